This design comes from an exercise in tuning for small area on the open sky130 flow, not from production work. RTL that was checked went through simulation tests only; none was proved equivalent to the original. The runs stand in the order in which they began. Some may have run side by side, so a run need not build on the results above it, and the first need not be the original design. Some runs may be left out. An edit can pass the tests and still lose a function that they never use. Only the layout flow was run in runs 12, 17, 18, 29 and 31; the RTL was not checked for function there. Power figures rest on the tool's default switching activity, not on a simulated workload.

$ cat flow/run.sh
#!/bin/bash
# synth_recipe.tcl (not shown) runs the flow's synth.tcl, then flattens the netlist and writes it again
# the make line also repeats each setting of config.mk as NAME=value (left out here)
make -C /OpenROAD-flow-scripts/flow DESIGN_CONFIG=/design/flow/config.mk WORK_HOME=/design/flow/orfs CLKGATE_MAP_FILE= SYNTH_SCRIPT=/design/flow/synth_recipe.tcl finish
$ cat flow/config.mk
export PLATFORM = sky130hd
export DESIGN_NAME = adventureTop
export DESIGN_NICKNAME = adventureTop
export VERILOG_FILES = /design/flow/design.v
export SDC_FILE = /design/flow/constraint.sdc
export NUM_CORES = 4
export LEC_CHECK = 0
export CAP_MARGIN = 20
export CORE_MARGIN = 2
export CORE_UTILIZATION = 40
export SLEW_MARGIN = 20
$ cat flow/constraint.sdc
create_clock -name core_clock -period 5.0 [get_ports {turn}]
set_input_delay 1.0000 -clock core_clock [delete_from_list [all_inputs] [get_ports {turn}]]
set_output_delay 1.0000 -clock core_clock [all_outputs]
set_load 0.01 [all_outputs]
$ cat flow/design.v
package adventurePkg;
	typedef logic [9:0] pixelX_t;
	typedef logic [8:0] pixelY_t;
	typedef logic [3:0] roomCoord_t;
	typedef struct packed {
		logic [2:0] red;
		logic [2:0] green;
		logic [1:0] blue;
	} color_t;
	typedef enum logic [1:0] {
		HELD_NONE   = 2'd0,
		HELD_YELLOW = 2'd1,
		HELD_BLACK  = 2'd2
	} heldKey_t;
	localparam int STEP_PERIOD  = 16;
	localparam int STEP_COUNT_W = $clog2(STEP_PERIOD);
	localparam pixelX_t X_MAX        = 10'd624;
	localparam pixelX_t X_MIN        = 10'd16;
	localparam pixelY_t Y_MAX        = 9'd470;
	localparam pixelY_t Y_MIN        = 9'd10;
	localparam pixelX_t ENTRY_LEFT   = 10'd20;
	localparam pixelX_t ENTRY_RIGHT  = 10'd619;
	localparam pixelY_t ENTRY_TOP    = 9'd14;
	localparam pixelY_t ENTRY_BOTTOM = 9'd466;
	localparam roomCoord_t ROOM_LIMIT = 4'd8;
	localparam int PUSH_BACK = 7;
	localparam pixelX_t START_X         = 10'd320;
	localparam pixelY_t START_Y         = 9'd380;
	localparam roomCoord_t START_ROOM_X = 4'd3;
	localparam roomCoord_t START_ROOM_Y = 4'd5;
	localparam int PLAYER_HALF = 9;
	localparam pixelX_t YELLOW_KEY_X         = 10'd128;
	localparam pixelY_t YELLOW_KEY_Y         = 9'd220;
	localparam roomCoord_t YELLOW_KEY_ROOM_X = 4'd3;
	localparam roomCoord_t YELLOW_KEY_ROOM_Y = 4'd5;
	localparam pixelX_t BLACK_KEY_X          = 10'd128;
	localparam pixelY_t BLACK_KEY_Y          = 9'd220;
	localparam roomCoord_t BLACK_KEY_ROOM_X  = 4'd4;
	localparam roomCoord_t BLACK_KEY_ROOM_Y  = 4'd7;
	localparam int KEY_W        = 32;
	localparam int KEY_H        = 8;
	localparam int KEY_ROW      = 4;     
	localparam int CARRY_OFFSET = 15;
	localparam pixelX_t GATE_X = 10'd304;
	localparam pixelY_t GATE_Y = 9'd280;
	localparam int GATE_BARS   = 4;
	localparam int GATE_PITCH  = 10;
	localparam int GATE_BAR_W  = 5;
	localparam int GATE_BAR_H  = 80;
	localparam roomCoord_t YELLOW_CASTLE_X = 4'd3;
	localparam roomCoord_t YELLOW_CASTLE_Y = 4'd5;
	localparam roomCoord_t BLACK_CASTLE_X  = 4'd1;
	localparam roomCoord_t BLACK_CASTLE_Y  = 4'd3;
	localparam pixelX_t UNLOCK_X_LO  = 10'd288;
	localparam pixelX_t UNLOCK_X_HI  = 10'd352;
	localparam pixelY_t UNLOCK_Y     = 9'd360;
	localparam pixelY_t GATE_BLOCK_Y = 9'd352;
	localparam color_t COLOR_YELLOW     = 8'hFC;
	localparam color_t COLOR_BLACK      = 8'h00;
	localparam color_t COLOR_MAZE       = 8'h27;
	localparam color_t COLOR_GREEN      = 8'h1C;
	localparam color_t COLOR_DEFAULT    = 8'hFF;
	localparam color_t COLOR_KEY_ROOM   = 8'hF0;
	localparam color_t COLOR_CHALICE    = 8'h87;
	localparam color_t COLOR_BLACK_YARD = 8'hCC;
	localparam color_t COLOR_LEFT_HALL  = 8'h78;
	localparam color_t COLOR_RIGHT_HALL = 8'h90;
endpackage
import adventurePkg::*;
module stepTimer (
	input  logic turn,
	input  logic rst,
	output logic step
);
	logic [STEP_COUNT_W-1:0] count;
	always_ff @(posedge turn) begin
		if (rst) begin
			count <= '0;
			step <= 1'b0;
		end else if (count == STEP_COUNT_W'(STEP_PERIOD - 1)) begin
			count <= '0;
			step <= 1'b1;
		end else begin
			count <= count + STEP_COUNT_W'(1);
			step <= 1'b0;
		end
	end
endmodule
import adventurePkg::*;
module playerMotion (
	input  logic       turn,
	input  logic       rst,
	input  logic       step,
	input  logic [3:0] buttons,
	input  logic       bump,
	output adventurePkg::pixelX_t    v_playerX,
	output adventurePkg::pixelY_t    v_playerY,
	output adventurePkg::roomCoord_t v_roomX,
	output adventurePkg::roomCoord_t v_roomY,
	output adventurePkg::color_t     v_roomColor
);
	logic moveRight;
	logic moveDown;
	logic moveUp;
	logic moveLeft;
	adventurePkg::roomCoord_t rightRoomX;
	adventurePkg::roomCoord_t rightRoomY;
	adventurePkg::roomCoord_t leftRoomX;
	adventurePkg::roomCoord_t leftRoomY;
	function automatic adventurePkg::color_t roomLookup(input adventurePkg::roomCoord_t x,
			input adventurePkg::roomCoord_t y);
		if (x == 4'd3 && y <= 4'd5)
			roomLookup = COLOR_YELLOW;
		else if (x == 4'd4 && y == 4'd7)
			roomLookup = COLOR_KEY_ROOM;
		else if (x == 4'd1 && y == 4'd1)
			roomLookup = COLOR_CHALICE;
		else if (x == 4'd1 && y == 4'd2)
			roomLookup = COLOR_BLACK_YARD;
		else if (x == 4'd1 && y == 4'd3)
			roomLookup = COLOR_BLACK;
		else if (x == 4'd1 || (x == 4'd2 && y < 4'd6))
			roomLookup = COLOR_MAZE;
		else if (x == 4'd2 && y == 4'd6)
			roomLookup = COLOR_LEFT_HALL;
		else if (x == 4'd3 && y == 4'd6)
			roomLookup = COLOR_GREEN;
		else if (x == 4'd4 && y == 4'd6)
			roomLookup = COLOR_RIGHT_HALL;
		else
			roomLookup = COLOR_DEFAULT;
	endfunction
	assign moveRight = buttons[0];
	assign moveDown  = buttons[1];
	assign moveUp    = buttons[2];
	assign moveLeft  = buttons[3];
	always_comb begin
		rightRoomX = v_roomX + adventurePkg::roomCoord_t'(1);
		rightRoomY = v_roomY;
		leftRoomX = v_roomX - adventurePkg::roomCoord_t'(1);
		leftRoomY = v_roomY;
		if (v_roomX == 4'd1 && v_roomY == 4'd6) begin
			rightRoomX = 4'd1;
			rightRoomY = 4'd4;
			leftRoomX = 4'd2;
			leftRoomY = 4'd4;
		end else if (v_roomX == 4'd2 && v_roomY == 4'd5) begin
			rightRoomX = 4'd1;
			rightRoomY = 4'd5;
		end else if (v_roomX == 4'd2 && v_roomY == 4'd4) begin
			rightRoomX = 4'd1;
			rightRoomY = 4'd6;
		end else if (v_roomX == 4'd1 && v_roomY == 4'd5) begin
			leftRoomX = 4'd2;
			leftRoomY = 4'd5;
		end else if (v_roomX == 4'd1 && v_roomY == 4'd4) begin
			leftRoomX = 4'd1;
			leftRoomY = 4'd6;
		end
	end
	always_ff @(posedge turn) begin
		if (rst) begin
			v_playerX <= START_X;
			v_playerY <= START_Y;
			v_roomX <= START_ROOM_X;
			v_roomY <= START_ROOM_Y;
			v_roomColor <= roomLookup(START_ROOM_X, START_ROOM_Y);
		end else if (step) begin
			if (moveRight && v_playerX < X_MAX)
				v_playerX <= bump ? v_playerX - adventurePkg::pixelX_t'(PUSH_BACK) : v_playerX + 10'd1;
			if (moveDown && v_playerY < Y_MAX)
				v_playerY <= bump ? v_playerY - adventurePkg::pixelY_t'(PUSH_BACK) : v_playerY + 9'd1;
			if (moveUp && v_playerY > Y_MIN)
				v_playerY <= bump ? v_playerY + adventurePkg::pixelY_t'(PUSH_BACK) : v_playerY - 9'd1;
			if (moveLeft && v_playerX > X_MIN)
				v_playerX <= bump ? v_playerX + adventurePkg::pixelX_t'(PUSH_BACK) : v_playerX - 10'd1;
			if (v_playerX >= X_MAX && v_roomX != ROOM_LIMIT) begin
				v_roomX <= rightRoomX;
				v_roomY <= rightRoomY;
				v_playerX <= ENTRY_LEFT;
			end else if (v_playerY >= Y_MAX && v_roomY != ROOM_LIMIT) begin
				v_roomY <= v_roomY + adventurePkg::roomCoord_t'(1);
				v_playerY <= ENTRY_TOP;
			end else if (v_playerY <= Y_MIN && v_roomY != '0) begin
				v_roomY <= v_roomY - adventurePkg::roomCoord_t'(1);
				v_playerY <= ENTRY_BOTTOM;
			end else if (v_playerX <= X_MIN && v_roomX != '0) begin
				v_roomX <= leftRoomX;
				v_roomY <= leftRoomY;
				v_playerX <= ENTRY_RIGHT;
			end
			v_roomColor <= roomLookup(v_roomX, v_roomY);
		end
	end
endmodule
import adventurePkg::*;
module keyTracker (
	input  logic turn,
	input  logic rst,
	input  logic step,
	input  adventurePkg::pixelX_t    v_playerX,
	input  adventurePkg::pixelY_t    v_playerY,
	input  adventurePkg::roomCoord_t v_roomX,
	input  adventurePkg::roomCoord_t v_roomY,
	output adventurePkg::pixelX_t    v_yellowKeyX,
	output adventurePkg::pixelY_t    v_yellowKeyY,
	output adventurePkg::pixelX_t    v_blackKeyX,
	output adventurePkg::pixelY_t    v_blackKeyY,
	output logic          v_yellowUsed,
	output logic          v_blackUsed,
	output adventurePkg::heldKey_t   v_held
);
	logic inYellowKeyRoom;
	logic inBlackKeyRoom;
	logic atUnlockSpot;
	function automatic logic onKey(input adventurePkg::pixelX_t px, input adventurePkg::pixelY_t py,
			input adventurePkg::pixelX_t kx, input adventurePkg::pixelY_t ky);
		onKey = px > kx && px < kx + adventurePkg::pixelX_t'(KEY_W)
			&& py > ky - adventurePkg::pixelY_t'(KEY_ROW) && py < ky + adventurePkg::pixelY_t'(KEY_H);
	endfunction
	assign inYellowKeyRoom = v_roomX == YELLOW_KEY_ROOM_X && v_roomY == YELLOW_KEY_ROOM_Y;
	assign inBlackKeyRoom  = v_roomX == BLACK_KEY_ROOM_X && v_roomY == BLACK_KEY_ROOM_Y;
	assign atUnlockSpot = v_playerX > UNLOCK_X_LO && v_playerX < UNLOCK_X_HI
		&& v_playerY < UNLOCK_Y;
	always_ff @(posedge turn) begin
		if (rst) begin
			v_yellowKeyX <= YELLOW_KEY_X;
			v_yellowKeyY <= YELLOW_KEY_Y;
			v_blackKeyX <= BLACK_KEY_X;
			v_blackKeyY <= BLACK_KEY_Y;
			v_yellowUsed <= 1'b0;
			v_blackUsed <= 1'b0;
			v_held <= HELD_NONE;
		end else if (step) begin
			if (inYellowKeyRoom && !v_yellowUsed
					&& onKey(v_playerX, v_playerY, v_yellowKeyX, v_yellowKeyY))
				v_held <= HELD_YELLOW;
			if (inBlackKeyRoom && !v_blackUsed
					&& onKey(v_playerX, v_playerY, v_blackKeyX, v_blackKeyY))
				v_held <= HELD_BLACK;
			if (v_held == HELD_YELLOW) begin
				v_yellowKeyX <= v_playerX + adventurePkg::pixelX_t'(CARRY_OFFSET);
				v_yellowKeyY <= v_playerY;
				if (v_roomX == YELLOW_CASTLE_X && v_roomY == YELLOW_CASTLE_Y && atUnlockSpot)
					v_yellowUsed <= 1'b1;
			end
			if (v_held == HELD_BLACK) begin
				v_blackKeyX <= v_playerX + adventurePkg::pixelX_t'(CARRY_OFFSET);
				v_blackKeyY <= v_playerY;
				if (v_roomX == BLACK_CASTLE_X && v_roomY == BLACK_CASTLE_Y && atUnlockSpot)
					v_blackUsed <= 1'b1;
			end
		end
	end
endmodule
import adventurePkg::*;
module pixelCompositor (
	input  logic       turn,
	input  logic       rst,
	input  adventurePkg::pixelX_t    pixelX,
	input  adventurePkg::pixelY_t    pixelY,
	input  logic       blank,
	input  adventurePkg::color_t     mapPixel,
	input  adventurePkg::pixelX_t    v_playerX,
	input  adventurePkg::pixelY_t    v_playerY,
	input  adventurePkg::roomCoord_t v_roomX,
	input  adventurePkg::roomCoord_t v_roomY,
	input  adventurePkg::color_t     v_roomColor,
	input  adventurePkg::pixelX_t    v_yellowKeyX,
	input  adventurePkg::pixelY_t    v_yellowKeyY,
	input  adventurePkg::pixelX_t    v_blackKeyX,
	input  adventurePkg::pixelY_t    v_blackKeyY,
	input  logic          v_yellowUsed,
	input  logic          v_blackUsed,
	input  adventurePkg::heldKey_t   v_held,
	output adventurePkg::color_t     color,
	output logic       bump
);
	logic inYellowCastle;
	logic inBlackCastle;
	logic gateShown;
	logic gateBar;
	logic yellowHit;
	logic blackHit;
	logic playerHit;
	logic gateZone;
	function automatic logic spanX(input adventurePkg::pixelX_t px, input adventurePkg::pixelX_t kx, input int lo,
			input int hi);
		spanX = px >= kx + adventurePkg::pixelX_t'(lo) && px <= kx + adventurePkg::pixelX_t'(hi);
	endfunction
	function automatic logic keyShape(input adventurePkg::pixelX_t px, input adventurePkg::pixelY_t py,
			input adventurePkg::pixelX_t kx, input adventurePkg::pixelY_t ky);
		logic topRow;
		logic midRow;
		logic lowRow;
		topRow = py >= ky - adventurePkg::pixelY_t'(KEY_ROW) && py < ky;
		midRow = py >= ky && py < ky + adventurePkg::pixelY_t'(KEY_ROW);
		lowRow = py >= ky + adventurePkg::pixelY_t'(KEY_ROW) && py < ky + adventurePkg::pixelY_t'(KEY_H);
		keyShape = (topRow && spanX(px, kx, 22, KEY_W))
			|| (midRow && (spanX(px, kx, 0, 24) || spanX(px, kx, 28, KEY_W)))
			|| (lowRow && (spanX(px, kx, 0, 4) || spanX(px, kx, 8, 12)
				|| spanX(px, kx, 22, KEY_W)));
	endfunction
	assign inYellowCastle = v_roomX == YELLOW_CASTLE_X && v_roomY == YELLOW_CASTLE_Y;
	assign inBlackCastle  = v_roomX == BLACK_CASTLE_X && v_roomY == BLACK_CASTLE_Y;
	assign gateShown = (inYellowCastle && !v_yellowUsed) || (inBlackCastle && !v_blackUsed);
	always_comb begin
		gateBar = 1'b0;
		for (int i = 0; i < GATE_BARS; i++) begin
			if (pixelX >= GATE_X + adventurePkg::pixelX_t'(i * GATE_PITCH)
					&& pixelX < GATE_X + adventurePkg::pixelX_t'(i * GATE_PITCH + GATE_BAR_W))
				gateBar = 1'b1;
		end
		gateBar = gateBar && pixelY >= GATE_Y && pixelY <= GATE_Y + adventurePkg::pixelY_t'(GATE_BAR_H);
	end
	assign yellowHit = !v_yellowUsed
		&& ((v_roomX == YELLOW_KEY_ROOM_X && v_roomY == YELLOW_KEY_ROOM_Y)
			|| v_held == HELD_YELLOW)
		&& keyShape(pixelX, pixelY, v_yellowKeyX, v_yellowKeyY);
	assign blackHit = !v_blackUsed
		&& ((v_roomX == BLACK_KEY_ROOM_X && v_roomY == BLACK_KEY_ROOM_Y)
			|| v_held == HELD_BLACK)
		&& keyShape(pixelX, pixelY, v_blackKeyX, v_blackKeyY);
	assign playerHit = pixelX >= v_playerX - adventurePkg::pixelX_t'(PLAYER_HALF)
		&& pixelX < v_playerX + adventurePkg::pixelX_t'(PLAYER_HALF)
		&& pixelY >= v_playerY - adventurePkg::pixelY_t'(PLAYER_HALF)
		&& pixelY < v_playerY + adventurePkg::pixelY_t'(PLAYER_HALF);
	assign gateZone = v_playerX > UNLOCK_X_LO && v_playerY < GATE_BLOCK_Y;
	always_ff @(posedge turn) begin
		if (rst) begin
			color <= '0;
			bump <= 1'b0;
		end else if (blank) begin
			color <= '0;
		end else begin
			if (gateShown && gateBar)
				color <= COLOR_BLACK;
			else if (yellowHit)
				color <= COLOR_YELLOW;
			else if (blackHit)
				color <= COLOR_BLACK;
			else if (playerHit)
				color <= v_roomColor;
			else
				color <= mapPixel;
			if (playerHit) begin
				if (inYellowCastle && gateZone)
					bump <= !v_yellowUsed;
				else if (inBlackCastle && gateZone)
					bump <= !v_blackUsed;
				else
					bump <= mapPixel == v_roomColor;
			end
		end
	end
endmodule
import adventurePkg::*;
module adventureTop (
	input  logic       turn,
	input  logic       rst,
	input  logic [3:0] buttons,
	input  adventurePkg::pixelX_t    pixelX,
	input  adventurePkg::pixelY_t    pixelY,
	input  logic       blank,
	input  adventurePkg::color_t     mapPixel,
	output adventurePkg::color_t     color,
	output adventurePkg::roomCoord_t roomX,
	output adventurePkg::roomCoord_t roomY,
	output adventurePkg::color_t     roomColor
);
	logic step;
	logic bump;
	adventurePkg::pixelX_t    v_playerX;
	adventurePkg::pixelY_t    v_playerY;
	adventurePkg::roomCoord_t v_roomX;
	adventurePkg::roomCoord_t v_roomY;
	adventurePkg::color_t     v_roomColor;
	adventurePkg::pixelX_t    v_yellowKeyX;
	adventurePkg::pixelY_t    v_yellowKeyY;
	adventurePkg::pixelX_t    v_blackKeyX;
	adventurePkg::pixelY_t    v_blackKeyY;
	logic       v_yellowUsed;
	logic       v_blackUsed;
	adventurePkg::heldKey_t   v_held;
	stepTimer uStep (
		.turn (turn),
		.rst  (rst),
		.step (step)
	);
	playerMotion uPlayer (
		.turn    (turn),
		.rst     (rst),
		.step    (step),
		.buttons (buttons),
		.bump    (bump),
		.v_playerX   (v_playerX),
		.v_playerY   (v_playerY),
		.v_roomX     (v_roomX),
		.v_roomY     (v_roomY),
		.v_roomColor (v_roomColor)
	);
	keyTracker uKeys (
		.turn (turn),
		.rst  (rst),
		.step (step),
		.v_playerX   (v_playerX),
		.v_playerY   (v_playerY),
		.v_roomX     (v_roomX),
		.v_roomY     (v_roomY),
		.v_yellowKeyX (v_yellowKeyX),
		.v_yellowKeyY (v_yellowKeyY),
		.v_blackKeyX  (v_blackKeyX),
		.v_blackKeyY  (v_blackKeyY),
		.v_yellowUsed (v_yellowUsed),
		.v_blackUsed  (v_blackUsed),
		.v_held       (v_held)
	);
	pixelCompositor uRender (
		.turn     (turn),
		.rst      (rst),
		.pixelX   (pixelX),
		.pixelY   (pixelY),
		.blank    (blank),
		.mapPixel (mapPixel),
		.v_playerX   (v_playerX),
		.v_playerY   (v_playerY),
		.v_roomX     (v_roomX),
		.v_roomY     (v_roomY),
		.v_roomColor (v_roomColor),
		.v_yellowKeyX (v_yellowKeyX),
		.v_yellowKeyY (v_yellowKeyY),
		.v_blackKeyX  (v_blackKeyX),
		.v_blackKeyY  (v_blackKeyY),
		.v_yellowUsed (v_yellowUsed),
		.v_blackUsed  (v_blackUsed),
		.v_held       (v_held),
		.color    (color),
		.bump     (bump)
	);
	assign roomX     = v_roomX;
	assign roomY     = v_roomY;
	assign roomColor = v_roomColor;
endmodule
==> run summary, run 1 <==
Run status: timing/DRC/antenna clean
DIE AREA: 37500 um2
Yosys cell types: 82
Max-slew headroom: 27.9%
Initial Util: 40.6%
DR top layer: met5
P&R area growth vs syn: 10.9%
Vias: 14.3k
Clk root buf: clkbuf_16
Avg WL per Cell: 20.1 um
WL met2: 21.6 mm
Clk slew on worst S/H paths: 0.08 ns
Final Cell Area: 16000 um2
RSZ-0062 raised after global routing: false
Vias in the first global route: 13.7k
VDD IR-drop max: 0.118 mV
Port Buffers: 57
Gpl congestion: 0.925
Core area: 35500 um2
Most frequent cells in the layout: ha_1, a21oi_1, nand2_1, xnor2_1, nor2_1
Post-Syn Area per Cell: 7.72 um2
Clock Skews: 0.0101 ns
Hpwl dp: 36.8 mm
First-pass GRT wire length: 75.7 mm
Crit. End Element: register
Minimum clock period: 4.33 ns
Period Utilization, post-route: 86.7%
Final Max Tran Viols: 0
Die width: 194 um
Metal3 WL: 2.35 mm
Async S/R FF share, synth: 0%
Maxcap violations: 0
# rows: 69
XOR/XNOR share of the synthesized area: 8.95%
Final nets: 2280
Min-Delay Path Class: reg -> reg
Hold Vio Cnt, Final: 0
Tot Pwr: 1.95 mW
CTS Hold Bufs: 0
Layout cell share with drive strength beyond 1: 4.90%
Clock tree sinks: 90
GRT Total Usage: 24.9%
Ant. Diodes: 0
CTS tree: done
Lkg Pwr: 6.61 nW
Initial antenna violation count: 1
I/O pin cnt: 58
CP Cell Sequence: clkdlybuf4s50_1 > buf_4 > ha_1 > nand4_1 > nor4b_1 > nand3_1 > a221oi_1 > a211oi_1 > o211ai_1 > o22ai_1
Ys flop type: dfxtp_1
Drt initial violations: 1051
Die height: 194 um
Post-CTS Repair Setup Buffers: 0
Worst EP required: 5.20 ns
Worst r2r src: uKeys.v_blackKeyX[3]
Commonest non-fill, non-tap cell in the layout: ha_1
Cell area power density: 122 nW/um2
DR pass1 iterations: 5
Post-CTS resize count: 0
Hold Startpoint: uKeys.v_yellowKeyY[1]
Final Util: 45.0%
Post-synth EDFFs: 0
Adder-Cell Fraction of Synth Area: 29.0%
Crit path from: pixelX[8]
Crit path max fanout: 11
Post-DRT Antenna Nets: 0
Crit Path Class: in -> reg
Cell count after synthesis: 1865
Num CTS Buffers: 9
Post-synthesis mux area share: 0.913%
DP Area: 15600 um2
Clock Path Buffers: 2
Total wire length: 47.9 mm
Critical Path Source Type: primary input
Post-synthesis simple-gate area fraction: 18.2%
Worst Path Arrival: 4.54 ns
Syn Std Cell Area: 14400 um2
Slowest stage delay, CP: 0.84 ns
Fmax: 231 MHz
Clock Latency Late Sink: 0.36 ns
Yosys warnings: 4
M1 WL: 22.6 mm
Main combinational cell family by area after synthesis: adder cells
Critical path's slowest cell: clkdlybuf4s50_1
Sequential-to-total area share from yosys stat: 12.5%
GRT overflow: 0
Setup-failing EPs final: 0
Worst-margin pin slew: 1.08 ns
DRC: 0
Post-synthesis compound-gate area fraction: 25.6%
H-tree depth: 3
Syn_nets: 2233
Via/cell ratio: 6.00
Fin Setup TNS: 0 ns
FF+latch count, synth: 90
Largest net degree at the start of global routing: 41
-- cell type report --
| class | count | area, um2 |
|---|---|---|
| Sequential cell | 90 | 1800 |
| Timing Repair Buffer | 108 | 948 |
| Clock buffer | 9 | 225 |
| Clock inverter | 7 | 98.8 |
| Inverter | 107 | 402 |
| Multi-Input combinational cell | 1596 | 11900 |
| Fill cell | 3587 | 19500 |
| Tap cell | 461 | 577 |
-- stage by stage --
stage               hold WS (ns)  std cells  setup slack [ns]
floorplan                  0.436       1865              1.56
finish                     0.458       2378             0.666
detailed placement         0.453       2362             0.286
global route               0.492       2378             0.425
global placement           0.446       2362             0.434
CTS                        0.463       2378             0.662
-- cell families (layout without fill, tap and decap cells) --
kind of cell,Yosys count,after routing
and+or+nand+nor,533,533
AOI/OAI and AO/OA,569,569
muxes,13,13
DFF,90,90
xor gates and xnor gates,147,147
buffers and inverters,179,231
adders and majority gates,334,334
-- flip-flops by register name, summed over array words and instances (netlist names) --
signal / cells
uKeys.v_blackKeyX: 10
uKeys.v_blackKeyY: 9
uKeys.v_blackUsed: 1
uKeys.v_held: 2
uKeys.v_yellowKeyX: 10
uKeys.v_yellowKeyY: 9
uKeys.v_yellowUsed: 1
uPlayer.v_playerX: 10
uPlayer.v_playerY: 9
uPlayer.v_roomColor: 7
uPlayer.v_roomX: 4
uPlayer.v_roomY: 4
uRender.bump: 1
uRender.color: 8
uStep.count: 4
uStep.step: 1
-- cell usage after synthesis (all sizes together) (7+ instances only) --
cell | number | area, um2
a2111oi | 9 | 78.8
a211o | 11 | 96.3
a211oi | 46 | 363
a21o | 27 | 203
a21oi | 177 | 886
a221o | 7 | 70.1
a221oi | 17 | 149
a31oi | 19 | 119
and2 | 8 | 50.1
and3 | 14 | 87.6
buf | 18 | 86.3
clkbuf | 54 | 203
dfxtp | 90 | 1800
ha | 334 | 4180
inv | 105 | 394
mux2i | 12 | 120
nand2 | 156 | 586
nand2b | 24 | 150
nand3 | 59 | 295
nand3b | 8 | 60.1
nand4 | 30 | 188
nor2 | 112 | 423
nor2b | 29 | 181
nor3 | 40 | 200
nor3b | 10 | 80.1
nor4 | 10 | 62.6
o211ai | 31 | 233
o21a | 13 | 97.6
o21ai | 116 | 592
o21bai | 10 | 75.1
o221ai | 8 | 70.1
o22ai | 15 | 93.8
o31ai | 12 | 90.1
or2 | 7 | 43.8
or3 | 7 | 43.8
xnor2 | 125 | 1090
xor2 | 22 | 193
-- per-layer routing --
layer,track usage (%),up-vias
met4,8.43,2
li1,-,6987
met5,0,-
met1,34.4,6757
met2,40.8,446
met3,2.16,71
-- worst paths after layout --
check	depth (start not counted)	endpoint	slack, ns
setup / recovery	10	uRender.color[5]	0.67
hold / removal	2	uKeys.v_yellowKeyY[1]	0.46
setup reg to reg	14	uRender.color[1]	0.70
hold reg to reg	2	uKeys.v_yellowKeyY[1]	0.46
-- power breakdown --
group / leakage [nW] / total (mW) / internal (mW) / switching (mW)
logic: 5.72 / 0.428 / 0.173 / 0.255
clock network: 0.162 / 0.790 / 0.445 / 0.346
registers: 0.728 / 0.728 / 0.724 / 0.00414
total: 6.61 / 1.95 / 1.34 / 0.605
-- worst max-delay path, delay by kind of cell --
kind | cells | cell delay, ns
adders and majority gates | 1 | 0.31
buffers and inverters | 2 | 1.26
and+or+nand+nor | 3 | 0.64
AOI/OAI and AO/OA | 4 | 1.31
==> run 2, diff against run 1 <==
==> flow/design.v (replaced) <==
package adventurePkg;
	typedef logic [9:0] pixelX_t;
	typedef logic [8:0] pixelY_t;
	typedef logic [3:0] roomCoord_t;
	typedef struct packed {
		logic [2:0] red;
		logic [2:0] green;
		logic [1:0] blue;
	} color_t;
	typedef enum logic [1:0] {
		HELD_NONE   = 2'd0,
		HELD_YELLOW = 2'd1,
		HELD_BLACK  = 2'd2
	} heldKey_t;
	localparam int STEP_PERIOD  = 16;
	localparam int STEP_COUNT_W = $clog2(STEP_PERIOD);
	localparam pixelX_t X_MAX        = 10'd624;
	localparam pixelX_t X_MIN        = 10'd16;
	localparam pixelY_t Y_MAX        = 9'd470;
	localparam pixelY_t Y_MIN        = 9'd10;
	localparam pixelX_t ENTRY_LEFT   = 10'd20;
	localparam pixelX_t ENTRY_RIGHT  = 10'd619;
	localparam pixelY_t ENTRY_TOP    = 9'd14;
	localparam pixelY_t ENTRY_BOTTOM = 9'd466;
	localparam roomCoord_t ROOM_LIMIT = 4'd8;
	localparam int PUSH_BACK = 7;
	localparam pixelX_t START_X         = 10'd320;
	localparam pixelY_t START_Y         = 9'd380;
	localparam roomCoord_t START_ROOM_X = 4'd3;
	localparam roomCoord_t START_ROOM_Y = 4'd5;
	localparam int PLAYER_HALF = 9;
	localparam pixelX_t YELLOW_KEY_X         = 10'd128;
	localparam pixelY_t YELLOW_KEY_Y         = 9'd220;
	localparam roomCoord_t YELLOW_KEY_ROOM_X = 4'd3;
	localparam roomCoord_t YELLOW_KEY_ROOM_Y = 4'd5;
	localparam pixelX_t BLACK_KEY_X          = 10'd128;
	localparam pixelY_t BLACK_KEY_Y          = 9'd220;
	localparam roomCoord_t BLACK_KEY_ROOM_X  = 4'd4;
	localparam roomCoord_t BLACK_KEY_ROOM_Y  = 4'd7;
	localparam int KEY_W        = 32;
	localparam int KEY_H        = 8;
	localparam int KEY_ROW      = 4;     
	localparam int CARRY_OFFSET = 15;
	localparam pixelX_t GATE_X = 10'd304;
	localparam pixelY_t GATE_Y = 9'd280;
	localparam int GATE_BARS   = 4;
	localparam int GATE_PITCH  = 10;
	localparam int GATE_BAR_W  = 5;
	localparam int GATE_BAR_H  = 80;
	localparam roomCoord_t YELLOW_CASTLE_X = 4'd3;
	localparam roomCoord_t YELLOW_CASTLE_Y = 4'd5;
	localparam roomCoord_t BLACK_CASTLE_X  = 4'd1;
	localparam roomCoord_t BLACK_CASTLE_Y  = 4'd3;
	localparam pixelX_t UNLOCK_X_LO  = 10'd288;
	localparam pixelX_t UNLOCK_X_HI  = 10'd352;
	localparam pixelY_t UNLOCK_Y     = 9'd360;
	localparam pixelY_t GATE_BLOCK_Y = 9'd352;
	localparam color_t COLOR_YELLOW     = 8'hFC;
	localparam color_t COLOR_BLACK      = 8'h00;
	localparam color_t COLOR_MAZE       = 8'h27;
	localparam color_t COLOR_GREEN      = 8'h1C;
	localparam color_t COLOR_DEFAULT    = 8'hFF;
	localparam color_t COLOR_KEY_ROOM   = 8'hF0;
	localparam color_t COLOR_CHALICE    = 8'h87;
	localparam color_t COLOR_BLACK_YARD = 8'hCC;
	localparam color_t COLOR_LEFT_HALL  = 8'h78;
	localparam color_t COLOR_RIGHT_HALL = 8'h90;
endpackage
import adventurePkg::*;
module adventureTop (
	input  logic       turn,
	input  logic       rst,
	input  logic [3:0] buttons,
	input  adventurePkg::pixelX_t    pixelX,
	input  adventurePkg::pixelY_t    pixelY,
	input  logic       blank,
	input  adventurePkg::color_t     mapPixel,
	output adventurePkg::color_t     color,
	output adventurePkg::roomCoord_t roomX,
	output adventurePkg::roomCoord_t roomY,
	output adventurePkg::color_t     roomColor
);
	logic [3:0] count;
	logic       step;
	logic       bump;
	logic [9:0] pX;
	logic [8:0] pY;
	logic [9:0] cX, oX;
	logic [8:0] cY, oY;
	logic       yU, bU;
	logic [1:0] held;
	function automatic logic [9:0] sub10(input logic [9:0] a, input logic [9:0] b);
		logic c;
		c = 1'b1;
		for (int i = 0; i < 10; i++) begin
			sub10[i] = a[i] ^ ~b[i] ^ c;
			c = (a[i] & ~b[i]) | (a[i] & c) | (~b[i] & c);
		end
	endfunction
	function automatic logic [8:0] sub9(input logic [8:0] a, input logic [8:0] b);
		logic c;
		c = 1'b1;
		for (int i = 0; i < 9; i++) begin
			sub9[i] = a[i] ^ ~b[i] ^ c;
			c = (a[i] & ~b[i]) | (a[i] & c) | (~b[i] & c);
		end
	endfunction
	function automatic logic [9:0] add10(input logic [9:0] a, input logic [9:0] b);
		logic c;
		c = 1'b0;
		for (int i = 0; i < 10; i++) begin
			add10[i] = a[i] ^ b[i] ^ c;
			c = (a[i] & b[i]) | (a[i] & c) | (b[i] & c);
		end
	endfunction
	function automatic logic [8:0] add9(input logic [8:0] a, input logic [8:0] b);
		logic c;
		c = 1'b0;
		for (int i = 0; i < 9; i++) begin
			add9[i] = a[i] ^ b[i] ^ c;
			c = (a[i] & b[i]) | (a[i] & c) | (b[i] & c);
		end
	endfunction
	function automatic adventurePkg::color_t roomLookup(input logic [3:0] x, input logic [3:0] y);
		if (x == 4'd3 && y <= 4'd5)
			roomLookup = COLOR_YELLOW;
		else if (x == 4'd4 && y == 4'd7)
			roomLookup = COLOR_KEY_ROOM;
		else if (x == 4'd1 && y == 4'd1)
			roomLookup = COLOR_CHALICE;
		else if (x == 4'd1 && y == 4'd2)
			roomLookup = COLOR_BLACK_YARD;
		else if (x == 4'd1 && y == 4'd3)
			roomLookup = COLOR_BLACK;
		else if (x == 4'd1 || (x == 4'd2 && y < 4'd6))
			roomLookup = COLOR_MAZE;
		else if (x == 4'd2 && y == 4'd6)
			roomLookup = COLOR_LEFT_HALL;
		else if (x == 4'd3 && y == 4'd6)
			roomLookup = COLOR_GREEN;
		else if (x == 4'd4 && y == 4'd6)
			roomLookup = COLOR_RIGHT_HALL;
		else
			roomLookup = COLOR_DEFAULT;
	endfunction
	function automatic logic keyShape(input logic [9:0] dx, input logic [8:0] dy,
			input logic [9:0] kx, input logic [8:0] ky);
		logic top, mid, low;
		logic sA, sB, sC, sD, sE;
		sA = !(kx >= 10'd977 && kx <= 10'd986);    
		sB = !(kx >= 10'd985 && kx <= 10'd1008);   
		sC = !(kx >= 10'd977 && kx <= 10'd980);    
		sD = !(kx >= 10'd1005 && kx <= 10'd1008);  
		sE = !(kx >= 10'd997 && kx <= 10'd1000);   
		top = ky >= 9'd4 && dy >= 9'd508;
		mid = ky <= 9'd507 && dy <= 9'd3;
		low = !(ky >= 9'd504 && ky <= 9'd507) && dy >= 9'd4 && dy <= 9'd7;
		keyShape = (top && sA && dx >= 10'd37 && dx <= 10'd47)
			|| (mid && ((sB && dx >= 10'd15 && dx <= 10'd39) || (sC && dx >= 10'd43 && dx <= 10'd47)))
			|| (low && ((sD && dx >= 10'd15 && dx <= 10'd19) || (sE && dx >= 10'd23 && dx <= 10'd27)
				|| (sA && dx >= 10'd37 && dx <= 10'd47)));
	endfunction
	logic [9:0] dpX, dcX, doX;
	logic [8:0] dpY, dcY, doY;
	logic inYRoom, inBRoom, inBCastle;
	logic gateBar, gateShown, gateZone;
	logic shapeC, shapeO, yellowHit, blackHit, playerHit;
	assign dpX = sub10(pixelX, pX);
	assign dpY = sub9(pixelY, pY);
	assign dcX = sub10(pixelX, cX);
	assign dcY = sub9(pixelY, cY);
	assign doX = sub10(pixelX, oX);
	assign doY = sub9(pixelY, oY);
	assign inYRoom   = roomX == 4'd3 && roomY == 4'd5;
	assign inBRoom   = roomX == 4'd4 && roomY == 4'd7;
	assign inBCastle = roomX == 4'd1 && roomY == 4'd3;
	assign gateShown = (inYRoom && !yU) || (inBCastle && !bU);
	assign gateBar = ((pixelX >= 10'd304 && pixelX < 10'd309) || (pixelX >= 10'd314 && pixelX < 10'd319)
		|| (pixelX >= 10'd324 && pixelX < 10'd329) || (pixelX >= 10'd334 && pixelX < 10'd339))
		&& pixelY >= 9'd280 && pixelY <= 9'd360;
	assign shapeC = keyShape(dcX, dcY, cX, cY);
	assign shapeO = keyShape(doX, doY, oX, oY);
	assign yellowHit = !yU && (inYRoom || held == 2'd1) && (held == 2'd1 ? shapeC : shapeO);
	assign blackHit  = !bU && (inBRoom || held == 2'd2) && (held == 2'd2 ? shapeC : shapeO);
	assign playerHit = pX >= 10'd9 && pX <= 10'd1014 && (dpX >= 10'd1015 || dpX <= 10'd8)
		&& pY >= 9'd9 && pY <= 9'd502 && (dpY >= 9'd503 || dpY <= 9'd8);
	assign gateZone = pX > 10'd288 && pY < 9'd352;
	always_ff @(posedge turn) begin
		if (rst) begin
			color <= '0;
			bump <= 1'b0;
		end else if (blank) begin
			color <= '0;
		end else begin
			if (gateShown && gateBar)
				color <= COLOR_BLACK;
			else if (yellowHit)
				color <= COLOR_YELLOW;
			else if (blackHit)
				color <= COLOR_BLACK;
			else if (playerHit)
				color <= roomColor;
			else
				color <= mapPixel;
			if (playerHit) begin
				if (inYRoom && gateZone)
					bump <= !yU;
				else if (inBCastle && gateZone)
					bump <= !bU;
				else
					bump <= mapPixel == roomColor;
			end
		end
	end
	always_ff @(posedge turn) begin
		if (rst) begin
			count <= '0;
			step <= 1'b0;
		end else begin
			count <= count + 4'd1;
			step <= count == 4'd15;
		end
	end
	logic [3:0] rightRoomX, rightRoomY, leftRoomX, leftRoomY;
	logic [9:0] nX;
	logic [8:0] nY;
	always_comb begin
		rightRoomX = roomX + 4'd1;
		rightRoomY = roomY;
		leftRoomX = roomX - 4'd1;
		leftRoomY = roomY;
		if (roomX == 4'd1 && roomY == 4'd6) begin
			rightRoomX = 4'd1;
			rightRoomY = 4'd4;
			leftRoomX = 4'd2;
			leftRoomY = 4'd4;
		end else if (roomX == 4'd2 && roomY == 4'd5) begin
			rightRoomX = 4'd1;
			rightRoomY = 4'd5;
		end else if (roomX == 4'd2 && roomY == 4'd4) begin
			rightRoomX = 4'd1;
			rightRoomY = 4'd6;
		end else if (roomX == 4'd1 && roomY == 4'd5) begin
			leftRoomX = 4'd2;
			leftRoomY = 4'd5;
		end else if (roomX == 4'd1 && roomY == 4'd4) begin
			leftRoomX = 4'd1;
			leftRoomY = 4'd6;
		end
	end
	always_comb begin
		nX = pX;
		if (buttons[3] && pX > 10'd16)
			nX = add10(pX, bump ? 10'd7 : 10'h3FF);
		else if (buttons[0] && pX < 10'd624)
			nX = add10(pX, bump ? 10'h3F9 : 10'd1);
		nY = pY;
		if (buttons[2] && pY > 9'd10)
			nY = add9(pY, bump ? 9'd7 : 9'h1FF);
		else if (buttons[1] && pY < 9'd470)
			nY = add9(pY, bump ? 9'h1F9 : 9'd1);
	end
	always_ff @(posedge turn) begin
		if (rst) begin
			pX <= START_X;
			pY <= START_Y;
			roomX <= START_ROOM_X;
			roomY <= START_ROOM_Y;
			roomColor <= COLOR_YELLOW;
		end else if (step) begin
			pX <= nX;
			pY <= nY;
			if (pX >= 10'd624 && roomX != 4'd8) begin
				roomX <= rightRoomX;
				roomY <= rightRoomY;
				pX <= 10'd20;
			end else if (pY >= 9'd470 && roomY != 4'd8) begin
				roomY <= roomY + 4'd1;
				pY <= 9'd14;
			end else if (pY <= 9'd10 && roomY != 4'd0) begin
				roomY <= roomY - 4'd1;
				pY <= 9'd466;
			end else if (pX <= 10'd16 && roomX != 4'd0) begin
				roomX <= leftRoomX;
				roomY <= leftRoomY;
				pX <= 10'd619;
			end
			roomColor <= roomLookup(roomX, roomY);
		end
	end
	logic onO, atUnlock, pickO;
	logic [9:0] dkX;
	logic [8:0] dkY;
	assign dkX = sub10(pX, oX);
	assign dkY = sub9(pY, oY);
	assign onO = (oX <= 10'd976 || oX >= 10'd1009) && dkX >= 10'd16 && dkX <= 10'd46
		&& oY >= 9'd4 && oY <= 9'd503 && (dkY >= 9'd509 || dkY <= 9'd7);
	assign atUnlock = pX > 10'd288 && pX < 10'd352 && pY < 9'd360;
	assign pickO = onO && (held == 2'd1 ? (inBRoom && !bU) : (inYRoom && !yU));
	always_ff @(posedge turn) begin
		if (rst) begin
			cX <= YELLOW_KEY_X - 10'd15;
			cY <= YELLOW_KEY_Y;
			oX <= YELLOW_KEY_X - 10'd15;
			oY <= YELLOW_KEY_Y;
			yU <= 1'b0;
			bU <= 1'b0;
			held <= 2'd0;
		end else if (step) begin
			if (held == 2'd0) begin
				if (pickO)
					held <= 2'd1;
				else if (inBRoom && onO)
					held <= 2'd2;
			end else begin
				if (pickO) begin
					held <= ~held;
					cX <= oX;
					cY <= oY;
					oX <= pX;
					oY <= pY;
				end else begin
					cX <= pX;
					cY <= pY;
				end
				if (held == 2'd1 && inYRoom && atUnlock)
					yU <= 1'b1;
				if (held == 2'd2 && inBCastle && atUnlock)
					bU <= 1'b1;
			end
		end
	end
endmodule
==> run 2 against run 1 <==
  * The layout now fails its checks (setup timing)
  * Routed wire length is 47% lower
  * Setup slack lost 1.2 ns
  * Core utilization grew 5.2 points
  * First-iteration DRC count decreased by 51%
  * Final area down 34%
  * Hold slack got worse by 0.0024 ns
  * Flip-flop and latch count unchanged
  * Critical endpoint is now color[4]
==> run summary, run 2 <==
Run status: complete, but fails checks
Blocking Checks: setup timing
Setup-failing EPs final: 9 (+9)
Maxcap violations: 0 (unchanged)
Layout cell share with drive strength beyond 1: 17.4% (+13 points)
Hpwl dp: 19.0 mm (-48%)
Most numerous cell on the critical path: fa_2
Gpl congestion: 0.870 (-6.0%)
Minimum clock period: 5.58 ns (+1.25 ns)
H-tree depth: 3 (unchanged)
Largest regs: cX x10, oX x10, pX x10
Syn_nets: 1160 (-48%)
Area fraction of the dominant cell type after synthesis: 21.0% (-8.1 points)
Drt initial violations: 519 (-51%)
CP Cell Sequence: buf_12 > inv_16 > buf_4 > ha_4 > inv_2 > fa_2 > fa_2 > fa_2 > fa_2 > fa_2 > fa_2 > fa_2 > or4_4 > a211o_1 > o211ai_4 > nand4_1 > a211o_1 > o21ai_1
Ys flop type: dfxtp_1
Final Util: 50.2% (+5.2 points)
Lkg Pwr: 4.20 nW (-36%)
GRT overflow: 0 (unchanged)
Slowest stage delay, CP: 0.55 ns (-0.29 ns)
Vias in the first global route: 7653 (-44%)
Final nets: 1256 (-45%)
Num CTS Buffers: 9 (unchanged)
Post-synth EDFFs: 0 (unchanged)
P&R area growth vs syn: 22.7%
Yosys warnings: 1 (-3)
Tot Pwr: 1.69 mW (-13%)
Clk root buf: clkbuf_16
Worst Path Arrival: 5.87 ns (+1.33 ns)
DIE AREA: 22700 um2 (-40%)
# rows: 53 (-23%)
Most frequent cells in the layout: inv_1, dfxtp_1, nor2_1, nand2_1, buf_4
GRT Total Usage: 23.2% (-1.8 points)
Leading area contributor after synthesis: dfxtp_1
Hold Vio Cnt, Final: 0 (unchanged)
DRC: 0 (unchanged)
Initial Util: 40.9% (+0.30 points)
Yosys cell types: 84 (+2.4%)
Die width: 151 um (-22%)
Syn Std Cell Area: 8590 um2 (-40%)
Worst-margin pin slew: 1.19 ns (+0.112 ns)
Commonest non-fill, non-tap cell in the layout: inv_1
Final Max Tran Viols: 0 (unchanged)
CTS tree: done
Crit path max fanout: 6 (-5)
Period Utilization, post-route: 112% (+25 points)
Sequential-to-total area share from yosys stat: 21.0% (+8.5 points)
Most frequent cell after synthesis: inv_1
Final Cell Area: 10500 um2 (-34%)
Crit. End Element: register
Top cells by area, synth: dfxtp_1, fa_1, mux2i_1, inv_1, ha_1
Via/cell ratio: 5.64 (-5.9%)
Die height: 151 um (-22%)
Avg WL per Cell: 18.2 um (-9.4%)
I/O pin cnt: 58 (unchanged)
Clk slew on worst S/H paths: 0.06 ns (-0.02 ns)
Max-slew headroom: 20.3% (-7.6 points)
Largest net degree at the start of global routing: 52 (+27%)
Vias: 7869 (-45%)
Min-Delay Path Class: reg -> reg
Initial antenna violation count: 1 (unchanged)
Clock Latency Late Sink: 0.36 ns (about the same)
DR pass1 iterations: 5 (unchanged)
Total wire length: 25.4 mm (-47%)
RSZ-0062 raised after global routing: true
Clock Skews: 0.0117 ns (+0.00159 ns)
Core area: 21000 um2 (-41%)
VDD IR-drop max: 0.162 mV (+38%)
First-pass GRT wire length: 40.9 mm (-46%)
CTS Hold Bufs: 0 (unchanged)
Cell area power density: 161 nW/um2 (+32%)
Worst EP required: 5.28 ns (+0.08 ns)
Final worst slack: -0.583 ns (-1.25 ns)
Cell count after synthesis: 1017 (-45%)
Fmax: 179 MHz (-22%)
Worst path bufs/invs: 4 (+2)
Post-DRT Antenna Nets: 0 (unchanged)
Async S/R FF share, synth: 0% (unchanged)
Post-Syn Area per Cell: 8.45 um2 (+9.5%)
Clock tree sinks: 90 (unchanged)
DP Area: 9840 um2 (-37%)
Family with the most delay on the worst path: adder cells
Critical Path Source Type: primary input
FF+latch count, synth: 90 (unchanged)
Critical path's slowest cell: or4_4
Top cells by count, synth: inv_1, dfxtp_1, nor2_1
Port Buffers: 57 (unchanged)
Crit Path Class: in -> reg
Clock Path Buffers: 2 (unchanged)
-- run 2: power breakdown --
part	internal, mW	total (mW)	switching, mW	leakage, nW
logic	0.125	0.262	0.136	3.32
registers	0.721	0.724	0.00285	0.729
clock network	0.392	0.708	0.316	0.151
-- run 2: area by class of cell --
class / count / area, um2
Fill cell: 2016 / 10500
Sequential cell: 90 / 1800
Multi-Input combinational cell: 771 / 6420
Timing Repair Buffer: 140 / 1270
Inverter: 101 / 395
Clock buffer: 9 / 225
Tap cell: 275 / 344
Antenna cell: 1 / 2.50
Clock inverter: 7 / 75.1
-- run 2: final timing paths --
path | startpoint | to | slack, ns | depth (start not counted)
setup / recovery | pixelY[0] | color[4] | -0.58 | 18
hold / removal | count[0] | count[0] | 0.46 | 1
setup reg to reg | oY[0] | color[4] | -0.23 | 16
hold reg to reg | count[0] | count[0] | 0.46 | 1
-- run 2: cell families after synthesis --
group,Yosys count,share of synthesized area [%]
adder cells (fa/ha/maj),109,23.0
buffers and inverters,156,7.57
flip-flops,90,21.0
multiplexers,40,4.66
AND/OR/NAND/NOR,326,18.9
XOR/XNOR,25,2.87
AO/OA/AOI/OAI,271,22.0
-- run 2: worst reg2reg max path: stages, from the launching register on --
cell and delay (ns):
dfxtp_1 0.37, buf_4 0.16, ha_4 0.14, inv_2 0.03, fa_2 0.35, fa_2 0.36, fa_2 0.41, fa_2 0.41
fa_2 0.40, fa_2 0.40, fa_2 0.45, or4_4 0.55, a211o_1 0.31, o211ai_4 0.22, nand4_1 0.13, a211o_1 0.34
o21ai_1 0.11
-- run 2: per-layer routing --
metal  up-vias  global-route usage [%]  wire (um)
met5         -                       0          0
met2       193                    36.8      11800
met3        37                    3.58       1220
met1      3817                    32.3      11800
li1       3822                       -          -
met4         0                    7.59        601
-- run 2: repair_timing --
item	CTS	global route
resized for setup	41	43
gates cloned	2	0
setup endpoints to repair	48	48
setup buffers	9	6
pin swaps	18	29
-- run 2: through the flow --
step,std cells,setup TNS [ns],hold WS (ns),setup WS (ns)
finish,1394,-4.48,0.456,-0.583
global route,1393,-6.11,0.515,-0.758
CTS,1388,-4.58,0.458,-0.599
detailed placement,1361,-16.16,0.447,-1.27
global placement,1361,-14.10,0.433,-1.19
floorplan,1017,-2.49,0.418,-0.334
==> run 3, diff against run 2 <==
--- a/flow/design.v
+++ b/flow/design.v
@@ -80,97 +80,157 @@
 	output adventurePkg::roomCoord_t roomY,
 	output adventurePkg::color_t     roomColor
 );
+	localparam int KX = -9;
+	localparam int KY = -9;
 	logic [3:0] count;
 	logic       step;
 	logic       bump;
-	logic [9:0] pX;
-	logic [8:0] pY;
-	logic [9:0] cX, oX;
-	logic [8:0] cY, oY;
+	logic [9:0] px_n, cx_n, ox_n;
+	logic [8:0] py_n, cy_n, oy_n;
 	logic       yU, bU;
 	logic [1:0] held;
-	function automatic logic [9:0] sub10(input logic [9:0] a, input logic [9:0] b);
+	logic [3:0] rc;      
+	function automatic logic [9:0] add10(input logic [9:0] a, input logic [9:0] b);
 		logic c;
-		c = 1'b1;
+		c = 1'b0;
 		for (int i = 0; i < 10; i++) begin
-			sub10[i] = a[i] ^ ~b[i] ^ c;
-			c = (a[i] & ~b[i]) | (a[i] & c) | (~b[i] & c);
+			add10[i] = a[i] ^ b[i] ^ c;
+			c = (a[i] & b[i]) | (a[i] & c) | (b[i] & c);
 		end
 	endfunction
-	function automatic logic [8:0] sub9(input logic [8:0] a, input logic [8:0] b);
+	function automatic logic [8:0] add9(input logic [8:0] a, input logic [8:0] b);
 		logic c;
-		c = 1'b1;
+		c = 1'b0;
 		for (int i = 0; i < 9; i++) begin
-			sub9[i] = a[i] ^ ~b[i] ^ c;
-			c = (a[i] & ~b[i]) | (a[i] & c) | (~b[i] & c);
+			add9[i] = a[i] ^ b[i] ^ c;
+			c = (a[i] & b[i]) | (a[i] & c) | (b[i] & c);
 		end
 	endfunction
-	function automatic logic [9:0] add10(input logic [9:0] a, input logic [9:0] b);
+	function automatic logic [6:0] add6(input logic [5:0] a, input logic [5:0] b);
 		logic c;
 		c = 1'b0;
-		for (int i = 0; i < 10; i++) begin
-			add10[i] = a[i] ^ b[i] ^ c;
+		for (int i = 0; i < 6; i++) begin
+			add6[i] = a[i] ^ b[i] ^ c;
 			c = (a[i] & b[i]) | (a[i] & c) | (b[i] & c);
 		end
+		add6[6] = c;
 	endfunction
-	function automatic logic [8:0] add9(input logic [8:0] a, input logic [8:0] b);
+	function automatic logic [5:0] add5(input logic [4:0] a, input logic [4:0] b);
 		logic c;
 		c = 1'b0;
-		for (int i = 0; i < 9; i++) begin
-			add9[i] = a[i] ^ b[i] ^ c;
+		for (int i = 0; i < 5; i++) begin
+			add5[i] = a[i] ^ b[i] ^ c;
 			c = (a[i] & b[i]) | (a[i] & c) | (b[i] & c);
 		end
+		add5[5] = c;
+	endfunction
+	function automatic logic hz5(input logic [4:0] a, input logic [4:0] b, input logic cin);
+		hz5 = ((a[0] ^ b[0]) == cin);
+		for (int i = 1; i < 5; i++)
+			hz5 = hz5 && ((a[i] ^ b[i]) == (a[i-1] | b[i-1]));
+	endfunction
+	function automatic logic hz4(input logic [3:0] a, input logic [3:0] b, input logic cin);
+		hz4 = ((a[0] ^ b[0]) == cin);
+		for (int i = 1; i < 4; i++)
+			hz4 = hz4 && ((a[i] ^ b[i]) == (a[i-1] | b[i-1]));
+	endfunction
+	function automatic logic in10(input logic [9:0] v, input int lo, input int hi);
+		logic [9:0] l, h;
+		l = 10'(lo);
+		h = 10'(hi);
+		if (l <= h)
+			in10 = v >= l && v <= h;
+		else
+			in10 = v >= l || v <= h;
+	endfunction
+	function automatic logic in9(input logic [8:0] v, input int lo, input int hi);
+		logic [8:0] l, h;
+		l = 9'(lo);
+		h = 9'(hi);
+		if (l <= h)
+			in9 = v >= l && v <= h;
+		else
+			in9 = v >= l || v <= h;
+	endfunction
+	function automatic logic pxIn(input logic [9:0] v, input int lo, input int hi);
+		pxIn = in10(v, -(hi + KX), -(lo + KX));
+	endfunction
+	function automatic logic pyIn(input logic [8:0] v, input int lo, input int hi);
+		pyIn = in9(v, -(hi + KY), -(lo + KY));
+	endfunction
+	function automatic logic [9:0] pxRep(input int x);
+		pxRep = 10'(-(x + KX));
+	endfunction
+	function automatic logic [8:0] pyRep(input int y);
+		pyRep = 9'(-(y + KY));
 	endfunction
-	function automatic adventurePkg::color_t roomLookup(input logic [3:0] x, input logic [3:0] y);
+	function automatic logic [3:0] roomCode(input logic [3:0] x, input logic [3:0] y);
+		adventurePkg::color_t c;
 		if (x == 4'd3 && y <= 4'd5)
-			roomLookup = COLOR_YELLOW;
+			c = COLOR_YELLOW;
 		else if (x == 4'd4 && y == 4'd7)
-			roomLookup = COLOR_KEY_ROOM;
+			c = COLOR_KEY_ROOM;
 		else if (x == 4'd1 && y == 4'd1)
-			roomLookup = COLOR_CHALICE;
+			c = COLOR_CHALICE;
 		else if (x == 4'd1 && y == 4'd2)
-			roomLookup = COLOR_BLACK_YARD;
+			c = COLOR_BLACK_YARD;
 		else if (x == 4'd1 && y == 4'd3)
-			roomLookup = COLOR_BLACK;
+			c = COLOR_BLACK;
 		else if (x == 4'd1 || (x == 4'd2 && y < 4'd6))
-			roomLookup = COLOR_MAZE;
+			c = COLOR_MAZE;
 		else if (x == 4'd2 && y == 4'd6)
-			roomLookup = COLOR_LEFT_HALL;
+			c = COLOR_LEFT_HALL;
 		else if (x == 4'd3 && y == 4'd6)
-			roomLookup = COLOR_GREEN;
+			c = COLOR_GREEN;
 		else if (x == 4'd4 && y == 4'd6)
-			roomLookup = COLOR_RIGHT_HALL;
+			c = COLOR_RIGHT_HALL;
 		else
-			roomLookup = COLOR_DEFAULT;
+			c = COLOR_DEFAULT;
+		roomCode = {c[7], c[5], c[3], c[1]};
 	endfunction
-	function automatic logic keyShape(input logic [9:0] dx, input logic [8:0] dy,
-			input logic [9:0] kx, input logic [8:0] ky);
+	assign roomColor[7] = rc[3];
+	assign roomColor[5] = rc[2];
+	assign roomColor[3] = rc[1];
+	assign roomColor[1] = rc[0];
+	assign roomColor[0] = rc[0];
+	assign roomColor[2] = rc[0] | (rc[1] & (rc[3] | ~rc[2]));
+	assign roomColor[4] = rc[2] ? (rc[3] | ~rc[0]) : ((rc[3] ^ rc[1]) & ~rc[0]);
+	assign roomColor[6] = (rc[2] & (rc[3] | ~rc[0])) | (rc[3] & rc[1] & ~rc[0]);
+	function automatic logic keyShape(input logic [5:0] e, input logic ez,
+			input logic [4:0] f, input logic fz, input logic [9:0] kx, input logic [8:0] ky);
 		logic top, mid, low;
 		logic sA, sB, sC, sD, sE;
-		sA = !(kx >= 10'd977 && kx <= 10'd986);    
-		sB = !(kx >= 10'd985 && kx <= 10'd1008);   
-		sC = !(kx >= 10'd977 && kx <= 10'd980);    
-		sD = !(kx >= 10'd1005 && kx <= 10'd1008);  
-		sE = !(kx >= 10'd997 && kx <= 10'd1000);   
-		top = ky >= 9'd4 && dy >= 9'd508;
-		mid = ky <= 9'd507 && dy <= 9'd3;
-		low = !(ky >= 9'd504 && ky <= 9'd507) && dy >= 9'd4 && dy <= 9'd7;
-		keyShape = (top && sA && dx >= 10'd37 && dx <= 10'd47)
-			|| (mid && ((sB && dx >= 10'd15 && dx <= 10'd39) || (sC && dx >= 10'd43 && dx <= 10'd47)))
-			|| (low && ((sD && dx >= 10'd15 && dx <= 10'd19) || (sE && dx >= 10'd23 && dx <= 10'd27)
-				|| (sA && dx >= 10'd37 && dx <= 10'd47)));
+		sA = !in10(kx, 47, 56);    
+		sB = !in10(kx, 25, 48);    
+		sC = !in10(kx, 53, 56);    
+		sD = !in10(kx, 25, 28);    
+		sE = !in10(kx, 33, 36);    
+		top = fz && f >= 5'd5 && f <= 5'd8 && !in9(ky, 6, 9);
+		mid = fz && f >= 5'd9 && f <= 5'd12 && !in9(ky, 10, 13);
+		low = fz && f >= 5'd13 && f <= 5'd16 && !in9(ky, 14, 17);
+		keyShape = ez && ((top && sA && e >= 6'd46 && e <= 6'd56)
+			|| (mid && ((sB && e >= 6'd24 && e <= 6'd48) || (sC && e >= 6'd52 && e <= 6'd56)))
+			|| (low && ((sD && e >= 6'd24 && e <= 6'd28) || (sE && e >= 6'd32 && e <= 6'd36)
+				|| (sA && e >= 6'd46 && e <= 6'd56))));
 	endfunction
-	logic [9:0] dpX, dcX, doX;
-	logic [8:0] dpY, dcY, doY;
+	logic [6:0] ecX, eoX;
+	logic [5:0] epX, epY, ecY, eoY;
+	logic ecXz, eoXz, epXz, epYz, ecYz, eoYz;
 	logic inYRoom, inBRoom, inBCastle;
 	logic gateBar, gateShown, gateZone;
 	logic shapeC, shapeO, yellowHit, blackHit, playerHit;
-	assign dpX = sub10(pixelX, pX);
-	assign dpY = sub9(pixelY, pY);
-	assign dcX = sub10(pixelX, cX);
-	assign dcY = sub9(pixelY, cY);
-	assign doX = sub10(pixelX, oX);
-	assign doY = sub9(pixelY, oY);
+	assign epX = add5(pixelX[4:0], px_n[4:0]);   
+	assign epXz = hz5(pixelX[9:5], px_n[9:5], epX[5]);
+	assign epY = add5(pixelY[4:0], py_n[4:0]);   
+	assign epYz = hz4(pixelY[8:5], py_n[8:5], epY[5]);
+	assign ecX = add6(pixelX[5:0], cx_n[5:0]);
+	assign ecXz = hz4(pixelX[9:6], cx_n[9:6], ecX[6]);
+	assign ecY = add5(pixelY[4:0], cy_n[4:0]);
+	assign ecYz = hz4(pixelY[8:5], cy_n[8:5], ecY[5]);
+	assign eoX = add6(pixelX[5:0], ox_n[5:0]);
+	assign eoXz = hz4(pixelX[9:6], ox_n[9:6], eoX[6]);
+	assign eoY = add5(pixelY[4:0], oy_n[4:0]);
+	assign eoYz = hz4(pixelY[8:5], oy_n[8:5], eoY[5]);
 	assign inYRoom   = roomX == 4'd3 && roomY == 4'd5;
 	assign inBRoom   = roomX == 4'd4 && roomY == 4'd7;
 	assign inBCastle = roomX == 4'd1 && roomY == 4'd3;
@@ -178,13 +238,13 @@
 	assign gateBar = ((pixelX >= 10'd304 && pixelX < 10'd309) || (pixelX >= 10'd314 && pixelX < 10'd319)
 		|| (pixelX >= 10'd324 && pixelX < 10'd329) || (pixelX >= 10'd334 && pixelX < 10'd339))
 		&& pixelY >= 9'd280 && pixelY <= 9'd360;
-	assign shapeC = keyShape(dcX, dcY, cX, cY);
-	assign shapeO = keyShape(doX, doY, oX, oY);
+	assign shapeC = keyShape(ecX[5:0], ecXz, ecY[4:0], ecYz, cx_n, cy_n);
+	assign shapeO = keyShape(eoX[5:0], eoXz, eoY[4:0], eoYz, ox_n, oy_n);
 	assign yellowHit = !yU && (inYRoom || held == 2'd1) && (held == 2'd1 ? shapeC : shapeO);
 	assign blackHit  = !bU && (inBRoom || held == 2'd2) && (held == 2'd2 ? shapeC : shapeO);
-	assign playerHit = pX >= 10'd9 && pX <= 10'd1014 && (dpX >= 10'd1015 || dpX <= 10'd8)
-		&& pY >= 9'd9 && pY <= 9'd502 && (dpY >= 9'd503 || dpY <= 9'd8);
-	assign gateZone = pX > 10'd288 && pY < 9'd352;
+	assign playerHit = pxIn(px_n, 9, 1014) && epXz && epX[4:0] <= 5'd17
+		&& pyIn(py_n, 9, 502) && epYz && epY[4:0] <= 5'd17;
+	assign gateZone = pxIn(px_n, 289, 1023) && pyIn(py_n, 0, 351);
 	always_ff @(posedge turn) begin
 		if (rst) begin
 			color <= '0;
@@ -249,60 +309,60 @@
 		end
 	end
 	always_comb begin
-		nX = pX;
-		if (buttons[3] && pX > 10'd16)
-			nX = add10(pX, bump ? 10'd7 : 10'h3FF);
-		else if (buttons[0] && pX < 10'd624)
-			nX = add10(pX, bump ? 10'h3F9 : 10'd1);
-		nY = pY;
-		if (buttons[2] && pY > 9'd10)
-			nY = add9(pY, bump ? 9'd7 : 9'h1FF);
-		else if (buttons[1] && pY < 9'd470)
-			nY = add9(pY, bump ? 9'h1F9 : 9'd1);
+		nX = px_n;
+		if (buttons[3] && pxIn(px_n, 17, 1023))
+			nX = add10(px_n, bump ? 10'h3F9 : 10'd1);
+		else if (buttons[0] && pxIn(px_n, 0, 623))
+			nX = add10(px_n, bump ? 10'd7 : 10'h3FF);
+		nY = py_n;
+		if (buttons[2] && pyIn(py_n, 11, 511))
+			nY = add9(py_n, bump ? 9'h1F9 : 9'd1);
+		else if (buttons[1] && pyIn(py_n, 0, 469))
+			nY = add9(py_n, bump ? 9'd7 : 9'h1FF);
 	end
 	always_ff @(posedge turn) begin
 		if (rst) begin
-			pX <= START_X;
-			pY <= START_Y;
+			px_n <= pxRep(START_X);
+			py_n <= pyRep(START_Y);
 			roomX <= START_ROOM_X;
 			roomY <= START_ROOM_Y;
-			roomColor <= COLOR_YELLOW;
+			rc <= roomCode(START_ROOM_X, START_ROOM_Y);
 		end else if (step) begin
-			pX <= nX;
-			pY <= nY;
-			if (pX >= 10'd624 && roomX != 4'd8) begin
+			px_n <= nX;
+			py_n <= nY;
+			if (pxIn(px_n, 624, 1023) && roomX != 4'd8) begin
 				roomX <= rightRoomX;
 				roomY <= rightRoomY;
-				pX <= 10'd20;
-			end else if (pY >= 9'd470 && roomY != 4'd8) begin
+				px_n <= pxRep(ENTRY_LEFT);
+			end else if (pyIn(py_n, 470, 511) && roomY != 4'd8) begin
 				roomY <= roomY + 4'd1;
-				pY <= 9'd14;
-			end else if (pY <= 9'd10 && roomY != 4'd0) begin
+				py_n <= pyRep(ENTRY_TOP);
+			end else if (pyIn(py_n, 0, 10) && roomY != 4'd0) begin
 				roomY <= roomY - 4'd1;
-				pY <= 9'd466;
-			end else if (pX <= 10'd16 && roomX != 4'd0) begin
+				py_n <= pyRep(ENTRY_BOTTOM);
+			end else if (pxIn(px_n, 0, 16) && roomX != 4'd0) begin
 				roomX <= leftRoomX;
 				roomY <= leftRoomY;
-				pX <= 10'd619;
+				px_n <= pxRep(ENTRY_RIGHT);
 			end
-			roomColor <= roomLookup(roomX, roomY);
+			rc <= roomCode(roomX, roomY);
 		end
 	end
 	logic onO, atUnlock, pickO;
 	logic [9:0] dkX;
 	logic [8:0] dkY;
-	assign dkX = sub10(pX, oX);
-	assign dkY = sub9(pY, oY);
-	assign onO = (oX <= 10'd976 || oX >= 10'd1009) && dkX >= 10'd16 && dkX <= 10'd46
-		&& oY >= 9'd4 && oY <= 9'd503 && (dkY >= 9'd509 || dkY <= 9'd7);
-	assign atUnlock = pX > 10'd288 && pX < 10'd352 && pY < 9'd360;
+	assign dkX = add10(ox_n, ~px_n);
+	assign dkY = add9(oy_n, ~py_n);
+	assign onO = !pxIn(ox_n, 977, 1008) && in10(dkX, 15, 45)
+		&& in9(oy_n, -503 - KY, -4 - KY) && in9(dkY, -4, 6);
+	assign atUnlock = pxIn(px_n, 289, 351) && pyIn(py_n, 0, 359);
 	assign pickO = onO && (held == 2'd1 ? (inBRoom && !bU) : (inYRoom && !yU));
 	always_ff @(posedge turn) begin
 		if (rst) begin
-			cX <= YELLOW_KEY_X - 10'd15;
-			cY <= YELLOW_KEY_Y;
-			oX <= YELLOW_KEY_X - 10'd15;
-			oY <= YELLOW_KEY_Y;
+			cx_n <= pxRep(YELLOW_KEY_X - 15);
+			cy_n <= pyRep(YELLOW_KEY_Y);
+			ox_n <= pxRep(YELLOW_KEY_X - 15);
+			oy_n <= pyRep(YELLOW_KEY_Y);
 			yU <= 1'b0;
 			bU <= 1'b0;
 			held <= 2'd0;
@@ -315,13 +375,13 @@
 			end else begin
 				if (pickO) begin
 					held <= ~held;
-					cX <= oX;
-					cY <= oY;
-					oX <= pX;
-					oY <= pY;
+					cx_n <= ox_n;
+					cy_n <= oy_n;
+					ox_n <= px_n;
+					oy_n <= py_n;
 				end else begin
-					cX <= pX;
-					cY <= pY;
+					cx_n <= px_n;
+					cy_n <= py_n;
 				end
 				if (held == 2'd1 && inYRoom && atUnlock)
 					yU <= 1'b1;
==> run 3 against run 2 <==
  * Still fails the layout checks on setup timing
  * Critical path depth grew 2
  * Flip-flop and latch count fell by 3
  * First-iteration DRC count increased by 7.1%
  * Clock skew is 0.0010 ns lower
  * Synthesized cell count grew 6.1%
  * Final area grew 1.9%
  * Via count grew 7.6%
  * Routed wire length up 6.6%
  * Critical path type is now reg -> reg
  * Highest routed layer unchanged
==> run summary, run 3 <==
Pre-CTS setup slack: -0.426 ns (+0.848 ns)
Final worst slack: -0.105 ns (+0.479 ns)
Maxcap violations: 0 (unchanged)
Fin Setup TNS: -1.39 ns (+3.09 ns)
RSZ-0062 raised after global routing: true
Async S/R FF share, synth: 0% (unchanged)
Total wire length: 27.1 mm (+6.6%)
H-tree depth: 3 (unchanged)
Yosys warnings: 1 (unchanged)
Post-DRT Antenna Nets: 0 (unchanged)
Ys flop type: dfxtp_1
Layout cell share with drive strength beyond 1: 16.6% (-0.83 points)
Clock Latency Late Sink: 0.36 ns (about the same)
Lkg Pwr: 4.24 nW (+1.0%)
Cell count after synthesis: 1079 (+6.1%)
Yosys cell types: 85 (+1.2%)
Post-Syn Area per Cell: 8.09 um2 (-4.2%)
Via/cell ratio: 5.87 (+4.0%)
Largest net degree at the start of global routing: 37 (-29%)
Vias: 8469 (+7.6%)
First-pass GRT wire length: 43.3 mm (+5.9%)
Fmax: 196 MHz (+9.4%)
Most frequent cells in the layout: inv_1, nor2_1, dfxtp_1, nand2_1, a21oi_1
Gpl congestion: 0.903 (+3.8%)
Area fraction of the dominant cell type after synthesis: 19.9% (-1.0 points)
Post-synthesis compound-gate area fraction: 22.5% (+0.55 points)
Worst EP required: 5.22 ns (-0.06 ns)
Hold Vio Cnt, Final: 0 (unchanged)
Vias in the first global route: 8132 (+6.3%)
Setup-failing EPs final: 30 (+21)
Blocking Checks: setup timing
Crit path max fanout: 7 (+1)
Syn Std Cell Area: 8730 um2 (+1.6%)
Worst Path Arrival: 5.32 ns (-0.55 ns)
Initial Util: 40.4% (-0.48 points)
DR top layer: met4
Final nets: 1305 (+3.9%)
Period Utilization, post-route: 102% (-9.6 points)
Tot Pwr: 1.76 mW (+4.1%)
# rows: 54 (+1.9%)
I/O pin cnt: 58 (unchanged)
DRC: 0 (unchanged)
Port Buffers: 57 (unchanged)
Clock Skews: 0.0107 ns (-0.00104 ns)
Minimum clock period: 5.10 ns (-0.479 ns)
Worst-margin pin slew: 0.899 ns (-0.294 ns)
DIE AREA: 23000 um2 (+1.6%)
Leading area contributor after synthesis: dfxtp_1
Hold path depth: 1 (unchanged)
Clk root buf: clkbuf_16
Die width: 152 um (+0.80%)
Core area: 21600 um2 (+2.9%)
Adder-Cell Fraction of Synth Area: 21.8% (-1.3 points)
Metal3 WL: 1.28 mm (+4.2%)
XOR/XNOR share of the synthesized area: 4.82% (+1.9 points)
Num CTS Buffers: 9 (unchanged)
Syn_nets: 1227 (+5.8%)
Max-slew headroom: 38.5% (+18 points)
Largest regs: cx_n x10, ox_n x10, px_n x10
VDD IR-drop max: 0.177 mV (+9.3%)
Final Util: 49.7% (-0.47 points)
M1 WL: 12.1 mm (+2.6%)
Final Max Tran Viols: 0 (unchanged)
CTS tree: done
FF+latch count, synth: 87 (-3.3%)
Clock tree sinks: 87 (-3.3%)
Reg2Reg Depth: 20 (+4)
Post-synthesis simple-gate area fraction: 19.7% (+0.77 points)
GRT overflow: 0 (unchanged)
Post-synthesis mux area share: 3.80% (-0.86 points)
DR pass1 iterations: 5 (unchanged)
Sequential-to-total area share from yosys stat: 19.9% (-1.0 points)
Post-synth EDFFs: 0 (unchanged)
GRT Total Usage: 24.2% (+1.1 points)
Die height: 152 um (+0.80%)
Most frequent cell after synthesis: inv_1
Top cells by count, synth: inv_1, nand2_1, nor2_1
Crit Path Class: reg -> reg
CTS Hold Bufs: 0 (unchanged)
Crit. End Element: register
Clk slew on worst S/H paths: 0.07 ns (about the same)
Ant. Diodes: 0 (-1)
Commonest non-fill, non-tap cell in the layout: inv_1
P&R area growth vs syn: 23.0%
WL met2: 12.6 mm (+6.6%)
Clock Path Buffers: 2 (unchanged)
Initial antenna violation count: 0 (-1)
Cell area power density: 164 nW/um2 (+2.2%)
Min-Delay Path Class: reg -> reg
Avg WL per Cell: 18.8 um (+3.0%)
Main combinational cell family by area after synthesis: compound AO/OA/AOI/OAI gates
Top cells by area, synth: dfxtp_1, fa_1, ha_1, a21oi_1, inv_1
Run status: complete, but fails checks
Critical Path Source Type: register
Drt initial violations: 556 (+7.1%)
Hpwl dp: 20.1 mm (+6.0%)
[run 3: stage by stage]
step	hold slack, ns	std cells	area (um2)
after CTS	0.448	1441	10500
after floorplan	0.418	1079	8800
after global routing	0.485	1442	10700
after global placement	0.430	1414	9870
final	0.447	1442	10700
after detailed placement	0.438	1414	9870
[run 3: final timing paths]
path                 start  endpoint  slack, ns
setup / recovery   py_n[0]   cy_n[6]      -0.10
hold / removal    count[0]  count[0]       0.45
setup reg to reg   py_n[0]   cy_n[6]      -0.10
hold reg to reg   count[0]  count[0]       0.45
[run 3: report_power, final]
part | total, mW | switching, mW | internal [mW] | leakage [nW]
registers | 0.698 | 0.00208 | 0.696 | 0.704
clock network | 0.810 | 0.319 | 0.491 | 0.166
logic | 0.256 | 0.137 | 0.118 | 3.37
total | 1.76 | 0.458 | 1.30 | 4.24
[run 3: critical path, cell delays in order (launching register included)]
cell      delay, ns
dfxtp_4        0.36
inv_4          0.04
ha_4           0.15
inv_2          0.04
fa_2           0.18
inv_2          0.04
fa_2           0.33
fa_2           0.34
fa_2           0.35
fa_2           0.35
fa_2           0.36
fa_1           0.49
or4_4          0.43
a311oi_2       0.19
mux2i_1        0.15
nor4b_2        0.30
o21a_2         0.24
buf_6          0.13
buf_12         0.14
mux2i_2        0.26
a211oi_1       0.10
[run 3: what timing repair did]
action / CTS / global route
pin swaps: 19 / 30
cloned: 5 / 1
resized for setup: 48 / 52
setup buffers: 6 / 2
endpoints found under the setup margin: 44 / 48
[run 3: logic make-up (layout without fill, tap and decap cells)]
family / after synthesis / after routing
adder cells (fa/ha/maj): 114 / 114
XOR/XNOR: 48 / 48
AND/OR/NAND/NOR: 343 / 346
multiplexers: 33 / 33
buffers and inverters: 162 / 242
flip-flops: 87 / 87
AO/OA/AOI/OAI: 292 / 292
[run 3: cell type report]
| class | count | area [um2] |
|---|---|---|
| Clock buffer | 9 | 225 |
| Inverter | 98 | 370 |
| Sequential cell | 87 | 1750 |
| Multi-Input combinational cell | 833 | 6720 |
| Clock inverter | 7 | 120 |
| Timing Repair Buffer | 128 | 1200 |
| Tap cell | 280 | 350 |
| Fill cell | 2100 | 10900 |
[run 3: routing by layer]
metal | track usage [%] | vias to the layer above
met5 | 0 | -
met2 | 38.6 | 260
li1 | - | 4032
met1 | 32.5 | 4113
met3 | 3.59 | 64
met4 | 11.1 | 0
==> run 4, diff against run 3 <==
--- a/flow/design.v
+++ b/flow/design.v
@@ -348,7 +348,7 @@
 			rc <= roomCode(roomX, roomY);
 		end
 	end
-	logic onO, atUnlock, pickO;
+	logic onO, atUnlock, pickO, pick;
 	logic [9:0] dkX;
 	logic [8:0] dkY;
 	assign dkX = add10(ox_n, ~px_n);
@@ -356,7 +356,14 @@
 	assign onO = !pxIn(ox_n, 977, 1008) && in10(dkX, 15, 45)
 		&& in9(oy_n, -503 - KY, -4 - KY) && in9(dkY, -4, 6);
 	assign atUnlock = pxIn(px_n, 289, 351) && pyIn(py_n, 0, 359);
-	assign pickO = onO && (held == 2'd1 ? (inBRoom && !bU) : (inYRoom && !yU));
+	assign pickO = onO && (held == 2'd1 ? (inBRoom && !bU)
+		: held == 2'd2 ? (inYRoom && !yU) : (inYRoom || inBRoom));
+	always_ff @(posedge turn) begin
+		if (rst)
+			pick <= 1'b0;
+		else
+			pick <= pickO;
+	end
 	always_ff @(posedge turn) begin
 		if (rst) begin
 			cx_n <= pxRep(YELLOW_KEY_X - 15);
@@ -368,12 +375,10 @@
 			held <= 2'd0;
 		end else if (step) begin
 			if (held == 2'd0) begin
-				if (pickO)
-					held <= 2'd1;
-				else if (inBRoom && onO)
-					held <= 2'd2;
+				if (pick)
+					held <= inYRoom ? 2'd1 : 2'd2;
 			end else begin
-				if (pickO) begin
+				if (pick) begin
 					held <= ~held;
 					cx_n <= ox_n;
 					cy_n <= oy_n;
==> run 4 against run 3 <==
  * Largest power group is now sequential cells
  * Maximum frequency up 7.5%
  * Critical endpoint is now color[5]
  * Routed wire length down 3.1%
  * Clock skew down 0.0038 ns
  * Now clean on timing, DRC and antenna
==> run summary, run 4 <==
Yosys cell types: 77 (-9.4%)
Minimum clock period: 4.75 ns (-0.358 ns)
Most frequent cells in the layout: inv_1, nand2_1, dfxtp_1, nor2_1, buf_4
Clk slew on worst S/H paths: 0.07 ns (about the same)
Vias in the first global route: 7881 (-3.1%)
Max-slew headroom: 31.5% (-7.0 points)
Core area: 21200 um2 (-1.9%)
Ant. Diodes: 0 (unchanged)
Clock Skews: 0.00688 ns (-0.00380 ns)
Final Util: 48.6% (-1.1 points)
CTS tree: done
Min-Delay Path Class: reg -> reg
Worst-margin pin slew: 1.02 ns (+0.119 ns)
Clock Latency Late Sink: 0.36 ns (about the same)
FF+latch count, synth: 88 (+1.1%)
Worst EP required: 5.29 ns (+0.07 ns)
Tot Pwr: 1.66 mW (-5.9%)
Fmax: 211 MHz (+7.5%)
Drt initial violations: 460 (-17%)
Largest regs: cx_n x10, ox_n x10, px_n x10
Sequential-to-total area share from yosys stat: 20.2% (+0.27 points)
# rows: 53 (-1.9%)
Initial Util: 41.1% (+0.68 points)
Critical Path Source Type: primary input
RSZ-0062 raised after global routing: false
Top cells by count, synth: inv_1, nand2_1, dfxtp_1
Async S/R FF share, synth: 0% (unchanged)
Run status: timing/DRC/antenna clean
Syn Std Cell Area: 8710 um2 (-0.20%)
Final nets: 1289 (-1.2%)
Hold WS: 0.454 ns (+0.00742 ns)
Total wire length: 26.3 mm (-3.1%)
Die width: 152 um (about the same)
Clock tree sinks: 88 (+1.1%)
Hpwl dp: 20.1 mm (about the same)
Setup-failing EPs final: 0 (-100%)
Lkg Pwr: 4.25 nW (+0.28%)
Leading area contributor after synthesis: dfxtp_1
Commonest non-fill, non-tap cell in the layout: inv_1
I/O pin cnt: 58 (unchanged)
Crit Path Class: in -> reg
Num CTS Buffers: 9 (unchanged)
DR pass1 iterations: 5 (unchanged)
Post-DRT Antenna Nets: 0 (unchanged)
Worst Path Arrival: 5.03 ns (-0.29 ns)
Gpl congestion: 0.907 (+0.43%)
Maxcap violations: 0 (unchanged)
Post-synth EDFFs: 0 (unchanged)
Port Buffers: 57 (unchanged)
Pre-CTS setup slack: -0.753 ns (-0.327 ns)
First-pass GRT wire length: 42.2 mm (-2.5%)
Avg WL per Cell: 18.5 um (-1.7%)
Cell count after synthesis: 1063 (-1.5%)
Ys flop type: dfxtp_1
Final Cell Area: 10300 um2 (-4.0%)
GRT overflow: 0 (unchanged)
Syn_nets: 1211 (-1.3%)
Yosys warnings: 1 (unchanged)
Post-Syn Area per Cell: 8.20 um2 (+1.3%)
VDD IR-drop max: 0.156 mV (-12%)
Top cells by area, synth: dfxtp_1, fa_1, ha_1, inv_1, o21ai_0
CTS Hold Bufs: 0 (unchanged)
Initial antenna violation count: 0 (unchanged)
Layout cell share with drive strength beyond 1: 11.5% (-5.1 points)
P&R area growth vs syn: 18.4%
Clk root buf: clkbuf_16
Hold Vio Cnt, Final: 0 (unchanged)
Die height: 152 um (about the same)
H-tree depth: 3 (unchanged)
Via/cell ratio: 5.82 (-0.95%)
Period Utilization, post-route: 94.9% (-7.2 points)
Final Max Tran Viols: 0 (unchanged)
DIE AREA: 23000 um2 (-0.20%)
Final worst slack: 0.253 ns (+0.358 ns)
DRC: 0 (unchanged)
DP Area: 9870 um2 (about the same)
Most frequent cell after synthesis: inv_1
Clock Path Buffers: 2 (unchanged)
Vias: 8266 (-2.4%)
Area fraction of the dominant cell type after synthesis: 20.2% (+0.27 points)
Largest net degree at the start of global routing: 37 (unchanged)
Crit. End Element: register
Crit path max fanout: 6 (-1)
GRT Total Usage: 23.8% (-0.49 points)
Cell area power density: 161 nW/um2 (-2.0%)
-- run 4: cell count changes in the layout (fill, tap and decap cells not counted), moves of 8 or more --
cell / before / now
nand2_2: 15 / 0
nor2_1: 91 / 69
mux2i_2: 8 / 0
nand2_1: 77 / 93
o21ai_0: 45 / 64
o211ai_1: 29 / 37
xor2_1: 22 / 14
-- run 4: routing by layer --
metal | wire (um) | global-route usage [%]
met1 | 12000 | 32.6
met2 | 12300 | 38.6
met3 | 1270 | 2.96
met4 | 660 | 8.43
met5 | 0 | 0
-- run 4: cell type report --
cell class              count  area (um2)
clock inverters             6        50.0
clock buffers              10         239
fillers                  2100       10900
inverters                 100         375
repair buffers            124        1080
well taps                 275         344
flip-flops and latches     88        1760
multi-input cells         818        6460
-- run 4: logic make-up (layout without fill, tap and decap cells) --
| group | after synthesis | in the layout | share of synthesized area, % |
|---|---|---|---|
| AOI/OAI and AO/OA | 297 | 297 | 22.8 |
| xor gates and xnor gates | 44 | 44 | 4.74 |
| adders and majority gates | 114 | 114 | 21.8 |
| buffers and inverters | 157 | 240 | 7.08 |
| DFF | 88 | 88 | 20.2 |
| muxes | 33 | 33 | 3.83 |
| and+or+nand+nor | 330 | 330 | 19.5 |
-- run 4: final timing paths --
path,endpoint,startpoint,cells after the start,slack [ns]
worst min register to register,count[0],count[0],1,0.45
worst min-delay path,count[0],count[0],1,0.45
worst max-delay path,color[5],pixelX[2],17,0.25
worst max register to register,pick,py_n[0],16,0.30
-- run 4: where the power goes --
part | switching (mW) | total (mW) | internal [mW] | leakage, nW
Combinational | 0.140 | 0.270 | 0.130 | 3.40
Clock | 0.326 | 0.682 | 0.356 | 0.136
Sequential | 0.00233 | 0.707 | 0.705 | 0.712
-- run 4: through the flow --
stage / setup TNS [ns] / std cells
after floorplan: 0 / 1063
after global placement: -5.08 / 1402
after detailed placement: -5.69 / 1402
after CTS: 0 / 1420
after global routing: 0 / 1421
final: 0 / 1421
-- run 4: repair_timing --
item                       4_1_cts  5_1_grt
setup buffers                    2        1
gates resized for setup         17       24
pin swaps                        8        8
setup endpoints to repair        8        9
-- run 4: worst max-delay path, cell delays in order --
cell and delay, ns:
clkdlybuf4s50_1 0.48, inv_1 0.11, fa_2 0.41, fa_2 0.36
fa_2 0.34, fa_2 0.53, or3b_4 0.38, a32oi_1 0.20
a221oi_2 0.07, o32ai_2 0.31, buf_4 0.17, buf_4 0.10
a21oi_1 0.07, nor3_2 0.13, o211ai_1 0.10, buf_4 0.20
o21ai_1 0.07
==> run 5, diff against run 4 <==
--- a/flow/config.mk
+++ b/flow/config.mk
@@ -7,5 +7,5 @@
 export LEC_CHECK = 0
 export CAP_MARGIN = 20
 export CORE_MARGIN = 2
-export CORE_UTILIZATION = 40
+export CORE_UTILIZATION = 70
 export SLEW_MARGIN = 20
==> run 5 against run 4 <==
  * Routed wire length up 0.53%
  * Sequential share of layout area rose by 0.38 points
  * Register-to-register slack worse by 0.07 ns
  * Setup slack got worse by 0.046 ns
  * Core utilization is 35 points higher
  * Die area shrank 42%
  * Critical path depth fell by 2
  * Hold slack got worse by 0.0053 ns
  * Global-route usage increased by 17 points
  * First-iteration DRC count grew 93%
  * Synthesized cell count unchanged
  * Critical endpoint is now color[3]
==> run summary, run 5 <==
Run status: timing/DRC/antenna clean
Critical path depth: 15 (-2)
Vias: 8842 (+7.0%)
Setup-failing EPs final: 0 (unchanged)
Fmax: 209 MHz (-0.96%)
Top cells by count, synth: inv_1, nand2_1, dfxtp_1
Avg WL per Cell: 20.2 um (+9.5%)
Post-synthesis mux area share: 3.83% (unchanged)
Largest net degree at the start of global routing: 53 (+43%)
Post-DRT Antenna Nets: 0 (unchanged)
Area occupied by multi-input gates: 6430 um2 (-0.46%)
Worst EP required: 5.29 ns (about the same)
Post-synthesis compound-gate area fraction: 22.8% (unchanged)
Final nets: 1279 (-0.78%)
Final Max Tran Viols: 0 (unchanged)
I/O pin cnt: 58 (unchanged)
Worst Setup EP: color[3]
Syn Std Cell Area: 8710 um2 (unchanged)
Vias in the first global route: 8548 (+8.5%)
P&R area growth vs syn: 15.8%
Worst-margin pin slew: 1.16 ns (+0.146 ns)
CTS tree: done
Minimum clock period: 4.79 ns (+0.0459 ns)
Top cells by area, synth: dfxtp_1, fa_1, ha_1, inv_1, o21ai_0
Syn_nets: 1211 (unchanged)
XOR/XNOR share of the synthesized area: 4.74% (unchanged)
Via/cell ratio: 6.78 (+17%)
Part of the power in registers: 41.4% (-1.2 points)
Yosys cell types: 77 (unchanged)
Leading area contributor after synthesis: dfxtp_1
VDD IR-drop max: 0.118 mV (-25%)
Worst Path Arrival: 5.08 ns (+0.05 ns)
Worst path bufs/invs: 4 (-1)
Comb pwr share: 15.5% (-0.8 points)
Crit. End Element: register
Family with the most delay on the worst path: adder cells
DR pass1 iterations: 6 (+1)
Crit path max fanout: 6 (unchanged)
Pre-CTS setup slack: -0.755 ns (-0.00158 ns)
Clock tree sinks: 88 (unchanged)
Die height: 116 um (-24%)
Largest regs: cx_n x10, ox_n x10, px_n x10
Adder-Cell Fraction of Synth Area: 21.8% (unchanged)
Hold WS: 0.449 ns (-0.00530 ns)
Clk root buf: clkbuf_16
Sequential-to-total area share from yosys stat: 20.2% (unchanged)
Die width: 116 um (-24%)
Crit path from: pixelX[2]
Post-synthesis simple-gate area fraction: 19.5% (unchanged)
Min-Delay Path Class: reg -> reg
Ant. Diodes: 0 (unchanged)
Reg-to-reg endpoint: pick
Fill cell total of the finished layout: 755 (-64%)
Total wire length: 26.4 mm (+0.53%)
Core area: 12100 um2 (-43%)
Lkg Pwr: 4.19 nW (-1.4%)
Layout cell share with drive strength beyond 1: 10.2% (-1.3 points)
DRC: 0 (unchanged)
GRT overflow: 0 (unchanged)
Ys flop type: dfxtp_1
Yosys warnings: 1 (unchanged)
Async S/R FF share, synth: 0% (unchanged)
Gpl congestion: 0.968 (+6.8%)
Clk slew on worst S/H paths: 0.08 ns (about the same)
Worst r2r src: py_n[0]
Hold Vio Cnt, Final: 0 (unchanged)
Final worst slack: 0.207 ns (-0.0459 ns)
Area fraction of the dominant cell type after synthesis: 20.2% (unchanged)
Cell Int Power: 1.23 mW (+3.3%)
Clock share of power: 43.0% (+1.9 points)
Cell area power density: 169 nW/um2 (+5.2%)
Reg2Reg Depth: 16 (unchanged)
DIE AREA: 13400 um2 (-42%)
# rows: 40 (-25%)
Slowest stage delay, CP: 0.50 ns (-0.03 ns)
H-tree depth: 3 (unchanged)
Maxcap violations: 0 (unchanged)
Drt initial violations: 889 (+93%)
Post-synth EDFFs: 0 (unchanged)
Initial Util: 72.2% (+31 points)
Sw Ratio: 27.9% (-0.33 points)
Clock Path Buffers: 2 (unchanged)
Main combinational cell family by area after synthesis: compound AO/OA/AOI/OAI gates
Period Utilization, post-route: 95.9% (+0.92 points)
Fin Setup TNS: 0 ns (unchanged)
Commonest non-fill, non-tap cell in the layout: inv_1
Critical path's slowest cell: fa_1
NetSw: 0.475 mW (+1.6%)
Initial antenna violation count: 0 (unchanged)
Clock Latency Late Sink: 0.36 ns (about the same)
Crit Path Class: in -> reg
First-pass GRT wire length: 42.6 mm (+0.85%)
Clock Skews: 0.0142 ns (+0.00730 ns)
Num CTS Buffers: 9 (unchanged)
Hpwl dp: 19.4 mm (-3.6%)
FF+latch count, synth: 88 (unchanged)
Final Util: 83.6% (+35 points)
Post-Syn Area per Cell: 8.20 um2 (unchanged)
Most frequent cell after synthesis: inv_1
Port Buffers: 57 (unchanged)
GRT Total Usage: 40.8% (+17 points)
Critical Path Source Type: primary input
CP Cell Sequence: clkdlybuf4s50_1 > inv_1 > buf_4 > fa_1 > fa_2 > fa_2 > fa_1 > nor3b_2 > a22oi_1 > a2111oi_1 > buf_4 > a21oi_1 > a2111oi_2 > o211ai_1 > o21ai_1
CTS Hold Bufs: 0 (unchanged)
Storage cell area: 1760 um2 (unchanged)
Worst reg-to-reg setup slack: 0.23 ns (-0.07 ns)
Max-slew headroom: 21.7% (-9.8 points)
Cell count after synthesis: 1063 (unchanged)
Most frequent cells in the layout: inv_1, nand2_1, dfxtp_1, nor2_1, o21ai_0
[run 5: cell counts after synthesis]
Identical to the previous run, type by type.
[run 5: layout make-up]
| type | instances | share of cell area [%] |
|---|---|---|
| sequential | 88 | 17.5 |
| timing repair buffer | 114 | 9.87 |
| clock inverter | 7 | 0.831 |
| tap | 168 | 2.08 |
| clock buffer | 9 | 2.23 |
| inverter | 100 | 3.72 |
| multi-input combinational | 818 | 63.8 |
[run 5: metal layers]
layer	wire length, um	track usage, %	up-vias	share of wire [%]
met3	2840	8.21	118	11
li1	-	-	3973	-
met5	0	0	-	0
met2	12100	65.1	581	46
met1	10100	53.4	4170	38
met4	1300	19.8	0	4.9
[run 5: how the worst min path moves through the flow]
stage,to,start,cells after the start
floorplan,count[0],count[0],1
global placement,count[0],count[0],1
detailed placement,count[0],count[0],1
CTS,count[0],count[0],1
global route,count[0],count[0],1
finish,count[0],count[0],1
[run 5: kinds of logic after synthesis]
group | count (synthesis)
AND/OR/NAND/NOR | 330
AO/OA/AOI/OAI | 297
buffers and inverters | 157
adder cells (fa/ha/maj) | 114
flip-flops | 88
XOR/XNOR | 44
multiplexers | 33
[run 5: metrics by stage]
step	instance area [um2]	total power, mW	std cells
floorplan	8720	0.869	1063
global placement	9670	0.965	1287
detailed placement	9670	0.972	1287
CTS	10000	1.69	1303
global route	10100	1.76	1304
finish	10100	1.71	1304
[run 5: power groups by stage]
| stage | clock network [mW] | logic, mW | registers (mW) |
|---|---|---|---|
| finish | 0.734 | 0.265 | 0.707 |
| floorplan | 0 | 0.144 | 0.724 |
| global placement | 0 | 0.242 | 0.723 |
| global route | 0.760 | 0.288 | 0.707 |
| detailed placement | 0 | 0.249 | 0.724 |
| CTS | 0.728 | 0.256 | 0.707 |
[run 5: what timing repair did]
item,4_1_cts,5_1_grt
resized for setup,23,9
setup endpoints to repair,8,8
pin swaps,10,4
setup buffers,0,0
==> run 6, diff against run 5 <==
--- a/flow/config.mk
+++ b/flow/config.mk
@@ -5,7 +5,9 @@
 export SDC_FILE = /design/flow/constraint.sdc
 export NUM_CORES = 4
 export LEC_CHECK = 0
-export CAP_MARGIN = 20
+export CAP_MARGIN = 0
 export CORE_MARGIN = 2
 export CORE_UTILIZATION = 70
-export SLEW_MARGIN = 20
+export CTS_BUF_LIST = sky130_fd_sc_hd__clkbuf_8
+export GPL_TIMING_DRIVEN = 0
+export SLEW_MARGIN = 0
==> run 6 against run 5 <==
  * Core utilization down 2.3 points
  * Synthesized area unchanged
  * Clock skew down 0.0030 ns
  * Register-to-register slack worse by 0.05 ns
  * Die area unchanged
  * Via count down 0.84%
  * Largest cell class unchanged
==> run summary, run 6 <==
Run status: timing/DRC/antenna clean
Most frequent cell after synthesis: inv_1
DIE AREA: 13400 um2 (unchanged)
Fmax: 207 MHz (-0.72%)
Minimum clock period: 4.83 ns (+0.0347 ns)
First-pass GRT wire length: 42.1 mm (-1.0%)
I/O pin cnt: 58 (unchanged)
Commonest non-fill, non-tap cell in the layout: inv_1
RSZ-0062 raised after global routing: false
Yosys cell types: 77 (unchanged)
Core area: 12100 um2 (unchanged)
Final Max Tran Viols: 0 (unchanged)
Drt initial violations: 799 (-10%)
Top cells by count, synth: inv_1, nand2_1, dfxtp_1
Layout cell share with drive strength beyond 1: 6.33% (-3.9 points)
P&R area growth vs syn: 12.5%
# rows: 40 (unchanged)
Ant. Diodes: 0 (unchanged)
Largest regs: cx_n x10, ox_n x10, px_n x10
Worst Path Arrival: 5.15 ns (+0.07 ns)
Sequential-to-total area share from yosys stat: 20.2% (unchanged)
Crit. End Element: register
M2 GR Usage: 63.6% (-1.5 points)
Hpwl dp: 20.5 mm (+5.7%)
Min-Delay Path Class: reg -> reg
Lkg Pwr: 4.03 nW (-3.8%)
Final nets: 1280 (+0.078%)
Port Buffers: 56 (-1.8%)
Critical path's slowest cell: fa_2
GRT Total Usage: 41.0% (+0.13 points)
Cell Int Power: 1.00 mW (-19%)
Slowest stage delay, CP: 0.61 ns (+0.11 ns)
Post-synth EDFFs: 0 (unchanged)
Cell count after synthesis: 1063 (unchanged)
Comb pwr share: 16.9% (+1.4 points)
Sw Ratio: 31.2% (+3.3 points)
Clock Skews: 0.0112 ns (-0.00302 ns)
Yosys warnings: 1 (unchanged)
H-tree depth: 3 (unchanged)
Worst-margin pin slew: 1.12 ns (-0.0406 ns)
NetSw: 0.454 mW (-4.4%)
Clock tree sinks: 88 (unchanged)
Setup-failing EPs final: 0 (unchanged)
Vias in the first global route: 8220 (-3.8%)
CP Cell Sequence: clkbuf_4 > ha_1 > fa_1 > inv_1 > fa_1 > fa_1 > fa_1 > fa_2 > nor3b_1 > a22oi_1 > a2111oi_2 > a21oi_1 > a2111oi_2 > o211ai_1 > buf_4 > o21ai_0
Area fraction of the dominant cell type after synthesis: 20.2% (unchanged)
Vias: 8768 (-0.84%)
Clock Path Buffers: 2 (unchanged)
Initial antenna violation count: 0 (unchanged)
Async S/R FF share, synth: 0% (unchanged)
Post-Syn Area per Cell: 8.20 um2 (unchanged)
Clk slew on worst S/H paths: 0.10 ns (+0.02 ns)
Worst path bufs/invs: 3 (-1)
Max-slew headroom: 24.4% (+2.7 points)
Met1 Usage GRT: 55.0% (+1.5 points)
Crit Path Class: in -> reg
FF+latch count, synth: 88 (unchanged)
Ys flop type: dfxtp_1
Gpl congestion: 0.982 (+1.4%)
Crit path max fanout: 6 (unchanged)
Leading area contributor after synthesis: dfxtp_1
Critical Path Source Type: primary input
Fill cell total of the finished layout: 843 (+12%)
Hold WS: 0.457 ns (+0.00815 ns)
Via/cell ratio: 6.72 (-0.91%)
Die width: 116 um (unchanged)
DP Area: 9490 um2 (-1.9%)
Post-DRT Antenna Nets: 0 (unchanged)
Part of the power in registers: 48.5% (+7.1 points)
Most numerous cell on the critical path: fa_1
Clk root buf: clkbuf_8
Period Utilization, post-route: 96.5% (+0.69 points)
Largest net degree at the start of global routing: 19 (-64%)
Family with the most delay on the worst path: adder cells
VDD IR-drop max: 0.151 mV (+29%)
Num CTS Buffers: 9 (unchanged)
Die height: 116 um (unchanged)
GR peak layer: met2
Worst EP required: 5.32 ns (+0.03 ns)
CTS tree: done
Initial Util: 72.2% (unchanged)
Syn_nets: 1211 (unchanged)
DRC: 0 (unchanged)
Avg WL per Cell: 20.3 um (+0.11%)
Placed Cells incl. Taps: 1287 (unchanged)
Most frequent cells in the layout: inv_1, nand2_1, dfxtp_1, nor2_1, o21ai_0
GRT overflow: 0 (unchanged)
Cell area power density: 149 nW/um2 (-12%)
Total wire length: 26.5 mm (+0.19%)
Top cells by area, synth: dfxtp_1, fa_1, ha_1, inv_1, o21ai_0
Syn Std Cell Area: 8710 um2 (unchanged)
Clock Latency Late Sink: 0.41 ns (+0.05 ns)
Clock share of power: 34.6% (-8.4 points)
DR pass1 iterations: 6 (unchanged)
Hold Vio Cnt, Final: 0 (unchanged)
Maxcap violations: 0 (unchanged)
Met3 global-route usage: 7.01% (-1.2 points)
Fin Setup TNS: 0 ns (unchanged)
Tot Pwr: 1.46 mW (-15%)
Non-Filler Instances: 1305 (+0.077%)
Final Cell Area: 9810 um2 (-2.8%)
## run 6: kinds of logic (layout without fill, tap and decap cells)
| logic type | count (synthesis) | in the layout | synth area share [%] |
|---|---|---|---|
| AO/OA/AOI/OAI | 297 | 297 | 22.8 |
| XOR/XNOR | 44 | 44 | 4.74 |
| adder cells (fa/ha/maj) | 114 | 114 | 21.8 |
| buffers and inverters | 157 | 231 | 7.08 |
| flip-flops | 88 | 88 | 20.2 |
| multiplexers | 33 | 33 | 3.83 |
| AND/OR/NAND/NOR | 330 | 330 | 19.5 |
## run 6: final cells by class
class                           instances  area [um2]  area share, %
Clock buffer                            9         124           1.26
Multi-Input combinational cell        818        6450           65.8
Clock inverter                          7        60.1          0.612
Buffer                                 57         241           2.46
Timing Repair Buffer                   58         574           5.86
Tap cell                              168         210           2.14
Sequential cell                        88        1770           18.0
Inverter                              100         375           3.83
## run 6: through the flow
| stage | utilization [%] | setup slack [ns] |
|---|---|---|
| 4_1_cts | 80.7 | 0.0174 |
| 2_1_floorplan | - | 0.0428 |
| 6_report | 81.3 | 0.173 |
| 5_1_grt | 81.3 | 0.00426 |
| 3_3_place_gp | 78.7 | -1.07 |
| 3_5_place_dp | 78.7 | -1.15 |
## run 6: final timing paths
check | start | endpoint | slack [ns] | cells after the start
hold / removal | count[0] | count[0] | 0.46 | 1
hold reg to reg | count[0] | count[0] | 0.46 | 1
setup / recovery | pixelX[0] | color[3] | 0.17 | 16
setup reg to reg | py_n[0] | pick | 0.18 | 15
## run 6: worst reg2reg max path, stage by stage (launching register included)
cell	delay, ns
dfxtp_4	0.43
inv_1	0.12
ha_1	0.21
inv_1	0.06
fa_1	0.15
inv_1	0.05
fa_1	0.39
fa_1	0.39
fa_1	0.39
fa_1	0.40
fa_1	0.39
fa_1	0.49
or4_4	0.45
o41ai_4	0.48
o21ai_2	0.12
a2111oi_2	0.21
## run 6: what timing repair did
item / 4_1_cts / 5_1_grt
pin swaps: 5 / 5
hold buffers: 0 / 0
setup buffers: 1 / 1
gates resized for setup: 25 / 20
endpoints found under the setup margin: 9 / 10
## run 6: layer usage
layer  wire (um)  vias up
li1            -     3980
met1       10400     4152
met2       11900      537
met3        2780       99
met4        1410        0
met5           0        -
## run 6: power groups by stage
stage          logic, mW  clock network [mW]  registers [mW]
2_1_floorplan      0.144                   0           0.724
3_3_place_gp       0.225                   0           0.723
3_5_place_dp       0.231                   0           0.723
4_1_cts            0.237               0.495           0.706
5_1_grt            0.266               0.526           0.707
6_report           0.246               0.504           0.706
==> run 7, diff against run 6 <==
--- a/flow/design.v
+++ b/flow/design.v
@@ -80,8 +80,10 @@
 	output adventurePkg::roomCoord_t roomY,
 	output adventurePkg::color_t     roomColor
 );
-	localparam int KX = -9;
-	localparam int KY = -9;
+	localparam int KX = -16;
+	localparam int KY = -20;
+	localparam int OX = 15 - KX;   
+	localparam int QY = -KY;       
 	logic [3:0] count;
 	logic       step;
 	logic       bump;
@@ -200,18 +202,18 @@
 			input logic [4:0] f, input logic fz, input logic [9:0] kx, input logic [8:0] ky);
 		logic top, mid, low;
 		logic sA, sB, sC, sD, sE;
-		sA = !in10(kx, 47, 56);    
-		sB = !in10(kx, 25, 48);    
-		sC = !in10(kx, 53, 56);    
-		sD = !in10(kx, 25, 28);    
-		sE = !in10(kx, 33, 36);    
-		top = fz && f >= 5'd5 && f <= 5'd8 && !in9(ky, 6, 9);
-		mid = fz && f >= 5'd9 && f <= 5'd12 && !in9(ky, 10, 13);
-		low = fz && f >= 5'd13 && f <= 5'd16 && !in9(ky, 14, 17);
-		keyShape = ez && ((top && sA && e >= 6'd46 && e <= 6'd56)
-			|| (mid && ((sB && e >= 6'd24 && e <= 6'd48) || (sC && e >= 6'd52 && e <= 6'd56)))
-			|| (low && ((sD && e >= 6'd24 && e <= 6'd28) || (sE && e >= 6'd32 && e <= 6'd36)
-				|| (sA && e >= 6'd46 && e <= 6'd56))));
+		sA = !in10(kx, OX + 23, OX + 32);   
+		sB = !in10(kx, OX + 1, OX + 24);    
+		sC = !in10(kx, OX + 29, OX + 32);   
+		sD = !in10(kx, OX + 1, OX + 4);     
+		sE = !in10(kx, OX + 9, OX + 12);    
+		top = fz && f >= 5'(QY - 4) && f <= 5'(QY - 1) && !in9(ky, QY - 3, QY);
+		mid = fz && f >= 5'(QY) && f <= 5'(QY + 3) && !in9(ky, QY + 1, QY + 4);
+		low = fz && f >= 5'(QY + 4) && f <= 5'(QY + 7) && !in9(ky, QY + 5, QY + 8);
+		keyShape = ez && ((top && sA && e >= 6'(OX + 22) && e <= 6'(OX + 32))
+			|| (mid && ((sB && e >= 6'(OX) && e <= 6'(OX + 24)) || (sC && e >= 6'(OX + 28) && e <= 6'(OX + 32))))
+			|| (low && ((sD && e >= 6'(OX) && e <= 6'(OX + 4)) || (sE && e >= 6'(OX + 8) && e <= 6'(OX + 12))
+				|| (sA && e >= 6'(OX + 22) && e <= 6'(OX + 32)))));
 	endfunction
 	logic [6:0] ecX, eoX;
 	logic [5:0] epX, epY, ecY, eoY;
@@ -235,15 +237,17 @@
 	assign inBRoom   = roomX == 4'd4 && roomY == 4'd7;
 	assign inBCastle = roomX == 4'd1 && roomY == 4'd3;
 	assign gateShown = (inYRoom && !yU) || (inBCastle && !bU);
-	assign gateBar = ((pixelX >= 10'd304 && pixelX < 10'd309) || (pixelX >= 10'd314 && pixelX < 10'd319)
-		|| (pixelX >= 10'd324 && pixelX < 10'd329) || (pixelX >= 10'd334 && pixelX < 10'd339))
+	assign gateBar = ((pixelX[9:6] == 4'd4 && ((pixelX[5:0] >= 6'd48 && pixelX[5:0] <= 6'd52)
+			|| (pixelX[5:0] >= 6'd58 && pixelX[5:0] <= 6'd62)))
+		|| (pixelX[9:6] == 4'd5 && ((pixelX[5:0] >= 6'd4 && pixelX[5:0] <= 6'd8)
+			|| (pixelX[5:0] >= 6'd14 && pixelX[5:0] <= 6'd18))))
 		&& pixelY >= 9'd280 && pixelY <= 9'd360;
 	assign shapeC = keyShape(ecX[5:0], ecXz, ecY[4:0], ecYz, cx_n, cy_n);
 	assign shapeO = keyShape(eoX[5:0], eoXz, eoY[4:0], eoYz, ox_n, oy_n);
 	assign yellowHit = !yU && (inYRoom || held == 2'd1) && (held == 2'd1 ? shapeC : shapeO);
 	assign blackHit  = !bU && (inBRoom || held == 2'd2) && (held == 2'd2 ? shapeC : shapeO);
-	assign playerHit = pxIn(px_n, 9, 1014) && epXz && epX[4:0] <= 5'd17
-		&& pyIn(py_n, 9, 502) && epYz && epY[4:0] <= 5'd17;
+	assign playerHit = pxIn(px_n, 9, 1014) && epXz && epX[4:0] >= 5'(OX - 24) && epX[4:0] <= 5'(OX - 7)
+		&& pyIn(py_n, 9, 502) && epYz && epY[4:0] >= 5'(QY - 9) && epY[4:0] <= 5'(QY + 8);
 	assign gateZone = pxIn(px_n, 289, 1023) && pyIn(py_n, 0, 351);
 	always_ff @(posedge turn) begin
 		if (rst) begin
@@ -308,17 +312,23 @@
 			leftRoomY = 4'd6;
 		end
 	end
+	logic mvX, mvY, negX, negY;
+	logic [9:0] dX;
+	logic [8:0] dY;
+	logic goR, goD, goU, goL;
 	always_comb begin
-		nX = px_n;
-		if (buttons[3] && pxIn(px_n, 17, 1023))
-			nX = add10(px_n, bump ? 10'h3F9 : 10'd1);
-		else if (buttons[0] && pxIn(px_n, 0, 623))
-			nX = add10(px_n, bump ? 10'd7 : 10'h3FF);
-		nY = py_n;
-		if (buttons[2] && pyIn(py_n, 11, 511))
-			nY = add9(py_n, bump ? 9'h1F9 : 9'd1);
-		else if (buttons[1] && pyIn(py_n, 0, 469))
-			nY = add9(py_n, bump ? 9'd7 : 9'h1FF);
+		mvX = step && ((buttons[3] && pxIn(px_n, 17, 1023)) || (buttons[0] && pxIn(px_n, 0, 623)));
+		negX = (buttons[3] && pxIn(px_n, 17, 1023)) ? bump : !bump;
+		dX = {{7{mvX & negX}}, {2{mvX & (bump ^ negX)}}, mvX};
+		nX = add10(px_n, dX);
+		mvY = step && ((buttons[2] && pyIn(py_n, 11, 511)) || (buttons[1] && pyIn(py_n, 0, 469)));
+		negY = (buttons[2] && pyIn(py_n, 11, 511)) ? bump : !bump;
+		dY = {{6{mvY & negY}}, {2{mvY & (bump ^ negY)}}, mvY};
+		nY = add9(py_n, dY);
+		goR = step && pxIn(px_n, 624, 1023) && roomX != 4'd8;
+		goD = step && !goR && pyIn(py_n, 470, 511) && roomY != 4'd8;
+		goU = step && !goR && !goD && pyIn(py_n, 0, 10) && roomY != 4'd0;
+		goL = step && !goR && !goD && !goU && pxIn(px_n, 0, 16) && roomX != 4'd0;
 	end
 	always_ff @(posedge turn) begin
 		if (rst) begin
@@ -327,25 +337,22 @@
 			roomX <= START_ROOM_X;
 			roomY <= START_ROOM_Y;
 			rc <= roomCode(START_ROOM_X, START_ROOM_Y);
-		end else if (step) begin
-			px_n <= nX;
-			py_n <= nY;
-			if (pxIn(px_n, 624, 1023) && roomX != 4'd8) begin
+		end else begin
+			px_n <= goR ? pxRep(ENTRY_LEFT) : goL ? pxRep(ENTRY_RIGHT) : nX;
+			py_n <= goD ? pyRep(ENTRY_TOP) : goU ? pyRep(ENTRY_BOTTOM) : nY;
+			if (goR) begin
 				roomX <= rightRoomX;
 				roomY <= rightRoomY;
-				px_n <= pxRep(ENTRY_LEFT);
-			end else if (pyIn(py_n, 470, 511) && roomY != 4'd8) begin
+			end else if (goD) begin
 				roomY <= roomY + 4'd1;
-				py_n <= pyRep(ENTRY_TOP);
-			end else if (pyIn(py_n, 0, 10) && roomY != 4'd0) begin
+			end else if (goU) begin
 				roomY <= roomY - 4'd1;
-				py_n <= pyRep(ENTRY_BOTTOM);
-			end else if (pxIn(px_n, 0, 16) && roomX != 4'd0) begin
+			end else if (goL) begin
 				roomX <= leftRoomX;
 				roomY <= leftRoomY;
-				px_n <= pxRep(ENTRY_RIGHT);
 			end
-			rc <= roomCode(roomX, roomY);
+			if (step)
+				rc <= roomCode(roomX, roomY);
 		end
 	end
 	logic onO, atUnlock, pickO, pick;
@@ -358,16 +365,19 @@
 	assign atUnlock = pxIn(px_n, 289, 351) && pyIn(py_n, 0, 359);
 	assign pickO = onO && (held == 2'd1 ? (inBRoom && !bU)
 		: held == 2'd2 ? (inYRoom && !yU) : (inYRoom || inBRoom));
+	always_ff @(posedge turn)
+		pick <= pickO;
 	always_ff @(posedge turn) begin
-		if (rst)
-			pick <= 1'b0;
-		else
-			pick <= pickO;
+		if (step && pick) begin
+			cx_n <= ox_n;
+			cy_n <= oy_n;
+		end else if (step && held != 2'd0) begin
+			cx_n <= px_n;
+			cy_n <= py_n;
+		end
 	end
 	always_ff @(posedge turn) begin
 		if (rst) begin
-			cx_n <= pxRep(YELLOW_KEY_X - 15);
-			cy_n <= pyRep(YELLOW_KEY_Y);
 			ox_n <= pxRep(YELLOW_KEY_X - 15);
 			oy_n <= pyRep(YELLOW_KEY_Y);
 			yU <= 1'b0;
@@ -380,13 +390,8 @@
 			end else begin
 				if (pick) begin
 					held <= ~held;
-					cx_n <= ox_n;
-					cy_n <= oy_n;
 					ox_n <= px_n;
 					oy_n <= py_n;
-				end else begin
-					cx_n <= px_n;
-					cy_n <= py_n;
 				end
 				if (held == 2'd1 && inYRoom && atUnlock)
 					yU <= 1'b1;
--- a/flow/config.mk
+++ b/flow/config.mk
@@ -9,5 +9,4 @@
 export CORE_MARGIN = 2
 export CORE_UTILIZATION = 70
 export CTS_BUF_LIST = sky130_fd_sc_hd__clkbuf_8
-export GPL_TIMING_DRIVEN = 0
 export SLEW_MARGIN = 0
==> run 7 against run 6 <==
  * Still clean on timing, DRC and antenna
  * Sequential power grew 3.1%
  * Hold slack gained 0.0053 ns
  * Total power grew 0.72%
  * Maximum frequency shrank 0.48%
  * Routed wire length shrank 18%
  * Clock skew is essentially flat
  * Synthesized cell count shrank 19%
  * Critical path depth grew 1
  * Die area shrank 14%
  * Highest routed layer unchanged
==> run summary, run 7 <==
Run status: timing/DRC/antenna clean
Area occupied by multi-input gates: 5180 um2 (-20%)
Fin Setup TNS: 0 ns (unchanged)
Cell count after synthesis: 865 (-19%)
Most frequent cell after synthesis: nand2_1
Maxcap violations: 0 (unchanged)
Clk root buf: clkbuf_8
Storage cell area: 1950 um2 (+11%)
Initial antenna violation count: 0 (unchanged)
Top cells by area, synth: dfxtp_1, fa_1, edfxtp_1, ha_1, nand2_1
First-pass GRT wire length: 35.1 mm (-17%)
Crit. End Element: register
DRC: 0 (unchanged)
CTS Hold Bufs: 0 (unchanged)
Syn_nets: 994 (-18%)
Final Max Tran Viols: 0 (unchanged)
Minimum clock period: 4.85 ns (+0.0234 ns)
Die height: 107 um (-7.1%)
Most numerous cell on the critical path: fa_1
Gpl congestion: 0.996 (+1.4%)
Layout cell share with drive strength beyond 1: 11.7% (+5.4 points)
Family with the most delay on the worst path: adder cells
Sequential-to-total area share from yosys stat: 26.1% (+5.9 points)
Max-slew headroom: 14.0% (-10 points)
Setup-failing EPs final: 0 (unchanged)
DIE AREA: 11500 um2 (-14%)
Final nets: 1064 (-17%)
# rows: 37 (-7.5%)
Critical path depth: 17 (+1)
Top cells by count, synth: nand2_1, inv_1, dfxtp_1
Most frequent cells in the layout: nand2_1, inv_1, dfxtp_1, nor2_1, clkdlybuf4s50_1
Port Buffers: 57 (+1.8%)
Worst Path Arrival: 5.18 ns (+0.03 ns)
Clock tree sinks: 88 (unchanged)
Fill cell total of the finished layout: 633 (-25%)
I/O pin cnt: 58 (unchanged)
Fmax: 206 MHz (-0.48%)
Worst path bufs/invs: 5 (+2)
Die width: 107 um (-7.1%)
Worst reg-to-reg setup slack: 0.17 ns (about the same)
Vias: 7015 (-20%)
DR pass1 iterations: 7 (+1)
Commonest non-fill, non-tap cell in the layout: nand2_1
GRT Total Usage: 39.3% (-1.7 points)
Crit path from: pixelX[1]
GRT overflow: 0 (unchanged)
Drt initial violations: 764 (-4.4%)
Worst EP required: 5.33 ns (about the same)
Largest net degree at the start of global routing: 39 (+20)
Largest regs: cx_n x10, ox_n x10, px_n x10
Cell area power density: 169 nW/um2 (+14%)
VDD IR-drop max: 0.185 mV (+22%)
FF+latch count, synth: 88 (unchanged)
Num CTS Buffers: 9 (unchanged)
Area fraction of the dominant cell type after synthesis: 18.5% (-1.8 points)
Clock Latency Late Sink: 0.38 ns (-0.03 ns)
Post-synth EDFFs: 19 (+19)
Hold Vio Cnt, Final: 0 (unchanged)
Crit path max fanout: 7 (+1)
Critical Path Source Type: primary input
Hpwl dp: 16.3 mm (-21%)
Lkg Pwr: 3.60 nW (-11%)
Yosys cell types: 76 (-1.3%)
CP Cell Sequence: clkdlybuf4s50_1 > buf_4 > fa_1 > inv_1 > fa_2 > fa_2 > fa_1 > inv_1 > fa_1 > inv_2 > nand4_1 > o21ai_2 > nor3b_2 > o31a_1 > or3_1 > a211o_4 > nand2_1
Slowest stage delay, CP: 0.52 ns (-0.09 ns)
CTS tree: done
Initial Util: 72.1% (-0.10 points)
P&R area growth vs syn: 16.2%
Reg2Reg Depth: 21 (+6)
Min-Delay Path Class: reg -> reg
Syn Std Cell Area: 7480 um2 (-14%)
Yosys warnings: 1 (unchanged)
Ant. Diodes: 0 (unchanged)
Ys flop type: dfxtp_1
Async S/R FF share, synth: 0% (unchanged)
H-tree depth: 3 (unchanged)
Worst Setup EP: color[7]
Crit Path Class: in -> reg
Avg WL per Cell: 20.2 um (-0.47%)
Reg-to-reg endpoint: px_n[9]
Worst-margin pin slew: 1.29 ns (+0.163 ns)
Core area: 10400 um2 (-14%)
Clk slew on worst S/H paths: 0.10 ns (about the same)
Leading area contributor after synthesis: dfxtp_1
Total wire length: 21.7 mm (-18%)
Clock Path Buffers: 2 (unchanged)
Post-Syn Area per Cell: 8.65 um2 (+5.5%)
Worst r2r src: px_n[0]
Via/cell ratio: 6.52 (-3.0%)
Critical path's slowest cell: clkdlybuf4s50_1
Period Utilization, post-route: 97.0% (+0.47 points)
Clock Skews: 0.0107 ns (-0.000438 ns)
Vias in the first global route: 6997 (-15%)
Post-DRT Antenna Nets: 0 (unchanged)
Tot Pwr: 1.47 mW (+0.72%)
-- run 7: per-stage QoR --
stage	area (um2)	worst slack [ns]	hold slack [ns]	utilization (%)	std cells
6_report	8690	0.149	0.463	83.8	1076
5_1_grt	8690	-0.107	0.472	83.8	1076
4_1_cts	8520	-0.0233	0.460	82.1	1073
3_5_place_dp	8310	-0.548	0.441	80.1	1057
3_3_place_gp	8310	-0.378	0.429	80.1	1057
2_1_floorplan	7480	0.303	0.418	-	865
-- run 7: area by class of cell --
| class | count | share of cell area, % |
|---|---|---|
| timing repair buffer | 93 | 9.75 |
| clock buffer | 10 | 1.58 |
| tap | 136 | 1.96 |
| sequential | 88 | 22.5 |
| multi-input combinational | 652 | 59.6 |
| clock inverter | 6 | 0.706 |
| inverter | 91 | 3.93 |
-- run 7: cells by family (layout without fill, tap and decap cells) --
| family | Yosys count | count (layout) | synth area share, % |
|---|---|---|---|
| buf+inv | 125 | 200 | 6.71 |
| fa+ha+maj | 96 | 96 | 21.6 |
| flops | 88 | 88 | 26.1 |
| xor+xnor | 51 | 51 | 5.97 |
| simple gates | 291 | 291 | 19.3 |
| compound gates | 196 | 196 | 17.6 |
| mux | 18 | 18 | 2.63 |
-- run 7: worst reg2reg max path: cells and delay by family (launching register included) --
kind / cells / cell delay, ns
fa+ha+maj: 8 / 2.39
simple gates: 2 / 0.77
compound gates: 5 / 0.67
flops: 1 / 0.32
xor+xnor: 2 / 0.31
buf+inv: 4 / 0.26
-- run 7: repair_timing --
item / 4_1_cts / 5_1_grt
gates resized for setup: 2 / 38
pin swaps: 1 / 17
endpoints found under the setup margin: 8 / 12
setup buffers: 0 / 3
-- run 7: power breakdown --
group          switching [mW]  total (mW)  internal [mW]
logic                   0.120       0.223          0.103
registers             0.00259       0.728          0.726
clock network           0.273       0.516          0.243
-- run 7: per-layer routing --
layer / up-vias / GRT usage, % / share of wire [%] / routed length (um)
met4: 0 / 16.1 / 4.5 / 973
met2: 439 / 67.3 / 48 / 10400
met1: 3288 / 49.0 / 39 / 8420
met5: - / 0 / 0 / 0
met3: 110 / 6.96 / 8.6 / 1870
li1: 3178 / - / - / -
-- run 7: worst min-delay path by stage --
stage                        start        to  slack, ns  cells past startpoint
final                     count[0]  count[0]       0.46                      1
after global routing      count[0]  count[0]       0.47                      1
after CTS                 count[0]  count[0]       0.46                      1
after detailed placement  count[0]  count[0]       0.44                      1
after global placement    count[0]  count[0]       0.43                      1
after floorplan           count[0]  count[0]       0.42                      1
==> run 8, diff against run 7 <==
--- a/flow/config.mk
+++ b/flow/config.mk
@@ -9,4 +9,6 @@
 export CORE_MARGIN = 2
 export CORE_UTILIZATION = 70
 export CTS_BUF_LIST = sky130_fd_sc_hd__clkbuf_8
+export GPL_TIMING_DRIVEN = 0
+export SETUP_SLACK_MARGIN = 0.15
 export SLEW_MARGIN = 0
==> run 8 against run 7 <==
  * Still clean on timing, DRC and antenna
  * Register-to-register slack better by 0.02 ns
  * Die area unchanged
  * First-iteration DRC count up 15%
  * Via count up 4.4%
  * Hold slack better by 0.011 ns
  * Highest routed layer unchanged
==> run summary, run 8 <==
Maxcap violations: 0 (unchanged)
Critical Path Source Type: register
First-pass GRT wire length: 36.4 mm (+3.6%)
Clk root buf: clkbuf_8
Worst r2r src: py_n[0]
Most frequent cell after synthesis: nand2_1
Clock Path Buffers: 2 (unchanged)
Crit Path Class: reg -> reg
Most numerous cell on the critical path: fa_1
Reg-to-reg endpoint: pick
RSZ-0062 raised after global routing: true
Run status: timing/DRC/antenna clean
Port Buffers: 57 (unchanged)
Minimum clock period: 4.81 ns (-0.0443 ns)
Worst reg-to-reg setup slack: 0.19 ns (+0.02 ns)
Syn_nets: 994 (unchanged)
Clock Latency Late Sink: 0.38 ns (about the same)
Syn Std Cell Area: 7480 um2 (unchanged)
Comb pwr share: 14.5% (-0.7 points)
Die height: 107 um (unchanged)
Initial antenna violation count: 0 (unchanged)
Final nets: 1067 (+0.28%)
Avg WL per Cell: 21.5 um (+6.6%)
Worst Path Arrival: 5.07 ns (-0.11 ns)
GRT overflow: 0 (unchanged)
Top cells by area, synth: dfxtp_1, fa_1, edfxtp_1, ha_1, nand2_1
Largest net degree at the start of global routing: 20 (-49%)
Sequential-to-total area share from yosys stat: 26.1% (unchanged)
Leading area contributor after synthesis: dfxtp_1
Gpl congestion: 0.942 (-5.4%)
# rows: 37 (unchanged)
I/O pin cnt: 58 (unchanged)
Largest regs: cx_n x10, ox_n x10, px_n x10
Most frequent cells in the layout: nand2_1, inv_1, nor2_1, dfxtp_1, clkdlybuf4s50_1
Slowest stage delay, CP: 0.46 ns (-0.06 ns)
Area fraction of the dominant cell type after synthesis: 18.5% (unchanged)
CTS tree: done
Via/cell ratio: 6.80 (+4.3%)
DRC: 0 (unchanged)
Min-Delay Path Class: reg -> reg
Clk slew on worst S/H paths: 0.09 ns (about the same)
Max-slew headroom: 31.5% (+17 points)
Initial Util: 72.1% (unchanged)
Worst EP required: 5.26 ns (-0.07 ns)
Sw Ratio: 26.9% (-0.049 points)
Yosys warnings: 1 (unchanged)
Critical path's slowest cell: fa_1
Part of the power in registers: 48.9% (-0.7 points)
Final Max Tran Viols: 0 (unchanged)
P&R area growth vs syn: 15.7%
CP Cell Sequence: inv_1 > ha_1 > inv_1 > fa_1 > inv_1 > fa_1 > fa_1 > fa_1 > fa_1 > fa_1 > fa_1 > or4_1 > nor4_1 > a41oi_1 > nor4_2
Worst Setup EP: pick
Clock tree sinks: 88 (unchanged)
Reg2Reg Depth: 15 (-29%)
Post-synth EDFFs: 19 (unchanged)
Total wire length: 23.2 mm (+6.8%)
Worst-margin pin slew: 1.03 ns (-0.260 ns)
DIE AREA: 11500 um2 (unchanged)
Cell area power density: 172 nW/um2 (+1.7%)
FF+latch count, synth: 88 (unchanged)
GRT Total Usage: 41.1% (+1.8 points)
Yosys cell types: 76 (unchanged)
Vias in the first global route: 7323 (+4.7%)
Lkg Pwr: 3.52 nW (-2.3%)
Cell count after synthesis: 865 (unchanged)
Hpwl dp: 16.9 mm (+4.1%)
Drt initial violations: 876 (+15%)
Layout cell share with drive strength beyond 1: 10.3% (-1.4 points)
CTS Hold Bufs: 0 (unchanged)
Crit. End Element: register
Tot Pwr: 1.49 mW (+1.4%)
Fmax: 208 MHz (+0.92%)
VDD IR-drop max: 0.170 mV (-8.3%)
Post-DRT Antenna Nets: 0 (unchanged)
Setup-failing EPs final: 0 (unchanged)
NetSw: 0.400 mW (+1.2%)
Async S/R FF share, synth: 0% (unchanged)
Top cells by count, synth: nand2_1, inv_1, dfxtp_1
Commonest non-fill, non-tap cell in the layout: nand2_1
Fill cell total of the finished layout: 627 (-0.95%)
Period Utilization, post-route: 96.1% (-0.89 points)
Post-Syn Area per Cell: 8.65 um2 (unchanged)
Hold Vio Cnt, Final: 0 (unchanged)
Crit path from: py_n[0]
DR pass1 iterations: 6 (-1)
Die width: 107 um (unchanged)
Ys flop type: dfxtp_1
Fin Setup TNS: 0 ns (unchanged)
Vias: 7327 (+4.4%)
Cell Int Power: 1.09 mW (+1.4%)
Num CTS Buffers: 9 (unchanged)
Clock share of power: 36.5% (+1.3 points)
Clock Skews: 0.0139 ns (+0.00318 ns)
H-tree depth: 3 (unchanged)
Ant. Diodes: 0 (unchanged)
Crit path max fanout: 7 (unchanged)
Core area: 10400 um2 (unchanged)
run 8: cell count changes in the layout (fill, tap and decap cells not counted), moves of 3 or more:
cell	delta
buf_2	+4
buf_4	-28
clkbuf_1	+27
dfxtp_1	-4
dfxtp_2	+3
run 8: worst min-delay path by stage:
stage                     cells after the start  slack, ns  startpoint  endpoint
final                                         1       0.47    count[0]  count[0]
after global routing                          1       0.50    count[0]  count[0]
after CTS                                     1       0.47    count[0]  count[0]
after detailed placement                      1       0.46    count[0]  count[0]
after global placement                        1       0.43    count[0]  count[0]
after floorplan                               1       0.42    count[0]  count[0]
run 8: power groups by stage:
stage,Combinational [mW],Sequential [mW],Clock [mW]
after floorplan,0.114,0.746,0
after global placement,0.186,0.744,0
after detailed placement,0.197,0.745,0
after CTS,0.201,0.728,0.530
after global routing,0.231,0.728,0.572
final,0.216,0.727,0.543
run 8: layer usage:
layer	vias up	part of all wire [%]	track usage, %
met4	0	6.6	22.3
met2	567	47	68.4
met1	3437	36	48.9
met5	-	0	0
li1	3174	-	-
met3	149	10	10.0
run 8: critical path, delay by kind of cell, from the launching register on:
| family | cells | cell delay (ns) |
|---|---|---|
| DFF | 1 | 0.40 |
| adders and majority gates | 8 | 2.81 |
| AOI/OAI and AO/OA | 1 | 0.15 |
| and+or+nand+nor | 3 | 1.13 |
| buffers and inverters | 3 | 0.21 |
run 8: stage by stage:
stage                     hold slack [ns]  setup slack, ns  cells  instance area (um2)  util (%)
after floorplan                     0.418            0.303    865                 7480         -
after global placement              0.427            -1.05   1058                 8220      79.3
after detailed placement            0.456            -1.16   1058                 8220      79.3
after CTS                           0.474            0.152   1074                 8500      81.9
after global routing                0.505           0.0551   1078                 8660      83.5
final                               0.473            0.194   1078                 8660      83.5
run 8: layout make-up:
| cell class | instances | area, um2 | area share (%) |
|---|---|---|---|
| Inverter | 91 | 342 | 3.95 |
| Timing Repair Buffer | 62 | 597 | 6.89 |
| Buffer | 34 | 160 | 1.85 |
| Multi-Input combinational cell | 652 | 5220 | 60.3 |
| Tap cell | 136 | 170 | 1.97 |
| Clock inverter | 3 | 41.3 | 0.477 |
| Clock buffer | 12 | 165 | 1.91 |
| Sequential cell | 88 | 1960 | 22.7 |
run 8: repair_timing:
| item | 4_1_cts | 5_1_grt |
|---|---|---|
| gates resized for setup | 31 | 32 |
| setup endpoints to repair | 11 | 14 |
| gates cloned | 0 | 0 |
| endpoints found under the hold margin | 0 | 0 |
| pin swaps | 7 | 15 |
| setup buffers | 1 | 4 |
run 8: logic make-up (layout without fill, tap and decap cells):
logic type	Yosys count	in the layout	synth area share (%)
simple gates	291	291	19.3
compound gates	196	196	17.6
buf+inv	125	202	6.71
fa+ha+maj	96	96	21.6
flops	88	88	26.1
xor+xnor	51	51	5.97
mux	18	18	2.63
==> run 9, diff against run 8 <==
==> flow/flow/run.sh (new file) <==
#!/bin/bash
# Layout flow: the standard flow, except that the port buffers are the
# smallest buffer cell (the standard flow picks a larger delay buffer).
# The flow's output goes to standard.log here; each step's log is kept in
# orfs/logs/ by the flow scripts.
set -o pipefail
bash standard.sh finish "BUFFER_PORTS_ARGS=-buffer_cell sky130_fd_sc_hd__buf_1" > standard.log 2>&1
==> flow/standard.sh (new file) <==
#!/bin/bash
# synth_recipe.tcl (not shown) runs the flow's synth.tcl, then flattens the netlist and writes it again
# the make line also repeats each setting of config.mk as NAME=value (left out here)
make -C /OpenROAD-flow-scripts/flow DESIGN_CONFIG=/design/flow/config.mk WORK_HOME=/design/flow/orfs CLKGATE_MAP_FILE= SYNTH_SCRIPT=/design/flow/synth_recipe.tcl "${@:-finish}"
removed: flow/run.sh
==> run 9 against run 8 <==
  * Flip-flop and latch count unchanged
  * Synthesized area did not move
  * Clock power is 4% lower
  * Critical endpoint is now px_n[9]
  * Final cell count rose by 0.93%
  * Highest routed layer unchanged
  * Total power shrank 3.1%
  * Via count decreased by 0.19%
  * Hold slack gained 0.0095 ns
  * Clock skew fell by 0.0049 ns
  * Final area fell by 3.3%
  * Maximum frequency is 2.0% lower
  * Largest power group unchanged
  * First-iteration DRC count up 11%
  * Combinational power shrank 12%
  * Still clean
==> run summary, run 9 <==
Run status: timing/DRC/antenna clean
Adder-Cell Fraction of Synth Area: 21.6% (unchanged)
Vias: 7313 (-0.19%)
Final Util: 80.7% (-2.8 points)
Setup-failing EPs final: 0 (unchanged)
DR pass1 iterations: 6 (unchanged)
XOR/XNOR share of the synthesized area: 5.97% (unchanged)
I/O pin cnt: 58 (unchanged)
Reg2Reg Depth: 21 (+6)
Hold path depth: 1 (unchanged)
Post-synth EDFFs: 19 (unchanged)
Die height: 107 um (unchanged)
Lkg Pwr: 3.39 nW (-3.6%)
Maxcap violations: 0 (unchanged)
Most frequent cells in the layout: nand2_1, inv_1, nor2_1, dfxtp_1, buf_1
Worst path bufs/invs: 5 (+2)
Yosys cell types: 76 (unchanged)
Top cells by area, synth: dfxtp_1, fa_1, edfxtp_1, ha_1, nand2_1
Crit Path Class: reg -> reg
VDD IR-drop max: 0.135 mV (-20%)
Async S/R FF share, synth: 0% (unchanged)
Fmax: 204 MHz (-2.0%)
Cell area power density: 172 nW/um2 (+0.20%)
Most numerous cell on the critical path: fa_2
Drt initial violations: 972 (+11%)
Port Buffers: 57 (unchanged)
Ant. Diodes: 0 (unchanged)
Critical path's slowest cell: or4_4
GRT Total Usage: 38.4% (-2.7 points)
Minimum clock period: 4.90 ns (+0.0971 ns)
Slowest stage delay, CP: 0.53 ns (+0.07 ns)
Post-synthesis simple-gate area fraction: 19.3% (unchanged)
Crit. End Element: register
Metal3 WL: 2.25 mm (-6.9%)
Area fraction of the dominant cell type after synthesis: 18.5% (unchanged)
Num CTS Buffers: 9 (unchanged)
Period Utilization, post-route: 98.1% (+1.9 points)
Avg WL per Cell: 20.9 um (-3.0%)
Post-Syn Area per Cell: 8.65 um2 (unchanged)
Gpl congestion: 0.951 (+0.97%)
Largest regs: cx_n x10, ox_n x10, px_n x10
Most frequent cell after synthesis: nand2_1
Clock Path Buffers: 2 (unchanged)
Worst-margin pin slew: 0.998 ns (-0.0287 ns)
WL met2: 10.8 mm (-0.73%)
RSZ-0062 raised after global routing: true
GRT overflow: 0 (unchanged)
CP Cell Sequence: buf_6 > or4_4 > a211o_4 > nand2_4 > a21oi_4 > ha_2 > fa_2 > fa_2 > inv_2 > fa_2 > fa_2 > inv_2 > fa_2 > inv_2 > fa_2 > inv_2 > fa_2 > fa_2 > xnor2_2 > xnor2_1 > o21ai_1
Yosys warnings: 1 (unchanged)
Clk slew on worst S/H paths: 0.10 ns (about the same)
Placed Cells incl. Taps: 1058 (unchanged)
Initial Util: 72.1% (unchanged)
Layout cell share with drive strength beyond 1: 11.6% (+1.3 points)
Worst reg-to-reg setup slack: 0.1 ns (-0.10 ns)
Die width: 107 um (unchanged)
Critical path depth: 21 (+6)
Ys flop type: dfxtp_1
Clk root buf: clkbuf_8
Worst Path Arrival: 5.17 ns (+0.10 ns)
Leading area contributor after synthesis: dfxtp_1
Hpwl dp: 16.6 mm (-1.9%)
Clock tree sinks: 88 (unchanged)
Max-slew headroom: 33.4% (+1.9 points)
Vias in the first global route: 6938 (-5.3%)
Top cells by count, synth: nand2_1, inv_1, dfxtp_1
Fill cell total of the finished layout: 686 (+9.4%)
# rows: 37 (unchanged)
Commonest non-fill, non-tap cell in the layout: nand2_1
Final nets: 1076 (+0.84%)
Post-synthesis compound-gate area fraction: 17.6% (unchanged)
Post-synthesis mux area share: 2.63% (unchanged)
Sequential-to-total area share from yosys stat: 26.1% (unchanged)
DR top layer: met4
Critical Path Source Type: register
Min-Delay Path Class: reg -> reg
DIE AREA: 11500 um2 (unchanged)
CTS tree: done
H-tree depth: 3 (unchanged)
Main combinational cell family by area after synthesis: adder cells
FF+latch count, synth: 88 (unchanged)
DRC: 0 (unchanged)
Syn_nets: 994 (unchanged)
Crit path max fanout: 4 (-3)
Family with the most delay on the worst path: adder cells
Cell count after synthesis: 865 (unchanged)
Final Max Tran Viols: 0 (unchanged)
Initial antenna violation count: 0 (unchanged)
Clock Skews: 0.00897 ns (-0.00494 ns)
CTS Hold Bufs: 0 (unchanged)
First-pass GRT wire length: 34.1 mm (-6.2%)
Core area: 10400 um2 (unchanged)
Hold Vio Cnt, Final: 0 (unchanged)
Total wire length: 22.7 mm (-2.1%)
Syn Std Cell Area: 7480 um2 (unchanged)
Largest net degree at the start of global routing: 20 (unchanged)
Post-DRT Antenna Nets: 0 (unchanged)
P&R area growth vs syn: 11.9%
Via/cell ratio: 6.72 (-1.1%)
Clock Latency Late Sink: 0.39 ns (about the same)
M1 WL: 8.23 mm (-2.1%)
Non-Filler Instances: 1088 (+0.93%)
Worst EP required: 5.27 ns (about the same)
run 9: cell counts after synthesis:
No cell type changed its count.
run 9: what timing repair did:
action / in CTS / in global routing
endpoints found under the hold margin: 0 / 0
pin swaps: 8 / 19
resized for setup: 27 / 33
endpoints found under the setup margin: 11 / 14
setup buffers: 3 / 11
run 9: cells by family after synthesis:
group | count (synthesis)
simple gates | 291
compound gates | 196
buf+inv | 125
fa+ha+maj | 96
flops | 88
xor+xnor | 51
mux | 18
run 9: metrics by stage:
stage	hold slack (ns)	cell area (um2)	setup slack, ns	setup TNS, ns	total power [mW]
after floorplan	0.418	7480	0.303	0	0.860
after global placement	0.428	7870	-0.721	-3.77	0.909
after detailed placement	0.466	7870	-0.841	-5.22	0.917
after CTS	0.479	8170	0.162	0	1.42
after global routing	0.505	8370	0.0309	0	1.47
final	0.483	8370	0.0965	0	1.44
run 9: worst register-to-register path, stage by stage (launching register included):
cell,delay (ns)
dfxtp_2,0.34
buf_6,0.12
or4_4,0.53
a211o_4,0.37
nand2_4,0.11
a21oi_4,0.08
ha_2,0.20
fa_2,0.34
fa_2,0.35
inv_2,0.07
fa_2,0.23
fa_2,0.22
inv_2,0.05
fa_2,0.33
inv_2,0.07
fa_2,0.20
inv_2,0.05
fa_2,0.37
fa_2,0.38
xnor2_2,0.15
xnor2_1,0.13
o21ai_1,0.09
run 9: cell type report:
cell class	count	area (um2)	area share, %
clock buffers	9	124	1.48
plain buffers	34	160	1.91
flip-flops and latches	88	1970	23.5
well taps	136	170	2.03
repair buffers	71	324	3.87
clock inverters	7	71.3	0.852
inverters	91	342	4.08
multi-input cells	652	5220	62.3
run 9: worst paths after layout:
check,from,to
hold reg to reg,count[0],count[0]
setup / recovery,px_n[9],px_n[9]
setup reg to reg,px_n[9],px_n[9]
hold / removal,count[0],count[0]
run 9: per-layer routing:
layer	track usage [%]	vias up
li1	-	3204
met4	18.5	0
met3	5.75	152
met5	0	-
met1	46.9	3419
met2	66.5	538
run 9: power breakdown:
| part | internal, mW | total [mW] | switching (mW) |
|---|---|---|---|
| combinational | 0.0745 | 0.191 | 0.116 |
| sequential | 0.725 | 0.727 | 0.00208 |
| clock | 0.232 | 0.523 | 0.291 |
| total | 1.03 | 1.44 | 0.409 |
==> run 10, diff against run 9 <==
==> flow/flow/run.sh (replaced) <==
#!/bin/bash
# Layout flow: the standard flow, except that the port buffers are the
# smallest buffer cell and clock tree synthesis uses larger sink clusters and
# no dummy loads. The flow's output goes to standard.log here; each step's
# log is kept in orfs/logs/ by the flow scripts.
set -o pipefail
bash standard.sh finish "BUFFER_PORTS_ARGS=-buffer_cell sky130_fd_sc_hd__buf_1" \
	"CTS_ARGS=-sink_clustering_enable -repair_clock_nets -buf_list sky130_fd_sc_hd__clkbuf_8 -dont_use_dummy_load -sink_clustering_size 20 -sink_clustering_max_diameter 80" \
	> standard.log 2>&1
==> run 10 against run 9 <==
  * Flip-flop and latch count did not move
  * Count of clock-buffer cells in the layout did not move
  * Die area did not move
  * Final cell count fell by 0.74%
  * Critical path depth did not move
  * First-iteration DRC count fell by 5.7%
  * Largest cell class unchanged
  * Clock power fell by 22%
  * Hold slack got worse by 0.0071 ns
  * Via count fell by 2.6%
  * Non-clock buffer count fell by 1
  * Global-route usage fell by 0.64 points
==> run summary, run 10 <==
GRT Total Usage: 37.8% (-0.64 points)
Final Util: 80.1% (-0.66 points)
NetSw: 0.365 mW (-11%)
Worst reg-to-reg setup slack: 0.08 ns (-0.02 ns)
Clock tree sinks: 88 (unchanged)
Sw Ratio: 27.5% (-0.96 points)
DP Area: 7870 um2 (unchanged)
Post-Syn Area per Cell: 8.65 um2 (unchanged)
Most frequent cells in the layout: nand2_1, inv_1, nor2_1, dfxtp_1, buf_1
Hold Vio Cnt, Final: 0 (unchanged)
Crit Path Class: reg -> reg
Run status: timing/DRC/antenna clean
CTS tree: done
Initial antenna violation count: 0 (unchanged)
Lkg Pwr: 3.36 nW (-0.86%)
Worst Path Arrival: 5.18 ns (about the same)
Sequential-to-total area share from yosys stat: 26.1% (unchanged)
Cell Int Power: 0.963 mW (-6.6%)
Largest regs: cx_n x10, ox_n x10, px_n x10
P&R area growth vs syn: 11.0%
Async S/R FF share, synth: 0% (unchanged)
Period Utilization, post-route: 98.5% (+0.40 points)
Hold WS: 0.476 ns (-0.00706 ns)
Leading area contributor after synthesis: dfxtp_1
CTS Hold Bufs: 0 (unchanged)
Post-DRT Antenna Nets: 0 (unchanged)
Maxcap violations: 0 (unchanged)
Via/cell ratio: 6.59 (-1.9%)
Cell area power density: 160 nW/um2 (-7.1%)
Yosys cell types: 76 (unchanged)
Clock share of power: 30.7% (-5.6 points)
Comb pwr share: 14.5% (+1.3 points)
Post-synth EDFFs: 19 (unchanged)
H-tree depth: 3 (unchanged)
DIE AREA: 11500 um2 (unchanged)
Max-slew headroom: 31.1% (-2.4 points)
Top cells by count, synth: nand2_1, inv_1, dfxtp_1
Most frequent cell after synthesis: nand2_1
Layout cell share with drive strength beyond 1: 10.9% (-0.64 points)
Setup-failing EPs final: 0 (unchanged)
Largest net degree at the start of global routing: 20 (unchanged)
Placed Cells incl. Taps: 1058 (unchanged)
Crit. End Element: register
Clock Skews: 0.0231 ns (+0.0141 ns)
Fmax: 203 MHz (-0.41%)
GRT overflow: 0 (unchanged)
Clock Latency Late Sink: 0.38 ns (about the same)
Final Max Tran Viols: 0 (unchanged)
Area occupied by multi-input gates: 5220 um2 (+0.17%)
Drt initial violations: 917 (-5.7%)
Avg WL per Cell: 20.3 um (-2.6%)
Top cells by area, synth: dfxtp_1, fa_1, edfxtp_1, ha_1, nand2_1
Final nets: 1075 (-0.093%)
Syn_nets: 994 (unchanged)
Gpl congestion: 0.951 (unchanged)
Ys flop type: dfxtp_1
Worst-margin pin slew: 1.03 ns (+0.0354 ns)
Syn Std Cell Area: 7480 um2 (unchanged)
Crit path max fanout: 3 (-1)
Worst EP required: 5.25 ns (-0.02 ns)
Die height: 107 um (unchanged)
Commonest non-fill, non-tap cell in the layout: nand2_1
VDD IR-drop max: 0.145 mV (+7.7%)
Storage cell area: 1960 um2 (-0.19%)
Part of the power in registers: 54.8% (+4.3 points)
Yosys warnings: 1 (unchanged)
Clk slew on worst S/H paths: 0.09 ns (about the same)
Non-Filler Instances: 1080 (-0.74%)
Pre-CTS setup slack: -0.841 ns (unchanged)
Ant. Diodes: 0 (unchanged)
Vias in the first global route: 6872 (-0.95%)
Area fraction of the dominant cell type after synthesis: 18.5% (unchanged)
Initial Util: 72.1% (unchanged)
Num CTS Buffers: 9 (unchanged)
Min-Delay Path Class: reg -> reg
First-pass GRT wire length: 33.5 mm (-1.8%)
Fin Setup TNS: 0 ns (unchanged)
FF+latch count, synth: 88 (unchanged)
Clk root buf: clkbuf_8
RSZ-0062 raised after global routing: true
Cell count after synthesis: 865 (unchanged)
Vias: 7122 (-2.6%)
Final Cell Area: 8300 um2 (-0.82%)
I/O pin cnt: 58 (unchanged)
Final worst slack: 0.0764 ns (-0.0200 ns)
# rows: 37 (unchanged)
Tot Pwr: 1.33 mW (-7.8%)
Hpwl dp: 16.6 mm (unchanged)
DR pass1 iterations: 7 (+1)
Die width: 107 um (unchanged)
Core area: 10400 um2 (unchanged)
DRC: 0 (unchanged)
Clock Path Buffers: 2 (unchanged)
Port Buffers: 57 (unchanged)
Fill cell total of the finished layout: 692 (+0.87%)
Minimum clock period: 4.92 ns (+0.0200 ns)
Critical Path Source Type: register
Total wire length: 21.9 mm (-3.4%)
==> run 10: cells by family after synthesis <==
group	after synthesis	share of synthesized area (%)
AO/OA/AOI/OAI	196	17.6
XOR/XNOR	51	5.97
adder cells (fa/ha/maj)	96	21.6
buffers and inverters	125	6.71
flip-flops	88	26.1
multiplexers	18	2.63
AND/OR/NAND/NOR	291	19.3
==> run 10: worst paths after layout <==
kind,endpoint,depth (start not counted),from
max reg2reg,px_n[9],21,px_n[9]
min reg2reg,count[0],1,count[0]
min,count[0],1,count[0]
max,px_n[9],21,px_n[9]
==> run 10: timing repair <==
action                                 CTS  global route
setup buffers                            3            10
gates resized for setup                 30            31
pin swaps                               11            24
endpoints found under the hold margin    0             0
setup endpoints to repair               11            14
==> run 10: area by class of cell <==
class	instances	area share [%]
inverters	91	4.11
clock buffers	9	1.49
flip-flops and latches	88	23.6
plain buffers	34	1.99
multi-input cells	652	62.9
repair buffers	70	3.81
well taps	136	2.05
==> run 10: per-layer routing <==
| layer | vias to the layer above | track usage (%) | share of wire (%) |
|---|---|---|---|
| met2 | 486 | 65.3 | 48 |
| met5 | - | 0 | 0 |
| met3 | 115 | 5.63 | 9.7 |
| met1 | 3331 | 46.4 | 37 |
| li1 | 3190 | - | - |
| met4 | 0 | 17.7 | 5.3 |
==> run 10: critical path, stage by stage (launching register included) <==
cell and delay (ns):
dfxtp_2 0.34, buf_8 0.12, or4_4 0.52, a211o_4 0.37, nand2_4 0.10, a21oi_4 0.07
ha_2 0.21, fa_2 0.36, fa_2 0.37, inv_2 0.07, fa_2 0.21, fa_2 0.21
inv_2 0.04, fa_2 0.33, inv_2 0.07, fa_2 0.19, inv_2 0.04, fa_2 0.38
fa_2 0.37, xnor2_2 0.14, xnor2_1 0.18, o21ai_1 0.07
==> run 10: power by group through the flow <==
stage | clock, mW | sequential (mW) | combinational, mW
2_1_floorplan | 0 | 0.746 | 0.114
3_3_place_gp | 0 | 0.744 | 0.165
3_5_place_dp | 0 | 0.744 | 0.173
4_1_cts | 0.397 | 0.728 | 0.177
5_1_grt | 0.425 | 0.728 | 0.209
6_report | 0.408 | 0.727 | 0.193
==> run 11, diff against run 10 <==
==> flow/flow/run.sh (replaced) <==
#!/bin/bash
# Layout flow: the standard flow, except that the port buffers are the
# smallest buffer cell and clock tree synthesis uses larger sink clusters and
# no dummy loads. The flow's output goes to standard.log here; each step's
# log is kept in orfs/logs/ by the flow scripts.
set -o pipefail
bash standard.sh finish "BUFFER_PORTS_ARGS=-buffer_cell sky130_fd_sc_hd__buf_1" \
	"CTS_ARGS=-sink_clustering_enable -repair_clock_nets -buf_list sky130_fd_sc_hd__clkbuf_16 -dont_use_dummy_load -sink_clustering_size 30 -sink_clustering_max_diameter 120" \
	> standard.log 2>&1
==> run 11 against run 10 <==
  * Combinational power about the same
  * Global-route usage increased by 0.92 points
  * Synthesized cell count unchanged
  * Final cell count decreased by 0.46%
  * Sequential power about the same
  * Final area increased by 0.51%
  * Clock skew decreased by 0.0078 ns
  * Sequential share of layout area decreased by 0.15 points
  * Non-clock buffer count decreased by 5
  * Clock power increased by 42%
  * Critical path depth unchanged
  * Hold slack improved by 0.0059 ns
  * Largest cell class unchanged
==> run summary, run 11 <==
# rows: 37 (unchanged)
Hold Startpoint: count[0]
Cell count after synthesis: 865 (unchanged)
Critical path's slowest cell: or4_4
Clk slew on worst S/H paths: 0.06 ns (-0.03 ns)
Period Utilization, post-route: 96.6% (-1.9 points)
Reg2Reg Depth: 21 (unchanged)
Min-Delay Path Class: reg -> reg
Lkg Pwr: 3.38 nW (+0.40%)
Post-Syn Area per Cell: 8.65 um2 (unchanged)
Total wire length: 22.3 mm (+1.4%)
Top cells by area, synth: dfxtp_1, fa_1, edfxtp_1, ha_1, nand2_1
Largest net degree at the start of global routing: 20 (unchanged)
Minimum clock period: 4.83 ns (-0.0959 ns)
P&R area growth vs syn: 11.6%
CP Cell Sequence: buf_6 > or4_4 > a211o_4 > nand2_4 > a21oi_4 > ha_2 > fa_2 > fa_2 > inv_2 > fa_2 > fa_2 > inv_2 > fa_2 > inv_2 > fa_2 > inv_2 > fa_2 > fa_2 > xnor2_2 > xnor2_1 > o21ai_1
DR pass1 iterations: 5 (-2)
RSZ-0062 raised after global routing: true
Hpwl dp: 16.6 mm (unchanged)
Worst EP required: 5.21 ns (-0.04 ns)
FF+latch count, synth: 88 (unchanged)
VDD IR-drop max: 0.147 mV (+1.1%)
Fin Setup TNS: 0 ns (unchanged)
Final Util: 80.5% (+0.41 points)
Worst reg-to-reg setup slack: 0.17 ns (+0.10 ns)
Sequential-to-total area share from yosys stat: 26.1% (unchanged)
Vias: 7213 (+1.3%)
Yosys warnings: 1 (unchanged)
Storage cell area: 1960 um2 (-0.13%)
Hold Vio Cnt, Final: 0 (unchanged)
Hold WS: 0.481 ns (+0.00589 ns)
Clock Path Buffers: 2 (unchanged)
Die height: 107 um (unchanged)
Drt initial violations: 817 (-11%)
Area occupied by multi-input gates: 5200 um2 (-0.41%)
Async S/R FF share, synth: 0% (unchanged)
Initial antenna violation count: 0 (unchanged)
Post-DRT Antenna Nets: 0 (unchanged)
Most frequent cell after synthesis: nand2_1
Port Buffers: 57 (unchanged)
Final nets: 1070 (-0.47%)
Gpl congestion: 0.951 (unchanged)
Syn Std Cell Area: 7480 um2 (unchanged)
Reg-to-reg endpoint: px_n[9]
Crit path max fanout: 3 (unchanged)
H-tree depth: 3 (unchanged)
Yosys cell types: 76 (unchanged)
Worst Path Arrival: 5.04 ns (-0.14 ns)
First-pass GRT wire length: 34.4 mm (+2.6%)
Maxcap violations: 0 (unchanged)
Top cells by count, synth: nand2_1, inv_1, dfxtp_1
Die width: 107 um (unchanged)
Leading area contributor after synthesis: dfxtp_1
Crit Path Class: reg -> reg
DIE AREA: 11500 um2 (unchanged)
Area fraction of the dominant cell type after synthesis: 18.5% (unchanged)
Fmax: 207 MHz (+2.0%)
Clk root buf: clkbuf_16
Syn_nets: 994 (unchanged)
Fill cell total of the finished layout: 677 (-2.2%)
GRT overflow: 0 (unchanged)
Run status: timing/DRC/antenna clean
Crit. End Element: register
Layout cell share with drive strength beyond 1: 10.3% (-0.58 points)
Clock Skews: 0.0153 ns (-0.00778 ns)
Slowest stage delay, CP: 0.54 ns (+0.02 ns)
Commonest non-fill, non-tap cell in the layout: nand2_1
Ys flop type: dfxtp_1
Post-synth EDFFs: 19 (unchanged)
Ant. Diodes: 0 (unchanged)
I/O pin cnt: 58 (unchanged)
Crit path from: px_n[9]
Most frequent cells in the layout: nand2_1, inv_1, nor2_1, dfxtp_1, buf_1
Tot Pwr: 1.50 mW (+13%)
DRC: 0 (unchanged)
Critical Path Source Type: register
Clock Latency Late Sink: 0.35 ns (-0.03 ns)
Worst r2r src: px_n[9]
Setup-failing EPs final: 0 (unchanged)
GRT Total Usage: 38.7% (+0.92 points)
Final Max Tran Viols: 0 (unchanged)
CTS tree: done
Via/cell ratio: 6.71 (+1.7%)
Max-slew headroom: 33.0% (+1.9 points)
Num CTS Buffers: 9 (unchanged)
Worst Setup EP: px_n[9]
Cell area power density: 180 nW/um2 (+13%)
Most numerous cell on the critical path: fa_2
Clock tree sinks: 88 (unchanged)
CTS Hold Bufs: 0 (unchanged)
Largest regs: cx_n x10, ox_n x10, px_n x10
Vias in the first global route: 7021 (+2.2%)
Core area: 10400 um2 (unchanged)
Worst-margin pin slew: 1.00 ns (-0.0291 ns)
Avg WL per Cell: 20.7 um (+1.9%)
Initial Util: 72.1% (unchanged)
-- run 11: cell counts after synthesis --
No cell type changed its count.
-- run 11: kinds of logic after synthesis --
logic type,share of synthesized area (%)
and+or+nand+nor,19.3
adders and majority gates,21.6
buffers and inverters,6.71
DFF,26.1
xor gates and xnor gates,5.97
muxes,2.63
AOI/OAI and AO/OA,17.6
-- run 11: worst min-delay path by stage --
stage,to,depth (start not counted)
6_report,count[0],1
5_1_grt,count[0],1
4_1_cts,count[0],1
3_5_place_dp,count[0],1
3_3_place_gp,count[0],1
2_1_floorplan,count[0],1
-- run 11: critical path, delay by kind of cell, from the launching register on --
family	cells	cell delay, ns
adders and majority gates	9	2.52
and+or+nand+nor	2	0.64
AOI/OAI and AO/OA	3	0.51
buffers and inverters	5	0.37
DFF	1	0.33
xor gates and xnor gates	2	0.31
-- run 11: layout make-up --
type                       instances  area share, %
buffer                            34           1.93
clock buffer                       9           2.70
inverter                          91           4.09
multi-input combinational        652           62.3
sequential                        88           23.5
tap                              136           2.04
timing repair buffer              65           3.42
-- run 11: per-layer routing --
metal | wire, um | global-route usage (%)
met1 | 8240 | 46.7
met3 | 2060 | 6.23
met5 | 0 | 0
met4 | 1220 | 21.3
met2 | 10700 | 66.0
-- run 11: metrics by stage --
step	cells	cell area, um2	worst slack, ns
after floorplan	865	7480	0.303
after global placement	1058	7870	-0.721
final	1075	8350	0.172
after CTS	1070	8190	0.151
after global routing	1075	8350	0.0507
after detailed placement	1058	7870	-0.841
-- run 11: power by group --
| group | leakage (nW) | internal (mW) | switching [mW] |
|---|---|---|---|
| sequential | 0.725 | 0.727 | 0.00201 |
| combinational | 2.54 | 0.0755 | 0.117 |
| clock | 0.111 | 0.317 | 0.263 |
-- run 11: timing repair --
item,CTS,global route
gates resized for setup,24,34
pin swaps,8,12
setup buffers,3,5
endpoints found under the setup margin,11,14
gates cloned,0,0
==> run 12, diff against run 11 <==
--- a/flow/design.v
+++ b/flow/design.v
@@ -166,25 +166,41 @@
 	function automatic logic [8:0] pyRep(input int y);
 		pyRep = 9'(-(y + KY));
 	endfunction
+	function automatic logic isR(input logic [3:0] v, input int k);
+		if (k == 0)
+			isR = !v[3] && v[2:0] == 3'd0;
+		else if (k == 8)
+			isR = v[3];
+		else
+			isR = v[2:0] == 3'(k);
+	endfunction
+	function automatic logic [3:0] incR(input logic [3:0] v);
+		incR = {v[2] & v[1] & v[0], v[2] ^ (v[1] & v[0]), v[1] ^ v[0], !v[0]};
+	endfunction
+	function automatic logic [3:0] decR(input logic [3:0] v);
+		decR = {1'b0, v[2] ^ (!v[1] & !v[0]), !(v[1] ^ v[0]), !v[0]};
+	endfunction
 	function automatic logic [3:0] roomCode(input logic [3:0] x, input logic [3:0] y);
 		adventurePkg::color_t c;
-		if (x == 4'd3 && y <= 4'd5)
+		logic yLow;   
+		yLow = !y[3] && !(y[2] && y[1]);
+		if (isR(x, 3) && yLow)
 			c = COLOR_YELLOW;
-		else if (x == 4'd4 && y == 4'd7)
+		else if (isR(x, 4) && isR(y, 7))
 			c = COLOR_KEY_ROOM;
-		else if (x == 4'd1 && y == 4'd1)
+		else if (isR(x, 1) && isR(y, 1))
 			c = COLOR_CHALICE;
-		else if (x == 4'd1 && y == 4'd2)
+		else if (isR(x, 1) && isR(y, 2))
 			c = COLOR_BLACK_YARD;
-		else if (x == 4'd1 && y == 4'd3)
+		else if (isR(x, 1) && isR(y, 3))
 			c = COLOR_BLACK;
-		else if (x == 4'd1 || (x == 4'd2 && y < 4'd6))
+		else if (isR(x, 1) || (isR(x, 2) && yLow))
 			c = COLOR_MAZE;
-		else if (x == 4'd2 && y == 4'd6)
+		else if (isR(x, 2) && isR(y, 6))
 			c = COLOR_LEFT_HALL;
-		else if (x == 4'd3 && y == 4'd6)
+		else if (isR(x, 3) && isR(y, 6))
 			c = COLOR_GREEN;
-		else if (x == 4'd4 && y == 4'd6)
+		else if (isR(x, 4) && isR(y, 6))
 			c = COLOR_RIGHT_HALL;
 		else
 			c = COLOR_DEFAULT;
@@ -233,9 +249,9 @@
 	assign eoXz = hz4(pixelX[9:6], ox_n[9:6], eoX[6]);
 	assign eoY = add5(pixelY[4:0], oy_n[4:0]);
 	assign eoYz = hz4(pixelY[8:5], oy_n[8:5], eoY[5]);
-	assign inYRoom   = roomX == 4'd3 && roomY == 4'd5;
-	assign inBRoom   = roomX == 4'd4 && roomY == 4'd7;
-	assign inBCastle = roomX == 4'd1 && roomY == 4'd3;
+	assign inYRoom   = isR(roomX, 3) && isR(roomY, 5);
+	assign inBRoom   = isR(roomX, 4) && isR(roomY, 7);
+	assign inBCastle = isR(roomX, 1) && isR(roomY, 3);
 	assign gateShown = (inYRoom && !yU) || (inBCastle && !bU);
 	assign gateBar = ((pixelX[9:6] == 4'd4 && ((pixelX[5:0] >= 6'd48 && pixelX[5:0] <= 6'd52)
 			|| (pixelX[5:0] >= 6'd58 && pixelX[5:0] <= 6'd62)))
@@ -289,46 +305,74 @@
 	logic [9:0] nX;
 	logic [8:0] nY;
 	always_comb begin
-		rightRoomX = roomX + 4'd1;
+		rightRoomX = incR(roomX);
 		rightRoomY = roomY;
-		leftRoomX = roomX - 4'd1;
+		leftRoomX = decR(roomX);
 		leftRoomY = roomY;
-		if (roomX == 4'd1 && roomY == 4'd6) begin
+		if (isR(roomX, 1) && isR(roomY, 6)) begin
 			rightRoomX = 4'd1;
 			rightRoomY = 4'd4;
 			leftRoomX = 4'd2;
 			leftRoomY = 4'd4;
-		end else if (roomX == 4'd2 && roomY == 4'd5) begin
+		end else if (isR(roomX, 2) && isR(roomY, 5)) begin
 			rightRoomX = 4'd1;
 			rightRoomY = 4'd5;
-		end else if (roomX == 4'd2 && roomY == 4'd4) begin
+		end else if (isR(roomX, 2) && isR(roomY, 4)) begin
 			rightRoomX = 4'd1;
 			rightRoomY = 4'd6;
-		end else if (roomX == 4'd1 && roomY == 4'd5) begin
+		end else if (isR(roomX, 1) && isR(roomY, 5)) begin
 			leftRoomX = 4'd2;
 			leftRoomY = 4'd5;
-		end else if (roomX == 4'd1 && roomY == 4'd4) begin
+		end else if (isR(roomX, 1) && isR(roomY, 4)) begin
 			leftRoomX = 4'd1;
 			leftRoomY = 4'd6;
 		end
 	end
+	function automatic logic [9:0] move10(input logic [9:0] x, input logic mv, input logic neg,
+			input logic big);
+		logic down, c3, inc, dec, t, z;
+		down = neg ^ big;
+		c3 = down ? (x[2:0] != 3'd0) : (x[2:0] == 3'd7);
+		inc = mv && !neg && c3;
+		dec = mv && neg && !c3;
+		move10[2:0] = !mv ? x[2:0] : down ? x[2:0] - 3'd1 : x[2:0] + 3'd1;
+		t = 1'b1;
+		z = 1'b1;
+		for (int i = 3; i < 10; i++) begin
+			move10[i] = x[i] ^ ((inc && t) || (dec && z));
+			t = t && x[i];
+			z = z && !x[i];
+		end
+	endfunction
+	function automatic logic [8:0] move9(input logic [8:0] x, input logic mv, input logic neg,
+			input logic big);
+		logic down, c3, inc, dec, t, z;
+		down = neg ^ big;
+		c3 = down ? (x[2:0] != 3'd0) : (x[2:0] == 3'd7);
+		inc = mv && !neg && c3;
+		dec = mv && neg && !c3;
+		move9[2:0] = !mv ? x[2:0] : down ? x[2:0] - 3'd1 : x[2:0] + 3'd1;
+		t = 1'b1;
+		z = 1'b1;
+		for (int i = 3; i < 9; i++) begin
+			move9[i] = x[i] ^ ((inc && t) || (dec && z));
+			t = t && x[i];
+			z = z && !x[i];
+		end
+	endfunction
 	logic mvX, mvY, negX, negY;
-	logic [9:0] dX;
-	logic [8:0] dY;
 	logic goR, goD, goU, goL;
 	always_comb begin
 		mvX = step && ((buttons[3] && pxIn(px_n, 17, 1023)) || (buttons[0] && pxIn(px_n, 0, 623)));
 		negX = (buttons[3] && pxIn(px_n, 17, 1023)) ? bump : !bump;
-		dX = {{7{mvX & negX}}, {2{mvX & (bump ^ negX)}}, mvX};
-		nX = add10(px_n, dX);
+		nX = move10(px_n, mvX, negX, bump);
 		mvY = step && ((buttons[2] && pyIn(py_n, 11, 511)) || (buttons[1] && pyIn(py_n, 0, 469)));
 		negY = (buttons[2] && pyIn(py_n, 11, 511)) ? bump : !bump;
-		dY = {{6{mvY & negY}}, {2{mvY & (bump ^ negY)}}, mvY};
-		nY = add9(py_n, dY);
-		goR = step && pxIn(px_n, 624, 1023) && roomX != 4'd8;
-		goD = step && !goR && pyIn(py_n, 470, 511) && roomY != 4'd8;
-		goU = step && !goR && !goD && pyIn(py_n, 0, 10) && roomY != 4'd0;
-		goL = step && !goR && !goD && !goU && pxIn(px_n, 0, 16) && roomX != 4'd0;
+		nY = move9(py_n, mvY, negY, bump);
+		goR = step && pxIn(px_n, 624, 1023) && !isR(roomX, 8);
+		goD = step && !goR && pyIn(py_n, 470, 511) && !isR(roomY, 8);
+		goU = step && !goR && !goD && pyIn(py_n, 0, 10) && !isR(roomY, 0);
+		goL = step && !goR && !goD && !goU && pxIn(px_n, 0, 16) && !isR(roomX, 0);
 	end
 	always_ff @(posedge turn) begin
 		if (rst) begin
@@ -344,9 +388,9 @@
 				roomX <= rightRoomX;
 				roomY <= rightRoomY;
 			end else if (goD) begin
-				roomY <= roomY + 4'd1;
+				roomY <= incR(roomY);
 			end else if (goU) begin
-				roomY <= roomY - 4'd1;
+				roomY <= decR(roomY);
 			end else if (goL) begin
 				roomX <= leftRoomX;
 				roomY <= leftRoomY;
@@ -355,18 +399,20 @@
 				rc <= roomCode(roomX, roomY);
 		end
 	end
-	logic onO, atUnlock, pickO, pick;
+	logic onO, atUnlock, pick;
 	logic [9:0] dkX;
 	logic [8:0] dkY;
 	assign dkX = add10(ox_n, ~px_n);
 	assign dkY = add9(oy_n, ~py_n);
-	assign onO = !pxIn(ox_n, 977, 1008) && in10(dkX, 15, 45)
-		&& in9(oy_n, -503 - KY, -4 - KY) && in9(dkY, -4, 6);
+	logic onX, onY;
+	always_ff @(posedge turn) begin
+		onX <= !pxIn(ox_n, 977, 1008) && in10(dkX, 15, 45);
+		onY <= in9(oy_n, -503 - KY, -4 - KY) && in9(dkY, -4, 6);
+	end
+	assign onO = onX && onY;
 	assign atUnlock = pxIn(px_n, 289, 351) && pyIn(py_n, 0, 359);
-	assign pickO = onO && (held == 2'd1 ? (inBRoom && !bU)
+	assign pick = onO && (held == 2'd1 ? (inBRoom && !bU)
 		: held == 2'd2 ? (inYRoom && !yU) : (inYRoom || inBRoom));
-	always_ff @(posedge turn)
-		pick <= pickO;
 	always_ff @(posedge turn) begin
 		if (step && pick) begin
 			cx_n <= ox_n;
==> flow/flow/run.sh (replaced) <==
#!/bin/bash
# Layout flow: the standard flow, except that the port buffers are the
# smallest buffer cell and clock tree synthesis uses larger sink clusters and
# no dummy loads. The flow's output goes to standard.log here; each step's
# log is kept in orfs/logs/ by the flow scripts.
set -o pipefail
bash standard.sh finish "BUFFER_PORTS_ARGS=-buffer_cell sky130_fd_sc_hd__buf_1" \
	"CTS_ARGS=-sink_clustering_enable -repair_clock_nets -buf_list sky130_fd_sc_hd__clkbuf_8 -dont_use_dummy_load -sink_clustering_size 20 -sink_clustering_max_diameter 80" \
	> standard.log 2>&1
==> run 12 against run 11 <==
  * Still clean
  * Via count up 3.4%
  * Combinational power fell by 6%
  * Maximum frequency rose by 0.65%
  * Clock skew rose by 0.015 ns
  * Die area is 4.7% higher
  * Sequential share of layout area down 0.077 points
  * Largest cell class unchanged
==> run summary, run 12 <==
Setup-failing EPs final: 0 (unchanged)
Yosys cell types: 94 (+24%)
Post-DRT Antenna Nets: 0 (unchanged)
Family with the most delay on the worst path: adder cells
H-tree depth: 3 (unchanged)
Most numerous cell on the critical path: fa_1
Clock Path Buffers: 2 (unchanged)
Lkg Pwr: 3.31 nW (-1.9%)
Ant. Diodes: 0 (unchanged)
Min-Delay Path Class: reg -> reg
Cell Int Power: 0.966 mW (-14%)
Post-synthesis compound-gate area fraction: 20.2% (+2.6 points)
Layout cell share with drive strength beyond 1: 7.13% (-3.2 points)
Worst Path Arrival: 5.09 ns (+0.05 ns)
GRT overflow: 0 (unchanged)
Gpl congestion: 1.00 (+5.2%)
Yosys warnings: 1 (unchanged)
Most frequent cells in the layout: nand2_1, inv_1, dfxtp_1, buf_1, o21ai_0
Storage cell area: 1970 um2 (+0.70%)
FF+latch count, synth: 89 (+1.1%)
Max-slew headroom: 42.5% (+9.5 points)
Final Max Tran Viols: 0 (unchanged)
Worst-margin pin slew: 0.856 ns (-0.148 ns)
XOR/XNOR share of the synthesized area: 6.76% (+0.79 points)
Syn Std Cell Area: 7850 um2 (+4.9%)
Placed Cells incl. Taps: 1113 (+5.2%)
Crit path max fanout: 6 (+3)
Run status: timing/DRC/antenna clean
Cell area power density: 157 nW/um2 (-13%)
Adder-Cell Fraction of Synth Area: 18.0% (-3.7 points)
DIE AREA: 12100 um2 (+4.7%)
Largest net degree at the start of global routing: 20 (unchanged)
Total wire length: 22.5 mm (+1.1%)
Clock Skews: 0.0303 ns (+0.0150 ns)
Clock Latency Late Sink: 0.38 ns (+0.03 ns)
Vias in the first global route: 7288 (+3.8%)
Clock share of power: 30.6% (-8.1 points)
Area fraction of the dominant cell type after synthesis: 17.9% (-0.61 points)
Clock tree sinks: 89 (+1.1%)
Reg-to-reg endpoint: onY
Sequential-to-total area share from yosys stat: 25.1% (-0.96 points)
Post-synth EDFFs: 19 (unchanged)
Avg WL per Cell: 20.1 um (-3.1%)
First-pass GRT wire length: 35.9 mm (+4.4%)
Most frequent cell after synthesis: nand2_1
Top cells by count, synth: nand2_1, inv_1, dfxtp_1
Num CTS Buffers: 9 (unchanged)
Maxcap violations: 0 (unchanged)
Worst EP required: 5.29 ns (+0.08 ns)
Critical path's slowest cell: a2111oi_0
Slowest stage delay, CP: 0.55 ns (about the same)
DRC: 0 (unchanged)
Ys flop type: dfxtp_1
Fill cell total of the finished layout: 810 (+20%)
P&R area growth vs syn: 7.45%
Main combinational cell family by area after synthesis: simple AND/OR/NAND/NOR gates
Hold path endpoint: count[0]
Syn_nets: 1038 (+4.4%)
Crit. End Element: register
Clk slew on worst S/H paths: 0.08 ns (+0.02 ns)
Drt initial violations: 720 (-12%)
# rows: 38 (+2.7%)
Final worst slack: 0.204 ns (+0.0313 ns)
Hold Startpoint: count[0]
DR pass1 iterations: 6 (+1)
Critical Path Source Type: primary input
Post-CTS Repair Setup Buffers: 0 (-3)
Sw Ratio: 26.8% (+1.4 points)
CTS Hold Bufs: 0 (unchanged)
NetSw: 0.354 mW (-7.3%)
Crit Path Class: in -> reg
Fmax: 208 MHz (+0.65%)
Period Utilization, post-route: 95.9% (-0.63 points)
I/O pin cnt: 58 (unchanged)
CP Cell Sequence: buf_1 > ha_1 > inv_1 > fa_1 > fa_1 > fa_1 > fa_1 > xnor2_1 > or4_1 > a2111oi_0 > o311a_1 > o31ai_2 > a21bo_2 > o21ai_1
Core area: 10900 um2 (+5.0%)
Pre-CTS setup slack: -0.326 ns (+0.515 ns)
Die height: 110 um (+2.3%)
Worst r2r src: py_n[0]
Post-synthesis simple-gate area fraction: 20.4% (+1.1 points)
VDD IR-drop max: 0.132 mV (-9.9%)
Async S/R FF share, synth: 0% (unchanged)
Largest regs: cx_n x10, ox_n x10, px_n x10
Die width: 110 um (+2.3%)
Initial antenna violation count: 0 (unchanged)
Post-synthesis mux area share: 2.77% (+0.15 points)
Hold path depth: 1 (unchanged)
Hold WS: 0.453 ns (-0.0283 ns)
Reg2Reg Depth: 13 (-38%)
Tot Pwr: 1.32 mW (-12%)
Minimum clock period: 4.80 ns (-0.0313 ns)
Part of the power in registers: 55.7% (+7.2 points)
Worst path bufs/invs: 2 (-3)
Commonest non-fill, non-tap cell in the layout: nand2_1
Initial Util: 72.1% (about the same)
Non-Filler Instances: 1122 (+4.4%)
Post-Syn Area per Cell: 8.56 um2 (-1.0%)
Final nets: 1105 (+3.3%)
Worst reg-to-reg setup slack: 0.27 ns (+0.10 ns)
Leading area contributor after synthesis: dfxtp_1
Area occupied by multi-input gates: 5410 um2 (+3.9%)
Hpwl dp: 17.7 mm (+6.2%)
Vias: 7457 (+3.4%)
Clk root buf: clkbuf_8
Port Buffers: 56 (-1.8%)
Cell count after synthesis: 917 (+6.0%)
Comb pwr share: 13.6% (+0.8 points)
Top cells by area, synth: dfxtp_1, fa_1, edfxtp_1, ha_1, xnor2_1
Via/cell ratio: 6.65 (-0.95%)
GRT Total Usage: 39.1% (+0.45 points)
CTS tree: done
Hold Vio Cnt, Final: 0 (unchanged)
RSZ-0062 raised after global routing: false
-- run 12: cell types whose count changed after synthesis, moves of 7 or more --
cell / previous run / this run
nand2_1: 94 / 102
xnor2_1: 30 / 45
nand3_1: 20 / 27
o21ai_0: 49 / 58
xor2_1: 21 / 13
fa_1: 56 / 43
nand4_1: 6 / 14
nor2_1: 65 / 49
a21oi_1: 37 / 44
mux2i_1: 5 / 15
-- run 12: final cells by class --
cell class	count	share of cell area, %
sequential	89	23.4
buffer	39	2.54
tap	140	2.08
multi-input combinational	702	64.1
inverter	87	3.87
clock buffer	9	1.47
timing repair buffer	56	2.52
-- run 12: worst max-delay path by stage --
| stage | slack (ns) | startpoint | endpoint | depth (start not counted) |
|---|---|---|---|---|
| after floorplan | 0.48 | pixelX[0] | color[0] | 15 |
| after global placement | -0.19 | pixelX[1] | color[3] | 14 |
| after detailed placement | -0.33 | pixelX[0] | color[5] | 15 |
| after CTS | 0.14 | pixelX[0] | color[5] | 16 |
| after global routing | 0.15 | pixelX[0] | color[1] | 16 |
| final | 0.20 | pixelY[0] | color[5] | 14 |
-- run 12: routing by layer --
metal	part of all wire [%]	global-route usage, %	wire [um]	vias to the layer above
met2	48	65.6	10900	420
met5	0	0	0	-
li1	-	-	-	3402
met3	8.6	6.40	1950	84
met1	39	48.5	8690	3551
met4	4.4	19.8	1000	0
-- run 12: through the flow --
stage	utilization, %	area, um2	TNS [ns]
4_1_cts	76.9	8370	0
2_1_floorplan	-	7850	0
3_3_place_gp	75.6	8230	-1.40
5_1_grt	77.4	8430	0
3_5_place_dp	75.6	8230	-2.38
6_report	77.4	8430	0
-- run 12: power groups by stage --
stage	clock (mW)	sequential [mW]	combinational, mW
final	0.404	0.736	0.180
after global routing	0.426	0.736	0.197
after CTS	0.399	0.736	0.173
after detailed placement	0	0.753	0.172
after global placement	0	0.752	0.164
after floorplan	0	0.754	0.113
-- run 12: cells by family after synthesis --
logic type,after synthesis
xor gates and xnor gates,59
and+or+nand+nor,309
DFF,89
adders and majority gates,87
buffers and inverters,126
AOI/OAI and AO/OA,226
muxes,21
-- run 12: repair_timing --
action                                  in CTS  in global routing
resized for setup                            3                 21
cloned                                       0                  0
endpoints found under the setup margin       9                 10
pin swaps                                    0                  4
==> run 13, diff against run 12 <==
--- a/flow/design.v
+++ b/flow/design.v
@@ -328,47 +328,19 @@
 			leftRoomY = 4'd6;
 		end
 	end
-	function automatic logic [9:0] move10(input logic [9:0] x, input logic mv, input logic neg,
-			input logic big);
-		logic down, c3, inc, dec, t, z;
-		down = neg ^ big;
-		c3 = down ? (x[2:0] != 3'd0) : (x[2:0] == 3'd7);
-		inc = mv && !neg && c3;
-		dec = mv && neg && !c3;
-		move10[2:0] = !mv ? x[2:0] : down ? x[2:0] - 3'd1 : x[2:0] + 3'd1;
-		t = 1'b1;
-		z = 1'b1;
-		for (int i = 3; i < 10; i++) begin
-			move10[i] = x[i] ^ ((inc && t) || (dec && z));
-			t = t && x[i];
-			z = z && !x[i];
-		end
-	endfunction
-	function automatic logic [8:0] move9(input logic [8:0] x, input logic mv, input logic neg,
-			input logic big);
-		logic down, c3, inc, dec, t, z;
-		down = neg ^ big;
-		c3 = down ? (x[2:0] != 3'd0) : (x[2:0] == 3'd7);
-		inc = mv && !neg && c3;
-		dec = mv && neg && !c3;
-		move9[2:0] = !mv ? x[2:0] : down ? x[2:0] - 3'd1 : x[2:0] + 3'd1;
-		t = 1'b1;
-		z = 1'b1;
-		for (int i = 3; i < 9; i++) begin
-			move9[i] = x[i] ^ ((inc && t) || (dec && z));
-			t = t && x[i];
-			z = z && !x[i];
-		end
-	endfunction
 	logic mvX, mvY, negX, negY;
+	logic [9:0] dX;
+	logic [8:0] dY;
 	logic goR, goD, goU, goL;
 	always_comb begin
 		mvX = step && ((buttons[3] && pxIn(px_n, 17, 1023)) || (buttons[0] && pxIn(px_n, 0, 623)));
 		negX = (buttons[3] && pxIn(px_n, 17, 1023)) ? bump : !bump;
-		nX = move10(px_n, mvX, negX, bump);
+		dX = {{7{mvX & negX}}, {2{mvX & (bump ^ negX)}}, mvX};
+		nX = add10(px_n, dX);
 		mvY = step && ((buttons[2] && pyIn(py_n, 11, 511)) || (buttons[1] && pyIn(py_n, 0, 469)));
 		negY = (buttons[2] && pyIn(py_n, 11, 511)) ? bump : !bump;
-		nY = move9(py_n, mvY, negY, bump);
+		dY = {{6{mvY & negY}}, {2{mvY & (bump ^ negY)}}, mvY};
+		nY = add9(py_n, dY);
 		goR = step && pxIn(px_n, 624, 1023) && !isR(roomX, 8);
 		goD = step && !goR && pyIn(py_n, 470, 511) && !isR(roomY, 8);
 		goU = step && !goR && !goD && pyIn(py_n, 0, 10) && !isR(roomY, 0);
@@ -399,20 +371,18 @@
 				rc <= roomCode(roomX, roomY);
 		end
 	end
-	logic onO, atUnlock, pick;
+	logic onO, atUnlock, pickO, pick;
 	logic [9:0] dkX;
 	logic [8:0] dkY;
 	assign dkX = add10(ox_n, ~px_n);
 	assign dkY = add9(oy_n, ~py_n);
-	logic onX, onY;
-	always_ff @(posedge turn) begin
-		onX <= !pxIn(ox_n, 977, 1008) && in10(dkX, 15, 45);
-		onY <= in9(oy_n, -503 - KY, -4 - KY) && in9(dkY, -4, 6);
-	end
-	assign onO = onX && onY;
+	assign onO = !pxIn(ox_n, 977, 1008) && in10(dkX, 15, 45)
+		&& in9(oy_n, -503 - KY, -4 - KY) && in9(dkY, -4, 6);
 	assign atUnlock = pxIn(px_n, 289, 351) && pyIn(py_n, 0, 359);
-	assign pick = onO && (held == 2'd1 ? (inBRoom && !bU)
+	assign pickO = onO && (held == 2'd1 ? (inBRoom && !bU)
 		: held == 2'd2 ? (inYRoom && !yU) : (inYRoom || inBRoom));
+	always_ff @(posedge turn)
+		pick <= pickO;
 	always_ff @(posedge turn) begin
 		if (step && pick) begin
 			cx_n <= ox_n;
==> run 13 against run 12 <==
  * Non-clock buffer count unchanged
  * Final cell count down 5.1%
  * Still clean
  * Critical path depth up 7
  * Setup slack worse by 0.045 ns
  * Flip-flop and latch count down 1
  * Sequential share of layout area up 0.29 points
  * Highest routed layer unchanged
  * Largest cell class unchanged
  * Clock power up 1%
  * Synthesized cell count down 7.0%
  * Combinational power up 6%
==> run summary, run 13 <==
Worst-margin pin slew: 1.03 ns (+0.173 ns)
# rows: 37 (-2.6%)
Clock Latency Late Sink: 0.39 ns (about the same)
Fmax: 207 MHz (-0.94%)
I/O pin cnt: 58 (unchanged)
Clk root buf: clkbuf_8
Layout cell share with drive strength beyond 1: 10.1% (+3.0 points)
P&R area growth vs syn: 9.85%
Period Utilization, post-route: 96.8% (+0.91 points)
Commonest non-fill, non-tap cell in the layout: inv_1
RSZ-0062 raised after global routing: true
DR pass1 iterations: 5 (-1)
Vias: 6938 (-7.0%)
FF+latch count, synth: 88 (-1.1%)
Cell area power density: 160 nW/um2 (+1.9%)
H-tree depth: 3 (unchanged)
Vias in the first global route: 6873 (-5.7%)
Fill cell total of the finished layout: 710 (-12%)
Drt initial violations: 568 (-21%)
Most numerous cell on the critical path: fa_2
Worst path bufs/invs: 4 (+2)
VDD IR-drop max: 0.149 mV (+12%)
Worst reg-to-reg setup slack: 0.16 ns (-0.11 ns)
Cell count after synthesis: 853 (-7.0%)
Hold Startpoint: count[0]
Family with the most delay on the worst path: adder cells
Crit path max fanout: 4 (-2)
Hpwl dp: 16.6 mm (-5.9%)
Clock tree sinks: 88 (-1.1%)
Clk slew on worst S/H paths: 0.08 ns (about the same)
Worst r2r src: px_n[0]
Clock Path Buffers: 2 (unchanged)
Final nets: 1067 (-3.4%)
Syn_nets: 989 (-4.7%)
First-pass GRT wire length: 34.3 mm (-4.5%)
Die width: 108 um (-1.8%)
Worst Path Arrival: 5.09 ns (about the same)
CP Cell Sequence: or4_4 > o211ai_4 > a32oi_4 > o21ai_2 > a21oi_2 > ha_2 > fa_2 > fa_2 > inv_2 > fa_2 > fa_2 > inv_1 > fa_1 > inv_1 > fa_1 > inv_1 > fa_2 > fa_2 > xor2_2 > xnor2_1 > o21ai_1
GRT Total Usage: 38.5% (-0.67 points)
Avg WL per Cell: 20.3 um (+1.1%)
Minimum clock period: 4.84 ns (+0.0454 ns)
Worst EP required: 5.25 ns (-0.04 ns)
Slowest stage delay, CP: 0.55 ns (about the same)
Final Max Tran Viols: 0 (unchanged)
Initial Util: 72.6% (+0.49 points)
Die height: 108 um (-1.8%)
Critical path's slowest cell: or4_4
DRC: 0 (unchanged)
Critical Path Source Type: register
Maxcap violations: 0 (unchanged)
Final Util: 79.7% (+2.3 points)
DP Area: 7940 um2 (-3.5%)
DIE AREA: 11600 um2 (-3.6%)
Crit path from: px_n[0]
CTS Hold Bufs: 0 (unchanged)
Min-Delay Path Class: reg -> reg
Yosys cell types: 82 (-13%)
Hold Vio Cnt, Final: 0 (unchanged)
Largest regs: cx_n x10, ox_n x10, px_n x10
Sequential-to-total area share from yosys stat: 25.8% (+0.70 points)
Gpl congestion: 0.965 (-3.6%)
Largest net degree at the start of global routing: 20 (unchanged)
CTS tree: done
Clock Skews: 0.0244 ns (-0.00591 ns)
Setup-failing EPs final: 0 (unchanged)
Initial antenna violation count: 0 (unchanged)
Max-slew headroom: 31.0% (-12 points)
Top cells by area, synth: dfxtp_1, fa_1, ha_1, edfxtp_1, inv_1
Port Buffers: 56 (unchanged)
Core area: 10400 um2 (-4.3%)
Area fraction of the dominant cell type after synthesis: 18.3% (+0.42 points)
Total wire length: 21.6 mm (-4.1%)
Lkg Pwr: 3.37 nW (+1.8%)
Num CTS Buffers: 9 (unchanged)
Post-synth EDFFs: 19 (unchanged)
Via/cell ratio: 6.51 (-2.0%)
Ant. Diodes: 0 (unchanged)
Most frequent cell after synthesis: inv_1
Final Cell Area: 8300 um2 (-1.5%)
Leading area contributor after synthesis: dfxtp_1
Yosys warnings: 1 (unchanged)
Crit. End Element: register
Crit Path Class: reg -> reg
Most frequent cells in the layout: inv_1, nand2_1, dfxtp_1, o21ai_0, buf_1
Ys flop type: dfxtp_1
Syn Std Cell Area: 7560 um2 (-3.7%)
Run status: timing/DRC/antenna clean
Top cells by count, synth: inv_1, nand2_1, dfxtp_1
GRT overflow: 0 (unchanged)
Async S/R FF share, synth: 0% (unchanged)
Post-DRT Antenna Nets: 0 (unchanged)
Post-Syn Area per Cell: 8.86 um2 (+3.5%)
-- run 13: cell count changes in the layout (fill, tap and decap cells not counted), sizes merged, moves of 5 or more --
cell	previous run	this run
fa	43	56
inv	86	101
nand2	103	89
nand2b	11	4
nand3	28	21
nand4	14	9
nor2	49	40
nor4	9	14
xnor2	45	35
-- run 13: report_power, final --
part	internal, mW	total, mW	switching [mW]
clock	0.162	0.408	0.247
combinational	0.0765	0.190	0.114
sequential	0.724	0.726	0.00195
-- run 13: metal layers --
layer | part of all wire (%) | global-route usage [%] | up-vias
met5 | 0 | 0 | -
met4 | 4.9 | 21.2 | 0
met3 | 8.0 | 6.17 | 86
met2 | 49 | 64.9 | 382
met1 | 39 | 47.1 | 3311
li1 | - | - | 3159
-- run 13: path summary, 6_finish.rpt --
path	endpoint	depth (start not counted)
max reg2reg	px_n[9]	21
min reg2reg	count[0]	1
max	px_n[9]	21
min	count[0]	1
-- run 13: through the flow --
step / setup slack [ns] / hold slack [ns] / setup TNS, ns / std cells / power, mW
2_1_floorplan: 0.254 / 0.402 / 0 / 853 / 0.861
3_3_place_gp: -0.355 / 0.413 / -2.81 / 1045 / 0.910
3_5_place_dp: -0.471 / 0.448 / -3.71 / 1045 / 0.919
4_1_cts: 0.0759 / 0.459 / 0 / 1058 / 1.31
5_1_grt: -0.0134 / 0.465 / -0.0134 / 1065 / 1.36
6_report: 0.158 / 0.451 / 0 / 1065 / 1.32
-- run 13: worst reg2reg max path: stages, from the launching register on --
cell,delay [ns]
dfxtp_4,0.36
or4_4,0.55
o211ai_4,0.19
a32oi_4,0.08
o21ai_2,0.19
a21oi_2,0.09
ha_2,0.22
fa_2,0.35
fa_2,0.35
inv_2,0.06
fa_2,0.19
fa_2,0.18
inv_1,0.05
fa_1,0.38
inv_1,0.09
fa_1,0.16
inv_1,0.05
fa_2,0.34
fa_2,0.39
xor2_2,0.20
xnor2_1,0.17
o21ai_1,0.07
-- run 13: area by class of cell --
type / count / area [um2] / area share (%)
inverters: 101 / 379 / 4.57
well taps: 136 / 170 / 2.05
flip-flops and latches: 88 / 1970 / 23.7
plain buffers: 28 / 158 / 1.90
clock buffers: 9 / 124 / 1.49
repair buffers: 67 / 295 / 3.56
multi-input cells: 636 / 5210 / 62.7
-- run 13: cells by family (layout without fill, tap and decap cells) --
| family | count (synthesis) | in the layout | share of synthesized area, % |
|---|---|---|---|
| compound gates | 205 | 205 | 17.9 |
| xor+xnor | 50 | 50 | 6.16 |
| fa+ha+maj | 103 | 103 | 22.6 |
| buf+inv | 129 | 205 | 7.07 |
| flops | 88 | 88 | 25.8 |
| mux | 19 | 19 | 2.62 |
| simple gates | 259 | 259 | 17.8 |
-- run 13: timing repair --
item                                    in CTS  in global routing
endpoints found under the setup margin      11                 14
gates resized for setup                     14                 34
setup buffers                                4                  7
endpoints found under the hold margin        0                  0
pin swaps                                    7                 11
==> run 14, diff against run 13 <==
--- a/flow/design.v
+++ b/flow/design.v
@@ -328,19 +328,47 @@
 			leftRoomY = 4'd6;
 		end
 	end
+	function automatic logic [9:0] move10(input logic [9:0] x, input logic mv, input logic neg,
+			input logic big);
+		logic down, c3, inc, dec, t, z;
+		down = neg ^ big;
+		c3 = down ? (x[2:0] != 3'd0) : (x[2:0] == 3'd7);
+		inc = mv && !neg && c3;
+		dec = mv && neg && !c3;
+		move10[2:0] = !mv ? x[2:0] : down ? x[2:0] - 3'd1 : x[2:0] + 3'd1;
+		t = 1'b1;
+		z = 1'b1;
+		for (int i = 3; i < 10; i++) begin
+			move10[i] = x[i] ^ ((inc && t) || (dec && z));
+			t = t && x[i];
+			z = z && !x[i];
+		end
+	endfunction
+	function automatic logic [8:0] move9(input logic [8:0] x, input logic mv, input logic neg,
+			input logic big);
+		logic down, c3, inc, dec, t, z;
+		down = neg ^ big;
+		c3 = down ? (x[2:0] != 3'd0) : (x[2:0] == 3'd7);
+		inc = mv && !neg && c3;
+		dec = mv && neg && !c3;
+		move9[2:0] = !mv ? x[2:0] : down ? x[2:0] - 3'd1 : x[2:0] + 3'd1;
+		t = 1'b1;
+		z = 1'b1;
+		for (int i = 3; i < 9; i++) begin
+			move9[i] = x[i] ^ ((inc && t) || (dec && z));
+			t = t && x[i];
+			z = z && !x[i];
+		end
+	endfunction
 	logic mvX, mvY, negX, negY;
-	logic [9:0] dX;
-	logic [8:0] dY;
 	logic goR, goD, goU, goL;
 	always_comb begin
 		mvX = step && ((buttons[3] && pxIn(px_n, 17, 1023)) || (buttons[0] && pxIn(px_n, 0, 623)));
 		negX = (buttons[3] && pxIn(px_n, 17, 1023)) ? bump : !bump;
-		dX = {{7{mvX & negX}}, {2{mvX & (bump ^ negX)}}, mvX};
-		nX = add10(px_n, dX);
+		nX = move10(px_n, mvX, negX, bump);
 		mvY = step && ((buttons[2] && pyIn(py_n, 11, 511)) || (buttons[1] && pyIn(py_n, 0, 469)));
 		negY = (buttons[2] && pyIn(py_n, 11, 511)) ? bump : !bump;
-		dY = {{6{mvY & negY}}, {2{mvY & (bump ^ negY)}}, mvY};
-		nY = add9(py_n, dY);
+		nY = move9(py_n, mvY, negY, bump);
 		goR = step && pxIn(px_n, 624, 1023) && !isR(roomX, 8);
 		goD = step && !goR && pyIn(py_n, 470, 511) && !isR(roomY, 8);
 		goU = step && !goR && !goD && pyIn(py_n, 0, 10) && !isR(roomY, 0);
==> run 14 against run 13 <==
  * Critical endpoint is now color[5]
  * Total power about the same
  * Still clean
  * Core utilization fell by 0.67 points
  * Routed wire length rose by 3.3%
  * Non-clock buffer count increased by 3
  * Critical path type is now in -> reg
  * Highest routed layer unchanged
  * Critical path depth decreased by 4
  * Combinational power hardly changed
==> run summary, run 14 <==
Run status: timing/DRC/antenna clean
Yosys cell types: 77 (-6.1%)
Family with the most delay on the worst path: adder cells
Clock Latency Late Sink: 0.39 ns (about the same)
Die width: 108 um (about the same)
VDD IR-drop max: 0.175 mV (+17%)
DRC: 0 (unchanged)
Clk root buf: clkbuf_8
Part of the power in registers: 54.9% (about the same)
Clock tree sinks: 88 (unchanged)
Port Buffers: 56 (unchanged)
Hpwl dp: 17.1 mm (+3.1%)
Comb pwr share: 14.2% (-0.2 points)
# rows: 37 (unchanged)
Top cells by area, synth: dfxtp_1, fa_1, edfxtp_1, ha_1, xnor2_1
Top cells by count, synth: nand2_1, inv_1, dfxtp_1
CTS tree: done
Gpl congestion: 0.957 (-0.85%)
Vias in the first global route: 7360 (+7.1%)
Total wire length: 22.3 mm (+3.3%)
Lkg Pwr: 3.31 nW (-1.8%)
Die height: 108 um (about the same)
First-pass GRT wire length: 35.6 mm (+3.8%)
DP Area: 7950 um2 (+0.11%)
Sw Ratio: 27.5% (+0.11 points)
XOR/XNOR share of the synthesized area: 7.36% (+1.2 points)
Syn_nets: 1022 (+3.3%)
Yosys warnings: 1 (unchanged)
Setup-failing EPs final: 0 (unchanged)
Core area: 10400 um2 (unchanged)
Initial Util: 72.6% (+0.084 points)
Clock Skews: 0.0272 ns (+0.00280 ns)
RSZ-0062 raised after global routing: true
Largest net degree at the start of global routing: 20 (unchanged)
Vias: 7417 (+6.9%)
Post-synthesis simple-gate area fraction: 19.9% (+2.1 points)
Cell count after synthesis: 901 (+5.6%)
Area fraction of the dominant cell type after synthesis: 18.3% (-0.021 points)
Crit Path Class: in -> reg
CP Cell Sequence: buf_2 > ha_1 > fa_1 > inv_1 > fa_1 > fa_1 > fa_1 > inv_1 > fa_2 > nor3b_1 > mux2i_1 > o21ai_1 > a2111oi_2 > o21ai_2 > o32ai_2 > nand2_2 > o21ai_1
Critical Path Source Type: primary input
Final Max Tran Viols: 0 (unchanged)
Worst EP required: 5.33 ns (+0.08 ns)
Ys flop type: dfxtp_1
Clk slew on worst S/H paths: 0.10 ns (+0.02 ns)
Hold Vio Cnt, Final: 0 (unchanged)
Post-DRT Antenna Nets: 0 (unchanged)
NetSw: 0.364 mW (+0.44%)
Adder-Cell Fraction of Synth Area: 18.7% (-3.9 points)
Post-synthesis mux area share: 3.16% (+0.54 points)
Crit path max fanout: 6 (+2)
Most frequent cell after synthesis: nand2_1
DR pass1 iterations: 6 (+1)
Pre-CTS setup slack: -0.793 ns (-0.322 ns)
Minimum clock period: 4.76 ns (-0.0837 ns)
Maxcap violations: 0 (unchanged)
Leading area contributor after synthesis: dfxtp_1
Commonest non-fill, non-tap cell in the layout: nand2_1
Cell Int Power: 0.961 mW (-0.11%)
Clock share of power: 30.9% (about the same)
Largest regs: cx_n x10, ox_n x10, px_n x10
Drt initial violations: 837 (+47%)
Clock Path Buffers: 2 (unchanged)
P&R area growth vs syn: 8.80%
Post-synth EDFFs: 19 (unchanged)
Fin Setup TNS: 0 ns (unchanged)
H-tree depth: 3 (unchanged)
GRT overflow: 0 (unchanged)
Final worst slack: 0.242 ns (+0.0837 ns)
DIE AREA: 11700 um2 (+0.11%)
Fmax: 210 MHz (+1.8%)
GRT Total Usage: 39.5% (+1.1 points)
Final Cell Area: 8230 um2 (-0.84%)
Layout cell share with drive strength beyond 1: 7.42% (-2.7 points)
Most frequent cells in the layout: nand2_1, inv_1, dfxtp_1, buf_1, nor2_1
Critical path's slowest cell: fa_2
Crit. End Element: register
Post-synthesis compound-gate area fraction: 18.5% (+0.57 points)
Async S/R FF share, synth: 0% (unchanged)
Final nets: 1093 (+2.4%)
Syn Std Cell Area: 7570 um2 (+0.12%)
Initial antenna violation count: 0 (unchanged)
I/O pin cnt: 58 (unchanged)
Max-slew headroom: 37.4% (+6.4 points)
Num CTS Buffers: 9 (unchanged)
Cell area power density: 161 nW/um2 (+0.89%)
Fill cell total of the finished layout: 719 (+1.3%)
Worst-margin pin slew: 0.938 ns (-0.0901 ns)
Most numerous cell on the critical path: fa_1
Non-Filler Instances: 1106 (+3.8%)
Avg WL per Cell: 20.2 um (-0.52%)
FF+latch count, synth: 88 (unchanged)
Worst path bufs/invs: 3 (-1)
Main combinational cell family by area after synthesis: simple AND/OR/NAND/NOR gates
Worst Path Arrival: 5.08 ns (about the same)
Min-Delay Path Class: reg -> reg
Post-Syn Area per Cell: 8.40 um2 (-5.2%)
Period Utilization, post-route: 95.2% (-1.7 points)
Ant. Diodes: 0 (unchanged)
Slowest stage delay, CP: 0.44 ns (-0.11 ns)
Placed Cells incl. Taps: 1093 (+4.6%)
Final Util: 79.0% (-0.67 points)
Sequential-to-total area share from yosys stat: 25.8% (-0.030 points)
Via/cell ratio: 6.71 (+2.9%)
==> run 14: cell count changes after synthesis, sizes merged, moves of 6 or more <==
cell	before	now
fa	56	43
inv	101	87
nand2	89	101
a31oi	4	12
nand4	9	16
xnor2	35	47
clkbuf	21	30
nor2	40	52
a21oi	43	49
==> run 14: worst register-to-register path: cells and delay by family, from the launching register on <==
| kind | cells | cell delay, ns |
|---|---|---|
| adder cells (fa/ha/maj) | 8 | 2.66 |
| AND/OR/NAND/NOR | 3 | 1.08 |
| flip-flops | 1 | 0.38 |
| buffers and inverters | 4 | 0.35 |
| AO/OA/AOI/OAI | 1 | 0.11 |
==> run 14: area by class of cell <==
class / instances / area [um2] / share of cell area (%)
plain buffers: 38 / 185 / 2.25
clock buffers: 9 / 124 / 1.50
inverters: 88 / 334 / 4.06
repair buffers: 60 / 243 / 2.95
well taps: 136 / 170 / 2.07
multi-input cells: 687 / 5220 / 63.4
flip-flops and latches: 88 / 1960 / 23.8
==> run 14: cell families (layout without fill, tap and decap cells) <==
group | count (synthesis) | in the layout
AOI/OAI and AO/OA | 215 | 215
xor gates and xnor gates | 62 | 62
adders and majority gates | 87 | 87
buffers and inverters | 126 | 195
DFF | 88 | 88
muxes | 23 | 23
and+or+nand+nor | 300 | 300
==> run 14: repair_timing <==
item,4_1_cts,5_1_grt
resized for setup,10,37
pin swaps,3,11
setup endpoints to repair,9,9
setup buffers,1,3
hold buffers,0,0
==> run 14: power by group through the flow <==
| stage | registers, mW | logic [mW] | clock network (mW) |
|---|---|---|---|
| 4_1_cts | 0.728 | 0.177 | 0.402 |
| 3_3_place_gp | 0.744 | 0.163 | 0 |
| 6_report | 0.728 | 0.188 | 0.409 |
| 5_1_grt | 0.728 | 0.205 | 0.424 |
| 3_5_place_dp | 0.745 | 0.174 | 0 |
| 2_1_floorplan | 0.746 | 0.115 | 0 |
==> run 14: stage by stage <==
step / hold slack (ns) / power, mW
detailed placement: 0.443 / 0.919
global placement: 0.413 / 0.907
finish: 0.461 / 1.33
floorplan: 0.402 / 0.860
global route: 0.493 / 1.36
CTS: 0.466 / 1.31
==> run 14: final timing paths <==
check | to | startpoint | cells past startpoint | slack [ns]
worst min register to register | count[0] | count[0] | 1 | 0.46
worst max-delay path | color[5] | pixelX[0] | 17 | 0.24
worst min-delay path | count[0] | count[0] | 1 | 0.46
worst max register to register | pick | py_n[0] | 16 | 0.31
==> run 14: routing by layer <==
layer	routed length (um)	part of all wire (%)	up-vias	track usage [%]
met2	10500	47	471	66.2
met4	1530	6.8	0	24.9
met3	1860	8.3	130	7.17
met1	8460	38	3475	47.0
met5	0	0	-	0
li1	-	-	3341	-
==> run 15, diff against run 14 <==
--- a/flow/config.mk
+++ b/flow/config.mk
@@ -10,5 +10,6 @@
 export CORE_UTILIZATION = 70
 export CTS_BUF_LIST = sky130_fd_sc_hd__clkbuf_8
 export GPL_TIMING_DRIVEN = 0
-export SETUP_SLACK_MARGIN = 0.15
+export SETUP_SLACK_MARGIN = 0.08
 export SLEW_MARGIN = 0
+export TNS_END_PERCENT = 5
==> run 15 against run 14 <==
  * Sequential share of layout area up 0.13 points
  * Highest routed layer unchanged
  * Critical path depth did not move
  * Final cell count decreased by 0.18%
  * Total power about the same
  * Critical path type unchanged
==> run summary, run 15 <==
Area occupied by multi-input gates: 5190 um2 (-0.48%)
NetSw: 0.365 mW (+0.16%)
VDD IR-drop max: 0.175 mV (about the same)
Top cells by area, synth: dfxtp_1, fa_1, edfxtp_1, ha_1, xnor2_1
Total wire length: 22.2 mm (-0.65%)
Cell count after synthesis: 901 (unchanged)
RSZ-0062 raised after global routing: true
Gpl congestion: 0.957 (unchanged)
Most frequent cell after synthesis: nand2_1
Clk root buf: clkbuf_8
GRT overflow: 0 (unchanged)
CTS Hold Bufs: 0 (unchanged)
Worst reg-to-reg setup slack: 0.32 ns (about the same)
Syn Std Cell Area: 7570 um2 (unchanged)
Lkg Pwr: 3.30 nW (-0.34%)
Final Cell Area: 8180 um2 (-0.65%)
Via/cell ratio: 6.70 (about the same)
Post-DRT Antenna Nets: 0 (unchanged)
Hold Vio Cnt, Final: 0 (unchanged)
Hold path depth: 1 (unchanged)
Clk slew on worst S/H paths: 0.10 ns (about the same)
Avg WL per Cell: 20.1 um (-0.47%)
Core area: 10400 um2 (unchanged)
Run status: timing/DRC/antenna clean
Critical Path Source Type: primary input
Post-synth EDFFs: 19 (unchanged)
First-pass GRT wire length: 35.6 mm (about the same)
Clock tree sinks: 88 (unchanged)
Crit. End Element: register
GRT Total Usage: 39.5% (about the same)
Sw Ratio: 27.5% (+0.041 points)
Top cells by count, synth: nand2_1, inv_1, dfxtp_1
Largest regs: cx_n x10, ox_n x10, px_n x10
Maxcap violations: 0 (unchanged)
Most frequent cells in the layout: nand2_1, inv_1, dfxtp_1, buf_1, nor2_1
Hpwl dp: 17.1 mm (unchanged)
Worst r2r src: py_n[0]
Port Buffers: 56 (unchanged)
Worst EP required: 5.28 ns (-0.05 ns)
Die width: 108 um (unchanged)
Cell Int Power: 0.961 mW (about the same)
Die height: 108 um (unchanged)
Family with the most delay on the worst path: adder cells
Critical path's slowest cell: fa_1
Most numerous cell on the critical path: fa_1
Clock share of power: 30.9% (about the same)
Min-Delay Path Class: reg -> reg
Critical path depth: 17 (unchanged)
Num CTS Buffers: 9 (unchanged)
CTS tree: done
FF+latch count, synth: 88 (unchanged)
Crit path max fanout: 8 (+2)
Post-Syn Area per Cell: 8.40 um2 (unchanged)
Area fraction of the dominant cell type after synthesis: 18.3% (unchanged)
Storage cell area: 1950 um2 (-0.13%)
Layout cell share with drive strength beyond 1: 6.51% (-0.91 points)
Reg2Reg Depth: 16 (unchanged)
Period Utilization, post-route: 96.2% (+0.99 points)
Final Max Tran Viols: 0 (unchanged)
Final Util: 78.5% (-0.52 points)
Vias: 7399 (-0.24%)
Clock Path Buffers: 2 (unchanged)
Drt initial violations: 835 (-0.24%)
Initial Util: 72.6% (unchanged)
Max-slew headroom: 37.0% (-0.34 points)
Sequential-to-total area share from yosys stat: 25.8% (unchanged)
Fmax: 208 MHz (-1.0%)
Async S/R FF share, synth: 0% (unchanged)
Vias in the first global route: 7357 (-0.041%)
H-tree depth: 3 (unchanged)
Comb pwr share: 14.1% (about the same)
Crit Path Class: in -> reg
Worst-margin pin slew: 0.944 ns (+0.00509 ns)
Worst Path Arrival: 5.09 ns (about the same)
Part of the power in registers: 54.9% (about the same)
Ys flop type: dfxtp_1
DIE AREA: 11700 um2 (unchanged)
Final nets: 1091 (-0.18%)
I/O pin cnt: 58 (unchanged)
Crit path from: pixelX[0]
Cell area power density: 162 nW/um2 (+0.67%)
Minimum clock period: 4.81 ns (+0.0496 ns)
DRC: 0 (unchanged)
Fill cell total of the finished layout: 737 (+2.5%)
Clock Skews: 0.0251 ns (-0.00207 ns)
Hold Startpoint: count[0]
Worst path bufs/invs: 3 (unchanged)
Setup-failing EPs final: 0 (unchanged)
Initial antenna violation count: 0 (unchanged)
CP Cell Sequence: buf_2 > ha_1 > fa_1 > inv_1 > fa_1 > fa_1 > fa_1 > inv_1 > fa_1 > or3_4 > o221ai_2 > a221oi_2 > o22ai_2 > a32oi_2 > o22a_1 > o21ai_4 > o21ai_0
Ant. Diodes: 0 (unchanged)
Leading area contributor after synthesis: dfxtp_1
Yosys warnings: 1 (unchanged)
Yosys cell types: 77 (unchanged)
Largest net degree at the start of global routing: 20 (unchanged)
DP Area: 7950 um2 (unchanged)
Clock Latency Late Sink: 0.40 ns (about the same)
Syn_nets: 1022 (unchanged)
P&R area growth vs syn: 8.09%
Slowest stage delay, CP: 0.50 ns (+0.06 ns)
DR pass1 iterations: 6 (unchanged)
# rows: 37 (unchanged)
Commonest non-fill, non-tap cell in the layout: nand2_1
==> run 15: cell counts after synthesis <==
No cell type changed its count.
==> run 15: cell families (layout without fill, tap and decap cells) <==
group | after synthesis | in the layout | synth area share (%)
adders and majority gates | 87 | 87 | 18.7
and+or+nand+nor | 300 | 300 | 19.9
DFF | 88 | 88 | 25.8
AOI/OAI and AO/OA | 215 | 215 | 18.5
xor gates and xnor gates | 62 | 62 | 7.36
buffers and inverters | 126 | 193 | 6.61
muxes | 23 | 23 | 3.16
==> run 15: layer usage <==
layer	vias up	global-route usage (%)	routed length (um)
met1	3439	47.0	8380
li1	3342	-	-
met4	0	24.9	1520
met5	-	0	0
met2	486	66.1	10400
met3	132	7.17	1900
==> run 15: power groups by stage <==
stage | Clock, mW | Sequential [mW] | Combinational [mW]
detailed placement | 0 | 0.745 | 0.174
CTS | 0.402 | 0.728 | 0.176
global placement | 0 | 0.744 | 0.163
finish | 0.410 | 0.728 | 0.187
global route | 0.424 | 0.729 | 0.203
floorplan | 0 | 0.746 | 0.115
==> run 15: repair_timing <==
| item | CTS | global route |
|---|---|---|
| setup buffers | 1 | 1 |
| gates cloned | 0 | 0 |
| endpoints found under the hold margin | 0 | 0 |
| pin swaps | 3 | 6 |
| setup endpoints to repair | 9 | 9 |
| gates resized for setup | 8 | 19 |
==> run 15: through the flow <==
| stage | setup TNS (ns) | hold slack [ns] | power [mW] | worst slack [ns] | std cells |
|---|---|---|---|---|---|
| CTS | 0 | 0.466 | 1.31 | 0.0952 | 1103 |
| detailed placement | -5.74 | 0.443 | 0.919 | -0.793 | 1093 |
| finish | 0 | 0.462 | 1.33 | 0.192 | 1104 |
| global route | 0 | 0.493 | 1.36 | 0.0457 | 1104 |
| floorplan | 0 | 0.402 | 0.860 | 0.445 | 901 |
| global placement | -3.96 | 0.413 | 0.907 | -0.557 | 1093 |
==> run 15: final cells by class <==
cell class / count / share of cell area (%)
multi-input cells: 687 / 63.5
flip-flops and latches: 88 / 23.9
inverters: 88 / 4.08
repair buffers: 58 / 2.78
plain buffers: 38 / 2.13
well taps: 136 / 2.08
clock buffers: 9 / 1.51
==> run 15: final timing paths <==
path / end
worst min register to register: count[0]
worst min-delay path: count[0]
worst max register to register: pick
worst max-delay path: color[2]
==> run 16, diff against run 15 <==
--- a/flow/config.mk
+++ b/flow/config.mk
@@ -10,6 +10,5 @@
 export CORE_UTILIZATION = 70
 export CTS_BUF_LIST = sky130_fd_sc_hd__clkbuf_8
 export GPL_TIMING_DRIVEN = 0
-export SETUP_SLACK_MARGIN = 0.08
+export SETUP_SLACK_MARGIN = 0.03
 export SLEW_MARGIN = 0
-export TNS_END_PERCENT = 5
==> run 16 against run 15 <==
  * Still clean on timing, DRC and antenna
  * Total power decreased by 0.16%
  * Core utilization decreased by 0.16 points
  * Flip-flop and latch count unchanged
  * Combinational power about the same
  * Routed wire length increased by 0.44%
  * Synthesized area unchanged
  * Count of clock-buffer cells in the layout unchanged
  * First-iteration DRC count increased by 6.5%
  * Clock power about the same
  * Critical path type unchanged
  * Largest cell class unchanged
  * Largest power group unchanged
==> run summary, run 16 <==
Run status: timing/DRC/antenna clean
Tot Pwr: 1.32 mW (-0.16%)
FF+latch count, synth: 88 (unchanged)
CTS Hold Bufs: 0 (unchanged)
DR pass1 iterations: 6 (unchanged)
Drt initial violations: 889 (+6.5%)
Area fraction of the dominant cell type after synthesis: 18.3% (unchanged)
Worst Setup EP: color[5]
Crit. End Element: register
Async S/R FF share, synth: 0% (unchanged)
Clock tree sinks: 88 (unchanged)
Max-slew headroom: 36.1% (-0.91 points)
Die height: 108 um (unchanged)
Die width: 108 um (unchanged)
Hold WS: 0.461 ns (-0.000795 ns)
Clock Latency Late Sink: 0.39 ns (about the same)
Crit path from: pixelX[0]
Non-Filler Instances: 1103 (-0.091%)
Vias: 7378 (-0.28%)
Gpl congestion: 0.957 (unchanged)
Largest net degree at the start of global routing: 20 (unchanged)
Worst Path Arrival: 5.12 ns (+0.03 ns)
Cell count after synthesis: 901 (unchanged)
Vias in the first global route: 7357 (unchanged)
I/O pin cnt: 58 (unchanged)
Sequential-to-total area share from yosys stat: 25.8% (unchanged)
GRT Total Usage: 39.5% (unchanged)
Setup-failing EPs final: 0 (unchanged)
Core area: 10400 um2 (unchanged)
Syn Std Cell Area: 7570 um2 (unchanged)
GRT overflow: 0 (unchanged)
Clock Skews: 0.0281 ns (+0.00303 ns)
First-pass GRT wire length: 35.6 mm (unchanged)
Worst r2r src: py_n[0]
Fin Setup TNS: 0 ns (unchanged)
Post-DRT Antenna Nets: 0 (unchanged)
Maxcap violations: 0 (unchanged)
Clk slew on worst S/H paths: 0.10 ns (about the same)
Clk root buf: clkbuf_8
Lkg Pwr: 3.29 nW (-0.17%)
Top cells by count, synth: nand2_1, inv_1, dfxtp_1
Largest regs: cx_n x10, ox_n x10, px_n x10
Final nets: 1090 (-0.092%)
Initial antenna violation count: 0 (unchanged)
Initial Util: 72.6% (unchanged)
Port Buffers: 56 (unchanged)
Syn_nets: 1022 (unchanged)
Final Util: 78.4% (-0.16 points)
Total wire length: 22.3 mm (+0.44%)
Fmax: 206 MHz (-0.91%)
Hpwl dp: 17.1 mm (unchanged)
Commonest non-fill, non-tap cell in the layout: nand2_1
Minimum clock period: 4.85 ns (+0.0443 ns)
DIE AREA: 11700 um2 (unchanged)
Min-Delay Path Class: reg -> reg
Critical Path Source Type: primary input
Via/cell ratio: 6.69 (-0.19%)
H-tree depth: 3 (unchanged)
VDD IR-drop max: 0.175 mV (+0.38%)
Num CTS Buffers: 9 (unchanged)
# rows: 37 (unchanged)
Ant. Diodes: 0 (unchanged)
Crit path max fanout: 8 (unchanged)
Avg WL per Cell: 20.2 um (+0.53%)
Post-synth EDFFs: 19 (unchanged)
Period Utilization, post-route: 97.0% (+0.89 points)
Worst EP required: 5.27 ns (about the same)
Reg2Reg Depth: 16 (unchanged)
Worst-margin pin slew: 0.957 ns (+0.0136 ns)
Hold Vio Cnt, Final: 0 (unchanged)
Layout cell share with drive strength beyond 1: 6.20% (-0.30 points)
Post-Syn Area per Cell: 8.40 um2 (unchanged)
Cell area power density: 162 nW/um2 (about the same)
Yosys warnings: 1 (unchanged)
Worst reg-to-reg setup slack: 0.26 ns (-0.06 ns)
RSZ-0062 raised after global routing: true
Final Max Tran Viols: 0 (unchanged)
Yosys cell types: 77 (unchanged)
DRC: 0 (unchanged)
Clock Path Buffers: 2 (unchanged)
CTS tree: done
Reg-to-reg endpoint: pick
Ys flop type: dfxtp_1
Top cells by area, synth: dfxtp_1, fa_1, edfxtp_1, ha_1, xnor2_1
Leading area contributor after synthesis: dfxtp_1
Placed Cells incl. Taps: 1093 (unchanged)
P&R area growth vs syn: 7.87%
Most frequent cell after synthesis: nand2_1
Fill cell total of the finished layout: 743 (+0.81%)
Crit Path Class: in -> reg
Most frequent cells in the layout: nand2_1, inv_1, dfxtp_1, buf_1, nor2_1
run 16: cell counts after synthesis:
No cell type changed its count.
run 16: layout make-up:
type | instances | area [um2] | area share [%]
Timing Repair Buffer | 57 | 220 | 2.70
Sequential cell | 88 | 1950 | 23.9
Inverter | 88 | 330 | 4.05
Buffer | 38 | 174 | 2.13
Tap cell | 136 | 170 | 2.08
Multi-Input combinational cell | 687 | 5190 | 63.6
Clock buffer | 9 | 124 | 1.52
run 16: worst max-delay path: stages:
cell,delay (ns)
buf_2,0.16
ha_1,0.18
fa_1,0.18
inv_1,0.06
fa_1,0.39
fa_1,0.40
fa_1,0.38
inv_1,0.08
fa_1,0.50
or3_1,0.48
o221ai_2,0.21
a221oi_2,0.11
o22ai_2,0.14
a32oi_2,0.18
o22a_1,0.27
o21ai_4,0.28
o21ai_0,0.15
run 16: report_power, final:
group          switching [mW]  internal [mW]
logic                   0.114         0.0727
clock network           0.247          0.162
registers             0.00235          0.726
run 16: how the worst min path moves through the flow:
stage | startpoint | end | slack, ns | cells past startpoint
2_1_floorplan | count[0] | count[0] | 0.40 | 1
3_3_place_gp | count[0] | count[0] | 0.41 | 1
3_5_place_dp | count[0] | count[0] | 0.44 | 1
4_1_cts | count[0] | count[0] | 0.47 | 1
5_1_grt | count[0] | count[0] | 0.49 | 1
6_report | count[0] | count[0] | 0.46 | 1
run 16: stage by stage:
stage / area (um2) / setup slack, ns
4_1_cts: 8100 / 0.0500
5_1_grt: 8160 / 0.0175
3_3_place_gp: 7950 / -0.557
3_5_place_dp: 7950 / -0.793
6_report: 8160 / 0.148
2_1_floorplan: 7570 / 0.445
run 16: logic make-up (layout without fill, tap and decap cells):
logic type                 count (synthesis)  in the layout  share of synthesized area [%]
AOI/OAI and AO/OA                        215            215                           18.5
xor gates and xnor gates                  62             62                           7.36
adders and majority gates                 87             87                           18.7
buffers and inverters                    126            192                           6.61
DFF                                       88             88                           25.8
muxes                                     23             23                           3.16
and+or+nand+nor                          300            300                           19.9
run 16: routing by layer:
| layer | vias to the layer above | wire (um) | global-route usage [%] | part of all wire (%) |
|---|---|---|---|---|
| met4 | 0 | 1420 | 24.9 | 6.4 |
| li1 | 3329 | - | - | - |
| met2 | 452 | 10500 | 66.1 | 47 |
| met5 | - | 0 | 0 | 0 |
| met3 | 123 | 1800 | 7.17 | 8.1 |
| met1 | 3474 | 8560 | 47.0 | 38 |
run 16: repair_timing:
item,CTS,global route
pin swaps,2,5
setup buffers,1,0
gates resized for setup,8,16
endpoints found under the setup margin,9,9
==> run 17, diff against run 16 <==
--- a/flow/design.v
+++ b/flow/design.v
@@ -81,7 +81,7 @@
 	output adventurePkg::color_t     roomColor
 );
 	localparam int KX = -16;
-	localparam int KY = -20;
+	localparam int KY = -15;
 	localparam int OX = 15 - KX;   
 	localparam int QY = -KY;       
 	logic [3:0] count;
--- a/flow/config.mk
+++ b/flow/config.mk
@@ -10,5 +10,5 @@
 export CORE_UTILIZATION = 70
 export CTS_BUF_LIST = sky130_fd_sc_hd__clkbuf_8
 export GPL_TIMING_DRIVEN = 0
-export SETUP_SLACK_MARGIN = 0.03
+export SETUP_SLACK_MARGIN = 0.08
 export SLEW_MARGIN = 0
==> run 17 against run 16 <==
  * Die area rose by 1.1%
  * Maximum frequency rose by 1.3%
  * Final area rose by 0.90%
  * Core utilization fell by 1.7 points
  * Clock power fell by 3%
  * Combinational power rose by 6%
  * Critical path type is now reg -> reg
  * Still clean on timing, DRC and antenna
==> run summary, run 17 <==
Setup-failing EPs final: 0 (unchanged)
VDD IR-drop max: 0.154 mV (-12%)
Hpwl dp: 17.3 mm (+0.84%)
Most frequent cells in the layout: nand2_1, inv_1, dfxtp_1, buf_1, nor2_1
Critical Path Source Type: register
Clock share of power: 29.9% (-1.0 points)
CTS Hold Bufs: 0 (unchanged)
Avg WL per Cell: 19.9 um (-1.2%)
Num CTS Buffers: 9 (unchanged)
Final nets: 1096 (+0.55%)
Sequential-to-total area share from yosys stat: 25.5% (-0.30 points)
Clock tree sinks: 88 (unchanged)
Initial antenna violation count: 0 (unchanged)
Minimum clock period: 4.79 ns (-0.0602 ns)
Post-Syn Area per Cell: 8.43 um2 (+0.38%)
Layout cell share with drive strength beyond 1: 6.06% (-0.14 points)
Die width: 109 um (+0.56%)
Ant. Diodes: 0 (unchanged)
Clock Skews: 0.0232 ns (-0.00489 ns)
Area fraction of the dominant cell type after synthesis: 18.0% (-0.21 points)
Syn_nets: 1029 (+0.68%)
Total wire length: 22.2 mm (-0.33%)
DIE AREA: 11800 um2 (+1.1%)
Period Utilization, post-route: 95.8% (-1.2 points)
Commonest non-fill, non-tap cell in the layout: nand2_1
Part of the power in registers: 55.1% (about the same)
Vias in the first global route: 7282 (-1.0%)
DR pass1 iterations: 6 (unchanged)
FF+latch count, synth: 88 (unchanged)
Worst Path Arrival: 5.05 ns (-0.07 ns)
Drt initial violations: 830 (-6.6%)
Port Buffers: 57 (+1.8%)
Crit Path Class: reg -> reg
Clock Latency Late Sink: 0.37 ns (-0.02 ns)
Core area: 10700 um2 (+3.2%)
Sw Ratio: 26.9% (-0.56 points)
GRT Total Usage: 39.3% (-0.20 points)
Top cells by area, synth: dfxtp_1, fa_1, edfxtp_1, ha_1, nand2_1
Top cells by count, synth: nand2_1, inv_1, dfxtp_1
I/O pin cnt: 58 (unchanged)
RSZ-0062 raised after global routing: true
Cell count after synthesis: 908 (+0.78%)
DRC: 0 (unchanged)
Vias: 7308 (-0.95%)
Cell area power density: 160 nW/um2 (-1.1%)
Leading area contributor after synthesis: dfxtp_1
Met3 global-route usage: 8.32% (+1.1 points)
Comb pwr share: 15.0% (+0.9 points)
Via/cell ratio: 6.57 (-1.8%)
Clk slew on worst S/H paths: 0.08 ns (-0.02 ns)
P&R area growth vs syn: 7.60%
Tot Pwr: 1.32 mW (-0.19%)
Run status: timing/DRC/antenna clean
Pre-CTS setup slack: -0.716 ns (+0.0773 ns)
CTS tree: done
Post-DRT Antenna Nets: 0 (unchanged)
Gpl congestion: 0.942 (-1.5%)
Final Cell Area: 8240 um2 (+0.90%)
Worst EP required: 5.26 ns (about the same)
DP Area: 8060 um2 (+1.3%)
GRT overflow: 0 (unchanged)
Largest regs: cx_n x10, ox_n x10, px_n x10
First-pass GRT wire length: 35.9 mm (+0.86%)
Clk root buf: clkbuf_8
Worst-margin pin slew: 0.925 ns (-0.0323 ns)
Cell Int Power: 0.966 mW (+0.58%)
H-tree depth: 3 (unchanged)
Min-Delay Path Class: reg -> reg
Largest net degree at the start of global routing: 14 (-30%)
Max-slew headroom: 38.1% (+2.0 points)
Lkg Pwr: 3.34 nW (+1.4%)
Crit. End Element: register
Post-synth EDFFs: 19 (unchanged)
M2 GR Usage: 66.5% (+0.39 points)
Maxcap violations: 0 (unchanged)
Final worst slack: 0.208 ns (+0.0602 ns)
Post-CTS Repair Setup Buffers: 0 (-1)
Fin Setup TNS: 0 ns (unchanged)
Met1 Usage GRT: 48.3% (+1.3 points)
GR peak layer: met2
Initial Util: 71.2% (-1.4 points)
Async S/R FF share, synth: 0% (unchanged)
Yosys cell types: 78 (+1.3%)
Yosys warnings: 1 (unchanged)
Ys flop type: dfxtp_1
Hold Vio Cnt, Final: 0 (unchanged)
Crit path max fanout: 10 (+2)
Fmax: 209 MHz (+1.3%)
Syn Std Cell Area: 7650 um2 (+1.2%)
Die height: 109 um (+0.56%)
NetSw: 0.355 mW (-2.2%)
Final Max Tran Viols: 0 (unchanged)
# rows: 38 (+2.7%)
Clock Path Buffers: 2 (unchanged)
Most frequent cell after synthesis: nand2_1
[run 17: cell types whose count changed after synthesis, moves of 6 or more]
cell,before,now
mux2i_1,16,8
o21ai_1,10,3
xor2_1,14,24
nand3_1,22,28
xnor2_1,47,39
a21oi_1,48,40
a22oi_1,0,7
mux2_2,7,13
clkbuf_1,29,35
nand2_1,101,108
[run 17: metrics by stage]
stage | util (%) | cells | hold slack (ns)
2_1_floorplan | - | 908 | 0.418
3_3_place_gp | 74.9 | 1105 | 0.429
3_5_place_dp | 75.0 | 1106 | 0.446
4_1_cts | 76.4 | 1115 | 0.460
5_1_grt | 76.7 | 1113 | 0.490
6_report | 76.7 | 1113 | 0.456
[run 17: power by group through the flow]
| stage | sequential (mW) | clock (mW) | combinational, mW |
|---|---|---|---|
| 2_1_floorplan | 0.746 | 0 | 0.126 |
| 3_3_place_gp | 0.744 | 0 | 0.179 |
| 3_5_place_dp | 0.744 | 0 | 0.189 |
| 4_1_cts | 0.728 | 0.390 | 0.191 |
| 5_1_grt | 0.728 | 0.415 | 0.218 |
| 6_report | 0.728 | 0.395 | 0.198 |
[run 17: layout make-up]
type | instances | area (um2)
multi-input combinational | 687 | 5220
buffer | 42 | 199
inverter | 89 | 334
timing repair buffer | 58 | 228
sequential | 88 | 1950
clock buffer | 9 | 124
fill | 807 | 2510
tap | 140 | 175
[run 17: kinds of logic after synthesis]
logic type | after synthesis | synth area share (%)
simple gates | 308 | 20.0
compound gates | 206 | 18.5
buf+inv | 133 | 6.88
flops | 88 | 25.5
fa+ha+maj | 87 | 18.4
xor+xnor | 64 | 7.52
mux | 22 | 3.15
[run 17: repair_timing]
action                                  CTS  global route
endpoints found under the setup margin    9            10
gates resized for setup                  14            12
pin swaps                                 3             3
[run 17: metal layers]
layer | up-vias | share of wire [%]
met3 | 86 | 8.9
li1 | 3340 | -
met5 | - | 0
met1 | 3462 | 40
met4 | 0 | 4.1
met2 | 420 | 47
[run 17: worst max-delay path, stage by stage, from the launching register on]
cell and delay [ns]:
dfxtp_1 0.51, clkbuf_4 0.31, inv_1 0.10, fa_1 0.46
fa_1 0.40, fa_1 0.40, fa_1 0.39, fa_1 0.37
inv_1 0.07, fa_1 0.15, inv_1 0.05, fa_1 0.35
inv_1 0.08, fa_1 0.18, xnor2_1 0.08, xnor2_1 0.16
a21oi_1 0.15, nand4_1 0.11, a2111oi_2 0.36
[run 17: path summary, 6_finish.rpt]
check,start,endpoint,slack [ns],cells past startpoint
min,count[0],count[0],0.46,1
min reg2reg,count[0],count[0],0.46,1
max reg2reg,px_n[1],pick,0.21,18
max,px_n[1],pick,0.21,18
==> run 18, diff against run 17 <==
--- a/flow/design.v
+++ b/flow/design.v
@@ -80,8 +80,8 @@
 	output adventurePkg::roomCoord_t roomY,
 	output adventurePkg::color_t     roomColor
 );
-	localparam int KX = -16;
-	localparam int KY = -15;
+	localparam int KX = -15;
+	localparam int KY = -13;
 	localparam int OX = 15 - KX;   
 	localparam int QY = -KY;       
 	logic [3:0] count;
==> run 18 against run 17 <==
  * Still clean on timing, DRC and antenna
  * Synthesized area about the same
  * Core utilization grew 1.1 points
  * Flip-flop and latch count is the same
  * Critical path type is now in -> reg
  * Critical endpoint is now color[6]
==> run summary, run 18 <==
Run status: timing/DRC/antenna clean
Hold Vio Cnt, Final: 0 (unchanged)
Cell count after synthesis: 906 (-0.22%)
# rows: 38 (unchanged)
VDD IR-drop max: 0.132 mV (-14%)
Initial Util: 71.3% (about the same)
Cell area power density: 160 nW/um2 (about the same)
Fin Setup TNS: 0 ns (unchanged)
Final Cell Area: 8350 um2 (+1.4%)
H-tree depth: 3 (unchanged)
Async S/R FF share, synth: 0% (unchanged)
Tot Pwr: 1.34 mW (+1.5%)
Max-slew headroom: 36.6% (-1.5 points)
Crit Path Class: in -> reg
Hold WS: 0.451 ns (-0.00526 ns)
Worst EP required: 5.30 ns (+0.04 ns)
Most frequent cell after synthesis: nand2_1
Core area: 10700 um2 (unchanged)
Die height: 109 um (about the same)
Hpwl dp: 17.4 mm (+0.91%)
DIE AREA: 11800 um2 (about the same)
Post-DRT Antenna Nets: 0 (unchanged)
Clock tree sinks: 88 (unchanged)
Final nets: 1095 (-0.091%)
Vias: 7566 (+3.5%)
Drt initial violations: 996 (+20%)
Clock Latency Late Sink: 0.37 ns (about the same)
Min-Delay Path Class: reg -> reg
Gpl congestion: 1.01 (+6.7%)
Fmax: 209 MHz (about the same)
Minimum clock period: 4.80 ns (+0.00453 ns)
Clock Skews: 0.0210 ns (-0.00219 ns)
Crit. End Element: register
Worst-margin pin slew: 0.951 ns (+0.0258 ns)
P&R area growth vs syn: 9.10%
Area fraction of the dominant cell type after synthesis: 18.0% (about the same)
Cell Int Power: 0.971 mW (+0.52%)
Clk root buf: clkbuf_8
Setup-failing EPs final: 0 (unchanged)
Num CTS Buffers: 9 (unchanged)
Clock share of power: 29.7% (-0.2 points)
CTS tree: done
Lkg Pwr: 3.41 nW (+1.9%)
Critical Path Source Type: primary input
Commonest non-fill, non-tap cell in the layout: nand2_1
Final Max Tran Viols: 0 (unchanged)
Leading area contributor after synthesis: dfxtp_1
First-pass GRT wire length: 35.7 mm (-0.35%)
Worst Path Arrival: 5.10 ns (+0.05 ns)
DR pass1 iterations: 8 (+2)
Period Utilization, post-route: 95.9% (about the same)
DP Area: 8040 um2 (-0.17%)
Top cells by count, synth: nand2_1, inv_1, dfxtp_1
Area occupied by multi-input gates: 5400 um2 (+3.4%)
Syn Std Cell Area: 7660 um2 (about the same)
GRT Total Usage: 39.5% (+0.20 points)
Clock Path Buffers: 2 (unchanged)
Port Buffers: 56 (-1.8%)
Comb pwr share: 16.0% (+1.0 points)
Syn_nets: 1027 (-0.19%)
I/O pin cnt: 58 (unchanged)
Post-synth EDFFs: 19 (unchanged)
Total wire length: 23.0 mm (+3.4%)
Post-Syn Area per Cell: 8.45 um2 (+0.24%)
Sequential-to-total area share from yosys stat: 25.5% (about the same)
Clk slew on worst S/H paths: 0.09 ns (about the same)
Top cells by area, synth: dfxtp_1, fa_1, edfxtp_1, ha_1, xnor2_1
Avg WL per Cell: 20.7 um (+3.5%)
Ys flop type: dfxtp_1
Initial antenna violation count: 0 (unchanged)
CTS Hold Bufs: 0 (unchanged)
DRC: 0 (unchanged)
Largest regs: cx_n x10, ox_n x10, px_n x10
GRT overflow: 0 (unchanged)
Die width: 109 um (about the same)
Maxcap violations: 0 (unchanged)
NetSw: 0.370 mW (+4.1%)
Crit path max fanout: 6 (-4)
FF+latch count, synth: 88 (unchanged)
Vias in the first global route: 7372 (+1.2%)
Via/cell ratio: 6.80 (+3.6%)
Sw Ratio: 27.6% (+0.69 points)
Yosys cell types: 78 (unchanged)
Storage cell area: 1960 um2 (+0.32%)
Largest net degree at the start of global routing: 20 (+6)
Fill cell total of the finished layout: 790 (-2.1%)
Part of the power in registers: 54.2% (-0.9 points)
Most frequent cells in the layout: nand2_1, inv_1, dfxtp_1, nor2_1, buf_1
Yosys warnings: 1 (unchanged)
Layout cell share with drive strength beyond 1: 7.41% (+1.3 points)
Ant. Diodes: 0 (unchanged)
[run 18: cell types whose count changed after synthesis, sizes merged, moves of 8 or more]
cell and delta:
nand3 -9, o21ai +9, o31ai +8, inv -9
nor2 +9, a31oi +8, nand2 -15
[run 18: cells by family (layout without fill, tap and decap cells)]
family / Yosys count / in the layout / synth area share, %
buffers and inverters: 120 / 186 / 6.13
muxes: 21 / 21 / 2.86
adders and majority gates: 87 / 87 / 18.4
xor gates and xnor gates: 64 / 64 / 7.52
AOI/OAI and AO/OA: 225 / 225 / 19.6
DFF: 88 / 88 / 25.5
and+or+nand+nor: 301 / 301 / 20.0
[run 18: power by group through the flow]
| stage | Sequential (mW) | Combinational (mW) | Clock (mW) |
|---|---|---|---|
| after floorplan | 0.746 | 0.128 | 0 |
| after global placement | 0.744 | 0.181 | 0 |
| after detailed placement | 0.744 | 0.191 | 0 |
| after CTS | 0.728 | 0.195 | 0.397 |
| after global routing | 0.727 | 0.233 | 0.420 |
| final | 0.727 | 0.215 | 0.399 |
[run 18: worst max-delay path: stages]
cell	delay (ns)
buf_2	0.16
ha_1	0.20
fa_1	0.19
inv_1	0.06
fa_1	0.38
fa_1	0.41
fa_2	0.37
fa_2	0.53
a2111oi_4	0.37
o31ai_4	0.17
nor4_2	0.31
a221oi_2	0.10
or3b_2	0.48
a21bo_2	0.28
o21ai_0	0.08
[run 18: layout make-up]
class | instances | share of cell area [%]
multi-input combinational | 698 | 64.6
sequential | 88 | 23.5
inverter | 81 | 3.68
timing repair buffer | 57 | 2.64
tap | 140 | 2.10
buffer | 39 | 1.98
clock buffer | 9 | 1.48
[run 18: path summary, 6_finish.rpt]
check | start | depth (start not counted) | endpoint | slack (ns)
max | pixelX[0] | 15 | color[6] | 0.20
min | count[0] | 1 | count[0] | 0.45
max reg2reg | py_n[0] | 15 | pick | 0.22
min reg2reg | count[0] | 1 | count[0] | 0.45
[run 18: stage by stage]
stage          util (%)  setup WS, ns  cells
3_5_place_dp       74.8        -0.784   1102
4_1_cts            76.3         0.119   1111
2_1_floorplan         -         0.406    906
3_3_place_gp       74.8        -0.645   1102
6_report           77.7         0.204   1112
5_1_grt            77.7       -0.0236   1112
[run 18: per-layer routing]
metal  track usage (%)  vias to the layer above  wire length (um)
met5                 0                        -                 0
met3              7.72                      138              1960
met1              46.9                     3558              8800
li1                  -                     3381                 -
met2              66.0                      489             10800
met4              24.1                        0              1370
[run 18: repair_timing]
| action | in CTS | in global routing |
|---|---|---|
| pin swaps | 0 | 5 |
| setup endpoints to repair | 9 | 9 |
| gates resized for setup | 11 | 28 |
| setup buffers | 0 | 1 |
==> run 19, diff against run 18 <==
--- a/flow/design.v
+++ b/flow/design.v
@@ -80,8 +80,8 @@
 	output adventurePkg::roomCoord_t roomY,
 	output adventurePkg::color_t     roomColor
 );
-	localparam int KX = -15;
-	localparam int KY = -13;
+	localparam int KX = -16;
+	localparam int KY = -20;
 	localparam int OX = 15 - KX;   
 	localparam int QY = -KY;       
 	logic [3:0] count;
==> flow/flow/run.sh (replaced) <==
#!/bin/bash
# Layout flow: the standard flow, except that the port buffers are the
# smallest buffer cell and clock tree synthesis uses larger sink clusters and
# no dummy loads. The flow's output goes to standard.log here; each step's
# log is kept in orfs/logs/ by the flow scripts.
set -o pipefail
bash standard.sh finish "BUFFER_PORTS_ARGS=-buffer_cell sky130_fd_sc_hd__buf_1" \
	"CTS_ARGS=-sink_clustering_enable -repair_clock_nets -buf_list sky130_fd_sc_hd__clkbuf_4 sky130_fd_sc_hd__clkbuf_8 -root_buf sky130_fd_sc_hd__clkbuf_8 -dont_use_dummy_load -sink_clustering_size 10 -sink_clustering_max_diameter 50" \
	> standard.log 2>&1
==> run 19 against run 18 <==
  * The flow now stops in clock tree synthesis (4_1_cts)
  * Synthesized area is 1.2% lower
  * Synthesized cell count is 0.55% lower
==> run summary, run 19 <==
Async S/R FF share, synth: 0% (unchanged)
Syn_nets: 1022 (-0.49%)
Sequential-to-total area share from yosys stat: 25.8% (+0.30 points)
Die height: 108 um (-0.56%)
Most frequent cell after synthesis: nand2_1
Syn Std Cell Area: 7570 um2 (-1.2%)
Die width: 108 um (-0.56%)
Initial Util: 72.6% (+1.4 points)
Ys flop type: dfxtp_1
Post-Syn Area per Cell: 8.40 um2 (-0.61%)
Yosys cell types: 77 (-1.3%)
Leading area contributor after synthesis: dfxtp_1
Port Buffers: 56 (unchanged)
# rows: 37 (-2.6%)
Top cells by area, synth: dfxtp_1, fa_1, edfxtp_1, ha_1, xnor2_1
Yosys warnings: 1 (unchanged)
Hpwl dp: 17.1 mm (-1.7%)
Fail Step: clock tree synthesis (4_1_cts)
Gpl congestion: 0.957 (-4.8%)
Err: [ERROR STA-0564] clock_tree_synthesis positional arguments not supported.
Cell count after synthesis: 901 (-0.55%)
FF+latch count, synth: 88 (unchanged)
I/O pin cnt: 58 (unchanged)
Area fraction of the dominant cell type after synthesis: 18.3% (+0.21 points)
Top cells by count, synth: nand2_1, inv_1, dfxtp_1
Placed Cells incl. Taps: 1093 (-0.82%)
Run status: stopped before the end
Post-synth EDFFs: 19 (unchanged)
-- run 19: power by group through the flow --
stage               clock network (mW)  logic (mW)  registers, mW
global placement                     0       0.163          0.744
floorplan                            0       0.115          0.746
detailed placement                   0       0.174          0.745
-- run 19: cell families after synthesis --
| family | after synthesis | synth area share [%] |
|---|---|---|
| buf+inv | 126 | 6.61 |
| mux | 23 | 3.16 |
| xor+xnor | 62 | 7.36 |
| simple gates | 300 | 19.9 |
| fa+ha+maj | 87 | 18.7 |
| compound gates | 215 | 18.5 |
| flops | 88 | 25.8 |
-- run 19: stage by stage --
| stage | worst slack (ns) | area, um2 | power (mW) |
|---|---|---|---|
| after floorplan | 0.445 | 7570 | 0.860 |
| after global placement | -0.557 | 7950 | 0.907 |
| after detailed placement | -0.793 | 7950 | 0.919 |
-- run 19: worst min path at each step --
stage / slack (ns) / endpoint / from / cells after the start
after global placement: 0.41 / count[0] / count[0] / 1
after floorplan: 0.40 / count[0] / count[0] / 1
after detailed placement: 0.44 / count[0] / count[0] / 1
==> run 20, diff against run 19 <==
==> flow/flow/run.sh (replaced) <==
#!/bin/bash
# Layout flow: the standard flow, except that the port buffers are the
# smallest buffer cell and clock tree synthesis uses larger sink clusters and
# no dummy loads. The flow's output goes to standard.log here; each step's
# log is kept in orfs/logs/ by the flow scripts.
set -o pipefail
bash standard.sh finish "BUFFER_PORTS_ARGS=-buffer_cell sky130_fd_sc_hd__buf_1" \
	"CTS_ARGS=-sink_clustering_enable -repair_clock_nets -buf_list {sky130_fd_sc_hd__clkbuf_4 sky130_fd_sc_hd__clkbuf_8} -root_buf sky130_fd_sc_hd__clkbuf_8 -dont_use_dummy_load -sink_clustering_size 10 -sink_clustering_max_diameter 50" \
	> standard.log 2>&1
==> run 20 against run 19 <==
  * Now clean on timing, DRC and antenna
  * Synthesized cell count is the same
  * Synthesized area did not move
==> run summary, run 20 <==
Sequential-to-total area share from yosys stat: 25.8% (unchanged)
Hold Startpoint: count[0]
Initial Util: 72.6% (unchanged)
GRT Total Usage: 39.5%
GRT overflow: 0
Maxcap violations: 0
Top cells by area, synth: dfxtp_1, fa_1, edfxtp_1, ha_1, xnor2_1
Pre-CTS setup slack: -0.793 ns (unchanged)
Clock Latency Late Sink: 0.40 ns
Post-Syn Area per Cell: 8.40 um2 (unchanged)
Avg WL per Cell: 20.1 um
Crit path max fanout: 8
Via/cell ratio: 6.70
Gpl congestion: 0.957 (unchanged)
Initial antenna violation count: 0
Clk root buf: clkbuf_8
Largest net degree at the start of global routing: 20
Post-synth EDFFs: 19 (unchanged)
VDD IR-drop max: 0.175 mV
Reg-to-reg endpoint: pick
Reg2Reg Depth: 16
Setup-failing EPs final: 0
DR pass1 iterations: 6
Syn_nets: 1022 (unchanged)
Clock Skews: 0.0251 ns
Critical Path Source Type: primary input
Layout cell share with drive strength beyond 1: 6.51%
RSZ-0062 raised after global routing: true
Vias: 7399
Fmax: 208 MHz
Final Util: 78.5%
DRC: 0
# rows: 37 (unchanged)
Cell count after synthesis: 901 (unchanged)
Post-DRT Antenna Nets: 0
Top cells by count, synth: nand2_1, inv_1, dfxtp_1
Hpwl dp: 17.1 mm (unchanged)
Clock tree sinks: 88
CTS tree: done
Placed Cells incl. Taps: 1093 (unchanged)
FF+latch count, synth: 88 (unchanged)
Clock Path Buffers: 2
Most frequent cells in the layout: nand2_1, inv_1, dfxtp_1, buf_1, nor2_1
Cell area power density: 162 nW/um2
CTS Hold Bufs: 0
Largest regs: cx_n x10, ox_n x10, px_n x10
Area fraction of the dominant cell type after synthesis: 18.3% (unchanged)
Period Utilization, post-route: 96.2%
H-tree depth: 3
Async S/R FF share, synth: 0% (unchanged)
DP Area: 7950 um2 (unchanged)
Yosys warnings: 1 (unchanged)
Run status: timing/DRC/antenna clean
Worst reg-to-reg setup slack: 0.32 ns
First-pass GRT wire length: 35.6 mm
DIE AREA: 11700 um2
Max-slew headroom: 37.0%
Clk slew on worst S/H paths: 0.10 ns
Drt initial violations: 835
Non-Filler Instances: 1104
I/O pin cnt: 58 (unchanged)
Hold WS: 0.462 ns
Commonest non-fill, non-tap cell in the layout: nand2_1
Crit Path Class: in -> reg
Yosys cell types: 77 (unchanged)
Vias in the first global route: 7357
Leading area contributor after synthesis: dfxtp_1
Worst Path Arrival: 5.09 ns
Most frequent cell after synthesis: nand2_1
Lkg Pwr: 3.30 nW
Ant. Diodes: 0
Final Max Tran Viols: 0
Worst r2r src: py_n[0]
Total wire length: 22.2 mm
Hold path endpoint: count[0]
P&R area growth vs syn: 8.09%
Hold Vio Cnt, Final: 0
Final Cell Area: 8180 um2
Hold path depth: 1
Worst EP required: 5.28 ns
Num CTS Buffers: 9
Port Buffers: 56 (unchanged)
Die width: 108 um (unchanged)
Worst-margin pin slew: 0.944 ns
Core area: 10400 um2
Final nets: 1091
Min-Delay Path Class: reg -> reg
Die height: 108 um (unchanged)
Final worst slack: 0.192 ns
Ys flop type: dfxtp_1
Crit. End Element: register
Syn Std Cell Area: 7570 um2 (unchanged)
Minimum clock period: 4.81 ns
run 20: cell counts after synthesis:
Identical to the previous run, type by type.
run 20: logic make-up after synthesis:
| group | after synthesis | share of synthesized area, % |
|---|---|---|
| and+or+nand+nor | 300 | 19.9 |
| AOI/OAI and AO/OA | 215 | 18.5 |
| buffers and inverters | 126 | 6.61 |
| DFF | 88 | 25.8 |
| adders and majority gates | 87 | 18.7 |
| xor gates and xnor gates | 62 | 7.36 |
| muxes | 23 | 3.16 |
run 20: cell type report:
cell class,instances,area (um2)
multi-input combinational,687,5190
fill,737,2240
timing repair buffer,58,228
tap,136,170
inverter,88,334
clock buffer,9,124
buffer,38,174
sequential,88,1950
run 20: worst max path at each step:
stage                         start  endpoint  slack [ns]  depth (start not counted)
after floorplan             py_n[0]      pick        0.45                         16
after global placement    pixelX[1]  color[6]       -0.56                         16
after detailed placement  pixelX[1]  color[5]       -0.79                         16
after CTS                 pixelX[0]  color[5]         0.1                         17
after global routing      pixelX[0]  color[2]        0.05                         17
final                     pixelX[0]  color[2]        0.19                         17
run 20: timing repair:
action | in CTS | in global routing
pin swaps | 3 | 6
gates resized for setup | 8 | 19
endpoints found under the setup margin | 9 | 9
setup buffers | 1 | 1
run 20: power breakdown:
part	internal [mW]	total, mW	switching (mW)
clock	0.162	0.410	0.248
sequential	0.726	0.728	0.00236
combinational	0.0734	0.187	0.114
run 20: critical path: stages:
cell and delay, ns:
buf_2 0.15, ha_1 0.18, fa_1 0.18, inv_1 0.06, fa_1 0.38, fa_1 0.39, fa_1 0.37, inv_1 0.08
fa_1 0.50, or3_4 0.45, o221ai_2 0.19, a221oi_2 0.11, o22ai_2 0.14, a32oi_2 0.19, o22a_1 0.27, o21ai_4 0.28
o21ai_0 0.15
run 20: layer usage:
layer	routed length [um]	vias up	part of all wire (%)	global-route usage (%)
met5	0	-	0	0
met2	10400	486	47	66.1
li1	-	3342	-	-
met3	1900	132	8.6	7.17
met4	1520	0	6.9	24.9
met1	8380	3439	38	47.0
run 20: through the flow:
stage | total power [mW] | TNS, ns
after floorplan | 0.860 | 0
final | 1.33 | 0
after CTS | 1.31 | 0
after global routing | 1.36 | 0
after detailed placement | 0.919 | -5.74
after global placement | 0.907 | -3.96
==> run 21, diff against run 20 <==
==> flow/flow/run.sh (replaced) <==
#!/bin/bash
# Layout flow: the standard flow, except that the port buffers are the
# smallest buffer cell and clock tree synthesis uses larger sink clusters and
# no dummy loads. The flow's output goes to standard.log here; each step's
# log is kept in orfs/logs/ by the flow scripts.
set -o pipefail
bash standard.sh finish "BUFFER_PORTS_ARGS=-buffer_cell sky130_fd_sc_hd__buf_1" \
	"CTS_ARGS=-sink_clustering_enable -repair_clock_nets -buf_list sky130_fd_sc_hd__clkbuf_8 -dont_use_dummy_load -sink_clustering_size 20 -sink_clustering_max_diameter 80" \
	> standard.log 2>&1
==> run 21 against run 20 <==
  * Still clean
  * Sequential share of layout area did not move
  * Flip-flop and latch count stayed put
  * Clock skew did not move
  * Global-route usage did not move
  * Final cell count unchanged
  * Clock power about the same
  * Hold slack is the same
  * Synthesized area stayed put
  * Via count unchanged
  * Non-clock buffer count stayed put
  * Final area is the same
  * Maximum frequency did not move
  * Highest routed layer unchanged
==> run summary, run 21 <==
Hold path endpoint: count[0]
Max-slew headroom: 37.0% (unchanged)
Final Max Tran Viols: 0 (unchanged)
Largest regs: cx_n x10, ox_n x10, px_n x10
Worst-margin pin slew: 0.944 ns (unchanged)
Final nets: 1091 (unchanged)
Reg2Reg Depth: 16 (unchanged)
Hold path depth: 1 (unchanged)
Clock Latency Late Sink: 0.40 ns (about the same)
Crit Path Class: in -> reg
Drt initial violations: 835 (unchanged)
Final Util: 78.5% (unchanged)
Hold WS: 0.462 ns (unchanged)
Lkg Pwr: 3.30 nW (unchanged)
Minimum clock period: 4.81 ns (unchanged)
Top cells by count, synth: nand2_1, inv_1, dfxtp_1
Die width: 108 um (unchanged)
Area occupied by multi-input gates: 5190 um2 (unchanged)
Period Utilization, post-route: 96.2% (unchanged)
Fmax: 208 MHz (unchanged)
Post-synth EDFFs: 19 (unchanged)
Reg-to-reg endpoint: pick
GRT Total Usage: 39.5% (unchanged)
CTS tree: done
Clk slew on worst S/H paths: 0.10 ns (about the same)
Hold Vio Cnt, Final: 0 (unchanged)
Most frequent cells in the layout: nand2_1, inv_1, dfxtp_1, buf_1, nor2_1
Crit. End Element: register
I/O pin cnt: 58 (unchanged)
Most frequent cell after synthesis: nand2_1
Critical Path Source Type: primary input
VDD IR-drop max: 0.175 mV (unchanged)
Final Cell Area: 8180 um2 (unchanged)
Total wire length: 22.2 mm (unchanged)
Worst EP required: 5.28 ns (about the same)
First-pass GRT wire length: 35.6 mm (unchanged)
Initial antenna violation count: 0 (unchanged)
H-tree depth: 3 (unchanged)
P&R area growth vs syn: 8.09% (unchanged)
DRC: 0 (unchanged)
Yosys cell types: 77 (unchanged)
Async S/R FF share, synth: 0% (unchanged)
# rows: 37 (unchanged)
Hold Startpoint: count[0]
Via/cell ratio: 6.70 (unchanged)
Hpwl dp: 17.1 mm (unchanged)
Ys flop type: dfxtp_1
Fill cell total of the finished layout: 737 (unchanged)
Sequential-to-total area share from yosys stat: 25.8% (unchanged)
Worst reg-to-reg setup slack: 0.32 ns (about the same)
RSZ-0062 raised after global routing: true
Cell area power density: 162 nW/um2 (unchanged)
Initial Util: 72.6% (unchanged)
Syn_nets: 1022 (unchanged)
Setup-failing EPs final: 0 (unchanged)
Core area: 10400 um2 (unchanged)
Largest net degree at the start of global routing: 20 (unchanged)
Leading area contributor after synthesis: dfxtp_1
Layout cell share with drive strength beyond 1: 6.51% (unchanged)
Storage cell area: 1950 um2 (unchanged)
Run status: timing/DRC/antenna clean
Avg WL per Cell: 20.1 um (unchanged)
Cell count after synthesis: 901 (unchanged)
GRT overflow: 0 (unchanged)
Syn Std Cell Area: 7570 um2 (unchanged)
Post-DRT Antenna Nets: 0 (unchanged)
CTS Hold Bufs: 0 (unchanged)
Gpl congestion: 0.957 (unchanged)
Clock Skews: 0.0251 ns (unchanged)
Clock tree sinks: 88 (unchanged)
DR pass1 iterations: 6 (unchanged)
Vias in the first global route: 7357 (unchanged)
Worst r2r src: py_n[0]
Num CTS Buffers: 9 (unchanged)
Area fraction of the dominant cell type after synthesis: 18.3% (unchanged)
Tot Pwr: 1.33 mW (unchanged)
Port Buffers: 56 (unchanged)
DP Area: 7950 um2 (unchanged)
Min-Delay Path Class: reg -> reg
Commonest non-fill, non-tap cell in the layout: nand2_1
Die height: 108 um (unchanged)
Post-Syn Area per Cell: 8.40 um2 (unchanged)
Clock Path Buffers: 2 (unchanged)
Top cells by area, synth: dfxtp_1, fa_1, edfxtp_1, ha_1, xnor2_1
Clk root buf: clkbuf_8
Yosys warnings: 1 (unchanged)
Vias: 7399 (unchanged)
DIE AREA: 11700 um2 (unchanged)
Worst Path Arrival: 5.09 ns (about the same)
Maxcap violations: 0 (unchanged)
FF+latch count, synth: 88 (unchanged)
Crit path max fanout: 8 (unchanged)
Ant. Diodes: 0 (unchanged)
run 21: routing by layer:
metal	vias up	routed length, um	part of all wire, %	global-route usage [%]
met5	-	0	0	0
met4	0	1520	6.9	24.9
met3	132	1900	8.6	7.17
met2	486	10400	47	66.1
met1	3439	8380	38	47.0
li1	3342	-	-	-
run 21: cell families (layout without fill, tap and decap cells):
family,Yosys count,count (layout),synth area share (%)
muxes,23,23,3.16
xor gates and xnor gates,62,62,7.36
buffers and inverters,126,193,6.61
adders and majority gates,87,87,18.7
and+or+nand+nor,300,300,19.9
AOI/OAI and AO/OA,215,215,18.5
DFF,88,88,25.8
run 21: stage by stage:
stage | cells | worst slack (ns) | setup TNS (ns)
floorplan | 901 | 0.445 | 0
global placement | 1093 | -0.557 | -3.96
detailed placement | 1093 | -0.793 | -5.74
CTS | 1103 | 0.0952 | 0
global route | 1104 | 0.0457 | 0
finish | 1104 | 0.192 | 0
run 21: how the worst max path moves through the flow:
stage                    from  endpoint  slack, ns  cells past startpoint
floorplan             py_n[0]      pick       0.45                     16
global placement    pixelX[1]  color[6]      -0.56                     16
detailed placement  pixelX[1]  color[5]      -0.79                     16
CTS                 pixelX[0]  color[5]        0.1                     17
global route        pixelX[0]  color[2]       0.05                     17
finish              pixelX[0]  color[2]       0.19                     17
run 21: where the power goes:
part	leakage, nW	total, mW	switching, mW	internal [mW]
combinational	2.51	0.187	0.114	0.0734
sequential	0.724	0.728	0.00236	0.726
clock	0.0647	0.410	0.248	0.162
run 21: area by class of cell:
cell class	count	share of cell area [%]
Clock buffer	9	1.51
Sequential cell	88	23.9
Timing Repair Buffer	58	2.78
Multi-Input combinational cell	687	63.5
Buffer	38	2.13
Inverter	88	4.08
Tap cell	136	2.08
run 21: critical path: stages:
cell and delay [ns]:
buf_2 0.15, ha_1 0.18, fa_1 0.18, inv_1 0.06
fa_1 0.38, fa_1 0.39, fa_1 0.37, inv_1 0.08
fa_1 0.50, or3_4 0.45, o221ai_2 0.19, a221oi_2 0.11
o22ai_2 0.14, a32oi_2 0.19, o22a_1 0.27, o21ai_4 0.28
o21ai_0 0.15
run 21: what timing repair did:
action,4_1_cts,5_1_grt
gates resized for setup,8,19
pin swaps,3,6
setup buffers,1,1
setup endpoints to repair,9,9
==> run 22, diff against run 21 <==
--- a/flow/config.mk
+++ b/flow/config.mk
@@ -7,7 +7,7 @@
 export LEC_CHECK = 0
 export CAP_MARGIN = 0
 export CORE_MARGIN = 2
-export CORE_UTILIZATION = 70
+export CORE_UTILIZATION = 80
 export CTS_BUF_LIST = sky130_fd_sc_hd__clkbuf_8
 export GPL_TIMING_DRIVEN = 0
 export SETUP_SLACK_MARGIN = 0.08
==> run 22 against run 21 <==
  * The layout now fails its checks (setup timing)
  * First-iteration DRC count increased by 84%
  * Routed wire length rose by 17%
  * Die area fell by 12%
  * Register-to-register slack worse by 0.47 ns
  * Critical path depth is the same
  * Count of clock-buffer cells in the layout unchanged
  * Sequential power about the same
  * Final area is 0.17% higher
  * Via count is 9.5% higher
  * Synthesized cell count unchanged
  * Critical endpoint is now color[1]
==> run summary, run 22 <==
Run status: complete, but fails checks
Blocking Checks: setup timing
DR pass1 iterations: 11 (+5)
Crit. End Element: register
Initial antenna violation count: 0 (unchanged)
DRC: 0 (unchanged)
Cell count after synthesis: 901 (unchanged)
Fill cell total of the finished layout: 432 (-41%)
Fmax: 191 MHz (-8.2%)
Hold path depth: 1 (unchanged)
Critical path's slowest cell: a2111oi_1
Vias in the first global route: 7580 (+3.0%)
Total wire length: 25.8 mm (+17%)
Hold Vio Cnt, Final: 0 (unchanged)
Via/cell ratio: 7.51 (+12%)
Post-synth EDFFs: 19 (unchanged)
Yosys cell types: 77 (unchanged)
Critical Path Source Type: primary input
Most frequent cell after synthesis: nand2_1
Min-Delay Path Class: reg -> reg
Ys flop type: dfxtp_1
Final nets: 1091 (unchanged)
Reg2Reg Depth: 16 (unchanged)
Final Util: 89.1% (+11 points)
Crit path max fanout: 8 (unchanged)
Crit path from: pixelX[0]
Largest regs: cx_n x10, ox_n x10, px_n x10
Worst path bufs/invs: 3 (unchanged)
CTS tree: done
Lkg Pwr: 3.30 nW (about the same)
Setup-failing EPs final: 9 (+9)
Clk root buf: clkbuf_8
Hold path endpoint: count[0]
Final Max Tran Viols: 0 (unchanged)
Fin Setup TNS: -1.80 ns (-1.80 ns)
Leading area contributor after synthesis: dfxtp_1
DP Area: 7920 um2 (-0.42%)
Max-slew headroom: 29.8% (-7.3 points)
Syn_nets: 1022 (unchanged)
Slowest stage delay, CP: 0.88 ns (+0.38 ns)
CP Cell Sequence: buf_2 > ha_1 > fa_1 > inv_1 > fa_1 > fa_1 > fa_1 > inv_1 > fa_1 > nand2b_1 > a21oi_1 > a2111oi_1 > nor3_1 > o21ai_1 > o22a_1 > o21ai_4 > nor3_1
Worst EP required: 5.31 ns (+0.03 ns)
Clock Path Buffers: 2 (unchanged)
Post-Syn Area per Cell: 8.40 um2 (unchanged)
Clock Latency Late Sink: 0.38 ns (-0.02 ns)
Die width: 101 um (-6.2%)
Largest net degree at the start of global routing: 20 (unchanged)
Avg WL per Cell: 23.9 um (+19%)
Worst reg-to-reg setup slack: -0.15 ns (-0.47 ns)
Top cells by area, synth: dfxtp_1, fa_1, edfxtp_1, ha_1, xnor2_1
Most numerous cell on the critical path: fa_1
Clock Skews: 0.0461 ns (+0.0210 ns)
Hold Startpoint: count[0]
Minimum clock period: 5.24 ns (+0.431 ns)
Vias: 8100 (+9.5%)
Final Cell Area: 8190 um2 (+0.17%)
FF+latch count, synth: 88 (unchanged)
Initial Util: 82.3% (+9.6 points)
Async S/R FF share, synth: 0% (unchanged)
Clk slew on worst S/H paths: 0.11 ns (about the same)
VDD IR-drop max: 0.144 mV (-18%)
Port Buffers: 56 (unchanged)
Final worst slack: -0.238 ns (-0.431 ns)
# rows: 35 (-5.4%)
Period Utilization, post-route: 105% (+8.6 points)
I/O pin cnt: 58 (unchanged)
Commonest non-fill, non-tap cell in the layout: nand2_1
P&R area growth vs syn: 8.27%
Gpl congestion: 0.971 (+1.5%)
Ant. Diodes: 0 (unchanged)
Post-DRT Antenna Nets: 0 (unchanged)
Reg-to-reg endpoint: pick
GRT overflow: 0 (unchanged)
Die height: 101 um (-6.2%)
CTS Hold Bufs: 0 (unchanged)
H-tree depth: 3 (unchanged)
DIE AREA: 10300 um2 (-12%)
Sequential-to-total area share from yosys stat: 25.8% (unchanged)
Layout cell share with drive strength beyond 1: 7.13% (+0.62 points)
First-pass GRT wire length: 37.6 mm (+5.7%)
Hpwl dp: 17.3 mm (+1.0%)
Worst Path Arrival: 5.55 ns (+0.46 ns)
Worst r2r src: py_n[0]
Top cells by count, synth: nand2_1, inv_1, dfxtp_1
Syn Std Cell Area: 7570 um2 (unchanged)
Cell area power density: 162 nW/um2 (about the same)
Family with the most delay on the worst path: adder cells
Worst-margin pin slew: 1.04 ns (+0.0969 ns)
Maxcap violations: 0 (unchanged)
Core area: 9200 um2 (-12%)
Drt initial violations: 1538 (+84%)
Crit Path Class: in -> reg
Most frequent cells in the layout: nand2_1, inv_1, dfxtp_1, buf_1, nor2_1
Yosys warnings: 1 (unchanged)
GRT Total Usage: 47.3% (+7.7 points)
Area fraction of the dominant cell type after synthesis: 18.3% (unchanged)
Clock tree sinks: 88 (unchanged)
Num CTS Buffers: 9 (unchanged)
[run 22: cell counts after synthesis]
Identical to the previous run, type by type.
[run 22: cell type report]
type	count	area [um2]	area share, %
flip-flops and latches	88	1960	23.9
plain buffers	38	183	2.23
repair buffers	58	228	2.78
well taps	111	139	1.70
inverters	88	334	4.08
multi-input cells	687	5230	63.8
clock buffers	9	124	1.51
[run 22: worst max path at each step]
| stage | to | slack (ns) | cells after the start |
|---|---|---|---|
| global route | color[0] | -0.70 | 17 |
| detailed placement | color[3] | -0.72 | 16 |
| finish | color[1] | -0.24 | 17 |
| CTS | pick | 0.05 | 16 |
| floorplan | pick | 0.45 | 16 |
| global placement | color[6] | -0.58 | 16 |
[run 22: report_power, final]
| part | switching (mW) | leakage [nW] | internal [mW] |
|---|---|---|---|
| registers | 0.00238 | 0.725 | 0.725 |
| clock network | 0.242 | 0.0647 | 0.162 |
| logic | 0.121 | 2.51 | 0.0746 |
[run 22: logic make-up (layout without fill, tap and decap cells)]
| logic type | count (synthesis) | after routing | share of synthesized area, % |
|---|---|---|---|
| and+or+nand+nor | 300 | 300 | 19.9 |
| AOI/OAI and AO/OA | 215 | 215 | 18.5 |
| buffers and inverters | 126 | 193 | 6.61 |
| DFF | 88 | 88 | 25.8 |
| adders and majority gates | 87 | 87 | 18.7 |
| xor gates and xnor gates | 62 | 62 | 7.36 |
| muxes | 23 | 23 | 3.16 |
[run 22: stage by stage]
stage | total power [mW] | instances | hold slack [ns] | setup slack, ns
after global routing | 1.35 | 1079 | 0.494 | -0.702
after CTS | 1.29 | 1078 | 0.470 | 0.0477
after global placement | 0.906 | 1068 | 0.412 | -0.580
final | 1.33 | 1079 | 0.469 | -0.238
after floorplan | 0.860 | 901 | 0.402 | 0.445
after detailed placement | 0.919 | 1068 | 0.445 | -0.715
[run 22: repair_timing]
action,4_1_cts,5_1_grt
resized for setup,11,28
setup endpoints to repair,9,9
pin swaps,2,4
setup buffers,1,1
[run 22: metal layers]
metal	track usage [%]	vias up	share of wire, %	wire (um)
li1	-	3334	-	-
met3	13.9	297	15	3760
met5	0	-	0	0
met1	55.0	3651	32	8240
met2	75.8	818	43	11200
met4	31.4	0	10	2630
==> run 23, diff against run 22 <==
--- a/flow/design.v
+++ b/flow/design.v
@@ -301,33 +301,8 @@
 			step <= count == 4'd15;
 		end
 	end
-	logic [3:0] rightRoomX, rightRoomY, leftRoomX, leftRoomY;
 	logic [9:0] nX;
 	logic [8:0] nY;
-	always_comb begin
-		rightRoomX = incR(roomX);
-		rightRoomY = roomY;
-		leftRoomX = decR(roomX);
-		leftRoomY = roomY;
-		if (isR(roomX, 1) && isR(roomY, 6)) begin
-			rightRoomX = 4'd1;
-			rightRoomY = 4'd4;
-			leftRoomX = 4'd2;
-			leftRoomY = 4'd4;
-		end else if (isR(roomX, 2) && isR(roomY, 5)) begin
-			rightRoomX = 4'd1;
-			rightRoomY = 4'd5;
-		end else if (isR(roomX, 2) && isR(roomY, 4)) begin
-			rightRoomX = 4'd1;
-			rightRoomY = 4'd6;
-		end else if (isR(roomX, 1) && isR(roomY, 5)) begin
-			leftRoomX = 4'd2;
-			leftRoomY = 4'd5;
-		end else if (isR(roomX, 1) && isR(roomY, 4)) begin
-			leftRoomX = 4'd1;
-			leftRoomY = 4'd6;
-		end
-	end
 	function automatic logic [9:0] move10(input logic [9:0] x, input logic mv, input logic neg,
 			input logic big);
 		logic down, c3, inc, dec, t, z;
@@ -374,6 +349,16 @@
 		goU = step && !goR && !goD && pyIn(py_n, 0, 10) && !isR(roomY, 0);
 		goL = step && !goR && !goD && !goU && pxIn(px_n, 0, 16) && !isR(roomX, 0);
 	end
+	logic xUp, xDown, ySwap;
+	always_comb begin
+		xUp = (goR && !(isR(roomX, 1) && isR(roomY, 6))
+				&& !(isR(roomX, 2) && (isR(roomY, 4) || isR(roomY, 5))))
+			|| (goL && isR(roomX, 1) && (isR(roomY, 5) || isR(roomY, 6)));
+		xDown = (goR && isR(roomX, 2) && (isR(roomY, 4) || isR(roomY, 5)))
+			|| (goL && !(isR(roomX, 1) && (isR(roomY, 4) || isR(roomY, 5) || isR(roomY, 6))));
+		ySwap = (goR && ((isR(roomX, 1) && isR(roomY, 6)) || (isR(roomX, 2) && isR(roomY, 4))))
+			|| (goL && isR(roomX, 1) && (isR(roomY, 4) || isR(roomY, 6)));
+	end
 	always_ff @(posedge turn) begin
 		if (rst) begin
 			px_n <= pxRep(START_X);
@@ -384,17 +369,8 @@
 		end else begin
 			px_n <= goR ? pxRep(ENTRY_LEFT) : goL ? pxRep(ENTRY_RIGHT) : nX;
 			py_n <= goD ? pyRep(ENTRY_TOP) : goU ? pyRep(ENTRY_BOTTOM) : nY;
-			if (goR) begin
-				roomX <= rightRoomX;
-				roomY <= rightRoomY;
-			end else if (goD) begin
-				roomY <= incR(roomY);
-			end else if (goU) begin
-				roomY <= decR(roomY);
-			end else if (goL) begin
-				roomX <= leftRoomX;
-				roomY <= leftRoomY;
-			end
+			roomX <= xUp ? incR(roomX) : xDown ? decR(roomX) : roomX;
+			roomY <= goD ? incR(roomY) : goU ? decR(roomY) : {roomY[3:2], roomY[1] ^ ySwap, roomY[0]};
 			if (step)
 				rc <= roomCode(roomX, roomY);
 		end
--- a/flow/config.mk
+++ b/flow/config.mk
@@ -7,7 +7,7 @@
 export LEC_CHECK = 0
 export CAP_MARGIN = 0
 export CORE_MARGIN = 2
-export CORE_UTILIZATION = 80
+export CORE_UTILIZATION = 70
 export CTS_BUF_LIST = sky130_fd_sc_hd__clkbuf_8
 export GPL_TIMING_DRIVEN = 0
 export SETUP_SLACK_MARGIN = 0.08
==> run 23 against run 22 <==
  * The run now finishes clean
  * Clock skew decreased by 0.019 ns
  * First-iteration DRC count decreased by 45%
  * Register-to-register slack improved by 0.51 ns
  * Setup slack improved by 0.42 ns
  * Non-clock buffer count decreased by 5
  * Clock power decreased by 3%
  * Count of clock-buffer cells in the layout unchanged
  * Die area increased by 12%
  * Largest power group unchanged
  * Highest routed layer unchanged
==> run summary, run 23 <==
Core area: 10300 um2 (+12%)
Setup-failing EPs final: 0 (-9)
Commonest non-fill, non-tap cell in the layout: nand2_1
CTS Hold Bufs: 0 (unchanged)
Port Buffers: 56 (unchanged)
Syn Std Cell Area: 7460 um2 (-1.4%)
Pre-CTS setup slack: -0.971 ns (-0.256 ns)
Num CTS Buffers: 9 (unchanged)
Clock tree sinks: 88 (unchanged)
RSZ-0062 raised after global routing: false
Worst EP required: 5.29 ns (-0.02 ns)
Lkg Pwr: 3.18 nW (-3.6%)
GRT Total Usage: 39.9% (-7.4 points)
DR pass1 iterations: 8 (-3)
Yosys cell types: 77 (unchanged)
Drt initial violations: 849 (-45%)
DP Area: 7840 um2 (-0.95%)
Ant. Diodes: 0 (unchanged)
Final nets: 1064 (-2.5%)
Vias in the first global route: 7236 (-4.5%)
Post-Syn Area per Cell: 8.51 um2 (+1.4%)
Area fraction of the dominant cell type after synthesis: 18.5% (+0.27 points)
Top cells by area, synth: dfxtp_1, fa_1, edfxtp_1, ha_1, xnor2_1
Cell count after synthesis: 876 (-2.8%)
Clock Skews: 0.0275 ns (-0.0186 ns)
Clk root buf: clkbuf_8
Final worst slack: 0.185 ns (+0.423 ns)
Vias: 7237 (-11%)
Total wire length: 22.3 mm (-14%)
Hpwl dp: 17.5 mm (+0.78%)
P&R area growth vs syn: 8.30% (about the same)
First-pass GRT wire length: 35.6 mm (-5.4%)
Largest net degree at the start of global routing: 20 (unchanged)
# rows: 37 (+5.7%)
Post-synth EDFFs: 19 (unchanged)
Fmax: 208 MHz (+8.8%)
Die width: 107 um (+5.9%)
CTS tree: done
Period Utilization, post-route: 96.3% (-8.5 points)
FF+latch count, synth: 88 (unchanged)
Async S/R FF share, synth: 0% (unchanged)
Post-DRT Antenna Nets: 0 (unchanged)
Largest regs: cx_n x10, ox_n x10, px_n x10
Tot Pwr: 1.33 mW (+0.19%)
Die height: 107 um (+5.9%)
DIE AREA: 11500 um2 (+12%)
Maxcap violations: 0 (unchanged)
Top cells by count, synth: nand2_1, inv_1, dfxtp_1
Clock Path Buffers: 2 (unchanged)
Final Cell Area: 8080 um2 (-1.4%)
Avg WL per Cell: 20.6 um (-14%)
Cell area power density: 165 nW/um2 (+1.6%)
Gpl congestion: 0.944 (-2.8%)
Run status: timing/DRC/antenna clean
Leading area contributor after synthesis: dfxtp_1
Max-slew headroom: 36.3% (+6.5 points)
Crit path max fanout: 6 (-2)
Most frequent cell after synthesis: nand2_1
Most frequent cells in the layout: nand2_1, inv_1, dfxtp_1, o21ai_0, xnor2_1
H-tree depth: 3 (unchanged)
GRT overflow: 0 (unchanged)
Initial Util: 72.2% (-10 points)
Ys flop type: dfxtp_1
I/O pin cnt: 58 (unchanged)
Initial antenna violation count: 0 (unchanged)
Min-Delay Path Class: reg -> reg
DRC: 0 (unchanged)
Worst-margin pin slew: 0.955 ns (-0.0855 ns)
Clk slew on worst S/H paths: 0.09 ns (-0.02 ns)
Crit Path Class: in -> reg
Via/cell ratio: 6.70 (-11%)
Minimum clock period: 4.81 ns (-0.423 ns)
Final Max Tran Viols: 0 (unchanged)
Critical Path Source Type: primary input
VDD IR-drop max: 0.135 mV (-5.8%)
Clock Latency Late Sink: 0.37 ns (about the same)
Hold Vio Cnt, Final: 0 (unchanged)
Sequential-to-total area share from yosys stat: 26.2% (+0.38 points)
Layout cell share with drive strength beyond 1: 8.69% (+1.6 points)
Worst Path Arrival: 5.11 ns (-0.44 ns)
Syn_nets: 994 (-2.7%)
Yosys warnings: 1 (unchanged)
Crit. End Element: register
-- run 23: cell types whose count changed in the layout (fill, tap and decap cells not counted), moves of 7 or more --
cell | before | now
xnor2_1 | 47 | 55
clkbuf_1 | 28 | 17
o21ai_1 | 14 | 3
a21oi_1 | 48 | 37
o21ai_0 | 45 | 59
nand4_1 | 16 | 9
-- run 23: layout make-up --
cell class	count	area, um2
plain buffers	32	160
repair buffers	59	238
multi-input cells	670	5110
flip-flops and latches	88	1960
well taps	136	170
inverters	86	323
fillers	729	2250
clock buffers	9	124
-- run 23: layer usage --
layer	GRT usage (%)	vias up	part of all wire, %
met5	0	-	0
met3	7.29	106	9.5
met1	48.1	3431	38
met4	18.3	0	4.8
met2	69.0	462	48
li1	-	3238	-
-- run 23: path summary, 6_finish.rpt --
kind / start / endpoint / slack [ns] / cells past startpoint
hold reg to reg: count[0] / count[0] / 0.47 / 1
setup / recovery: pixelX[0] / color[2] / 0.19 / 17
setup reg to reg: py_n[0] / pick / 0.36 / 16
hold / removal: count[0] / count[0] / 0.47 / 1
-- run 23: where the power goes --
group | internal [mW] | switching, mW | leakage [nW] | total (mW)
combinational | 0.0796 | 0.127 | 2.38 | 0.207
clock | 0.162 | 0.232 | 0.0647 | 0.393
sequential | 0.726 | 0.00354 | 0.736 | 0.730
total | 0.967 | 0.363 | 3.18 | 1.33
-- run 23: logic make-up after synthesis --
| logic type | after synthesis | share of synthesized area, % |
|---|---|---|
| AO/OA/AOI/OAI | 213 | 18.9 |
| buffers and inverters | 118 | 6.37 |
| multiplexers | 23 | 3.22 |
| flip-flops | 88 | 26.2 |
| XOR/XNOR | 68 | 7.99 |
| adder cells (fa/ha/maj) | 84 | 18.4 |
| AND/OR/NAND/NOR | 282 | 18.9 |
-- run 23: repair_timing --
item | 4_1_cts | 5_1_grt
setup endpoints to repair | 9 | 9
resized for setup | 13 | 15
pin swaps | 3 | 6
setup buffers | 2 | 1
-- run 23: stage by stage --
stage                     cells  utilization [%]  TNS [ns]  hold WS (ns)
after floorplan             876                -         0         0.402
after global placement     1068             75.9     -6.04         0.413
after detailed placement   1068             76.0     -7.40         0.451
after CTS                  1079             77.8         0         0.472
after global routing       1080             78.2         0         0.510
final                      1080             78.2         0         0.468
-- run 23: critical path, stage by stage --
cell and delay (ns):
clkbuf_4 0.16, ha_1 0.17, fa_1 0.16, inv_1 0.05, fa_1 0.38, fa_2 0.35
fa_1 0.38, inv_2 0.08, fa_2 0.49, or4_4 0.53, o22ai_2 0.20, o21bai_1 0.14
a211oi_4 0.28, o2111ai_2 0.17, a21oi_2 0.25, and2_4 0.21, o21bai_1 0.11
==> run 24, diff against run 23 <==
--- a/flow/config.mk
+++ b/flow/config.mk
@@ -7,7 +7,7 @@
 export LEC_CHECK = 0
 export CAP_MARGIN = 0
 export CORE_MARGIN = 2
-export CORE_UTILIZATION = 70
+export CORE_UTILIZATION = 62
 export CTS_BUF_LIST = sky130_fd_sc_hd__clkbuf_8
 export GPL_TIMING_DRIVEN = 0
 export SETUP_SLACK_MARGIN = 0.08
==> run 24 against run 23 <==
  * Total power down 0.32%
  * Die area up 12%
  * Non-clock buffer count down 1
  * Global-route usage down 5.7 points
  * Sequential power about the same
  * Highest routed layer unchanged
  * Critical path type unchanged
  * Hold slack better by 0.011 ns
==> run summary, run 24 <==
Lkg Pwr: 3.17 nW (-0.32%)
Maxcap violations: 0 (unchanged)
Layout cell share with drive strength beyond 1: 8.59% (-0.097 points)
Hold Vio Cnt, Final: 0 (unchanged)
Ant. Diodes: 0 (unchanged)
Die height: 114 um (+6.0%)
CTS Hold Bufs: 0 (unchanged)
Avg WL per Cell: 19.7 um (-4.5%)
Min-Delay Path Class: reg -> reg
Hpwl dp: 17.2 mm (-1.7%)
Yosys warnings: 1 (unchanged)
Critical Path Source Type: primary input
Area fraction of the dominant cell type after synthesis: 18.5% (unchanged)
Crit path from: pixelX[0]
Ys flop type: dfxtp_1
Commonest non-fill, non-tap cell in the layout: nand2_1
DRC: 0 (unchanged)
Tot Pwr: 1.33 mW (-0.32%)
Worst Path Arrival: 5.10 ns (about the same)
Post-Syn Area per Cell: 8.51 um2 (unchanged)
Critical path's slowest cell: or4_4
I/O pin cnt: 58 (unchanged)
Total wire length: 21.5 mm (-3.6%)
Worst-margin pin slew: 0.966 ns (+0.0105 ns)
Most frequent cell after synthesis: nand2_1
RSZ-0062 raised after global routing: true
Num CTS Buffers: 9 (unchanged)
Largest net degree at the start of global routing: 20 (unchanged)
First-pass GRT wire length: 34.3 mm (-3.5%)
Via/cell ratio: 6.35 (-5.2%)
Vias in the first global route: 6763 (-6.5%)
Top cells by count, synth: nand2_1, inv_1, dfxtp_1
Yosys cell types: 77 (unchanged)
Post-DRT Antenna Nets: 0 (unchanged)
Core area: 11900 um2 (+15%)
Gpl congestion: 0.964 (+2.1%)
Initial antenna violation count: 0 (unchanged)
Cell area power density: 164 nW/um2 (-0.29%)
Cell count after synthesis: 876 (unchanged)
CP Cell Sequence: clkbuf_4 > ha_2 > fa_1 > inv_1 > fa_2 > fa_2 > fa_2 > inv_2 > fa_2 > or4_4 > o22ai_2 > nand2_1 > a211oi_4 > o2111ai_2 > a21oi_2 > and2_4 > o21bai_1
Max-slew headroom: 35.6% (-0.70 points)
# rows: 40 (+8.1%)
Crit path max fanout: 6 (unchanged)
Most numerous cell on the critical path: fa_2
Async S/R FF share, synth: 0% (unchanged)
Final worst slack: 0.214 ns (+0.0291 ns)
CTS tree: done
Worst EP required: 5.31 ns (+0.02 ns)
Clock Latency Late Sink: 0.38 ns (about the same)
Syn_nets: 994 (unchanged)
Period Utilization, post-route: 95.7% (-0.58 points)
Drt initial violations: 621 (-27%)
Die width: 114 um (+6.0%)
P&R area growth vs syn: 8.27% (about the same)
Clock Skews: 0.0225 ns (-0.00501 ns)
Fmax: 209 MHz (+0.61%)
Largest regs: cx_n x10, ox_n x10, px_n x10
Run status: timing/DRC/antenna clean
Most frequent cells in the layout: nand2_1, inv_1, dfxtp_1, o21ai_0, xnor2_1
GRT overflow: 0 (unchanged)
Vias: 6926 (-4.3%)
Crit. End Element: register
H-tree depth: 3 (unchanged)
Hold Startpoint: count[0]
GRT Total Usage: 34.2% (-5.7 points)
Leading area contributor after synthesis: dfxtp_1
Clk slew on worst S/H paths: 0.09 ns (about the same)
Worst r2r src: py_n[0]
Clk root buf: clkbuf_8
Final nets: 1063 (-0.094%)
Initial Util: 62.9% (-9.4 points)
VDD IR-drop max: 0.132 mV (-2.6%)
Minimum clock period: 4.79 ns (-0.0291 ns)
DR pass1 iterations: 6 (-2)
Sequential-to-total area share from yosys stat: 26.2% (unchanged)
DIE AREA: 12900 um2 (+12%)
Syn Std Cell Area: 7460 um2 (unchanged)
Setup-failing EPs final: 0 (unchanged)
Clock Path Buffers: 2 (unchanged)
Final Max Tran Viols: 0 (unchanged)
Post-synth EDFFs: 19 (unchanged)
Port Buffers: 56 (unchanged)
Crit Path Class: in -> reg
Clock tree sinks: 88 (unchanged)
FF+latch count, synth: 88 (unchanged)
Top cells by area, synth: dfxtp_1, fa_1, edfxtp_1, ha_1, xnor2_1
Pre-CTS setup slack: -0.919 ns (+0.0518 ns)
Slowest stage delay, CP: 0.52 ns (about the same)
-- run 24: power by group --
group	internal [mW]	switching, mW	total (mW)
clock	0.161	0.232	0.394
combinational	0.0791	0.122	0.201
sequential	0.727	0.00405	0.731
total	0.967	0.359	1.33
-- run 24: worst paths after layout --
kind	end	slack, ns	depth (start not counted)
setup / recovery	color[6]	0.21	17
hold / removal	count[0]	0.48	1
setup reg to reg	pick	0.23	16
hold reg to reg	count[0]	0.48	1
-- run 24: layout make-up --
type                       count  area [um2]
inverter                      86         323
timing repair buffer          58         230
multi-input combinational    670        5100
tap                          147         184
sequential                    88        1950
clock buffer                   9         124
fill                        1026        3790
buffer                        32         156
-- run 24: metrics by stage --
step / std cells / utilization (%) / hold WS, ns / TNS [ns] / area (um2)
floorplan: 876 / - / 0.402 / 0 / 7460
global placement: 1079 / 66.2 / 0.414 / -6.40 / 7850
detailed placement: 1079 / 66.2 / 0.454 / -6.90 / 7860
CTS: 1090 / 67.7 / 0.474 / 0 / 8040
global route: 1090 / 68.1 / 0.480 / 0 / 8080
finish: 1090 / 68.1 / 0.479 / 0 / 8080
-- run 24: metal layers --
layer	track usage, %	routed length (um)	vias to the layer above
li1	-	-	3236
met1	43.5	9120	3361
met2	57.7	10300	279
met3	5.37	1250	50
met4	15.3	761	0
met5	0	0	-
-- run 24: critical path, delay by kind of cell --
| kind | cells | cell delay (ns) |
|---|---|---|
| adder cells (fa/ha/maj) | 6 | 1.83 |
| AO/OA/AOI/OAI | 5 | 1.14 |
| buffers and inverters | 3 | 0.26 |
| AND/OR/NAND/NOR | 3 | 0.86 |
-- run 24: kinds of logic after synthesis --
family	Yosys count	synth area share, %
buffers and inverters	118	6.37
AO/OA/AOI/OAI	213	18.9
adder cells (fa/ha/maj)	84	18.4
AND/OR/NAND/NOR	282	18.9
multiplexers	23	3.22
flip-flops	88	26.2
XOR/XNOR	68	7.99
-- run 24: what timing repair did --
action,in CTS,in global routing
pin swaps,3,6
setup buffers,2,0
setup endpoints to repair,8,9
gates resized for setup,10,16
==> run 25, diff against run 24 <==
--- a/flow/design.v
+++ b/flow/design.v
@@ -90,6 +90,7 @@
 	logic [9:0] px_n, cx_n, ox_n;
 	logic [8:0] py_n, cy_n, oy_n;
 	logic       yU, bU;
+	logic       jpF, jpS;   
 	logic [1:0] held;
 	logic [3:0] rc;      
 	function automatic logic [9:0] add10(input logic [9:0] a, input logic [9:0] b);
@@ -236,7 +237,7 @@
 	logic ecXz, eoXz, epXz, epYz, ecYz, eoYz;
 	logic inYRoom, inBRoom, inBCastle;
 	logic gateBar, gateShown, gateZone;
-	logic shapeC, shapeO, yellowHit, blackHit, playerHit;
+	logic shapeC, shapeO, shapeCar, shapeOth, yellowHit, blackHit, playerHit;
 	assign epX = add5(pixelX[4:0], px_n[4:0]);   
 	assign epXz = hz5(pixelX[9:5], px_n[9:5], epX[5]);
 	assign epY = add5(pixelY[4:0], py_n[4:0]);   
@@ -260,8 +261,10 @@
 		&& pixelY >= 9'd280 && pixelY <= 9'd360;
 	assign shapeC = keyShape(ecX[5:0], ecXz, ecY[4:0], ecYz, cx_n, cy_n);
 	assign shapeO = keyShape(eoX[5:0], eoXz, eoY[4:0], eoYz, ox_n, oy_n);
-	assign yellowHit = !yU && (inYRoom || held == 2'd1) && (held == 2'd1 ? shapeC : shapeO);
-	assign blackHit  = !bU && (inBRoom || held == 2'd2) && (held == 2'd2 ? shapeC : shapeO);
+	assign shapeCar = jpF || jpS ? shapeO : shapeC;
+	assign shapeOth = jpS ? shapeC : shapeO;
+	assign yellowHit = !yU && (inYRoom || held == 2'd1) && (held == 2'd1 ? shapeCar : shapeOth);
+	assign blackHit  = !bU && (inBRoom || held == 2'd2) && (held == 2'd2 ? shapeCar : shapeOth);
 	assign playerHit = pxIn(px_n, 9, 1014) && epXz && epX[4:0] >= 5'(OX - 24) && epX[4:0] <= 5'(OX - 7)
 		&& pyIn(py_n, 9, 502) && epYz && epY[4:0] >= 5'(QY - 9) && epY[4:0] <= 5'(QY + 8);
 	assign gateZone = pxIn(px_n, 289, 1023) && pyIn(py_n, 0, 351);
@@ -388,10 +391,7 @@
 	always_ff @(posedge turn)
 		pick <= pickO;
 	always_ff @(posedge turn) begin
-		if (step && pick) begin
-			cx_n <= ox_n;
-			cy_n <= oy_n;
-		end else if (step && held != 2'd0) begin
+		if (step) begin
 			cx_n <= px_n;
 			cy_n <= py_n;
 		end
@@ -403,16 +403,21 @@
 			yU <= 1'b0;
 			bU <= 1'b0;
 			held <= 2'd0;
+			jpF <= 1'b0;
+			jpS <= 1'b0;
 		end else if (step) begin
+			jpF <= pick && held == 2'd0;
+			jpS <= pick && held != 2'd0;
+			if (jpS) begin
+				ox_n <= cx_n;
+				oy_n <= cy_n;
+			end
 			if (held == 2'd0) begin
 				if (pick)
 					held <= inYRoom ? 2'd1 : 2'd2;
 			end else begin
-				if (pick) begin
+				if (pick)
 					held <= ~held;
-					ox_n <= px_n;
-					oy_n <= py_n;
-				end
 				if (held == 2'd1 && inYRoom && atUnlock)
 					yU <= 1'b1;
 				if (held == 2'd2 && inBCastle && atUnlock)
--- a/flow/config.mk
+++ b/flow/config.mk
@@ -7,7 +7,7 @@
 export LEC_CHECK = 0
 export CAP_MARGIN = 0
 export CORE_MARGIN = 2
-export CORE_UTILIZATION = 62
+export CORE_UTILIZATION = 70
 export CTS_BUF_LIST = sky130_fd_sc_hd__clkbuf_8
 export GPL_TIMING_DRIVEN = 0
 export SETUP_SLACK_MARGIN = 0.08
==> run 25 against run 24 <==
  * Routed wire length is 4.6% higher
  * Still clean
  * Hold slack worse by 0.051 ns
  * Maximum frequency is 1.9% lower
  * Clock skew is 0.0081 ns higher
  * Core utilization is 9.8 points higher
  * Synthesized cell count is 1.6% lower
  * Sequential power is 2% higher
  * Via count is 4.9% higher
  * Final area is 0.82% lower
  * Critical endpoint is now pick
  * Global-route usage is 6.0 points higher
  * Sequential share of layout area is 0.81 points higher
  * Final cell count is 2.3% lower
  * Highest routed layer unchanged
==> run summary, run 25 <==
Run status: timing/DRC/antenna clean
Clock tree sinks: 90 (+2.3%)
Crit Path Class: reg -> reg
Hold Vio Cnt, Final: 0 (unchanged)
Clk root buf: clkbuf_8
Setup-failing EPs final: 0 (unchanged)
Final Cell Area: 8010 um2 (-0.82%)
Num CTS Buffers: 9 (unchanged)
Top cells by count, synth: inv_1, nand2_1, dfxtp_1
Maxcap violations: 0 (unchanged)
Layout cell share with drive strength beyond 1: 4.95% (-3.6 points)
Ant. Diodes: 0 (unchanged)
Hpwl dp: 17.3 mm (+1.0%)
Top cells by area, synth: dfxtp_1, fa_1, edfxtp_1, ha_1, xnor2_1
Initial antenna violation count: 0 (unchanged)
Storage cell area: 2000 um2 (+2.5%)
Yosys warnings: 1 (unchanged)
# rows: 37 (-7.5%)
Area occupied by multi-input gates: 5020 um2 (-1.7%)
I/O pin cnt: 58 (unchanged)
Clock Latency Late Sink: 0.38 ns (about the same)
Vias: 7266 (+4.9%)
CTS tree: done
Lkg Pwr: 3.11 nW (-2.1%)
Most frequent cell after synthesis: inv_1
Final nets: 1049 (-1.3%)
Period Utilization, post-route: 97.6% (+1.9 points)
Worst Path Arrival: 5.13 ns (+0.03 ns)
Die height: 107 um (-6.0%)
Final Max Tran Viols: 0 (unchanged)
Initial Util: 72.0% (+9.2 points)
Core area: 10300 um2 (-13%)
DR pass1 iterations: 7 (+1)
Vias in the first global route: 7016 (+3.7%)
FF+latch count, synth: 90 (+2.3%)
Crit path max fanout: 3 (-3)
Max-slew headroom: 17.0% (-19 points)
Post-Syn Area per Cell: 8.59 um2 (+0.87%)
Worst-margin pin slew: 1.24 ns (+0.277 ns)
Area fraction of the dominant cell type after synthesis: 19.2% (+0.68 points)
Critical Path Source Type: register
Syn_nets: 980 (-1.4%)
Avg WL per Cell: 21.1 um (+7.1%)
Hold Startpoint: py_n[5]
Syn Std Cell Area: 7400 um2 (-0.74%)
RSZ-0062 raised after global routing: true
Total wire length: 22.5 mm (+4.6%)
Worst r2r src: py_n[0]
Clock Path Buffers: 2 (unchanged)
Drt initial violations: 838 (+35%)
Clock Skews: 0.0306 ns (+0.00810 ns)
Fmax: 205 MHz (-1.9%)
Post-synth EDFFs: 19 (unchanged)
DRC: 0 (unchanged)
Commonest non-fill, non-tap cell in the layout: inv_1
Min-Delay Path Class: reg -> reg
Cell area power density: 165 nW/um2 (+0.57%)
Minimum clock period: 4.88 ns (+0.0925 ns)
Crit path from: py_n[0]
First-pass GRT wire length: 35.2 mm (+2.6%)
DP Area: 7780 um2 (-0.91%)
Gpl congestion: 0.984 (+2.1%)
Fin Setup TNS: 0 ns (unchanged)
CTS Hold Bufs: 0 (unchanged)
Clk slew on worst S/H paths: 0.07 ns (-0.02 ns)
Fill cell total of the finished layout: 765 (-25%)
GRT overflow: 0 (unchanged)
Most frequent cells in the layout: inv_1, nand2_1, nor2_1, dfxtp_1, buf_1
Crit. End Element: register
Sequential-to-total area share from yosys stat: 26.9% (+0.74 points)
P&R area growth vs syn: 8.18% (about the same)
Largest regs: cx_n x10, ox_n x10, px_n x10
Leading area contributor after synthesis: dfxtp_1
Ys flop type: dfxtp_1
Async S/R FF share, synth: 0% (unchanged)
GRT Total Usage: 40.1% (+6.0 points)
Post-DRT Antenna Nets: 0 (unchanged)
Largest net degree at the start of global routing: 24 (+20%)
H-tree depth: 3 (unchanged)
Via/cell ratio: 6.82 (+7.4%)
Worst EP required: 5.26 ns (-0.05 ns)
DIE AREA: 11400 um2 (-12%)
Yosys cell types: 73 (-5.2%)
VDD IR-drop max: 0.130 mV (-1.2%)
Cell count after synthesis: 862 (-1.6%)
Port Buffers: 56 (unchanged)
Die width: 107 um (-6.0%)
==> run 25: repair_timing <==
item	4_1_cts	5_1_grt
pin swaps	1	7
endpoints found under the setup margin	9	9
setup buffers	0	2
gates resized for setup	7	19
==> run 25: cells by family (layout without fill, tap and decap cells) <==
kind of cell	count (synthesis)	in the layout	share of synthesized area [%]
simple gates	284	284	19.4
buf+inv	119	186	6.29
mux	16	16	2.16
flops	90	90	26.9
compound gates	202	202	18.8
xor+xnor	66	66	7.81
fa+ha+maj	85	85	18.7
==> run 25: layout make-up <==
type,count,area share (%)
inverters,87,4.08
multi-input cells,653,62.7
well taps,136,2.12
plain buffers,32,1.73
clock buffers,9,1.55
repair buffers,58,2.84
flip-flops and latches,90,25.0
==> run 25: where the power goes <==
group | total (mW) | internal (mW) | leakage (nW) | switching (mW)
Combinational | 0.169 | 0.0647 | 2.27 | 0.105
Clock | 0.410 | 0.162 | 0.0647 | 0.248
Sequential | 0.743 | 0.741 | 0.771 | 0.00213
==> run 25: stage by stage <==
step           hold WS (ns)  std cells  utilization, %  setup WS [ns]  total power [mW]
6_report              0.428       1065            77.9          0.122              1.32
5_1_grt               0.447       1065            77.9         0.0522              1.36
4_1_cts               0.431       1063            77.2         0.0127              1.32
3_5_place_dp          0.414       1054            75.7         -0.420             0.922
3_3_place_gp          0.408       1054            75.7         -0.190             0.914
2_1_floorplan         0.402        862               -          0.381             0.867
==> run 25: routing by layer <==
metal	track usage, %	wire length, um	vias to the layer above	share of wire [%]
met4	25.7	1400	0	6.2
met2	64.7	10300	478	46
met5	0	0	-	0
met3	7.23	2430	102	11
li1	-	-	3197	-
met1	49.6	8300	3489	37
==> run 25: worst max-delay path: stages (launching register included) <==
cell,delay [ns]
dfxtp_4,0.36
inv_2,0.07
ha_1,0.21
inv_1,0.07
fa_1,0.16
inv_1,0.05
fa_1,0.38
fa_1,0.39
fa_1,0.38
fa_1,0.41
fa_1,0.40
fa_1,0.49
or4_4,0.45
o41ai_4,0.46
nand4_1,0.20
a311oi_1,0.30
==> run 25: path summary, 6_finish.rpt <==
path              to  slack (ns)  cells after the start
max             pick        0.12                     15
min          cy_n[5]        0.43                      0
max reg2reg     pick        0.12                     15
min reg2reg  cy_n[5]        0.43                      0
==> run 26, diff against run 25 <==
--- a/flow/config.mk
+++ b/flow/config.mk
@@ -7,7 +7,7 @@
 export LEC_CHECK = 0
 export CAP_MARGIN = 0
 export CORE_MARGIN = 2
-export CORE_UTILIZATION = 70
+export CORE_UTILIZATION = 62
 export CTS_BUF_LIST = sky130_fd_sc_hd__clkbuf_8
 export GPL_TIMING_DRIVEN = 0
 export SETUP_SLACK_MARGIN = 0.08
==> run 26 against run 25 <==
  * First-iteration DRC count is 20% lower
  * Count of clock-buffer cells in the layout stayed put
  * Die area is 12% higher
  * Via count is 4.5% lower
  * Final cell count is 0.85% higher
  * Non-clock buffer count is 2 higher
  * Final area hardly changed
  * Critical path depth is 3 lower
  * Critical path type unchanged
  * Critical endpoint unchanged
==> run summary, run 26 <==
Run status: timing/DRC/antenna clean
Num CTS Buffers: 9 (unchanged)
Commonest non-fill, non-tap cell in the layout: inv_1
Vias in the first global route: 6738 (-4.0%)
Cell area power density: 166 nW/um2 (+0.38%)
Crit. End Element: register
Vias: 6938 (-4.5%)
Clock tree sinks: 90 (unchanged)
Max-slew headroom: 19.5% (+2.4 points)
Period Utilization, post-route: 98.3% (+0.74 points)
H-tree depth: 3 (unchanged)
GRT Total Usage: 35.1% (-5.1 points)
Lkg Pwr: 3.11 nW (+0.18%)
Minimum clock period: 4.92 ns (+0.0369 ns)
Syn_nets: 980 (unchanged)
GRT overflow: 0 (unchanged)
Fin Setup TNS: 0 ns (unchanged)
Gpl congestion: 0.976 (-0.86%)
Non-Filler Instances: 1074 (+0.85%)
Area fraction of the dominant cell type after synthesis: 19.2% (unchanged)
Syn Std Cell Area: 7400 um2 (unchanged)
DIE AREA: 12800 um2 (+12%)
Drt initial violations: 674 (-20%)
Via/cell ratio: 6.46 (-5.3%)
Largest net degree at the start of global routing: 24 (unchanged)
Hpwl dp: 17.1 mm (-1.4%)
Total wire length: 22.0 mm (-2.3%)
Final Max Tran Viols: 0 (unchanged)
RSZ-0062 raised after global routing: true
Most frequent cells in the layout: inv_1, nand2_1, dfxtp_1, nor2_1, buf_1
Core area: 11500 um2 (+12%)
Tot Pwr: 1.33 mW (+0.29%)
CTS Hold Bufs: 0 (unchanged)
Die height: 113 um (+6.0%)
Layout cell share with drive strength beyond 1: 4.51% (-0.44 points)
Final nets: 1051 (+0.19%)
Initial Util: 64.3% (-7.7 points)
Top cells by count, synth: inv_1, nand2_1, dfxtp_1
Initial antenna violation count: 0 (unchanged)
Final Cell Area: 8000 um2 (about the same)
DP Area: 7790 um2 (+0.11%)
P&R area growth vs syn: 8.08% (about the same)
Worst Path Arrival: 5.18 ns (+0.05 ns)
Cell count after synthesis: 862 (unchanged)
Post-DRT Antenna Nets: 0 (unchanged)
Crit Path Class: reg -> reg
Maxcap violations: 0 (unchanged)
Setup-failing EPs final: 0 (unchanged)
Clk root buf: clkbuf_8
Async S/R FF share, synth: 0% (unchanged)
Hold path depth: 0 (unchanged)
Crit path max fanout: 9 (+6)
VDD IR-drop max: 0.130 mV (about the same)
Worst-margin pin slew: 1.21 ns (-0.0366 ns)
Sequential-to-total area share from yosys stat: 26.9% (unchanged)
DR pass1 iterations: 7 (unchanged)
Hold Vio Cnt, Final: 0 (unchanged)
Yosys cell types: 73 (unchanged)
Port Buffers: 56 (unchanged)
Largest regs: cx_n x10, ox_n x10, px_n x10
First-pass GRT wire length: 34.7 mm (-1.4%)
Clk slew on worst S/H paths: 0.08 ns (about the same)
Critical Path Source Type: register
Die width: 113 um (+6.0%)
Fmax: 203 MHz (-0.75%)
Hold WS: 0.429 ns (+0.000388 ns)
Clock Path Buffers: 2 (unchanged)
FF+latch count, synth: 90 (unchanged)
Top cells by area, synth: dfxtp_1, fa_1, edfxtp_1, ha_1, xnor2_1
Min-Delay Path Class: reg -> reg
Reg2Reg Depth: 12 (-3)
I/O pin cnt: 58 (unchanged)
# rows: 39 (+5.4%)
Placed Cells incl. Taps: 1061 (+0.66%)
Ys flop type: dfxtp_1
Avg WL per Cell: 20.4 um (-3.1%)
DRC: 0 (unchanged)
Clock Skews: 0.00972 ns (-0.0209 ns)
Worst EP required: 5.26 ns (about the same)
CTS tree: done
Yosys warnings: 1 (unchanged)
Ant. Diodes: 0 (unchanged)
Post-synth EDFFs: 19 (unchanged)
Clock Latency Late Sink: 0.38 ns (about the same)
Most frequent cell after synthesis: inv_1
Leading area contributor after synthesis: dfxtp_1
Post-Syn Area per Cell: 8.59 um2 (unchanged)
run 26: cell counts after synthesis:
No cell type changed its count.
run 26: metal layers:
layer / vias up / share of wire (%) / GRT usage, %
li1: 3195 / - / -
met5: - / 0 / 0
met4: 0 / 4.8 / 18.9
met3: 65 / 9.6 / 4.98
met2: 409 / 45 / 54.3
met1: 3269 / 41 / 47.7
run 26: worst paths after layout:
path                 from      end  slack [ns]
hold / removal    px_n[5]  cx_n[5]        0.43
setup reg to reg  py_n[1]     pick        0.08
setup / recovery  py_n[1]     pick        0.08
hold reg to reg   px_n[5]  cx_n[5]        0.43
run 26: area by class of cell:
cell class / count / area (um2)
Buffer: 32 / 139
Clock buffer: 9 / 124
Fill cell: 975 / 3510
Inverter: 87 / 330
Multi-Input combinational cell: 653 / 4990
Sequential cell: 90 / 2000
Tap cell: 143 / 179
Timing Repair Buffer: 60 / 243
run 26: cell families (layout without fill, tap and decap cells):
group                      after synthesis  in the layout  synth area share [%]
and+or+nand+nor                        284            284                  19.4
AOI/OAI and AO/OA                      202            202                  18.8
buffers and inverters                  119            188                  6.29
DFF                                     90             90                  26.9
adders and majority gates               85             85                  18.7
xor gates and xnor gates                66             66                  7.81
muxes                                   16             16                  2.16
run 26: worst max-delay path, cell delays in order, from the launching register on:
cell      delay [ns]
dfxtp_1         0.65
fa_1            0.26
inv_1           0.05
fa_1            0.37
fa_1            0.38
fa_1            0.39
fa_1            0.39
fa_1            0.39
fa_1            0.49
or4_4           0.45
o41ai_4         0.42
nand4_1         0.19
a311oi_2        0.38
run 26: what timing repair did:
item / in CTS / in global routing
resized for setup: 10 / 9
pin swaps: 4 / 2
setup buffers: 4 / 0
setup endpoints to repair: 9 / 9
run 26: where the power goes:
| group | internal (mW) | switching, mW |
|---|---|---|
| logic | 0.0653 | 0.101 |
| registers | 0.741 | 0.00199 |
| clock network | 0.162 | 0.256 |
| total | 0.968 | 0.358 |
run 26: stage by stage:
stage	worst slack (ns)	util, %
global placement	-0.382	67.7
finish	0.0846	69.5
global route	0.0528	69.5
detailed placement	-0.454	67.7
CTS	0.0935	69.4
floorplan	0.381	-
==> run 27, diff against run 26 <==
--- a/flow/config.mk
+++ b/flow/config.mk
@@ -7,7 +7,7 @@
 export LEC_CHECK = 0
 export CAP_MARGIN = 0
 export CORE_MARGIN = 2
-export CORE_UTILIZATION = 62
+export CORE_UTILIZATION = 56
 export CTS_BUF_LIST = sky130_fd_sc_hd__clkbuf_8
 export GPL_TIMING_DRIVEN = 0
 export SETUP_SLACK_MARGIN = 0.08
==> run 27 against run 26 <==
  * First-iteration DRC count fell by 20%
  * Global-route usage fell by 2.5 points
  * Largest cell class unchanged
  * Critical endpoint is now color[3]
  * Hold slack got worse by 0.0043 ns
  * Still clean on timing, DRC and antenna
  * Combinational power barely moved
==> run summary, run 27 <==
Setup-failing EPs final: 0 (unchanged)
Avg WL per Cell: 20.4 um (-0.41%)
Minimum clock period: 4.78 ns (-0.140 ns)
GRT overflow: 0 (unchanged)
Hold path depth: 0 (unchanged)
Vias: 6884 (-0.78%)
Most frequent cell after synthesis: inv_1
Hold WS: 0.424 ns (-0.00432 ns)
Area fraction of the dominant cell type after synthesis: 19.2% (unchanged)
Post-synth EDFFs: 19 (unchanged)
Yosys cell types: 73 (unchanged)
DR pass1 iterations: 5 (-2)
CTS tree: done
Async S/R FF share, synth: 0% (unchanged)
Post-DRT Antenna Nets: 0 (unchanged)
Worst reg-to-reg setup slack: 0.31 ns (+0.23 ns)
Initial antenna violation count: 0 (unchanged)
VDD IR-drop max: 0.115 mV (-12%)
Initial Util: 56.6% (-7.7 points)
Most frequent cells in the layout: inv_1, nand2_1, nor2_1, dfxtp_1, buf_1
First-pass GRT wire length: 35.6 mm (+2.7%)
Tot Pwr: 1.33 mW (about the same)
Die width: 119 um (+5.0%)
Die height: 119 um (+5.0%)
DIE AREA: 14200 um2 (+10%)
Fmax: 209 MHz (+2.9%)
Leading area contributor after synthesis: dfxtp_1
Crit path max fanout: 6 (-3)
Most numerous cell on the critical path: fa_1
Min-Delay Path Class: reg -> reg
Hold path endpoint: cx_n[2]
Clock Path Buffers: 2 (unchanged)
Critical Path Source Type: primary input
Worst EP required: 5.33 ns (+0.07 ns)
Family with the most delay on the worst path: adder cells
Commonest non-fill, non-tap cell in the layout: inv_1
Maxcap violations: 0 (unchanged)
Crit Path Class: in -> reg
Ys flop type: dfxtp_1
Largest regs: cx_n x10, ox_n x10, px_n x10
GRT Total Usage: 32.6% (-2.5 points)
Final Max Tran Viols: 0 (unchanged)
Cell area power density: 165 nW/um2 (-0.38%)
Final nets: 1050 (-0.095%)
Hpwl dp: 17.5 mm (+2.6%)
Run status: timing/DRC/antenna clean
H-tree depth: 3 (unchanged)
Worst r2r src: py_n[0]
Lkg Pwr: 3.11 nW (-0.13%)
Critical path's slowest cell: or4b_2
Ant. Diodes: 0 (unchanged)
Clk root buf: clkbuf_8
Num CTS Buffers: 9 (unchanged)
Crit. End Element: register
Via/cell ratio: 6.22 (-3.6%)
Top cells by area, synth: dfxtp_1, fa_1, edfxtp_1, ha_1, xnor2_1
Core area: 13100 um2 (+14%)
# rows: 42 (+7.7%)
I/O pin cnt: 58 (unchanged)
Slowest stage delay, CP: 0.73 ns (+0.08 ns)
Post-Syn Area per Cell: 8.59 um2 (unchanged)
Hold Startpoint: px_n[2]
Reg2Reg Depth: 15 (+3)
P&R area growth vs syn: 8.47%
Clock Latency Late Sink: 0.40 ns (+0.02 ns)
Hold Vio Cnt, Final: 0 (unchanged)
Cell count after synthesis: 862 (unchanged)
Period Utilization, post-route: 95.5% (-2.8 points)
FF+latch count, synth: 90 (unchanged)
DRC: 0 (unchanged)
Clock tree sinks: 90 (unchanged)
Max-slew headroom: 16.8% (-2.6 points)
Largest net degree at the start of global routing: 24 (unchanged)
Worst Path Arrival: 5.10 ns (-0.08 ns)
Clock Skews: 0.0302 ns (+0.0205 ns)
Worst-margin pin slew: 1.25 ns (+0.0396 ns)
Vias in the first global route: 6752 (+0.21%)
Port Buffers: 56 (unchanged)
CP Cell Sequence: clkbuf_2 > ha_1 > fa_1 > inv_1 > fa_1 > fa_1 > fa_1 > inv_1 > fa_1 > nor3b_1 > nand4_1 > a21oi_1 > or4b_2 > a21boi_2 > o311ai_0 > a21bo_2 > o21ai_0
Yosys warnings: 1 (unchanged)
Top cells by count, synth: inv_1, nand2_1, dfxtp_1
Worst path bufs/invs: 3 (+2)
Sequential-to-total area share from yosys stat: 26.9% (unchanged)
Syn Std Cell Area: 7400 um2 (unchanged)
Layout cell share with drive strength beyond 1: 4.62% (+0.11 points)
Drt initial violations: 541 (-20%)
Fill cell total of the finished layout: 1196 (+23%)
Syn_nets: 980 (unchanged)
Total wire length: 22.5 mm (+2.6%)
Reg-to-reg endpoint: pick
Clk slew on worst S/H paths: 0.10 ns (+0.02 ns)
RSZ-0062 raised after global routing: false
Gpl congestion: 0.942 (-3.4%)
==> run 27: cell counts after synthesis <==
Identical to the previous run, type by type.
==> run 27: per-layer routing <==
layer / up-vias / global-route usage (%) / routed length [um]
met5: - / 0 / 0
li1: 3193 / - / -
met2: 302 / 52.7 / 10500
met1: 3331 / 41.6 / 9340
met4: 0 / 17.0 / 1090
met3: 58 / 5.70 / 1600
==> run 27: power by group <==
part	switching (mW)	total, mW	leakage, nW	internal, mW
clock	0.255	0.417	0.0647	0.162
sequential	0.00193	0.743	0.771	0.741
combinational	0.102	0.166	2.27	0.0645
==> run 27: timing repair <==
action / CTS / global route
resized for setup: 5 / 13
setup endpoints to repair: 9 / 9
setup buffers: 1 / 2
hold buffers: 0 / 0
pin swaps: 2 / 3
==> run 27: kinds of logic after synthesis <==
family / after synthesis / synth area share [%]
and+or+nand+nor: 284 / 19.4
AOI/OAI and AO/OA: 202 / 18.8
muxes: 16 / 2.16
DFF: 90 / 26.9
adders and majority gates: 85 / 18.7
xor gates and xnor gates: 66 / 7.81
buffers and inverters: 119 / 6.29
==> run 27: how the worst max path moves through the flow <==
| stage | startpoint | end | depth (start not counted) | slack [ns] |
|---|---|---|---|---|
| floorplan | pixelX[0] | color[2] | 16 | 0.38 |
| global placement | pixelX[1] | color[2] | 16 | -0.29 |
| detailed placement | pixelX[0] | color[2] | 17 | -0.42 |
| CTS | py_n[0] | pick | 15 | 0.07 |
| global route | py_n[0] | pick | 15 | 0.1 |
| finish | pixelX[0] | color[3] | 17 | 0.22 |
==> run 27: cell type report <==
| cell class | count | area [um2] | share of cell area [%] |
|---|---|---|---|
| Multi-Input combinational cell | 653 | 4980 | 62.1 |
| Clock buffer | 9 | 124 | 1.54 |
| Timing Repair Buffer | 59 | 235 | 2.93 |
| Inverter | 87 | 327 | 4.07 |
| Buffer | 32 | 139 | 1.73 |
| Tap cell | 176 | 220 | 2.74 |
| Sequential cell | 90 | 2000 | 24.9 |
==> run 27: through the flow <==
stage	setup WS (ns)	std cells	instance area, um2	util, %	setup TNS (ns)
after floorplan	0.381	862	7400	-	0
after global placement	-0.293	1094	7830	59.9	-2.42
after detailed placement	-0.422	1094	7830	59.9	-3.45
after CTS	0.0749	1104	7990	61.0	0
after global routing	0.0992	1106	8030	61.4	0
final	0.224	1106	8030	61.4	0
==> run 28, diff against run 27 <==
--- a/flow/config.mk
+++ b/flow/config.mk
@@ -7,7 +7,7 @@
 export LEC_CHECK = 0
 export CAP_MARGIN = 0
 export CORE_MARGIN = 2
-export CORE_UTILIZATION = 56
+export CORE_UTILIZATION = 66
 export CTS_BUF_LIST = sky130_fd_sc_hd__clkbuf_8
 export GPL_TIMING_DRIVEN = 0
 export SETUP_SLACK_MARGIN = 0.08
==> run 28 against run 27 <==
  * Non-clock buffer count fell by 1
  * First-iteration DRC count increased by 48%
  * Sequential power is essentially flat
  * Synthesized area is the same
  * Synthesized cell count unchanged
  * Flip-flop and latch count is the same
  * Sequential share of layout area is 0.14 points higher
  * Hold slack gained 0.0021 ns
  * Final area down 0.56%
  * Maximum frequency fell by 0.34%
  * Routed wire length fell by 6.2%
  * Die area decreased by 15%
==> run summary, run 28 <==
Run status: timing/DRC/antenna clean
Clock Path Buffers: 2 (unchanged)
Syn_nets: 980 (unchanged)
Clock share of power: 30.9% (-0.6 points)
Post-synthesis simple-gate area fraction: 19.4% (unchanged)
Clock Latency Late Sink: 0.39 ns (about the same)
DRC: 0 (unchanged)
Post-synthesis mux area share: 2.16% (unchanged)
Post-synth EDFFs: 19 (unchanged)
Lkg Pwr: 3.11 nW (-0.10%)
Vias in the first global route: 6450 (-4.5%)
Most frequent cells in the layout: inv_1, nand2_1, nor2_1, dfxtp_1, buf_1
Ys flop type: dfxtp_1
Worst reg-to-reg setup slack: 0.21 ns (-0.10 ns)
Syn Std Cell Area: 7400 um2 (unchanged)
Area fraction of the dominant cell type after synthesis: 19.2% (unchanged)
Drt initial violations: 800 (+48%)
Initial Util: 68.0% (+11 points)
Via/cell ratio: 6.51 (+4.6%)
Vias: 6958 (+1.1%)
Most frequent cell after synthesis: inv_1
Worst EP required: 5.27 ns (-0.06 ns)
First-pass GRT wire length: 32.8 mm (-8.0%)
Cell area power density: 164 nW/um2 (-0.56%)
Final Cell Area: 7990 um2 (-0.56%)
DP Area: 7790 um2 (-0.57%)
Top cells by area, synth: dfxtp_1, fa_1, edfxtp_1, ha_1, xnor2_1
Layout cell share with drive strength beyond 1: 4.63% (+0.0050 points)
XOR/XNOR share of the synthesized area: 7.81% (unchanged)
Critical Path Source Type: register
Comb pwr share: 12.4% (about the same)
Sequential-to-total area share from yosys stat: 26.9% (unchanged)
Gpl congestion: 0.994 (+5.5%)
Fmax: 209 MHz (-0.34%)
Part of the power in registers: 56.7% (+0.7 points)
H-tree depth: 3 (unchanged)
Max-slew headroom: 21.3% (+4.5 points)
P&R area growth vs syn: 7.86%
Total wire length: 21.1 mm (-6.2%)
Leading area contributor after synthesis: dfxtp_1
Initial antenna violation count: 0 (unchanged)
CTS tree: done
Avg WL per Cell: 19.8 um (-3.0%)
Die width: 110 um (-7.6%)
Post-synthesis compound-gate area fraction: 18.8% (unchanged)
Period Utilization, post-route: 95.8% (+0.32 points)
Async S/R FF share, synth: 0% (unchanged)
GRT Total Usage: 36.1% (+3.5 points)
Min-Delay Path Class: reg -> reg
Worst r2r src: py_n[0]
Cell Int Power: 0.967 mW (about the same)
Top cells by count, synth: inv_1, nand2_1, dfxtp_1
Main combinational cell family by area after synthesis: simple AND/OR/NAND/NOR gates
GRT overflow: 0 (unchanged)
Final nets: 1049 (-0.095%)
FF+latch count, synth: 90 (unchanged)
Ant. Diodes: 0 (unchanged)
Hold path depth: 0 (unchanged)
Worst Path Arrival: 5.06 ns (-0.04 ns)
Num CTS Buffers: 9 (unchanged)
Cell count after synthesis: 862 (unchanged)
Reg-to-reg endpoint: pick
# rows: 38 (-9.5%)
Hold Startpoint: py_n[2]
Crit Path Class: reg -> reg
Hold path endpoint: cy_n[2]
Yosys cell types: 73 (unchanged)
Hold Vio Cnt, Final: 0 (unchanged)
Adder-Cell Fraction of Synth Area: 18.7% (unchanged)
Post-Syn Area per Cell: 8.59 um2 (unchanged)
Hpwl dp: 16.6 mm (-5.1%)
Clk slew on worst S/H paths: 0.09 ns (about the same)
DIE AREA: 12100 um2 (-15%)
I/O pin cnt: 58 (unchanged)
Final worst slack: 0.208 ns (-0.0162 ns)
Worst-margin pin slew: 1.18 ns (-0.0670 ns)
Minimum clock period: 4.79 ns (+0.0162 ns)
Pre-CTS setup slack: -0.401 ns (+0.0206 ns)
Clk root buf: clkbuf_8
Crit. End Element: register
Commonest non-fill, non-tap cell in the layout: inv_1
Clock Skews: 0.0243 ns (-0.00600 ns)
Yosys warnings: 1 (unchanged)
Final Max Tran Viols: 0 (unchanged)
Crit path max fanout: 4 (-2)
Core area: 10900 um2 (-17%)
NetSw: 0.344 mW (-4.0%)
Post-DRT Antenna Nets: 0 (unchanged)
Sw Ratio: 26.3% (-0.79 points)
Reg2Reg Depth: 15 (unchanged)
DR pass1 iterations: 6 (+1)
Largest regs: cx_n x10, ox_n x10, px_n x10
Maxcap violations: 0 (unchanged)
Port Buffers: 56 (unchanged)
Die height: 110 um (-7.6%)
Largest net degree at the start of global routing: 24 (unchanged)
VDD IR-drop max: 0.184 mV (+60%)
Setup-failing EPs final: 0 (unchanged)
Fill cell total of the finished layout: 861 (-28%)
CTS Hold Bufs: 0 (unchanged)
RSZ-0062 raised after global routing: false
Clock tree sinks: 90 (unchanged)
## run 28: cell types whose count changed in the layout (fill, tap and decap cells not counted), moves of 2 or more
cell	delta
buf_2	+2
clkbuf_2	-2
o311ai_0	-2
o311ai_1	+2
## run 28: kinds of logic (layout without fill, tap and decap cells)
logic type | Yosys count | in the layout
AOI/OAI and AO/OA | 202 | 202
xor gates and xnor gates | 66 | 66
adders and majority gates | 85 | 85
buffers and inverters | 119 | 186
DFF | 90 | 90
muxes | 16 | 16
and+or+nand+nor | 284 | 284
## run 28: stage by stage
| step | instances | TNS, ns | util, % | power, mW | hold WS [ns] |
|---|---|---|---|---|---|
| 6_report | 1069 | 0 | 73.3 | 1.31 | 0.426 |
| 5_1_grt | 1069 | 0 | 73.3 | 1.35 | 0.435 |
| 4_1_cts | 1067 | 0 | 72.8 | 1.31 | 0.428 |
| 3_5_place_dp | 1058 | -3.19 | 71.5 | 0.919 | 0.409 |
| 3_3_place_gp | 1058 | -2.02 | 71.5 | 0.913 | 0.410 |
| 2_1_floorplan | 862 | 0 | - | 0.867 | 0.402 |
## run 28: worst max-delay path: stages (launching register included)
cell and delay, ns:
dfxtp_4 0.37, inv_2 0.07, ha_1 0.19, inv_1 0.06
fa_1 0.16, inv_1 0.05, fa_1 0.37, fa_1 0.38
fa_1 0.39, fa_2 0.35, fa_1 0.39, fa_1 0.47
or4_4 0.44, o41ai_4 0.42, nand4_1 0.17, a311oi_2 0.39
## run 28: final cells by class
class | count | area, um2 | share of cell area, %
tap | 140 | 175 | 2.19
timing repair buffer | 58 | 228 | 2.85
buffer | 32 | 139 | 1.74
multi-input combinational | 653 | 4990 | 62.5
inverter | 87 | 327 | 4.09
sequential | 90 | 2000 | 25.1
clock buffer | 9 | 124 | 1.55
## run 28: metal layers
layer | share of wire [%] | wire length, um | track usage [%] | vias up
met4 | 5.1 | 1080 | 20.2 | 0
met1 | 40 | 8490 | 48.9 | 3275
met2 | 45 | 9480 | 55.0 | 412
li1 | - | - | - | 3194
met5 | 0 | 0 | 0 | -
met3 | 9.8 | 2070 | 5.51 | 77
## run 28: repair_timing
action | 4_1_cts | 5_1_grt
cloned | 0 | 0
setup buffers | 0 | 2
resized for setup | 6 | 16
endpoints found under the setup margin | 7 | 9
pin swaps | 0 | 5
## run 28: worst max path at each step
| stage | endpoint | from | cells after the start |
|---|---|---|---|
| 2_1_floorplan | color[2] | pixelX[0] | 16 |
| 3_3_place_gp | pick | py_n[0] | 15 |
| 3_5_place_dp | color[3] | pixelX[1] | 16 |
| 4_1_cts | pick | py_n[0] | 15 |
| 5_1_grt | color[4] | pixelX[0] | 16 |
| 6_report | pick | py_n[0] | 15 |
## run 28: power groups by stage
stage	combinational, mW	clock [mW]	sequential (mW)
floorplan	0.105	0	0.762
global placement	0.153	0	0.760
detailed placement	0.158	0	0.761
CTS	0.160	0.408	0.744
global route	0.179	0.432	0.743
finish	0.163	0.405	0.743
==> run 29, diff against run 28 <==
--- a/flow/design.v
+++ b/flow/design.v
@@ -81,7 +81,7 @@
 	output adventurePkg::color_t     roomColor
 );
 	localparam int KX = -16;
-	localparam int KY = -20;
+	localparam int KY = -11;
 	localparam int OX = 15 - KX;   
 	localparam int QY = -KY;       
 	logic [3:0] count;
==> run 29 against run 28 <==
  * Total power up 2.7%
  * Setup slack worse by 0.043 ns
  * Routed wire length is 7.1% higher
  * Sequential power about the same
  * Critical path type unchanged
==> run summary, run 29 <==
Area fraction of the dominant cell type after synthesis: 18.7% (-0.55 points)
Final Max Tran Viols: 0 (unchanged)
Hold path depth: 0 (unchanged)
Yosys warnings: 1 (unchanged)
Top cells by count, synth: inv_1, dfxtp_1, nand2_1
Adder-Cell Fraction of Synth Area: 18.2% (-0.53 points)
Family with the most delay on the worst path: adder cells
Slowest stage delay, CP: 0.57 ns (+0.10 ns)
Ys flop type: dfxtp_1
RSZ-0062 raised after global routing: false
Lkg Pwr: 3.18 nW (+2.4%)
M2 GR Usage: 57.6% (+2.6 points)
Met3 global-route usage: 7.68% (+2.2 points)
Reg-to-reg endpoint: pick
Max-slew headroom: 31.8% (+11 points)
Worst-margin pin slew: 1.02 ns (-0.158 ns)
H-tree depth: 3 (unchanged)
Avg WL per Cell: 20.7 um (+4.8%)
Initial Util: 67.3% (-0.68 points)
Die height: 111 um (+1.4%)
Fin Setup TNS: 0 ns (unchanged)
Final nets: 1070 (+2.0%)
Vias in the first global route: 6862 (+6.4%)
Post-Syn Area per Cell: 8.65 um2 (+0.72%)
Post-synthesis compound-gate area fraction: 19.5% (+0.74 points)
Syn Std Cell Area: 7620 um2 (+2.9%)
Setup-failing EPs final: 0 (unchanged)
GR peak layer: met2
Initial antenna violation count: 0 (unchanged)
Period Utilization, post-route: 96.7% (+0.85 points)
Clock Latency Late Sink: 0.38 ns (about the same)
Most frequent cells in the layout: inv_1, dfxtp_1, nand2_1, nor2_1, buf_1
Worst Path Arrival: 5.10 ns (+0.04 ns)
Largest regs: cx_n x10, ox_n x10, px_n x10
Leading area contributor after synthesis: dfxtp_1
Commonest non-fill, non-tap cell in the layout: inv_1
Most numerous cell on the critical path: fa_1
Clock tree sinks: 90 (unchanged)
Tot Pwr: 1.35 mW (+2.7%)
Post-DRT Antenna Nets: 0 (unchanged)
Met1 Usage GRT: 47.8% (-1.1 points)
GRT Total Usage: 36.2% (+0.10 points)
Crit path max fanout: 8 (+4)
Top cells by area, synth: dfxtp_1, fa_1, edfxtp_1, ha_1, xnor2_1
Worst EP required: 5.26 ns (about the same)
Cell count after synthesis: 881 (+2.2%)
Critical path's slowest cell: or4_4
Sequential-to-total area share from yosys stat: 26.1% (-0.77 points)
First-pass GRT wire length: 35.3 mm (+7.7%)
Num CTS Buffers: 9 (unchanged)
Post-synthesis simple-gate area fraction: 19.9% (+0.56 points)
Min-Delay Path Class: reg -> reg
CP Cell Sequence: buf_6 > inv_2 > ha_1 > inv_1 > fa_1 > inv_1 > fa_2 > fa_2 > fa_1 > fa_1 > fa_2 > fa_1 > or4_4 > nor4_4 > a41oi_2 > a2111oi_0
Clk slew on worst S/H paths: 0.09 ns (about the same)
Crit Path Class: reg -> reg
Hold Vio Cnt, Final: 0 (unchanged)
Run status: timing/DRC/antenna clean
Reg2Reg Depth: 16 (+1)
Vias: 7139 (+2.6%)
DRC: 0 (unchanged)
Worst reg-to-reg setup slack: 0.17 ns (-0.04 ns)
Most frequent cell after synthesis: inv_1
Post-synth EDFFs: 19 (unchanged)
Clock Skews: 0.0185 ns (-0.00571 ns)
VDD IR-drop max: 0.128 mV (-30%)
Drt initial violations: 753 (-5.9%)
Syn_nets: 999 (+1.9%)
Post-synthesis mux area share: 1.97% (-0.19 points)
Clk root buf: clkbuf_8
CTS Hold Bufs: 0 (unchanged)
Async S/R FF share, synth: 0% (unchanged)
DIE AREA: 12400 um2 (+2.8%)
Largest net degree at the start of global routing: 21 (-13%)
Minimum clock period: 4.83 ns (+0.0427 ns)
Crit. End Element: register
Critical Path Source Type: register
GRT overflow: 0 (unchanged)
P&R area growth vs syn: 8.46%
Yosys cell types: 89 (+22%)
Die width: 111 um (+1.4%)
Total wire length: 22.6 mm (+7.1%)
Cell area power density: 163 nW/um2 (-0.76%)
Port Buffers: 57 (+1.8%)
Hpwl dp: 17.8 mm (+7.1%)
CTS tree: done
XOR/XNOR share of the synthesized area: 7.47% (-0.34 points)
Maxcap violations: 0 (unchanged)
Worst path bufs/invs: 4 (+1)
DR pass1 iterations: 5 (-1)
FF+latch count, synth: 90 (unchanged)
Crit path from: py_n[0]
Hold Startpoint: py_n[5]
Via/cell ratio: 6.53 (+0.35%)
Clock Path Buffers: 2 (unchanged)
Hold path endpoint: cy_n[5]
Layout cell share with drive strength beyond 1: 7.05% (+2.4 points)
Fmax: 207 MHz (-0.88%)
Core area: 11300 um2 (+4.0%)
Main combinational cell family by area after synthesis: simple AND/OR/NAND/NOR gates
Worst r2r src: py_n[0]
Gpl congestion: 0.992 (-0.19%)
Ant. Diodes: 0 (unchanged)
I/O pin cnt: 58 (unchanged)
# rows: 39 (+2.6%)
run 29: cell count changes after synthesis, moves of 7 or more:
cell,previous run,this run
nand3b_1,5,12
o22ai_1,1,9
o21ai_0,39,27
nand4_1,20,11
nand2_1,75,67
nor3_1,18,27
run 29: layout make-up:
class / instances / area, um2
plain buffers: 38 / 183
clock buffers: 9 / 124
fillers: 892 / 3060
inverters: 93 / 349
multi-input cells: 660 / 5190
flip-flops and latches: 90 / 2000
well taps: 143 / 179
repair buffers: 60 / 241
run 29: worst reg2reg max path, stage by stage, from the launching register on:
cell	delay (ns)
dfxtp_4	0.36
buf_6	0.12
inv_2	0.08
ha_1	0.21
inv_1	0.06
fa_1	0.15
inv_1	0.06
fa_2	0.35
fa_2	0.35
fa_1	0.38
fa_1	0.39
fa_2	0.35
fa_1	0.49
or4_4	0.57
nor4_4	0.32
a41oi_2	0.09
a2111oi_0	0.39
run 29: what timing repair did:
action / in CTS / in global routing
setup buffers: 0 / 3
pin swaps: 1 / 10
setup endpoints to repair: 9 / 9
hold endpoints to repair: 0 / 0
resized for setup: 6 / 29
run 29: power breakdown:
part	switching [mW]	leakage (nW)	internal (mW)	total (mW)
Sequential	0.00215	0.764	0.741	0.743
Combinational	0.118	2.35	0.0802	0.199
Clock	0.243	0.0647	0.162	0.405
Total	0.363	3.18	0.983	1.35
run 29: worst max-delay path by stage:
stage	to	cells after the start	slack [ns]
2_1_floorplan	pick	16	0.27
3_3_place_gp	color[3]	17	-0.39
3_5_place_dp	color[3]	13	-0.41
4_1_cts	pick	16	0.03
5_1_grt	pick	16	0.08
6_report	pick	16	0.17
run 29: stage by stage:
stage               instance area (um2)  instances  util (%)  worst slack, ns  hold WS (ns)
floorplan                          7620        881         -            0.275         0.402
global placement                   8010       1081      70.8           -0.391         0.409
detailed placement                 8010       1081      70.8           -0.413         0.410
CTS                                8150       1090      71.9           0.0279         0.431
global route                       8270       1093      73.0           0.0808         0.440
finish                             8270       1093      73.0            0.165         0.431
run 29: cells by family after synthesis:
| group | Yosys count |
|---|---|
| compound gates | 208 |
| xor+xnor | 65 |
| fa+ha+maj | 85 |
| buf+inv | 131 |
| flops | 90 |
| mux | 15 |
| simple gates | 287 |
run 29: routing by layer:
metal | up-vias | part of all wire [%]
met1 | 3393 | 40
met2 | 382 | 46
met5 | - | 0
met3 | 74 | 9.1
li1 | 3290 | -
met4 | 0 | 4.5
==> run 30, diff against run 29 <==
--- a/flow/design.v
+++ b/flow/design.v
@@ -81,7 +81,7 @@
 	output adventurePkg::color_t     roomColor
 );
 	localparam int KX = -16;
-	localparam int KY = -11;
+	localparam int KY = -20;
 	localparam int OX = 15 - KX;   
 	localparam int QY = -KY;       
 	logic [3:0] count;
@@ -137,23 +137,52 @@
 		for (int i = 1; i < 4; i++)
 			hz4 = hz4 && ((a[i] ^ b[i]) == (a[i-1] | b[i-1]));
 	endfunction
+	function automatic logic geK(input logic [9:0] v, input logic [9:0] c);
+		logic gt, eq;
+		gt = 1'b0;
+		eq = 1'b1;
+		for (int i = 9; i >= 0; i--) begin
+			if (c[i]) begin
+				eq = eq && v[i];
+			end else begin
+				gt = gt || (eq && v[i]);
+			end
+		end
+		geK = gt || eq;
+	endfunction
+	function automatic logic leK(input logic [9:0] v, input logic [9:0] c);
+		logic lt, eq;
+		lt = 1'b0;
+		eq = 1'b1;
+		for (int i = 9; i >= 0; i--) begin
+			if (c[i]) begin
+				lt = lt || (eq && !v[i]);
+			end else begin
+				eq = eq && !v[i];
+			end
+		end
+		leK = lt || eq;
+	endfunction
+	function automatic logic inK(input logic [9:0] v, input int lo, input int hi);
+		inK = geK(v, 10'(lo)) && leK(v, 10'(hi));
+	endfunction
 	function automatic logic in10(input logic [9:0] v, input int lo, input int hi);
 		logic [9:0] l, h;
 		l = 10'(lo);
 		h = 10'(hi);
 		if (l <= h)
-			in10 = v >= l && v <= h;
+			in10 = geK(v, l) && leK(v, h);
 		else
-			in10 = v >= l || v <= h;
+			in10 = geK(v, l) || leK(v, h);
 	endfunction
 	function automatic logic in9(input logic [8:0] v, input int lo, input int hi);
 		logic [8:0] l, h;
 		l = 9'(lo);
 		h = 9'(hi);
 		if (l <= h)
-			in9 = v >= l && v <= h;
+			in9 = geK({1'b0, v}, {1'b0, l}) && leK({1'b0, v}, {1'b0, h});
 		else
-			in9 = v >= l || v <= h;
+			in9 = geK({1'b0, v}, {1'b0, l}) || leK({1'b0, v}, {1'b0, h});
 	endfunction
 	function automatic logic pxIn(input logic [9:0] v, input int lo, input int hi);
 		pxIn = in10(v, -(hi + KX), -(lo + KX));
@@ -224,13 +253,13 @@
 		sC = !in10(kx, OX + 29, OX + 32);   
 		sD = !in10(kx, OX + 1, OX + 4);     
 		sE = !in10(kx, OX + 9, OX + 12);    
-		top = fz && f >= 5'(QY - 4) && f <= 5'(QY - 1) && !in9(ky, QY - 3, QY);
-		mid = fz && f >= 5'(QY) && f <= 5'(QY + 3) && !in9(ky, QY + 1, QY + 4);
-		low = fz && f >= 5'(QY + 4) && f <= 5'(QY + 7) && !in9(ky, QY + 5, QY + 8);
-		keyShape = ez && ((top && sA && e >= 6'(OX + 22) && e <= 6'(OX + 32))
-			|| (mid && ((sB && e >= 6'(OX) && e <= 6'(OX + 24)) || (sC && e >= 6'(OX + 28) && e <= 6'(OX + 32))))
-			|| (low && ((sD && e >= 6'(OX) && e <= 6'(OX + 4)) || (sE && e >= 6'(OX + 8) && e <= 6'(OX + 12))
-				|| (sA && e >= 6'(OX + 22) && e <= 6'(OX + 32)))));
+		top = fz && inK(10'(f), QY - 4, QY - 1) && !in9(ky, QY - 3, QY);
+		mid = fz && inK(10'(f), QY, QY + 3) && !in9(ky, QY + 1, QY + 4);
+		low = fz && inK(10'(f), QY + 4, QY + 7) && !in9(ky, QY + 5, QY + 8);
+		keyShape = ez && ((top && sA && inK(10'(e), OX + 22, OX + 32))
+			|| (mid && ((sB && inK(10'(e), OX, OX + 24)) || (sC && inK(10'(e), OX + 28, OX + 32))))
+			|| (low && ((sD && inK(10'(e), OX, OX + 4)) || (sE && inK(10'(e), OX + 8, OX + 12))
+				|| (sA && inK(10'(e), OX + 22, OX + 32)))));
 	endfunction
 	logic [6:0] ecX, eoX;
 	logic [5:0] epX, epY, ecY, eoY;
@@ -254,19 +283,19 @@
 	assign inBRoom   = isR(roomX, 4) && isR(roomY, 7);
 	assign inBCastle = isR(roomX, 1) && isR(roomY, 3);
 	assign gateShown = (inYRoom && !yU) || (inBCastle && !bU);
-	assign gateBar = ((pixelX[9:6] == 4'd4 && ((pixelX[5:0] >= 6'd48 && pixelX[5:0] <= 6'd52)
-			|| (pixelX[5:0] >= 6'd58 && pixelX[5:0] <= 6'd62)))
-		|| (pixelX[9:6] == 4'd5 && ((pixelX[5:0] >= 6'd4 && pixelX[5:0] <= 6'd8)
-			|| (pixelX[5:0] >= 6'd14 && pixelX[5:0] <= 6'd18))))
-		&& pixelY >= 9'd280 && pixelY <= 9'd360;
+	assign gateBar = ((pixelX[9:6] == 4'd4 && ((inK(10'(pixelX[5:0]), 48, 52))
+			|| (inK(10'(pixelX[5:0]), 58, 62))))
+		|| (pixelX[9:6] == 4'd5 && ((inK(10'(pixelX[5:0]), 4, 8))
+			|| (inK(10'(pixelX[5:0]), 14, 18)))))
+		&& inK(10'(pixelY), 280, 360);
 	assign shapeC = keyShape(ecX[5:0], ecXz, ecY[4:0], ecYz, cx_n, cy_n);
 	assign shapeO = keyShape(eoX[5:0], eoXz, eoY[4:0], eoYz, ox_n, oy_n);
 	assign shapeCar = jpF || jpS ? shapeO : shapeC;
 	assign shapeOth = jpS ? shapeC : shapeO;
 	assign yellowHit = !yU && (inYRoom || held == 2'd1) && (held == 2'd1 ? shapeCar : shapeOth);
 	assign blackHit  = !bU && (inBRoom || held == 2'd2) && (held == 2'd2 ? shapeCar : shapeOth);
-	assign playerHit = pxIn(px_n, 9, 1014) && epXz && epX[4:0] >= 5'(OX - 24) && epX[4:0] <= 5'(OX - 7)
-		&& pyIn(py_n, 9, 502) && epYz && epY[4:0] >= 5'(QY - 9) && epY[4:0] <= 5'(QY + 8);
+	assign playerHit = pxIn(px_n, 9, 1014) && epXz && inK(10'(epX[4:0]), OX - 24, OX - 7)
+		&& pyIn(py_n, 9, 502) && epYz && inK(10'(epY[4:0]), QY - 9, QY + 8);
 	assign gateZone = pxIn(px_n, 289, 1023) && pyIn(py_n, 0, 351);
 	always_ff @(posedge turn) begin
 		if (rst) begin
==> run 30 against run 29 <==
  * Still clean
  * Clock skew hardly changed
  * Synthesized area is 3.9% lower
  * Sequential share of layout area is 0.88 points higher
  * Via count is 3.6% lower
  * Setup slack better by 0.047 ns
  * Die area is 3.8% lower
  * Hold slack worse by 0.013 ns
  * Core utilization is 0.42 points higher
  * Final cell count is 2.5% lower
  * Combinational power is 8% lower
  * Highest routed layer unchanged
==> run summary, run 30 <==
Yosys warnings: 1 (unchanged)
Port Buffers: 57 (unchanged)
Critical path's slowest cell: fa_2
Crit path max fanout: 8 (unchanged)
Top cells by count, synth: inv_1, dfxtp_1, nor2_1
WL met2: 10.1 mm (-4.2%)
Maxcap violations: 0 (unchanged)
Via/cell ratio: 6.46 (-1.1%)
Clk slew on worst S/H paths: 0.09 ns (about the same)
GRT overflow: 0 (unchanged)
Largest regs: cx_n x10, ox_n x10, px_n x10
Fmax: 209 MHz (+0.99%)
Worst Path Arrival: 5.05 ns (-0.05 ns)
Avg WL per Cell: 20.2 um (-2.5%)
Drt initial violations: 805 (+6.9%)
Worst r2r src: py_n[0]
Largest net degree at the start of global routing: 23 (+9.5%)
Worst reg-to-reg setup slack: 0.25 ns (+0.08 ns)
Layout cell share with drive strength beyond 1: 5.08% (-2.0 points)
Hold Startpoint: px_n[9]
CTS Hold Bufs: 0 (unchanged)
Most frequent cell after synthesis: inv_1
Num CTS Buffers: 9 (unchanged)
Hold Vio Cnt, Final: 0 (unchanged)
Fill cell total of the finished layout: 844 (-5.4%)
Gpl congestion: 0.984 (-0.81%)
DIE AREA: 12000 um2 (-3.8%)
# rows: 38 (-2.6%)
H-tree depth: 3 (unchanged)
Max-slew headroom: 18.5% (-13 points)
I/O pin cnt: 58 (unchanged)
Post-Syn Area per Cell: 8.58 um2 (-0.77%)
Most frequent cells in the layout: inv_1, dfxtp_1, nor2_1, nand2_1, buf_1
M1 WL: 8.68 mm (-4.2%)
Run status: timing/DRC/antenna clean
Top cells by area, synth: dfxtp_1, fa_1, edfxtp_1, ha_1, xnor2_1
Family with the most delay on the worst path: adder cells
First-pass GRT wire length: 32.8 mm (-7.1%)
GRT Total Usage: 36.6% (+0.41 points)
Clk root buf: clkbuf_8
Worst EP required: 5.26 ns (about the same)
CP Cell Sequence: clkbuf_4 > ha_1 > fa_1 > inv_1 > fa_1 > fa_2 > fa_2 > fa_2 > buf_4 > or2_2 > a21oi_2 > o2111ai_1 > a311oi_2 > buf_4 > and4_1 > o21ai_0 > o211ai_1 > buf_4 > o21ai_0
DR top layer: met4
Leading area contributor after synthesis: dfxtp_1
DRC: 0 (unchanged)
Syn_nets: 971 (-2.8%)
Async S/R FF share, synth: 0% (unchanged)
Min-Delay Path Class: reg -> reg
Crit. End Element: register
Lkg Pwr: 2.96 nW (-6.9%)
Cell area power density: 169 nW/um2 (+3.9%)
Period Utilization, post-route: 95.7% (-0.95 points)
Initial Util: 67.5% (+0.23 points)
Sequential-to-total area share from yosys stat: 27.2% (+1.1 points)
CTS tree: done
Final nets: 1046 (-2.2%)
Clock Latency Late Sink: 0.39 ns (about the same)
Critical Path Source Type: primary input
Ant. Diodes: 0 (unchanged)
Fin Setup TNS: 0 ns (unchanged)
Setup-failing EPs final: 0 (unchanged)
Clock Skews: 0.0180 ns (-0.000496 ns)
Vias in the first global route: 6487 (-5.5%)
Commonest non-fill, non-tap cell in the layout: inv_1
Yosys cell types: 66 (-26%)
Die width: 109 um (-1.9%)
Total wire length: 21.5 mm (-4.9%)
Non-Filler Instances: 1066 (-2.5%)
DR pass1 iterations: 6 (+1)
Metal3 WL: 2.03 mm (-1.9%)
Post-synth EDFFs: 19 (unchanged)
Vias: 6883 (-3.6%)
Clock tree sinks: 90 (unchanged)
Worst path bufs/invs: 5 (+1)
Slowest stage delay, CP: 0.45 ns (-0.12 ns)
Hpwl dp: 16.7 mm (-6.3%)
Initial antenna violation count: 0 (unchanged)
P&R area growth vs syn: 8.71%
Final Max Tran Viols: 0 (unchanged)
Core area: 10800 um2 (-4.2%)
Area fraction of the dominant cell type after synthesis: 19.4% (+0.76 points)
Ys flop type: dfxtp_1
Crit Path Class: in -> reg
FF+latch count, synth: 90 (unchanged)
Worst-margin pin slew: 1.22 ns (+0.199 ns)
Crit path from: pixelX[0]
Clock Path Buffers: 2 (unchanged)
Minimum clock period: 4.79 ns (-0.0474 ns)
Cell count after synthesis: 853 (-3.2%)
Placed Cells incl. Taps: 1050 (-2.9%)
Die height: 109 um (-1.9%)
RSZ-0062 raised after global routing: false
Post-DRT Antenna Nets: 0 (unchanged)
Syn Std Cell Area: 7320 um2 (-3.9%)
VDD IR-drop max: 0.183 mV (+42%)
[run 30: what timing repair did]
item                                    in CTS  in global routing
pin swaps                                    6                  3
setup buffers                                4                  3
endpoints found under the setup margin       8                  9
resized for setup                            8                 11
[run 30: where the power goes]
part | switching (mW) | internal [mW]
clock network | 0.258 | 0.162
registers | 0.00201 | 0.742
logic | 0.110 | 0.0744
[run 30: final cells by class]
cell class              count  area, um2  area share (%)
flip-flops and latches     90       1990            25.0
well taps                 140        175            2.20
repair buffers             64        273            3.43
inverters                  85        319            4.01
plain buffers              26        105            1.32
multi-input cells         652       4970            62.5
clock buffers               9        124            1.56
[run 30: cells by family after synthesis]
| group | after synthesis | share of synthesized area [%] |
|---|---|---|
| and+or+nand+nor | 280 | 19.7 |
| AOI/OAI and AO/OA | 209 | 18.8 |
| buffers and inverters | 111 | 5.78 |
| DFF | 90 | 27.2 |
| adders and majority gates | 84 | 18.8 |
| xor gates and xnor gates | 65 | 7.78 |
| muxes | 14 | 1.95 |
[run 30: path summary, 6_finish.rpt]
kind | end | cells after the start
setup / recovery | color[5] | 19
hold / removal | cx_n[9] | 0
setup reg to reg | pick | 16
hold reg to reg | cx_n[9] | 0
[run 30: metrics by stage]
stage | setup WS (ns) | instance area [um2] | util [%] | hold slack, ns | total power, mW
after detailed placement | -0.904 | 7720 | 71.2 | 0.416 | 0.928
after global placement | -0.741 | 7720 | 71.2 | 0.408 | 0.921
after floorplan | 0.0923 | 7330 | - | 0.403 | 0.870
after global routing | 0.0302 | 7960 | 73.4 | 0.421 | 1.38
after CTS | 0.0977 | 7900 | 72.8 | 0.421 | 1.34
final | 0.213 | 7960 | 73.4 | 0.419 | 1.35
[run 30: routing by layer]
metal  vias to the layer above  track usage (%)
li1                       3189                -
met1                      3269             47.3
met2                       374             58.2
met3                        51             7.65
met4                         0             18.4
met5                         -                0
==> run 31, diff against run 30 <==
--- a/flow/design.v
+++ b/flow/design.v
@@ -128,14 +128,28 @@
 		add5[5] = c;
 	endfunction
 	function automatic logic hz5(input logic [4:0] a, input logic [4:0] b, input logic cin);
-		hz5 = ((a[0] ^ b[0]) == cin);
-		for (int i = 1; i < 5; i++)
-			hz5 = hz5 && ((a[i] ^ b[i]) == (a[i-1] | b[i-1]));
+		logic [4:0] s;
+		logic neg, pb;
+		s = a ^ b;
+		neg = 1'b1;
+		pb = 1'b0;
+		for (int i = 0; i < 5; i++) begin
+			neg = neg && (s[i] == pb);
+			pb = pb || b[i];
+		end
+		hz5 = cin ? &s : neg;
 	endfunction
 	function automatic logic hz4(input logic [3:0] a, input logic [3:0] b, input logic cin);
-		hz4 = ((a[0] ^ b[0]) == cin);
-		for (int i = 1; i < 4; i++)
-			hz4 = hz4 && ((a[i] ^ b[i]) == (a[i-1] | b[i-1]));
+		logic [3:0] s;
+		logic neg, pb;
+		s = a ^ b;
+		neg = 1'b1;
+		pb = 1'b0;
+		for (int i = 0; i < 4; i++) begin
+			neg = neg && (s[i] == pb);
+			pb = pb || b[i];
+		end
+		hz4 = cin ? &s : neg;
 	endfunction
 	function automatic logic geK(input logic [9:0] v, input logic [9:0] c);
 		logic gt, eq;
==> run 31 against run 30 <==
  * Still clean
  * Via count grew 5.5%
  * Critical path depth down 3
  * Clock power fell by 2%
  * Core utilization up 0.48 points
  * Final cell count up 2.3%
  * Sequential share of layout area down 0.36 points
  * Routed wire length rose by 0.79%
  * Critical path type unchanged
  * Largest cell class unchanged
==> run summary, run 31 <==
Run status: timing/DRC/antenna clean
Placed Cells incl. Taps: 1079 (+2.8%)
Maxcap violations: 0 (unchanged)
DR pass1 iterations: 6 (unchanged)
Syn Std Cell Area: 7460 um2 (+1.9%)
Hold WS: 0.431 ns (+0.0127 ns)
RSZ-0062 raised after global routing: false
Most frequent cell after synthesis: nand2_1
Clock Skews: 0.0234 ns (+0.00539 ns)
GRT Total Usage: 35.8% (-0.76 points)
Post-Syn Area per Cell: 8.41 um2 (-2.0%)
H-tree depth: 3 (unchanged)
I/O pin cnt: 58 (unchanged)
Fmax: 207 MHz (-1.0%)
Critical Path Source Type: primary input
# rows: 38 (unchanged)
Crit path max fanout: 7 (-1)
Minimum clock period: 4.84 ns (+0.0499 ns)
DP Area: 7830 um2 (+1.5%)
DRC: 0 (unchanged)
Clock Latency Late Sink: 0.39 ns (about the same)
Final Cell Area: 8080 um2 (+1.5%)
GRT overflow: 0 (unchanged)
Sequential-to-total area share from yosys stat: 26.7% (-0.50 points)
Final Util: 73.9% (+0.48 points)
Initial Util: 68.2% (+0.67 points)
Layout cell share with drive strength beyond 1: 7.05% (+2.0 points)
Avg WL per Cell: 19.9 um (-1.4%)
Largest net degree at the start of global routing: 21 (-8.7%)
Gpl congestion: 0.937 (-4.8%)
VDD IR-drop max: 0.169 mV (-7.2%)
Pre-CTS setup slack: -0.847 ns (+0.0572 ns)
FF+latch count, synth: 90 (unchanged)
Most frequent cells in the layout: nand2_1, nor2_1, dfxtp_1, inv_1, a21oi_1
Clk slew on worst S/H paths: 0.08 ns (about the same)
Hold Vio Cnt, Final: 0 (unchanged)
First-pass GRT wire length: 32.8 mm (about the same)
Vias: 7262 (+5.5%)
Final Max Tran Viols: 0 (unchanged)
Top cells by count, synth: nand2_1, nor2_1, dfxtp_1
Commonest non-fill, non-tap cell in the layout: nand2_1
Yosys cell types: 76 (+15%)
Crit Path Class: in -> reg
Num CTS Buffers: 9 (unchanged)
Storage cell area: 1990 um2 (about the same)
Tot Pwr: 1.36 mW (+0.63%)
Cell count after synthesis: 887 (+4.0%)
Largest regs: cx_n x10, ox_n x10, px_n x10
Min-Delay Path Class: reg -> reg
Clock Path Buffers: 2 (unchanged)
Lkg Pwr: 3.00 nW (+1.5%)
P&R area growth vs syn: 8.35%
Area fraction of the dominant cell type after synthesis: 19.1% (-0.36 points)
Async S/R FF share, synth: 0% (unchanged)
Port Buffers: 52 (-8.8%)
CTS tree: done
Worst reg-to-reg setup slack: 0.42 ns (+0.17 ns)
Hold path depth: 0 (unchanged)
Reg2Reg Depth: 16 (unchanged)
Hpwl dp: 16.7 mm (+0.14%)
Setup-failing EPs final: 0 (unchanged)
Non-Filler Instances: 1090 (+2.3%)
Clock tree sinks: 90 (unchanged)
Vias in the first global route: 6771 (+4.4%)
Final worst slack: 0.163 ns (-0.0499 ns)
Ant. Diodes: 0 (unchanged)
Core area: 10900 um2 (+0.88%)
Period Utilization, post-route: 96.7% (+1.0 points)
Ys flop type: dfxtp_1
Die height: 110 um (+0.91%)
Die width: 110 um (+0.91%)
Drt initial violations: 993 (+23%)
Max-slew headroom: 31.5% (+13 points)
Cell area power density: 168 nW/um2 (-0.89%)
Post-synth EDFFs: 19 (unchanged)
Worst-margin pin slew: 1.03 ns (-0.194 ns)
Total wire length: 21.7 mm (+0.79%)
Worst EP required: 5.29 ns (+0.03 ns)
Fill cell total of the finished layout: 878 (+4.0%)
Clk root buf: clkbuf_8
Final nets: 1051 (+0.48%)
CTS Hold Bufs: 0 (unchanged)
Worst Path Arrival: 5.13 ns (+0.08 ns)
Yosys warnings: 1 (unchanged)
Top cells by area, synth: dfxtp_1, fa_1, edfxtp_1, nand2_1, xnor2_1
Fin Setup TNS: 0 ns (unchanged)
Area occupied by multi-input gates: 5120 um2 (+2.9%)
Via/cell ratio: 6.66 (+3.2%)
Post-DRT Antenna Nets: 0 (unchanged)
Crit. End Element: register
DIE AREA: 12200 um2 (+1.8%)
Syn_nets: 986 (+1.5%)
Initial antenna violation count: 0 (unchanged)
Leading area contributor after synthesis: dfxtp_1
## run 31: cell types whose count changed in the layout (fill, tap and decap cells not counted), sizes merged, moves of 14 or more
cell    previous run  this run
o21ai             44        30
nor3              23        43
nand2             61        81
xnor2             49        34
o211ai             7        24
ha                41        22
inv               84        66
## run 31: cells by family (layout without fill, tap and decap cells)
| logic type | after synthesis | count (layout) | synth area share (%) |
|---|---|---|---|
| AOI/OAI and AO/OA | 212 | 212 | 19.5 |
| xor gates and xnor gates | 59 | 59 | 6.93 |
| adders and majority gates | 65 | 65 | 15.2 |
| buffers and inverters | 110 | 173 | 6.12 |
| DFF | 90 | 90 | 26.7 |
| muxes | 21 | 21 | 2.83 |
| and+or+nand+nor | 330 | 330 | 22.6 |
## run 31: worst paths after layout
check,start,endpoint
worst max-delay path,pixelX[0],color[1]
worst min-delay path,px_n[9],cx_n[9]
worst max register to register,py_n[0],pick
worst min register to register,px_n[9],cx_n[9]
## run 31: repair_timing
action | CTS | global route
setup endpoints to repair | 8 | 9
resized for setup | 10 | 20
pin swaps | 4 | 12
setup buffers | 1 | 1
## run 31: report_power, final
| group | total [mW] | switching [mW] | internal, mW |
|---|---|---|---|
| registers | 0.746 | 0.00356 | 0.743 |
| clock network | 0.410 | 0.249 | 0.162 |
| logic | 0.200 | 0.125 | 0.0747 |
## run 31: final cells by class
| type | instances | area share, % |
|---|---|---|
| buffer | 43 | 2.54 |
| clock buffer | 9 | 1.53 |
| sequential | 90 | 24.7 |
| tap | 140 | 2.17 |
| multi-input combinational | 687 | 63.3 |
| inverter | 67 | 3.11 |
| timing repair buffer | 54 | 2.66 |
## run 31: critical path, stage by stage
cell	delay, ns
clkbuf_4	0.17
ha_2	0.18
fa_1	0.16
inv_1	0.05
fa_2	0.34
fa_2	0.36
fa_2	0.36
fa_2	0.55
nand2b_1	0.19
a211oi_1	0.08
nor4_1	0.29
nor4_1	0.11
a2111o_1	0.48
a32o_2	0.35
a211o_1	0.31
nor3_1	0.14
## run 31: metal layers
metal | GRT usage [%] | wire (um)
met3 | 4.94 | 1800
met1 | 45.0 | 8700
met2 | 59.6 | 10200
met5 | 0 | 0
met4 | 19.7 | 957
==> run 32, diff against run 31 <==
--- a/flow/design.v
+++ b/flow/design.v
@@ -128,28 +128,14 @@
 		add5[5] = c;
 	endfunction
 	function automatic logic hz5(input logic [4:0] a, input logic [4:0] b, input logic cin);
-		logic [4:0] s;
-		logic neg, pb;
-		s = a ^ b;
-		neg = 1'b1;
-		pb = 1'b0;
-		for (int i = 0; i < 5; i++) begin
-			neg = neg && (s[i] == pb);
-			pb = pb || b[i];
-		end
-		hz5 = cin ? &s : neg;
+		hz5 = ((a[0] ^ b[0]) == cin);
+		for (int i = 1; i < 5; i++)
+			hz5 = hz5 && ((a[i] ^ b[i]) == (a[i-1] | b[i-1]));
 	endfunction
 	function automatic logic hz4(input logic [3:0] a, input logic [3:0] b, input logic cin);
-		logic [3:0] s;
-		logic neg, pb;
-		s = a ^ b;
-		neg = 1'b1;
-		pb = 1'b0;
-		for (int i = 0; i < 4; i++) begin
-			neg = neg && (s[i] == pb);
-			pb = pb || b[i];
-		end
-		hz4 = cin ? &s : neg;
+		hz4 = ((a[0] ^ b[0]) == cin);
+		for (int i = 1; i < 4; i++)
+			hz4 = hz4 && ((a[i] ^ b[i]) == (a[i-1] | b[i-1]));
 	endfunction
 	function automatic logic geK(input logic [9:0] v, input logic [9:0] c);
 		logic gt, eq;
--- a/flow/config.mk
+++ b/flow/config.mk
@@ -10,5 +10,5 @@
 export CORE_UTILIZATION = 66
 export CTS_BUF_LIST = sky130_fd_sc_hd__clkbuf_8
 export GPL_TIMING_DRIVEN = 0
-export SETUP_SLACK_MARGIN = 0.08
+export SETUP_SLACK_MARGIN = 0.03
 export SLEW_MARGIN = 0
==> run 32 against run 31 <==
  * Register-to-register slack got worse by 0.25 ns
  * Flip-flop and latch count unchanged
  * Final cell count decreased by 2.3%
  * Non-clock buffer count decreased by 8
  * First-iteration DRC count decreased by 31%
  * Critical path depth increased by 1
  * Count of clock-buffer cells in the layout unchanged
  * Largest cell class unchanged
  * Combinational power decreased by 7%
==> run summary, run 32 <==
Final worst slack: 0.136 ns (-0.0268 ns)
Avg WL per Cell: 19.9 um (about the same)
Top cells by area, synth: dfxtp_1, fa_1, edfxtp_1, ha_1, xnor2_1
DP Area: 7710 um2 (-1.5%)
Initial Util: 67.5% (-0.67 points)
Port Buffers: 57 (+9.6%)
Hold Vio Cnt, Final: 0 (unchanged)
Area fraction of the dominant cell type after synthesis: 19.4% (+0.36 points)
Cell area power density: 168 nW/um2 (about the same)
Most numerous cell on the critical path: fa_1
Hold WS: 0.435 ns (+0.00350 ns)
Placed Cells incl. Taps: 1050 (-2.7%)
Slowest stage delay, CP: 0.59 ns (+0.04 ns)
Largest net degree at the start of global routing: 23 (+9.5%)
First-pass GRT wire length: 32.9 mm (+0.19%)
Clk slew on worst S/H paths: 0.08 ns (about the same)
WL met2: 9.89 mm (-3.5%)
Initial antenna violation count: 1 (+1)
Fin Setup TNS: 0 ns (unchanged)
Period Utilization, post-route: 97.3% (+0.54 points)
Family with the most delay on the worst path: adder cells
Die height: 109 um (-0.90%)
Lkg Pwr: 2.96 nW (-1.5%)
Ys flop type: dfxtp_1
Tot Pwr: 1.34 mW (-1.2%)
Fmax: 206 MHz (-0.55%)
Crit path max fanout: 8 (+1)
Clock Path Buffers: 2 (unchanged)
Hold path depth: 0 (unchanged)
Top cells by count, synth: inv_1, dfxtp_1, nor2_1
Largest regs: cx_n x10, ox_n x10, px_n x10
DR pass1 iterations: 6 (unchanged)
Core area: 10800 um2 (-0.87%)
CTS Hold Bufs: 0 (unchanged)
Vias: 6879 (-5.3%)
I/O pin cnt: 58 (unchanged)
CP Cell Sequence: clkbuf_4 > ha_1 > fa_1 > inv_1 > fa_1 > fa_1 > fa_2 > fa_2 > nand4b_1 > o22ai_1 > a211oi_1 > o211ai_1 > nor4b_2 > a41oi_2 > o211ai_1 > buf_4 > o21ai_0
Commonest non-fill, non-tap cell in the layout: inv_1
Die width: 109 um (-0.90%)
Max-slew headroom: 24.5% (-7.0 points)
CTS tree: done
Gpl congestion: 1.03 (+9.6%)
Pre-CTS setup slack: -0.849 ns (-0.00200 ns)
Cell count after synthesis: 853 (-3.8%)
Hold path endpoint: cx_n[9]
Worst path bufs/invs: 3 (+1)
Async S/R FF share, synth: 0% (unchanged)
Storage cell area: 1990 um2 (about the same)
Worst reg-to-reg setup slack: 0.17 ns (-0.25 ns)
Reg2Reg Depth: 16 (unchanged)
Run status: timing/DRC/antenna clean
Reg-to-reg endpoint: pick
Critical Path Source Type: primary input
M1 WL: 8.84 mm (+1.6%)
Final nets: 1045 (-0.57%)
Clock Latency Late Sink: 0.38 ns (about the same)
Yosys warnings: 1 (unchanged)
DR top layer: met4
# rows: 38 (unchanged)
Maxcap violations: 0 (unchanged)
Hold Startpoint: px_n[9]
Worst r2r src: py_n[0]
H-tree depth: 3 (unchanged)
Via/cell ratio: 6.46 (-3.1%)
Vias in the first global route: 6509 (-3.9%)
RSZ-0062 raised after global routing: false
Fill cell total of the finished layout: 864 (-1.6%)
DIE AREA: 12000 um2 (-1.8%)
P&R area growth vs syn: 9.04%
Final Cell Area: 7980 um2 (-1.2%)
Drt initial violations: 683 (-31%)
Post-DRT Antenna Nets: 0 (unchanged)
Layout cell share with drive strength beyond 1: 5.51% (-1.5 points)
Leading area contributor after synthesis: dfxtp_1
Worst EP required: 5.22 ns (-0.07 ns)
Setup-failing EPs final: 0 (unchanged)
Critical path's slowest cell: fa_2
Yosys cell types: 66 (-13%)
Most frequent cell after synthesis: inv_1
Sequential-to-total area share from yosys stat: 27.2% (+0.50 points)
Post-synth EDFFs: 19 (unchanged)
Minimum clock period: 4.86 ns (+0.0268 ns)
Clk root buf: clkbuf_8
GRT overflow: 0 (unchanged)
Syn Std Cell Area: 7320 um2 (-1.8%)
Final Max Tran Viols: 0 (unchanged)
Worst-margin pin slew: 1.13 ns (+0.105 ns)
Syn_nets: 971 (-1.5%)
Ant. Diodes: 0 (unchanged)
DRC: 0 (unchanged)
Final Util: 73.6% (-0.26 points)
FF+latch count, synth: 90 (unchanged)
Most frequent cells in the layout: inv_1, dfxtp_1, nor2_1, nand2_1, buf_1
Crit Path Class: in -> reg
Min-Delay Path Class: reg -> reg
Crit path from: pixelX[0]
Post-Syn Area per Cell: 8.58 um2 (+2.1%)
Area occupied by multi-input gates: 5000 um2 (-2.2%)
GRT Total Usage: 36.3% (+0.50 points)
Clock Skews: 0.0186 ns (-0.00485 ns)
Metal3 WL: 1.65 mm (-8.1%)
Clock tree sinks: 90 (unchanged)
Hpwl dp: 16.4 mm (-2.0%)
Crit. End Element: register
Total wire length: 21.2 mm (-2.2%)
Worst Path Arrival: 5.08 ns (-0.05 ns)
Num CTS Buffers: 9 (unchanged)
VDD IR-drop max: 0.171 mV (+0.71%)
Non-Filler Instances: 1065 (-2.3%)
[run 32: changes by cell type in the layout (fill, tap and decap cells not counted), sizes merged, moves of 10 or more]
cell | previous run | this run
nor3 | 43 | 23
o21ai | 30 | 44
inv | 66 | 84
nand2 | 81 | 61
o211ai | 24 | 7
a211o | 3 | 13
xnor2 | 34 | 49
ha | 22 | 41
[run 32: cell type report]
cell class | instances | share of cell area [%]
Multi-Input combinational cell | 652 | 62.7
Sequential cell | 90 | 24.9
Inverter | 85 | 4.00
Timing Repair Buffer | 63 | 3.32
Tap cell | 140 | 2.19
Clock buffer | 9 | 1.55
Buffer | 26 | 1.32
[run 32: power breakdown]
group / total, mW / internal (mW) / leakage [nW] / switching (mW)
Sequential: 0.744 / 0.742 / 0.765 / 0.00200
Clock: 0.410 / 0.162 / 0.0647 / 0.248
Combinational: 0.186 / 0.0751 / 2.13 / 0.111
[run 32: cell families (layout without fill, tap and decap cells)]
logic type / count (synthesis) / count (layout) / synth area share, %
AO/OA/AOI/OAI: 209 / 209 / 18.8
XOR/XNOR: 65 / 65 / 7.78
adder cells (fa/ha/maj): 84 / 84 / 18.8
buffers and inverters: 111 / 183 / 5.78
flip-flops: 90 / 90 / 27.2
multiplexers: 14 / 14 / 1.95
AND/OR/NAND/NOR: 280 / 280 / 19.7
[run 32: per-layer routing]
| metal | up-vias | global-route usage (%) |
|---|---|---|
| met4 | 0 | 16.4 |
| met3 | 59 | 4.98 |
| li1 | 3185 | - |
| met2 | 313 | 59.3 |
| met5 | - | 0 |
| met1 | 3322 | 48.1 |
[run 32: repair_timing]
item,4_1_cts,5_1_grt
pin swaps,5,8
resized for setup,9,17
setup buffers,4,2
setup endpoints to repair,8,9
[run 32: worst max-delay path by stage]
stage                          end  slack (ns)  depth (start not counted)
after floorplan           color[2]        0.04                         14
after global placement    color[3]       -0.74                         15
after detailed placement  color[3]       -0.85                         15
after CTS                 color[3]        0.07                         19
after global routing      color[3]        0.01                         17
final                     color[3]        0.14                         17
==> run 33, diff against run 32 <==
==> flow/flow/run.sh (replaced) <==
#!/bin/bash
# Layout flow: the standard flow, except that the port buffers are the
# smallest buffer cell, clock tree synthesis inserts no dummy loads, and after
# global routing gates off the critical paths are downsized (power recovery).
# The flow's output goes to standard.log here; each step's log is kept in
# orfs/logs/ by the flow scripts.
set -o pipefail
bash standard.sh finish "BUFFER_PORTS_ARGS=-buffer_cell sky130_fd_sc_hd__buf_1" \
	"CTS_ARGS=-sink_clustering_enable -repair_clock_nets -buf_list sky130_fd_sc_hd__clkbuf_8 -dont_use_dummy_load -sink_clustering_size 20 -sink_clustering_max_diameter 80" \
	"RECOVER_POWER=100" \
	> standard.log 2>&1
--- a/flow/config.mk
+++ b/flow/config.mk
@@ -10,5 +10,5 @@
 export CORE_UTILIZATION = 66
 export CTS_BUF_LIST = sky130_fd_sc_hd__clkbuf_8
 export GPL_TIMING_DRIVEN = 0
-export SETUP_SLACK_MARGIN = 0.03
+export SETUP_SLACK_MARGIN = 0.08
 export SLEW_MARGIN = 0
==> run 33 against run 32 <==
  * Still clean on timing, DRC and antenna
  * Synthesized cell count did not move
  * Global-route usage rose by 0.26 points
  * Clock skew fell by 0.0016 ns
  * Maximum frequency rose by 1.6%
  * Via count rose by 0.55%
  * Final cell count barely moved
  * Synthesized area did not move
  * Clock power rose by 2%
  * Critical endpoint is now color[5]
  * Highest routed layer unchanged
==> run summary, run 33 <==
Run status: timing/DRC/antenna clean
Gpl congestion: 0.984 (-4.1%)
Vias: 6917 (+0.55%)
CTS Hold Bufs: 0 (unchanged)
Port Buffers: 57 (unchanged)
VDD IR-drop max: 0.183 mV (+7.0%)
Die height: 109 um (unchanged)
Reg-to-reg endpoint: pick
Post-synth EDFFs: 19 (unchanged)
Minimum clock period: 4.79 ns (-0.0753 ns)
Via/cell ratio: 6.49 (+0.46%)
Worst-margin pin slew: 1.25 ns (+0.114 ns)
Total wire length: 21.5 mm (+1.5%)
Tot Pwr: 1.35 mW (+0.40%)
Vias in the first global route: 6487 (-0.34%)
Async S/R FF share, synth: 0% (unchanged)
Die width: 109 um (unchanged)
DIE AREA: 12000 um2 (unchanged)
Ys flop type: dfxtp_1
Sequential-to-total area share from yosys stat: 27.2% (unchanged)
Worst reg-to-reg setup slack: 0.25 ns (+0.08 ns)
Final Max Tran Viols: 0 (unchanged)
Largest net degree at the start of global routing: 23 (unchanged)
Crit Path Class: in -> reg
Hold Vio Cnt, Final: 0 (unchanged)
Final nets: 1046 (+0.096%)
Layout cell share with drive strength beyond 1: 4.75% (-0.76 points)
Crit path max fanout: 8 (unchanged)
Area fraction of the dominant cell type after synthesis: 19.4% (unchanged)
P&R area growth vs syn: 8.61%
GRT overflow: 0 (unchanged)
Top cells by count, synth: inv_1, dfxtp_1, nor2_1
Clock tree sinks: 90 (unchanged)
Adder-Cell Fraction of Synth Area: 18.8% (unchanged)
Main combinational cell family by area after synthesis: simple AND/OR/NAND/NOR gates
First-pass GRT wire length: 32.8 mm (-0.27%)
CTS tree: done
Post-Syn Area per Cell: 8.58 um2 (unchanged)
Min-Delay Path Class: reg -> reg
Hold WS: 0.421 ns (-0.0139 ns)
Post-synthesis mux area share: 1.95% (unchanged)
Non-Filler Instances: 1066 (+0.094%)
Clock Skews: 0.0170 ns (-0.00159 ns)
Initial antenna violation count: 0 (-1)
Avg WL per Cell: 20.2 um (+1.4%)
Clock Path Buffers: 2 (unchanged)
Cell count after synthesis: 853 (unchanged)
Core area: 10800 um2 (unchanged)
Max-slew headroom: 16.9% (-7.6 points)
Lkg Pwr: 2.96 nW (about the same)
Initial Util: 67.5% (unchanged)
RSZ-0062 raised after global routing: false
H-tree depth: 3 (unchanged)
Yosys warnings: 1 (unchanged)
DRC: 0 (unchanged)
Hold Startpoint: px_n[9]
Post-synthesis simple-gate area fraction: 19.7% (unchanged)
Commonest non-fill, non-tap cell in the layout: inv_1
Worst r2r src: py_n[0]
Clk root buf: clkbuf_8
Syn Std Cell Area: 7320 um2 (unchanged)
Largest regs: cx_n x10, ox_n x10, px_n x10
GRT Total Usage: 36.6% (+0.26 points)
Clock Latency Late Sink: 0.39 ns (about the same)
Yosys cell types: 66 (unchanged)
Hold path depth: 0 (unchanged)
# rows: 38 (unchanged)
Drt initial violations: 828 (+21%)
Placed Cells incl. Taps: 1050 (unchanged)
Post-DRT Antenna Nets: 0 (unchanged)
Ant. Diodes: 0 (unchanged)
I/O pin cnt: 58 (unchanged)
Top cells by area, synth: dfxtp_1, fa_1, edfxtp_1, ha_1, xnor2_1
Setup-failing EPs final: 0 (unchanged)
Period Utilization, post-route: 95.8% (-1.5 points)
FF+latch count, synth: 90 (unchanged)
Worst Path Arrival: 5.05 ns (-0.03 ns)
Most frequent cells in the layout: inv_1, dfxtp_1, nor2_1, nand2_1, buf_1
Fmax: 209 MHz (+1.6%)
Hold path endpoint: cx_n[9]
Maxcap violations: 0 (unchanged)
Hpwl dp: 16.7 mm (+1.9%)
Crit. End Element: register
Reg2Reg Depth: 16 (unchanged)
Worst EP required: 5.26 ns (+0.04 ns)
XOR/XNOR share of the synthesized area: 7.78% (unchanged)
Cell area power density: 169 nW/um2 (+0.80%)
Critical Path Source Type: primary input
Syn_nets: 971 (unchanged)
Clk slew on worst S/H paths: 0.09 ns (about the same)
Most frequent cell after synthesis: inv_1
Post-synthesis compound-gate area fraction: 18.8% (unchanged)
Leading area contributor after synthesis: dfxtp_1
Num CTS Buffers: 9 (unchanged)
DR pass1 iterations: 5 (-1)
Fin Setup TNS: 0 ns (unchanged)
## run 33: layer usage
metal,share of wire (%),vias up,track usage [%]
li1,-,3190,-
met2,47,373,58.2
met3,8.9,61,7.65
met1,41,3293,47.3
met5,0,-,0
met4,3.8,0,18.4
## run 33: area by class of cell
class,count,area (um2)
Multi-Input combinational cell,652,4970
Inverter,85,319
Fill cell,848,2890
Sequential cell,90,1990
Buffer,26,104
Tap cell,140,175
Timing Repair Buffer,64,270
Clock buffer,9,124
## run 33: power breakdown
part	internal, mW	leakage (nW)	total [mW]	switching [mW]
Sequential	0.742	0.765	0.744	0.00201
Combinational	0.0739	2.13	0.184	0.110
Clock	0.162	0.0647	0.418	0.256
Total	0.977	2.96	1.35	0.368
## run 33: through the flow
step / util, % / worst slack [ns] / area [um2]
2_1_floorplan: - / 0.0923 / 7330
3_3_place_gp: 71.2 / -0.741 / 7720
3_5_place_dp: 71.2 / -0.904 / 7720
4_1_cts: 72.8 / 0.0977 / 7900
5_1_grt: 73.4 / 0.0302 / 7950
6_report: 73.4 / 0.212 / 7950
## run 33: worst max path at each step
stage	start	to	slack, ns	cells past startpoint
after floorplan	pixelX[0]	color[2]	0.09	14
after detailed placement	pixelX[0]	color[4]	-0.90	15
after CTS	pixelX[0]	color[4]	0.1	17
after global routing	pixelX[0]	color[5]	0.03	17
after global placement	pixelX[0]	color[4]	-0.74	15
final	pixelX[0]	color[5]	0.21	19
## run 33: kinds of logic (layout without fill, tap and decap cells)
group,Yosys count,after routing
DFF,90,90
and+or+nand+nor,280,280
adders and majority gates,84,84
xor gates and xnor gates,65,65
AOI/OAI and AO/OA,209,209
buffers and inverters,111,184
muxes,14,14
## run 33: worst max-delay path: stages
cell       delay [ns]
clkbuf_4         0.16
ha_1             0.17
fa_1             0.16
inv_1            0.05
fa_1             0.38
fa_2             0.36
fa_2             0.36
fa_2             0.45
buf_4            0.16
or2_2            0.29
a21oi_2          0.20
o2111ai_1        0.16
a311oi_2         0.28
buf_4            0.18
and4_1           0.22
o21ai_0          0.10
o211ai_1         0.09
buf_4            0.18
o21ai_0          0.11
## run 33: repair_timing
action / CTS / global route
setup buffers: 4 / 3
setup endpoints to repair: 8 / 9
gates resized for setup: 8 / 11
pin swaps: 6 / 3
==> run 34, diff against run 33 <==
==> flow/flow/run.sh (replaced) <==
#!/bin/bash
# Layout flow: the standard flow, except that the port buffers are the
# smallest buffer cell and clock tree synthesis uses larger sink clusters and
# no dummy loads. The flow's output goes to standard.log here; each step's
# log is kept in orfs/logs/ by the flow scripts.
set -o pipefail
bash standard.sh finish "BUFFER_PORTS_ARGS=-buffer_cell sky130_fd_sc_hd__buf_1" \
	"CTS_ARGS=-sink_clustering_enable -repair_clock_nets -buf_list sky130_fd_sc_hd__clkbuf_8 -dont_use_dummy_load -sink_clustering_size 20 -sink_clustering_max_diameter 80" \
	> standard.log 2>&1
--- a/flow/config.mk
+++ b/flow/config.mk
@@ -9,6 +9,7 @@
 export CORE_MARGIN = 2
 export CORE_UTILIZATION = 66
 export CTS_BUF_LIST = sky130_fd_sc_hd__clkbuf_8
+export GPL_ROUTABILITY_DRIVEN = 0
 export GPL_TIMING_DRIVEN = 0
 export SETUP_SLACK_MARGIN = 0.08
 export SLEW_MARGIN = 0
==> run 34 against run 33 <==
  * Setup slack got worse by 0.053 ns
  * Flip-flop and latch count did not move
  * First-iteration DRC count fell by 12%
  * Sequential share of layout area barely moved
  * Synthesized area did not move
  * Routed wire length fell by 2.4%
  * Critical path type unchanged
  * Critical endpoint is now color[4]
  * Highest routed layer unchanged
==> run summary, run 34 <==
Run status: timing/DRC/antenna clean
Async S/R FF share, synth: 0% (unchanged)
DRC: 0 (unchanged)
Setup-failing EPs final: 0 (unchanged)
Die height: 109 um (unchanged)
Die width: 109 um (unchanged)
Post-synthesis mux area share: 1.95% (unchanged)
Via/cell ratio: 6.53 (+0.63%)
Maxcap violations: 0 (unchanged)
Worst EP required: 5.23 ns (-0.03 ns)
VDD IR-drop max: 0.164 mV (-10%)
# rows: 38 (unchanged)
Vias in the first global route: 6469 (-0.28%)
Crit path max fanout: 8 (unchanged)
Most frequent cell after synthesis: inv_1
Clock share of power: 30.6% (-0.5 points)
Post-Syn Area per Cell: 8.58 um2 (unchanged)
P&R area growth vs syn: 8.56% (about the same)
Total wire length: 21.0 mm (-2.4%)
Non-Filler Instances: 1065 (-0.094%)
Area fraction of the dominant cell type after synthesis: 19.4% (unchanged)
Clock tree sinks: 90 (unchanged)
Layout cell share with drive strength beyond 1: 4.97% (+0.22 points)
Fmax: 207 MHz (-1.1%)
Cell area power density: 167 nW/um2 (-1.2%)
GRT overflow: 0 (unchanged)
Critical Path Source Type: primary input
Worst-margin pin slew: 1.26 ns (+0.0130 ns)
DR pass1 iterations: 5 (unchanged)
Vias: 6954 (+0.53%)
Largest regs: cx_n x10, ox_n x10, px_n x10
Post-DRT Antenna Nets: 0 (unchanged)
Main combinational cell family by area after synthesis: simple AND/OR/NAND/NOR gates
Min-Delay Path Class: reg -> reg
DP Area: 7720 um2 (unchanged)
Met3 global-route usage: 6.40% (-1.2 points)
First-pass GRT wire length: 33.0 mm (+0.63%)
Avg WL per Cell: 19.7 um (-2.4%)
Final Cell Area: 7950 um2 (about the same)
Post-synthesis compound-gate area fraction: 18.8% (unchanged)
Post-synthesis simple-gate area fraction: 19.7% (unchanged)
Sw Ratio: 26.6% (-0.81 points)
NetSw: 0.353 mW (-4.2%)
M2 GR Usage: 57.5% (-0.62 points)
Clock Latency Late Sink: 0.38 ns (about the same)
Crit Path Class: in -> reg
Yosys warnings: 1 (unchanged)
Clock Skews: 0.0149 ns (-0.00206 ns)
Most frequent cells in the layout: inv_1, dfxtp_1, nor2_1, nand2_1, buf_1
Syn_nets: 971 (unchanged)
Commonest non-fill, non-tap cell in the layout: inv_1
Part of the power in registers: 56.0% (+0.7 points)
Slowest stage delay, CP: 0.48 ns (+0.03 ns)
Hpwl dp: 16.5 mm (-0.89%)
DIE AREA: 12000 um2 (unchanged)
Worst Path Arrival: 5.07 ns (+0.02 ns)
Hold WS: 0.430 ns (+0.00875 ns)
Period Utilization, post-route: 96.8% (+1.1 points)
Comb pwr share: 13.5% (about the same)
Num CTS Buffers: 9 (unchanged)
Port Buffers: 57 (unchanged)
Clk root buf: clkbuf_8
Final nets: 1045 (-0.096%)
Yosys cell types: 66 (unchanged)
Ys flop type: dfxtp_1
Most numerous cell on the critical path: fa_1
Ant. Diodes: 0 (unchanged)
Sequential-to-total area share from yosys stat: 27.2% (unchanged)
Post-synth EDFFs: 19 (unchanged)
Initial antenna violation count: 0 (unchanged)
Leading area contributor after synthesis: dfxtp_1
Minimum clock period: 4.84 ns (+0.0534 ns)
RSZ-0062 raised after global routing: false
Cell Int Power: 0.976 mW (-0.15%)
CTS tree: done
GRT Total Usage: 36.6% (about the same)
Max-slew headroom: 16.0% (-0.87 points)
CP Cell Sequence: buf_4 > ha_2 > fa_1 > inv_1 > fa_1 > fa_2 > fa_1 > fa_1 > or2_2 > a21oi_1 > o2111ai_1 > a311oi_2 > buf_4 > and4_1 > o21ai_0 > o211ai_1 > buf_4 > o21ai_0
Lkg Pwr: 2.95 nW (about the same)
Largest net degree at the start of global routing: 23 (unchanged)
Met1 Usage GRT: 49.4% (+2.1 points)
Critical path's slowest cell: fa_1
Adder-Cell Fraction of Synth Area: 18.8% (unchanged)
Clock Path Buffers: 2 (unchanged)
GR peak layer: met2
Placed Cells incl. Taps: 1050 (unchanged)
Initial Util: 67.5% (unchanged)
Tot Pwr: 1.33 mW (-1.2%)
Syn Std Cell Area: 7320 um2 (unchanged)
FF+latch count, synth: 90 (unchanged)
Fin Setup TNS: 0 ns (unchanged)
Hold Vio Cnt, Final: 0 (unchanged)
Pre-CTS setup slack: -0.752 ns (+0.152 ns)
Final worst slack: 0.158 ns (-0.0534 ns)
Worst path bufs/invs: 4 (-1)
I/O pin cnt: 58 (unchanged)
Top cells by count, synth: inv_1, dfxtp_1, nor2_1
Final Max Tran Viols: 0 (unchanged)
Core area: 10800 um2 (unchanged)
Crit. End Element: register
Clk slew on worst S/H paths: 0.08 ns (about the same)
Top cells by area, synth: dfxtp_1, fa_1, edfxtp_1, ha_1, xnor2_1
Drt initial violations: 731 (-12%)
XOR/XNOR share of the synthesized area: 7.78% (unchanged)
Family with the most delay on the worst path: adder cells
Final Util: 73.3% (about the same)
H-tree depth: 3 (unchanged)
Cell count after synthesis: 853 (unchanged)
## run 34: repair_timing
item	4_1_cts	5_1_grt
pin swaps	6	10
resized for setup	6	14
hold buffers	0	0
setup buffers	4	2
endpoints found under the setup margin	8	10
## run 34: path summary, 6_finish.rpt
kind / start / endpoint / slack [ns] / depth (start not counted)
hold reg to reg: py_n[8] / cy_n[8] / 0.43 / 0
setup / recovery: pixelX[0] / color[4] / 0.16 / 18
hold / removal: py_n[8] / cy_n[8] / 0.43 / 0
setup reg to reg: py_n[0] / pick / 0.26 / 16
## run 34: worst reg2reg max path, stage by stage, from the launching register on
cell and delay [ns]:
dfxtp_1 0.53, inv_1 0.23, ha_1 0.25, inv_1 0.07
fa_1 0.15, inv_1 0.05, fa_1 0.37, fa_1 0.39
fa_1 0.41, fa_1 0.41, fa_1 0.39, fa_1 0.38
xor2_1 0.16, xnor2_1 0.17, nor4_1 0.20, a41oi_1 0.14
nor4_2 0.35
## run 34: logic make-up after synthesis
kind of cell | count (synthesis)
AND/OR/NAND/NOR | 280
AO/OA/AOI/OAI | 209
buffers and inverters | 111
flip-flops | 90
adder cells (fa/ha/maj) | 84
XOR/XNOR | 65
multiplexers | 14
## run 34: layer usage
layer  vias up  routed length [um]
li1       3195                   -
met1      3297                8480
met2       393                9540
met3        69                2120
met4         0                 858
met5         -                   0
## run 34: final cells by class
| class | count | area [um2] |
|---|---|---|
| Buffer | 26 | 105 |
| Clock buffer | 9 | 124 |
| Fill cell | 859 | 2890 |
| Inverter | 85 | 319 |
| Multi-Input combinational cell | 652 | 4970 |
| Sequential cell | 90 | 1990 |
| Tap cell | 140 | 175 |
| Timing Repair Buffer | 63 | 265 |
## run 34: power by group through the flow
stage	combinational [mW]	clock [mW]	sequential, mW
floorplan	0.109	0	0.762
global placement	0.159	0	0.760
detailed placement	0.165	0	0.761
CTS	0.170	0.408	0.744
global route	0.194	0.440	0.744
finish	0.179	0.406	0.744
==> run 35, diff against run 34 <==
--- a/flow/config.mk
+++ b/flow/config.mk
@@ -9,7 +9,6 @@
 export CORE_MARGIN = 2
 export CORE_UTILIZATION = 66
 export CTS_BUF_LIST = sky130_fd_sc_hd__clkbuf_8
-export GPL_ROUTABILITY_DRIVEN = 0
-export GPL_TIMING_DRIVEN = 0
+export GPL_TIMING_DRIVEN = 1
 export SETUP_SLACK_MARGIN = 0.08
 export SLEW_MARGIN = 0
==> run 35 against run 34 <==
  * Register-to-register slack improved by 0.30 ns
  * Still clean
  * Setup slack gained 0.042 ns
  * Global-route usage fell by 0.64 points
  * Critical path type unchanged
==> run summary, run 35 <==
Area fraction of the dominant cell type after synthesis: 19.4% (unchanged)
Initial Util: 67.5% (unchanged)
H-tree depth: 3 (unchanged)
DIE AREA: 12000 um2 (unchanged)
Drt initial violations: 693 (-5.2%)
DR top layer: met4
Clock Path Buffers: 2 (unchanged)
Critical Path Source Type: primary input
Crit Path Class: in -> reg
Layout cell share with drive strength beyond 1: 6.48% (+1.5 points)
Worst EP required: 5.29 ns (+0.06 ns)
Most frequent cell after synthesis: inv_1
Most frequent cells in the layout: inv_1, dfxtp_1, nor2_1, nand2_1, buf_1
Clock tree sinks: 90 (unchanged)
Fmax: 208 MHz (+0.87%)
Ant. Diodes: 0 (unchanged)
# rows: 38 (unchanged)
Period Utilization, post-route: 96.0% (-0.83 points)
DRC: 0 (unchanged)
Final Max Tran Viols: 0 (unchanged)
Post-synth EDFFs: 19 (unchanged)
Sequential-to-total area share from yosys stat: 27.2% (unchanged)
Clock Latency Late Sink: 0.38 ns (about the same)
Final Util: 73.5% (+0.20 points)
Worst-margin pin slew: 1.01 ns (-0.251 ns)
Gpl congestion: 0.978
Die width: 109 um (unchanged)
VDD IR-drop max: 0.194 mV (+18%)
Setup-failing EPs final: 0 (unchanged)
Yosys cell types: 66 (unchanged)
Metal3 WL: 1.65 mm (-22%)
FF+latch count, synth: 90 (unchanged)
Crit. End Element: register
Maxcap violations: 0 (unchanged)
Yosys warnings: 1 (unchanged)
Clk root buf: clkbuf_8
First-pass GRT wire length: 32.4 mm (-1.7%)
Min-Delay Path Class: reg -> reg
Worst Path Arrival: 5.09 ns (+0.02 ns)
Via/cell ratio: 6.45 (-1.3%)
Final nets: 1030 (-1.4%)
Total wire length: 20.5 mm (-2.3%)
CTS Hold Bufs: 0 (unchanged)
Avg WL per Cell: 19.5 um (-0.91%)
Clock share of power: 30.0% (-0.6 points)
Core area: 10800 um2 (unchanged)
Clk slew on worst S/H paths: 0.09 ns (about the same)
Post-DRT Antenna Nets: 0 (unchanged)
Syn_nets: 971 (unchanged)
Die height: 109 um (unchanged)
Minimum clock period: 4.80 ns (-0.0417 ns)
Vias: 6770 (-2.6%)
Top cells by area, synth: dfxtp_1, fa_1, edfxtp_1, ha_1, xnor2_1
Clock Skews: 0.0275 ns (+0.0126 ns)
Sw Ratio: 26.0% (-0.54 points)
WL met2: 9.49 mm (-0.46%)
Crit path max fanout: 6 (-2)
Fill cell total of the finished layout: 844 (-1.7%)
Top cells by count, synth: inv_1, dfxtp_1, nor2_1
Run status: timing/DRC/antenna clean
Max-slew headroom: 32.6% (+17 points)
Syn Std Cell Area: 7320 um2 (unchanged)
Num CTS Buffers: 9 (unchanged)
Ys flop type: dfxtp_1
I/O pin cnt: 58 (unchanged)
Fin Setup TNS: 0 ns (unchanged)
Placed Cells incl. Taps: 1037 (-1.2%)
Initial antenna violation count: 0 (unchanged)
DR pass1 iterations: 7 (+2)
Cell area power density: 166 nW/um2 (-0.45%)
RSZ-0062 raised after global routing: false
Cell count after synthesis: 853 (unchanged)
M1 WL: 8.68 mm (+2.4%)
Non-Filler Instances: 1050 (-1.4%)
Part of the power in registers: 56.1% (about the same)
NetSw: 0.345 mW (-2.2%)
P&R area growth vs syn: 8.85%
Cell Int Power: 0.981 mW (+0.55%)
Vias in the first global route: 6365 (-1.6%)
Comb pwr share: 13.9% (+0.4 points)
Hold Vio Cnt, Final: 0 (unchanged)
Port Buffers: 57 (unchanged)
Commonest non-fill, non-tap cell in the layout: inv_1
Largest net degree at the start of global routing: 42 (+83%)
Hpwl dp: 16.1 mm (-2.5%)
GRT overflow: 0 (unchanged)
Lkg Pwr: 2.97 nW (+0.45%)
CTS tree: done
Leading area contributor after synthesis: dfxtp_1
Largest regs: cx_n x10, ox_n x10, px_n x10
Async S/R FF share, synth: 0% (unchanged)
GRT Total Usage: 36.0% (-0.64 points)
Post-Syn Area per Cell: 8.58 um2 (unchanged)
## run 35: final timing paths
| check | startpoint | to | slack, ns | cells past startpoint |
|---|---|---|---|---|
| worst min-delay path | count[0] | count[0] | 0.46 | 1 |
| worst max register to register | ox_n[0] | color[6] | 0.56 | 16 |
| worst max-delay path | pixelX[0] | color[2] | 0.20 | 18 |
| worst min register to register | count[0] | count[0] | 0.46 | 1 |
## run 35: stage by stage
stage                     worst slack, ns  cell area (um2)  hold slack (ns)  power (mW)
final                               0.200             7970            0.463        1.33
after global routing               0.0148             7970            0.489        1.37
after CTS                          0.0956             7850            0.470        1.32
after detailed placement           -0.401             7720            0.448       0.927
after global placement             -0.181             7720            0.427       0.921
after floorplan                    0.0923             7330            0.403       0.870
## run 35: layout make-up
type                    instances  area (um2)  area share (%)
well taps                     140         175            2.20
inverters                      85         319            4.00
clock buffers                   9         124            1.55
flip-flops and latches         90        1990            25.0
multi-input cells             652        5020            63.0
repair buffers                 74         343            4.30
## run 35: logic make-up (layout without fill, tap and decap cells)
kind of cell               Yosys count  after routing  share of synthesized area [%]
AOI/OAI and AO/OA                  209            209                           18.8
xor gates and xnor gates            65             65                           7.78
adders and majority gates           84             84                           18.8
buffers and inverters              111            168                           5.78
DFF                                 90             90                           27.2
muxes                               14             14                           1.95
and+or+nand+nor                    280            280                           19.7
## run 35: critical path: stages
cell and delay [ns]:
buf_1 0.11, buf_4 0.15, ha_1 0.16, fa_1 0.16, inv_1 0.05, fa_2 0.33
fa_2 0.34, fa_2 0.35, fa_2 0.60, nand4b_1 0.17, o22ai_1 0.21, a211oi_1 0.10
o211ai_1 0.42, buf_4 0.20, nand4_1 0.11, a211oi_2 0.25, o211ai_1 0.21, o21ai_1 0.16
## run 35: power groups by stage
| stage | Combinational, mW | Clock, mW | Sequential (mW) |
|---|---|---|---|
| floorplan | 0.109 | 0 | 0.762 |
| global placement | 0.161 | 0 | 0.760 |
| detailed placement | 0.167 | 0 | 0.761 |
| CTS | 0.169 | 0.410 | 0.744 |
| global route | 0.201 | 0.428 | 0.744 |
| finish | 0.184 | 0.398 | 0.744 |
## run 35: timing repair
| item | 4_1_cts | 5_1_grt |
|---|---|---|
| gates resized for setup | 0 | 24 |
| setup buffers | 1 | 3 |
| setup endpoints to repair | 6 | 8 |
| pin swaps | 1 | 7 |
## run 35: metal layers
metal  track usage [%]  vias up
met5                 0        -
met4              15.1        0
met3              6.28       52
met2              55.5      332
met1              50.2     3228
li1                  -     3158
==> run 36, diff against run 35 <==
==> flow/flow/run.sh (replaced) <==
#!/bin/bash
# Layout flow: the standard flow, except that the port buffers are the
# smallest buffer cell and clock tree synthesis uses larger sink clusters and
# no dummy loads. The flow's output goes to standard.log here; each step's
# log is kept in orfs/logs/ by the flow scripts.
set -o pipefail
bash standard.sh finish "BUFFER_PORTS_ARGS=-buffer_cell sky130_fd_sc_hd__buf_1" \
	"CTS_ARGS=-sink_clustering_enable -repair_clock_nets -buf_list sky130_fd_sc_hd__clkbuf_8 -dont_use_dummy_load -sink_clustering_size 44 -sink_clustering_max_diameter 400 -sink_clustering_levels 1" \
	> standard.log 2>&1
--- a/flow/config.mk
+++ b/flow/config.mk
@@ -9,6 +9,6 @@
 export CORE_MARGIN = 2
 export CORE_UTILIZATION = 66
 export CTS_BUF_LIST = sky130_fd_sc_hd__clkbuf_8
-export GPL_TIMING_DRIVEN = 1
+export GPL_TIMING_DRIVEN = 0
 export SETUP_SLACK_MARGIN = 0.08
 export SLEW_MARGIN = 0
==> run 36 against run 35 <==
  * Still clean on timing, DRC and antenna
  * Register-to-register slack lost 0.31 ns
  * Global-route usage grew 0.61 points
  * Via count grew 1.7%
  * Clock skew shrank 0.0095 ns
  * Die area is the same
  * Final cell count grew 1.5%
  * Clock power grew 5.5%
  * Highest routed layer unchanged
==> run summary, run 36 <==
Initial antenna violation count: 0 (unchanged)
Gpl congestion: 0.984 (+0.70%)
DRC: 0 (unchanged)
Crit path max fanout: 8 (+2)
Post-synth EDFFs: 19 (unchanged)
Worst r2r src: py_n[0]
Commonest non-fill, non-tap cell in the layout: inv_1
Period Utilization, post-route: 95.7% (-0.26 points)
Most frequent cells in the layout: inv_1, dfxtp_1, nor2_1, nand2_1, buf_1
Drt initial violations: 805 (+16%)
NetSw: 0.370 mW (+7.2%)
Largest net degree at the start of global routing: 23 (-45%)
Worst Setup EP: color[5]
Tot Pwr: 1.35 mW (+1.6%)
GRT overflow: 0 (unchanged)
Post-DRT Antenna Nets: 0 (unchanged)
Ant. Diodes: 0 (unchanged)
Sequential-to-total area share from yosys stat: 27.2% (unchanged)
Most frequent cell after synthesis: inv_1
Leading area contributor after synthesis: dfxtp_1
I/O pin cnt: 58 (unchanged)
GRT Total Usage: 36.6% (+0.61 points)
Maxcap violations: 0 (unchanged)
Top cells by count, synth: inv_1, dfxtp_1, nor2_1
Max-slew headroom: 18.5% (-14 points)
Worst EP required: 5.26 ns (-0.03 ns)
Yosys warnings: 1 (unchanged)
Part of the power in registers: 55.2% (-0.9 points)
Final Max Tran Viols: 0 (unchanged)
Comb pwr share: 13.7% (-0.2 points)
Placed Cells incl. Taps: 1050 (+1.3%)
Crit path from: pixelX[0]
Reg2Reg Depth: 16 (unchanged)
DR pass1 iterations: 6 (-1)
CP Cell Sequence: clkbuf_4 > ha_1 > fa_1 > inv_1 > fa_1 > fa_2 > fa_2 > fa_2 > buf_4 > or2_2 > a21oi_2 > o2111ai_1 > a311oi_2 > buf_4 > and4_1 > o21ai_0 > o211ai_1 > buf_4 > o21ai_0
CTS tree: done
Setup-failing EPs final: 0 (unchanged)
H-tree depth: 3 (unchanged)
Cell area power density: 169 nW/um2 (+1.7%)
Clk root buf: clkbuf_8
Clock Path Buffers: 2 (unchanged)
Total wire length: 21.5 mm (+4.9%)
Clock tree sinks: 90 (unchanged)
Fill cell total of the finished layout: 844 (unchanged)
Lkg Pwr: 2.96 nW (-0.25%)
Crit Path Class: in -> reg
Syn_nets: 971 (unchanged)
Min-Delay Path Class: reg -> reg
DIE AREA: 12000 um2 (unchanged)
Final nets: 1046 (+1.6%)
Fmax: 209 MHz (+0.27%)
Fin Setup TNS: 0 ns (unchanged)
Worst-margin pin slew: 1.22 ns (+0.214 ns)
Area fraction of the dominant cell type after synthesis: 19.4% (unchanged)
Yosys cell types: 66 (unchanged)
Hpwl dp: 16.7 mm (+3.5%)
Slowest stage delay, CP: 0.45 ns (-0.15 ns)
Core area: 10800 um2 (unchanged)
Clk slew on worst S/H paths: 0.09 ns (about the same)
CTS Hold Bufs: 0 (unchanged)
Top cells by area, synth: dfxtp_1, fa_1, edfxtp_1, ha_1, xnor2_1
VDD IR-drop max: 0.183 mV (-5.9%)
Final Util: 73.4% (-0.092 points)
P&R area growth vs syn: 8.71%
First-pass GRT wire length: 32.8 mm (+1.1%)
Critical Path Source Type: primary input
Clock Latency Late Sink: 0.39 ns (about the same)
Syn Std Cell Area: 7320 um2 (unchanged)
Vias in the first global route: 6487 (+1.9%)
Die width: 109 um (unchanged)
Initial Util: 67.5% (unchanged)
Vias: 6883 (+1.7%)
Avg WL per Cell: 20.2 um (+3.4%)
RSZ-0062 raised after global routing: false
Ys flop type: dfxtp_1
# rows: 38 (unchanged)
Post-Syn Area per Cell: 8.58 um2 (unchanged)
Layout cell share with drive strength beyond 1: 5.08% (-1.4 points)
Clock Skews: 0.0180 ns (-0.00950 ns)
Sw Ratio: 27.4% (+1.4 points)
Die height: 109 um (unchanged)
FF+latch count, synth: 90 (unchanged)
Port Buffers: 57 (unchanged)
Async S/R FF share, synth: 0% (unchanged)
Via/cell ratio: 6.46 (+0.14%)
Hold Vio Cnt, Final: 0 (unchanged)
Clock share of power: 31.1% (+1.1 points)
Worst reg-to-reg setup slack: 0.25 ns (-0.31 ns)
Run status: timing/DRC/antenna clean
Largest regs: cx_n x10, ox_n x10, px_n x10
Num CTS Buffers: 9 (unchanged)
Cell Int Power: 0.978 mW (-0.34%)
Non-Filler Instances: 1066 (+1.5%)
Critical path's slowest cell: fa_2
Crit. End Element: register
Minimum clock period: 4.79 ns (-0.0130 ns)
Worst Path Arrival: 5.05 ns (-0.04 ns)
Cell count after synthesis: 853 (unchanged)
Reg-to-reg endpoint: pick
run 36: power groups by stage:
stage                     sequential [mW]  clock [mW]  combinational, mW
after floorplan                     0.762           0              0.109
after global placement              0.760           0              0.161
after detailed placement            0.761           0              0.167
after CTS                           0.744       0.418              0.174
after global routing                0.744       0.441              0.199
final                               0.744       0.420              0.184
run 36: timing repair:
item / 4_1_cts / 5_1_grt
cloned: 0 / 0
endpoints found under the setup margin: 8 / 9
pin swaps: 6 / 3
gates resized for setup: 8 / 11
setup buffers: 4 / 3
run 36: worst min-delay path by stage:
stage / slack [ns] / start / cells after the start / endpoint
floorplan: 0.40 / py_n[3] / 0 / cy_n[3]
global placement: 0.41 / py_n[8] / 0 / cy_n[8]
detailed placement: 0.42 / px_n[9] / 0 / cx_n[9]
CTS: 0.42 / px_n[9] / 0 / cx_n[9]
global route: 0.42 / px_n[9] / 0 / cx_n[9]
finish: 0.42 / px_n[9] / 0 / cx_n[9]
run 36: layout make-up:
class	count	area, um2	area share (%)
tap	140	175	2.20
buffer	26	105	1.32
inverter	85	319	4.01
sequential	90	1990	25.0
clock buffer	9	124	1.56
multi-input combinational	652	4970	62.5
timing repair buffer	64	273	3.43
run 36: logic make-up (layout without fill, tap and decap cells):
kind of cell | Yosys count | count (layout) | synth area share, %
xor+xnor | 65 | 65 | 7.78
flops | 90 | 90 | 27.2
buf+inv | 111 | 184 | 5.78
simple gates | 280 | 280 | 19.7
mux | 14 | 14 | 1.95
fa+ha+maj | 84 | 84 | 18.8
compound gates | 209 | 209 | 18.8
run 36: stage by stage:
step	hold WS (ns)	area [um2]	setup WS [ns]
floorplan	0.403	7330	0.0923
global placement	0.408	7720	-0.741
detailed placement	0.416	7720	-0.904
CTS	0.421	7900	0.0977
global route	0.421	7960	0.0302
finish	0.419	7960	0.213
run 36: worst max-delay path, delay by kind of cell:
family / cells / cell delay (ns)
adders and majority gates: 6 / 1.88
buffers and inverters: 5 / 0.73
and+or+nand+nor: 2 / 0.51
AOI/OAI and AO/OA: 6 / 0.94
run 36: per-layer routing:
metal  up-vias  GRT usage, %  part of all wire, %
li1       3189             -                    -
met1      3269          47.3                   40
met2       374          58.2                   47
met3        51          7.65                  9.4
met4         0          18.4                  3.5
met5         -             0                    0

==> what the ideal ports hide <==
In the flow no input, the clock included, has a driving cell. The finished layouts below were timed again as built, in two steps. Step 1, drivers: a clkbuf_16 drives turn and a buf_2 each remaining input, both assumed. Step 2 moves the port delays by t, midway between the first and last clock arrival at a register: inputs arrive t later, outputs are due t later. That takes back most of the time a late clock gives input paths. Slacks: ideal ports / drivers / drivers and shift; pairs: ideal ports / drivers.
| run | t, ns | slack for setup (ns) | clock arrival spread, ns |
|---|---|---|---|
| run 1 | 0.411 | 0.666 / 0.689 / 0.278 | 0.011 / 0.010 |
| run 2 | 0.399 | -0.583 / -0.585 / -0.984 | 0.012 / 0.012 |
| run 3 | 0.399 | -0.105 / -0.105 / -0.264 | 0.010 / 0.011 |
| run 4 | 0.397 | 0.253 / 0.264 / -0.133 | 0.007 / 0.008 |
| run 5 | 0.396 | 0.207 / 0.221 / -0.175 | 0.015 / 0.015 |
| run 6 | 0.436 | 0.173 / 0.180 / -0.256 | 0.012 / 0.012 |
| run 7 | 0.412 | 0.149 / 0.160 / -0.253 | 0.012 / 0.011 |
| run 8 | 0.407 | 0.194 / 0.194 / -0.141 | 0.015 / 0.016 |
| run 9 | 0.421 | 0.096 / 0.096 / -0.185 | 0.009 / 0.009 |
| run 10 | 0.407 | 0.076 / 0.076 / -0.050 | 0.023 / 0.023 |
| run 11 | 0.385 | 0.172 / 0.172 / -0.116 | 0.015 / 0.015 |
| run 12 | 0.401 | 0.204 / 0.218 / -0.183 | 0.030 / 0.030 |
| run 13 | 0.408 | 0.158 / 0.158 / -0.035 | 0.024 / 0.024 |
| run 14 | 0.412 | 0.242 / 0.253 / -0.159 | 0.027 / 0.027 |
| run 15 | 0.414 | 0.192 / 0.203 / -0.211 | 0.026 / 0.025 |
| run 16 | 0.413 | 0.148 / 0.160 / -0.253 | 0.029 / 0.028 |
| run 17 | 0.389 | 0.208 / 0.208 / -0.145 | 0.023 / 0.023 |
| run 18 | 0.393 | 0.204 / 0.216 / -0.176 | 0.021 / 0.021 |
| run 20 | 0.414 | 0.192 / 0.203 / -0.211 | 0.026 / 0.025 |
| run 21 | 0.414 | 0.192 / 0.203 / -0.211 | 0.026 / 0.025 |
| run 22 | 0.396 | -0.238 / -0.230 / -0.626 | 0.046 / 0.046 |
| run 23 | 0.394 | 0.185 / 0.194 / -0.200 | 0.027 / 0.027 |
| run 24 | 0.404 | 0.214 / 0.225 / -0.179 | 0.022 / 0.022 |
| run 25 | 0.403 | 0.122 / 0.122 / -0.185 | 0.032 / 0.032 |
| run 26 | 0.410 | 0.085 / 0.085 / -0.194 | 0.010 / 0.010 |
| run 27 | 0.422 | 0.224 / 0.240 / -0.183 | 0.031 / 0.031 |
| run 28 | 0.414 | 0.208 / 0.208 / -0.176 | 0.025 / 0.025 |
| run 29 | 0.408 | 0.165 / 0.165 / -0.192 | 0.019 / 0.018 |
| run 30 | 0.420 | 0.213 / 0.225 / -0.195 | 0.018 / 0.019 |
| run 31 | 0.413 | 0.163 / 0.179 / -0.234 | 0.024 / 0.024 |
| run 32 | 0.408 | 0.136 / 0.148 / -0.261 | 0.019 / 0.019 |
| run 33 | 0.418 | 0.212 / 0.224 / -0.195 | 0.018 / 0.017 |
| run 34 | 0.410 | 0.158 / 0.169 / -0.242 | 0.015 / 0.015 |
| run 35 | 0.404 | 0.200 / 0.214 / -0.190 | 0.029 / 0.028 |
| run 36 | 0.420 | 0.213 / 0.225 / -0.195 | 0.018 / 0.019 |
With both steps, setup timing fails in 31 of these runs, where it was met with ideal ports. The setup slack of run 6, which loses most, moves by +0.007 ns with the drivers and by -0.429 ns with both steps.
